Context: an optimization exercise on an open-source flow, tuned for small area, a short achievable clock period and few clock cycles per item. The choices shown serve that exercise and are no tape-out recipe. Where RTL was checked, it was by simulation tests only, not by an equivalence proof against the original. Runs are listed by start time; runs that overlapped did not see each other's results, and the first one shown may already differ from the original design. Not every run is shown, and edits may drop behaviour that the tests do not exercise. For runs 2 to 9, 12, 13, 25, 26 and 32, only the layout was checked, not whether the RTL still works.

===== design/flow/config.mk =====
export PLATFORM = sky130hd
export DESIGN_NAME = query_filter
export DESIGN_NICKNAME = query_filter
export VERILOG_FILES = /design/flow/design.v
export SDC_FILE = /design/flow/constraint.sdc
export NUM_CORES = 4
export LEC_CHECK = 0
export CAP_MARGIN = 20
export CORE_MARGIN = 2
export CORE_UTILIZATION = 40
export SLEW_MARGIN = 20

===== design/flow/design.v =====
`timescale 1ns/1ps
package query_pkg;
	localparam int NUM_PRED  = 8;       
	localparam int COL_W     = 32;
	localparam int BEAT_W    = 256;
	localparam int NUM_BEATS = 4;       
	localparam int SEL_W     = $clog2(NUM_PRED);
	localparam int PRED_W    = 48;      
	localparam int TABLE_W   = 2 ** NUM_PRED;
	localparam int CNT_W     = 32;      
	localparam int REC_W     = NUM_PRED * COL_W;
	localparam int PREDS_LO  = 5;
	localparam int PREDS_HI  = NUM_PRED - PREDS_LO;
	localparam logic [7:0] OP_EQ = 8'd0;
	localparam logic [7:0] OP_NE = 8'd1;
	localparam logic [7:0] OP_LT = 8'd2;
	localparam logic [7:0] OP_GT = 8'd3;
	localparam logic [7:0] OP_LE = 8'd4;
	localparam logic [7:0] OP_GE = 8'd5;
	localparam logic [2:0] ST_IDLE    = 3'd0;
	localparam logic [2:0] ST_HEADER  = 3'd1;    
	localparam logic [2:0] ST_TABLE   = 3'd2;    
	localparam logic [2:0] ST_PRED_LO = 3'd3;    
	localparam logic [2:0] ST_PRED_HI = 3'd4;    
	localparam logic [2:0] ST_ACTIVE  = 3'd5;
	localparam int OP_LSB    = 0;
	localparam int COL_LSB   = 8;
	localparam int VALUE_LSB = 16;
endpackage
`timescale 1ns/1ps
module predicate_unit
(
	input  logic                           clk,
	input  logic                           rst,
	input  logic [query_pkg::PRED_W-1:0]   pred,
	input  logic                           in_valid,
	input  logic [query_pkg::REC_W-1:0]    rec,
	output logic                           hit,
	output logic                           out_valid
);
	localparam int COL_W = query_pkg::COL_W;
	localparam int SEL_W = query_pkg::SEL_W;
	logic [7:0]       pred_op;
	logic [7:0]       pred_col;
	logic [COL_W-1:0] pred_value;
	logic [COL_W-1:0] col_val;
	logic             col_ok;
	logic             cmp;
	assign pred_op    = pred[query_pkg::OP_LSB +: 8];
	assign pred_col   = pred[query_pkg::COL_LSB +: 8];
	assign pred_value = pred[query_pkg::VALUE_LSB +: COL_W];
	assign col_ok  = (pred_col < 8'(query_pkg::NUM_PRED));
	assign col_val = rec[pred_col[SEL_W-1:0]*COL_W +: COL_W];
	always_comb
	begin
		case (pred_op)
			query_pkg::OP_EQ:
				cmp = (col_val == pred_value);
			query_pkg::OP_NE:
				cmp = (col_val != pred_value);
			query_pkg::OP_LT:
				cmp = (col_val < pred_value);
			query_pkg::OP_GT:
				cmp = (col_val > pred_value);
			query_pkg::OP_LE:
				cmp = (col_val <= pred_value);
			query_pkg::OP_GE:
				cmp = (col_val >= pred_value);
			default:
				cmp = 1'b0;    
		endcase
	end
	always_ff @(posedge clk or negedge rst)
	begin
		if (!rst)
			out_valid <= 1'b0;
		else
			out_valid <= in_valid;
	end
	always_ff @(posedge clk)
	begin
		if (in_valid)
			hit <= col_ok && cmp;
	end
endmodule
`timescale 1ns/1ps
module match_lookup
(
	input  logic                            clk,
	input  logic                            rst,
	input  logic                            in_valid,
	input  logic [query_pkg::NUM_PRED-1:0]  hits,
	input  logic [query_pkg::TABLE_W-1:0]   table_bits,
	input  logic [query_pkg::CNT_W-1:0]     record_count,
	output logic                            match_valid,
	output logic                            match,
	output logic                            query_done
);
	localparam int CNT_W = query_pkg::CNT_W;
	logic [CNT_W-1:0] seen;    
	logic             last;
	assign last = ((seen + CNT_W'(1)) == record_count);
	always_ff @(posedge clk or negedge rst)
	begin
		if (!rst)
		begin
			seen        <= '0;
			match_valid <= 1'b0;
			query_done  <= 1'b0;
		end
		else
		begin
			match_valid <= in_valid;
			query_done  <= in_valid && last;
			if (in_valid)
			begin
				if (last)
					seen <= '0;    
				else
					seen <= seen + CNT_W'(1);
			end
		end
	end
	always_ff @(posedge clk)
	begin
		if (in_valid)
			match <= table_bits[hits];
	end
endmodule
`timescale 1ns/1ps
module query_controller
(
	input  logic                                         clk,
	input  logic                                         rst,
	input  logic                                         cmd_pending,
	input  logic [query_pkg::BEAT_W-1:0]                 para_data,
	input  logic                                         rec_valid,
	input  logic [query_pkg::REC_W-1:0]                  rec_data,
	input  logic                                         query_done,
	output logic                                         para_rd,
	output logic                                         cmd_ack,
	output logic                                         query_active,
	output logic [query_pkg::NUM_PRED*query_pkg::PRED_W-1:0] preds,
	output logic [query_pkg::TABLE_W-1:0]                table_bits,
	output logic [query_pkg::CNT_W-1:0]                  record_count,
	output logic                                         stage_valid,
	output logic [query_pkg::REC_W-1:0]                  stage_rec
);
	localparam int PRED_W   = query_pkg::PRED_W;
	localparam int PREDS_LO = query_pkg::PREDS_LO;
	localparam int PREDS_HI = query_pkg::PREDS_HI;
	localparam int CNT_W    = query_pkg::CNT_W;
	localparam int TABLE_W  = query_pkg::TABLE_W;
	logic [2:0] state;
	logic [2:0] next_state;
	logic       loading;
	logic       accept;
	always_ff @(posedge clk or negedge rst)
	begin
		if (!rst)
			state <= query_pkg::ST_IDLE;
		else
			state <= next_state;
	end
	always_comb
	begin
		next_state = state;
		case (state)
			query_pkg::ST_IDLE:
			begin
				if (cmd_pending)
					next_state = query_pkg::ST_HEADER;
			end
			query_pkg::ST_HEADER:
				next_state = query_pkg::ST_TABLE;
			query_pkg::ST_TABLE:
				next_state = query_pkg::ST_PRED_LO;
			query_pkg::ST_PRED_LO:
				next_state = query_pkg::ST_PRED_HI;
			query_pkg::ST_PRED_HI:
				next_state = query_pkg::ST_ACTIVE;
			query_pkg::ST_ACTIVE:
			begin
				if (query_done)
					next_state = query_pkg::ST_IDLE;
			end
			default:
				next_state = query_pkg::ST_IDLE;
		endcase
	end
	assign loading = (state == query_pkg::ST_HEADER) || (state == query_pkg::ST_TABLE) ||
		(state == query_pkg::ST_PRED_LO) || (state == query_pkg::ST_PRED_HI);
	assign para_rd = loading;
	always_ff @(posedge clk or negedge rst)
	begin
		if (!rst)
			cmd_ack <= 1'b0;
		else
			cmd_ack <= (state == query_pkg::ST_PRED_HI);
	end
	assign query_active = (state == query_pkg::ST_ACTIVE) && !query_done;
	always_ff @(posedge clk)
	begin
		case (state)
			query_pkg::ST_HEADER:
				record_count <= para_data[CNT_W-1:0];
			query_pkg::ST_TABLE:
				table_bits <= para_data[TABLE_W-1:0];
			query_pkg::ST_PRED_LO:
			begin
				for (int i = 0; i < PREDS_LO; i++)
					preds[i*PRED_W +: PRED_W] <= para_data[i*PRED_W +: PRED_W];
			end
			query_pkg::ST_PRED_HI:
			begin
				for (int i = 0; i < PREDS_HI; i++)
					preds[(PREDS_LO+i)*PRED_W +: PRED_W] <= para_data[i*PRED_W +: PRED_W];
			end
			default:
			begin
			end
		endcase
	end
	assign accept = rec_valid && query_active;
	always_ff @(posedge clk or negedge rst)
	begin
		if (!rst)
			stage_valid <= 1'b0;
		else
			stage_valid <= accept;
	end
	always_ff @(posedge clk)
	begin
		if (accept)
			stage_rec <= rec_data;    
	end
endmodule
`timescale 1ns/1ps
module query_filter
(
	input  logic              clk,
	input  logic              rst,
	input  logic              cmd_pending,
	input  logic [query_pkg::BEAT_W-1:0] para_data,
	output logic              para_rd,
	output logic              cmd_ack,
	input  logic              rec_valid,
	input  logic [query_pkg::REC_W-1:0] rec_data,
	output logic              query_active,
	output logic              match_valid,
	output logic              match,
	output logic              query_done
);
	logic [query_pkg::NUM_PRED*query_pkg::PRED_W-1:0] preds;
	logic [query_pkg::TABLE_W-1:0] table_bits;
	logic [query_pkg::CNT_W-1:0] record_count;
	logic                stage_valid;
	logic [query_pkg::REC_W-1:0] stage_rec;
	logic [query_pkg::NUM_PRED-1:0] hits;
	logic [query_pkg::NUM_PRED-1:0] pred_valid;
	query_controller u_ctrl
	(
		.clk          (clk),
		.rst          (rst),
		.cmd_pending  (cmd_pending),
		.para_data    (para_data),
		.rec_valid    (rec_valid),
		.rec_data     (rec_data),
		.query_done   (query_done),
		.para_rd      (para_rd),
		.cmd_ack      (cmd_ack),
		.query_active (query_active),
		.preds        (preds),
		.table_bits   (table_bits),
		.record_count (record_count),
		.stage_valid  (stage_valid),
		.stage_rec    (stage_rec)
	);
	for (genvar g = 0; g < query_pkg::NUM_PRED; g++)
	begin : g_pred
		predicate_unit u_pred
		(
			.clk       (clk),
			.rst       (rst),
			.pred      (preds[g*query_pkg::PRED_W +: query_pkg::PRED_W]),
			.in_valid  (stage_valid),
			.rec       (stage_rec),
			.hit       (hits[g]),
			.out_valid (pred_valid[g])
		);
	end
	match_lookup u_lookup
	(
		.clk          (clk),
		.rst          (rst),
		.in_valid     (pred_valid[0]),
		.hits         (hits),
		.table_bits   (table_bits),
		.record_count (record_count),
		.match_valid  (match_valid),
		.match        (match),
		.query_done   (query_done)
	);
endmodule

===== design/flow/run.sh =====
#!/bin/bash
# synth_recipe.tcl (not shown) runs the flow's synth.tcl, then flattens the netlist and writes it again
# the make line also repeats each setting of config.mk as NAME=value (left out here)
make -C /OpenROAD-flow-scripts/flow DESIGN_CONFIG=/design/flow/config.mk WORK_HOME=/design/flow/orfs CLKGATE_MAP_FILE= SYNTH_SCRIPT=/design/flow/synth_recipe.tcl finish

===== design/flow/constraint.sdc =====
create_clock -name core_clock -period 6.0 [get_ports {clk}]
set_input_delay 1.2000 -clock core_clock [delete_from_list [all_inputs] [get_ports {clk}]]
set_output_delay 1.2000 -clock core_clock [all_outputs]
set_load 0.01 [all_outputs]

==> run_results.csv, run 1 <==
group,metric,value,unit
run,drv_cap,0,
setup_path,crit_arrival,5.31,ns
setup_path,path_cells,"buf_4, mux2_2, ha_1, a21o_1, a21o_1, a21oi_1, buf_4, nor2_1, a211oi_1, o211ai_1, buf_4, a21o_1, o211ai_1, a21oi_1",
floorplanning,start_util,40.31,%
routing,avgViaCountPerCell,6.275,
routing,dr.first_iter.drc_count,4330,
cts,cts_buffer_depth,3,
routing,ant_nets,0,
setup_path,critPathSlowestCell,"a211oi_1",
sta,max_freq,207.8,MHz
sta,drv_slew,0,
routing,vias,35990,
routing,drc,0,
global_routing,use_met2,42.03,%
logic_synthesis,yosysTopAreaCell,"edfxtp_1",
floorplanning,dieArea,141600,um2
global_routing,antenna_found_initial,30,
hold_path,hold_path.class,"input port to asynchronous set/reset pin",
global_routing,grt_max_degree,159,
cts,cts_tree,"done",
floorplanning,coreArea,137500,um2
status,outcome,"complete, no violations",
floorplanning,die_y,376.2,um
placement,dp.cells,5526,
sta,tightest_slew,1.263,ns
logic_synthesis,postSynthAreaPerCell,16.64,um2
final_layout,drive_gt1_share,28.31,%
global_routing,grt_use_total,27.09,%
cts,clk_latency,0.76,ns
sta,rsz0062_at_grt,"no",
setup_path,r2r_slack,1.19,ns
routing,drt-wirelength-per-cell,33.56,um
global_routing,grt_pass1_wl,271.0,mm
sta,hold_slack,0.4602,ns
sta,layout_min_cycle_time,4.813,ns
global_routing,busiest_layer,"met2",
global_routing,grt_pass1_vias,35210,
floorplanning,row_count,136,
cts,post-cts-setup-buffers,0,
logic_synthesis,ys_warn_count,3,
final_layout,syn_to_final_growth,20.39,%
setup_path,ff2ff_path_depth,14,
global_routing,met3_usage,6.823,%
logic_synthesis,synth-async-reset-ratio,4.094,%
logic_synthesis,synth-seq-cells,977,
logic_synthesis,syn_inst,3331,
logic_synthesis,yosysUniqueCellTypes,69,
cts,cts_buffers,108,
sta,max_slew_margin,15.81,%
logic_synthesis,syn-cell-area,55420,um2
sta,skew,0.04783,ns
setup_path,critPathLaunchType,"flop",
placement,gp_congestion,0.8952,
setup_path,required,6.50,ns
setup_path,cp_slowest_stage_delay,0.97,ns
cts,clockRootBuffer,"clkbuf_16",
floorplanning,pin_count,522,
setup_path,r2r-end,"g_pred[2].u_pred.hit",
cts,hold_buffers,0,
setup_path,worstSetupPathType,"flop to flop",
global_routing,overflow,0,
logic_synthesis,synth_flop_cell,"edfxtp_1",
cts,ctsResizeCount,0,
sta,fin_crit_sh,80.22,%
cts,clock_sinks,977,
routing,drt_wl_total,192.5,mm
logic_synthesis,synth_top_area_share,50.77,%
logic_synthesis,yosys-top-cells-area,"edfxtp_1 (51%), mux4_2 (24%), ha_1 (5.8%)",
final_layout,finalNonFillerCells,5735,
setup_path,crit_path_end_kind,"flop",
logic_synthesis,synth_seq_area_share,52.57,%
setup_path,crit_fanout,10,
global_routing,grt_use_met1,37.88,%
final_layout,nFillCells,11670,
setup_path,r2r-start,"u_ctrl.preds[106]",
routing,first_pass_iters,5,
sta,setup_violations,0,
logic_synthesis,synth-edff-count,937,
cts,clk_pin_slew,0.06,ns
logic_synthesis,syn_nets,4104,
placement,hpwl,140.5,mm
floorplanning,die-width,376.2,um
cts,htreeDepth,3,
final_layout,nNetsFinal,4615,
placement,io_buffers,521,
sta,hold_violations,0,
## sequential cells by signal, indices dropped and copies added, names as in the netlist
name	count
u_ctrl.preds	384
u_ctrl.stage_rec	256
u_ctrl.table_bits	256
u_ctrl.record_count	32
u_lookup.seen	32
g_pred.u_pred.hit	8
u_ctrl.state	3
g_pred.u_pred.out_valid	1
u_ctrl.cmd_ack	1
u_ctrl.stage_valid	1
u_lookup.match	1
u_lookup.match_valid	1
u_lookup.query_done	1
## placed cells by master (no fill, tap or decap), drive strengths merged, types with 11 or more instances in the layout
cell type,netlist,layout
clkdlybuf4s50,0,520
and3,12,12
inv,272,274
mux4,597,597
edfxtp,937,937
mux2i,18,18
nor4,16,16
or3,17,17
bufinv,0,17
mux2,249,249
clkinv,1,36
o21ai,61,61
nor3,31,31
nor2b,16,16
clkbuf,105,141
buf,89,75
a21o,114,114
or4,11,11
o31ai,11,11
nand4,84,84
nand2,50,50
ha,257,257
dfrtp,40,40
o311ai,15,15
xor2,18,18
a211oi,13,13
nand3,34,34
o21a,11,11
a21oi,70,70
nor2,79,79
xnor2,31,31
## metal layers
| metal | wire length (um) | part of all wire (%) |
|---|---|---|
| met2 | 88880 | 46 |
| met1 | 78280 | 41 |
| met3 | 19410 | 10 |
| met5 | 238 | 0.12 |
| met4 | 5665 | 2.9 |
## cell type report
type / count / area [um2] / share of cell area, %
antenna: 9 / 22.52 / 0.03375
tap: 1794 / 2245 / 3.364
clock inverter: 59 / 784.5 / 1.176
sequential: 977 / 29140 / 43.67
multi-input combinational: 1887 / 24490 / 36.71
timing repair buffer: 595 / 6038 / 9.049
clock buffer: 141 / 2980 / 4.466
inverter: 273 / 1025 / 1.536
## how the worst max path moves through the flow
stage                            from                    to  slack, ns  depth (start not counted)
CTS                  u_ctrl.preds[56]  g_pred[1].u_pred.hit       1.13                         13
detailed placement    u_ctrl.preds[8]  g_pred[0].u_pred.hit       1.16                          9
global route         u_ctrl.preds[56]  g_pred[1].u_pred.hit       0.88                         13
global placement    u_ctrl.preds[248]  g_pred[5].u_pred.hit       0.76                         12
floorplan             u_ctrl.state[2]       u_ctrl.state[1]      -1.51                          3
finish              u_ctrl.preds[106]  g_pred[2].u_pred.hit       1.19                         14
## cells in the mapped netlist, types with 3 or more instances
cell type  count
o311ai_2       4
nand3_1       33
dfrtp_1       40
o21ai_0       60
xor2_1        18
buf_4          4
nor2_1        78
or4_1         10
ha_1         257
or4b_2         4
nand2b_1       9
buf_2         17
clkbuf_1     103
o21a_1        11
nand2_1       49
or2_2          3
o311ai_0      10
a21o_1       114
o221a_2        6
mux4_2       597
nor2b_1       16
o31ai_1       11
or3_1         16
and2_1         4
buf_1         65
inv_1        272
mux2i_1       18
a31oi_1        9
nor3b_1        4
o211ai_1       8
and3_1        11
edfxtp_1     937
a211oi_1      13
mux2_2       248
nor4_1        13
xnor2_1       31
buf_6          3
nand4_1       84
nor3_1        31
a221oi_1       8
a21oi_1       70
## cell families (layout without fill, tap and decap cells)
group,after synthesis,count (layout),synth area share [%]
xor+xnor,49,49,0.7743
other cells,0,9,0
fa+ha+maj,257,257,5.802
mux,864,864,29.64
flops,977,977,52.57
compound gates,339,339,4.161
buf+inv,467,1068,3.273
simple gates,378,378,3.775
## through the flow
stage	util [%]	TNS (ns)	worst slack, ns	cell area, um2
floorplan	-	-540.03	-1.506	55450
global placement	45.76	0	0.7574	62920
detailed placement	45.78	0	1.163	62940
CTS	48.51	0	1.127	66700
global route	48.52	0	0.8823	66710
finish	48.53	0	1.187	66730
## worst max-delay path, delay by kind of cell, from the launching register on
kind | cells | cell delay, ns
muxes | 1 | 0.38
AOI/OAI and AO/OA | 8 | 2.13
and+or+nand+nor | 1 | 0.13
buffers and inverters | 3 | 0.73
adders and majority gates | 1 | 0.29
DFF | 1 | 0.88
Testbench counts, summed over its fixed seeds: cycles 16,312, items 13,240.
Power of run 1 is not shown: the default activity estimate is doubtful for this run.
==> run 2: changes to the inputs <==
==> design/flow/design.v (replaced) <==
`timescale 1ns/1ps
package query_pkg;
	localparam int NUM_PRED  = 8;       
	localparam int COL_W     = 32;
	localparam int BEAT_W    = 256;
	localparam int SEL_W     = $clog2(NUM_PRED);
	localparam int PRED_W    = 48;      
	localparam int TABLE_W   = 2 ** NUM_PRED;
	localparam int CNT_W     = 32;      
	localparam int REC_W     = NUM_PRED * COL_W;
	localparam int PREDS_LO  = 5;
	localparam int PREDS_HI  = NUM_PRED - PREDS_LO;
	localparam int CFG_W     = COL_W + SEL_W + 3;
	localparam logic [7:0] OP_EQ = 8'd0;
	localparam logic [7:0] OP_NE = 8'd1;
	localparam logic [7:0] OP_LT = 8'd2;
	localparam logic [7:0] OP_GT = 8'd3;
	localparam logic [7:0] OP_LE = 8'd4;
	localparam logic [7:0] OP_GE = 8'd5;
	localparam int OP_LSB    = 0;
	localparam int COL_LSB   = 8;
	localparam int VALUE_LSB = 16;
endpackage
`timescale 1ns/1ps
module predicate_unit
(
	input  logic [query_pkg::CFG_W-1:0]    cfg,
	input  logic [query_pkg::REC_W-1:0]    rec,
	output logic                           hit
);
	localparam int COL_W = query_pkg::COL_W;
	localparam int SEL_W = query_pkg::SEL_W;
	logic [COL_W-1:0] value;
	logic [SEL_W-1:0] col;
	logic             use_eq;
	logic             use_lt;
	logic             inv;
	logic [COL_W-1:0] col_val;
	assign value  = cfg[0 +: COL_W];
	assign col    = cfg[COL_W +: SEL_W];
	assign use_eq = cfg[COL_W + SEL_W];
	assign use_lt = cfg[COL_W + SEL_W + 1];
	assign inv    = cfg[COL_W + SEL_W + 2];
	assign col_val = rec[col*COL_W +: COL_W];
	assign hit = ((use_eq && (col_val == value)) || (use_lt && (col_val < value))) ^ inv;
endmodule
`timescale 1ns/1ps
module match_lookup
(
	input  logic                            clk,
	input  logic                            rst,
	input  logic                            in_valid,
	input  logic                            in_last,
	input  logic [query_pkg::NUM_PRED-1:0]  hits,
	input  logic [query_pkg::TABLE_W-1:0]   table_bits,
	output logic                            match_valid,
	output logic                            match,
	output logic                            query_done
);
	always_ff @(posedge clk or negedge rst)
	begin
		if (!rst)
		begin
			match_valid <= 1'b0;
			query_done  <= 1'b0;
		end
		else
		begin
			match_valid <= in_valid;
			query_done  <= in_valid && in_last;
		end
	end
	always_ff @(posedge clk)
		match <= table_bits[hits];
endmodule
`timescale 1ns/1ps
module query_controller
(
	input  logic                                         clk,
	input  logic                                         rst,
	input  logic                                         cmd_pending,
	input  logic [query_pkg::BEAT_W-1:0]                 para_data,
	input  logic                                         rec_valid,
	output logic                                         para_rd,
	output logic                                         cmd_ack,
	output logic                                         query_active,
	output logic [query_pkg::NUM_PRED*query_pkg::CFG_W-1:0] cfgs,
	output logic [query_pkg::TABLE_W-1:0]                table_bits,
	output logic                                         stage_valid,
	output logic                                         stage_last
);
	localparam int PRED_W   = query_pkg::PRED_W;
	localparam int PREDS_LO = query_pkg::PREDS_LO;
	localparam int PREDS_HI = query_pkg::PREDS_HI;
	localparam int CNT_W    = query_pkg::CNT_W;
	localparam int TABLE_W  = query_pkg::TABLE_W;
	localparam int CFG_W    = query_pkg::CFG_W;
	localparam int COL_W    = query_pkg::COL_W;
	localparam int SEL_W    = query_pkg::SEL_W;
	logic [1:0]       beat;        
	logic             active;      
	logic             tail;        
	logic [CNT_W-1:0] cnt;         
	logic             accept;
	logic             pop_last;
	logic [1:0]       beat_n;
	logic             active_n;
	logic             tail_n;
	logic             fifo_ok_n;
	logic             can_pop_n;
	function automatic logic [CFG_W-1:0] decode(input logic [PRED_W-1:0] p);
		logic [7:0] op;
		logic [7:0] col;
		logic       ok;
		logic       e;
		logic       l;
		logic       i;
		op  = p[query_pkg::OP_LSB +: 8];
		col = p[query_pkg::COL_LSB +: 8];
		ok  = (col < 8'(query_pkg::NUM_PRED)) && (op <= query_pkg::OP_GE);
		e   = ok && (op == query_pkg::OP_EQ || op == query_pkg::OP_NE ||
			op == query_pkg::OP_GT || op == query_pkg::OP_LE);
		l   = ok && (op == query_pkg::OP_LT || op == query_pkg::OP_GT ||
			op == query_pkg::OP_LE || op == query_pkg::OP_GE);
		i   = ok && (op == query_pkg::OP_NE || op == query_pkg::OP_GT ||
			op == query_pkg::OP_GE);
		decode = {i, l, e, col[SEL_W-1:0], p[query_pkg::VALUE_LSB +: COL_W]};
	endfunction
	assign query_active = active;
	assign accept       = rec_valid && active;
	assign pop_last     = para_rd && (beat == 2'd3);
	always_comb
	begin
		beat_n   = para_rd ? beat + 2'd1 : beat;
		active_n = active;
		tail_n   = tail;
		if (accept && tail)
		begin
			active_n = 1'b0;
			tail_n   = 1'b0;
		end
		else if (accept && (cnt == CNT_W'(2)))
			tail_n = 1'b1;
		if (pop_last)
		begin
			active_n = 1'b1;
			tail_n   = (cnt == CNT_W'(1));
		end
	end
	assign fifo_ok_n = (beat_n != 2'd0) || (cmd_pending && !pop_last);
	always_comb
	begin
		case (beat_n)
			2'd0:    can_pop_n = !active_n || tail_n;    
			2'd1:    can_pop_n = !active_n;              
			default: can_pop_n = 1'b1;
		endcase
	end
	always_ff @(posedge clk or negedge rst)
	begin
		if (!rst)
		begin
			beat        <= 2'd0;
			active      <= 1'b0;
			tail        <= 1'b0;
			para_rd     <= 1'b0;
			cmd_ack     <= 1'b0;
			stage_valid <= 1'b0;
			stage_last  <= 1'b0;
		end
		else
		begin
			beat        <= beat_n;
			active      <= active_n;
			tail        <= tail_n;
			para_rd     <= fifo_ok_n && can_pop_n;
			cmd_ack     <= pop_last;
			stage_valid <= accept;
			stage_last  <= accept && tail;
		end
	end
	always_ff @(posedge clk)
	begin
		if (para_rd && (beat == 2'd0))
			cnt <= para_data[CNT_W-1:0];
		else if (accept && !tail)
			cnt <= cnt - CNT_W'(1);
	end
	always_ff @(posedge clk)
	begin
		if (para_rd)
		begin
			case (beat)
				2'd1:
					table_bits <= para_data[TABLE_W-1:0];
				2'd2:
				begin
					for (int i = 0; i < PREDS_LO; i++)
						cfgs[i*CFG_W +: CFG_W] <= decode(para_data[i*PRED_W +: PRED_W]);
				end
				2'd3:
				begin
					for (int i = 0; i < PREDS_HI; i++)
						cfgs[(PREDS_LO+i)*CFG_W +: CFG_W] <= decode(para_data[i*PRED_W +: PRED_W]);
				end
				default:
				begin
				end
			endcase
		end
	end
endmodule
`timescale 1ns/1ps
module query_filter
(
	input  logic              clk,
	input  logic              rst,
	input  logic              cmd_pending,
	input  logic [query_pkg::BEAT_W-1:0] para_data,
	output logic              para_rd,
	output logic              cmd_ack,
	input  logic              rec_valid,
	input  logic [query_pkg::REC_W-1:0] rec_data,
	output logic              query_active,
	output logic              match_valid,
	output logic              match,
	output logic              query_done
);
	logic [query_pkg::NUM_PRED*query_pkg::CFG_W-1:0] cfgs;
	logic [query_pkg::TABLE_W-1:0] table_bits;
	logic                stage_valid;
	logic                stage_last;
	logic [query_pkg::NUM_PRED-1:0] hit;
	logic [query_pkg::NUM_PRED-1:0] hits;
	query_controller u_ctrl
	(
		.clk          (clk),
		.rst          (rst),
		.cmd_pending  (cmd_pending),
		.para_data    (para_data),
		.rec_valid    (rec_valid),
		.para_rd      (para_rd),
		.cmd_ack      (cmd_ack),
		.query_active (query_active),
		.cfgs         (cfgs),
		.table_bits   (table_bits),
		.stage_valid  (stage_valid),
		.stage_last   (stage_last)
	);
	for (genvar g = 0; g < query_pkg::NUM_PRED; g++)
	begin : g_pred
		predicate_unit u_pred
		(
			.cfg (cfgs[g*query_pkg::CFG_W +: query_pkg::CFG_W]),
			.rec (rec_data),
			.hit (hit[g])
		);
	end
	always_ff @(posedge clk)
		hits <= hit;
	match_lookup u_lookup
	(
		.clk          (clk),
		.rst          (rst),
		.in_valid     (stage_valid),
		.in_last      (stage_last),
		.hits         (hits),
		.table_bits   (table_bits),
		.match_valid  (match_valid),
		.match        (match),
		.query_done   (query_done)
	);
endmodule
==> run 2 against run 1 <==
  * Utilization is 0.90 points higher
  * Synthesized cell count decreased by 13%
  * Synthesized area down 22%
  * Non-clock buffer count increased by 4
  * Sequential share of layout area down 9.3 points
  * Fmax down 4.4%
  * Critical path depth decreased by 2
  * First-iteration DRC count decreased by 7.3%
  * Clock-buffer cell count is 54 lower
  * Final cell count shrank 15%
  * Largest cell class is now multi-input gates
  * Highest routed layer unchanged
==> run_results.csv, run 2 <==
group,metric,value,unit
status,outcome,"complete, no violations",
logic_synthesis,yosysTopAreaCell,"edfxtp_1",
sta,tightest_slew,1.157,ns
final_layout,largest_reg_flops,304,
logic_synthesis,ys_top_cells_by_count,"edfxtp_1 (592), mux4_2 (539), ha_1 (263)",
sta,fin_crit_sh,83.95,%
cts,clk_latency,0.66,ns
logic_synthesis,yosysUniqueCellTypes,67,
global_routing,grt_use_total,32.41,%
placement,dpl-instance-area,50550,um2
logic_synthesis,synth-seq-cells,611,
routing,dr.first_iter.drc_count,4014,
routing,avgViaCountPerCell,6.523,
final_layout,fin_area,53070,um2
setup_path,r2r-start,"u_ctrl.cfgs[147]",
final_layout,final_common_cell,"edfxtp_1",
logic_synthesis,syn-cell-area,43420,um2
setup_path,critPathLaunchType,"flop",
logic_synthesis,synth_flop_cell,"edfxtp_1",
logic_synthesis,yosys-top-cells-area,"edfxtp_1 (41%), mux4_2 (28%), ha_1 (7.6%)",
floorplanning,row_count,120,
routing,ant_nets,0,
setup_path,crit_fanout,17,
cts,clock_sinks,611,
cts,htreeDepth,3,
sta,hold_violations,0,
placement,gp_congestion,0.9458,
sta,max_freq,198.5,MHz
routing,drc,0,
hold_path,hold_path.class,"flop to flop",
final_layout,reg_top3,"u_ctrl.cfgs (304), u_ctrl.table_bits (256), u_ctrl.cnt (32)",
global_routing,grt_max_degree,134,
sta,rsz0062_at_grt,"no",
sta,layout_min_cycle_time,5.037,ns
setup_path,r2r_slack,0.96,ns
setup_path,crit_path_end_kind,"flop",
floorplanning,coreArea,107400,um2
setup_path,ff2ff_path_depth,12,
global_routing,grt_pass1_vias,31880,
cts,clockRootBuffer,"clkbuf_16",
global_routing,antenna_found_initial,43,
floorplanning,dieArea,111200,um2
final_layout,mostFrequentLayoutCells,"edfxtp_1 (592), mux4_2 (539), clkdlybuf4s50_1 (521)",
placement,io_buffers,521,
logic_synthesis,synth_most_common_cell,"edfxtp_1",
logic_synthesis,synth_seq_area_share,41.93,%
routing,vias,31750,
routing,drt_wl_total,182.0,mm
final_layout,finalNonFillerCells,4867,
cts,hold_buffers,0,
routing,first_pass_iters,5,
final_layout,syn_to_final_growth,22.22,%
floorplanning,die-width,333.5,um
setup_path,worstSetupPathType,"flop to flop",
cts,post-cts-setup-buffers,0,
hold_path,min_from,"u_ctrl.stage_valid",
setup_path,r2r-end,"hits[3]",
final_layout,nNetsFinal,4166,
placement,dp.cells,4717,
cts,ctsResizeCount,0,
sta,max_slew_margin,22.63,%
sta,skew,0.02407,ns
sta,setup_violations,0,
hold_path,min_to,"u_lookup.match_valid",
floorplanning,pin_count,522,
logic_synthesis,syn_nets,3670,
cts,cts_tree,"done",
final_layout,regMostFlops,"u_ctrl.cfgs",
cts,clk_pin_slew,0.06,ns
logic_synthesis,syn_inst,2891,
cts,cts_buffers,71,
placement,hpwl,133.4,mm
logic_synthesis,postSynthAreaPerCell,15.02,um2
routing,drt-wirelength-per-cell,37.39,um
setup_path,crit_arrival,5.60,ns
floorplanning,start_util,40.45,%
global_routing,overflow,0,
setup_path,required,6.57,ns
global_routing,grt_pass1_wl,250.8,mm
floorplanning,die_y,333.5,um
run,drv_cap,0,
final_layout,drive_gt1_share,28.99,%
logic_synthesis,synth-async-reset-ratio,1.637,%
logic_synthesis,synth_top_area_share,40.94,%
logic_synthesis,synth-edff-count,592,
cts,cts_buffer_depth,3,
logic_synthesis,ys_warn_count,3,
hold_path,holdPathStages,0,
sta,drv_slew,0,
sta,hold_slack,0.3846,ns
[run 2: worst max path at each step]
stage	start	end	slack, ns	cells after the start
after floorplan	u_ctrl.beat[0]	u_ctrl.cfgs[0]	0.49	3
after global placement	rec_data[125]	hits[3]	-0.46	11
after detailed placement	rec_data[93]	hits[3]	0.71	12
after CTS	u_ctrl.cfgs[147]	hits[3]	1.09	12
after global routing	u_ctrl.cfgs[147]	hits[3]	1.11	12
final	u_ctrl.cfgs[147]	hits[3]	0.96	12
[run 2: area by class of cell]
cell class	instances	area (um2)
Inverter	262	985.9
Clock buffer	87	1879
Sequential cell	611	18220
Fill cell	9026	54280
Tap cell	1403	1755
Clock inverter	42	585.6
Multi-Input combinational cell	1842	23560
Timing Repair Buffer	599	6033
Antenna cell	21	52.55
[run 2: stage by stage]
step                setup slack [ns]  utilization [%]  setup TNS (ns)
finish                        0.9628            49.43               0
global route                   1.107            49.40               0
CTS                            1.086            49.39               0
detailed placement            0.7103            47.09               0
global placement             -0.4612            47.04         -0.4612
floorplan                     0.4858                -               0
[run 2: logic make-up after synthesis]
logic type                 Yosys count  synth area share (%)
adders and majority gates          263                 7.578
buffers and inverters              438                 3.893
DFF                                611                 41.93
xor gates and xnor gates            34                0.6858
muxes                              872                 36.76
and+or+nand+nor                    361                 4.487
AOI/OAI and AO/OA                  312                 4.662
[run 2: critical path, stage by stage (launching register included)]
cell and delay (ns):
edfxtp_1 1.06, buf_4 0.48, mux4_2 0.48, mux2_2 0.32, ha_1 0.30, nand4_1 0.15
or3_1 0.39, nor3_2 0.20, buf_4 0.23, nand4_1 0.57, o311a_1 0.38, a31oi_1 0.19
xor2_1 0.17
[run 2: per-layer routing]
layer,GRT usage [%],wire [um],vias to the layer above
li1,-,-,12960
met1,40.26,67890,16540
met2,54.40,88870,1812
met3,7.419,16030,392
met4,13.68,8863,52
met5,0,310,-
Power of run 2 is not shown: the default activity estimate is doubtful for this run.
==> run 3: changes to the inputs <==
--- a/design/flow/design.v
+++ b/design/flow/design.v
@@ -12,3 +12,5 @@
 	localparam int PREDS_HI  = NUM_PRED - PREDS_LO;
-	localparam int CFG_W     = COL_W + SEL_W + 3;
+	localparam int CFG_W     = COL_W + NUM_PRED + 3;
+	localparam int CHUNK_W   = 8;
+	localparam int NUM_CHUNK = COL_W / CHUNK_W;
 	localparam logic [7:0] OP_EQ = 8'd0;
@@ -26,21 +28,27 @@
 (
-	input  logic [query_pkg::CFG_W-1:0]    cfg,
-	input  logic [query_pkg::REC_W-1:0]    rec,
-	output logic                           hit
+	input  logic [query_pkg::CFG_W-1:0]     cfg,
+	input  logic [query_pkg::REC_W-1:0]     rec,
+	output logic [query_pkg::NUM_CHUNK-1:0] eq,
+	output logic [query_pkg::NUM_CHUNK-1:0] lt
 );
-	localparam int COL_W = query_pkg::COL_W;
-	localparam int SEL_W = query_pkg::SEL_W;
-	logic [COL_W-1:0] value;
-	logic [SEL_W-1:0] col;
-	logic             use_eq;
-	logic             use_lt;
-	logic             inv;
-	logic [COL_W-1:0] col_val;
-	assign value  = cfg[0 +: COL_W];
-	assign col    = cfg[COL_W +: SEL_W];
-	assign use_eq = cfg[COL_W + SEL_W];
-	assign use_lt = cfg[COL_W + SEL_W + 1];
-	assign inv    = cfg[COL_W + SEL_W + 2];
-	assign col_val = rec[col*COL_W +: COL_W];
-	assign hit = ((use_eq && (col_val == value)) || (use_lt && (col_val < value))) ^ inv;
+	localparam int COL_W     = query_pkg::COL_W;
+	localparam int NUM_PRED  = query_pkg::NUM_PRED;
+	localparam int CHUNK_W   = query_pkg::CHUNK_W;
+	localparam int NUM_CHUNK = query_pkg::NUM_CHUNK;
+	logic [COL_W-1:0]    value;
+	logic [NUM_PRED-1:0] col;
+	logic [COL_W-1:0]    col_val;
+	assign value = cfg[0 +: COL_W];
+	assign col   = cfg[COL_W +: NUM_PRED];
+	always_comb
+	begin
+		col_val = '0;
+		for (int c = 0; c < NUM_PRED; c++)
+			col_val = col_val | (rec[c*COL_W +: COL_W] & {COL_W{col[c]}});
+	end
+	for (genvar k = 0; k < NUM_CHUNK; k++)
+	begin : g_chunk
+		assign eq[k] = (col_val[k*CHUNK_W +: CHUNK_W] == value[k*CHUNK_W +: CHUNK_W]);
+		assign lt[k] = (col_val[k*CHUNK_W +: CHUNK_W] <  value[k*CHUNK_W +: CHUNK_W]);
+	end
 endmodule
@@ -49,12 +57,36 @@
 (
-	input  logic                            clk,
-	input  logic                            rst,
-	input  logic                            in_valid,
-	input  logic                            in_last,
-	input  logic [query_pkg::NUM_PRED-1:0]  hits,
-	input  logic [query_pkg::TABLE_W-1:0]   table_bits,
-	output logic                            match_valid,
-	output logic                            match,
-	output logic                            query_done
+	input  logic                                              clk,
+	input  logic                                              rst,
+	input  logic                                              in_valid,
+	input  logic                                              in_last,
+	input  logic [query_pkg::NUM_PRED*query_pkg::NUM_CHUNK-1:0] eq,
+	input  logic [query_pkg::NUM_PRED*query_pkg::NUM_CHUNK-1:0] lt,
+	input  logic [query_pkg::NUM_PRED*query_pkg::CFG_W-1:0]   cfgs,
+	input  logic [query_pkg::TABLE_W-1:0]                     table_bits,
+	output logic                                              match_valid,
+	output logic                                              match,
+	output logic                                              query_done
 );
+	localparam int NUM_PRED  = query_pkg::NUM_PRED;
+	localparam int NUM_CHUNK = query_pkg::NUM_CHUNK;
+	localparam int CFG_W     = query_pkg::CFG_W;
+	localparam int FLAG_LSB  = query_pkg::COL_W + query_pkg::NUM_PRED;
+	logic [NUM_PRED-1:0] hits;
+	always_comb
+	begin
+		for (int p = 0; p < NUM_PRED; p++)
+		begin
+			logic e;
+			logic l;
+			e = 1'b1;
+			l = 1'b0;
+			for (int k = NUM_CHUNK - 1; k >= 0; k--)
+			begin
+				l = l | (e & lt[p*NUM_CHUNK + k]);
+				e = e & eq[p*NUM_CHUNK + k];
+			end
+			hits[p] = ((cfgs[p*CFG_W + FLAG_LSB] & e) | (cfgs[p*CFG_W + FLAG_LSB + 1] & l)) ^
+				cfgs[p*CFG_W + FLAG_LSB + 2];
+		end
+	end
 	always_ff @(posedge clk or negedge rst)
@@ -117,2 +149,3 @@
 		logic       i;
+		logic [query_pkg::NUM_PRED-1:0] oh;
 		op  = p[query_pkg::OP_LSB +: 8];
@@ -126,3 +159,5 @@
 			op == query_pkg::OP_GE);
-		decode = {i, l, e, col[SEL_W-1:0], p[query_pkg::VALUE_LSB +: COL_W]};
+		for (int c = 0; c < query_pkg::NUM_PRED; c++)
+			oh[c] = (col == 8'(c));
+		decode = {i, l, e, oh, p[query_pkg::VALUE_LSB +: COL_W]};
 	endfunction
@@ -232,4 +267,6 @@
 	logic                stage_last;
-	logic [query_pkg::NUM_PRED-1:0] hit;
-	logic [query_pkg::NUM_PRED-1:0] hits;
+	logic [query_pkg::NUM_PRED*query_pkg::NUM_CHUNK-1:0] eq;
+	logic [query_pkg::NUM_PRED*query_pkg::NUM_CHUNK-1:0] lt;
+	logic [query_pkg::NUM_PRED*query_pkg::NUM_CHUNK-1:0] eq_r;
+	logic [query_pkg::NUM_PRED*query_pkg::NUM_CHUNK-1:0] lt_r;
 	query_controller u_ctrl
@@ -255,3 +292,4 @@
 			.rec (rec_data),
-			.hit (hit[g])
+			.eq  (eq[g*query_pkg::NUM_CHUNK +: query_pkg::NUM_CHUNK]),
+			.lt  (lt[g*query_pkg::NUM_CHUNK +: query_pkg::NUM_CHUNK])
 		);
@@ -259,3 +297,6 @@
 	always_ff @(posedge clk)
-		hits <= hit;
+	begin
+		eq_r <= eq;
+		lt_r <= lt;
+	end
 	match_lookup u_lookup
@@ -266,3 +307,5 @@
 		.in_last      (stage_last),
-		.hits         (hits),
+		.eq           (eq_r),
+		.lt           (lt_r),
+		.cfgs         (cfgs),
 		.table_bits   (table_bits),
==> run 3 against run 2 <==
  * Still clean on timing, DRC and antenna
  * Die area is 0.13% lower
  * Wire length is 31% higher
  * First-iteration DRC count is 150% higher
  * Synthesized area is 0.13% lower
  * Critical path depth is 1 lower
  * Clock skew is 0.016 ns higher
  * Global-route usage is 9.0 points higher
  * Via count is 35% higher
  * Utilization is 0.87 points lower
  * Critical path type unchanged
  * Critical endpoint is now u_lookup.match
  * Largest cell class is now registers
==> run_results.csv, run 3 <==
group,metric,value,unit
logic_synthesis,synth_top_area_share,43.76,%
placement,dpl-instance-area,49300,um2
floorplanning,dieArea,111100,um2
placement,io_buffers,521,
cts,clk_latency,0.70,ns
routing,dr_wl_met2,89.82,mm
setup_path,r2r-end,"u_lookup.match",
sta,drv_slew,0,
final_layout,reg_top3,"u_ctrl.cfgs (344), u_ctrl.table_bits (256)",
global_routing,grt_pass1_wl,323.5,mm
routing,ant_nets,0,
final_layout,mostFrequentLayoutCells,"a22oi_1 (1057), edfxtp_1 (632), clkdlybuf4s50_1 (521)",
setup_path,required,6.52,ns
logic_synthesis,synth_flop_cell,"edfxtp_1",
routing,drt-met1-wl,82.65,mm
cts,clk_pin_slew,0.06,ns
logic_synthesis,yosysTopAreaCell,"edfxtp_1",
logic_synthesis,synth-async-reset-ratio,1.414,%
sta,skew,0.04042,ns
sta,setup_violations,0,
routing,first_pass_iters,21,
logic_synthesis,synth-seq-cells,707,
logic_synthesis,yosysUniqueCellTypes,81,
sta,rsz0062_at_grt,"no",
floorplanning,row_count,120,
sta,hold_violations,0,
final_layout,largest_reg_flops,344,
logic_synthesis,synth_most_common_cell,"a22oi_1",
hold_path,min_to,"u_lookup.match_valid",
placement,hpwl,164.5,mm
hold_path,holdPathStages,0,
logic_synthesis,ys_warn_count,4,
cts,post-cts-setup-buffers,0,
final_layout,syn_to_final_growth,20.21,%
cts,ctsResizeCount,0,
final_layout,final_common_cell,"a22oi_1",
floorplanning,pin_count,522,
routing,top_layer_used,"met5",
final_layout,nNetsFinal,5069,
logic_synthesis,syn-cell-area,43370,um2
floorplanning,coreArea,107400,um2
routing,dr.first_iter.drc_count,9974,
routing,drt-wirelength-per-cell,40.99,um
setup_path,crit_arrival,4.84,ns
cts,clockRootBuffer,"clkbuf_16",
global_routing,antenna_found_initial,72,
logic_synthesis,synth_seq_area_share,47.34,%
sta,tightest_slew,1.361,ns
cts,cts_buffer_depth,3,
sta,max_freq,231.1,MHz
sta,layout_min_cycle_time,4.327,ns
logic_synthesis,yosys-top-cells-area,"edfxtp_1 (44%), a22oi_1 (18%), ha_1 (7.6%)",
cts,hold_buffers,0,
setup_path,worstSetupPathType,"flop to flop",
setup_path,r2r-start,"u_ctrl.cfgs[84]",
global_routing,grt_pass1_vias,40020,
cts,htreeDepth,3,
global_routing,grt_max_degree,126,
status,outcome,"complete, no violations",
logic_synthesis,postSynthAreaPerCell,10.65,um2
hold_path,min_from,"u_ctrl.stage_valid",
cts,cts_buffers,81,
setup_path,ff2ff_path_depth,11,
final_layout,regMostFlops,"u_ctrl.cfgs",
final_layout,drive_gt1_share,7.122,%
sta,fin_crit_sh,72.12,%
sta,tns,0,ns
routing,wl_met3,42.55,mm
setup_path,critPathLaunchType,"flop",
global_routing,overflow,0,
setup_path,crit_path_end_kind,"flop",
placement,gp_congestion,1.038,
sta,max_slew_margin,9.290,%
global_routing,grt_use_total,41.39,%
floorplanning,die_y,333.3,um
final_layout,fin_area,52130,um2
routing,drt_wl_total,237.7,mm
setup_path,crit_fanout,26,
cts,clock_sinks,707,
run,drv_cap,0,
routing,vias,43010,
cts,cts_tree,"done",
hold_path,hold_path.class,"flop to flop",
logic_synthesis,syn_inst,4072,
setup_path,critPathLaunch,"u_ctrl.cfgs[84]",
logic_synthesis,syn_nets,4851,
setup_path,r2r_slack,1.67,ns
floorplanning,start_util,40.40,%
routing,drc,0,
logic_synthesis,ys_top_cells_by_count,"a22oi_1 (1057), edfxtp_1 (632), nand4_1 (294)",
logic_synthesis,synth-edff-count,632,
routing,avgViaCountPerCell,7.415,
floorplanning,die-width,333.3,um
## run 3: cell types whose count changed after synthesis, sizes merged, moves of 129 or more
cell / previous run / this run
a22oi: 4 / 1058
buf: 75 / 204
clkbuf: 101 / 301
mux2: 249 / 7
mux4: 550 / 31
nand4: 61 / 294
## run 3: worst max-delay path: stages (launching register included)
cell	delay, ns
edfxtp_1	0.42
a22oi_2	0.19
or2_1	0.13
buf_4	0.37
a21boi_4	0.15
nor2_4	0.73
buf_4	0.50
mux4_2	0.57
mux2i_1	0.28
o211ai_1	0.13
a211oi_1	0.50
o32ai_1	0.16
## run 3: kinds of logic (layout without fill, tap and decap cells)
kind of cell / count (synthesis) / in the layout / share of synthesized area (%)
AO/OA/AOI/OAI: 1398 / 1398 / 23.79
XOR/XNOR: 34 / 34 / 0.6867
adder cells (fa/ha/maj): 263 / 263 / 7.588
buffers and inverters: 743 / 1024 / 6.823
flip-flops: 707 / 707 / 47.34
multiplexers: 72 / 72 / 2.576
other: 0 / 44 / 0
AND/OR/NAND/NOR: 855 / 855 / 11.20
## run 3: stage by stage
stage	hold slack (ns)	std cells	util (%)	setup WS [ns]
final	0.3927	5800	48.56	1.673
after global routing	0.4186	5770	48.49	1.621
after CTS	0.3940	5756	48.46	1.765
after detailed placement	0.3811	5610	45.92	1.780
after global placement	0.3703	5610	45.91	1.810
after floorplan	0.3467	4072	-	1.827
## run 3: worst max path at each step
stage | end | depth (start not counted)
4_1_cts | u_lookup.match | 11
3_3_place_gp | u_lookup.match | 10
3_5_place_dp | u_lookup.match | 11
2_1_floorplan | u_ctrl.table_bits[0] | 3
5_1_grt | u_lookup.match | 11
6_report | u_lookup.match | 11
## run 3: final cells by class
| class | instances | area (um2) |
|---|---|---|
| Sequential cell | 707 | 20530 |
| Tap cell | 1403 | 1755 |
| Clock inverter | 45 | 590.6 |
| Antenna cell | 44 | 110.1 |
| Inverter | 238 | 898.4 |
| Fill cell | 9669 | 55220 |
| Clock buffer | 101 | 2132 |
| Multi-Input combinational cell | 2622 | 19910 |
| Timing Repair Buffer | 640 | 6208 |
## run 3: routing by layer
layer  global-route usage, %  up-vias
li1                        -    16620
met1                   49.40    20450
met2                   55.59     4439
met3                   24.66     1442
met4                   26.32       66
met5                   2.388        -
Power of run 3 is not shown: the default activity estimate is doubtful for this run.
==> run 4: changes to the inputs <==
--- a/design/flow/config.mk
+++ b/design/flow/config.mk
@@ -10,2 +10,3 @@
 export CORE_UTILIZATION = 40
+export SETUP_SLACK_MARGIN = 3
 export SLEW_MARGIN = 20
==> run 4 against run 3 <==
  * Fmax grew 32%
  * Register-to-register slack better by 1.0 ns
  * First-iteration DRC count rose by 0.85%
  * Largest cell class unchanged
  * Synthesized cell count stayed put
  * Flip-flop and latch count did not move
  * Cell area up 3.1%
  * Critical path depth shrank 2
  * Synthesized area unchanged
  * Still clean on timing, DRC and antenna
  * Clock-buffer cell count decreased by 3
==> run_results.csv, run 4 <==
group,metric,value,unit
status,outcome,"complete, no violations",
sta,setup_violations,0,
final_layout,fin_util,50.09,%
setup_path,crit_arrival,3.83,ns
routing,drt_wl_total,240.7,mm
sta,max_slew_margin,21.97,%
final_layout,regMostFlops,"u_ctrl.cfgs",
sta,fin_crit_sh,54.79,%
routing,ant_nets,0,
logic_synthesis,syn_nets,4851,
setup_path,crit_fanout,5,
routing,drc,0,
final_layout,nNetsFinal,5167,
sta,tightest_slew,1.170,ns
routing,top_layer_used,"met5",
cts,clock_sinks,707,
logic_synthesis,synth_seq_area_share,47.34,%
sta,hold_slack,0.3787,ns
run,drv_cap,0,
setup_path,critPathLaunch,"u_ctrl.cfgs[127]",
floorplanning,die_y,333.3,um
cts,clk_latency,0.69,ns
logic_synthesis,yosys-top-cells-area,"edfxtp_1 (44%), a22oi_1 (18%), ha_1 (7.6%)",
placement,gp_congestion,1.074,
final_layout,drive_gt1_share,10.91,%
global_routing,antenna_found_initial,85,
routing,wl_met3,43.27,mm
setup_path,required,6.54,ns
floorplanning,pin_count,522,
setup_path,r2r-start,"u_ctrl.cfgs[127]",
setup_path,worstSetupPathType,"flop to flop",
sta,rsz0062_at_grt,"yes",
final_layout,syn_to_final_growth,24.00,%
floorplanning,die-width,333.3,um
routing,vias,44180,
logic_synthesis,synth-edff-count,632,
logic_synthesis,yosysUniqueCellTypes,81,
logic_synthesis,synth_top_area_share,43.76,%
floorplanning,coreArea,107400,um2
global_routing,grt_max_degree,132,
hold_path,min_from,"u_ctrl.stage_valid",
routing,drt-met1-wl,82.69,mm
cts,clk_pin_slew,0.06,ns
logic_synthesis,synth_most_common_cell,"a22oi_1",
hold_path,hold_path.class,"flop to flop",
final_layout,nFillCells,9552,
cts,clockRootBuffer,"clkbuf_16",
floorplanning,dieArea,111100,um2
global_routing,grt_pass1_wl,326.2,mm
routing,dr.first_iter.drc_count,10060,
logic_synthesis,syn_inst,4072,
global_routing,grt_use_total,41.86,%
logic_synthesis,postSynthAreaPerCell,10.65,um2
sta,max_freq,304.2,MHz
sta,drv_slew,0,
routing,avgViaCountPerCell,7.463,
logic_synthesis,yosysTopAreaCell,"edfxtp_1",
setup_path,critPathLaunchType,"flop",
floorplanning,row_count,120,
final_layout,finalNonFillerCells,5920,
routing,dr_wl_met2,90.47,mm
logic_synthesis,syn-cell-area,43370,um2
floorplanning,start_util,40.40,%
logic_synthesis,synth-seq-cells,707,
sta,layout_min_cycle_time,3.288,ns
cts,cts_buffers,80,
final_layout,final_common_cell,"a22oi_1",
setup_path,crit_path_end_kind,"flop",
final_layout,regArea,20530,um2
routing,first_pass_iters,23,
placement,hpwl,163.6,mm
logic_synthesis,ys_warn_count,4,
global_routing,grt_pass1_vias,40420,
logic_synthesis,synth_flop_cell,"edfxtp_1",
placement,dp.cells,5599,
sta,skew,0.03978,ns
logic_synthesis,ys_top_cells_by_count,"a22oi_1 (1057), edfxtp_1 (632), nand4_1 (294)",
final_layout,multiInputGateArea,20340,um2
cts,cts_tree,"done",
cts,htreeDepth,3,
final_layout,mostFrequentLayoutCells,"a22oi_1 (1054), edfxtp_1 (632), clkdlybuf4s50_1 (412)",
cts,hold_buffers,0,
routing,drt-wirelength-per-cell,40.66,um
placement,io_buffers,521,
final_layout,reg_top3,"u_ctrl.cfgs (344), u_ctrl.table_bits (256)",
sta,hold_violations,0,
final_layout,largest_reg_flops,344,
logic_synthesis,synth-async-reset-ratio,1.414,%
sta,tns,0,ns
global_routing,overflow,0,
cts,cts_buffer_depth,3,
run 4: final cells by class:
type / count / area share, %
repair buffers: 734 / 13.70
clock inverters: 52 / 1.149
inverters: 238 / 1.668
flip-flops and latches: 707 / 38.18
multi-input cells: 2627 / 37.82
diodes: 61 / 0.2839
well taps: 1403 / 3.265
clock buffers: 98 / 3.925
run 4: worst max-delay path, cell delays in order, from the launching register on:
cell,delay [ns]
edfxtp_1,0.39
a22oi_1,0.19
nor2_1,0.10
or3_1,0.57
a22oi_1,0.66
a31oi_1,0.30
o221ai_1,0.15
o211ai_1,0.18
a211oi_4,0.46
o32ai_2,0.14
run 4: path summary, 6_finish.rpt:
kind,to,slack (ns),cells after the start
worst max-delay path,u_lookup.match,2.71,9
worst min-delay path,u_lookup.match_valid,0.38,0
worst max register to register,u_lookup.match,2.71,9
worst min register to register,u_lookup.match_valid,0.38,0
max in group asynchronous,u_ctrl.para_rd,4.86,1
min in group asynchronous,u_lookup.match_valid,0.81,1
run 4: logic make-up after synthesis:
kind of cell | after synthesis | synth area share (%)
buffers and inverters | 743 | 6.823
multiplexers | 72 | 2.576
AND/OR/NAND/NOR | 855 | 11.20
flip-flops | 707 | 47.34
AO/OA/AOI/OAI | 1398 | 23.79
adder cells (fa/ha/maj) | 263 | 7.588
XOR/XNOR | 34 | 0.6867
run 4: repair_timing:
action,CTS,global route
gates resized for setup,93,141
setup endpoints to repair,22,38
pin swaps,28,40
gates cloned,8,1
setup buffers,53,47
run 4: stage by stage:
stage	instance area, um2	setup slack [ns]
3_5_place_dp	49210	1.565
4_1_cts	52740	2.848
6_report	53770	2.712
3_3_place_gp	49210	1.628
5_1_grt	53680	2.735
2_1_floorplan	43380	2.305
run 4: metal layers:
metal,GRT usage (%),vias to the layer above
li1,-,16850
met1,49.60,20910
met2,54.93,4716
met3,25.61,1639
met4,28.43,62
met5,5.949,-
Power of run 4 is not shown: the default activity estimate is doubtful for this run.
==> run 5: changes to the inputs <==
==> design/flow/design.v: back to that of run 2 <==
==> run 5 against run 4 <==
  * Still clean on timing, DRC and antenna
  * Sequential share of layout area is 6.8 points lower
  * Cell area is 8.1% higher
  * Critical path type is now input port to flop
  * Non-clock buffer count is 101 higher
  * Clock skew is 0.00082 ns lower
  * Synthesized cell count is 29% lower
==> run_results.csv, run 5 <==
group,metric,value,unit
logic_synthesis,synth_flop_cell,"edfxtp_1",
cts,cts_buffer_depth,3,
logic_synthesis,synth_top_area_share,40.94,%
placement,gp_congestion,0.9447,
final_layout,nFillCells,8652,
floorplanning,dieArea,111200,um2
run,drv_cap,0,
hold_path,hold_path.class,"flop to flop",
setup_path,required,6.57,ns
cts,htreeDepth,3,
logic_synthesis,synth-edff-count,592,
logic_synthesis,synth-seq-cells,611,
logic_synthesis,yosysTopAreaCell,"edfxtp_1",
logic_synthesis,synth_seq_area_share,41.93,%
sta,tightest_slew,1.224,ns
cts,clk_pin_slew,0.06,ns
routing,drt-wirelength-per-cell,40.91,um
setup_path,crit_fanout,8,
sta,hold_violations,0,
placement,dpl-instance-area,50780,um2
logic_synthesis,synth-async-reset-ratio,1.637,%
final_layout,finalNonFillerCells,5128,
sta,layout_min_cycle_time,3.817,ns
cts,clock_sinks,611,
logic_synthesis,syn_nets,3670,
final_layout,multiInputGateArea,25310,um2
global_routing,grt_pass1_vias,33690,
setup_path,cp_top_family,"simple AND/OR/NAND/NOR gates",
cts,hold_buffers,0,
logic_synthesis,yosysUniqueCellTypes,67,
setup_path,r2r-end,"hits[3]",
final_layout,syn_to_final_growth,33.85,%
setup_path,r2r-start,"u_ctrl.cfgs[146]",
hold_path,holdPathStages,0,
routing,first_pass_iters,5,
setup_path,worstSetupPathType,"input port to flop",
status,outcome,"complete, no violations",
floorplanning,die_y,333.5,um
final_layout,mostFrequentLayoutCells,"edfxtp_1 (592), mux4_2 (539), clkdlybuf4s50_1 (268)",
setup_path,critPathLaunchType,"input port",
global_routing,grt_max_degree,175,
sta,skew,0.03896,ns
routing,dr.first_iter.drc_count,4041,
final_layout,reg_top3,"u_ctrl.cfgs (304), u_ctrl.table_bits (256), u_ctrl.cnt (32)",
cts,clockRootBuffer,"clkbuf_16",
final_layout,fin_area,58120,um2
floorplanning,start_util,40.45,%
routing,vias,34180,
setup_path,critPathBufInv,3,
final_layout,final_common_cell,"edfxtp_1",
sta,max_slew_margin,18.43,%
cts,cts_tree,"done",
setup_path,crit_arrival,4.38,ns
sta,tns,0,ns
sta,drv_slew,0,
setup_path,critPathSlowestCell,"mux4_2",
logic_synthesis,ys_warn_count,3,
placement,dp.cells,4709,
floorplanning,pin_count,522,
routing,drt_wl_total,209.8,mm
final_layout,nNetsFinal,4399,
floorplanning,row_count,120,
global_routing,overflow,0,
sta,max_freq,262.0,MHz
hold_path,min_from,"u_ctrl.stage_valid",
hold_path,min_to,"u_lookup.match_valid",
routing,drc,0,
cts,clk_latency,0.67,ns
final_layout,largest_reg_flops,304,
final_layout,drive_gt1_share,40.98,%
setup_path,cp_slowest_stage_delay,0.62,ns
cts,cts_buffers,68,
sta,fin_crit_sh,63.62,%
setup_path,crit_path_end_kind,"flop",
setup_path,worst_path_most_repeated_cell,"nand4_1",
placement,io_buffers,521,
setup_path,path_cells,"buf_4, mux4_2, mux2_4, ha_4, nand4_1, or3_4, nor3_4, buf_12, nand4_1, buf_6, o311a_4, a31oi_4, xor2_1",
logic_synthesis,syn_inst,2891,
setup_path,r2r_slack,2.19,ns
floorplanning,die-width,333.5,um
final_layout,regMostFlops,"u_ctrl.cfgs",
placement,hpwl,136.7,mm
setup_path,ff2ff_path_depth,13,
floorplanning,coreArea,107400,um2
logic_synthesis,syn-cell-area,43420,um2
global_routing,antenna_found_initial,73,
logic_synthesis,ys_top_cells_by_count,"edfxtp_1 (592), mux4_2 (539), ha_1 (263)",
routing,ant_nets,0,
logic_synthesis,synth_most_common_cell,"edfxtp_1",
final_layout,regArea,18220,um2
global_routing,grt_pass1_wl,281.0,mm
logic_synthesis,postSynthAreaPerCell,15.02,um2
logic_synthesis,yosys-top-cells-area,"edfxtp_1 (41%), mux4_2 (28%), ha_1 (7.6%)",
global_routing,grt_use_total,37.07,%
routing,avgViaCountPerCell,6.666,
sta,setup_violations,0,
sta,rsz0062_at_grt,"yes",
[run 5: changes by cell type after synthesis, sizes merged, moves of 46 or more]
cell	before	now
dfxtp	65	9
nor2	137	57
buf	204	75
mux2	7	249
a22oi	1058	4
a211oi	57	11
nand4	294	61
nand2b	83	8
mux4	31	550
clkbuf	301	101
[run 5: worst max-delay path by stage]
stage | to | start | depth (start not counted) | slack (ns)
4_1_cts | hits[3] | u_ctrl.cfgs[146] | 13 | 2.11
3_5_place_dp | hits[3] | rec_data[246] | 11 | 0.27
3_3_place_gp | hits[3] | rec_data[246] | 11 | 0.21
5_1_grt | hits[3] | u_ctrl.cfgs[146] | 13 | 2.18
2_1_floorplan | hits[3] | rec_data[119] | 10 | 2.59
6_report | hits[3] | rec_data[246] | 13 | 2.18
[run 5: what timing repair did]
item                       in CTS  in global routing
setup buffers                 123                 71
resized for setup             810                140
setup endpoints to repair       9                 14
cloned                         47                  3
pin swaps                      88                 81
[run 5: per-layer routing]
metal / vias to the layer above / GRT usage [%] / wire (um)
met2: 2384 / 58.40 / 95480
met1: 17630 / 44.53 / 72680
li1: 13490 / - / -
met3: 641 / 10.61 / 23590
met5: - / 0 / 230
met4: 34 / 24.19 / 17810
[run 5: logic make-up after synthesis]
family | count (synthesis) | synth area share, %
XOR/XNOR | 34 | 0.6858
buffers and inverters | 438 | 3.893
AND/OR/NAND/NOR | 361 | 4.487
adder cells (fa/ha/maj) | 263 | 7.578
multiplexers | 872 | 36.76
flip-flops | 611 | 41.93
AO/OA/AOI/OAI | 312 | 4.662
[run 5: area by class of cell]
cell class	count	area share (%)
Multi-Input combinational cell	1842	43.55
Timing Repair Buffer	835	16.31
Clock inverter	45	0.8590
Tap cell	1403	3.020
Antenna cell	50	0.2153
Sequential cell	611	31.34
Clock buffer	80	3.005
Inverter	262	1.699
[run 5: per-stage QoR]
stage / hold WS (ns) / util, % / setup slack (ns)
2_1_floorplan: 0.3467 / - / 2.589
3_3_place_gp: 0.3512 / 47.24 / 0.2131
3_5_place_dp: 0.3574 / 47.30 / 0.2728
4_1_cts: 0.3704 / 52.85 / 2.114
5_1_grt: 0.3826 / 54.07 / 2.180
6_report: 0.3682 / 54.14 / 2.183
[run 5: worst reg2reg max path, delay by kind of cell, from the launching register on]
| family | cells | cell delay, ns |
|---|---|---|
| xor+xnor | 1 | 0.16 |
| buf+inv | 3 | 0.54 |
| compound gates | 2 | 0.35 |
| mux | 2 | 1.05 |
| fa+ha+maj | 1 | 0.27 |
| flops | 1 | 0.39 |
| simple gates | 4 | 0.98 |
Power of run 5 is not shown: the default activity estimate is doubtful for this run.
==> run 6: changes to the inputs <==
--- a/design/flow/design.v
+++ b/design/flow/design.v
@@ -13,2 +13,4 @@
 	localparam int CFG_W     = COL_W + SEL_W + 3;
+	localparam int CHUNK_W   = 8;
+	localparam int NUM_CHUNK = COL_W / CHUNK_W;
 	localparam logic [7:0] OP_EQ = 8'd0;
@@ -26,21 +28,22 @@
 (
-	input  logic [query_pkg::CFG_W-1:0]    cfg,
-	input  logic [query_pkg::REC_W-1:0]    rec,
-	output logic                           hit
+	input  logic [query_pkg::CFG_W-1:0]     cfg,
+	input  logic [query_pkg::REC_W-1:0]     rec,
+	output logic [query_pkg::NUM_CHUNK-1:0] eq,
+	output logic [query_pkg::NUM_CHUNK-1:0] lt
 );
-	localparam int COL_W = query_pkg::COL_W;
-	localparam int SEL_W = query_pkg::SEL_W;
-	logic [COL_W-1:0] value;
-	logic [SEL_W-1:0] col;
-	logic             use_eq;
-	logic             use_lt;
-	logic             inv;
-	logic [COL_W-1:0] col_val;
-	assign value  = cfg[0 +: COL_W];
-	assign col    = cfg[COL_W +: SEL_W];
-	assign use_eq = cfg[COL_W + SEL_W];
-	assign use_lt = cfg[COL_W + SEL_W + 1];
-	assign inv    = cfg[COL_W + SEL_W + 2];
+	localparam int COL_W     = query_pkg::COL_W;
+	localparam int NUM_PRED  = query_pkg::NUM_PRED;
+	localparam int CHUNK_W   = query_pkg::CHUNK_W;
+	localparam int NUM_CHUNK = query_pkg::NUM_CHUNK;
+	logic [COL_W-1:0]    value;
+	logic [query_pkg::SEL_W-1:0] col;
+	logic [COL_W-1:0]    col_val;
+	assign value = cfg[0 +: COL_W];
+	assign col   = cfg[COL_W +: query_pkg::SEL_W];
 	assign col_val = rec[col*COL_W +: COL_W];
-	assign hit = ((use_eq && (col_val == value)) || (use_lt && (col_val < value))) ^ inv;
+	for (genvar k = 0; k < NUM_CHUNK; k++)
+	begin : g_chunk
+		assign eq[k] = (col_val[k*CHUNK_W +: CHUNK_W] == value[k*CHUNK_W +: CHUNK_W]);
+		assign lt[k] = (col_val[k*CHUNK_W +: CHUNK_W] <  value[k*CHUNK_W +: CHUNK_W]);
+	end
 endmodule
@@ -49,12 +52,36 @@
 (
-	input  logic                            clk,
-	input  logic                            rst,
-	input  logic                            in_valid,
-	input  logic                            in_last,
-	input  logic [query_pkg::NUM_PRED-1:0]  hits,
-	input  logic [query_pkg::TABLE_W-1:0]   table_bits,
-	output logic                            match_valid,
-	output logic                            match,
-	output logic                            query_done
+	input  logic                                              clk,
+	input  logic                                              rst,
+	input  logic                                              in_valid,
+	input  logic                                              in_last,
+	input  logic [query_pkg::NUM_PRED*query_pkg::NUM_CHUNK-1:0] eq,
+	input  logic [query_pkg::NUM_PRED*query_pkg::NUM_CHUNK-1:0] lt,
+	input  logic [query_pkg::NUM_PRED*query_pkg::CFG_W-1:0]   cfgs,
+	input  logic [query_pkg::TABLE_W-1:0]                     table_bits,
+	output logic                                              match_valid,
+	output logic                                              match,
+	output logic                                              query_done
 );
+	localparam int NUM_PRED  = query_pkg::NUM_PRED;
+	localparam int NUM_CHUNK = query_pkg::NUM_CHUNK;
+	localparam int CFG_W     = query_pkg::CFG_W;
+	localparam int FLAG_LSB  = query_pkg::COL_W + query_pkg::SEL_W;
+	logic [NUM_PRED-1:0] hits;
+	always_comb
+	begin
+		for (int p = 0; p < NUM_PRED; p++)
+		begin
+			logic e;
+			logic l;
+			e = 1'b1;
+			l = 1'b0;
+			for (int k = NUM_CHUNK - 1; k >= 0; k--)
+			begin
+				l = l | (e & lt[p*NUM_CHUNK + k]);
+				e = e & eq[p*NUM_CHUNK + k];
+			end
+			hits[p] = ((cfgs[p*CFG_W + FLAG_LSB] & e) | (cfgs[p*CFG_W + FLAG_LSB + 1] & l)) ^
+				cfgs[p*CFG_W + FLAG_LSB + 2];
+		end
+	end
 	always_ff @(posedge clk or negedge rst)
@@ -232,4 +259,6 @@
 	logic                stage_last;
-	logic [query_pkg::NUM_PRED-1:0] hit;
-	logic [query_pkg::NUM_PRED-1:0] hits;
+	logic [query_pkg::NUM_PRED*query_pkg::NUM_CHUNK-1:0] eq;
+	logic [query_pkg::NUM_PRED*query_pkg::NUM_CHUNK-1:0] lt;
+	logic [query_pkg::NUM_PRED*query_pkg::NUM_CHUNK-1:0] eq_r;
+	logic [query_pkg::NUM_PRED*query_pkg::NUM_CHUNK-1:0] lt_r;
 	query_controller u_ctrl
@@ -255,3 +284,4 @@
 			.rec (rec_data),
-			.hit (hit[g])
+			.eq  (eq[g*query_pkg::NUM_CHUNK +: query_pkg::NUM_CHUNK]),
+			.lt  (lt[g*query_pkg::NUM_CHUNK +: query_pkg::NUM_CHUNK])
 		);
@@ -259,3 +289,6 @@
 	always_ff @(posedge clk)
-		hits <= hit;
+	begin
+		eq_r <= eq;
+		lt_r <= lt;
+	end
 	match_lookup u_lookup
@@ -266,3 +299,5 @@
 		.in_last      (stage_last),
-		.hits         (hits),
+		.eq           (eq_r),
+		.lt           (lt_r),
+		.cfgs         (cfgs),
 		.table_bits   (table_bits),
--- a/design/flow/config.mk
+++ b/design/flow/config.mk
@@ -10,3 +10,3 @@
 export CORE_UTILIZATION = 40
-export SETUP_SLACK_MARGIN = 3
+export SETUP_SLACK_MARGIN = 3.5
 export SLEW_MARGIN = 20
==> run 6 against run 5 <==
  * Still clean on timing, DRC and antenna
  * Utilization increased by 0.92 points
  * Sequential share of layout area increased by 0.47 points
  * Non-clock buffer count increased by 27
  * First-iteration DRC count increased by 10%
  * Worst setup slack improved by 0.65 ns
  * Fmax increased by 21%
  * Worst hold slack improved by 0.0081 ns
  * Largest cell class unchanged
==> run_results.csv, run 6 <==
group,metric,value,unit
logic_synthesis,syn_nets,3764,
sta,rsz0062_at_grt,"yes",
placement,dp.cells,4891,
sta,hold_violations,0,
placement,dpl-instance-area,51860,um2
global_routing,grt_max_degree,168,
sta,layout_min_cycle_time,3.163,ns
routing,avgViaCountPerCell,6.405,
global_routing,use_met2,50.15,%
global_routing,antenna_found_initial,57,
final_layout,reg_top3,"u_ctrl.cfgs (304), u_ctrl.table_bits (256)",
global_routing,grt_pass1_vias,33230,
sta,max_slew_margin,30.44,%
routing,dr.first_iter.drc_count,4454,
routing,drt_wl_total,192.1,mm
setup_path,ff2ff_path_depth,10,
cts,clk_pin_slew,0.06,ns
floorplanning,pin_count,522,
floorplanning,die_y,337.3,um
placement,hpwl,127.3,mm
setup_path,path_cells,"a21oi_1, o22ai_1, a21oi_2, xnor2_4, buf_12, mux4_2, mux4_2, a21o_1, a211oi_2, o32ai_1",
sta,skew,0.03277,ns
logic_synthesis,synth_top_area_share,40.01,%
final_layout,final_common_cell,"edfxtp_1",
logic_synthesis,synth_most_common_cell,"edfxtp_1",
cts,clock_sinks,667,
global_routing,overflow,0,
floorplanning,coreArea,110400,um2
logic_synthesis,synth_flop_cell,"edfxtp_1",
setup_path,crit_fanout,38,
setup_path,required,6.51,ns
sta,setup_violations,0,
routing,drt-wirelength-per-cell,35.99,um
logic_synthesis,syn-cell-area,44430,um2
global_routing,grt_use_total,33.46,%
logic_synthesis,yosys-top-cells-area,"edfxtp_1 (40%), mux4_2 (28%), ha_1 (7.4%)",
sta,hold_slack,0.3763,ns
sta,tightest_slew,1.043,ns
final_layout,finalNonFillerCells,5339,
logic_synthesis,synth-seq-cells,667,
logic_synthesis,syn_inst,2985,
setup_path,cp_slowest_stage_delay,0.55,ns
logic_synthesis,yosysTopAreaCell,"edfxtp_1",
cts,clk_latency,0.64,ns
global_routing,met3_usage,9.768,%
run,drv_cap,0,
cts,cts_buffer_depth,3,
logic_synthesis,yosysUniqueCellTypes,58,
setup_path,r2r-start,"lt_r[1]",
setup_path,crit_arrival,3.67,ns
final_layout,fin_area,60760,um2
hold_path,hold_path.class,"flop to flop",
logic_synthesis,synth_seq_area_share,43.50,%
logic_synthesis,synth-edff-count,592,
routing,vias,34200,
setup_path,r2r-end,"u_lookup.match",
cts,htreeDepth,3,
setup_path,cp_top_family,"multiplexers",
final_layout,mostFrequentLayoutCells,"edfxtp_1 (592), mux4_2 (550), clkdlybuf4s50_1 (259)",
routing,ant_nets,0,
logic_synthesis,ys_top_cells_by_count,"edfxtp_1 (592), mux4_2 (550), ha_1 (263)",
placement,io_buffers,521,
floorplanning,die-width,337.3,um
sta,fin_crit_sh,52.71,%
placement,gp_congestion,0.9082,
logic_synthesis,postSynthAreaPerCell,14.89,um2
floorplanning,row_count,122,
global_routing,grt_pass1_wl,262.3,mm
setup_path,worstSetupPathType,"flop to flop",
setup_path,r2r_slack,2.84,ns
hold_path,holdPathStages,0,
routing,first_pass_iters,6,
status,outcome,"complete, no violations",
logic_synthesis,synth-async-reset-ratio,1.499,%
hold_path,min_to,"u_lookup.match_valid",
routing,drc,0,
floorplanning,dieArea,113800,um2
hold_path,min_from,"u_ctrl.stage_valid",
logic_synthesis,ys_warn_count,3,
final_layout,regMostFlops,"u_ctrl.cfgs",
final_layout,drive_gt1_share,43.92,%
final_layout,syn_to_final_growth,36.75,%
final_layout,nNetsFinal,4524,
final_layout,largest_reg_flops,304,
floorplanning,start_util,40.26,%
setup_path,worst_path_most_repeated_cell,"mux4_2",
global_routing,busiest_layer,"met2",
setup_path,critPathBufInv,1,
sta,drv_slew,0,
global_routing,grt_use_met1,44.85,%
cts,hold_buffers,0,
setup_path,crit_path_end_kind,"flop",
cts,clockRootBuffer,"clkbuf_16",
cts,cts_tree,"done",
setup_path,critPathSlowestCell,"mux4_2",
setup_path,critPathLaunchType,"flop",
sta,max_freq,316.2,MHz
sta,tns,0,ns
cts,cts_buffers,76,
-- run 6: routing by layer --
layer / vias to the layer above / wire length, um
met5: - / 197
met4: 32 / 10730
met3: 492 / 24990
met2: 2430 / 85390
met1: 17490 / 70810
li1: 13760 / -
-- run 6: worst max path at each step --
stage | start | end | slack [ns] | cells past startpoint
floorplan | rec_data[97] | lt_r[24] | 2.93 | 12
global placement | u_ctrl.cfgs[74] | u_lookup.match | 1.58 | 11
detailed placement | u_ctrl.cfgs[74] | u_lookup.match | 1.58 | 11
CTS | u_ctrl.cfgs[74] | u_lookup.match | 2.89 | 11
global route | lt_r[5] | u_lookup.match | 2.76 | 12
finish | lt_r[1] | u_lookup.match | 2.84 | 10
-- run 6: kinds of logic (layout without fill, tap and decap cells) --
group	after synthesis	count (layout)	share of synthesized area (%)
compound gates	308	308	4.613
xor+xnor	42	42	0.8279
fa+ha+maj	263	263	7.406
buf+inv	415	1235	3.565
flops	667	667	43.50
mux	837	837	34.99
other cells	0	44	0
simple gates	453	455	5.103
-- run 6: cell type report --
class / instances / area, um2
Antenna cell: 44 / 110.1
Clock buffer: 107 / 2175
Clock inverter: 33 / 429.2
Fill cell: 8888 / 49600
Inverter: 233 / 878.3
Multi-Input combinational cell: 1905 / 26400
Sequential cell: 667 / 19330
Tap cell: 1488 / 1862
Timing Repair Buffer: 862 / 9577
-- run 6: through the flow --
step	worst slack [ns]	util [%]
2_1_floorplan	2.929	-
3_3_place_gp	1.580	46.99
3_5_place_dp	1.581	46.99
4_1_cts	2.888	54.01
5_1_grt	2.758	55.01
6_report	2.837	55.06
-- run 6: timing repair --
action | CTS | global route
gates resized for setup | 1067 | 206
setup endpoints to repair | 186 | 114
cloned | 34 | 2
endpoints found under the hold margin | 0 | 0
setup buffers | 194 | 34
pin swaps | 118 | 95
Power of run 6 is not shown: the default activity estimate is doubtful for this run.
==> run 7: changes to the inputs <==
--- a/design/flow/design.v
+++ b/design/flow/design.v
@@ -13,3 +13,3 @@
 	localparam int CFG_W     = COL_W + SEL_W + 3;
-	localparam int CHUNK_W   = 8;
+	localparam int CHUNK_W   = 16;
 	localparam int NUM_CHUNK = COL_W / CHUNK_W;
@@ -68,3 +68,10 @@
 	localparam int FLAG_LSB  = query_pkg::COL_W + query_pkg::SEL_W;
-	logic [NUM_PRED-1:0] hits;
+	localparam int LO_W  = NUM_PRED / 2;
+	localparam int NUM_HI = 2 ** (NUM_PRED - LO_W);
+	logic [NUM_PRED-1:0]        hits;
+	logic [NUM_HI-1:0]          part;
+	logic [NUM_HI-1:0]          part_r;
+	logic [NUM_PRED-LO_W-1:0]   hi_r;
+	logic                       valid_r;
+	logic                       last_r;
 	always_comb
@@ -86,2 +93,7 @@
 	end
+	always_comb
+	begin
+		for (int j = 0; j < NUM_HI; j++)
+			part[j] = table_bits[j*(2**LO_W) + hits[LO_W-1:0]];
+	end
 	always_ff @(posedge clk or negedge rst)
@@ -90,2 +102,4 @@
 		begin
+			valid_r     <= 1'b0;
+			last_r      <= 1'b0;
 			match_valid <= 1'b0;
@@ -95,4 +109,6 @@
 		begin
-			match_valid <= in_valid;
-			query_done  <= in_valid && in_last;
+			valid_r     <= in_valid;
+			last_r      <= in_last;
+			match_valid <= valid_r;
+			query_done  <= valid_r && last_r;
 		end
@@ -100,3 +116,7 @@
 	always_ff @(posedge clk)
-		match <= table_bits[hits];
+	begin
+		part_r <= part;
+		hi_r   <= hits[NUM_PRED-1:LO_W];
+		match  <= part_r[hi_r];
+	end
 endmodule
==> run 7 against run 6 <==
  * Final cell count is 1.0% lower
  * Register-to-register slack better by 0.12 ns
  * First-iteration DRC count is 9.3% lower
  * Non-clock buffer count is 3 higher
  * Critical path depth is 2 higher
  * Critical endpoint is now lt_r[12]
  * Synthesized area is 0.39% lower
  * Cell area is 0.59% higher
  * Flip-flop and latch count is 10 lower
  * Via count is 0.97% higher
  * Clock-buffer cell count is 9 lower
==> run_results.csv, run 7 <==
group,metric,value,unit
status,outcome,"complete, no violations",
logic_synthesis,syn_nets,3682,
floorplanning,pin_count,522,
logic_synthesis,synth_fa_ha_area_share,7.435,%
routing,dr.first_iter.drc_count,4042,
logic_synthesis,synth_top_area_share,40.17,%
cts,clockRootBuffer,"clkbuf_16",
logic_synthesis,yosysTopAreaCell,"edfxtp_1",
cts,clock_sinks,657,
logic_synthesis,synth_comb_area_leader,"multiplexers",
cts,cts_tree,"done",
run,drv_cap,0,
global_routing,grt_max_degree,176,
logic_synthesis,synth-simple-area-share,4.181,%
sta,drv_slew,0,
floorplanning,die-width,336.6,um
logic_synthesis,yosysUniqueCellTypes,61,
sta,fin_crit_sh,50.75,%
cts,cts_buffer_depth,3,
sta,rsz0062_at_grt,"yes",
floorplanning,coreArea,110200,um2
logic_synthesis,synth-compound-area-share,4.289,%
final_layout,regMostFlops,"u_ctrl.cfgs",
setup_path,path_cells,"buf_12, buf_16, mux4_2, mux2_4, ha_4, a21oi_1, o22ai_2, o21a_1, o21ai_0, a221o_1, a31oi_4, nor2_4",
global_routing,grt_pass1_vias,34240,
floorplanning,die_y,336.6,um
logic_synthesis,synth-seq-cells,657,
setup_path,crit_fanout,8,
logic_synthesis,ys_top_cells_by_count,"edfxtp_1 (592), mux4_2 (570), ha_1 (263)",
logic_synthesis,synth_most_common_cell,"edfxtp_1",
setup_path,crit_path_end_kind,"flop",
setup_path,cp_top_family,"compound AO/OA/AOI/OAI gates",
floorplanning,row_count,122,
logic_synthesis,postSynthAreaPerCell,15.25,um2
logic_synthesis,syn-cell-area,44260,um2
setup_path,critPathLaunchType,"flop",
logic_synthesis,synth-async-reset-ratio,1.826,%
cts,cts_buffers,77,
placement,gp_congestion,0.9895,
logic_synthesis,synthMuxAreaShare,36.41,%
logic_synthesis,synth_flop_cell,"edfxtp_1",
hold_path,holdPathStages,0,
cts,clk_latency,0.69,ns
setup_path,crit_arrival,3.59,ns
global_routing,overflow,0,
setup_path,critPathSlowestCell,"mux4_2",
final_layout,drive_gt1_share,45.67,%
sta,skew,0.03862,ns
final_layout,mostFrequentLayoutCells,"edfxtp_1 (592), mux4_2 (570), clkdlybuf4s50_1 (259)",
placement,io_buffers,521,
final_layout,nNetsFinal,4456,
sta,setup_violations,0,
hold_path,hold_path.class,"flop to flop",
routing,avgViaCountPerCell,6.533,
sta,tns,0,ns
sta,max_slew_margin,25.14,%
setup_path,ff2ff_path_depth,12,
setup_path,critPathBufInv,2,
routing,ant_nets,0,
sta,layout_min_cycle_time,3.045,ns
cts,htreeDepth,3,
logic_synthesis,synthXorXnorAreaFrac,0.7096,%
global_routing,antenna_found_initial,82,
floorplanning,dieArea,113300,um2
setup_path,cp_slowest_stage_delay,0.52,ns
routing,drt-wirelength-per-cell,38.47,um
logic_synthesis,yosys-top-cells-area,"edfxtp_1 (40%), mux4_2 (29%), ha_1 (7.4%)",
routing,first_pass_iters,5,
logic_synthesis,syn_inst,2903,
logic_synthesis,ys_warn_count,3,
final_layout,largest_reg_flops,304,
setup_path,required,6.54,ns
routing,vias,34530,
final_layout,syn_to_final_growth,38.10,%
logic_synthesis,synth-edff-count,592,
routing,drt_wl_total,203.3,mm
final_layout,final_common_cell,"edfxtp_1",
cts,hold_buffers,0,
setup_path,worstSetupPathType,"flop to flop",
sta,max_freq,328.4,MHz
sta,tightest_slew,1.123,ns
setup_path,cp.depth,12,
final_layout,reg_top3,"u_ctrl.cfgs (304), u_ctrl.table_bits (256), u_ctrl.cnt (32)",
global_routing,grt_pass1_wl,273.2,mm
routing,drc,0,
cts,clk_pin_slew,0.06,ns
placement,hpwl,127.3,mm
global_routing,grt_use_total,35.19,%
sta,hold_violations,0,
logic_synthesis,synth_seq_area_share,43.24,%
floorplanning,start_util,40.16,%
run 7: final cells by class:
| class | count | area, um2 |
|---|---|---|
| antenna | 57 | 142.6 |
| clock buffer | 98 | 2047 |
| clock inverter | 44 | 638.1 |
| fill | 8828 | 49090 |
| inverter | 258 | 972.2 |
| multi-input combinational | 1817 | 26220 |
| sequential | 657 | 19140 |
| tap | 1488 | 1862 |
| timing repair buffer | 865 | 10090 |
| timing repair inverter | 1 | 7.507 |
run 7: timing repair:
action / CTS / global route
pin swaps: 93 / 104
setup buffers: 147 / 78
cloned: 57 / 8
gates resized for setup: 994 / 160
endpoints found under the setup margin: 146 / 78
run 7: logic make-up (layout without fill, tap and decap cells):
| logic type | count (synthesis) | after routing |
|---|---|---|
| simple gates | 366 | 366 |
| fa+ha+maj | 263 | 263 |
| mux | 859 | 859 |
| other cells | 0 | 57 |
| xor+xnor | 35 | 35 |
| compound gates | 293 | 294 |
| buf+inv | 430 | 1266 |
| flops | 657 | 657 |
run 7: final timing paths:
kind,start,slack [ns],endpoint
max in group asynchronous,rst,4.73,u_ctrl.para_rd
worst max register to register,u_ctrl.cfgs[260],2.95,lt_r[12]
worst min register to register,u_ctrl.stage_last,0.35,u_lookup.last_r
worst max-delay path,u_ctrl.cfgs[260],2.95,lt_r[12]
worst min-delay path,u_ctrl.stage_last,0.35,u_lookup.last_r
min in group asynchronous,rst,0.89,u_ctrl.active
run 7: worst register-to-register path: stages (launching register included):
cell      delay [ns]
edfxtp_1        0.37
buf_12          0.14
buf_16          0.15
mux4_2          0.53
mux2_4          0.33
ha_4            0.30
a21oi_1         0.07
o22ai_2         0.16
o21a_1          0.14
o21ai_0         0.07
a221o_1         0.36
a31oi_4         0.19
nor2_4          0.10
run 7: per-layer routing:
| layer | global-route usage, % | vias to the layer above | wire length [um] |
|---|---|---|---|
| met4 | 24.00 | 54 | 16770 |
| met2 | 53.60 | 2460 | 90450 |
| met1 | 42.71 | 17800 | 71050 |
| met5 | 0 | - | 370 |
| met3 | 11.26 | 633 | 24670 |
| li1 | - | 13590 | - |
run 7: per-stage QoR:
stage,instances,hold slack (ns),instance area (um2),setup slack [ns],util (%)
after floorplan,2903,0.3312,45080,2.848,-
after global placement,4796,0.3362,52110,1.597,47.28
after detailed placement,4796,0.3373,52120,1.597,47.29
after CTS,5142,0.3502,59370,2.967,53.87
after global routing,5257,0.3573,61050,2.860,55.40
final,5285,0.3471,61120,2.955,55.46
Power of run 7 is not shown: the default activity estimate is doubtful for this run.
==> run 8: changes to the inputs <==
--- a/design/flow/config.mk
+++ b/design/flow/config.mk
@@ -10,3 +10,4 @@
 export CORE_UTILIZATION = 40
-export SETUP_SLACK_MARGIN = 3.5
+export SETUP_SLACK_MARGIN = 3.2
 export SLEW_MARGIN = 20
+export TNS_END_PERCENT = 5
==> run 8 against run 7 <==
  * Worst setup slack lost 0.056 ns
  * Global-route usage is 4.2 points lower
  * Via count decreased by 6.8%
  * Largest cell class unchanged
  * Highest routed layer unchanged
==> run_results.csv, run 8 <==
group,metric,value,unit
logic_synthesis,postSynthAreaPerCell,15.25,um2
setup_path,worstSetupPathType,"flop to flop",
cts,cts_buffers,79,
logic_synthesis,ys_top_cells_by_count,"edfxtp_1 (592), mux4_2 (570), ha_1 (263)",
routing,vias,32170,
placement,io_buffers,521,
logic_synthesis,synth_flop_cell,"edfxtp_1",
sta,fin_crit_sh,51.68,%
logic_synthesis,yosys-top-cells-area,"edfxtp_1 (40%), mux4_2 (29%), ha_1 (7.4%)",
routing,drt-wirelength-per-cell,34.87,um
run,drv_cap,0,
logic_synthesis,synth_most_common_cell,"edfxtp_1",
logic_synthesis,synth-async-reset-ratio,1.826,%
final_layout,nNetsFinal,4272,
final_layout,largest_reg_flops,304,
logic_synthesis,synth-edff-count,592,
sta,max_slew_margin,34.47,%
cts,cts_buffer_depth,3,
routing,dr.first_iter.drc_count,3724,
floorplanning,dieArea,113300,um2
global_routing,grt_pass1_vias,31340,
logic_synthesis,syn_nets,3682,
logic_synthesis,synth_seq_area_share,43.24,%
global_routing,antenna_found_initial,92,
hold_path,hold_path.class,"flop to flop",
final_layout,syn_to_final_growth,26.95,%
floorplanning,die_y,336.6,um
floorplanning,coreArea,110200,um2
final_layout,final_common_cell,"edfxtp_1",
routing,first_pass_iters,5,
logic_synthesis,yosysTopAreaCell,"edfxtp_1",
logic_synthesis,yosysUniqueCellTypes,61,
setup_path,crit_arrival,3.63,ns
logic_synthesis,synth-seq-cells,657,
routing,drt_wl_total,178.4,mm
cts,clk_pin_slew,0.07,ns
floorplanning,row_count,122,
cts,cts_tree,"done",
floorplanning,start_util,40.16,%
global_routing,grt_use_total,31.03,%
logic_synthesis,ys_warn_count,3,
logic_synthesis,synth_top_area_share,40.17,%
floorplanning,die-width,336.6,um
cts,clk_latency,0.69,ns
global_routing,grt_pass1_wl,243.1,mm
sta,skew,0.04072,ns
sta,tightest_slew,0.9830,ns
logic_synthesis,syn_inst,2903,
cts,clock_sinks,657,
routing,top_layer_used,"met5",
cts,clockRootBuffer,"clkbuf_16",
global_routing,grt_max_degree,138,
logic_synthesis,syn-cell-area,44260,um2
routing,drc,0,
sta,setup_violations,0,
routing,wl_met3,19.85,mm
sta,max_freq,322.5,MHz
final_layout,nFillCells,9501,
routing,avgViaCountPerCell,6.289,
global_routing,overflow,0,
cts,hold_buffers,0,
placement,hpwl,123.3,mm
sta,drv_slew,0,
final_layout,regMostFlops,"u_ctrl.cfgs",
routing,dr_wl_met2,81.28,mm
final_layout,reg_top3,"u_ctrl.cfgs (304), u_ctrl.table_bits (256), u_ctrl.cnt (32)",
setup_path,crit_fanout,7,
routing,ant_nets,0,
sta,tns,0,ns
setup_path,critPathLaunchType,"flop",
cts,htreeDepth,3,
sta,rsz0062_at_grt,"yes",
floorplanning,pin_count,522,
final_layout,mostFrequentLayoutCells,"edfxtp_1 (592), mux4_2 (570), clkdlybuf4s50_1 (277)",
setup_path,crit_path_end_kind,"flop",
sta,layout_min_cycle_time,3.101,ns
final_layout,drive_gt1_share,34.95,%
placement,gp_congestion,0.9395,
sta,hold_violations,0,
setup_path,required,6.53,ns
routing,drt-met1-wl,66.76,mm
status,outcome,"complete, no violations",
==> run 8: stage by stage <==
stage               setup slack (ns)  instance area, um2  hold WS [ns]  std cells  util, %
finish                         2.899               56190        0.3447       5115    50.98
detailed placement             1.450               51400        0.3358       4807    46.64
global route                   2.851               56090        0.3555       5077    50.90
global placement               1.480               51400        0.3362       4807    46.64
CTS                            2.969               55650        0.3489       5022    50.49
floorplan                      2.686               44280        0.3312       2903        -
==> run 8: worst max-delay path, stage by stage (launching register included) <==
cell	delay, ns
edfxtp_1	0.45
buf_6	0.17
buf_12	0.14
buf_8	0.13
buf_12	0.14
buf_4	0.13
mux4_2	0.42
mux2_2	0.31
ha_1	0.31
nand4_1	0.24
nor4_2	0.49
==> run 8: cell families (layout without fill, tap and decap cells) <==
group | count (synthesis) | count (layout) | share of synthesized area [%]
other | 0 | 68 | 0
DFF | 657 | 657 | 43.24
and+or+nand+nor | 366 | 366 | 4.181
buffers and inverters | 430 | 1086 | 3.737
adders and majority gates | 263 | 263 | 7.435
xor gates and xnor gates | 35 | 35 | 0.7096
AOI/OAI and AO/OA | 293 | 293 | 4.289
muxes | 859 | 859 | 36.41
==> run 8: timing repair <==
action                                  4_1_cts  5_1_grt
endpoints found under the setup margin       50       51
resized for setup                           470      110
cloned                                       18        4
endpoints found under the hold margin         0        0
setup buffers                                50       21
pin swaps                                    23       14
==> run 8: per-layer routing <==
layer / vias to the layer above / track usage (%)
met5: - / 0
met4: 52 / 15.59
met3: 481 / 8.840
met2: 2009 / 47.75
met1: 16420 / 40.19
li1: 13210 / -
==> run 8: final timing paths <==
| kind | start | endpoint | slack [ns] | depth (start not counted) |
|---|---|---|---|---|
| min in group asynchronous | rst | u_ctrl.cmd_ack | 0.88 | 1 |
| worst max register to register | u_ctrl.cfgs[70] | eq_r[2] | 2.90 | 10 |
| worst max-delay path | u_ctrl.cfgs[70] | eq_r[2] | 2.90 | 10 |
| worst min register to register | u_ctrl.stage_last | u_lookup.last_r | 0.34 | 0 |
| max in group asynchronous | rst | u_ctrl.active | 4.77 | 1 |
| worst min-delay path | u_ctrl.stage_last | u_lookup.last_r | 0.34 | 0 |
==> run 8: final cells by class <==
class / count / area [um2] / area share, %
Multi-Input combinational cell: 1816 / 24040 / 42.78
Sequential cell: 657 / 19140 / 34.06
Timing Repair Buffer: 681 / 7320 / 13.03
Clock buffer: 95 / 2120 / 3.772
Tap cell: 1488 / 1862 / 3.314
Inverter: 258 / 972.2 / 1.730
Clock inverter: 52 / 566.8 / 1.009
Antenna cell: 68 / 170.2 / 0.3028
Power of run 8 is not shown: the default activity estimate is doubtful for this run.
==> run 9: changes to the inputs <==
--- a/design/flow/config.mk
+++ b/design/flow/config.mk
@@ -7,2 +7,3 @@
 export LEC_CHECK = 0
+export ABC_CLOCK_PERIOD_IN_PS = 2500
 export CAP_MARGIN = 20
@@ -10,4 +11,2 @@
 export CORE_UTILIZATION = 40
-export SETUP_SLACK_MARGIN = 3.2
 export SLEW_MARGIN = 20
-export TNS_END_PERCENT = 5
==> run 9 against run 8 <==
  * Still clean on timing, DRC and antenna
  * Clock skew is 0.014 ns higher
  * Global-route usage is 1.4 points lower
  * Sequential share of layout area is 1.4 points higher
  * Wire length is 5.5% lower
  * Flip-flop and latch count stayed put
  * First-iteration DRC count is 11% lower
  * Utilization is 2.0 points lower
  * Worst hold slack better by 0.0051 ns
  * Critical endpoint is now eq_r[12]
  * Largest cell class unchanged
  * Highest routed layer unchanged
==> run_results.csv, run 9 <==
group,metric,value,unit
status,outcome,"complete, no violations",
setup_path,crit_fanout,12,
global_routing,antenna_found_initial,67,
placement,dp.cells,4805,
logic_synthesis,yosys-top-cells-area,"edfxtp_1 (40%), mux4_2 (29%), ha_1 (7.4%)",
setup_path,ff2ff_path_depth,8,
sta,max_freq,230.2,MHz
cts,cts_buffers,77,
cts,hold_buffers,0,
setup_path,critPathSlowestCell,"edfxtp_1",
floorplanning,row_count,122,
setup_path,required,6.60,ns
logic_synthesis,synthMuxAreaShare,36.41,%
final_layout,final_common_cell,"edfxtp_1",
placement,pre_cts_slack,1.483,ns
setup_path,critPathLaunchType,"flop",
sta,finalWorstSetupSlack,1.656,ns
sta,hold_violations,0,
final_layout,nFillCells,9572,
floorplanning,start_util,40.16,%
sta,rsz0062_at_grt,"no",
setup_path,cp.depth,8,
placement,dpl-instance-area,51340,um2
final_layout,syn_to_final_growth,21.99,%
logic_synthesis,synth_most_common_cell,"edfxtp_1",
floorplanning,die-width,336.6,um
global_routing,overflow,0,
setup_path,crit_path_end_kind,"flop",
global_routing,grt_pass1_vias,30890,
routing,avgViaCountPerCell,6.237,
cts,htreeDepth,3,
run,drv_cap,0,
final_layout,regArea,19140,um2
final_layout,drive_gt1_share,29.26,%
logic_synthesis,syn_nets,3682,
sta,tns,0,ns
setup_path,cp_slowest_stage_delay,1.07,ns
logic_synthesis,ys_top_cells_by_count,"edfxtp_1 (592), mux4_2 (570), ha_1 (263)",
final_layout,largest_reg_flops,304,
cts,cts_tree,"done",
sta,tightest_slew,1.137,ns
logic_synthesis,synth_flop_cell,"edfxtp_1",
logic_synthesis,synth_fa_ha_area_share,7.435,%
logic_synthesis,yosysUniqueCellTypes,61,
setup_path,worst_path_most_repeated_cell,"buf_4",
final_layout,nNetsFinal,4176,
routing,dr_wl_met2,77.68,mm
sta,skew,0.05430,ns
setup_path,worstSetupPathType,"flop to flop",
sta,max_slew_margin,23.52,%
routing,vias,31140,
setup_path,crit_arrival,4.94,ns
logic_synthesis,synth_top_area_share,40.17,%
final_layout,mostFrequentLayoutCells,"edfxtp_1 (592), mux4_2 (570), clkdlybuf4s50_1 (521)",
sta,fin_crit_sh,72.40,%
logic_synthesis,postSynthAreaPerCell,15.25,um2
logic_synthesis,synth-edff-count,592,
setup_path,cp_top_family,"simple AND/OR/NAND/NOR gates",
cts,clk_latency,0.68,ns
placement,io_buffers,521,
placement,hpwl,123.7,mm
hold_path,hold_path.class,"flop to flop",
logic_synthesis,yosysTopAreaCell,"edfxtp_1",
routing,drt_wl_total,168.5,mm
final_layout,finalNonFillerCells,4993,
logic_synthesis,synth_comb_area_leader,"multiplexers",
global_routing,grt_max_degree,166,
final_layout,multiInputGateArea,23510,um2
cts,post-cts-setup-buffers,0,
logic_synthesis,ys_warn_count,3,
final_layout,reg_top3,"u_ctrl.cfgs (304), u_ctrl.table_bits (256), u_ctrl.cnt (32)",
floorplanning,coreArea,110200,um2
hold_path,holdPathStages,0,
logic_synthesis,synth-seq-cells,657,
routing,ant_nets,0,
cts,cts_buffer_depth,3,
final_layout,fin_area,53990,um2
logic_synthesis,synth-compound-area-share,4.289,%
sta,drv_slew,0,
cts,clk_pin_slew,0.06,ns
cts,clockRootBuffer,"clkbuf_16",
sta,layout_min_cycle_time,4.344,ns
floorplanning,die_y,336.6,um
floorplanning,pin_count,522,
routing,drt-met1-wl,64.38,mm
sta,setup_violations,0,
setup_path,path_cells,"buf_4, mux4_2, mux2_2, ha_1, and4_1, nand3_1, nor4_1, buf_4",
placement,gp_congestion,0.9428,
routing,wl_met3,16.89,mm
cts,ctsResizeCount,0,
final_layout,regMostFlops,"u_ctrl.cfgs",
logic_synthesis,synthXorXnorAreaFrac,0.7096,%
global_routing,grt_pass1_wl,234.3,mm
routing,first_pass_iters,8,
routing,drc,0,
setup_path,critPathBufInv,2,
global_routing,grt_use_total,29.60,%
logic_synthesis,synth_seq_area_share,43.24,%
routing,top_layer_used,"met5",
logic_synthesis,syn-cell-area,44260,um2
logic_synthesis,synth-simple-area-share,4.181,%
logic_synthesis,syn_inst,2903,
routing,drt-wirelength-per-cell,33.76,um
logic_synthesis,synth-async-reset-ratio,1.826,%
routing,dr.first_iter.drc_count,3318,
floorplanning,dieArea,113300,um2
cts,clock_sinks,657,
## run 9: cell counts after synthesis
Identical to the previous run, type by type.
## run 9: routing by layer
layer | up-vias | track usage [%]
met5 | - | 0
met4 | 64 | 14.41
met3 | 387 | 8.581
met2 | 1687 | 46.02
met1 | 16030 | 38.04
li1 | 12970 | -
## run 9: final cells by class
| type | instances | area share [%] |
|---|---|---|
| Antenna cell | 43 | 0.1993 |
| Multi-Input combinational cell | 1816 | 43.55 |
| Inverter | 258 | 1.798 |
| Timing Repair Buffer | 587 | 10.89 |
| Tap cell | 1488 | 3.448 |
| Clock inverter | 46 | 0.9108 |
| Clock buffer | 98 | 3.752 |
| Sequential cell | 657 | 35.45 |
## run 9: path summary, 6_finish.rpt
| path | startpoint | endpoint | slack, ns |
|---|---|---|---|
| min in group asynchronous | rst | u_ctrl.stage_valid | 0.89 |
| worst max-delay path | u_ctrl.cfgs[260] | eq_r[12] | 1.66 |
| worst min-delay path | u_ctrl.stage_valid | u_lookup.valid_r | 0.35 |
| max in group asynchronous | rst | u_ctrl.cmd_ack | 4.76 |
| worst max register to register | u_ctrl.cfgs[260] | eq_r[12] | 1.66 |
| worst min register to register | u_ctrl.stage_valid | u_lookup.valid_r | 0.35 |
## run 9: logic make-up after synthesis
kind of cell             after synthesis
multiplexers                         859
flip-flops                           657
AND/OR/NAND/NOR                      366
buffers and inverters                430
adder cells (fa/ha/maj)              263
AO/OA/AOI/OAI                        293
XOR/XNOR                              35
## run 9: through the flow
stage               hold slack (ns)  utilization (%)
floorplan                    0.3312                -
global placement             0.3385            46.58
detailed placement           0.3364            46.58
CTS                          0.3511            48.86
global route                 0.3620            48.94
finish                       0.3498            48.99
Power of run 9 is not shown: the default activity estimate is doubtful for this run.
==> run 10: changes to the inputs <==
--- a/design/flow/design.v
+++ b/design/flow/design.v
@@ -13,3 +13,3 @@
 	localparam int CFG_W     = COL_W + SEL_W + 3;
-	localparam int CHUNK_W   = 16;
+	localparam int CHUNK_W   = 8;
 	localparam int NUM_CHUNK = COL_W / CHUNK_W;
@@ -157,2 +157,4 @@
 	logic             can_pop_n;
+	logic             rd_n;
+	logic [3:0]       load;        
 	function automatic logic [CFG_W-1:0] decode(input logic [PRED_W-1:0] p);
@@ -205,2 +207,3 @@
 	end
+	assign rd_n = fifo_ok_n && can_pop_n;
 	always_ff @(posedge clk or negedge rst)
@@ -209,2 +212,3 @@
 		begin
+			load        <= 4'd0;
 			beat        <= 2'd0;
@@ -222,3 +226,5 @@
 			tail        <= tail_n;
-			para_rd     <= fifo_ok_n && can_pop_n;
+			para_rd     <= rd_n;
+			for (int b = 0; b < 4; b++)
+				load[b] <= rd_n && (beat_n == 2'(b));
 			cmd_ack     <= pop_last;
@@ -230,3 +236,3 @@
 	begin
-		if (para_rd && (beat == 2'd0))
+		if (load[0])
 			cnt <= para_data[CNT_W-1:0];
@@ -237,21 +243,13 @@
 	begin
-		if (para_rd)
+		if (load[1])
+			table_bits <= para_data[TABLE_W-1:0];
+		if (load[2])
 		begin
-			case (beat)
-				2'd1:
-					table_bits <= para_data[TABLE_W-1:0];
-				2'd2:
-				begin
-					for (int i = 0; i < PREDS_LO; i++)
-						cfgs[i*CFG_W +: CFG_W] <= decode(para_data[i*PRED_W +: PRED_W]);
-				end
-				2'd3:
-				begin
-					for (int i = 0; i < PREDS_HI; i++)
-						cfgs[(PREDS_LO+i)*CFG_W +: CFG_W] <= decode(para_data[i*PRED_W +: PRED_W]);
-				end
-				default:
-				begin
-				end
-			endcase
+			for (int i = 0; i < PREDS_LO; i++)
+				cfgs[i*CFG_W +: CFG_W] <= decode(para_data[i*PRED_W +: PRED_W]);
+		end
+		if (load[3])
+		begin
+			for (int i = 0; i < PREDS_HI; i++)
+				cfgs[(PREDS_LO+i)*CFG_W +: CFG_W] <= decode(para_data[i*PRED_W +: PRED_W]);
 		end
--- a/design/flow/config.mk
+++ b/design/flow/config.mk
@@ -7,3 +7,2 @@
 export LEC_CHECK = 0
-export ABC_CLOCK_PERIOD_IN_PS = 2500
 export CAP_MARGIN = 20
@@ -11,2 +10,4 @@
 export CORE_UTILIZATION = 40
+export SETUP_SLACK_MARGIN = 3.8
 export SLEW_MARGIN = 20
+export TNS_END_PERCENT = 5
==> run 10 against run 9 <==
  * Non-clock buffer count increased by 219
  * Final cell count increased by 3.8%
  * First-iteration DRC count increased by 29%
  * Critical path type unchanged
  * Register-to-register slack improved by 1.5 ns
  * Highest routed layer unchanged
  * Largest cell class unchanged
==> run_results.csv, run 10 <==
group,metric,value,unit
setup_path,path_cells,"buf_12, buf_16, buf_12, buf_4, mux4_2, mux2_4, ha_4, nor2b_1, o21ai_1, nand2b_1, a21oi_1, nor2_1, a211oi_1",
cts,htreeDepth,3,
global_routing,grt_pass1_vias,33850,
sta,rsz0062_at_grt,"yes",
logic_synthesis,yosys-top-cells-area,"edfxtp_1 (40%), mux4_2 (29%), ha_1 (7.3%)",
logic_synthesis,synth_comb_area_leader,"multiplexers",
placement,hpwl,125.4,mm
final_layout,largest_reg_flops,304,
setup_path,ff2ff_path_depth,13,
cts,clock_sinks,693,
final_layout,reg_top3,"u_ctrl.cfgs (304), u_ctrl.table_bits (256)",
cts,clk_pin_slew,0.06,ns
cts,cts_buffers,81,
setup_path,cp.depth,13,
cts,clk_latency,0.67,ns
routing,drt_wl_total,188.1,mm
final_layout,mostFrequentLayoutCells,"edfxtp_1 (592), mux4_2 (581), clkdlybuf4s50_1 (268)",
placement,io_buffers,521,
final_layout,nNetsFinal,4362,
logic_synthesis,synthXorXnorAreaFrac,0.7227,%
logic_synthesis,syn-cell-area,44670,um2
sta,max_freq,351.1,MHz
floorplanning,start_util,40.36,%
routing,drt-wirelength-per-cell,36.28,um
setup_path,crit_fanout,5,
sta,drv_slew,0,
setup_path,crit_arrival,3.41,ns
global_routing,grt_use_total,32.17,%
global_routing,overflow,0,
sta,setup_violations,0,
run,drv_cap,0,
setup_path,critPathBufInv,4,
logic_synthesis,synth_top_area_share,39.80,%
logic_synthesis,synth-compound-area-share,4.101,%
cts,cts_buffer_depth,3,
setup_path,worst_path_most_repeated_cell,"buf_12",
logic_synthesis,ys_top_cells_by_count,"edfxtp_1 (592), mux4_2 (581), ha_1 (260)",
floorplanning,coreArea,110700,um2
setup_path,r2r-start,"u_ctrl.cfgs[298]",
logic_synthesis,synth_flop_cell,"edfxtp_1",
logic_synthesis,synth-seq-cells,693,
logic_synthesis,yosysTopAreaCell,"edfxtp_1",
setup_path,cp_top_family,"multiplexers",
setup_path,critPathLaunch,"u_ctrl.cfgs[298]",
final_layout,syn_to_final_growth,31.91,%
logic_synthesis,synth-simple-area-share,4.235,%
cts,clockRootBuffer,"clkbuf_16",
setup_path,endpoint,"lt_r[28]",
logic_synthesis,syn_nets,3640,
routing,avgViaCountPerCell,6.419,
setup_path,required,6.57,ns
final_layout,final_common_cell,"edfxtp_1",
global_routing,grt_pass1_wl,259.4,mm
sta,layout_min_cycle_time,2.848,ns
routing,first_pass_iters,5,
sta,fin_crit_sh,47.47,%
cts,cts_tree,"done",
floorplanning,row_count,122,
sta,tightest_slew,1.054,ns
floorplanning,die-width,338.2,um
logic_synthesis,synth-edff-count,592,
routing,drc,0,
cts,hold_buffers,0,
final_layout,drive_gt1_share,38.85,%
floorplanning,dieArea,114400,um2
status,outcome,"complete, no violations",
placement,gp_congestion,0.9345,
logic_synthesis,synthMuxAreaShare,35.68,%
hold_path,min_from,"u_ctrl.stage_last",
setup_path,critPathSlowestCell,"edfxtp_1",
global_routing,grt_max_degree,158,
sta,skew,0.04361,ns
routing,vias,33280,
final_layout,nFillCells,9066,
setup_path,r2r-end,"lt_r[28]",
logic_synthesis,yosysUniqueCellTypes,58,
final_layout,regMostFlops,"u_ctrl.cfgs",
setup_path,worstSetupPathType,"flop to flop",
setup_path,cp_slowest_stage_delay,0.43,ns
logic_synthesis,synth_seq_area_share,44.50,%
logic_synthesis,synth-async-reset-ratio,2.309,%
routing,dr.first_iter.drc_count,4294,
logic_synthesis,synth_most_common_cell,"edfxtp_1",
logic_synthesis,synth_fa_ha_area_share,7.283,%
setup_path,critPathLaunchType,"flop",
sta,max_slew_margin,29.71,%
hold_path,hold_path.class,"flop to flop",
setup_path,r2r_slack,3.15,ns
routing,ant_nets,0,
logic_synthesis,postSynthAreaPerCell,15.60,um2
floorplanning,pin_count,522,
sta,hold_violations,0,
logic_synthesis,ys_warn_count,3,
floorplanning,die_y,338.2,um
setup_path,crit_path_end_kind,"flop",
global_routing,antenna_found_initial,70,
logic_synthesis,syn_inst,2864,
sta,tns,0,ns
## run 10: how the worst min path moves through the flow
stage	to	slack, ns	cells after the start
3_3_place_gp	u_lookup.last_r	0.34	0
4_1_cts	u_lookup.valid_r	0.36	0
6_report	u_lookup.last_r	0.36	0
5_1_grt	u_lookup.last_r	0.37	0
3_5_place_dp	u_lookup.valid_r	0.35	0
2_1_floorplan	u_lookup.last_r	0.33	0
## run 10: area by class of cell
class | instances | area (um2) | area share, %
Sequential cell | 693 | 19890 | 33.76
Clock buffer | 111 | 2283 | 3.875
Clock inverter | 36 | 372.9 | 0.6328
Inverter | 234 | 878.3 | 1.491
Timing Repair Buffer | 806 | 8944 | 15.18
Multi-Input combinational cell | 1770 | 24570 | 41.71
Antenna cell | 47 | 117.6 | 0.1996
Tap cell | 1488 | 1862 | 3.160
## run 10: through the flow
stage | hold WS [ns] | worst slack (ns) | cell area, um2 | util [%] | std cells
2_1_floorplan | 0.3312 | 2.934 | 44680 | - | 2864
3_3_place_gp | 0.3378 | 1.911 | 51850 | 46.85 | 4780
3_5_place_dp | 0.3465 | 1.928 | 51860 | 46.86 | 4781
4_1_cts | 0.3589 | 3.252 | 57720 | 52.16 | 5075
5_1_grt | 0.3714 | 3.103 | 58860 | 53.18 | 5160
6_report | 0.3602 | 3.152 | 58920 | 53.24 | 5185
## run 10: cell families after synthesis
logic type | count (synthesis)
multiplexers | 838
flip-flops | 693
buffers and inverters | 401
AND/OR/NAND/NOR | 360
AO/OA/AOI/OAI | 276
adder cells (fa/ha/maj) | 260
XOR/XNOR | 36
## run 10: layer usage
metal,part of all wire [%],vias up,global-route usage [%]
met3,11,466,8.558
met5,0.18,-,0
li1,-,13290,-
met2,47,2185,51.01
met1,37,17290,41.20
met4,5.5,52,15.09
## run 10: repair_timing
| action | in CTS | in global routing |
|---|---|---|
| pin swaps | 64 | 32 |
| endpoints found under the hold margin | 0 | 0 |
| setup buffers | 121 | 61 |
| endpoints found under the setup margin | 158 | 162 |
| gates cloned | 26 | 2 |
| gates resized for setup | 642 | 116 |
Testbench counts for the RTL of run 10, summed over its fixed seeds: cycles 14,439, items 13,240.
Power of run 10 is not shown: the default activity estimate is doubtful for this run.
==> run 11: changes to the inputs <==
--- a/design/flow/config.mk
+++ b/design/flow/config.mk
@@ -10,3 +10,3 @@
 export CORE_UTILIZATION = 40
-export SETUP_SLACK_MARGIN = 3.8
+export SETUP_SLACK_MARGIN = 3.5
 export SLEW_MARGIN = 20
==> run 11 against run 10 <==
  * First-iteration DRC count down 3.0%
  * Largest cell class unchanged
  * Global-route usage up 0.72 points
  * Sequential share of layout area up 0.31 points
  * Utilization down 0.48 points
  * Critical path depth down 1
  * Wire length up 1.7%
  * Cell area down 0.91%
  * Critical path type unchanged
==> run_results.csv, run 11 <==
group,metric,value,unit
status,outcome,"complete, no violations",
placement,hpwl,124.2,mm
logic_synthesis,syn_inst,2864,
setup_path,critPathLaunchType,"flop",
cts,clk_pin_slew,0.06,ns
cts,clockRootBuffer,"clkbuf_16",
final_layout,final_common_cell,"edfxtp_1",
final_layout,nNetsFinal,4320,
cts,htreeDepth,3,
routing,first_pass_iters,6,
placement,dpl-instance-area,51860,um2
sta,skew,0.02957,ns
final_layout,regMostFlops,"u_ctrl.cfgs",
routing,vias,33060,
run,drv_cap,0,
logic_synthesis,ys_top_cells_by_count,"edfxtp_1 (592), mux4_2 (581), ha_1 (260)",
setup_path,cp_top_family,"multiplexers",
final_layout,fin_util,52.76,%
global_routing,antenna_found_initial,56,
floorplanning,die-width,338.2,um
placement,gp_congestion,0.9434,
setup_path,worstSetupPathType,"flop to flop",
final_layout,mostFrequentLayoutCells,"edfxtp_1 (592), mux4_2 (581), clkdlybuf4s50_1 (281)",
logic_synthesis,syn-cell-area,44670,um2
sta,rsz0062_at_grt,"yes",
final_layout,drive_gt1_share,38.18,%
logic_synthesis,synth-edff-count,592,
final_layout,nFillCells,9045,
placement,io_buffers,521,
logic_synthesis,synth_top_area_share,39.80,%
hold_path,hold_path.class,"flop to flop",
floorplanning,dieArea,114400,um2
cts,clock_sinks,693,
setup_path,crit_path_end_kind,"flop",
floorplanning,coreArea,110700,um2
sta,tightest_slew,1.106,ns
routing,drc,0,
logic_synthesis,yosysUniqueCellTypes,58,
floorplanning,start_util,40.36,%
final_layout,regArea,19890,um2
logic_synthesis,syn_nets,3640,
sta,layout_min_cycle_time,2.864,ns
logic_synthesis,synth_seq_area_share,44.50,%
routing,drt-wirelength-per-cell,37.31,um
final_layout,largest_reg_flops,304,
global_routing,overflow,0,
logic_synthesis,yosys-top-cells-area,"edfxtp_1 (40%), mux4_2 (29%), ha_1 (7.3%)",
cts,cts_buffer_depth,3,
logic_synthesis,synth_most_common_cell,"edfxtp_1",
global_routing,grt_pass1_vias,33360,
routing,avgViaCountPerCell,6.449,
routing,drt_wl_total,191.2,mm
setup_path,crit_arrival,3.45,ns
floorplanning,pin_count,522,
sta,fin_crit_sh,47.74,%
setup_path,required,6.58,ns
setup_path,critPathSlowestCell,"mux4_2",
logic_synthesis,synth-seq-cells,693,
cts,clk_latency,0.68,ns
logic_synthesis,ys_warn_count,3,
setup_path,critPathBufInv,3,
floorplanning,die_y,338.2,um
routing,dr.first_iter.drc_count,4167,
sta,hold_violations,0,
final_layout,syn_to_final_growth,30.71,%
logic_synthesis,synth_flop_cell,"edfxtp_1",
logic_synthesis,yosysTopAreaCell,"edfxtp_1",
sta,tns,0,ns
cts,cts_buffers,83,
setup_path,path_cells,"buf_12, buf_6, buf_12, mux4_2, mux2i_4, ha_2, nor2b_1, o21ai_1, nand2b_1, a21oi_2, nor2_1, a211oi_2",
sta,max_freq,349.1,MHz
final_layout,fin_area,58390,um2
sta,drv_slew,0,
cts,hold_buffers,0,
logic_synthesis,postSynthAreaPerCell,15.60,um2
final_layout,reg_top3,"u_ctrl.cfgs (304), u_ctrl.table_bits (256)",
routing,ant_nets,0,
global_routing,grt_pass1_wl,262.8,mm
global_routing,grt_max_degree,166,
setup_path,worst_path_most_repeated_cell,"buf_12",
setup_path,cp_slowest_stage_delay,0.55,ns
sta,max_slew_margin,26.27,%
setup_path,crit_fanout,6,
cts,cts_tree,"done",
final_layout,multiInputGateArea,24400,um2
floorplanning,row_count,122,
logic_synthesis,synth-async-reset-ratio,2.309,%
global_routing,grt_use_total,32.88,%
sta,setup_violations,0,
run 11: cell counts after synthesis:
No cell type changed its count.
run 11: logic make-up after synthesis:
logic type	count (synthesis)	synth area share, %
multiplexers	838	35.68
adder cells (fa/ha/maj)	260	7.283
AO/OA/AOI/OAI	276	4.101
XOR/XNOR	36	0.7227
flip-flops	693	44.50
buffers and inverters	401	3.476
AND/OR/NAND/NOR	360	4.235
run 11: timing repair:
action | in CTS | in global routing
gates resized for setup | 631 | 63
endpoints found under the setup margin | 100 | 106
cloned | 37 | 3
endpoints found under the hold margin | 0 | 0
setup buffers | 118 | 18
pin swaps | 57 | 29
run 11: final timing paths:
check,end,startpoint,slack (ns),cells after the start
worst min register to register,u_lookup.valid_r,u_ctrl.stage_valid,0.35,0
worst min-delay path,u_lookup.valid_r,u_ctrl.stage_valid,0.35,0
worst max register to register,lt_r[28],u_ctrl.cfgs[298],3.14,12
worst max-delay path,lt_r[28],u_ctrl.cfgs[298],3.14,12
max in group asynchronous,u_ctrl.load[1],rst,4.56,1
min in group asynchronous,u_ctrl.para_rd,rst,0.94,1
run 11: cell type report:
class                   count  share of cell area [%]
clock buffers             110                   3.890
flip-flops and latches    693                   34.07
well taps                1488                   3.189
multi-input cells        1770                   41.80
inverters                 234                   1.504
diodes                     24                  0.1029
repair buffers            762                   14.60
clock inverters            45                  0.8465
run 11: stage by stage:
| step | setup slack, ns | hold WS, ns | cells |
|---|---|---|---|
| final | 3.136 | 0.3522 | 5126 |
| after global routing | 3.113 | 0.3697 | 5106 |
| after CTS | 3.227 | 0.3550 | 5081 |
| after detailed placement | 1.770 | 0.3388 | 4771 |
| after global placement | 1.704 | 0.3501 | 4768 |
| after floorplan | 2.926 | 0.3312 | 2864 |
run 11: layer usage:
layer,vias up,wire [um],GRT usage (%)
li1,13180,-,-
met1,17150,70340,42.28
met2,2223,89620,52.40
met3,459,20880,8.732
met4,46,10130,14.45
met5,-,281,0
Power of run 11 is not shown: the default activity estimate is doubtful for this run.
==> run 12: changes to the inputs <==
--- a/design/flow/design.v
+++ b/design/flow/design.v
@@ -13,3 +13,3 @@
 	localparam int CFG_W     = COL_W + SEL_W + 3;
-	localparam int CHUNK_W   = 8;
+	localparam int CHUNK_W   = 4;
 	localparam int NUM_CHUNK = COL_W / CHUNK_W;
@@ -37,7 +37,13 @@
 	localparam int NUM_CHUNK = query_pkg::NUM_CHUNK;
-	logic [COL_W-1:0]    value;
+	logic [COL_W-1:0]            value;
 	logic [query_pkg::SEL_W-1:0] col;
-	logic [COL_W-1:0]    col_val;
-	assign value = cfg[0 +: COL_W];
-	assign col   = cfg[COL_W +: query_pkg::SEL_W];
+	logic                        use_eq;
+	logic                        use_lt;
+	logic [COL_W-1:0]            col_val;
+	logic [NUM_CHUNK-1:0]        c_eq;
+	logic [NUM_CHUNK-1:0]        c_lt;
+	assign value  = cfg[0 +: COL_W];
+	assign col    = cfg[COL_W +: query_pkg::SEL_W];
+	assign use_eq = cfg[COL_W + query_pkg::SEL_W];
+	assign use_lt = cfg[COL_W + query_pkg::SEL_W + 1];
 	assign col_val = rec[col*COL_W +: COL_W];
@@ -45,5 +51,8 @@
 	begin : g_chunk
-		assign eq[k] = (col_val[k*CHUNK_W +: CHUNK_W] == value[k*CHUNK_W +: CHUNK_W]);
-		assign lt[k] = (col_val[k*CHUNK_W +: CHUNK_W] <  value[k*CHUNK_W +: CHUNK_W]);
+		assign c_eq[k] = (col_val[k*CHUNK_W +: CHUNK_W] == value[k*CHUNK_W +: CHUNK_W]);
+		assign c_lt[k] = (col_val[k*CHUNK_W +: CHUNK_W] <  value[k*CHUNK_W +: CHUNK_W]);
 	end
+	assign lt = {c_lt[NUM_CHUNK-1:1] & {(NUM_CHUNK-1){use_lt}},
+		(use_lt & c_lt[0]) | (use_eq & c_eq[0])};
+	assign eq = {c_eq[NUM_CHUNK-1:1], 1'b0};
 endmodule
@@ -80,13 +89,7 @@
 		begin
-			logic e;
-			logic l;
-			e = 1'b1;
-			l = 1'b0;
-			for (int k = NUM_CHUNK - 1; k >= 0; k--)
-			begin
-				l = l | (e & lt[p*NUM_CHUNK + k]);
-				e = e & eq[p*NUM_CHUNK + k];
-			end
-			hits[p] = ((cfgs[p*CFG_W + FLAG_LSB] & e) | (cfgs[p*CFG_W + FLAG_LSB + 1] & l)) ^
-				cfgs[p*CFG_W + FLAG_LSB + 2];
+			logic r;
+			r = lt[p*NUM_CHUNK];
+			for (int k = 1; k < NUM_CHUNK; k++)
+				r = lt[p*NUM_CHUNK + k] | (eq[p*NUM_CHUNK + k] & r);
+			hits[p] = r ^ cfgs[p*CFG_W + FLAG_LSB + 2];
 		end
==> design/flow/flow/run.sh (new file) <==
#!/bin/bash
# The standard layout (standard.sh: standard synthesis, floorplan, place, CTS, route),
# with one change: the port buffers that placement inserts are plain buffers
# (sky130_fd_sc_hd__buf_1) rather than the delay cells buffer_ports picks by default.
# Every port still gets its own buffer. make's full output goes to standard.log; each
# ORFS step's own log is under orfs/logs/.
set -euo pipefail
export BUFFER_PORTS_ARGS="-buffer_cell sky130_fd_sc_hd__buf_1"
bash standard.sh > standard.log 2>&1
==> design/flow/standard.sh (new file) <==
#!/bin/bash
# synth_recipe.tcl (not shown) runs the flow's synth.tcl, then flattens the netlist and writes it again
# the make line also repeats each setting of config.mk as NAME=value (left out here)
make -C /OpenROAD-flow-scripts/flow DESIGN_CONFIG=/design/flow/config.mk WORK_HOME=/design/flow/orfs CLKGATE_MAP_FILE= SYNTH_SCRIPT=/design/flow/synth_recipe.tcl "${@:-finish}"
removed: design/flow/run.sh
==> run 12 against run 11 <==
  * Cell area decreased by 4.3%
  * Critical path depth down 4
  * Worst hold slack gained 0.0066 ns
  * Clock skew rose by 0.014 ns
  * Clock-buffer cell count rose by 7
  * Wire length shrank 5.0%
  * Sequential share of layout area grew 3.5 points
  * Synthesized cell count rose by 7.2%
  * Fmax up 5.4%
==> run_results.csv, run 12 <==
group,metric,value,unit
global_routing,grt_pass1_wl,249.1,mm
routing,avgViaCountPerCell,6.306,
final_layout,regArea,21020,um2
logic_synthesis,ys_top_cells_by_count,"edfxtp_1 (592), mux4_2 (517), ha_1 (260)",
logic_synthesis,synth_fa_ha_area_share,6.979,%
sta,hold_violations,0,
cts,clock_sinks,749,
placement,io_buffers,521,
floorplanning,dieArea,119300,um2
run,drv_cap,0,
setup_path,worstSetupPathType,"flop to flop",
sta,layout_min_cycle_time,2.717,ns
sta,hold_slack,0.3588,ns
logic_synthesis,synth_seq_area_share,45.05,%
placement,hpwl,124.0,mm
sta,fin_crit_sh,45.28,%
global_routing,grt_use_total,29.53,%
final_layout,reg_top3,"u_ctrl.cfgs (304), u_ctrl.table_bits (256), lt_r (64)",
sta,tightest_slew,1.112,ns
final_layout,final_common_cell,"edfxtp_1",
final_layout,syn_to_final_growth,19.92,%
cts,clk_pin_slew,0.06,ns
logic_synthesis,synth-simple-area-share,5.336,%
global_routing,antenna_found_initial,100,
routing,drt-wirelength-per-cell,33.98,um
logic_synthesis,synth_comb_area_leader,"multiplexers",
sta,max_freq,368.1,MHz
sta,setup_violations,0,
final_layout,multiInputGateArea,24590,um2
global_routing,grt_max_degree,127,
routing,first_pass_iters,5,
sta,finalWorstSetupSlack,3.283,ns
logic_synthesis,yosysUniqueCellTypes,57,
logic_synthesis,synth_top_area_share,38.14,%
routing,ant_nets,0,
hold_path,hold_path.class,"flop to flop",
setup_path,required,6.59,ns
placement,gp_congestion,0.8919,
setup_path,crit_path_end_kind,"flop",
cts,cts_buffers,84,
cts,cts_buffer_depth,3,
final_layout,drive_gt1_share,30.26,%
floorplanning,row_count,125,
logic_synthesis,synth-compound-area-share,4.273,%
final_layout,largest_reg_flops,304,
global_routing,grt_pass1_vias,32310,
cts,clk_latency,0.69,ns
cts,cts_tree,"done",
setup_path,critPathLaunchType,"flop",
final_layout,regMostFlops,"u_ctrl.cfgs",
cts,htreeDepth,3,
floorplanning,start_util,40.22,%
sta,rsz0062_at_grt,"yes",
routing,vias,33710,
logic_synthesis,synth_most_common_cell,"edfxtp_1",
logic_synthesis,synth-seq-cells,749,
final_layout,nNetsFinal,4472,
setup_path,crit_arrival,3.31,ns
logic_synthesis,postSynthAreaPerCell,15.18,um2
floorplanning,die-width,345.4,um
routing,drc,0,
sta,skew,0.04351,ns
logic_synthesis,synthMuxAreaShare,34.58,%
placement,pre_cts_slack,2.171,ns
floorplanning,coreArea,115900,um2
logic_synthesis,yosys-top-cells-area,"edfxtp_1 (38%), mux4_2 (25%), ha_1 (7.0%)",
routing,dr.first_iter.drc_count,4219,
sta,tns,0,ns
floorplanning,die_y,345.4,um
logic_synthesis,synthXorXnorAreaFrac,0.6012,%
logic_synthesis,ys_warn_count,3,
sta,max_slew_margin,25.85,%
cts,clockRootBuffer,"clkbuf_16",
logic_synthesis,synth-edff-count,592,
final_layout,mostFrequentLayoutCells,"edfxtp_1 (592), buf_1 (521), mux4_2 (517)",
logic_synthesis,syn_nets,3847,
logic_synthesis,synth_flop_cell,"edfxtp_1",
logic_synthesis,syn_inst,3071,
floorplanning,pin_count,522,
global_routing,overflow,0,
logic_synthesis,synth-async-reset-ratio,2.136,%
cts,hold_buffers,0,
routing,drt_wl_total,181.6,mm
sta,drv_slew,0,
setup_path,crit_fanout,64,
logic_synthesis,syn-cell-area,46620,um2
status,outcome,"complete, no violations",
final_layout,nFillCells,10080,
logic_synthesis,yosysTopAreaCell,"edfxtp_1",
## run 12: cell count changes after synthesis, moves of 33 or more
cell	before	now
and4_1	0	56
o21a_1	0	65
dfxtp_1	85	141
a211oi_1	39	6
nand4_1	69	6
o21ai_0	57	113
nor2_1	106	57
nor2b_1	38	72
mux2i_1	33	193
a21o_1	70	33
mux4_2	581	517
and3b_1	0	57
## run 12: cell families after synthesis
family	after synthesis
fa+ha+maj	260
buf+inv	384
mux	936
compound gates	307
flops	749
xor+xnor	32
simple gates	403
## run 12: area by class of cell
cell class,count,area share (%)
multi-input cells,1939,43.99
flip-flops and latches,749,37.60
repair buffers,719,8.552
clock buffers,117,4.179
well taps,1524,3.411
inverters,203,1.363
clock inverters,40,0.6625
diodes,55,0.2462
## run 12: repair_timing
action | in CTS | in global routing
setup buffers | 67 | 44
gates resized for setup | 162 | 33
endpoints found under the setup margin | 150 | 121
pin swaps | 21 | 4
cloned | 22 | 6
## run 12: path summary, 6_finish.rpt
check	from	endpoint	slack, ns	cells past startpoint
worst max-delay path	u_ctrl.cfgs[147]	lt_r[28]	3.28	8
worst min-delay path	u_ctrl.stage_valid	u_lookup.valid_r	0.36	0
worst max register to register	u_ctrl.cfgs[147]	lt_r[28]	3.28	8
worst min register to register	u_ctrl.stage_valid	u_lookup.valid_r	0.36	0
max in group asynchronous	rst	u_ctrl.load[1]	4.78	1
min in group asynchronous	rst	u_ctrl.active	0.61	1
## run 12: worst max-delay path: stages (launching register included)
cell      delay (ns)
edfxtp_1        0.37
buf_12          0.29
mux4_2          0.42
mux2_2          0.35
ha_1            0.31
nor2b_1         0.14
o21a_1          0.16
o21ai_0         0.15
and3b_1         0.17
## run 12: metal layers
| metal | wire [um] | vias to the layer above | share of wire [%] | track usage, % |
|---|---|---|---|---|
| li1 | - | 13790 | - | - |
| met1 | 68670 | 17210 | 38 | 38.53 |
| met2 | 80170 | 2171 | 44 | 43.96 |
| met3 | 22570 | 453 | 12 | 10.43 |
| met4 | 9608 | 90 | 5.3 | 13.90 |
| met5 | 611 | - | 0.34 | 0 |
## run 12: stage by stage
step | cells | cell area (um2) | utilization (%)
global route | 5330 | 55860 | 48.20
detailed placement | 4995 | 50310 | 43.41
finish | 5346 | 55900 | 48.24
global placement | 4995 | 50310 | 43.41
floorplan | 3071 | 46620 | -
CTS | 5241 | 55070 | 47.52
Power of run 12 is not shown: the default activity estimate is doubtful for this run.
==> run 13: changes to the inputs <==
--- a/design/flow/design.v
+++ b/design/flow/design.v
@@ -13,3 +13,3 @@
 	localparam int CFG_W     = COL_W + SEL_W + 3;
-	localparam int CHUNK_W   = 4;
+	localparam int CHUNK_W   = 8;
 	localparam int NUM_CHUNK = COL_W / CHUNK_W;
==> run 13 against run 12 <==
  * Wire length up 1.9%
  * Worst setup slack got worse by 0.24 ns
  * Utilization grew 0.70 points
  * Still clean on timing, DRC and antenna
  * Flip-flop and latch count shrank 64
  * Die area is 4.1% lower
  * Via count decreased by 1.3%
  * Fmax decreased by 8.0%
  * Cell area decreased by 3.1%
  * Critical path depth is 1 lower
  * Non-clock buffer count up 24
  * First-iteration DRC count shrank 13%
==> run_results.csv, run 13 <==
group,metric,value,unit
floorplanning,start_util,40.37,%
setup_path,cp.depth,7,
logic_synthesis,yosysUniqueCellTypes,49,
setup_path,crit_arrival,3.45,ns
placement,hpwl,124.8,mm
cts,htreeDepth,3,
sta,tns,0,ns
global_routing,grt_use_met1,41.28,%
setup_path,endpoint,"u_lookup.part_r[5]",
final_layout,nNetsFinal,4424,
logic_synthesis,postSynthAreaPerCell,14.90,um2
cts,clock_sinks,685,
logic_synthesis,synth_top_area_share,39.79,%
routing,drt_wl_total,185.1,mm
logic_synthesis,yosysTopAreaCell,"edfxtp_1",
logic_synthesis,syn-cell-area,44680,um2
setup_path,required,6.49,ns
sta,rsz0062_at_grt,"yes",
cts,cts_tree,"done",
routing,ant_nets,0,
final_layout,drive_gt1_share,31.91,%
run,drv_cap,0,
final_layout,syn_to_final_growth,21.20,%
placement,gp_congestion,0.9133,
cts,clk_pin_slew,0.06,ns
setup_path,r2r_slack,3.05,ns
setup_path,r2r-start,"lt_r[4]",
final_layout,mostFrequentLayoutCells,"edfxtp_1 (592), buf_1 (521), mux4_2 (517)",
routing,first_pass_iters,5,
global_routing,met3_usage,10.07,%
sta,drv_slew,0,
setup_path,crit_fanout,68,
global_routing,overflow,0,
routing,dr.first_iter.drc_count,3682,
logic_synthesis,ys_warn_count,3,
logic_synthesis,synth_most_common_cell,"edfxtp_1",
final_layout,largest_reg_flops,304,
sta,tightest_slew,1.181,ns
logic_synthesis,ys_top_cells_by_count,"edfxtp_1 (592), mux4_2 (517), ha_1 (260)",
cts,cts_buffers,79,
sta,skew,0.02561,ns
routing,avgViaCountPerCell,6.365,
floorplanning,die_y,338.2,um
final_layout,regMostFlops,"u_ctrl.cfgs",
setup_path,path_cells,"a211oi_1, o21bai_2, xor2_4, buf_16, mux2i_1, o22ai_2, or4_1",
global_routing,grt_pass1_vias,32220,
final_layout,reg_top3,"u_ctrl.cfgs (304), u_ctrl.table_bits (256)",
logic_synthesis,synth-seq-cells,685,
floorplanning,pin_count,522,
floorplanning,die-width,338.2,um
setup_path,ff2ff_path_depth,7,
sta,max_slew_margin,20.80,%
cts,hold_buffers,0,
setup_path,critPathLaunchType,"flop",
global_routing,grt_max_degree,141,
status,outcome,"complete, no violations",
routing,drt-wirelength-per-cell,35.42,um
setup_path,crit_path_end_kind,"flop",
logic_synthesis,synth_seq_area_share,44.13,%
global_routing,antenna_found_initial,59,
cts,cts_buffer_depth,3,
hold_path,hold_path.class,"flop to flop",
sta,fin_crit_sh,49.20,%
setup_path,critPathLaunch,"lt_r[4]",
sta,max_freq,338.8,MHz
setup_path,cp_top_family,"simple AND/OR/NAND/NOR gates",
global_routing,grt_use_total,31.75,%
routing,vias,33270,
setup_path,critPathSlowestCell,"or4_1",
logic_synthesis,syn_nets,3774,
floorplanning,coreArea,110700,um2
logic_synthesis,yosys-top-cells-area,"edfxtp_1 (40%), mux4_2 (26%), ha_1 (7.3%)",
logic_synthesis,synth-edff-count,592,
floorplanning,row_count,122,
routing,drc,0,
logic_synthesis,syn_inst,2998,
floorplanning,dieArea,114400,um2
final_layout,final_common_cell,"edfxtp_1",
cts,clk_latency,0.65,ns
final_layout,nFillCells,9670,
setup_path,worstSetupPathType,"flop to flop",
sta,setup_violations,0,
placement,io_buffers,521,
setup_path,r2r-end,"u_lookup.part_r[5]",
setup_path,cp_slowest_stage_delay,0.66,ns
global_routing,busiest_layer,"met2",
setup_path,critPathBufInv,1,
cts,clockRootBuffer,"clkbuf_16",
global_routing,use_met2,48.26,%
logic_synthesis,synth_flop_cell,"edfxtp_1",
global_routing,grt_pass1_wl,254.1,mm
sta,layout_min_cycle_time,2.952,ns
logic_synthesis,synth-async-reset-ratio,2.336,%
sta,hold_violations,0,
## run 13: final cells by class
| cell class | instances | area, um2 | area share (%) |
|---|---|---|---|
| multi-input combinational | 1896 | 24130 | 44.56 |
| sequential | 685 | 19730 | 36.43 |
| clock buffer | 105 | 2157 | 3.983 |
| tap | 1488 | 1862 | 3.438 |
| clock inverter | 38 | 312.8 | 0.5776 |
| antenna | 28 | 70.07 | 0.1294 |
| inverter | 243 | 912.1 | 1.684 |
| timing repair buffer | 743 | 4980 | 9.195 |
## run 13: layer usage
| layer | vias up | wire (um) |
|---|---|---|
| met1 | 17040 | 68870 |
| met3 | 477 | 22650 |
| met2 | 2168 | 82700 |
| li1 | 13510 | - |
| met5 | - | 396 |
| met4 | 64 | 10480 |
## run 13: logic make-up (layout without fill, tap and decap cells)
| logic type | after synthesis | after routing | share of synthesized area (%) |
|---|---|---|---|
| AOI/OAI and AO/OA | 281 | 281 | 3.604 |
| buffers and inverters | 417 | 1129 | 3.610 |
| xor gates and xnor gates | 42 | 42 | 0.8233 |
| and+or+nand+nor | 410 | 410 | 5.217 |
| other | 0 | 28 | 0 |
| DFF | 685 | 685 | 44.13 |
| adders and majority gates | 260 | 260 | 7.281 |
| muxes | 903 | 903 | 35.33 |
## run 13: worst min path at each step
| stage | from | end | slack [ns] | depth (start not counted) |
|---|---|---|---|---|
| after floorplan | u_ctrl.stage_last | u_lookup.last_r | 0.33 | 0 |
| after global placement | u_ctrl.stage_last | u_lookup.last_r | 0.34 | 0 |
| after detailed placement | u_ctrl.stage_last | u_lookup.last_r | 0.34 | 0 |
| after CTS | u_ctrl.stage_valid | u_lookup.valid_r | 0.36 | 0 |
| after global routing | u_ctrl.stage_valid | u_lookup.valid_r | 0.36 | 0 |
| final | u_ctrl.stage_valid | u_lookup.valid_r | 0.36 | 0 |
## run 13: through the flow
stage / hold WS (ns) / util, % / area (um2) / instances / setup WS, ns
floorplan: 0.3312 / - / 44690 / 2998 / 2.750
global placement: 0.3407 / 43.87 / 48550 / 4904 / 1.992
detailed placement: 0.3434 / 43.87 / 48550 / 4904 / 1.983
CTS: 0.3591 / 48.13 / 53270 / 5143 / 3.108
global route: 0.3627 / 48.90 / 54120 / 5212 / 2.987
finish: 0.3576 / 48.94 / 54160 / 5226 / 3.048
## run 13: what timing repair did
| action | in CTS | in global routing |
|---|---|---|
| pin swaps | 25 | 26 |
| gates cloned | 19 | 4 |
| setup buffers | 77 | 50 |
| gates resized for setup | 186 | 61 |
| endpoints found under the setup margin | 84 | 110 |
Power of run 13 is not shown: the default activity estimate is doubtful for this run.
==> run 14: changes to the inputs <==
--- a/design/flow/design.v
+++ b/design/flow/design.v
@@ -37,13 +37,7 @@
 	localparam int NUM_CHUNK = query_pkg::NUM_CHUNK;
-	logic [COL_W-1:0]            value;
+	logic [COL_W-1:0]    value;
 	logic [query_pkg::SEL_W-1:0] col;
-	logic                        use_eq;
-	logic                        use_lt;
-	logic [COL_W-1:0]            col_val;
-	logic [NUM_CHUNK-1:0]        c_eq;
-	logic [NUM_CHUNK-1:0]        c_lt;
-	assign value  = cfg[0 +: COL_W];
-	assign col    = cfg[COL_W +: query_pkg::SEL_W];
-	assign use_eq = cfg[COL_W + query_pkg::SEL_W];
-	assign use_lt = cfg[COL_W + query_pkg::SEL_W + 1];
+	logic [COL_W-1:0]    col_val;
+	assign value = cfg[0 +: COL_W];
+	assign col   = cfg[COL_W +: query_pkg::SEL_W];
 	assign col_val = rec[col*COL_W +: COL_W];
@@ -51,8 +45,5 @@
 	begin : g_chunk
-		assign c_eq[k] = (col_val[k*CHUNK_W +: CHUNK_W] == value[k*CHUNK_W +: CHUNK_W]);
-		assign c_lt[k] = (col_val[k*CHUNK_W +: CHUNK_W] <  value[k*CHUNK_W +: CHUNK_W]);
+		assign eq[k] = (col_val[k*CHUNK_W +: CHUNK_W] == value[k*CHUNK_W +: CHUNK_W]);
+		assign lt[k] = (col_val[k*CHUNK_W +: CHUNK_W] <  value[k*CHUNK_W +: CHUNK_W]);
 	end
-	assign lt = {c_lt[NUM_CHUNK-1:1] & {(NUM_CHUNK-1){use_lt}},
-		(use_lt & c_lt[0]) | (use_eq & c_eq[0])};
-	assign eq = {c_eq[NUM_CHUNK-1:1], 1'b0};
 endmodule
@@ -89,7 +80,13 @@
 		begin
-			logic r;
-			r = lt[p*NUM_CHUNK];
-			for (int k = 1; k < NUM_CHUNK; k++)
-				r = lt[p*NUM_CHUNK + k] | (eq[p*NUM_CHUNK + k] & r);
-			hits[p] = r ^ cfgs[p*CFG_W + FLAG_LSB + 2];
+			logic e;
+			logic l;
+			e = 1'b1;
+			l = 1'b0;
+			for (int k = NUM_CHUNK - 1; k >= 0; k--)
+			begin
+				l = l | (e & lt[p*NUM_CHUNK + k]);
+				e = e & eq[p*NUM_CHUNK + k];
+			end
+			hits[p] = ((cfgs[p*CFG_W + FLAG_LSB] & e) | (cfgs[p*CFG_W + FLAG_LSB + 1] & l)) ^
+				cfgs[p*CFG_W + FLAG_LSB + 2];
 		end
--- a/design/flow/flow/run.sh
+++ b/design/flow/flow/run.sh
@@ -8,2 +8,3 @@
 export BUFFER_PORTS_ARGS="-buffer_cell sky130_fd_sc_hd__buf_1"
+export RECOVER_POWER=100
 bash standard.sh > standard.log 2>&1
==> run 14 against run 13 <==
  * Now fails the layout checks on capacitance limit, slew limit
  * Global-route usage is 0.67 points lower
  * Worst hold slack worse by 0.0030 ns
  * Synthesized cell count is 4.5% lower
  * Final cell count shrank 1.8%
  * Clock-buffer cell count grew 2
  * Highest routed layer unchanged
==> run_results.csv, run 14 <==
group,metric,value,unit
status,outcome,"finished with violations",
status,failed_checks,"capacitance limit, slew limit",
floorplanning,pin_count,522,
global_routing,overflow,0,
final_layout,syn_to_final_growth,21.75,%
sta,drv_slew,517,
sta,setup_violations,0,
routing,drt-wirelength-per-cell,34.86,um
final_layout,largest_reg_flops,304,
logic_synthesis,postSynthAreaPerCell,15.60,um2
final_layout,nFillCells,9581,
placement,gp_congestion,0.9176,
logic_synthesis,syn-cell-area,44670,um2
logic_synthesis,syn_inst,2864,
routing,drc,0,
logic_synthesis,syn_nets,3640,
placement,hpwl,119.1,mm
floorplanning,row_count,122,
logic_synthesis,yosys-top-cells-area,"edfxtp_1 (40%), mux4_2 (29%), ha_1 (7.3%)",
global_routing,grt_pass1_wl,250.3,mm
setup_path,r2r_slack,1.91,ns
floorplanning,coreArea,110700,um2
sta,fin_crit_sh,68.16,%
floorplanning,dieArea,114400,um2
cts,cts_tree,"done",
routing,avgViaCountPerCell,6.332,
global_routing,grt_pass1_vias,32520,
setup_path,required,6.51,ns
sta,tns,0,ns
setup_path,critPathLaunchType,"flop",
sta,rsz0062_at_grt,"yes",
routing,first_pass_iters,5,
routing,drt_wl_total,178.8,mm
sta,tightest_slew,3.404,ns
logic_synthesis,synth_seq_area_share,44.50,%
floorplanning,die_y,338.2,um
global_routing,grt_max_degree,162,
setup_path,r2r-start,"u_ctrl.cfgs[184]",
cts,cts_buffer_depth,3,
floorplanning,start_util,40.36,%
placement,io_buffers,521,
cts,clock_sinks,693,
cts,clk_pin_slew,0.07,ns
setup_path,worstSetupPathType,"flop to flop",
final_layout,reg_top3,"u_ctrl.cfgs (304), u_ctrl.table_bits (256)",
setup_path,critPathLaunch,"u_ctrl.cfgs[184]",
run,drv_cap,19,
final_layout,drive_gt1_share,34.59,%
cts,clk_latency,0.68,ns
setup_path,cp_slowest_stage_delay,1.58,ns
logic_synthesis,synth_most_common_cell,"edfxtp_1",
cts,htreeDepth,3,
sta,max_freq,244.5,MHz
setup_path,crit_arrival,4.60,ns
logic_synthesis,ys_warn_count,3,
logic_synthesis,synth_flop_cell,"edfxtp_1",
logic_synthesis,synth-edff-count,592,
sta,hold_violations,0,
logic_synthesis,yosysUniqueCellTypes,58,
logic_synthesis,synth-async-reset-ratio,2.309,%
final_layout,regMostFlops,"u_ctrl.cfgs",
sta,skew,0.04662,ns
setup_path,crit_path_end_kind,"flop",
sta,max_slew_margin,-126.9,%
routing,dr.first_iter.drc_count,3705,
logic_synthesis,ys_top_cells_by_count,"edfxtp_1 (592), mux4_2 (581), ha_1 (260)",
routing,vias,32480,
logic_synthesis,yosysTopAreaCell,"edfxtp_1",
setup_path,r2r-end,"eq_r[17]",
setup_path,endpoint,"eq_r[17]",
sta,hold_slack,0.3546,ns
routing,ant_nets,0,
floorplanning,die-width,338.2,um
final_layout,fin_util,49.14,%
setup_path,crit_fanout,16,
final_layout,mostFrequentLayoutCells,"edfxtp_1 (592), mux4_2 (581), buf_1 (455)",
setup_path,ff2ff_path_depth,7,
hold_path,hold_path.class,"flop to flop",
global_routing,antenna_found_initial,61,
cts,cts_buffers,81,
global_routing,grt_use_total,31.07,%
setup_path,path_cells,"buf_4, clkbuf_1, mux4_2, mux2_2, ha_1, nand4_1, nor2_1",
final_layout,nNetsFinal,4322,
sta,layout_min_cycle_time,4.089,ns
logic_synthesis,synth_top_area_share,39.80,%
logic_synthesis,synth-seq-cells,693,
cts,clockRootBuffer,"clkbuf_16",
setup_path,critPathSlowestCell,"clkbuf_1",
final_layout,final_common_cell,"edfxtp_1",
[run 14: cell types whose count changed in the layout (fill, tap and decap cells not counted), sizes merged, moves of 37 or more]
| cell | before | now |
|---|---|---|
| buf | 732 | 668 |
| clkbuf | 110 | 197 |
| a21o | 9 | 70 |
| o22ai | 64 | 2 |
| a22oi | 0 | 37 |
| o21ai | 107 | 65 |
| mux2i | 162 | 33 |
| mux4 | 517 | 581 |
[run 14: metrics by stage]
step                      cell area (um2)  cells  setup WS (ns)
after global routing                54330   5109          1.617
after CTS                           54600   5087          3.316
after global placement              48540   4771          2.060
after detailed placement            48540   4771          2.073
final                               54380   5130          1.911
after floorplan                     44670   2864          2.926
[run 14: routing by layer]
layer | GRT usage (%) | up-vias | wire [um]
met3 | 10.25 | 487 | 22120
met1 | 39.25 | 16660 | 64420
met5 | 0 | - | 393
li1 | - | 13190 | -
met4 | 15.14 | 64 | 10510
met2 | 48.12 | 2085 | 81390
[run 14: layout make-up]
type / count / area [um2] / share of cell area [%]
multi-input cells: 1770 / 24060 / 44.25
clock buffers: 107 / 2207 / 4.058
clock inverters: 41 / 385.4 / 0.7086
well taps: 1488 / 1862 / 3.423
inverters: 234 / 878.3 / 1.615
flip-flops and latches: 693 / 19880 / 36.56
diodes: 31 / 77.57 / 0.1426
repair buffers: 766 / 5030 / 9.249
[run 14: logic make-up after synthesis]
logic type,share of synthesized area (%)
AOI/OAI and AO/OA,4.101
xor gates and xnor gates,0.7227
adders and majority gates,7.283
buffers and inverters,3.476
DFF,44.50
muxes,35.68
and+or+nand+nor,4.235
[run 14: critical path: cells and delay by family, from the launching register on]
kind | cells | cell delay, ns
flip-flops | 1 | 0.39
multiplexers | 2 | 0.94
adder cells (fa/ha/maj) | 1 | 0.31
buffers and inverters | 2 | 1.78
AND/OR/NAND/NOR | 2 | 0.53
[run 14: repair_timing]
item | 4_1_cts | 5_1_grt
pin swaps | 57 | 13
setup buffers | 135 | 12
hold buffers | 0 | 0
endpoints found under the setup margin | 95 | 93
gates cloned | 33 | 0
resized for setup | 273 | 47
hold endpoints to repair | 0 | 0
[run 14: worst min path at each step]
stage | from | to | slack [ns] | cells after the start
finish | u_ctrl.stage_valid | u_lookup.valid_r | 0.35 | 0
detailed placement | u_ctrl.stage_last | u_lookup.last_r | 0.34 | 0
global route | u_ctrl.stage_last | u_lookup.last_r | 0.36 | 0
floorplan | u_ctrl.stage_last | u_lookup.last_r | 0.33 | 0
CTS | u_ctrl.stage_valid | u_lookup.valid_r | 0.36 | 0
global placement | u_ctrl.stage_last | u_lookup.last_r | 0.34 | 0
Testbench counts for the RTL of run 14, summed over its fixed seeds: cycles 14,439, items 13,240.
Power of run 14 is not shown: the default activity estimate is doubtful for this run.
==> run 15: changes to the inputs <==
--- a/design/flow/flow/run.sh
+++ b/design/flow/flow/run.sh
@@ -8,3 +8,2 @@
 export BUFFER_PORTS_ARGS="-buffer_cell sky130_fd_sc_hd__buf_1"
-export RECOVER_POWER=100
 bash standard.sh > standard.log 2>&1
--- a/design/flow/config.mk
+++ b/design/flow/config.mk
@@ -9,3 +9,3 @@
 export CORE_MARGIN = 2
-export CORE_UTILIZATION = 40
+export CORE_UTILIZATION = 55
 export SETUP_SLACK_MARGIN = 3.5
==> run 15 against run 14 <==
  * Now clean on timing, DRC and antenna
  * Critical path depth up 2
  * Highest routed layer unchanged
  * Final cell count down 9.0%
  * Worst setup slack better by 1.2 ns
  * Global-route usage up 10 points
  * Wire length down 3.7%
  * Die area down 27%
  * Flip-flop and latch count unchanged
  * Utilization up 17 points
  * Fmax up 42%
  * Clock skew down 0.012 ns
  * Non-clock buffer count down 33
  * Worst hold slack better by 0.00098 ns
==> run_results.csv, run 15 <==
group,metric,value,unit
sta,tns,0,ns
status,outcome,"complete, no violations",
sta,rsz0062_at_grt,"yes",
final_layout,syn_to_final_growth,19.89,%
final_layout,nNetsFinal,4288,
routing,drc,0,
cts,hold_buffers,0,
sta,hold_violations,0,
setup_path,r2r-end,"lt_r[5]",
sta,layout_min_cycle_time,2.875,ns
global_routing,grt_pass1_wl,239.2,mm
sta,drv_slew,0,
logic_synthesis,synth_flop_cell,"edfxtp_1",
sta,setup_violations,0,
logic_synthesis,synth-seq-cells,693,
placement,io_buffers,521,
cts,htreeDepth,3,
logic_synthesis,yosys-top-cells-area,"edfxtp_1 (40%), mux4_2 (29%), ha_1 (7.3%)",
setup_path,cp.depth,9,
setup_path,critPathSlowestCell,"mux4_2",
global_routing,grt_pass1_vias,32670,
logic_synthesis,syn-cell-area,44670,um2
routing,vias,32910,
final_layout,final_common_cell,"edfxtp_1",
hold_path,holdPathStages,0,
logic_synthesis,synth-edff-count,592,
logic_synthesis,syn_nets,3640,
sta,fin_crit_sh,47.91,%
final_layout,largest_reg_flops,304,
setup_path,cp_slowest_stage_delay,0.52,ns
floorplanning,die-width,289.0,um
placement,hpwl,109.0,mm
floorplanning,die_y,289.0,um
routing,first_pass_iters,6,
setup_path,crit_arrival,3.41,ns
floorplanning,dieArea,83510,um2
logic_synthesis,ys_warn_count,3,
cts,cts_tree,"done",
final_layout,drive_gt1_share,34.37,%
setup_path,crit_path_end_kind,"flop",
global_routing,antenna_found_initial,47,
logic_synthesis,syn_inst,2864,
setup_path,critPathBufInv,3,
floorplanning,row_count,104,
setup_path,r2r-start,"u_ctrl.cfgs[70]",
logic_synthesis,ys_top_cells_by_count,"edfxtp_1 (592), mux4_2 (581), ha_1 (260)",
final_layout,regMostFlops,"u_ctrl.cfgs",
run,drv_cap,0,
global_routing,overflow,0,
routing,drt-wirelength-per-cell,36.89,um
floorplanning,coreArea,80420,um2
setup_path,ff2ff_path_depth,9,
placement,gp_congestion,0.9214,
cts,clk_pin_slew,0.06,ns
sta,max_slew_margin,24.52,%
final_layout,mostFrequentLayoutCells,"edfxtp_1 (592), mux4_2 (581), buf_1 (512)",
routing,avgViaCountPerCell,7.049,
global_routing,grt_max_degree,146,
sta,skew,0.03415,ns
sta,tightest_slew,1.125,ns
routing,drt_wl_total,172.2,mm
setup_path,worstSetupPathType,"flop to flop",
floorplanning,start_util,55.55,%
cts,cts_buffer_depth,3,
setup_path,r2r_slack,3.13,ns
global_routing,grt_use_total,41.29,%
cts,clockRootBuffer,"clkbuf_16",
cts,clk_latency,0.66,ns
logic_synthesis,synth_most_common_cell,"edfxtp_1",
placement,dp.cells,4334,
logic_synthesis,yosysTopAreaCell,"edfxtp_1",
final_layout,reg_top3,"u_ctrl.cfgs (304), u_ctrl.table_bits (256)",
setup_path,required,6.54,ns
logic_synthesis,yosysUniqueCellTypes,58,
floorplanning,pin_count,522,
setup_path,critPathLaunchType,"flop",
cts,clock_sinks,693,
routing,ant_nets,0,
sta,max_freq,347.9,MHz
hold_path,hold_path.class,"flop to flop",
logic_synthesis,synth_seq_area_share,44.50,%
setup_path,path_cells,"buf_6, buf_12, bufbuf_16, mux4_2, mux2_2, ha_1, nand4_1, nor2_1, a211oi_4",
setup_path,crit_fanout,7,
final_layout,finalNonFillerCells,4668,
setup_path,cp_top_family,"multiplexers",
logic_synthesis,synth_top_area_share,39.80,%
cts,cts_buffers,80,
logic_synthesis,postSynthAreaPerCell,15.60,um2
setup_path,critPathLaunch,"u_ctrl.cfgs[70]",
logic_synthesis,synth-async-reset-ratio,2.309,%
routing,dr.first_iter.drc_count,4448,
setup_path,endpoint,"lt_r[5]",
[run 15: changes by cell type in the layout (fill, tap and decap cells not counted), moves of 9 or more]
cell and delta:
clkbuf_1 -78, buf_1 +57, mux2_2 +46, mux2_4 -31, ha_4 -19, ha_1 +18
a21oi_1 +16, a21oi_2 -15, mux2_1 -15, clkbuf_2 -9
[run 15: cells by family after synthesis]
| family | synth area share, % |
|---|---|
| adder cells (fa/ha/maj) | 7.283 |
| AO/OA/AOI/OAI | 4.101 |
| AND/OR/NAND/NOR | 4.235 |
| XOR/XNOR | 0.7227 |
| multiplexers | 35.68 |
| flip-flops | 44.50 |
| buffers and inverters | 3.476 |
[run 15: how the worst min path moves through the flow]
stage | slack (ns) | from | to
after floorplan | 0.33 | u_ctrl.stage_last | u_lookup.last_r
after global placement | 0.34 | u_ctrl.stage_valid | u_lookup.valid_r
after detailed placement | 0.34 | u_ctrl.stage_valid | u_lookup.valid_r
after CTS | 0.36 | u_ctrl.stage_last | u_lookup.last_r
after global routing | 0.38 | u_ctrl.stage_last | u_lookup.last_r
final | 0.36 | u_ctrl.stage_last | u_lookup.last_r
[run 15: timing repair]
action | 4_1_cts | 5_1_grt
cloned | 29 | 3
setup endpoints to repair | 89 | 102
setup buffers | 80 | 44
endpoints found under the hold margin | 0 | 0
resized for setup | 127 | 40
pin swaps | 22 | 10
[run 15: layout make-up]
cell class	count	area, um2
Fill cell	5801	26860
Inverter	234	878.3
Sequential cell	693	19890
Timing Repair Buffer	733	5010
Antenna cell	32	80.08
Clock buffer	109	2223
Clock inverter	37	412.9
Multi-Input combinational cell	1770	23730
Tap cell	1060	1326
[run 15: through the flow]
stage | hold slack (ns) | cell area [um2] | setup slack (ns) | utilization (%)
finish | 0.3556 | 53550 | 3.125 | 66.59
global route | 0.3775 | 53510 | 3.073 | 66.53
CTS | 0.3603 | 52860 | 3.205 | 65.73
detailed placement | 0.3365 | 47980 | 2.025 | 59.66
global placement | 0.3441 | 47960 | 2.155 | 59.64
floorplan | 0.3312 | 44670 | 2.926 | -
[run 15: routing by layer]
layer / routed length, um / vias to the layer above / track usage [%]
met3: 25670 / 528 / 16.88
met2: 76890 / 2500 / 60.81
met1: 59880 / 16720 / 53.10
met4: 9362 / 43 / 20.61
li1: - / 13120 / -
met5: 392 / - / 0.6818
Power of run 15 is not shown: the default activity estimate is doubtful for this run.
==> run 16: changes to the inputs <==
--- a/design/flow/config.mk
+++ b/design/flow/config.mk
@@ -9,3 +9,3 @@
 export CORE_MARGIN = 2
-export CORE_UTILIZATION = 55
+export CORE_UTILIZATION = 40
 export SETUP_SLACK_MARGIN = 3.5
==> run 16 against run 15 <==
  * Still clean
  * Flip-flop and latch count stayed put
  * Via count is 1.4% lower
  * Worst setup slack better by 0.11 ns
  * First-iteration DRC count shrank 18%
  * Cell area rose by 2.7%
  * Utilization shrank 17 points
  * Synthesized cell count is the same
  * Critical endpoint is now lt_r[30]
  * Largest cell class unchanged
  * Non-clock buffer count rose by 33
==> run_results.csv, run 16 <==
group,metric,value,unit
status,outcome,"complete, no violations",
final_layout,syn_to_final_growth,23.16,%
logic_synthesis,synth-seq-cells,693,
sta,fin_crit_sh,46.04,%
sta,tightest_slew,1.109,ns
cts,clock_sinks,693,
routing,vias,32460,
logic_synthesis,yosys-top-cells-area,"edfxtp_1 (40%), mux4_2 (29%), ha_1 (7.3%)",
sta,max_slew_margin,25.61,%
hold_path,hold_path.class,"flop to flop",
setup_path,cp_slowest_stage_delay,0.50,ns
logic_synthesis,syn-cell-area,44670,um2
cts,hold_buffers,0,
routing,first_pass_iters,7,
floorplanning,dieArea,114400,um2
cts,cts_tree,"done",
floorplanning,row_count,122,
routing,avgViaCountPerCell,6.324,
routing,drt_wl_total,178.6,mm
sta,drv_slew,0,
final_layout,regMostFlops,"u_ctrl.cfgs",
logic_synthesis,syn_inst,2864,
final_layout,mostFrequentLayoutCells,"edfxtp_1 (592), mux4_2 (581), buf_1 (503)",
setup_path,worstSetupPathType,"flop to flop",
cts,cts_buffers,81,
setup_path,cp_top_family,"multiplexers",
logic_synthesis,postSynthAreaPerCell,15.60,um2
setup_path,crit_fanout,6,
setup_path,endpoint,"lt_r[30]",
global_routing,grt_pass1_wl,250.3,mm
logic_synthesis,synth-async-reset-ratio,2.309,%
setup_path,path_cells,"buf_12, buf_16, buf_12, mux4_2, mux2_4, ha_4, nor2b_1, o21ai_1, nand2b_1, a21oi_2, nor2_1, a211oi_2",
cts,cts_buffer_depth,3,
floorplanning,start_util,40.36,%
setup_path,cp.depth,12,
logic_synthesis,synth-edff-count,592,
sta,rsz0062_at_grt,"yes",
global_routing,antenna_found_initial,59,
cts,clk_latency,0.68,ns
final_layout,final_common_cell,"edfxtp_1",
logic_synthesis,synth_seq_area_share,44.50,%
final_layout,drive_gt1_share,36.67,%
logic_synthesis,yosysUniqueCellTypes,58,
global_routing,overflow,0,
sta,setup_violations,0,
setup_path,r2r-end,"lt_r[30]",
sta,skew,0.04703,ns
setup_path,r2r-start,"u_ctrl.cfgs[298]",
logic_synthesis,yosysTopAreaCell,"edfxtp_1",
logic_synthesis,synth_flop_cell,"edfxtp_1",
routing,drt-wirelength-per-cell,34.81,um
final_layout,largest_reg_flops,304,
sta,hold_violations,0,
final_layout,nNetsFinal,4322,
global_routing,grt_use_total,31.07,%
logic_synthesis,synth_most_common_cell,"edfxtp_1",
floorplanning,die_y,338.2,um
setup_path,crit_path_end_kind,"flop",
setup_path,worst_path_most_repeated_cell,"buf_12",
setup_path,r2r_slack,3.24,ns
routing,drc,0,
setup_path,critPathSlowestCell,"mux4_2",
logic_synthesis,syn_nets,3640,
setup_path,critPathLaunch,"u_ctrl.cfgs[298]",
routing,dr.first_iter.drc_count,3667,
floorplanning,pin_count,522,
setup_path,crit_arrival,3.32,ns
floorplanning,die-width,338.2,um
global_routing,grt_max_degree,162,
final_layout,reg_top3,"u_ctrl.cfgs (304), u_ctrl.table_bits (256)",
cts,htreeDepth,3,
routing,ant_nets,0,
cts,clk_pin_slew,0.06,ns
setup_path,ff2ff_path_depth,12,
logic_synthesis,ys_warn_count,3,
sta,max_freq,362.0,MHz
logic_synthesis,ys_top_cells_by_count,"edfxtp_1 (592), mux4_2 (581), ha_1 (260)",
setup_path,critPathLaunchType,"flop",
sta,layout_min_cycle_time,2.762,ns
cts,clockRootBuffer,"clkbuf_16",
logic_synthesis,synth_top_area_share,39.80,%
run,drv_cap,0,
placement,gp_congestion,0.9176,
final_layout,nFillCells,9491,
hold_path,holdPathStages,0,
placement,hpwl,119.1,mm
sta,tns,0,ns
setup_path,required,6.56,ns
global_routing,grt_pass1_vias,32520,
placement,io_buffers,521,
floorplanning,coreArea,110700,um2
setup_path,critPathBufInv,3,
-- run 16: cell counts after synthesis --
Identical to the previous run, type by type.
-- run 16: cell type report --
class | count | area (um2) | share of cell area (%)
flip-flops and latches | 693 | 19890 | 36.16
repair buffers | 766 | 5489 | 9.978
well taps | 1488 | 1862 | 3.384
diodes | 33 | 82.58 | 0.1501
multi-input cells | 1770 | 24220 | 44.02
clock inverters | 41 | 385.4 | 0.7005
clock buffers | 107 | 2207 | 4.012
inverters | 234 | 878.3 | 1.597
-- run 16: worst min-delay path by stage --
| stage | slack (ns) | start | endpoint |
|---|---|---|---|
| 2_1_floorplan | 0.33 | u_ctrl.stage_last | u_lookup.last_r |
| 3_3_place_gp | 0.34 | u_ctrl.stage_last | u_lookup.last_r |
| 3_5_place_dp | 0.34 | u_ctrl.stage_last | u_lookup.last_r |
| 4_1_cts | 0.36 | u_ctrl.stage_valid | u_lookup.valid_r |
| 5_1_grt | 0.36 | u_ctrl.stage_last | u_lookup.last_r |
| 6_report | 0.36 | u_ctrl.stage_valid | u_lookup.valid_r |
-- run 16: worst register-to-register path, delay by kind of cell (launching register included) --
| kind | cells | cell delay, ns |
|---|---|---|
| and+or+nand+nor | 3 | 0.30 |
| muxes | 2 | 0.82 |
| buffers and inverters | 3 | 0.49 |
| AOI/OAI and AO/OA | 3 | 0.48 |
| DFF | 1 | 0.37 |
| adders and majority gates | 1 | 0.22 |
-- run 16: logic make-up after synthesis --
kind of cell / after synthesis / synth area share [%]
and+or+nand+nor: 360 / 4.235
DFF: 693 / 44.50
AOI/OAI and AO/OA: 276 / 4.101
muxes: 838 / 35.68
buffers and inverters: 401 / 3.476
xor gates and xnor gates: 36 / 0.7227
adders and majority gates: 260 / 7.283
-- run 16: metrics by stage --
stage / hold WS (ns) / cells / cell area, um2 / setup slack [ns] / utilization, %
global placement: 0.3418 / 4771 / 48540 / 2.060 / 43.86
detailed placement: 0.3388 / 4771 / 48540 / 2.073 / 43.86
floorplan: 0.3312 / 2864 / 44670 / 2.926 / -
global route: 0.3621 / 5109 / 54960 / 3.191 / 49.66
finish: 0.3554 / 5132 / 55010 / 3.238 / 49.71
CTS: 0.3593 / 5087 / 54600 / 3.316 / 49.34
-- run 16: what timing repair did --
| item | in CTS | in global routing |
|---|---|---|
| setup buffers | 135 | 12 |
| endpoints found under the hold margin | 0 | 0 |
| gates cloned | 33 | 0 |
| endpoints found under the setup margin | 95 | 93 |
| pin swaps | 57 | 13 |
| resized for setup | 273 | 47 |
-- run 16: routing by layer --
metal | part of all wire, % | vias to the layer above | track usage [%]
met2 | 46 | 2039 | 48.12
met3 | 12 | 441 | 10.25
met1 | 36 | 16730 | 39.25
li1 | - | 13190 | -
met4 | 5.6 | 62 | 15.14
met5 | 0.22 | - | 0
Power of run 16 is not shown: the default activity estimate is doubtful for this run.
==> run 17: changes to the inputs <==
--- a/design/flow/config.mk
+++ b/design/flow/config.mk
@@ -12,2 +12,2 @@
 export SLEW_MARGIN = 20
-export TNS_END_PERCENT = 5
+export TNS_END_PERCENT = 25
==> run 17 against run 16 <==
  * Clock-buffer cell count unchanged
  * Register-to-register slack lost 0.03 ns
  * Critical path type unchanged
  * Still clean
  * Synthesized area did not move
  * Worst setup slack lost 0.033 ns
==> run_results.csv, run 17 <==
group,metric,value,unit
sta,rsz0062_at_grt,"yes",
final_layout,reg_top3,"u_ctrl.cfgs (304), u_ctrl.table_bits (256)",
routing,first_pass_iters,5,
logic_synthesis,synth_most_common_cell,"edfxtp_1",
routing,drt_wl_total,184.2,mm
floorplanning,dieArea,114400,um2
setup_path,ff2ff_path_depth,13,
global_routing,grt_pass1_wl,254.0,mm
setup_path,critPathSlowestCell,"mux4_2",
final_layout,nNetsFinal,4399,
final_layout,regMostFlops,"u_ctrl.cfgs",
global_routing,overflow,0,
logic_synthesis,synth_fa_ha_area_share,7.283,%
logic_synthesis,syn_nets,3640,
floorplanning,pin_count,522,
final_layout,mostFrequentLayoutCells,"edfxtp_1 (592), mux4_2 (581), buf_1 (498)",
sta,hold_violations,0,
global_routing,grt_pass1_vias,32900,
setup_path,r2r-start,"u_ctrl.cfgs[298]",
logic_synthesis,synthMuxAreaShare,35.68,%
placement,gp_congestion,0.9176,
sta,max_slew_margin,23.39,%
logic_synthesis,synth_comb_area_leader,"multiplexers",
setup_path,critPathLaunchType,"flop",
cts,cts_buffers,81,
cts,clk_latency,0.67,ns
sta,drv_slew,0,
floorplanning,row_count,122,
setup_path,required,6.56,ns
floorplanning,die_y,338.2,um
hold_path,holdPathStages,0,
hold_path,hold_path.class,"flop to flop",
setup_path,path_cells,"buf_12, buf_16, buf_4, buf_12, mux4_2, mux2_4, ha_4, nor2b_1, o21ai_1, nand2b_1, a21oi_2, nor2_1, a211oi_2",
logic_synthesis,syn_inst,2864,
logic_synthesis,synth_seq_area_share,44.50,%
setup_path,cp_slowest_stage_delay,0.43,ns
logic_synthesis,ys_warn_count,3,
placement,hpwl,119.1,mm
run,drv_cap,0,
cts,htreeDepth,3,
setup_path,r2r_slack,3.20,ns
sta,layout_min_cycle_time,2.796,ns
hold_path,min_to,"u_lookup.valid_r",
setup_path,worst_path_most_repeated_cell,"buf_12",
logic_synthesis,synth_top_area_share,39.80,%
sta,setup_violations,0,
sta,tns,0,ns
logic_synthesis,synth-compound-area-share,4.101,%
setup_path,r2r-end,"lt_r[29]",
sta,max_freq,357.7,MHz
setup_path,worstSetupPathType,"flop to flop",
global_routing,grt_max_degree,162,
setup_path,crit_arrival,3.35,ns
cts,cts_tree,"done",
routing,drt-wirelength-per-cell,35.34,um
logic_synthesis,syn-cell-area,44670,um2
cts,clock_sinks,693,
routing,vias,33090,
logic_synthesis,synth_flop_cell,"edfxtp_1",
placement,io_buffers,521,
logic_synthesis,synthXorXnorAreaFrac,0.7227,%
cts,clk_pin_slew,0.06,ns
floorplanning,die-width,338.2,um
final_layout,syn_to_final_growth,28.36,%
sta,tightest_slew,1.149,ns
final_layout,largest_reg_flops,304,
routing,ant_nets,0,
cts,cts_buffer_depth,3,
sta,skew,0.03995,ns
cts,clockRootBuffer,"clkbuf_16",
floorplanning,start_util,40.36,%
routing,avgViaCountPerCell,6.350,
global_routing,antenna_found_initial,57,
logic_synthesis,ys_top_cells_by_count,"edfxtp_1 (592), mux4_2 (581), ha_1 (260)",
floorplanning,coreArea,110700,um2
routing,dr.first_iter.drc_count,4110,
global_routing,grt_use_total,31.55,%
setup_path,crit_fanout,6,
logic_synthesis,synth-simple-area-share,4.235,%
sta,fin_crit_sh,46.59,%
logic_synthesis,synth-seq-cells,693,
logic_synthesis,yosysTopAreaCell,"edfxtp_1",
logic_synthesis,synth-edff-count,592,
logic_synthesis,yosysUniqueCellTypes,58,
logic_synthesis,yosys-top-cells-area,"edfxtp_1 (40%), mux4_2 (29%), ha_1 (7.3%)",
final_layout,final_common_cell,"edfxtp_1",
routing,drc,0,
logic_synthesis,synth-async-reset-ratio,2.309,%
setup_path,crit_path_end_kind,"flop",
status,outcome,"complete, no violations",
hold_path,min_from,"u_ctrl.stage_valid",
final_layout,drive_gt1_share,40.59,%
logic_synthesis,postSynthAreaPerCell,15.60,um2
==> run 17: worst max-delay path: cells and delay by family (launching register included) <==
| kind | cells | cell delay (ns) |
|---|---|---|
| buffers and inverters | 4 | 0.60 |
| adders and majority gates | 1 | 0.22 |
| muxes | 2 | 0.75 |
| AOI/OAI and AO/OA | 3 | 0.43 |
| DFF | 1 | 0.41 |
| and+or+nand+nor | 3 | 0.28 |
==> run 17: what timing repair did <==
action                     in CTS  in global routing
hold buffers                    0                  0
cloned                         39                  9
setup buffers                 162                 47
resized for setup             399                176
setup endpoints to repair      95                 89
pin swaps                      84                 68
==> run 17: cell type report <==
type                    count  area (um2)
clock buffers             107        2207
clock inverters            41       385.4
well taps                1488        1862
flip-flops and latches    693       19900
diodes                     35       87.58
inverters                 234       878.3
multi-input cells        1770       25300
repair buffers            843        6725
fillers                  9278       53330
==> run 17: how the worst max path moves through the flow <==
stage / end / slack, ns / cells after the start / from
6_report: lt_r[29] / 3.20 / 13 / u_ctrl.cfgs[298]
3_3_place_gp: lt_r[2] / 2.06 / 10 / u_ctrl.cfgs[32]
3_5_place_dp: lt_r[2] / 2.07 / 10 / u_ctrl.cfgs[32]
2_1_floorplan: u_ctrl.cfgs[190] / 2.93 / 0 / u_ctrl.load[3]
5_1_grt: lt_r[1] / 3.18 / 10 / u_ctrl.cfgs[32]
4_1_cts: lt_r[18] / 3.32 / 10 / u_ctrl.cfgs[184]
==> run 17: through the flow <==
| step | hold slack (ns) | utilization, % | instances | setup WS, ns | area, um2 |
|---|---|---|---|---|---|
| final | 0.3554 | 51.81 | 5211 | 3.204 | 57340 |
| after global routing | 0.3621 | 51.75 | 5184 | 3.179 | 57270 |
| after CTS | 0.3593 | 50.37 | 5120 | 3.316 | 55740 |
| after detailed placement | 0.3388 | 43.86 | 4771 | 2.073 | 48540 |
| after global placement | 0.3418 | 43.86 | 4771 | 2.060 | 48540 |
| after floorplan | 0.3312 | - | 2864 | 2.926 | 44670 |
==> run 17: per-layer routing <==
layer	global-route usage [%]	routed length, um	vias to the layer above
met4	16.05	10680	54
met2	48.80	84640	2202
li1	-	-	13360
met1	39.55	65930	16990
met5	0	350	-
met3	10.53	22580	486
==> run 17: cell families (layout without fill, tap and decap cells) <==
kind of cell / after synthesis / after routing
multiplexers: 838 / 838
flip-flops: 693 / 693
AND/OR/NAND/NOR: 360 / 360
adder cells (fa/ha/maj): 260 / 260
other: 0 / 35
buffers and inverters: 401 / 1225
AO/OA/AOI/OAI: 276 / 276
XOR/XNOR: 36 / 36
Power of run 17 is not shown: the default activity estimate is doubtful for this run.
==> run 18: changes to the inputs <==
--- a/design/flow/config.mk
+++ b/design/flow/config.mk
@@ -12,2 +12,2 @@
 export SLEW_MARGIN = 20
-export TNS_END_PERCENT = 25
+export TNS_END_PERCENT = 1
==> run 18 against run 17 <==
  * Still clean
  * Synthesized cell count unchanged
  * Register-to-register slack better by 0.02 ns
  * Clock-buffer cell count stayed put
  * Die area did not move
  * Cell area fell by 4.8%
  * Wire length decreased by 3.2%
  * Utilization decreased by 2.5 points
  * Largest cell class unchanged
  * Highest routed layer unchanged
==> run_results.csv, run 18 <==
group,metric,value,unit
logic_synthesis,postSynthAreaPerCell,15.60,um2
placement,gp_congestion,0.9176,
floorplanning,coreArea,110700,um2
cts,hold_buffers,0,
cts,htreeDepth,3,
final_layout,regMostFlops,"u_ctrl.cfgs",
cts,clk_pin_slew,0.06,ns
setup_path,crit_arrival,3.32,ns
routing,drt-wirelength-per-cell,34.84,um
final_layout,largest_reg_flops,304,
global_routing,grt_pass1_vias,32530,
global_routing,overflow,0,
sta,fin_crit_sh,46.25,%
logic_synthesis,synth-async-reset-ratio,2.309,%
routing,vias,32150,
routing,dr.first_iter.drc_count,3797,
setup_path,critPathSlowestCell,"edfxtp_1",
global_routing,grt_use_total,31.04,%
sta,tns,0,ns
logic_synthesis,syn_inst,2864,
final_layout,regArea,19890,um2
sta,skew,0.04310,ns
logic_synthesis,synth-edff-count,592,
floorplanning,row_count,122,
final_layout,reg_top3,"u_ctrl.cfgs (304), u_ctrl.table_bits (256)",
routing,ant_nets,0,
setup_path,path_cells,"buf_12, buf_16, buf_4, mux4_2, mux2_2, ha_1, o21ai_1, nand2b_1, a21oi_2, nor2_1, a211oi_2",
final_layout,nFillCells,9540,
logic_synthesis,synth-seq-cells,693,
placement,hpwl,119.1,mm
floorplanning,die-width,338.2,um
setup_path,cp_slowest_stage_delay,0.44,ns
sta,layout_min_cycle_time,2.775,ns
placement,io_buffers,521,
routing,avgViaCountPerCell,6.284,
logic_synthesis,syn_nets,3640,
sta,tightest_slew,1.170,ns
floorplanning,die_y,338.2,um
sta,rsz0062_at_grt,"yes",
logic_synthesis,synth_top_area_share,39.80,%
logic_synthesis,ys_warn_count,3,
logic_synthesis,synth_seq_area_share,44.50,%
sta,hold_slack,0.3554,ns
sta,max_freq,360.4,MHz
logic_synthesis,synth_most_common_cell,"edfxtp_1",
cts,cts_buffers,81,
routing,drc,0,
final_layout,syn_to_final_growth,22.18,%
run,drv_cap,0,
final_layout,multiInputGateArea,23980,um2
sta,hold_violations,0,
floorplanning,pin_count,522,
logic_synthesis,yosys-top-cells-area,"edfxtp_1 (40%), mux4_2 (29%), ha_1 (7.3%)",
setup_path,crit_fanout,6,
setup_path,critPathLaunchType,"flop",
sta,max_slew_margin,22.02,%
final_layout,drive_gt1_share,35.69,%
logic_synthesis,yosysTopAreaCell,"edfxtp_1",
cts,clk_latency,0.67,ns
global_routing,grt_max_degree,162,
final_layout,mostFrequentLayoutCells,"edfxtp_1 (592), mux4_2 (581), buf_1 (512)",
hold_path,hold_path.class,"flop to flop",
global_routing,grt_pass1_wl,250.0,mm
floorplanning,start_util,40.36,%
sta,setup_violations,0,
routing,drt_wl_total,178.2,mm
global_routing,antenna_found_initial,56,
logic_synthesis,synth_flop_cell,"edfxtp_1",
setup_path,worstSetupPathType,"flop to flop",
logic_synthesis,ys_top_cells_by_count,"edfxtp_1 (592), mux4_2 (581), ha_1 (260)",
setup_path,required,6.55,ns
status,outcome,"complete, no violations",
floorplanning,dieArea,114400,um2
setup_path,crit_path_end_kind,"flop",
logic_synthesis,yosysUniqueCellTypes,58,
cts,cts_tree,"done",
final_layout,final_common_cell,"edfxtp_1",
final_layout,nNetsFinal,4311,
logic_synthesis,syn-cell-area,44670,um2
cts,clock_sinks,693,
sta,drv_slew,0,
routing,first_pass_iters,7,
cts,clockRootBuffer,"clkbuf_16",
cts,cts_buffer_depth,3,
run 18: path summary, 6_finish.rpt:
| kind | from | to | slack [ns] | depth (start not counted) |
|---|---|---|---|---|
| min in group asynchronous | rst | u_ctrl.para_rd | 0.60 | 1 |
| min | u_ctrl.stage_valid | u_lookup.valid_r | 0.36 | 0 |
| min reg2reg | u_ctrl.stage_valid | u_lookup.valid_r | 0.36 | 0 |
| max reg2reg | u_ctrl.cfgs[32] | lt_r[2] | 3.22 | 11 |
| max in group asynchronous | rst | u_ctrl.load[1] | 4.76 | 1 |
| max | u_ctrl.cfgs[32] | lt_r[2] | 3.22 | 11 |
run 18: cell families after synthesis:
family	count (synthesis)	share of synthesized area, %
AO/OA/AOI/OAI	276	4.101
adder cells (fa/ha/maj)	260	7.283
AND/OR/NAND/NOR	360	4.235
buffers and inverters	401	3.476
XOR/XNOR	36	0.7227
flip-flops	693	44.50
multiplexers	838	35.68
run 18: worst max-delay path: cells and delay by family, from the launching register on:
family                     cells  cell delay, ns
adders and majority gates      1            0.30
and+or+nand+nor                2            0.16
DFF                            1            0.44
muxes                          2            0.73
AOI/OAI and AO/OA              3            0.56
buffers and inverters          3            0.45
run 18: metrics by stage:
stage	utilization [%]	instance area [um2]	instances	setup slack, ns
after floorplan	-	44670	2864	2.926
after global placement	43.86	48540	4771	2.060
after detailed placement	43.86	48540	4771	2.073
after CTS	49.12	54360	5080	3.316
after global routing	49.27	54520	5094	3.186
final	49.31	54580	5116	3.225
run 18: area by class of cell:
cell class	count	area share, %
diodes	28	0.1284
clock buffers	107	4.044
clock inverters	41	0.7061
inverters	234	1.609
multi-input cells	1770	43.93
flip-flops and latches	693	36.45
well taps	1488	3.411
repair buffers	755	9.718
run 18: what timing repair did:
item | in CTS | in global routing
gates cloned | 31 | 0
pin swaps | 50 | 5
setup buffers | 130 | 8
setup endpoints to repair | 95 | 91
resized for setup | 249 | 16
run 18: per-layer routing:
layer | GRT usage (%) | part of all wire, % | up-vias
li1 | - | - | 13160
met5 | 0 | 0.23 | -
met4 | 14.96 | 5.4 | 64
met1 | 38.97 | 36 | 16450
met3 | 10.75 | 12 | 457
met2 | 48.01 | 46 | 2019
Power of run 18 is not shown: the default activity estimate is doubtful for this run.
==> run 19: changes to the inputs <==
--- a/design/flow/design.v
+++ b/design/flow/design.v
@@ -12,4 +12,4 @@
 	localparam int PREDS_HI  = NUM_PRED - PREDS_LO;
-	localparam int CFG_W     = COL_W + SEL_W + 3;
-	localparam int CHUNK_W   = 8;
+	localparam int CFG_W     = COL_W + SEL_W + 3 + 2;
+	localparam int CHUNK_W   = 4;
 	localparam int NUM_CHUNK = COL_W / CHUNK_W;
@@ -37,13 +37,24 @@
 	localparam int NUM_CHUNK = query_pkg::NUM_CHUNK;
-	logic [COL_W-1:0]    value;
+	logic [COL_W-1:0]            value;
 	logic [query_pkg::SEL_W-1:0] col;
-	logic [COL_W-1:0]    col_val;
-	assign value = cfg[0 +: COL_W];
-	assign col   = cfg[COL_W +: query_pkg::SEL_W];
-	assign col_val = rec[col*COL_W +: COL_W];
+	logic                        use_eq;
+	logic                        use_lt;
+	logic [query_pkg::SEL_W-1:0] col_hi;
+	logic [COL_W-1:0]            col_val;
+	logic [NUM_CHUNK-1:0]        c_eq;
+	logic [NUM_CHUNK-1:0]        c_lt;
+	assign value  = cfg[0 +: COL_W];
+	assign col    = cfg[COL_W +: query_pkg::SEL_W];
+	assign use_eq = cfg[COL_W + query_pkg::SEL_W];
+	assign use_lt = cfg[COL_W + query_pkg::SEL_W + 1];
+	assign col_hi = {col[2], ~cfg[COL_W + query_pkg::SEL_W + 3 +: 2]};
+	assign col_val = {rec[col_hi*COL_W + COL_W/2 +: COL_W/2], rec[col*COL_W +: COL_W/2]};
 	for (genvar k = 0; k < NUM_CHUNK; k++)
 	begin : g_chunk
-		assign eq[k] = (col_val[k*CHUNK_W +: CHUNK_W] == value[k*CHUNK_W +: CHUNK_W]);
-		assign lt[k] = (col_val[k*CHUNK_W +: CHUNK_W] <  value[k*CHUNK_W +: CHUNK_W]);
+		assign c_eq[k] = (col_val[k*CHUNK_W +: CHUNK_W] == value[k*CHUNK_W +: CHUNK_W]);
+		assign c_lt[k] = (col_val[k*CHUNK_W +: CHUNK_W] <  value[k*CHUNK_W +: CHUNK_W]);
 	end
+	assign lt = {c_lt[NUM_CHUNK-1:1] & {(NUM_CHUNK-1){use_lt}},
+		(use_lt & c_lt[0]) | (use_eq & c_eq[0])};
+	assign eq = {c_eq[NUM_CHUNK-1:1], 1'b0};
 endmodule
@@ -68,3 +79,3 @@
 	localparam int FLAG_LSB  = query_pkg::COL_W + query_pkg::SEL_W;
-	localparam int LO_W  = NUM_PRED / 2;
+	localparam int LO_W  = 3;
 	localparam int NUM_HI = 2 ** (NUM_PRED - LO_W);
@@ -80,13 +91,7 @@
 		begin
-			logic e;
-			logic l;
-			e = 1'b1;
-			l = 1'b0;
-			for (int k = NUM_CHUNK - 1; k >= 0; k--)
-			begin
-				l = l | (e & lt[p*NUM_CHUNK + k]);
-				e = e & eq[p*NUM_CHUNK + k];
-			end
-			hits[p] = ((cfgs[p*CFG_W + FLAG_LSB] & e) | (cfgs[p*CFG_W + FLAG_LSB + 1] & l)) ^
-				cfgs[p*CFG_W + FLAG_LSB + 2];
+			logic r;
+			r = lt[p*NUM_CHUNK];
+			for (int k = 1; k < NUM_CHUNK; k++)
+				r = lt[p*NUM_CHUNK + k] | (eq[p*NUM_CHUNK + k] & r);
+			hits[p] = r ^ cfgs[p*CFG_W + FLAG_LSB + 2];
 		end
@@ -175,3 +180,3 @@
 			op == query_pkg::OP_GE);
-		decode = {i, l, e, col[SEL_W-1:0], p[query_pkg::VALUE_LSB +: COL_W]};
+		decode = {~col[1:0], i, l, e, col[SEL_W-1:0], p[query_pkg::VALUE_LSB +: COL_W]};
 	endfunction
--- a/design/flow/config.mk
+++ b/design/flow/config.mk
@@ -12,2 +12,2 @@
 export SLEW_MARGIN = 20
-export TNS_END_PERCENT = 1
+export TNS_END_PERCENT = 5
==> run 19 against run 18 <==
  * Cell area up 4.7%
  * Fmax up 4.1%
  * Sequential share of layout area up 1.8 points
  * Largest cell class unchanged
==> run_results.csv, run 19 <==
group,metric,value,unit
status,outcome,"complete, no violations",
logic_synthesis,ys_top_cells_by_count,"edfxtp_1 (608), mux4_2 (556), mux2_2 (262)",
setup_path,cp_slowest_stage_delay,0.65,ns
sta,layout_min_cycle_time,2.666,ns
logic_synthesis,synth_most_common_cell,"edfxtp_1",
hold_path,hold_path.class,"flop to flop",
setup_path,critPathLaunchType,"flop",
setup_path,required,6.54,ns
routing,first_pass_iters,5,
floorplanning,die-width,349.4,um
run,drv_cap,0,
cts,clk_pin_slew,0.06,ns
floorplanning,coreArea,118200,um2
setup_path,cp_top_family,"compound AO/OA/AOI/OAI gates",
final_layout,regMostFlops,"u_ctrl.cfgs",
setup_path,crit_path_end_kind,"flop",
floorplanning,die_y,349.4,um
floorplanning,start_util,40.35,%
floorplanning,dieArea,122100,um2
cts,cts_tree,"done",
logic_synthesis,synth-async-reset-ratio,2.046,%
sta,drv_slew,0,
global_routing,grt_use_total,28.32,%
placement,hpwl,123.3,mm
cts,cts_buffer_depth,3,
logic_synthesis,synth-seq-cells,782,
global_routing,grt_max_degree,147,
setup_path,critPathSlowestCell,"a21oi_1",
logic_synthesis,yosysTopAreaCell,"edfxtp_1",
setup_path,crit_arrival,3.21,ns
final_layout,syn_to_final_growth,19.78,%
floorplanning,pin_count,522,
global_routing,antenna_found_initial,80,
logic_synthesis,syn-cell-area,47710,um2
setup_path,crit_fanout,2,
sta,skew,0.05437,ns
logic_synthesis,synth_seq_area_share,45.74,%
logic_synthesis,yosys-top-cells-area,"edfxtp_1 (38%), mux4_2 (26%), ha_1 (6.8%)",
sta,tns,0,ns
sta,fin_crit_sh,44.43,%
placement,gp_congestion,0.9121,
setup_path,worstSetupPathType,"flop to flop",
logic_synthesis,synth-edff-count,608,
cts,clk_latency,0.71,ns
setup_path,worst_path_most_repeated_cell,"a21o_1",
final_layout,mostFrequentLayoutCells,"edfxtp_1 (608), mux4_2 (556), buf_1 (496)",
cts,clock_sinks,782,
cts,hold_buffers,0,
routing,ant_nets,0,
cts,cts_buffers,90,
floorplanning,row_count,126,
routing,vias,33310,
logic_synthesis,synth_top_area_share,38.27,%
setup_path,path_cells,"a21o_1, a21o_1, a21oi_1, o21ai_0, o211ai_1",
global_routing,grt_pass1_vias,31750,
logic_synthesis,postSynthAreaPerCell,15.69,um2
routing,avgViaCountPerCell,6.226,
final_layout,largest_reg_flops,320,
sta,max_slew_margin,28.82,%
routing,drt-wirelength-per-cell,33.70,um
logic_synthesis,ys_warn_count,3,
cts,htreeDepth,3,
routing,drc,0,
setup_path,critPathBufInv,0,
final_layout,reg_top3,"u_ctrl.cfgs (320), u_ctrl.table_bits (256), lt_r (64)",
placement,io_buffers,521,
routing,drt_wl_total,180.3,mm
logic_synthesis,syn_nets,3817,
sta,rsz0062_at_grt,"yes",
cts,clockRootBuffer,"clkbuf_16",
global_routing,grt_pass1_wl,242.0,mm
sta,tightest_slew,1.068,ns
final_layout,nNetsFinal,4462,
setup_path,r2r_slack,3.33,ns
final_layout,final_common_cell,"edfxtp_1",
sta,max_freq,375.2,MHz
sta,hold_violations,0,
logic_synthesis,yosysUniqueCellTypes,61,
logic_synthesis,syn_inst,3041,
global_routing,overflow,0,
sta,setup_violations,0,
logic_synthesis,synth_flop_cell,"edfxtp_1",
final_layout,drive_gt1_share,34.36,%
routing,dr.first_iter.drc_count,3857,
run 19: path summary, 6_finish.rpt:
path                               startpoint              endpoint  cells past startpoint
max                                  eq_r[57]      u_lookup.hi_r[4]                      5
min                        u_ctrl.stage_valid      u_lookup.valid_r                      0
max reg2reg                          eq_r[57]      u_lookup.hi_r[4]                      5
min reg2reg                u_ctrl.stage_valid      u_lookup.valid_r                      0
max in group asynchronous                 rst        u_ctrl.load[3]                      1
min in group asynchronous                 rst  u_lookup.match_valid                      1
run 19: area by class of cell:
class | instances | area (um2)
fillers | 10410 | 61090
clock inverters | 52 | 688.2
multi-input cells | 1870 | 24830
repair buffers | 727 | 4519
flip-flops and latches | 782 | 21840
inverters | 215 | 807.0
well taps | 1536 | 1922
clock buffers | 117 | 2414
diodes | 51 | 127.6
run 19: cells by family after synthesis:
group | share of synthesized area (%)
and+or+nand+nor | 5.263
DFF | 45.74
adders and majority gates | 6.819
buffers and inverters | 3.197
muxes | 35.12
xor gates and xnor gates | 0.5507
AOI/OAI and AO/OA | 3.310
run 19: through the flow:
| step | util (%) | instance area [um2] | setup WS [ns] | std cells | hold WS (ns) |
|---|---|---|---|---|---|
| after floorplan | - | 47710 | 2.749 | 3041 | 0.3312 |
| after global placement | 43.46 | 51380 | 2.179 | 4982 | 0.3366 |
| after detailed placement | 43.49 | 51420 | 2.561 | 4984 | 0.3355 |
| after CTS | 47.02 | 55600 | 3.365 | 5203 | 0.3488 |
| after global routing | 48.30 | 57100 | 3.362 | 5334 | 0.3555 |
| final | 48.33 | 57140 | 3.334 | 5350 | 0.3477 |
run 19: repair_timing:
item,4_1_cts,5_1_grt
gates resized for setup,98,148
endpoints found under the setup margin,152,117
pin swaps,2,6
setup buffers,38,81
endpoints found under the hold margin,0,0
cloned,12,15
run 19: routing by layer:
metal	track usage [%]	routed length (um)	vias up
li1	-	-	13760
met5	0	309	-
met2	42.22	80360	1940
met1	38.82	71080	17170
met4	10.45	7539	50
met3	8.946	21020	394
run 19: worst reg2reg max path, cell delays in order (launching register included):
cell	delay (ns)
dfxtp_1	0.30
a21o_1	0.23
a21o_1	0.21
a21oi_1	0.65
o21ai_0	0.54
o211ai_1	0.58
Testbench counts for the RTL of run 19, summed over its fixed seeds: cycles 14,439, items 13,240.
Power of run 19 is not shown: the default activity estimate is doubtful for this run.
==> run 20: changes to the inputs <==
--- a/design/flow/config.mk
+++ b/design/flow/config.mk
@@ -10,2 +10,4 @@
 export CORE_UTILIZATION = 40
+export CTS_CLUSTER_DIAMETER = 100
+export CTS_CLUSTER_SIZE = 30
 export SETUP_SLACK_MARGIN = 3.5
==> run 20 against run 19 <==
  * Synthesized area unchanged
  * Global-route usage decreased by 0.40 points
  * Clock-buffer cell count decreased by 67
  * Fmax increased by 1.4%
  * First-iteration DRC count increased by 5.0%
  * Sequential share of layout area increased by 1.2 points
  * Clock skew decreased by 0.016 ns
  * Critical path type unchanged
  * Critical endpoint unchanged
==> run_results.csv, run 20 <==
group,metric,value,unit
setup_path,r2r-start,"eq_r[57]",
logic_synthesis,yosysTopAreaCell,"edfxtp_1",
routing,vias,33050,
setup_path,ff2ff_path_depth,5,
final_layout,final_common_cell,"edfxtp_1",
sta,fin_crit_sh,43.79,%
cts,cts_buffer_depth,3,
logic_synthesis,syn-cell-area,47710,um2
sta,setup_violations,0,
floorplanning,pin_count,522,
global_routing,grt_max_degree,147,
cts,cts_tree,"done",
routing,drt-wirelength-per-cell,33.85,um
logic_synthesis,synth_most_common_cell,"edfxtp_1",
routing,avgViaCountPerCell,6.282,
placement,pre_cts_slack,2.561,ns
setup_path,crit_fanout,2,
setup_path,required,6.50,ns
global_routing,grt_pass1_vias,31240,
final_layout,drive_gt1_share,32.76,%
setup_path,critPathLaunchType,"flop",
sta,skew,0.03838,ns
global_routing,overflow,0,
logic_synthesis,synth_seq_area_share,45.74,%
logic_synthesis,yosys-top-cells-area,"edfxtp_1 (38%), mux4_2 (26%), ha_1 (6.8%)",
floorplanning,start_util,40.35,%
sta,tns,0,ns
logic_synthesis,yosysUniqueCellTypes,61,
routing,drt_wl_total,178.1,mm
final_layout,fin_area,55340,um2
setup_path,crit_path_end_kind,"flop",
routing,dr.first_iter.drc_count,4050,
floorplanning,die_y,349.4,um
hold_path,hold_path.class,"flop to flop",
routing,drc,0,
sta,tightest_slew,1.076,ns
hold_path,min_from,"u_ctrl.stage_valid",
cts,clock_sinks,782,
placement,io_buffers,521,
cts,cts_buffers,40,
routing,ant_nets,0,
setup_path,crit_arrival,3.13,ns
final_layout,regArea,21840,um2
final_layout,nNetsFinal,4414,
logic_synthesis,synth-seq-cells,782,
logic_synthesis,ys_top_cells_by_count,"edfxtp_1 (608), mux4_2 (556), mux2_2 (262)",
setup_path,critPathLaunch,"eq_r[57]",
final_layout,regMostFlops,"u_ctrl.cfgs",
floorplanning,die-width,349.4,um
logic_synthesis,synth-async-reset-ratio,2.046,%
cts,hold_buffers,0,
sta,max_freq,380.6,MHz
cts,clockRootBuffer,"clkbuf_16",
floorplanning,dieArea,122100,um2
routing,first_pass_iters,5,
cts,clk_pin_slew,0.12,ns
global_routing,antenna_found_initial,88,
sta,layout_min_cycle_time,2.627,ns
placement,dpl-instance-area,51420,um2
status,outcome,"complete, no violations",
final_layout,mostFrequentLayoutCells,"edfxtp_1 (608), mux4_2 (556), buf_1 (499)",
setup_path,worstSetupPathType,"flop to flop",
logic_synthesis,syn_inst,3041,
sta,hold_violations,0,
floorplanning,coreArea,118200,um2
final_layout,nFillCells,10560,
final_layout,reg_top3,"u_ctrl.cfgs (320), u_ctrl.table_bits (256), lt_r (64)",
final_layout,largest_reg_flops,320,
placement,gp_congestion,0.9121,
final_layout,syn_to_final_growth,16.00,%
global_routing,grt_pass1_wl,239.3,mm
logic_synthesis,synth_flop_cell,"edfxtp_1",
logic_synthesis,ys_warn_count,3,
sta,max_slew_margin,28.27,%
logic_synthesis,syn_nets,3817,
run,drv_cap,0,
cts,htreeDepth,2,
placement,hpwl,123.3,mm
logic_synthesis,synth-edff-count,608,
logic_synthesis,synth_top_area_share,38.27,%
sta,rsz0062_at_grt,"yes",
hold_path,holdPathStages,0,
floorplanning,row_count,126,
sta,finalWorstSetupSlack,3.373,ns
global_routing,grt_use_total,27.92,%
final_layout,multiInputGateArea,24780,um2
cts,clk_latency,0.66,ns
sta,drv_slew,0,
logic_synthesis,postSynthAreaPerCell,15.69,um2
-- run 20: kinds of logic after synthesis --
logic type | share of synthesized area, %
XOR/XNOR | 0.5507
flip-flops | 45.74
multiplexers | 35.12
AO/OA/AOI/OAI | 3.310
buffers and inverters | 3.197
adder cells (fa/ha/maj) | 6.819
AND/OR/NAND/NOR | 5.263
-- run 20: critical path, cell delays in order, from the launching register on --
cell      delay, ns
dfxtp_1        0.32
a21o_1         0.22
a21o_1         0.21
a21oi_1        0.66
o21ai_0        0.53
o211ai_1       0.53
-- run 20: final timing paths --
check	to	slack [ns]
hold reg to reg	u_lookup.valid_r	0.36
setup / recovery	u_lookup.hi_r[4]	3.37
min in group asynchronous	u_ctrl.tail	0.61
setup reg to reg	u_lookup.hi_r[4]	3.37
max in group asynchronous	u_ctrl.load[3]	4.78
hold / removal	u_lookup.valid_r	0.36
-- run 20: timing repair --
action | in CTS | in global routing
resized for setup | 95 | 124
cloned | 9 | 16
setup endpoints to repair | 152 | 117
setup buffers | 24 | 99
pin swaps | 5 | 6
-- run 20: area by class of cell --
cell class / count / share of cell area (%)
Multi-Input combinational cell: 1870 / 44.77
Sequential cell: 782 / 39.46
Timing Repair Buffer: 729 / 7.987
Tap cell: 1536 / 3.473
Clock buffer: 50 / 1.933
Inverter: 215 / 1.458
Clock inverter: 23 / 0.6647
Antenna cell: 56 / 0.2532
-- run 20: through the flow --
stage / utilization (%) / hold slack, ns / instances
6_report: 46.81 / 0.3563 / 5261
2_1_floorplan: - / 0.3312 / 3041
3_3_place_gp: 43.46 / 0.3366 / 4982
3_5_place_dp: 43.49 / 0.3355 / 4984
5_1_grt: 46.77 / 0.3663 / 5245
4_1_cts: 45.45 / 0.3586 / 5090
-- run 20: per-layer routing --
metal	global-route usage [%]	routed length, um
met5	0	393
met4	10.77	7191
met3	7.979	21020
met2	41.33	79060
met1	38.91	70440
Power of run 20 is not shown: the default activity estimate is doubtful for this run.
==> run 21: changes to the inputs <==
--- a/design/flow/config.mk
+++ b/design/flow/config.mk
@@ -10,4 +10,4 @@
 export CORE_UTILIZATION = 40
-export CTS_CLUSTER_DIAMETER = 100
-export CTS_CLUSTER_SIZE = 30
+export CTS_BUF_LIST = sky130_fd_sc_hd__clkbuf_8
+export CTS_CLUSTER_SIZE = 20
 export SETUP_SLACK_MARGIN = 3.5
==> run 21 against run 20 <==
  * Synthesized cell count did not move
  * Clock skew is 0.0041 ns higher
  * Register-to-register slack got worse by 0.02 ns
  * Wire length is 1.6% higher
  * Synthesized area stayed put
  * Die area stayed put
  * Sequential share of layout area decreased by 1.0 points
  * Worst setup slack got worse by 0.017 ns
  * Flip-flop and latch count unchanged
  * Fmax decreased by 0.66%
  * Utilization rose by 1.2 points
  * Critical endpoint unchanged
  * Largest cell class unchanged
  * Highest routed layer unchanged
==> run_results.csv, run 21 <==
group,metric,value,unit
status,outcome,"complete, no violations",
final_layout,regMostFlops,"u_ctrl.cfgs",
hold_path,min_from,"u_ctrl.stage_valid",
routing,drt-wirelength-per-cell,33.18,um
final_layout,fin_util,48.05,%
sta,drv_slew,0,
cts,cts_tree,"done",
setup_path,path_cells,"a21o_1, a21o_1, a21oi_1, o21ai_0, o211ai_1",
floorplanning,die_y,349.4,um
logic_synthesis,synth-edff-count,608,
setup_path,critPathLaunchType,"flop",
sta,hold_slack,0.3465,ns
sta,layout_min_cycle_time,2.645,ns
placement,dpl-instance-area,51420,um2
logic_synthesis,yosysUniqueCellTypes,61,
global_routing,antenna_found_initial,86,
global_routing,grt_pass1_vias,32360,
setup_path,r2r-end,"u_lookup.hi_r[4]",
logic_synthesis,yosysTopAreaCell,"edfxtp_1",
cts,cts_buffers,141,
logic_synthesis,synth-seq-cells,782,
cts,clock_sinks,782,
routing,avgViaCountPerCell,6.213,
cts,clockRootBuffer,"clkbuf_8",
routing,ant_nets,0,
cts,clk_latency,0.84,ns
final_layout,syn_to_final_growth,19.09,%
logic_synthesis,syn-cell-area,47710,um2
floorplanning,coreArea,118200,um2
sta,rsz0062_at_grt,"yes",
setup_path,crit_fanout,2,
final_layout,reg_top3,"u_ctrl.cfgs (320), u_ctrl.table_bits (256), lt_r (64)",
final_layout,nNetsFinal,4521,
run,drv_cap,0,
logic_synthesis,synth_flop_cell,"edfxtp_1",
setup_path,crit_arrival,3.31,ns
routing,first_pass_iters,8,
sta,tns,0,ns
final_layout,final_common_cell,"edfxtp_1",
routing,dr.first_iter.drc_count,3909,
floorplanning,start_util,40.35,%
routing,vias,33870,
setup_path,crit_path_end_kind,"flop",
cts,clk_pin_slew,0.06,ns
floorplanning,pin_count,522,
final_layout,fin_area,56820,um2
sta,hold_violations,0,
setup_path,ff2ff_path_depth,5,
logic_synthesis,synth_seq_area_share,45.74,%
setup_path,worstSetupPathType,"flop to flop",
routing,drt_wl_total,180.9,mm
setup_path,r2r-start,"eq_r[57]",
sta,setup_violations,0,
global_routing,grt_max_degree,147,
sta,fin_crit_sh,44.08,%
final_layout,nFillCells,10510,
logic_synthesis,syn_inst,3041,
logic_synthesis,ys_warn_count,3,
final_layout,drive_gt1_share,34.14,%
sta,tightest_slew,1.163,ns
setup_path,critPathSlowestCell,"a21oi_1",
logic_synthesis,syn_nets,3817,
hold_path,hold_path.class,"flop to flop",
setup_path,required,6.67,ns
floorplanning,dieArea,122100,um2
placement,gp_congestion,0.9121,
final_layout,mostFrequentLayoutCells,"edfxtp_1 (608), mux4_2 (556), buf_1 (518)",
setup_path,worst_path_most_repeated_cell,"a21o_1",
sta,skew,0.04252,ns
sta,max_slew_margin,21.77,%
final_layout,multiInputGateArea,24720,um2
logic_synthesis,synth_most_common_cell,"edfxtp_1",
sta,max_freq,378.1,MHz
setup_path,cp_slowest_stage_delay,0.71,ns
global_routing,overflow,0,
final_layout,regArea,21830,um2
floorplanning,row_count,126,
logic_synthesis,synth-async-reset-ratio,2.046,%
logic_synthesis,postSynthAreaPerCell,15.69,um2
global_routing,grt_pass1_wl,243.4,mm
logic_synthesis,yosys-top-cells-area,"edfxtp_1 (38%), mux4_2 (26%), ha_1 (6.8%)",
cts,htreeDepth,4,
logic_synthesis,ys_top_cells_by_count,"edfxtp_1 (608), mux4_2 (556), mux2_2 (262)",
hold_path,min_to,"u_lookup.valid_r",
final_layout,largest_reg_flops,320,
logic_synthesis,synth_top_area_share,38.27,%
setup_path,r2r_slack,3.36,ns
placement,io_buffers,521,
routing,drc,0,
floorplanning,die-width,349.4,um
hold_path,holdPathStages,0,
cts,cts_buffer_depth,3,
global_routing,grt_use_total,28.43,%
placement,hpwl,123.3,mm
==> run 21: cell types whose count changed in the layout (fill, tap and decap cells not counted), sizes merged <==
cell      delta
diode        -3
bufinv       +5
buf         +25
clkbuf      +97
clkinv      +21
clkinvlp     +6
inv         +40
==> run 21: layout make-up <==
type	instances	share of cell area [%]
diodes	53	0.2334
clock buffers	166	4.021
clock inverters	95	1.061
inverters	215	1.420
multi-input cells	1870	43.52
flip-flops and latches	782	38.43
well taps	1536	3.383
repair buffers	735	7.935
==> run 21: timing repair <==
item / CTS / global route
pin swaps: 2 / 5
endpoints found under the setup margin: 155 / 120
setup buffers: 32 / 99
gates resized for setup: 97 / 99
cloned: 9 / 14
hold buffers: 0 / 0
==> run 21: worst max-delay path by stage <==
stage | endpoint | depth (start not counted) | start
2_1_floorplan | u_ctrl.cnt[0] | 2 | rec_valid
3_3_place_gp | u_lookup.part_r[18] | 7 | lt_r[12]
3_5_place_dp | lt_r[0] | 9 | u_ctrl.cfgs[32]
4_1_cts | para_rd | 1 | u_ctrl.para_rd
5_1_grt | lt_r[54] | 8 | u_ctrl.cfgs[278]
6_report | u_lookup.hi_r[4] | 5 | eq_r[57]
==> run 21: routing by layer <==
metal | track usage (%) | vias to the layer above | wire length, um | part of all wire [%]
met2 | 41.82 | 1968 | 80080 | 44
li1 | - | 13900 | - | -
met1 | 39.14 | 17530 | 72200 | 40
met4 | 11.11 | 58 | 7525 | 4.2
met5 | 0 | - | 377 | 0.21
met3 | 9.047 | 418 | 20730 | 11
==> run 21: kinds of logic (layout without fill, tap and decap cells) <==
family / count (synthesis) / after routing / synth area share [%]
multiplexers: 930 / 931 / 35.12
flip-flops: 782 / 782 / 45.74
AND/OR/NAND/NOR: 396 / 396 / 5.263
buffers and inverters: 390 / 1211 / 3.197
adder cells (fa/ha/maj): 260 / 260 / 6.819
AO/OA/AOI/OAI: 253 / 253 / 3.310
XOR/XNOR: 30 / 30 / 0.5507
other: 0 / 53 / 0
==> run 21: stage by stage <==
stage               worst slack (ns)  std cells
floorplan                      2.749       3041
global placement               2.179       4982
detailed placement             2.561       4984
CTS                            3.358       5286
global route                   3.354       5441
finish                         3.355       5452
==> run 21: worst max-delay path, delay by kind of cell (launching register included) <==
family             cells  cell delay (ns)
AOI/OAI and AO/OA      5             2.20
DFF                    1             0.30
Power of run 21 is not shown: the default activity estimate is doubtful for this run.
==> run 22: changes to the inputs <==
--- a/design/flow/config.mk
+++ b/design/flow/config.mk
@@ -10,6 +10,4 @@
 export CORE_UTILIZATION = 40
-export CTS_BUF_LIST = sky130_fd_sc_hd__clkbuf_8
-export CTS_CLUSTER_SIZE = 20
-export SETUP_SLACK_MARGIN = 3.5
+export SETUP_SLACK_MARGIN = 3.6
 export SLEW_MARGIN = 20
-export TNS_END_PERCENT = 5
+export TNS_END_PERCENT = 1
==> run 22 against run 21 <==
  * First-iteration DRC count shrank 8.7%
  * Die area stayed put
  * Register-to-register slack better by 0.04 ns
  * Clock skew is 0.026 ns higher
  * Final cell count down 2.7%
  * Still clean
  * Utilization fell by 0.47 points
  * Worst setup slack better by 0.037 ns
  * Clock-buffer cell count decreased by 46
  * Largest cell class unchanged
==> run_results.csv, run 22 <==
group,metric,value,unit
cts,clk_latency,0.73,ns
logic_synthesis,synth-async-reset-ratio,2.046,%
sta,max_slew_margin,34.11,%
final_layout,final_common_cell,"edfxtp_1",
final_layout,mostFrequentLayoutCells,"edfxtp_1 (608), mux4_2 (556), buf_1 (521)",
final_layout,regMostFlops,"u_ctrl.cfgs",
routing,dr.first_iter.drc_count,3567,
routing,vias,32620,
global_routing,busiest_layer,"met2",
routing,ant_nets,0,
hold_path,min_from,"u_ctrl.stage_last",
global_routing,grt_use_met1,37.45,%
final_layout,nNetsFinal,4408,
global_routing,grt_max_degree,121,
logic_synthesis,yosys-top-cells-area,"edfxtp_1 (38%), mux4_2 (26%), ha_1 (6.8%)",
hold_path,min_to,"u_lookup.last_r",
floorplanning,die-width,349.4,um
final_layout,largest_reg_flops,320,
logic_synthesis,synth_flop_cell,"edfxtp_1",
floorplanning,die_y,349.4,um
logic_synthesis,syn_inst,3041,
run,drv_cap,0,
logic_synthesis,synth_most_common_cell,"edfxtp_1",
placement,gp_congestion,0.9183,
sta,skew,0.06827,ns
sta,drv_slew,0,
sta,setup_violations,0,
cts,cts_buffer_depth,3,
sta,hold_violations,0,
setup_path,crit_path_end_kind,"flop",
setup_path,ff2ff_path_depth,9,
setup_path,crit_arrival,3.25,ns
routing,drt_wl_total,171.5,mm
sta,max_freq,383.4,MHz
sta,fin_crit_sh,43.47,%
cts,cts_tree,"done",
sta,tns,0,ns
cts,clockRootBuffer,"clkbuf_16",
logic_synthesis,syn_nets,3817,
logic_synthesis,synth-edff-count,608,
global_routing,grt_use_total,26.95,%
setup_path,critPathLaunchType,"flop",
setup_path,r2r-start,"u_ctrl.cfgs[72]",
setup_path,r2r_slack,3.39,ns
status,outcome,"complete, no violations",
setup_path,crit_fanout,7,
setup_path,critPathSlowestCell,"edfxtp_1",
logic_synthesis,syn-cell-area,47710,um2
global_routing,use_met2,40.40,%
setup_path,worstSetupPathType,"flop to flop",
hold_path,holdPathStages,0,
routing,drt-wirelength-per-cell,32.34,um
global_routing,overflow,0,
sta,layout_min_cycle_time,2.608,ns
final_layout,reg_top3,"u_ctrl.cfgs (320), u_ctrl.table_bits (256), lt_r (64)",
cts,htreeDepth,3,
floorplanning,coreArea,118200,um2
logic_synthesis,synth_top_area_share,38.27,%
setup_path,critPathBufInv,2,
cts,clock_sinks,782,
floorplanning,row_count,126,
placement,io_buffers,521,
setup_path,required,6.64,ns
logic_synthesis,synth-seq-cells,782,
cts,cts_buffers,87,
routing,first_pass_iters,5,
global_routing,antenna_found_initial,81,
floorplanning,pin_count,522,
cts,clk_pin_slew,0.06,ns
final_layout,nFillCells,10340,
global_routing,grt_pass1_wl,232.0,mm
routing,drc,0,
global_routing,met3_usage,8.026,%
setup_path,cp_top_family,"multiplexers",
setup_path,path_cells,"buf_12, buf_6, mux4_2, mux2i_4, ha_2, nor2b_1, o21a_1, o21ai_1, and3b_2",
logic_synthesis,ys_warn_count,3,
logic_synthesis,yosysUniqueCellTypes,61,
global_routing,grt_pass1_vias,31080,
floorplanning,start_util,40.35,%
hold_path,hold_path.class,"flop to flop",
logic_synthesis,yosysTopAreaCell,"edfxtp_1",
final_layout,drive_gt1_share,32.11,%
setup_path,cp_slowest_stage_delay,0.56,ns
floorplanning,dieArea,122100,um2
final_layout,syn_to_final_growth,17.92,%
setup_path,critPathLaunch,"u_ctrl.cfgs[72]",
logic_synthesis,postSynthAreaPerCell,15.69,um2
placement,hpwl,119.4,mm
logic_synthesis,ys_top_cells_by_count,"edfxtp_1 (608), mux4_2 (556), mux2_2 (262)",
logic_synthesis,synth_seq_area_share,45.74,%
setup_path,r2r-end,"lt_r[9]",
cts,hold_buffers,0,
sta,rsz0062_at_grt,"yes",
routing,avgViaCountPerCell,6.152,
sta,tightest_slew,0.9780,ns
-- run 22: changes by cell type in the layout (fill, tap and decap cells not counted), sizes merged --
cell | previous run | this run
diode | 53 | 61
clkbuf | 180 | 137
clkinv | 32 | 27
bufbuf | 3 | 0
buf | 718 | 659
clkinvlp | 6 | 5
inv | 266 | 220
-- run 22: repair_timing --
action | CTS | global route
pin swaps | 4 | 5
hold endpoints to repair | 0 | 0
resized for setup | 57 | 111
setup buffers | 16 | 64
cloned | 3 | 18
setup endpoints to repair | 165 | 136
-- run 22: final cells by class --
| cell class | count | area [um2] | area share, % |
|---|---|---|---|
| diodes | 61 | 152.6 | 0.2713 |
| well taps | 1536 | 1922 | 3.416 |
| inverters | 215 | 807.0 | 1.434 |
| multi-input cells | 1870 | 24710 | 43.93 |
| repair buffers | 676 | 3844 | 6.832 |
| clock buffers | 120 | 2425 | 4.310 |
| clock inverters | 43 | 561.8 | 0.9986 |
| flip-flops and latches | 782 | 21830 | 38.81 |
-- run 22: kinds of logic after synthesis --
| logic type | Yosys count | synth area share (%) |
|---|---|---|
| multiplexers | 930 | 35.12 |
| flip-flops | 782 | 45.74 |
| AND/OR/NAND/NOR | 396 | 5.263 |
| buffers and inverters | 390 | 3.197 |
| adder cells (fa/ha/maj) | 260 | 6.819 |
| AO/OA/AOI/OAI | 253 | 3.310 |
| XOR/XNOR | 30 | 0.5507 |
-- run 22: per-stage QoR --
step | utilization, % | instances | cell area, um2 | hold WS, ns | setup slack [ns]
after floorplan | - | 3041 | 47720 | 0.3312 | 3.030
after global placement | 43.46 | 4978 | 51390 | 0.3355 | 2.502
after detailed placement | 43.46 | 4978 | 51390 | 0.3347 | 2.492
after CTS | 46.38 | 5160 | 54830 | 0.3482 | 3.327
after global routing | 47.55 | 5289 | 56220 | 0.3534 | 3.357
final | 47.58 | 5303 | 56260 | 0.3476 | 3.392
-- run 22: worst reg2reg max path, cell delays in order (launching register included) --
cell and delay, ns:
edfxtp_1 0.56, buf_12 0.21, buf_6 0.13, mux4_2 0.52
mux2i_4 0.28, ha_2 0.23, nor2b_1 0.04, o21a_1 0.16
o21ai_1 0.15, and3b_2 0.25
-- run 22: per-layer routing --
layer	vias to the layer above	routed length, um
met4	38	6093
met3	296	19130
met5	-	215
li1	13670	-
met1	16820	68300
met2	1800	77750
-- run 22: worst max path at each step --
stage / endpoint / slack [ns] / depth (start not counted)
after floorplan: u_ctrl.cfgs[0] / 3.03 / 0
after CTS: lt_r[11] / 3.33 / 8
after detailed placement: lt_r[8] / 2.49 / 9
final: lt_r[9] / 3.39 / 9
after global routing: lt_r[9] / 3.36 / 8
after global placement: lt_r[8] / 2.50 / 9
Power of run 22 is not shown: the default activity estimate is doubtful for this run.
==> run 23: changes to the inputs <==
--- a/design/flow/config.mk
+++ b/design/flow/config.mk
@@ -10,2 +10,3 @@
 export CORE_UTILIZATION = 40
+export CTS_CLUSTER_SIZE = 20
 export SETUP_SLACK_MARGIN = 3.6
==> run 23 against run 22 <==
  * Still clean on timing, DRC and antenna
  * Global-route usage stayed put
  * Non-clock buffer count stayed put
  * Critical path depth stayed put
  * Critical path type unchanged
==> run_results.csv, run 23 <==
group,metric,value,unit
run,drv_cap,0,
floorplanning,row_count,126,
global_routing,grt_pass1_vias,31080,
final_layout,final_common_cell,"edfxtp_1",
status,outcome,"complete, no violations",
logic_synthesis,ys_warn_count,3,
logic_synthesis,yosysUniqueCellTypes,61,
setup_path,r2r-start,"u_ctrl.cfgs[72]",
setup_path,worstSetupPathType,"flop to flop",
logic_synthesis,synth_seq_area_share,45.74,%
global_routing,grt_max_degree,121,
routing,first_pass_iters,5,
floorplanning,coreArea,118200,um2
cts,clockRootBuffer,"clkbuf_16",
setup_path,cp_slowest_stage_delay,0.56,ns
cts,htreeDepth,3,
setup_path,r2r_slack,3.39,ns
cts,hold_buffers,0,
sta,skew,0.06827,ns
routing,avgViaCountPerCell,6.152,
logic_synthesis,synth-seq-cells,782,
final_layout,regArea,21830,um2
logic_synthesis,synth_top_area_share,38.27,%
global_routing,antenna_found_initial,81,
routing,drt_wl_total,171.5,mm
sta,layout_min_cycle_time,2.608,ns
global_routing,grt_use_total,26.95,%
setup_path,ff2ff_path_depth,9,
sta,drv_slew,0,
setup_path,crit_path_end_kind,"flop",
sta,setup_violations,0,
logic_synthesis,synth-edff-count,608,
final_layout,nNetsFinal,4408,
cts,clk_pin_slew,0.06,ns
sta,tightest_slew,0.9780,ns
routing,wl_met3,19.13,mm
sta,fin_crit_sh,43.47,%
routing,drt-wirelength-per-cell,32.34,um
cts,clk_latency,0.73,ns
cts,cts_buffer_depth,3,
sta,hold_violations,0,
floorplanning,pin_count,522,
routing,drt-met1-wl,68.30,mm
sta,tns,0,ns
placement,hpwl,119.4,mm
logic_synthesis,syn-cell-area,47710,um2
floorplanning,start_util,40.35,%
setup_path,critPathSlowestCell,"edfxtp_1",
floorplanning,die_y,349.4,um
final_layout,mostFrequentLayoutCells,"edfxtp_1 (608), mux4_2 (556), buf_1 (521)",
final_layout,largest_reg_flops,320,
final_layout,regMostFlops,"u_ctrl.cfgs",
sta,max_freq,383.4,MHz
cts,cts_tree,"done",
sta,rsz0062_at_grt,"yes",
logic_synthesis,synth_most_common_cell,"edfxtp_1",
final_layout,syn_to_final_growth,17.92,%
floorplanning,dieArea,122100,um2
floorplanning,die-width,349.4,um
final_layout,nFillCells,10340,
cts,cts_buffers,87,
logic_synthesis,synth_flop_cell,"edfxtp_1",
routing,vias,32620,
setup_path,crit_fanout,7,
final_layout,multiInputGateArea,24710,um2
routing,top_layer_used,"met5",
routing,dr.first_iter.drc_count,3567,
placement,gp_congestion,0.9183,
setup_path,endpoint,"lt_r[9]",
setup_path,critPathBufInv,2,
setup_path,cp.depth,9,
setup_path,required,6.64,ns
logic_synthesis,syn_inst,3041,
global_routing,grt_pass1_wl,232.0,mm
logic_synthesis,yosys-top-cells-area,"edfxtp_1 (38%), mux4_2 (26%), ha_1 (6.8%)",
setup_path,critPathLaunchType,"flop",
final_layout,drive_gt1_share,32.11,%
sta,max_slew_margin,34.11,%
final_layout,reg_top3,"u_ctrl.cfgs (320), u_ctrl.table_bits (256), lt_r (64)",
setup_path,critPathLaunch,"u_ctrl.cfgs[72]",
logic_synthesis,postSynthAreaPerCell,15.69,um2
routing,dr_wl_met2,77.75,mm
global_routing,overflow,0,
setup_path,cp_top_family,"multiplexers",
cts,clock_sinks,782,
setup_path,crit_arrival,3.25,ns
routing,ant_nets,0,
logic_synthesis,ys_top_cells_by_count,"edfxtp_1 (608), mux4_2 (556), mux2_2 (262)",
routing,drc,0,
logic_synthesis,yosysTopAreaCell,"edfxtp_1",
logic_synthesis,syn_nets,3817,
setup_path,path_cells,"buf_12, buf_6, mux4_2, mux2i_4, ha_2, nor2b_1, o21a_1, o21ai_1, and3b_2",
placement,io_buffers,521,
setup_path,r2r-end,"lt_r[9]",
hold_path,hold_path.class,"flop to flop",
logic_synthesis,synth-async-reset-ratio,2.046,%
-- run 23: worst min path at each step --
stage	startpoint	to	slack (ns)	depth (start not counted)
2_1_floorplan	u_ctrl.stage_last	u_lookup.last_r	0.33	0
3_3_place_gp	u_ctrl.stage_valid	u_lookup.valid_r	0.34	0
6_report	u_ctrl.stage_last	u_lookup.last_r	0.35	0
4_1_cts	u_ctrl.stage_last	u_lookup.last_r	0.35	0
3_5_place_dp	u_ctrl.stage_last	u_lookup.last_r	0.33	0
5_1_grt	u_ctrl.stage_valid	u_lookup.valid_r	0.35	0
-- run 23: final cells by class --
class                   instances  share of cell area (%)
repair buffers                676                   6.832
well taps                    1536                   3.416
flip-flops and latches        782                   38.81
clock inverters                43                  0.9986
clock buffers                 120                   4.310
multi-input cells            1870                   43.93
diodes                         61                  0.2713
inverters                     215                   1.434
-- run 23: kinds of logic (layout without fill, tap and decap cells) --
| family | after synthesis | in the layout | share of synthesized area [%] |
|---|---|---|---|
| other | 0 | 61 | 0 |
| adder cells (fa/ha/maj) | 260 | 260 | 6.819 |
| multiplexers | 930 | 931 | 35.12 |
| flip-flops | 782 | 782 | 45.74 |
| buffers and inverters | 390 | 1054 | 3.197 |
| AND/OR/NAND/NOR | 396 | 396 | 5.263 |
| XOR/XNOR | 30 | 30 | 0.5507 |
| AO/OA/AOI/OAI | 253 | 253 | 3.310 |
-- run 23: per-layer routing --
metal	up-vias	track usage, %
met5	-	0
met1	16820	37.45
met4	38	8.990
met2	1800	40.40
met3	296	8.026
li1	13670	-
-- run 23: repair_timing --
action / 4_1_cts / 5_1_grt
setup buffers: 16 / 64
pin swaps: 4 / 5
hold endpoints to repair: 0 / 0
endpoints found under the setup margin: 165 / 136
gates resized for setup: 57 / 111
cloned: 3 / 18
-- run 23: stage by stage --
| stage | cells | hold slack (ns) | cell area, um2 | util, % | setup WS, ns |
|---|---|---|---|---|---|
| after CTS | 5160 | 0.3482 | 54830 | 46.38 | 3.327 |
| final | 5303 | 0.3476 | 56260 | 47.58 | 3.392 |
| after global placement | 4978 | 0.3355 | 51390 | 43.46 | 2.502 |
| after global routing | 5289 | 0.3534 | 56220 | 47.55 | 3.357 |
| after detailed placement | 4978 | 0.3347 | 51390 | 43.46 | 2.492 |
| after floorplan | 3041 | 0.3312 | 47720 | - | 3.030 |
Power of run 23 is not shown: the default activity estimate is doubtful for this run.
==> run 24: changes to the inputs <==
--- a/design/flow/config.mk
+++ b/design/flow/config.mk
@@ -10,4 +10,3 @@
 export CORE_UTILIZATION = 40
-export CTS_CLUSTER_SIZE = 20
-export SETUP_SLACK_MARGIN = 3.6
+export SETUP_SLACK_MARGIN = 4.0
 export SLEW_MARGIN = 20
==> run 24 against run 23 <==
  * Utilization is 0.10 points higher
  * Critical path depth is 1 lower
  * Sequential share of layout area is 0.080 points lower
  * Via count is 0.38% higher
  * Cell area is 0.22% higher
  * Register-to-register slack worse by 0.03 ns
  * Synthesized area stayed put
  * Fmax is 1.2% lower
  * Non-clock buffer count is 32 lower
  * Clock skew is 0.037 ns lower
  * Synthesized cell count stayed put
==> run_results.csv, run 24 <==
group,metric,value,unit
cts,cts_tree,"done",
logic_synthesis,synth_comb_area_leader,"multiplexers",
sta,tightest_slew,1.045,ns
sta,rsz0062_at_grt,"yes",
hold_path,hold_path.class,"flop to flop",
final_layout,largest_reg_flops,320,
setup_path,cp_slowest_stage_delay,0.50,ns
logic_synthesis,synth_most_common_cell,"edfxtp_1",
routing,drc,0,
cts,clk_latency,0.68,ns
cts,cts_buffer_depth,3,
logic_synthesis,yosysTopAreaCell,"edfxtp_1",
cts,clk_pin_slew,0.06,ns
setup_path,critPathLaunchType,"flop",
global_routing,grt_use_total,27.34,%
sta,max_slew_margin,30.31,%
logic_synthesis,postSynthAreaPerCell,15.69,um2
logic_synthesis,ys_top_cells_by_count,"edfxtp_1 (608), mux4_2 (556), mux2_2 (262)",
sta,finalWorstSetupSlack,3.359,ns
routing,first_pass_iters,5,
logic_synthesis,synth_seq_area_share,45.74,%
logic_synthesis,syn_inst,3041,
final_layout,mostFrequentLayoutCells,"edfxtp_1 (608), mux4_2 (556), buf_1 (516)",
routing,avgViaCountPerCell,6.227,
final_layout,final_common_cell,"edfxtp_1",
global_routing,antenna_found_initial,97,
routing,vias,32750,
cts,cts_buffers,87,
placement,pre_cts_slack,2.140,ns
setup_path,critPathSlowestCell,"mux4_2",
global_routing,grt_pass1_vias,31040,
setup_path,critPathBufInv,2,
setup_path,crit_path_end_kind,"flop",
logic_synthesis,synthMuxAreaShare,35.12,%
floorplanning,start_util,40.35,%
routing,drt_wl_total,172.5,mm
sta,fin_crit_sh,44.02,%
final_layout,reg_top3,"u_ctrl.cfgs (320), u_ctrl.table_bits (256), lt_r (64)",
global_routing,overflow,0,
sta,max_freq,378.6,MHz
setup_path,cp_top_family,"multiplexers",
logic_synthesis,synth-seq-cells,782,
sta,hold_violations,0,
sta,layout_min_cycle_time,2.641,ns
final_layout,fin_util,47.68,%
final_layout,nNetsFinal,4377,
logic_synthesis,synth-simple-area-share,5.263,%
floorplanning,dieArea,122100,um2
setup_path,crit_arrival,3.18,ns
placement,gp_congestion,0.9103,
logic_synthesis,synthXorXnorAreaFrac,0.5507,%
floorplanning,coreArea,118200,um2
final_layout,regMostFlops,"u_ctrl.cfgs",
routing,dr.first_iter.drc_count,3726,
cts,clock_sinks,782,
logic_synthesis,ys_warn_count,3,
floorplanning,die-width,349.4,um
logic_synthesis,syn_nets,3817,
setup_path,r2r_slack,3.36,ns
logic_synthesis,yosysUniqueCellTypes,61,
sta,skew,0.03113,ns
global_routing,grt_max_degree,151,
setup_path,path_cells,"nor3_4, o21a_4, o31ai_4, nor2_4, buf_12, buf_16, mux2_2, mux4_2",
cts,htreeDepth,3,
routing,drt-wirelength-per-cell,32.81,um
sta,setup_violations,0,
placement,hpwl,121.6,mm
floorplanning,pin_count,522,
status,outcome,"complete, no violations",
logic_synthesis,synth-compound-area-share,3.310,%
logic_synthesis,synth_top_area_share,38.27,%
global_routing,grt_pass1_wl,235.0,mm
sta,tns,0,ns
sta,drv_slew,0,
logic_synthesis,syn-cell-area,47710,um2
logic_synthesis,synth-async-reset-ratio,2.046,%
routing,ant_nets,0,
final_layout,syn_to_final_growth,18.18,%
floorplanning,row_count,126,
setup_path,worstSetupPathType,"flop to flop",
final_layout,drive_gt1_share,32.26,%
logic_synthesis,synth_flop_cell,"edfxtp_1",
setup_path,crit_fanout,8,
run,drv_cap,0,
setup_path,required,6.53,ns
logic_synthesis,synth-edff-count,608,
floorplanning,die_y,349.4,um
logic_synthesis,yosys-top-cells-area,"edfxtp_1 (38%), mux4_2 (26%), ha_1 (6.8%)",
cts,hold_buffers,0,
cts,clockRootBuffer,"clkbuf_16",
logic_synthesis,synth_fa_ha_area_share,6.819,%
placement,io_buffers,521,
[run 24: cell counts after synthesis]
Identical to the previous run, type by type.
[run 24: final cells by class]
class	count	area, um2
Fill cell	10340	61860
Multi-Input combinational cell	1871	25110
Sequential cell	782	21840
Timing Repair Buffer	644	3583
Clock buffer	119	2397
Tap cell	1536	1922
Inverter	215	807.0
Clock inverter	45	606.8
Antenna cell	47	117.6
[run 24: metrics by stage]
| step | hold WS (ns) | area (um2) | cells |
|---|---|---|---|
| finish | 0.3502 | 56380 | 5259 |
| global placement | 0.3359 | 51760 | 4977 |
| detailed placement | 0.3379 | 51760 | 4977 |
| CTS | 0.3525 | 55450 | 5171 |
| global route | 0.3539 | 56370 | 5253 |
| floorplan | 0.3312 | 48130 | 3041 |
[run 24: what timing repair did]
action	CTS	global route
setup buffers	24	26
pin swaps	6	4
setup endpoints to repair	527	627
gates resized for setup	83	69
gates cloned	6	15
[run 24: layer usage]
metal	global-route usage, %	vias up	wire length (um)
met5	0	-	547
met4	10.01	82	7857
met3	7.426	425	18310
met2	40.65	1880	76490
met1	38.41	16790	69320
li1	-	13570	-
[run 24: worst reg2reg max path: stages, from the launching register on]
cell and delay, ns:
dfxtp_2 0.34, nor3_4 0.32, o21a_4 0.27, o31ai_4 0.12, nor2_4 0.18, buf_12 0.21
buf_16 0.19, mux2_2 0.39, mux4_2 0.50
[run 24: cells by family after synthesis]
| logic type | after synthesis |
|---|---|
| AOI/OAI and AO/OA | 253 |
| and+or+nand+nor | 396 |
| DFF | 782 |
| buffers and inverters | 390 |
| muxes | 930 |
| xor gates and xnor gates | 30 |
| adders and majority gates | 260 |
[run 24: worst paths after layout]
path                                         from                  to  depth (start not counted)
worst max-delay path                     lt_r[11]  u_lookup.part_r[6]                          8
worst min-delay path            u_ctrl.stage_last     u_lookup.last_r                          0
worst max register to register           lt_r[11]  u_lookup.part_r[6]                          8
worst min register to register  u_ctrl.stage_last     u_lookup.last_r                          0
max in group asynchronous                     rst      u_ctrl.load[1]                          1
min in group asynchronous                     rst   u_ctrl.stage_last                          1
Power of run 24 is not shown: the default activity estimate is doubtful for this run.
==> run 25: changes to the inputs <==
--- a/design/flow/design.v
+++ b/design/flow/design.v
@@ -12,3 +12,3 @@
 	localparam int PREDS_HI  = NUM_PRED - PREDS_LO;
-	localparam int CFG_W     = COL_W + SEL_W + 3 + 2;
+	localparam int CFG_W     = COL_W + SEL_W + 3;
 	localparam int CHUNK_W   = 4;
@@ -41,3 +41,2 @@
 	logic                        use_lt;
-	logic [query_pkg::SEL_W-1:0] col_hi;
 	logic [COL_W-1:0]            col_val;
@@ -49,4 +48,3 @@
 	assign use_lt = cfg[COL_W + query_pkg::SEL_W + 1];
-	assign col_hi = {col[2], ~cfg[COL_W + query_pkg::SEL_W + 3 +: 2]};
-	assign col_val = {rec[col_hi*COL_W + COL_W/2 +: COL_W/2], rec[col*COL_W +: COL_W/2]};
+	assign col_val = rec[col*COL_W +: COL_W];
 	for (genvar k = 0; k < NUM_CHUNK; k++)
@@ -180,3 +178,3 @@
 			op == query_pkg::OP_GE);
-		decode = {~col[1:0], i, l, e, col[SEL_W-1:0], p[query_pkg::VALUE_LSB +: COL_W]};
+		decode = {i, l, e, col[SEL_W-1:0], p[query_pkg::VALUE_LSB +: COL_W]};
 	endfunction
--- a/design/flow/config.mk
+++ b/design/flow/config.mk
@@ -10,3 +10,3 @@
 export CORE_UTILIZATION = 40
-export SETUP_SLACK_MARGIN = 4.0
+export SETUP_SLACK_MARGIN = 3.6
 export SLEW_MARGIN = 20
==> run 25 against run 24 <==
  * Still clean on timing, DRC and antenna
  * Synthesized cell count rose by 25%
  * Register-to-register slack got worse by 0.03 ns
  * Synthesized area is 6.8% higher
  * Die area grew 6.7%
  * Critical path depth is the same
  * Sequential share of layout area shrank 4.0 points
  * Critical path type unchanged
  * Critical endpoint is now lt_r[38]
  * Highest routed layer unchanged
==> run_results.csv, run 25 <==
group,metric,value,unit
status,outcome,"complete, no violations",
sta,hold_violations,0,
routing,ant_nets,0,
logic_synthesis,syn_nets,4566,
logic_synthesis,syn-cell-area,50930,um2
final_layout,largest_reg_flops,304,
logic_synthesis,synth_most_common_cell,"edfxtp_1",
setup_path,required,6.64,ns
sta,rsz0062_at_grt,"yes",
logic_synthesis,synth_flop_cell,"edfxtp_1",
global_routing,grt_pass1_wl,303.4,mm
placement,dp.cells,5730,
setup_path,crit_fanout,64,
placement,io_buffers,521,
final_layout,reg_top3,"u_ctrl.cfgs (304), u_ctrl.table_bits (256), lt_r (64)",
sta,tightest_slew,1.149,ns
floorplanning,die-width,360.8,um
sta,finalWorstSetupSlack,3.329,ns
sta,setup_violations,0,
logic_synthesis,synth_top_area_share,34.90,%
floorplanning,start_util,40.40,%
sta,max_freq,374.4,MHz
placement,pre_cts_slack,2.335,ns
final_layout,mostFrequentLayoutCells,"edfxtp_1 (592), mux4_2 (522), buf_1 (521)",
cts,htreeDepth,3,
global_routing,grt_use_total,33.25,%
logic_synthesis,ys_warn_count,3,
final_layout,final_common_cell,"edfxtp_1",
logic_synthesis,synth-edff-count,592,
routing,avgViaCountPerCell,6.831,
floorplanning,coreArea,126100,um2
routing,drc,0,
run,drv_cap,0,
logic_synthesis,synth-seq-cells,766,
floorplanning,die_y,360.8,um
sta,tns,0,ns
floorplanning,dieArea,130200,um2
logic_synthesis,postSynthAreaPerCell,13.44,um2
cts,cts_tree,"done",
final_layout,nNetsFinal,5103,
cts,clk_pin_slew,0.06,ns
cts,clk_latency,0.72,ns
sta,layout_min_cycle_time,2.671,ns
logic_synthesis,yosysUniqueCellTypes,72,
final_layout,fin_util,48.76,%
sta,skew,0.03516,ns
cts,cts_buffer_depth,3,
cts,clockRootBuffer,"clkbuf_16",
routing,first_pass_iters,6,
setup_path,critPathLaunch,"u_ctrl.cfgs[185]",
logic_synthesis,ys_top_cells_by_count,"edfxtp_1 (592), mux4_2 (522), ha_1 (260)",
routing,drt_wl_total,225.6,mm
placement,gp_congestion,0.9333,
global_routing,grt_pass1_vias,38830,
hold_path,min_from,"u_ctrl.stage_valid",
logic_synthesis,syn_inst,3790,
setup_path,crit_arrival,3.31,ns
setup_path,r2r-start,"u_ctrl.cfgs[185]",
cts,clock_sinks,766,
final_layout,syn_to_final_growth,20.68,%
final_layout,regMostFlops,"u_ctrl.cfgs",
logic_synthesis,synth-async-reset-ratio,2.089,%
logic_synthesis,yosys-top-cells-area,"edfxtp_1 (35%), mux4_2 (23%), ha_1 (6.4%)",
global_routing,overflow,0,
floorplanning,row_count,130,
logic_synthesis,synth_seq_area_share,41.90,%
sta,fin_crit_sh,44.51,%
final_layout,drive_gt1_share,26.77,%
logic_synthesis,yosysTopAreaCell,"edfxtp_1",
hold_path,hold_path.class,"flop to flop",
setup_path,worstSetupPathType,"flop to flop",
sta,drv_slew,0,
floorplanning,pin_count,522,
global_routing,antenna_found_initial,101,
sta,max_slew_margin,23.42,%
setup_path,crit_path_end_kind,"flop",
cts,cts_buffers,90,
final_layout,finalNonFillerCells,6123,
placement,hpwl,144.1,mm
routing,vias,41820,
routing,dr.first_iter.drc_count,6300,
global_routing,grt_max_degree,140,
setup_path,critPathLaunchType,"flop",
routing,drt-wirelength-per-cell,36.84,um
[run 25: cell count changes after synthesis, sizes merged, moves of 28 or more]
cell    before  now
nand2       64  207
buf         80  115
nor2        38   66
a221oi       0  176
a22oi        1   73
nor3b        1   31
inv        215  243
o211ai       5   35
o22ai        0   51
o21ai      124  233
clkbuf      95  175
mux4       556  522
mux2       309  196
[run 25: logic make-up (layout without fill, tap and decap cells)]
family / Yosys count / after routing / share of synthesized area (%)
xor gates and xnor gates: 36 / 36 / 0.6707
and+or+nand+nor: 602 / 604 / 6.724
DFF: 766 / 766 / 41.90
AOI/OAI and AO/OA: 804 / 804 / 11.31
buffers and inverters: 533 / 1146 / 4.201
other: 0 / 68 / 0
muxes: 789 / 789 / 28.81
adders and majority gates: 260 / 260 / 6.387
[run 25: worst max-delay path, cell delays in order (launching register included)]
cell and delay [ns]:
edfxtp_1 0.37, buf_12 0.37, mux4_2 0.41, mux2_2 0.32
ha_1 0.31, nor2b_1 0.14, o21a_1 0.16, o21ai_0 0.16
and3b_1 0.18
[run 25: cell type report]
class | instances | area [um2]
Fill cell | 10940 | 64590
Multi-Input combinational cell | 2493 | 28300
Sequential cell | 766 | 21360
Timing Repair Buffer | 733 | 5532
Clock buffer | 125 | 2547
Tap cell | 1650 | 2064
Inverter | 243 | 912.1
Clock inverter | 45 | 579.3
Antenna cell | 68 | 170.2
[run 25: worst paths after layout]
kind	end	slack (ns)	depth (start not counted)
max in group asynchronous	u_ctrl.load[2]	4.81	1
min in group asynchronous	u_lookup.query_done	0.57	1
min	u_lookup.valid_r	0.35	0
max	lt_r[38]	3.33	8
min reg2reg	u_lookup.valid_r	0.35	0
max reg2reg	lt_r[38]	3.33	8
[run 25: repair_timing]
item / CTS / global route
endpoints found under the setup margin: 260 / 342
hold buffers: 0 / 0
endpoints found under the hold margin: 0 / 0
gates resized for setup: 222 / 79
setup buffers: 59 / 48
cloned: 39 / 9
pin swaps: 7 / 8
[run 25: stage by stage]
step	hold slack [ns]	instance area, um2
finish	0.3524	61460
global route	0.3572	61360
CTS	0.3555	60280
detailed placement	0.3425	54400
global placement	0.3326	54400
floorplan	0.3312	50940
[run 25: routing by layer]
layer / wire (um) / GRT usage, % / part of all wire [%]
met5: 609 / 0 / 0.27
met3: 35060 / 14.92 / 16
met4: 15180 / 18.84 / 6.7
met1: 79410 / 41.62 / 35
met2: 95290 / 47.53 / 42
Power of run 25 is not shown: the default activity estimate is doubtful for this run.
==> run 26: changes to the inputs <==
--- a/design/flow/design.v
+++ b/design/flow/design.v
@@ -12,3 +12,3 @@
 	localparam int PREDS_HI  = NUM_PRED - PREDS_LO;
-	localparam int CFG_W     = COL_W + SEL_W + 3;
+	localparam int CFG_W     = COL_W + SEL_W + 3 + 2;
 	localparam int CHUNK_W   = 4;
@@ -41,2 +41,3 @@
 	logic                        use_lt;
+	logic [query_pkg::SEL_W-1:0] col_hi;
 	logic [COL_W-1:0]            col_val;
@@ -48,3 +49,4 @@
 	assign use_lt = cfg[COL_W + query_pkg::SEL_W + 1];
-	assign col_val = rec[col*COL_W +: COL_W];
+	assign col_hi = {col[2], ~cfg[COL_W + query_pkg::SEL_W + 3 +: 2]};
+	assign col_val = {rec[col_hi*COL_W + COL_W/2 +: COL_W/2], rec[col*COL_W +: COL_W/2]};
 	for (genvar k = 0; k < NUM_CHUNK; k++)
@@ -77,3 +79,3 @@
 	localparam int FLAG_LSB  = query_pkg::COL_W + query_pkg::SEL_W;
-	localparam int LO_W  = 3;
+	localparam int LO_W  = NUM_PRED / 2;
 	localparam int NUM_HI = 2 ** (NUM_PRED - LO_W);
@@ -178,3 +180,3 @@
 			op == query_pkg::OP_GE);
-		decode = {i, l, e, col[SEL_W-1:0], p[query_pkg::VALUE_LSB +: COL_W]};
+		decode = {~col[1:0], i, l, e, col[SEL_W-1:0], p[query_pkg::VALUE_LSB +: COL_W]};
 	endfunction
==> run 26 against run 25 <==
  * Still clean
  * Worst setup slack improved by 0.11 ns
  * Fmax rose by 4.3%
  * Synthesized area is 7.5% lower
  * Largest cell class unchanged
  * Cell area decreased by 8.3%
  * Register-to-register slack gained 0.11 ns
  * Wire length down 22%
  * Global-route usage shrank 4.8 points
  * Critical path depth unchanged
  * Utilization down 0.40 points
  * Clock skew down 0.0053 ns
==> run_results.csv, run 26 <==
group,metric,value,unit
status,outcome,"complete, no violations",
sta,fin_crit_sh,42.68,%
sta,setup_violations,0,
final_layout,regMostFlops,"u_ctrl.cfgs",
logic_synthesis,ys_warn_count,3,
sta,layout_min_cycle_time,2.561,ns
cts,htreeDepth,3,
routing,vias,33470,
routing,dr.first_iter.drc_count,4311,
global_routing,grt_max_degree,154,
logic_synthesis,postSynthAreaPerCell,15.23,um2
final_layout,final_common_cell,"edfxtp_1",
global_routing,antenna_found_initial,78,
sta,drv_slew,0,
cts,clockRootBuffer,"clkbuf_16",
floorplanning,start_util,40.42,%
cts,clock_sinks,765,
setup_path,worstSetupPathType,"input port to flop",
logic_synthesis,yosysTopAreaCell,"edfxtp_1",
floorplanning,coreArea,116500,um2
final_layout,syn_to_final_growth,19.64,%
logic_synthesis,syn_nets,3869,
cts,cts_tree,"done",
sta,tns,0,ns
floorplanning,row_count,125,
floorplanning,dieArea,120500,um2
sta,rsz0062_at_grt,"yes",
cts,clk_pin_slew,0.06,ns
global_routing,overflow,0,
floorplanning,die_y,347.1,um
logic_synthesis,synth_top_area_share,38.77,%
setup_path,crit_path_end_kind,"flop",
sta,hold_violations,0,
cts,cts_buffer_depth,3,
placement,pre_cts_slack,2.600,ns
final_layout,mostFrequentLayoutCells,"edfxtp_1 (608), mux4_2 (517), buf_1 (502)",
placement,io_buffers,521,
setup_path,path_cells,"buf_1, mux4_2, mux2i_1, ha_1, nor2b_1, o21a_1, o21ai_1, and3b_1",
logic_synthesis,synth_seq_area_share,45.61,%
cts,cts_buffers,83,
sta,skew,0.02988,ns
logic_synthesis,synth-seq-cells,765,
global_routing,grt_pass1_vias,31860,
final_layout,largest_reg_flops,320,
sta,finalWorstSetupSlack,3.439,ns
setup_path,critPathLaunchType,"input port",
routing,avgViaCountPerCell,6.232,
floorplanning,pin_count,522,
setup_path,crit_arrival,3.15,ns
sta,tightest_slew,1.173,ns
routing,drc,0,
logic_synthesis,synth-async-reset-ratio,2.092,%
logic_synthesis,yosys-top-cells-area,"edfxtp_1 (39%), mux4_2 (25%), ha_1 (6.9%)",
final_layout,nFillCells,10130,
global_routing,grt_pass1_wl,242.4,mm
routing,first_pass_iters,5,
routing,ant_nets,0,
final_layout,nNetsFinal,4506,
logic_synthesis,syn-cell-area,47100,um2
cts,clk_latency,0.68,ns
hold_path,hold_path.class,"flop to flop",
setup_path,crit_fanout,8,
placement,hpwl,119.7,mm
placement,gp_congestion,0.9327,
logic_synthesis,synth_most_common_cell,"edfxtp_1",
logic_synthesis,syn_inst,3093,
sta,max_freq,390.5,MHz
final_layout,drive_gt1_share,31.07,%
setup_path,required,6.59,ns
logic_synthesis,synth-edff-count,608,
setup_path,critPathSlowestCell,"mux2i_1",
logic_synthesis,ys_top_cells_by_count,"edfxtp_1 (608), mux4_2 (517), ha_1 (260)",
routing,drt-wirelength-per-cell,32.59,um
floorplanning,die-width,347.1,um
run,drv_cap,0,
sta,max_slew_margin,21.32,%
cts,hold_buffers,0,
logic_synthesis,yosysUniqueCellTypes,53,
routing,drt_wl_total,175.0,mm
global_routing,grt_use_total,28.49,%
final_layout,reg_top3,"u_ctrl.cfgs (320), u_ctrl.table_bits (256), lt_r (64)",
logic_synthesis,synth_flop_cell,"edfxtp_1",
setup_path,cp_slowest_stage_delay,0.51,ns
==> run 26: changes by cell type in the layout (fill, tap and decap cells not counted), sizes merged, moves of 22 or more <==
cell    before  now
a221oi     176    0
a222oi      24    0
a22oi       73   16
diode       68   46
inv        251  214
mux2       196  224
mux2i       71  193
nand2      207   78
nor3b       31    1
o21ai      233  127
o22ai       51    0
==> run 26: per-stage QoR <==
step | hold WS (ns) | cell area (um2) | std cells | utilization [%]
final | 0.3530 | 56350 | 5371 | 48.36
after global placement | 0.3334 | 50780 | 5020 | 43.58
after CTS | 0.3546 | 55490 | 5256 | 47.63
after detailed placement | 0.3379 | 50790 | 5021 | 43.59
after floorplan | 0.3312 | 47110 | 3093 | -
after global routing | 0.3679 | 56310 | 5356 | 48.33
==> run 26: repair_timing <==
action                                  CTS  global route
setup buffers                            59            67
endpoints found under the setup margin  157           128
gates resized for setup                 166            60
pin swaps                                 7             2
gates cloned                             20             2
==> run 26: worst paths after layout <==
| path | end | cells past startpoint | slack [ns] | start |
|---|---|---|---|---|
| hold reg to reg | u_lookup.valid_r | 0 | 0.35 | u_ctrl.stage_valid |
| max in group asynchronous | u_ctrl.load[3] | 1 | 4.77 | rst |
| setup reg to reg | lt_r[14] | 10 | 3.44 | u_ctrl.cfgs[78] |
| hold / removal | u_lookup.valid_r | 0 | 0.35 | u_ctrl.stage_valid |
| setup / recovery | lt_r[17] | 8 | 3.44 | rec_data[196] |
| min in group asynchronous | u_ctrl.beat[1] | 1 | 0.61 | rst |
==> run 26: cells by family (layout without fill, tap and decap cells) <==
family                     count (synthesis)  after routing  synth area share (%)
AOI/OAI and AO/OA                        311            311                 4.283
xor gates and xnor gates                  32             32                0.5951
adders and majority gates                260            260                 6.907
buffers and inverters                    391           1099                 3.204
DFF                                      765            765                 45.61
muxes                                    934            934                 34.18
other                                      0             46                     0
and+or+nand+nor                          400            400                 5.220
==> run 26: worst max-delay path: cells and delay by family <==
family          cells  cell delay, ns
mux                 2            1.00
simple gates        2            0.23
compound gates      2            0.28
buf+inv             1            0.18
fa+ha+maj           1            0.25
==> run 26: area by class of cell <==
cell class	instances	area (um2)	area share, %
clock inverter	57	709.4	1.259
tap	1524	1907	3.384
inverter	209	784.5	1.392
clock buffer	99	2207	3.917
multi-input combinational	1937	24500	43.49
timing repair buffer	734	4626	8.209
sequential	765	21490	38.15
antenna	46	115.1	0.2043
==> run 26: layer usage <==
layer / part of all wire, % / GRT usage, % / vias to the layer above / wire length (um)
met5: 0.20 / 0 / - / 355
li1: - / - / 13870 / -
met4: 4.0 / 10.35 / 56 / 6987
met3: 11 / 8.181 / 383 / 19510
met1: 40 / 39.25 / 17160 / 70190
met2: 45 / 42.85 / 2005 / 77990
Power of run 26 is not shown: the default activity estimate is doubtful for this run.
==> run 27: changes to the inputs <==
--- a/design/flow/design.v
+++ b/design/flow/design.v
@@ -79,3 +79,3 @@
 	localparam int FLAG_LSB  = query_pkg::COL_W + query_pkg::SEL_W;
-	localparam int LO_W  = NUM_PRED / 2;
+	localparam int LO_W  = 3;
 	localparam int NUM_HI = 2 ** (NUM_PRED - LO_W);
--- a/design/flow/config.mk
+++ b/design/flow/config.mk
@@ -10,2 +10,3 @@
 export CORE_UTILIZATION = 40
+export GPL_ROUTABILITY_DRIVEN = 0
 export SETUP_SLACK_MARGIN = 3.6
==> run 27 against run 26 <==
  * Still clean
  * Die area up 1.3%
  * Clock-buffer cell count up 21
  * Synthesized cell count down 1.7%
  * Final cell count down 1.3%
  * Critical path type is now flop to flop
  * Largest cell class unchanged
==> run_results.csv, run 27 <==
group,metric,value,unit
status,outcome,"complete, no violations",
setup_path,required,6.64,ns
logic_synthesis,synth-async-reset-ratio,2.046,%
logic_synthesis,yosysUniqueCellTypes,61,
routing,vias,32620,
final_layout,regMostFlops,"u_ctrl.cfgs",
sta,tightest_slew,0.9780,ns
final_layout,largest_reg_flops,320,
logic_synthesis,synth-edff-count,608,
placement,io_buffers,521,
sta,hold_violations,0,
sta,layout_min_cycle_time,2.608,ns
final_layout,mostFrequentLayoutCells,"edfxtp_1 (608), mux4_2 (556), buf_1 (521)",
logic_synthesis,synth_flop_cell,"edfxtp_1",
floorplanning,coreArea,118200,um2
logic_synthesis,syn-cell-area,47710,um2
floorplanning,pin_count,522,
global_routing,grt_pass1_wl,232.0,mm
cts,hold_buffers,0,
sta,fin_crit_sh,43.47,%
cts,clock_sinks,782,
global_routing,grt_pass1_vias,31080,
routing,drt_wl_total,171.5,mm
routing,first_pass_iters,5,
cts,htreeDepth,3,
final_layout,drive_gt1_share,32.11,%
sta,max_slew_margin,34.11,%
final_layout,final_common_cell,"edfxtp_1",
logic_synthesis,ys_warn_count,3,
sta,drv_slew,0,
placement,hpwl,119.4,mm
routing,avgViaCountPerCell,6.152,
logic_synthesis,synth_top_area_share,38.27,%
sta,tns,0,ns
hold_path,holdPathStages,0,
global_routing,grt_use_total,26.95,%
logic_synthesis,synth_most_common_cell,"edfxtp_1",
global_routing,antenna_found_initial,81,
sta,skew,0.06827,ns
routing,drt-wirelength-per-cell,32.34,um
floorplanning,row_count,126,
sta,rsz0062_at_grt,"yes",
routing,drc,0,
hold_path,hold_path.class,"flop to flop",
global_routing,overflow,0,
cts,cts_tree,"done",
global_routing,grt_max_degree,121,
cts,clk_pin_slew,0.06,ns
final_layout,nNetsFinal,4408,
logic_synthesis,synth-seq-cells,782,
routing,ant_nets,0,
setup_path,ff2ff_path_depth,9,
cts,cts_buffers,87,
logic_synthesis,postSynthAreaPerCell,15.69,um2
logic_synthesis,yosys-top-cells-area,"edfxtp_1 (38%), mux4_2 (26%), ha_1 (6.8%)",
cts,clk_latency,0.73,ns
setup_path,crit_arrival,3.25,ns
cts,cts_buffer_depth,3,
logic_synthesis,ys_top_cells_by_count,"edfxtp_1 (608), mux4_2 (556), mux2_2 (262)",
floorplanning,start_util,40.35,%
cts,clockRootBuffer,"clkbuf_16",
setup_path,worstSetupPathType,"flop to flop",
run,drv_cap,0,
final_layout,syn_to_final_growth,17.92,%
floorplanning,die-width,349.4,um
sta,setup_violations,0,
routing,dr.first_iter.drc_count,3567,
setup_path,crit_fanout,7,
setup_path,critPathLaunchType,"flop",
floorplanning,dieArea,122100,um2
logic_synthesis,syn_nets,3817,
setup_path,crit_path_end_kind,"flop",
logic_synthesis,yosysTopAreaCell,"edfxtp_1",
logic_synthesis,synth_seq_area_share,45.74,%
sta,max_freq,383.4,MHz
floorplanning,die_y,349.4,um
final_layout,reg_top3,"u_ctrl.cfgs (320), u_ctrl.table_bits (256), lt_r (64)",
logic_synthesis,syn_inst,3041,
==> run 27: cell families (layout without fill, tap and decap cells) <==
logic type | count (synthesis) | count (layout) | synth area share, %
multiplexers | 930 | 931 | 35.12
buffers and inverters | 390 | 1054 | 3.197
other | 0 | 61 | 0
AO/OA/AOI/OAI | 253 | 253 | 3.310
adder cells (fa/ha/maj) | 260 | 260 | 6.819
flip-flops | 782 | 782 | 45.74
XOR/XNOR | 30 | 30 | 0.5507
AND/OR/NAND/NOR | 396 | 396 | 5.263
==> run 27: final cells by class <==
| type | instances | area [um2] |
|---|---|---|
| flip-flops and latches | 782 | 21830 |
| repair buffers | 676 | 3844 |
| clock buffers | 120 | 2425 |
| diodes | 61 | 152.6 |
| inverters | 215 | 807.0 |
| well taps | 1536 | 1922 |
| fillers | 10340 | 61980 |
| clock inverters | 43 | 561.8 |
| multi-input cells | 1870 | 24710 |
==> run 27: worst max-delay path, stage by stage (launching register included) <==
cell and delay (ns):
edfxtp_1 0.56, buf_12 0.20, buf_6 0.12, mux4_2 0.52, mux2i_4 0.28, ha_2 0.23, nor2b_1 0.04, o21a_1 0.16
o21ai_1 0.15, and3b_2 0.25
==> run 27: final timing paths <==
path	start	endpoint	slack, ns
min in group asynchronous	rst	u_ctrl.cmd_ack	0.54
worst min register to register	u_ctrl.stage_last	u_lookup.last_r	0.35
worst min-delay path	u_ctrl.stage_last	u_lookup.last_r	0.35
worst max register to register	u_ctrl.cfgs[72]	lt_r[9]	3.39
max in group asynchronous	rst	u_ctrl.load[3]	4.85
worst max-delay path	u_ctrl.cfgs[72]	lt_r[9]	3.39
==> run 27: repair_timing <==
item | in CTS | in global routing
gates resized for setup | 57 | 111
setup endpoints to repair | 165 | 136
gates cloned | 3 | 18
pin swaps | 4 | 5
setup buffers | 16 | 64
==> run 27: routing by layer <==
metal	global-route usage, %	vias up	wire length (um)
li1	-	13670	-
met1	37.45	16820	68300
met3	8.026	296	19130
met5	0	-	215
met2	40.40	1800	77750
met4	8.990	38	6093
==> run 27: stage by stage <==
step                setup WS, ns  util (%)  instances  instance area [um2]  hold WS, ns
CTS                        3.327     46.38       5160                54830       0.3482
global route               3.357     47.55       5289                56220       0.3534
detailed placement         2.492     43.46       4978                51390       0.3347
finish                     3.392     47.58       5303                56260       0.3476
floorplan                  3.030         -       3041                47720       0.3312
global placement           2.502     43.46       4978                51390       0.3355
Testbench counts for the RTL of run 27, summed over its fixed seeds: cycles 14,439, items 13,240.
Power of run 27 is not shown: the default activity estimate is doubtful for this run.
==> run 28: changes to the inputs <==
==> design/flow/flow/run.sh (replaced) <==
#!/bin/bash
# The standard layout (standard.sh: standard synthesis, floorplan, place, CTS, route),
# with one change: the port buffers that placement inserts are plain buffers
# (sky130_fd_sc_hd__buf_2) rather than the delay cells buffer_ports picks by default.
# Every port still gets its own buffer. make's full output goes to standard.log; each
# ORFS step's own log is under orfs/logs/.
set -euo pipefail
export BUFFER_PORTS_ARGS="-buffer_cell sky130_fd_sc_hd__buf_2"
bash standard.sh > standard.log 2>&1
--- a/design/flow/config.mk
+++ b/design/flow/config.mk
@@ -10,3 +10,2 @@
 export CORE_UTILIZATION = 40
-export GPL_ROUTABILITY_DRIVEN = 0
 export SETUP_SLACK_MARGIN = 3.6
==> run 28 against run 27 <==
  * Still clean on timing, DRC and antenna
  * Via count is 0.65% lower
  * Synthesized cell count stayed put
  * Critical path depth is 1 higher
  * Highest routed layer unchanged
==> run_results.csv, run 28 <==
group,metric,value,unit
sta,max_slew_margin,30.07,%
floorplanning,die_y,349.4,um
floorplanning,dieArea,122100,um2
setup_path,critPathLaunch,"lt_r[10]",
routing,ant_nets,0,
logic_synthesis,synth_top_area_share,38.27,%
hold_path,hold_path.class,"flop to flop",
sta,tightest_slew,1.049,ns
logic_synthesis,yosysUniqueCellTypes,61,
final_layout,nFillCells,10360,
routing,vias,32410,
logic_synthesis,syn-cell-area,47710,um2
logic_synthesis,yosys-top-cells-area,"edfxtp_1 (38%), mux4_2 (26%), ha_1 (6.8%)",
cts,clk_latency,0.73,ns
logic_synthesis,synth_flop_cell,"edfxtp_1",
sta,drv_slew,0,
final_layout,regArea,21830,um2
setup_path,endpoint,"u_lookup.part_r[1]",
setup_path,critPathLaunchType,"flop",
placement,pre_cts_slack,2.643,ns
logic_synthesis,synth_most_common_cell,"edfxtp_1",
setup_path,crit_arrival,3.23,ns
sta,fin_crit_sh,43.80,%
logic_synthesis,ys_warn_count,3,
logic_synthesis,synth-async-reset-ratio,2.046,%
cts,clockRootBuffer,"clkbuf_16",
sta,skew,0.06061,ns
final_layout,largest_reg_flops,320,
global_routing,grt_pass1_wl,234.9,mm
floorplanning,die-width,349.4,um
floorplanning,row_count,126,
placement,gp_congestion,0.9038,
sta,tns,0,ns
final_layout,final_common_cell,"edfxtp_1",
cts,cts_buffers,87,
cts,clock_sinks,782,
setup_path,r2r-start,"lt_r[10]",
logic_synthesis,synth-seq-cells,782,
setup_path,critPathBufInv,4,
setup_path,ff2ff_path_depth,10,
final_layout,mostFrequentLayoutCells,"edfxtp_1 (608), mux4_2 (556), buf_2 (521)",
routing,avgViaCountPerCell,6.159,
status,outcome,"complete, no violations",
floorplanning,pin_count,522,
setup_path,cp.depth,10,
cts,hold_buffers,0,
setup_path,cp_slowest_stage_delay,0.46,ns
placement,io_buffers,521,
logic_synthesis,postSynthAreaPerCell,15.69,um2
placement,dpl-instance-area,52020,um2
global_routing,grt_use_total,27.37,%
logic_synthesis,yosysTopAreaCell,"edfxtp_1",
final_layout,drive_gt1_share,45.19,%
global_routing,antenna_found_initial,93,
setup_path,r2r-end,"u_lookup.part_r[1]",
cts,cts_buffer_depth,3,
logic_synthesis,syn_nets,3817,
setup_path,crit_path_end_kind,"flop",
final_layout,nNetsFinal,4363,
sta,max_freq,380.5,MHz
logic_synthesis,syn_inst,3041,
setup_path,cp_top_family,"multiplexers",
sta,hold_violations,0,
setup_path,critPathSlowestCell,"mux4_2",
placement,hpwl,121.7,mm
cts,cts_tree,"done",
logic_synthesis,ys_top_cells_by_count,"edfxtp_1 (608), mux4_2 (556), mux2_2 (262)",
final_layout,syn_to_final_growth,17.89,%
setup_path,crit_fanout,8,
sta,layout_min_cycle_time,2.628,ns
final_layout,fin_area,56250,um2
run,drv_cap,0,
setup_path,worstSetupPathType,"flop to flop",
setup_path,worst_path_most_repeated_cell,"buf_12",
final_layout,regMostFlops,"u_ctrl.cfgs",
logic_synthesis,synth-edff-count,608,
routing,dr.first_iter.drc_count,3701,
routing,first_pass_iters,5,
global_routing,grt_max_degree,121,
sta,setup_violations,0,
setup_path,required,6.60,ns
setup_path,path_cells,"a211oi_2, o21a_2, o31ai_4, buf_6, nor2_4, buf_12, buf_12, clkbuf_16, mux2_2, mux4_2",
floorplanning,coreArea,118200,um2
routing,drt-wirelength-per-cell,32.59,um
sta,finalWorstSetupSlack,3.372,ns
final_layout,multiInputGateArea,24520,um2
global_routing,overflow,0,
routing,drc,0,
cts,htreeDepth,3,
logic_synthesis,synth_seq_area_share,45.74,%
sta,rsz0062_at_grt,"yes",
setup_path,r2r_slack,3.37,ns
global_routing,grt_pass1_vias,31310,
cts,clk_pin_slew,0.06,ns
final_layout,reg_top3,"u_ctrl.cfgs (320), u_ctrl.table_bits (256), lt_r (64)",
floorplanning,start_util,40.35,%
routing,drt_wl_total,171.5,mm
## run 28: cell types whose count changed in the layout (fill, tap and decap cells not counted), sizes merged
| cell | delta |
|---|---|
| inv | -1 |
| clkinv | +8 |
| diode | +3 |
| clkinvlp | +3 |
| buf | -42 |
| clkbuf | -12 |
## run 28: how the worst min path moves through the flow
stage | start | endpoint | cells past startpoint
finish | u_ctrl.stage_valid | u_lookup.valid_r | 0
detailed placement | u_ctrl.stage_valid | u_lookup.valid_r | 0
global route | rst | u_ctrl.cmd_ack | 1
floorplan | u_ctrl.stage_last | u_lookup.last_r | 0
CTS | rst | u_ctrl.tail | 1
global placement | u_ctrl.stage_valid | u_lookup.valid_r | 0
## run 28: repair_timing
item,CTS,global route
gates resized for setup,48,57
setup buffers,16,18
pin swaps,5,5
endpoints found under the setup margin,195,286
gates cloned,4,17
## run 28: cells by family (layout without fill, tap and decap cells)
| kind of cell | count (synthesis) | in the layout | synth area share, % |
|---|---|---|---|
| multiplexers | 930 | 931 | 35.12 |
| flip-flops | 782 | 782 | 45.74 |
| AND/OR/NAND/NOR | 396 | 396 | 5.263 |
| buffers and inverters | 390 | 1010 | 3.197 |
| adder cells (fa/ha/maj) | 260 | 260 | 6.819 |
| AO/OA/AOI/OAI | 253 | 253 | 3.310 |
| XOR/XNOR | 30 | 30 | 0.5507 |
| other | 0 | 64 | 0 |
## run 28: final cells by class
cell class	count	share of cell area (%)
antenna	64	0.2847
sequential	782	38.82
inverter	215	1.435
multi-input combinational	1870	43.60
tap	1536	3.417
timing repair buffer	631	7.125
clock inverter	53	1.114
clock buffer	111	4.209
## run 28: metrics by stage
step / hold WS, ns / std cells / utilization (%)
5_1_grt: 0.3535 / 5242 / 47.53
3_5_place_dp: 0.3370 / 4979 / 44.00
3_3_place_gp: 0.3329 / 4979 / 44.00
4_1_cts: 0.3240 / 5163 / 46.90
2_1_floorplan: 0.3312 / 3041 / -
6_report: 0.3480 / 5262 / 47.57
## run 28: routing by layer
layer	wire [um]	vias to the layer above	part of all wire, %	track usage, %
met5	269	-	0.16	0
met4	6106	40	3.6	9.219
met3	17870	313	10	7.590
met2	78050	1752	46	41.21
met1	69220	16730	40	38.23
li1	-	13580	-	-
Power of run 28 is not shown: the default activity estimate is doubtful for this run.
==> run 29: changes to the inputs <==
==> design/flow/flow/run.sh (replaced) <==
#!/bin/bash
# The standard layout (standard.sh: standard synthesis, floorplan, place, CTS, route),
# with one change: the port buffers that placement inserts are plain buffers
# (sky130_fd_sc_hd__buf_1) rather than the delay cells buffer_ports picks by default.
# Every port still gets its own buffer. make's full output goes to standard.log; each
# ORFS step's own log is under orfs/logs/.
set -euo pipefail
export BUFFER_PORTS_ARGS="-buffer_cell sky130_fd_sc_hd__buf_1"
bash standard.sh > standard.log 2>&1
--- a/design/flow/config.mk
+++ b/design/flow/config.mk
@@ -10,2 +10,4 @@
 export CORE_UTILIZATION = 40
+export CTS_CLUSTER_DIAMETER = 70
+export CTS_CLUSTER_SIZE = 30
 export SETUP_SLACK_MARGIN = 3.6
==> run 29 against run 28 <==
  * Global-route usage is 0.10 points lower
  * Flip-flop and latch count stayed put
  * Cell area is 1.0% lower
  * Non-clock buffer count is 26 higher
  * Register-to-register slack better by 0.02 ns
  * Sequential share of layout area is 0.41 points higher
  * Utilization is 0.50 points lower
  * Clock-buffer cell count is 42 lower
  * Die area stayed put
  * Worst setup slack better by 0.016 ns
  * Via count is 0.37% lower
  * Critical endpoint is now u_lookup.part_r[12]
==> run_results.csv, run 29 <==
group,metric,value,unit
status,outcome,"complete, no violations",
logic_synthesis,synth-edff-count,608,
setup_path,crit_path_end_kind,"flop",
setup_path,critPathSlowestCell,"mux4_2",
setup_path,path_cells,"o21a_1, o21ai_4, o31ai_4, buf_6, nor2_4, buf_12, buf_12, clkbuf_16, mux2_4, mux4_2",
cts,cts_buffers,68,
logic_synthesis,postSynthAreaPerCell,15.69,um2
global_routing,overflow,0,
logic_synthesis,yosysTopAreaCell,"edfxtp_1",
logic_synthesis,synth_most_common_cell,"edfxtp_1",
floorplanning,coreArea,118200,um2
sta,hold_violations,0,
cts,clock_sinks,782,
cts,clk_latency,0.70,ns
sta,max_slew_margin,34.45,%
cts,cts_tree,"done",
routing,first_pass_iters,5,
routing,ant_nets,0,
final_layout,regMostFlops,"u_ctrl.cfgs",
setup_path,critPathLaunchType,"flop",
final_layout,syn_to_final_growth,16.66,%
placement,io_buffers,521,
logic_synthesis,ys_top_cells_by_count,"edfxtp_1 (608), mux4_2 (556), mux2_2 (262)",
sta,layout_min_cycle_time,2.611,ns
final_layout,reg_top3,"u_ctrl.cfgs (320), u_ctrl.table_bits (256), lt_r (64)",
logic_synthesis,ys_warn_count,3,
setup_path,worst_path_most_repeated_cell,"buf_12",
routing,drt-wirelength-per-cell,32.56,um
final_layout,largest_reg_flops,320,
sta,fin_crit_sh,43.52,%
sta,tns,0,ns
floorplanning,die-width,349.4,um
logic_synthesis,yosysUniqueCellTypes,61,
logic_synthesis,yosys-top-cells-area,"edfxtp_1 (38%), mux4_2 (26%), ha_1 (6.8%)",
global_routing,grt_pass1_vias,31060,
logic_synthesis,syn_nets,3817,
final_layout,drive_gt1_share,31.45,%
routing,drc,0,
logic_synthesis,synth_seq_area_share,45.74,%
hold_path,hold_path.class,"flop to flop",
final_layout,nNetsFinal,4370,
floorplanning,dieArea,122100,um2
floorplanning,die_y,349.4,um
cts,cts_buffer_depth,3,
routing,drt_wl_total,171.0,mm
placement,hpwl,119.4,mm
sta,drv_slew,0,
global_routing,grt_use_total,27.27,%
routing,avgViaCountPerCell,6.150,
final_layout,mostFrequentLayoutCells,"edfxtp_1 (608), mux4_2 (556), buf_1 (520)",
sta,skew,0.05299,ns
setup_path,worstSetupPathType,"flop to flop",
logic_synthesis,synth-seq-cells,782,
logic_synthesis,syn-cell-area,47710,um2
setup_path,crit_arrival,3.16,ns
logic_synthesis,synth_flop_cell,"edfxtp_1",
logic_synthesis,syn_inst,3041,
floorplanning,pin_count,522,
routing,dr.first_iter.drc_count,3703,
global_routing,grt_pass1_wl,234.0,mm
logic_synthesis,synth-async-reset-ratio,2.046,%
run,drv_cap,0,
cts,clockRootBuffer,"clkbuf_16",
routing,vias,32290,
logic_synthesis,synth_top_area_share,38.27,%
setup_path,crit_fanout,6,
setup_path,cp_slowest_stage_delay,0.48,ns
sta,rsz0062_at_grt,"yes",
cts,htreeDepth,3,
sta,setup_violations,0,
sta,max_freq,382.9,MHz
cts,hold_buffers,0,
cts,clk_pin_slew,0.08,ns
global_routing,grt_max_degree,121,
sta,tightest_slew,0.9832,ns
setup_path,required,6.55,ns
placement,gp_congestion,0.9183,
floorplanning,row_count,126,
final_layout,final_common_cell,"edfxtp_1",
global_routing,antenna_found_initial,83,
floorplanning,start_util,40.35,%
run 29: repair_timing:
| action | CTS | global route |
|---|---|---|
| gates resized for setup | 79 | 58 |
| endpoints found under the setup margin | 166 | 136 |
| cloned | 12 | 11 |
| setup buffers | 26 | 33 |
| pin swaps | 5 | 2 |
run 29: final cells by class:
cell class | instances | area [um2]
tap | 1536 | 1922
clock buffer | 69 | 1705
antenna | 64 | 160.2
inverter | 215 | 807.0
clock inverter | 57 | 864.6
sequential | 782 | 21840
timing repair buffer | 657 | 3800
fill | 10350 | 62580
multi-input combinational | 1870 | 24560
run 29: kinds of logic (layout without fill, tap and decap cells):
| group | after synthesis | count (layout) | synth area share [%] |
|---|---|---|---|
| multiplexers | 930 | 931 | 35.12 |
| flip-flops | 782 | 782 | 45.74 |
| AND/OR/NAND/NOR | 396 | 396 | 5.263 |
| buffers and inverters | 390 | 998 | 3.197 |
| adder cells (fa/ha/maj) | 260 | 260 | 6.819 |
| AO/OA/AOI/OAI | 253 | 253 | 3.310 |
| XOR/XNOR | 30 | 30 | 0.5507 |
| other | 0 | 64 | 0 |
run 29: metrics by stage:
stage | hold WS (ns) | std cells | cell area, um2 | setup WS [ns] | util, %
after CTS | 0.3533 | 5142 | 54870 | 3.367 | 46.40
after global routing | 0.3591 | 5235 | 55620 | 3.298 | 47.04
after global placement | 0.3355 | 4978 | 51390 | 2.502 | 43.46
after floorplan | 0.3312 | 3041 | 47720 | 3.030 | -
after detailed placement | 0.3347 | 4978 | 51390 | 2.492 | 43.46
final | 0.3530 | 5250 | 55660 | 3.389 | 47.07
run 29: final timing paths:
path | slack (ns) | endpoint | startpoint | cells past startpoint
worst min-delay path | 0.35 | u_lookup.last_r | u_ctrl.stage_last | 0
worst min register to register | 0.35 | u_lookup.last_r | u_ctrl.stage_last | 0
worst max-delay path | 3.39 | u_lookup.part_r[12] | lt_r[12] | 10
worst max register to register | 3.39 | u_lookup.part_r[12] | lt_r[12] | 10
min in group asynchronous | 0.58 | u_ctrl.cmd_ack | rst | 1
max in group asynchronous | 4.81 | u_ctrl.load[3] | rst | 1
run 29: routing by layer:
| layer | track usage, % | vias to the layer above | wire length (um) |
|---|---|---|---|
| li1 | - | 13580 | - |
| met1 | 37.64 | 16620 | 68810 |
| met2 | 40.95 | 1742 | 76960 |
| met3 | 8.090 | 308 | 18410 |
| met4 | 9.685 | 36 | 6549 |
| met5 | 0 | - | 223 |
run 29: critical path, delay by kind of cell (launching register included):
family	cells	cell delay, ns
DFF	1	0.34
and+or+nand+nor	1	0.13
AOI/OAI and AO/OA	3	0.59
buffers and inverters	4	0.65
muxes	2	0.78
Power of run 29 is not shown: the default activity estimate is doubtful for this run.
==> run 30: changes to the inputs <==
--- a/design/flow/design.v
+++ b/design/flow/design.v
@@ -56,4 +56,3 @@
 	end
-	assign lt = {c_lt[NUM_CHUNK-1:1] & {(NUM_CHUNK-1){use_lt}},
-		(use_lt & c_lt[0]) | (use_eq & c_eq[0])};
+	assign lt = {c_lt[NUM_CHUNK-1:1], (use_lt & c_lt[0]) | (use_eq & c_eq[0])};
 	assign eq = {c_eq[NUM_CHUNK-1:1], 1'b0};
@@ -79,3 +78,3 @@
 	localparam int FLAG_LSB  = query_pkg::COL_W + query_pkg::SEL_W;
-	localparam int LO_W  = 3;
+	localparam int LO_W  = 2;
 	localparam int NUM_HI = 2 ** (NUM_PRED - LO_W);
@@ -94,3 +93,3 @@
 			for (int k = 1; k < NUM_CHUNK; k++)
-				r = lt[p*NUM_CHUNK + k] | (eq[p*NUM_CHUNK + k] & r);
+				r = (cfgs[p*CFG_W + FLAG_LSB + 1] & lt[p*NUM_CHUNK + k]) | (eq[p*NUM_CHUNK + k] & r);
 			hits[p] = r ^ cfgs[p*CFG_W + FLAG_LSB + 2];
--- a/design/flow/config.mk
+++ b/design/flow/config.mk
@@ -10,4 +10,2 @@
 export CORE_UTILIZATION = 40
-export CTS_CLUSTER_DIAMETER = 70
-export CTS_CLUSTER_SIZE = 30
 export SETUP_SLACK_MARGIN = 3.6
==> run 30 against run 29 <==
  * Sequential share of layout area rose by 1.6 points
  * Utilization is 0.33 points lower
  * Die area is 0.71% lower
  * Still clean
  * Critical endpoint is now lt_r[34]
  * Highest routed layer unchanged
  * Largest cell class unchanged
  * Cell area decreased by 1.1%
==> run_results.csv, run 30 <==
group,metric,value,unit
run,drv_cap,0,
floorplanning,die_y,348.1,um
sta,rsz0062_at_grt,"yes",
cts,htreeDepth,3,
routing,ant_nets,0,
sta,layout_min_cycle_time,2.624,ns
final_layout,reg_top3,"u_ctrl.cfgs (320), u_ctrl.table_bits (256)",
sta,tightest_slew,0.9733,ns
logic_synthesis,synth_most_common_cell,"edfxtp_1",
sta,skew,0.04852,ns
logic_synthesis,postSynthAreaPerCell,16.05,um2
cts,clk_pin_slew,0.06,ns
setup_path,crit_path_end_kind,"flop",
routing,drt_wl_total,161.7,mm
logic_synthesis,synth-async-reset-ratio,1.963,%
global_routing,grt_pass1_vias,31140,
final_layout,multiInputGateArea,23490,um2
logic_synthesis,yosysUniqueCellTypes,51,
logic_synthesis,yosys-top-cells-area,"edfxtp_1 (39%), mux4_2 (28%), dfxtp_1 (8.1%)",
hold_path,holdPathStages,0,
logic_synthesis,synth_top_area_share,38.55,%
final_layout,regMostFlops,"u_ctrl.cfgs",
cts,cts_buffer_depth,3,
placement,hpwl,115.1,mm
cts,cts_buffers,91,
global_routing,grt_pass1_wl,227.5,mm
sta,setup_violations,0,
sta,drv_slew,0,
cts,clockRootBuffer,"clkbuf_16",
floorplanning,row_count,126,
global_routing,grt_max_degree,117,
placement,gp_congestion,0.9355,
final_layout,regArea,22500,um2
global_routing,antenna_found_initial,88,
logic_synthesis,yosysTopAreaCell,"edfxtp_1",
setup_path,critPathLaunchType,"flop",
setup_path,crit_fanout,13,
cts,cts_tree,"done",
logic_synthesis,syn-cell-area,47370,um2
global_routing,overflow,0,
logic_synthesis,ys_warn_count,3,
floorplanning,die-width,348.1,um
routing,avgViaCountPerCell,6.136,
floorplanning,start_util,40.22,%
sta,max_freq,381.1,MHz
final_layout,mostFrequentLayoutCells,"edfxtp_1 (608), mux4_2 (596), buf_1 (519)",
floorplanning,pin_count,522,
logic_synthesis,synth-seq-cells,815,
final_layout,syn_to_final_growth,16.22,%
logic_synthesis,syn_nets,3727,
cts,clk_latency,0.73,ns
floorplanning,dieArea,121200,um2
final_layout,nFillCells,10370,
sta,hold_violations,0,
sta,fin_crit_sh,43.73,%
final_layout,largest_reg_flops,320,
sta,tns,0,ns
routing,first_pass_iters,6,
logic_synthesis,syn_inst,2951,
logic_synthesis,synth_seq_area_share,47.46,%
routing,drc,0,
logic_synthesis,ys_top_cells_by_count,"edfxtp_1 (608), mux4_2 (596), ha_1 (260)",
routing,drt-wirelength-per-cell,31.30,um
routing,vias,31690,
status,outcome,"complete, no violations",
final_layout,nNetsFinal,4261,
hold_path,hold_path.class,"flop to flop",
setup_path,crit_arrival,3.27,ns
setup_path,ff2ff_path_depth,9,
global_routing,grt_use_total,26.51,%
final_layout,drive_gt1_share,29.55,%
final_layout,final_common_cell,"edfxtp_1",
setup_path,required,6.64,ns
cts,clock_sinks,815,
logic_synthesis,synth-edff-count,608,
floorplanning,coreArea,117800,um2
routing,dr.first_iter.drc_count,3571,
sta,max_slew_margin,35.11,%
cts,hold_buffers,0,
placement,io_buffers,521,
logic_synthesis,synth_flop_cell,"edfxtp_1",
setup_path,worstSetupPathType,"flop to flop",
-- run 30: cell count changes after synthesis, sizes merged, moves of 8 or more --
cell / before / now
mux2: 309 / 193
nand2: 64 / 56
a32oi: 0 / 8
dfxtp: 158 / 191
mux4: 556 / 596
a21oi: 20 / 69
and3b: 56 / 0
o21a: 70 / 8
nand2b: 3 / 56
o21ai: 124 / 116
-- run 30: cells by family (layout without fill, tap and decap cells) --
| kind of cell | count (synthesis) | in the layout | synth area share (%) |
|---|---|---|---|
| other | 0 | 66 | 0 |
| multiplexers | 855 | 855 | 34.32 |
| AO/OA/AOI/OAI | 239 | 239 | 2.887 |
| buffers and inverters | 381 | 993 | 3.085 |
| flip-flops | 815 | 815 | 47.46 |
| AND/OR/NAND/NOR | 364 | 364 | 4.675 |
| adder cells (fa/ha/maj) | 260 | 260 | 6.868 |
| XOR/XNOR | 37 | 37 | 0.7000 |
-- run 30: layout make-up --
cell class / count / area share [%]
antenna: 66 / 0.3000
clock buffer: 114 / 4.441
clock inverter: 57 / 1.193
inverter: 210 / 1.432
multi-input combinational: 1755 / 42.68
sequential: 815 / 40.86
tap: 1536 / 3.491
timing repair buffer: 612 / 5.602
-- run 30: worst max-delay path, stage by stage (launching register included) --
cell and delay, ns:
edfxtp_1 0.40, buf_12 0.22, buf_12 0.13, mux4_2 0.48
mux2i_1 0.67, ha_1 0.27, nor2b_1 0.04, o21ai_0 0.13
nand2b_1 0.07, a21oi_1 0.13
-- run 30: path summary, 6_finish.rpt --
path | slack [ns] | start | end
setup / recovery | 3.38 | u_ctrl.cfgs[192] | lt_r[34]
hold / removal | 0.35 | u_ctrl.stage_last | u_lookup.last_r
setup reg to reg | 3.38 | u_ctrl.cfgs[192] | lt_r[34]
hold reg to reg | 0.35 | u_ctrl.stage_last | u_lookup.last_r
max in group asynchronous | 4.85 | rst | u_ctrl.load[2]
min in group asynchronous | 0.55 | rst | u_ctrl.load[3]
-- run 30: through the flow --
stage / instances / setup WS (ns) / util [%] / hold WS, ns / instance area (um2)
after global routing: 5156 / 3.331 / 46.73 / 0.3574 / 55030
final: 5165 / 3.376 / 46.75 / 0.3510 / 55050
after global placement: 4897 / 2.719 / 43.39 / 0.3392 / 51090
after detailed placement: 4897 / 2.693 / 43.39 / 0.3418 / 51090
after CTS: 5099 / 3.471 / 46.59 / 0.3525 / 54860
after floorplan: 2951 / 3.030 / - / 0.3312 / 47380
-- run 30: repair_timing --
item                                    in CTS  in global routing
setup buffers                               26                  0
endpoints found under the setup margin     208                177
pin swaps                                    1                  0
cloned                                       5                  0
resized for setup                           71                  6
-- run 30: routing by layer --
layer	global-route usage, %	part of all wire (%)
met3	8.218	11
met1	36.21	40
met2	39.22	45
met5	0	0.18
met4	11.03	4.2
Testbench counts for the RTL of run 30, summed over its fixed seeds: cycles 14,439, items 13,240.
Power of run 30 is not shown: the default activity estimate is doubtful for this run.
==> run 31: changes to the inputs <==
--- a/design/flow/config.mk
+++ b/design/flow/config.mk
@@ -10,2 +10,4 @@
 export CORE_UTILIZATION = 40
+export CTS_CLUSTER_DIAMETER = 70
+export CTS_CLUSTER_SIZE = 30
 export SETUP_SLACK_MARGIN = 3.6
==> run 31 against run 30 <==
  * Largest cell class unchanged
  * Synthesized cell count is the same
  * Sequential share of layout area shrank 0.67 points
  * Fmax grew 3.1%
  * Critical endpoint is now lt_r[0]
  * Register-to-register slack gained 0.08 ns
  * Non-clock buffer count grew 105
  * Via count grew 1.3%
  * Wire length grew 2.1%
  * Cell area grew 1.7%
  * Final cell count grew 0.93%
==> run_results.csv, run 31 <==
group,metric,value,unit
cts,cts_buffer_depth,3,
sta,rsz0062_at_grt,"yes",
final_layout,nNetsFinal,4336,
floorplanning,start_util,40.22,%
floorplanning,die-width,348.1,um
logic_synthesis,yosysUniqueCellTypes,51,
logic_synthesis,ys_top_cells_by_count,"edfxtp_1 (608), mux4_2 (596), ha_1 (260)",
cts,cts_tree,"done",
sta,max_freq,392.8,MHz
logic_synthesis,synth-edff-count,608,
routing,drc,0,
logic_synthesis,syn-cell-area,47370,um2
logic_synthesis,synth_flop_cell,"edfxtp_1",
final_layout,mostFrequentLayoutCells,"edfxtp_1 (608), mux4_2 (596), buf_1 (510)",
setup_path,crit_arrival,3.17,ns
cts,clockRootBuffer,"clkbuf_16",
status,outcome,"complete, no violations",
cts,clk_latency,0.72,ns
logic_synthesis,synth_top_area_share,38.55,%
floorplanning,die_y,348.1,um
sta,hold_violations,0,
global_routing,grt_pass1_wl,227.9,mm
setup_path,required,6.63,ns
global_routing,grt_pass1_vias,30980,
logic_synthesis,yosys-top-cells-area,"edfxtp_1 (39%), mux4_2 (28%), dfxtp_1 (8.1%)",
routing,wl_met3,18.06,mm
final_layout,final_common_cell,"edfxtp_1",
floorplanning,row_count,126,
setup_path,worstSetupPathType,"input port to flop",
cts,htreeDepth,2,
sta,layout_min_cycle_time,2.546,ns
logic_synthesis,synth-async-reset-ratio,1.963,%
global_routing,grt_max_degree,117,
sta,tns,0,ns
floorplanning,coreArea,117800,um2
global_routing,antenna_found_initial,93,
setup_path,ff2ff_path_depth,9,
cts,hold_buffers,0,
logic_synthesis,synth_seq_area_share,47.46,%
setup_path,worst_path_most_repeated_cell,"o21ai_0",
final_layout,syn_to_final_growth,18.17,%
hold_path,holdPathStages,0,
setup_path,path_cells,"buf_1, mux4_2, mux2_2, ha_1, nor2b_1, o21a_1, o21ai_0, nand3b_1, o21ai_0",
final_layout,drive_gt1_share,31.94,%
sta,skew,0.05196,ns
routing,top_layer_used,"met5",
logic_synthesis,syn_nets,3727,
final_layout,reg_top3,"u_ctrl.cfgs (320), u_ctrl.table_bits (256)",
setup_path,crit_fanout,8,
placement,gp_congestion,0.9355,
logic_synthesis,ys_warn_count,3,
sta,hold_slack,0.3611,ns
floorplanning,dieArea,121200,um2
routing,vias,32110,
setup_path,critPathSlowestCell,"mux4_2",
logic_synthesis,postSynthAreaPerCell,16.05,um2
routing,drt-met1-wl,66.31,mm
setup_path,crit_path_end_kind,"flop",
global_routing,grt_use_total,26.49,%
cts,clock_sinks,815,
cts,clk_pin_slew,0.10,ns
logic_synthesis,synth_most_common_cell,"edfxtp_1",
global_routing,overflow,0,
logic_synthesis,syn_inst,2951,
logic_synthesis,synth-seq-cells,815,
final_layout,largest_reg_flops,320,
setup_path,critPathLaunchType,"input port",
sta,setup_violations,0,
routing,first_pass_iters,5,
placement,io_buffers,521,
setup_path,r2r_slack,3.46,ns
logic_synthesis,yosysTopAreaCell,"edfxtp_1",
setup_path,cp_slowest_stage_delay,0.52,ns
routing,dr_wl_met2,73.10,mm
sta,tightest_slew,0.9834,ns
floorplanning,pin_count,522,
routing,dr.first_iter.drc_count,3844,
cts,cts_buffers,61,
sta,fin_crit_sh,42.44,%
hold_path,hold_path.class,"flop to flop",
routing,drt-wirelength-per-cell,31.67,um
routing,ant_nets,0,
routing,drt_wl_total,165.1,mm
sta,max_slew_margin,34.44,%
final_layout,regMostFlops,"u_ctrl.cfgs",
run,drv_cap,0,
sta,drv_slew,0,
placement,hpwl,115.1,mm
routing,avgViaCountPerCell,6.160,
run 31: final cells by class:
type                       instances  area (um2)
multi-input combinational       1755       23680
inverter                         210       788.3
antenna                           64       160.2
clock buffer                      62        1530
timing repair buffer             717        4328
tap                             1536        1922
clock inverter                    54        1070
fill                           10300       61790
sequential                       815       22500
run 31: metal layers:
| metal | up-vias | track usage, % |
|---|---|---|
| met4 | 44 | 9.647 |
| met3 | 365 | 8.181 |
| met5 | - | 0.6002 |
| met1 | 16550 | 36.36 |
| met2 | 1811 | 39.61 |
| li1 | 13350 | - |
run 31: worst paths after layout:
check                                        from                  end
worst max-delay path                 rec_data[65]              lt_r[0]
worst min-delay path            u_ctrl.stage_last      u_lookup.last_r
worst max register to register    u_ctrl.cfgs[33]              lt_r[0]
worst min register to register  u_ctrl.stage_last      u_lookup.last_r
max in group asynchronous                     rst       u_ctrl.load[1]
min in group asynchronous                     rst  u_lookup.query_done
run 31: stage by stage:
step                      setup slack (ns)  instances  instance area (um2)  utilization [%]
after floorplan                      3.030       2951                47380                -
after global placement               2.719       4897                51090            43.39
after detailed placement             2.693       4897                51090            43.39
after CTS                            3.491       5072                54890            46.61
after global routing                 3.455       5205                55950            47.51
final                                3.454       5213                55970            47.53
run 31: critical path, delay by kind of cell:
family	cells	cell delay (ns)
mux	2	0.86
compound gates	3	0.40
fa+ha+maj	1	0.30
simple gates	2	0.22
buf+inv	1	0.18
run 31: what timing repair did:
item / in CTS / in global routing
endpoints found under the setup margin: 207 / 172
setup buffers: 48 / 71
cloned: 11 / 6
gates resized for setup: 92 / 75
pin swaps: 2 / 6
hold endpoints to repair: 0 / 0
run 31: kinds of logic (layout without fill, tap and decap cells):
group                      count (synthesis)  after routing  synth area share [%]
muxes                                    855            855                 34.32
and+or+nand+nor                          364            364                 4.675
DFF                                      815            815                 47.46
adders and majority gates                260            260                 6.868
xor gates and xnor gates                  37             37                0.7000
buffers and inverters                    381           1043                 3.085
AOI/OAI and AO/OA                        239            239                 2.887
other                                      0             64                     0
Power of run 31 is not shown: the default activity estimate is doubtful for this run.
==> run 32: changes to the inputs <==
--- a/design/flow/design.v
+++ b/design/flow/design.v
@@ -39,4 +39,2 @@
 	logic [query_pkg::SEL_W-1:0] col;
-	logic                        use_eq;
-	logic                        use_lt;
 	logic [query_pkg::SEL_W-1:0] col_hi;
@@ -47,4 +45,2 @@
 	assign col    = cfg[COL_W +: query_pkg::SEL_W];
-	assign use_eq = cfg[COL_W + query_pkg::SEL_W];
-	assign use_lt = cfg[COL_W + query_pkg::SEL_W + 1];
 	assign col_hi = {col[2], ~cfg[COL_W + query_pkg::SEL_W + 3 +: 2]};
@@ -56,4 +52,4 @@
 	end
-	assign lt = {c_lt[NUM_CHUNK-1:1], (use_lt & c_lt[0]) | (use_eq & c_eq[0])};
-	assign eq = {c_eq[NUM_CHUNK-1:1], 1'b0};
+	assign lt = c_lt;
+	assign eq = c_eq;
 endmodule
@@ -91,3 +87,3 @@
 			logic r;
-			r = lt[p*NUM_CHUNK];
+			r = (cfgs[p*CFG_W + FLAG_LSB + 1] & lt[p*NUM_CHUNK]) | (cfgs[p*CFG_W + FLAG_LSB] & eq[p*NUM_CHUNK]);
 			for (int k = 1; k < NUM_CHUNK; k++)
--- a/design/flow/config.mk
+++ b/design/flow/config.mk
@@ -10,4 +10,2 @@
 export CORE_UTILIZATION = 40
-export CTS_CLUSTER_DIAMETER = 70
-export CTS_CLUSTER_SIZE = 30
 export SETUP_SLACK_MARGIN = 3.6
==> run 32 against run 31 <==
  * Wire length is 5.8% higher
  * Critical path type unchanged
  * Critical endpoint is now lt_r[49]
  * Register-to-register slack about the same
  * Sequential share of layout area shrank 0.37 points
  * First-iteration DRC count shrank 6.5%
  * Utilization decreased by 0.094 points
  * Synthesized area up 2.1%
  * Die area rose by 2.0%
  * Non-clock buffer count is 44 lower
==> run_results.csv, run 32 <==
group,metric,value,unit
floorplanning,die-width,351.7,um
final_layout,final_common_cell,"edfxtp_1",
setup_path,crit_fanout,8,
cts,clockRootBuffer,"clkbuf_16",
global_routing,antenna_found_initial,75,
final_layout,finalNonFillerCells,5503,
global_routing,grt_pass1_wl,238.7,mm
final_layout,nNetsFinal,4537,
routing,drt_wl_total,174.7,mm
logic_synthesis,synth_flop_cell,"edfxtp_1",
sta,hold_slack,0.3555,ns
floorplanning,row_count,127,
cts,cts_buffers,92,
hold_path,hold_path.class,"flop to flop",
routing,drc,0,
cts,htreeDepth,3,
setup_path,cp_slowest_stage_delay,0.51,ns
setup_path,path_cells,"buf_1, mux4_2, mux2i_2, ha_1, nor2b_1, o21ai_0, nand2b_1, a21oi_1",
floorplanning,die_y,351.7,um
sta,hold_violations,0,
global_routing,overflow,0,
final_layout,mostFrequentLayoutCells,"edfxtp_1 (608), mux4_2 (533), buf_1 (520)",
cts,cts_buffer_depth,3,
logic_synthesis,synth-seq-cells,823,
logic_synthesis,ys_warn_count,3,
final_layout,largest_reg_flops,320,
setup_path,crit_arrival,3.12,ns
logic_synthesis,syn_nets,3954,
logic_synthesis,postSynthAreaPerCell,15.21,um2
setup_path,critPathSlowestCell,"mux4_2",
final_layout,regMostFlops,"u_ctrl.cfgs",
logic_synthesis,ys_top_cells_by_count,"edfxtp_1 (608), mux4_2 (533), ha_1 (260)",
cts,clk_latency,0.68,ns
routing,avgViaCountPerCell,6.063,
setup_path,critPathBufInv,1,
global_routing,grt_use_total,27.37,%
floorplanning,coreArea,120000,um2
floorplanning,start_util,40.30,%
routing,vias,33370,
floorplanning,dieArea,123700,um2
placement,io_buffers,521,
routing,ant_nets,0,
logic_synthesis,synth_top_area_share,37.76,%
sta,skew,0.02716,ns
setup_path,required,6.58,ns
logic_synthesis,synth-edff-count,608,
placement,gp_congestion,0.9005,
routing,dr.first_iter.drc_count,3595,
cts,clk_pin_slew,0.06,ns
setup_path,crit_path_end_kind,"flop",
placement,hpwl,124.0,mm
sta,max_freq,394.0,MHz
global_routing,grt_pass1_vias,31940,
logic_synthesis,syn-cell-area,48350,um2
sta,layout_min_cycle_time,2.538,ns
final_layout,reg_top3,"u_ctrl.cfgs (320), u_ctrl.table_bits (256)",
status,outcome,"complete, no violations",
logic_synthesis,synth_most_common_cell,"edfxtp_1",
sta,setup_violations,0,
final_layout,syn_to_final_growth,17.71,%
sta,max_slew_margin,28.35,%
placement,dp.cells,5189,
sta,tightest_slew,1.068,ns
logic_synthesis,synth_seq_area_share,46.83,%
setup_path,r2r_slack,3.47,ns
cts,clock_sinks,823,
routing,drt-wirelength-per-cell,31.74,um
logic_synthesis,syn_inst,3178,
cts,cts_tree,"done",
sta,fin_crit_sh,42.30,%
sta,tns,0,ns
floorplanning,pin_count,522,
sta,drv_slew,0,
sta,rsz0062_at_grt,"yes",
run,drv_cap,0,
logic_synthesis,yosysUniqueCellTypes,55,
logic_synthesis,yosysTopAreaCell,"edfxtp_1",
global_routing,grt_max_degree,148,
final_layout,drive_gt1_share,27.88,%
routing,first_pass_iters,7,
setup_path,cp_top_family,"multiplexers",
setup_path,critPathLaunchType,"input port",
cts,hold_buffers,0,
logic_synthesis,synth-async-reset-ratio,1.944,%
logic_synthesis,yosys-top-cells-area,"edfxtp_1 (38%), mux4_2 (25%), dfxtp_1 (8.2%)",
setup_path,worstSetupPathType,"input port to flop",
run 32: changes by cell type in the layout (fill, tap and decap cells not counted), moves of 22 or more:
cell       previous run  this run
clkbuf_16            67       110
a21oi_1              68       104
mux4_2              596       533
buf_4               123        95
nand2_1              56        78
mux2i_1              50       238
run 32: per-stage QoR:
step | worst slack, ns | area (um2) | utilization [%]
floorplan | 3.030 | 48360 | -
global placement | 2.665 | 52160 | 43.47
detailed placement | 2.667 | 52190 | 43.50
CTS | 3.418 | 56020 | 46.70
global route | 3.407 | 56860 | 47.39
finish | 3.462 | 56910 | 47.44
run 32: final timing paths:
path                               startpoint           endpoint  cells after the start
setup / recovery                rec_data[228]           lt_r[49]                      8
hold / removal             u_ctrl.stage_valid   u_lookup.valid_r                      0
setup reg to reg              u_ctrl.cfgs[38]            lt_r[7]                      9
hold reg to reg            u_ctrl.stage_valid   u_lookup.valid_r                      0
max in group asynchronous                 rst     u_ctrl.load[3]                      1
min in group asynchronous                 rst  u_ctrl.stage_last                      1
run 32: worst reg2reg max path, delay by kind of cell, from the launching register on:
kind                       cells  cell delay (ns)
muxes                          2             0.81
DFF                            1             0.52
buffers and inverters          2             0.37
adders and majority gates      1             0.29
AOI/OAI and AO/OA              2             0.28
and+or+nand+nor                2             0.20
run 32: cell type report:
type / count / area (um2)
Timing Repair Buffer: 673 / 3715
Tap cell: 1612 / 2017
Sequential cell: 823 / 22660
Multi-Input combinational cell: 1954 / 24340
Fill cell: 10580 / 63060
Clock buffer: 108 / 2509
Clock inverter: 66 / 728.2
Inverter: 217 / 814.5
Antenna cell: 50 / 125.1
run 32: routing by layer:
layer  vias to the layer above  routed length (um)  global-route usage (%)
li1                      14000                   -                       -
met1                     17130               69060                   36.88
met2                      1768               80050                   42.26
met3                       404               18050                   7.342
met4                        60                7161                   10.58
met5                         -                 350                       0
run 32: cell families after synthesis:
family	count (synthesis)	synth area share [%]
flops	823	46.83
xor+xnor	36	0.6522
buf+inv	401	3.225
mux	974	34.46
simple gates	401	4.868
fa+ha+maj	260	6.729
compound gates	283	3.238
run 32: repair_timing:
action / in CTS / in global routing
cloned: 1 / 13
setup buffers: 29 / 47
pin swaps: 2 / 8
gates resized for setup: 62 / 53
setup endpoints to repair: 214 / 174
Power of run 32 is not shown: the default activity estimate is doubtful for this run.
==> run 33: changes to the inputs <==
--- a/design/flow/design.v
+++ b/design/flow/design.v
@@ -39,2 +39,4 @@
 	logic [query_pkg::SEL_W-1:0] col;
+	logic                        use_eq;
+	logic                        use_lt;
 	logic [query_pkg::SEL_W-1:0] col_hi;
@@ -45,2 +47,4 @@
 	assign col    = cfg[COL_W +: query_pkg::SEL_W];
+	assign use_eq = cfg[COL_W + query_pkg::SEL_W];
+	assign use_lt = cfg[COL_W + query_pkg::SEL_W + 1];
 	assign col_hi = {col[2], ~cfg[COL_W + query_pkg::SEL_W + 3 +: 2]};
@@ -52,4 +56,4 @@
 	end
-	assign lt = c_lt;
-	assign eq = c_eq;
+	assign lt = {c_lt[NUM_CHUNK-1:1], (use_lt & c_lt[0]) | (use_eq & c_eq[0])};
+	assign eq = {c_eq[NUM_CHUNK-1:1], 1'b0};
 endmodule
@@ -87,3 +91,3 @@
 			logic r;
-			r = (cfgs[p*CFG_W + FLAG_LSB + 1] & lt[p*NUM_CHUNK]) | (cfgs[p*CFG_W + FLAG_LSB] & eq[p*NUM_CHUNK]);
+			r = lt[p*NUM_CHUNK];
 			for (int k = 1; k < NUM_CHUNK; k++)
--- a/design/flow/config.mk
+++ b/design/flow/config.mk
@@ -10,3 +10,3 @@
 export CORE_UTILIZATION = 40
-export SETUP_SLACK_MARGIN = 3.6
+export SETUP_SLACK_MARGIN = 3.3
 export SLEW_MARGIN = 20
==> run 33 against run 32 <==
  * Still clean on timing, DRC and antenna
  * Wire length shrank 8.7%
  * Synthesized cell count down 7.1%
  * First-iteration DRC count increased by 1.9%
  * Critical path type is now flop to flop
==> run_results.csv, run 33 <==
group,metric,value,unit
cts,hold_buffers,0,
floorplanning,start_util,40.22,%
routing,ant_nets,0,
sta,max_freq,342.0,MHz
setup_path,critPathLaunchType,"flop",
logic_synthesis,synth-edff-count,608,
placement,io_buffers,521,
final_layout,drive_gt1_share,28.66,%
hold_path,holdPathStages,0,
routing,drt-wirelength-per-cell,31.08,um
logic_synthesis,synth-seq-cells,815,
setup_path,required,6.59,ns
sta,hold_violations,0,
status,outcome,"complete, no violations",
setup_path,r2r-end,"lt_r[40]",
final_layout,mostFrequentLayoutCells,"edfxtp_1 (608), mux4_2 (596), buf_1 (521)",
logic_synthesis,synth_flop_cell,"edfxtp_1",
logic_synthesis,syn_nets,3727,
routing,drc,0,
routing,vias,31640,
sta,setup_violations,0,
sta,drv_slew,0,
global_routing,grt_pass1_vias,30920,
cts,htreeDepth,3,
hold_path,hold_path.class,"flop to flop",
logic_synthesis,yosysTopAreaCell,"edfxtp_1",
setup_path,ff2ff_path_depth,9,
floorplanning,pin_count,522,
routing,avgViaCountPerCell,6.162,
cts,cts_buffers,92,
routing,drt_wl_total,159.6,mm
setup_path,r2r_slack,3.08,ns
floorplanning,dieArea,121200,um2
global_routing,antenna_found_initial,78,
cts,cts_tree,"done",
final_layout,syn_to_final_growth,15.00,%
global_routing,grt_use_total,26.02,%
logic_synthesis,yosys-top-cells-area,"edfxtp_1 (39%), mux4_2 (28%), dfxtp_1 (8.1%)",
cts,clockRootBuffer,"clkbuf_16",
final_layout,nFillCells,10420,
logic_synthesis,synth_top_area_share,38.55,%
sta,tns,0,ns
setup_path,critPathLaunch,"u_ctrl.cfgs[232]",
floorplanning,row_count,126,
cts,clk_latency,0.67,ns
setup_path,crit_path_end_kind,"flop",
routing,first_pass_iters,7,
floorplanning,die-width,348.1,um
sta,layout_min_cycle_time,2.924,ns
global_routing,grt_max_degree,143,
final_layout,reg_top3,"u_ctrl.cfgs (320), u_ctrl.table_bits (256)",
sta,fin_crit_sh,48.73,%
sta,skew,0.03853,ns
hold_path,min_from,"u_ctrl.stage_last",
logic_synthesis,syn-cell-area,47370,um2
placement,hpwl,115.5,mm
sta,max_slew_margin,30.96,%
setup_path,crit_arrival,3.52,ns
placement,gp_congestion,0.8782,
floorplanning,die_y,348.1,um
global_routing,grt_pass1_wl,224.8,mm
logic_synthesis,postSynthAreaPerCell,16.05,um2
hold_path,min_to,"u_lookup.last_r",
setup_path,crit_fanout,32,
logic_synthesis,yosysUniqueCellTypes,51,
cts,clock_sinks,815,
logic_synthesis,synth-async-reset-ratio,1.963,%
final_layout,final_common_cell,"edfxtp_1",
logic_synthesis,synth_most_common_cell,"edfxtp_1",
final_layout,regMostFlops,"u_ctrl.cfgs",
cts,cts_buffer_depth,3,
final_layout,nNetsFinal,4237,
sta,rsz0062_at_grt,"yes",
final_layout,largest_reg_flops,320,
global_routing,overflow,0,
logic_synthesis,syn_inst,2951,
routing,dr.first_iter.drc_count,3662,
logic_synthesis,ys_top_cells_by_count,"edfxtp_1 (608), mux4_2 (596), ha_1 (260)",
logic_synthesis,synth_seq_area_share,47.46,%
logic_synthesis,ys_warn_count,3,
setup_path,r2r-start,"u_ctrl.cfgs[232]",
sta,tightest_slew,1.036,ns
setup_path,worstSetupPathType,"flop to flop",
run,drv_cap,0,
cts,clk_pin_slew,0.06,ns
floorplanning,coreArea,117800,um2
## run 33: cell types whose count changed after synthesis, moves of 19 or more
cell | before | now
nand2_1 | 78 | 56
nor2_1 | 52 | 32
mux2i_1 | 249 | 66
a31oi_1 | 19 | 0
a21oi_1 | 106 | 69
mux4_2 | 533 | 596
## run 33: critical path, stage by stage (launching register included)
cell and delay [ns]:
edfxtp_1 0.32, buf_4 0.57, mux4_2 0.61, mux2_2 0.30, ha_1 0.29, nor2b_1 0.14
o21a_1 0.17, o21ai_0 0.17, nand3b_1 0.09, o21ai_0 0.09
## run 33: cell type report
cell class	count	area, um2	share of cell area [%]
multi-input cells	1755	23450	43.04
flip-flops and latches	815	22490	41.29
clock buffers	130	2681	4.922
repair buffers	587	2512	4.612
well taps	1536	1922	3.528
inverters	210	788.3	1.447
clock inverters	44	486.7	0.8935
diodes	57	142.6	0.2618
## run 33: what timing repair did
item                                    CTS  global route
pin swaps                                 0             0
endpoints found under the setup margin   97           132
setup buffers                             1             4
gates resized for setup                   0             3
## run 33: how the worst max path moves through the flow
stage	cells past startpoint	slack, ns	endpoint
floorplan	2	2.76	u_ctrl.cnt[0]
global placement	9	2.75	lt_r[32]
detailed placement	9	2.70	lt_r[24]
CTS	8	2.82	lt_r[19]
global route	8	2.92	lt_r[42]
finish	9	3.08	lt_r[40]
## run 33: metal layers
metal / up-vias / share of wire, % / global-route usage (%)
met5: - / 0.17 / 0
met4: 42 / 3.4 / 9.391
met3: 298 / 10 / 7.035
met2: 1704 / 45 / 38.86
met1: 16440 / 41 / 36.51
li1: 13150 / - / -
## run 33: kinds of logic (layout without fill, tap and decap cells)
logic type	after synthesis	after routing	share of synthesized area (%)
buffers and inverters	381	971	3.085
and+or+nand+nor	364	364	4.675
muxes	855	855	34.32
AOI/OAI and AO/OA	239	239	2.887
xor gates and xnor gates	37	37	0.7000
other	0	57	0
adders and majority gates	260	260	6.868
DFF	815	815	47.46
## run 33: per-stage QoR
| step | cell area [um2] | util, % | std cells | setup slack, ns | hold WS [ns] |
|---|---|---|---|---|---|
| 2_1_floorplan | 47370 | - | 2951 | 2.755 | 0.3312 |
| 3_3_place_gp | 51100 | 43.39 | 4898 | 2.748 | 0.3333 |
| 3_5_place_dp | 51100 | 43.39 | 4898 | 2.701 | 0.3478 |
| 4_1_cts | 54280 | 46.09 | 5073 | 2.823 | 0.3555 |
| 5_1_grt | 54460 | 46.24 | 5127 | 2.925 | 0.3651 |
| 6_report | 54470 | 46.26 | 5134 | 3.076 | 0.3541 |
Testbench counts for the RTL of run 33, summed over its fixed seeds: cycles 14,439, items 13,240.
Power of run 33 is not shown: the default activity estimate is doubtful for this run.
==> run 34: changes to the inputs <==
--- a/design/flow/config.mk
+++ b/design/flow/config.mk
@@ -10,3 +10,4 @@
 export CORE_UTILIZATION = 40
-export SETUP_SLACK_MARGIN = 3.3
+export PLACE_DENSITY = 0.7
+export SETUP_SLACK_MARGIN = 3.6
 export SLEW_MARGIN = 20
==> run 34 against run 33 <==
  * Critical path depth shrank 1
  * Clock-buffer cell count shrank 8
  * Fmax grew 14%
  * Synthesized cell count is the same
  * Clock skew shrank 0.012 ns
  * Global-route usage grew 0.11 points
  * Highest routed layer unchanged
  * Worst setup slack gained 0.36 ns
  * Synthesized area is the same
  * First-iteration DRC count shrank 2.9%
  * Sequential share of layout area shrank 1.4 points
==> run_results.csv, run 34 <==
group,metric,value,unit
logic_synthesis,ys_warn_count,3,
routing,drt_wl_total,167.1,mm
hold_path,hold_path.class,"flop to flop",
logic_synthesis,synth_seq_area_share,47.46,%
logic_synthesis,syn_nets,3727,
placement,io_buffers,521,
cts,clk_latency,0.68,ns
sta,tightest_slew,1.051,ns
sta,rsz0062_at_grt,"yes",
logic_synthesis,synth_most_common_cell,"edfxtp_1",
logic_synthesis,synth-async-reset-ratio,1.963,%
logic_synthesis,synth_top_area_share,38.55,%
sta,max_freq,390.0,MHz
setup_path,path_cells,"buf_1, mux4_2, mux2i_1, ha_1, nor2b_1, o21ai_0, nand2b_1, a21oi_1",
run,drv_cap,0,
logic_synthesis,postSynthAreaPerCell,16.05,um2
floorplanning,row_count,126,
logic_synthesis,yosysUniqueCellTypes,51,
setup_path,crit_arrival,3.16,ns
final_layout,finalNonFillerCells,5260,
logic_synthesis,synth_flop_cell,"edfxtp_1",
final_layout,nNetsFinal,4352,
sta,layout_min_cycle_time,2.564,ns
sta,drv_slew,0,
placement,gp_congestion,0.9201,
setup_path,critPathSlowestCell,"mux2i_1",
setup_path,critPathLaunchType,"input port",
sta,tns,0,ns
setup_path,crit_fanout,8,
final_layout,reg_top3,"u_ctrl.cfgs (320), u_ctrl.table_bits (256)",
cts,clock_sinks,815,
placement,hpwl,115.2,mm
setup_path,crit_path_end_kind,"flop",
sta,setup_violations,0,
status,outcome,"complete, no violations",
setup_path,worstSetupPathType,"input port to flop",
floorplanning,start_util,40.22,%
final_layout,largest_reg_flops,320,
logic_synthesis,synth-seq-cells,815,
cts,clk_pin_slew,0.07,ns
placement,dpl-instance-area,51090,um2
placement,dp.cells,4896,
cts,clockRootBuffer,"clkbuf_16",
routing,dr.first_iter.drc_count,3557,
floorplanning,coreArea,117800,um2
logic_synthesis,yosys-top-cells-area,"edfxtp_1 (39%), mux4_2 (28%), dfxtp_1 (8.1%)",
logic_synthesis,synth-edff-count,608,
global_routing,grt_max_degree,157,
logic_synthesis,yosysTopAreaCell,"edfxtp_1",
routing,vias,32920,
routing,drt-wirelength-per-cell,31.77,um
routing,drc,0,
global_routing,grt_pass1_vias,31160,
final_layout,final_common_cell,"edfxtp_1",
global_routing,antenna_found_initial,105,
cts,htreeDepth,3,
logic_synthesis,syn-cell-area,47370,um2
global_routing,overflow,0,
routing,avgViaCountPerCell,6.258,
floorplanning,die_y,348.1,um
cts,cts_tree,"done",
cts,cts_buffers,94,
global_routing,grt_pass1_wl,226.8,mm
sta,finalWorstSetupSlack,3.436,ns
routing,first_pass_iters,9,
sta,fin_crit_sh,42.74,%
floorplanning,die-width,348.1,um
sta,hold_violations,0,
final_layout,regMostFlops,"u_ctrl.cfgs",
cts,cts_buffer_depth,3,
sta,max_slew_margin,29.91,%
final_layout,drive_gt1_share,32.23,%
final_layout,mostFrequentLayoutCells,"edfxtp_1 (608), mux4_2 (596), buf_1 (512)",
global_routing,grt_use_total,26.13,%
logic_synthesis,ys_top_cells_by_count,"edfxtp_1 (608), mux4_2 (596), ha_1 (260)",
logic_synthesis,syn_inst,2951,
routing,ant_nets,0,
floorplanning,pin_count,522,
cts,hold_buffers,0,
floorplanning,dieArea,121200,um2
setup_path,required,6.60,ns
final_layout,fin_area,56360,um2
setup_path,cp_slowest_stage_delay,0.61,ns
final_layout,syn_to_final_growth,18.99,%
sta,skew,0.02616,ns
placement,pre_cts_slack,2.407,ns
[run 34: kinds of logic (layout without fill, tap and decap cells)]
kind of cell    Yosys count  in the layout  synth area share [%]
other cells               0             66                     0
simple gates            364            364                 4.675
xor+xnor                 37             37                0.7000
compound gates          239            239                 2.887
mux                     855            855                 34.32
buf+inv                 381           1088                 3.085
flops                   815            815                 47.46
fa+ha+maj               260            260                 6.868
[run 34: final cells by class]
cell class                      instances  area [um2]
Inverter                              210       788.3
Tap cell                             1536        1922
Timing Repair Buffer                  700        4081
Clock inverter                         56       604.3
Clock buffer                          122        2633
Antenna cell                           66       165.2
Sequential cell                       815       22500
Multi-Input combinational cell       1755       23670
Fill cell                           10050       61400
[run 34: stage by stage]
stage               hold WS (ns)  utilization [%]
CTS                       0.3696            46.58
global route              0.3808            47.82
finish                    0.3609            47.86
global placement          0.3351            43.38
detailed placement        0.3364            43.38
floorplan                 0.3312                -
[run 34: metal layers]
metal	part of all wire [%]	vias to the layer above	track usage [%]
met5	0.26	-	0
met4	4.7	66	9.807
met3	13	476	8.559
met2	44	2278	39.03
met1	38	16700	35.49
li1	-	13390	-
[run 34: final timing paths]
path                                   start               to  slack, ns  cells past startpoint
max                            rec_data[228]         lt_r[41]       3.44                      8
min                        u_ctrl.stage_last  u_lookup.last_r       0.36                      0
max reg2reg                 u_ctrl.cfgs[152]         lt_r[25]       3.44                      9
min reg2reg                u_ctrl.stage_last  u_lookup.last_r       0.36                      0
max in group asynchronous                rst   u_ctrl.load[3]       4.80                      1
min in group asynchronous                rst   u_ctrl.cmd_ack       0.59                      1
[run 34: worst max-delay path: cells and delay by family]
| kind | cells | cell delay (ns) |
|---|---|---|
| adders and majority gates | 1 | 0.28 |
| and+or+nand+nor | 2 | 0.12 |
| AOI/OAI and AO/OA | 2 | 0.27 |
| muxes | 2 | 1.11 |
| buffers and inverters | 1 | 0.18 |
[run 34: timing repair]
action / in CTS / in global routing
gates cloned: 5 / 14
pin swaps: 2 / 5
setup buffers: 16 / 85
gates resized for setup: 59 / 97
setup endpoints to repair: 205 / 177
Power of run 34 is not shown: the default activity estimate is doubtful for this run.
==> run 35: changes to the inputs <==
--- a/design/flow/config.mk
+++ b/design/flow/config.mk
@@ -10,3 +10,3 @@
 export CORE_UTILIZATION = 40
-export PLACE_DENSITY = 0.7
+export PLACE_DENSITY = 0.5
 export SETUP_SLACK_MARGIN = 3.6
==> run 35 against run 34 <==
  * Still clean on timing, DRC and antenna
  * Synthesized area is the same
  * Synthesized cell count is the same
  * Clock skew grew 0.0017 ns
  * Utilization shrank 0.72 points
  * Wire length grew 3.1%
  * Sequential share of layout area grew 0.60 points
  * Worst setup slack lost 0.022 ns
  * Die area is the same
  * Non-clock buffer count shrank 52
  * Clock-buffer cell count grew 3
  * Critical endpoint is now lt_r[40]
  * Highest routed layer unchanged
==> run_results.csv, run 35 <==
group,metric,value,unit
status,outcome,"complete, no violations",
cts,clockRootBuffer,"clkbuf_16",
setup_path,cp_slowest_stage_delay,0.46,ns
cts,cts_buffer_depth,3,
floorplanning,dieArea,121200,um2
sta,fin_crit_sh,43.10,%
setup_path,critPathBufInv,1,
floorplanning,start_util,40.22,%
global_routing,overflow,0,
placement,hpwl,124.4,mm
routing,vias,31910,
setup_path,r2r-start,"u_ctrl.cfgs[233]",
global_routing,grt_pass1_vias,32460,
cts,cts_buffers,92,
logic_synthesis,yosysUniqueCellTypes,51,
logic_synthesis,synth_flop_cell,"edfxtp_1",
final_layout,reg_top3,"u_ctrl.cfgs (320), u_ctrl.table_bits (256)",
sta,max_slew_margin,33.79,%
logic_synthesis,yosys-top-cells-area,"edfxtp_1 (39%), mux4_2 (28%), dfxtp_1 (8.1%)",
final_layout,fin_area,55520,um2
sta,max_freq,386.7,MHz
cts,cts_tree,"done",
cts,clk_latency,0.67,ns
logic_synthesis,syn_nets,3727,
final_layout,mostFrequentLayoutCells,"edfxtp_1 (608), mux4_2 (596), buf_1 (504)",
floorplanning,die_y,348.1,um
final_layout,nFillCells,10340,
sta,layout_min_cycle_time,2.586,ns
sta,setup_violations,0,
logic_synthesis,yosysTopAreaCell,"edfxtp_1",
setup_path,crit_arrival,3.17,ns
global_routing,grt_max_degree,125,
setup_path,worst_path_most_repeated_cell,"o21ai_0",
floorplanning,row_count,126,
routing,drt-wirelength-per-cell,33.30,um
placement,dpl-instance-area,51110,um2
routing,drt_wl_total,172.2,mm
final_layout,final_common_cell,"edfxtp_1",
placement,pre_cts_slack,2.595,ns
routing,avgViaCountPerCell,6.170,
logic_synthesis,syn-cell-area,47370,um2
final_layout,fin_util,47.14,%
setup_path,required,6.59,ns
cts,htreeDepth,3,
sta,hold_violations,0,
sta,drv_slew,0,
setup_path,cp_top_family,"multiplexers",
global_routing,grt_pass1_wl,239.8,mm
logic_synthesis,ys_warn_count,3,
setup_path,crit_path_end_kind,"flop",
logic_synthesis,synth-async-reset-ratio,1.963,%
setup_path,crit_fanout,32,
hold_path,min_from,"u_ctrl.stage_last",
logic_synthesis,synth_most_common_cell,"edfxtp_1",
sta,tns,0,ns
sta,finalWorstSetupSlack,3.414,ns
routing,drc,0,
setup_path,critPathSlowestCell,"buf_4",
final_layout,drive_gt1_share,31.48,%
setup_path,cp.depth,9,
setup_path,critPathLaunchType,"flop",
global_routing,grt_use_total,27.84,%
final_layout,regMostFlops,"u_ctrl.cfgs",
logic_synthesis,synth-edff-count,608,
floorplanning,coreArea,117800,um2
cts,clk_pin_slew,0.06,ns
placement,gp_congestion,0.8961,
setup_path,ff2ff_path_depth,9,
floorplanning,die-width,348.1,um
cts,clock_sinks,815,
logic_synthesis,synth-seq-cells,815,
hold_path,hold_path.class,"flop to flop",
final_layout,nNetsFinal,4298,
logic_synthesis,synth_seq_area_share,47.46,%
routing,dr.first_iter.drc_count,3115,
floorplanning,pin_count,522,
final_layout,syn_to_final_growth,17.20,%
setup_path,critPathLaunch,"u_ctrl.cfgs[233]",
logic_synthesis,synth_top_area_share,38.55,%
run,drv_cap,0,
final_layout,largest_reg_flops,320,
cts,hold_buffers,0,
logic_synthesis,syn_inst,2951,
sta,tightest_slew,0.9932,ns
sta,rsz0062_at_grt,"yes",
global_routing,antenna_found_initial,67,
placement,io_buffers,521,
logic_synthesis,ys_top_cells_by_count,"edfxtp_1 (608), mux4_2 (596), ha_1 (260)",
sta,skew,0.02791,ns
setup_path,path_cells,"buf_4, mux4_2, mux2_2, ha_1, nor2b_1, o21a_1, o21ai_0, nand3b_1, o21ai_0",
hold_path,holdPathStages,0,
setup_path,worstSetupPathType,"flop to flop",
routing,first_pass_iters,5,
logic_synthesis,postSynthAreaPerCell,16.05,um2
routing,ant_nets,0,
==> run 35: cell counts after synthesis <==
Identical to the previous run, type by type.
==> run 35: stage by stage <==
stage / hold WS, ns / std cells
2_1_floorplan: 0.3312 / 2951
3_3_place_gp: 0.3395 / 4901
3_5_place_dp: 0.3380 / 4901
4_1_cts: 0.3603 / 5084
5_1_grt: 0.3660 / 5169
6_report: 0.3567 / 5172
==> run 35: timing repair <==
item / 4_1_cts / 5_1_grt
endpoints found under the setup margin: 207 / 277
gates cloned: 0 / 7
pin swaps: 1 / 5
setup buffers: 12 / 43
gates resized for setup: 50 / 101
==> run 35: cell families (layout without fill, tap and decap cells) <==
group                      after synthesis  after routing  synth area share, %
muxes                                  855            855                34.32
DFF                                    815            815                47.46
buffers and inverters                  381           1029                3.085
and+or+nand+nor                        364            364                4.675
adders and majority gates              260            260                6.868
AOI/OAI and AO/OA                      239            239                2.887
xor gates and xnor gates                37             37               0.7000
other                                    0             37                    0
==> run 35: path summary, 6_finish.rpt <==
| kind | to | slack [ns] |
|---|---|---|
| worst min-delay path | u_lookup.last_r | 0.36 |
| worst max register to register | lt_r[40] | 3.41 |
| min in group asynchronous | u_ctrl.load[1] | 0.60 |
| worst min register to register | u_lookup.last_r | 0.36 |
| worst max-delay path | lt_r[40] | 3.41 |
| max in group asynchronous | u_ctrl.load[3] | 4.80 |
==> run 35: layer usage <==
metal  track usage (%)  vias to the layer above  share of wire (%)
li1                  -                    13240                  -
met1             39.25                    16720                 42
met2             42.35                     1652                 46
met3             7.259                      267                9.7
met4             8.358                       38                2.5
met5                 0                        -               0.15
==> run 35: final cells by class <==
class | count | area, um2 | share of cell area [%]
clock buffers | 125 | 2620 | 4.719
diodes | 37 | 92.59 | 0.1668
inverters | 210 | 788.3 | 1.420
multi-input cells | 1755 | 23690 | 42.67
repair buffers | 648 | 3376 | 6.081
flip-flops and latches | 815 | 22500 | 40.52
well taps | 1536 | 1922 | 3.462
clock inverters | 46 | 535.5 | 0.9646
Power of run 35 is not shown: the default activity estimate is doubtful for this run.

[afterwards: timing with drivers on the ports]
No port has a modelled driver above. Below, the same layouts with a new extraction and two added sets of constraints. Step 1, drivers: a clkbuf_16 drives clk and a buf_2 each remaining input, both assumed. Step 2 adds t to the input delays and takes it off the output delays; t is the mean of the earliest and latest rising clock arrival at the registers after step 1. Input paths then give back, and output paths get back, about the clock's delay inside the block. Three values: ideal ports, drivers, drivers and shift; two values: the first two.
run	t (ns)	setup slack, ns	clock arrival spread, ns	pins driven straight from the clock port
run 1	0.824	1.187 / 1.187 / 1.187	0.050 / 0.050	1
run 2	0.712	0.963 / 0.963 / 0.526	0.033 / 0.033	1
run 3	0.752	1.673 / 1.673 / 1.620	0.042 / 0.042	1
run 4	0.762	2.712 / 2.712 / 2.169	0.044 / 0.045	1
run 5	0.711	2.183 / 2.181 / 1.470	0.048 / 0.049	1
run 6	0.702	2.837 / 2.837 / 2.404	0.038 / 0.037	1
run 7	0.733	2.955 / 2.944 / 2.211	0.042 / 0.042	1
run 8	0.738	2.899 / 2.899 / 2.195	0.042 / 0.042	1
run 9	0.717	1.656 / 1.656 / 1.415	0.057 / 0.056	1
run 10	0.724	3.152 / 3.145 / 2.421	0.045 / 0.046	1
run 11	0.734	3.136 / 3.096 / 2.362	0.035 / 0.035	1
run 12	0.740	3.283 / 3.283 / 2.585	0.046 / 0.046	1
run 13	0.711	3.048 / 3.048 / 2.429	0.030 / 0.030	1
run 14	0.728	1.911 / 1.911 / 1.911	0.050 / 0.049	1
run 15	0.716	3.125 / 3.125 / 2.522	0.038 / 0.038	1
run 16	0.729	3.238 / 3.225 / 2.496	0.050 / 0.050	1
run 17	0.728	3.204 / 3.204 / 2.577	0.043 / 0.043	1
run 18	0.727	3.225 / 3.225 / 2.515	0.046 / 0.046	1
run 19	0.753	3.334 / 3.334 / 2.711	0.056 / 0.056	1
run 20	0.708	3.373 / 3.373 / 2.714	0.044 / 0.045	1
run 21	0.879	3.355 / 3.355 / 2.629	0.049 / 0.049	1
run 22	0.768	3.392 / 3.392 / 2.706	0.073 / 0.073	1
run 23	0.768	3.392 / 3.392 / 2.706	0.073 / 0.073	1
run 24	0.746	3.359 / 3.359 / 2.649	0.032 / 0.031	1
run 25	0.781	3.329 / 3.329 / 2.589	0.035 / 0.036	1
run 26	0.733	3.439 / 3.443 / 2.718	0.031 / 0.030	1
run 27	0.768	3.392 / 3.392 / 2.706	0.073 / 0.073	1
run 28	0.772	3.372 / 3.372 / 2.717	0.062 / 0.063	1
run 29	0.744	3.389 / 3.389 / 2.694	0.054 / 0.055	1
run 30	0.782	3.376 / 3.376 / 2.671	0.049 / 0.050	1
run 31	0.772	3.454 / 3.461 / 2.734	0.065 / 0.066	1
run 32	0.744	3.462 / 3.453 / 2.710	0.028 / 0.027	1
run 33	0.726	3.076 / 3.076 / 2.588	0.039 / 0.039	1
run 34	0.732	3.436 / 3.438 / 2.751	0.026 / 0.027	1
run 35	0.733	3.414 / 3.414 / 2.750	0.032 / 0.032	1
The setup slack of run 11, which loses most, moves by -0.040 ns with the drivers and by -0.774 ns with both steps.
